Background: an optimization exercise with open tools, aiming at small area, a short achievable clock period and few clock cycles per item. Do not read the settings as production practice. RTL that was checked went through simulation tests only; none was proved equivalent to the original. The runs stand in the order in which they began. Some may have run side by side, so a run need not build on the results above it, and the first need not be the original design. The series may have gaps, and a smaller design here may also do less where the tests do not look. Function not checked in runs 1, 18, 20, 22 and 25: the RTL went through the layout flow alone.

==> design/flow/design.v <==
`timescale 1ns / 1ps
package lfpd_pkg;
    localparam int SENSOR_W = 8;
    localparam int GAIN_W   = 8;
    localparam int POS_W    = 4;
    localparam int ERR_W    = 5;
    localparam int ACC_W    = 16;
    localparam int DUTY_W   = 10;
    localparam int CFG_IDX_W = 3;
    localparam logic [CFG_IDX_W-1:0] REG_KP_GAIN     = 3'd0;
    localparam logic [CFG_IDX_W-1:0] REG_KI_GAIN     = 3'd1;
    localparam logic [CFG_IDX_W-1:0] REG_KD_GAIN     = 3'd2;
    localparam logic [CFG_IDX_W-1:0] REG_TOP_SPEED   = 3'd3;
    localparam logic [CFG_IDX_W-1:0] REG_FLOOR_SPEED = 3'd4;
    localparam logic [GAIN_W-1:0] KP_RESET  = 8'd10;
    localparam logic [GAIN_W-1:0] KI_RESET  = 8'd0;
    localparam logic [GAIN_W-1:0] KD_RESET  = 8'd5;
    localparam logic [GAIN_W-1:0] MAX_RESET = 8'd255;
    localparam logic [GAIN_W-1:0] MIN_RESET = 8'd0;
    localparam logic [DUTY_W-1:0] LOST_LEFT_LDUTY  = 10'd150;
    localparam logic [DUTY_W-1:0] LOST_LEFT_RDUTY  = 10'd185;
    localparam logic [DUTY_W-1:0] LOST_RIGHT_LDUTY = 10'd180;
    localparam logic [DUTY_W-1:0] LOST_RIGHT_RDUTY = 10'd155;
    localparam logic signed [ACC_W-1:0] LEFT_TRIM  = 16'sd5;
    localparam logic signed [ACC_W-1:0] TURN_BIAS  = 16'sd15;
    localparam logic signed [6:0]       STEP_BIAS  = 7'sd20;
    localparam logic [15:0]             DIV10_RECIP = 16'd52429;
    localparam int                      DIV10_SHIFT = 19;
    localparam int QUEUE_DEPTH = 2;
    localparam int QUEUE_AW    = $clog2(QUEUE_DEPTH);
    typedef struct packed {
        logic [GAIN_W-1:0] kp_gain;
        logic [GAIN_W-1:0] ki_gain;
        logic [GAIN_W-1:0] kd_gain;
        logic [GAIN_W-1:0] top_speed;
        logic [GAIN_W-1:0] floor_speed;
    } cfg_t;
    typedef enum logic [1:0] {
        CMD_PID,
        CMD_LOST_LEFT,
        CMD_LOST_RIGHT
    } cmd_t;
    typedef struct packed {
        cmd_t             cmd;
        logic [POS_W-1:0] position;
        logic             left_rev;
        logic             right_rev;
    } item_t;
    typedef enum logic [2:0] {
        BK_IDLE,
        BK_PROD,
        BK_DIV_I,
        BK_DIV_P,
        BK_DIV_D,
        BK_MUL,
        BK_DUTY
    } back_state_t;
endpackage
`timescale 1ns / 1ps
module lfpd_front (
    input  logic                            aclk,
    input  logic                            aresetn,
    input  logic                            s_valid,
    output logic                            s_ready,
    input  logic [lfpd_pkg::SENSOR_W-1:0]   s_sensor_bits,
    output logic                            push_valid,
    input  logic                            push_ready,
    output lfpd_pkg::item_t                 push_item
);
    localparam logic [lfpd_pkg::SENSOR_W-1:0] ALL_DARK = 8'hFF;
    logic [lfpd_pkg::POS_W-1:0] position_reg, position_next;
    logic             left_rev_reg, left_rev_next;
    logic             right_rev_reg, right_rev_next;
    logic             hit;
    logic [lfpd_pkg::POS_W-1:0] dec_pos;
    logic             all_dark;
    logic             pos_neg;
    logic             pos_pos;
    lfpd_pkg::cmd_t             cmd;
    always_comb begin
        hit     = 1'b1;
        dec_pos = '0;
        unique case (s_sensor_bits)
            8'hFE:        dec_pos = 4'(-7);
            8'hF8, 8'hFC: dec_pos = 4'(-6);
            8'hFD:        dec_pos = 4'(-5);
            8'hF1, 8'hF9: dec_pos = 4'(-4);
            8'hFB:        dec_pos = 4'(-3);
            8'hE3, 8'hF3: dec_pos = 4'(-2);
            8'hF7:        dec_pos = 4'(-1);
            8'hE7:        dec_pos = 4'd0;
            8'hEF:        dec_pos = 4'd1;
            8'hC7, 8'hCF: dec_pos = 4'd2;
            8'hDF:        dec_pos = 4'd3;
            8'h8F, 8'h9F: dec_pos = 4'd4;
            8'hBF:        dec_pos = 4'd5;
            8'h1F, 8'h3F: dec_pos = 4'd6;
            8'h7F:        dec_pos = 4'd7;
            default:      hit = 1'b0;
        endcase
    end
    assign all_dark = (s_sensor_bits == ALL_DARK);
    assign pos_neg  = position_reg[lfpd_pkg::POS_W-1];
    assign pos_pos  = !position_reg[lfpd_pkg::POS_W-1] && (position_reg != '0);
    always_comb begin
        position_next  = hit ? dec_pos : position_reg;
        left_rev_next  = hit ? 1'b0 : left_rev_reg;
        right_rev_next = hit ? 1'b0 : right_rev_reg;
        cmd            = lfpd_pkg::CMD_PID;
        if (all_dark && pos_neg) begin
            cmd           = lfpd_pkg::CMD_LOST_LEFT;
            left_rev_next = 1'b1;
        end else if (all_dark && pos_pos) begin
            cmd            = lfpd_pkg::CMD_LOST_RIGHT;
            right_rev_next = 1'b1;
        end
    end
    assign push_valid          = s_valid;
    assign s_ready             = push_ready;
    assign push_item.cmd       = cmd;
    assign push_item.position  = position_next;
    assign push_item.left_rev  = left_rev_next;
    assign push_item.right_rev = right_rev_next;
    always_ff @(posedge aclk) begin
        if (!aresetn) begin
            position_reg  <= '0;
            left_rev_reg  <= 1'b0;
            right_rev_reg <= 1'b0;
        end else if (s_valid && s_ready) begin
            position_reg  <= position_next;
            left_rev_reg  <= left_rev_next;
            right_rev_reg <= right_rev_next;
        end
    end
endmodule
`timescale 1ns / 1ps
module lfpd_queue (
    input  logic             aclk,
    input  logic             aresetn,
    input  logic             push_valid,
    output logic             push_ready,
    input  lfpd_pkg::item_t  push_item,
    output logic             pop_valid,
    input  logic             pop_en,
    output lfpd_pkg::item_t  pop_item
);
    logic [7:0] entries_reg [lfpd_pkg::QUEUE_DEPTH];
    logic [lfpd_pkg::QUEUE_AW-1:0] wr_ptr_reg;
    logic [lfpd_pkg::QUEUE_AW-1:0] rd_ptr_reg;
    logic [lfpd_pkg::QUEUE_AW:0]   count_reg;
    logic                do_push;
    logic                do_pop;
    assign push_ready = (count_reg != (lfpd_pkg::QUEUE_AW + 1)'(lfpd_pkg::QUEUE_DEPTH));
    assign pop_valid  = (count_reg != '0);
    assign pop_item   = entries_reg[rd_ptr_reg];
    assign do_push    = push_valid && push_ready;
    assign do_pop     = pop_en && pop_valid;
    always_ff @(posedge aclk) begin
        if (do_push) begin
            entries_reg[wr_ptr_reg] <= push_item;
        end
    end
    always_ff @(posedge aclk) begin
        if (!aresetn) begin
            wr_ptr_reg <= '0;
            rd_ptr_reg <= '0;
            count_reg  <= '0;
        end else begin
            if (do_push) begin
                wr_ptr_reg <= wr_ptr_reg + 1'b1;
            end
            if (do_pop) begin
                rd_ptr_reg <= rd_ptr_reg + 1'b1;
            end
            if (do_push && !do_pop) begin
                count_reg <= count_reg + 1'b1;
            end else if (do_pop && !do_push) begin
                count_reg <= count_reg - 1'b1;
            end
        end
    end
endmodule
`timescale 1ns / 1ps
module lfpd_back (
    input  logic                                  aclk,
    input  logic                                  aresetn,
    input  lfpd_pkg::cfg_t                        cfg,
    input  logic                                  q_valid,
    output logic                                  q_pop,
    input  lfpd_pkg::item_t                       q_item,
    output logic                                  m_valid,
    input  logic                                  m_ready,
    output logic signed [lfpd_pkg::DUTY_W-1:0]    m_left_duty,
    output logic signed [lfpd_pkg::DUTY_W-1:0]    m_right_duty,
    output logic                                  m_left_reverse,
    output logic                                  m_right_reverse,
    output logic                                  m_line_lost,
    output logic signed [lfpd_pkg::POS_W-1:0]     m_line_position
);
    function automatic logic signed [lfpd_pkg::ACC_W-1:0] div10_trunc(
        input logic signed [lfpd_pkg::ACC_W-1:0] x
    );
        logic        neg;
        logic [16:0] mag;
        logic [32:0] prod;
        logic [15:0] q;
        neg  = x[lfpd_pkg::ACC_W-1];
        mag  = neg ? (17'd0 - {x[lfpd_pkg::ACC_W-1], x}) : {1'b0, x};
        prod = 33'(mag) * 33'(lfpd_pkg::DIV10_RECIP);
        q    = 16'(prod[32:lfpd_pkg::DIV10_SHIFT]);
        div10_trunc = neg ? $signed(16'd0 - q) : $signed(q);
    endfunction
    function automatic logic signed [lfpd_pkg::ACC_W-1:0] clamp_duty(
        input logic signed [lfpd_pkg::ACC_W-1:0] v,
        input logic signed [lfpd_pkg::ACC_W-1:0] lo,
        input logic signed [lfpd_pkg::ACC_W-1:0] hi
    );
        logic signed [lfpd_pkg::ACC_W-1:0] t;
        t = (v < lo) ? lo : v;
        clamp_duty = (t > hi) ? hi : t;
    endfunction
    lfpd_pkg::back_state_t state_reg, state_next;
    logic        load_item;
    logic        out_load;
    logic        out_free;
    lfpd_pkg::item_t                   item_reg;
    logic signed [lfpd_pkg::ACC_W-1:0] integral_reg;
    logic signed [lfpd_pkg::POS_W-1:0] prev_error_reg;
    logic signed [11:0]      p_raw_reg;
    logic signed [12:0]      d_raw_reg;
    logic signed [lfpd_pkg::ACC_W-1:0] iprod_reg;
    logic signed [lfpd_pkg::ACC_W-1:0] mv_reg, mv_next;
    logic signed [lfpd_pkg::ACC_W-1:0] prod_a_reg;
    logic signed [lfpd_pkg::ACC_W-1:0] prod_b_reg;
    logic                    m_valid_reg;
    logic signed [lfpd_pkg::DUTY_W-1:0] left_duty_reg, left_duty_next;
    logic signed [lfpd_pkg::DUTY_W-1:0] right_duty_reg, right_duty_next;
    logic                     left_rev_reg, right_rev_reg, lost_reg;
    logic signed [lfpd_pkg::POS_W-1:0]  position_reg;
    logic signed [lfpd_pkg::ERR_W-1:0] err;
    logic signed [8:0]       kp_s, ki_s, kd_s;
    logic signed [13:0]      p_full;
    logic signed [lfpd_pkg::ACC_W-1:0] isum;
    logic signed [24:0]      i_full;
    logic signed [5:0]       err_diff;
    logic signed [14:0]      d_full;
    logic signed [lfpd_pkg::ACC_W-1:0] div_in;
    logic signed [lfpd_pkg::ACC_W-1:0] div_q;
    logic signed [8:0]  speed_diff;
    logic signed [8:0]  speed_adj;
    logic signed [5:0]  step;
    logic signed [6:0]  step_m20;
    logic signed [22:0] a_full;
    logic signed [21:0] b_full;
    logic signed [lfpd_pkg::ACC_W-1:0] ceil_s, floor_s, l16, r16;
    assign out_free = !m_valid_reg || m_ready;
    always_comb begin
        state_next = state_reg;
        unique case (state_reg)
            lfpd_pkg::BK_IDLE: begin
                if (q_valid) begin
                    state_next = (q_item.cmd == lfpd_pkg::CMD_PID) ? lfpd_pkg::BK_PROD : lfpd_pkg::BK_DUTY;
                end
            end
            lfpd_pkg::BK_PROD:  state_next = lfpd_pkg::BK_DIV_I;
            lfpd_pkg::BK_DIV_I: state_next = lfpd_pkg::BK_DIV_P;
            lfpd_pkg::BK_DIV_P: state_next = lfpd_pkg::BK_DIV_D;
            lfpd_pkg::BK_DIV_D: state_next = lfpd_pkg::BK_MUL;
            lfpd_pkg::BK_MUL:   state_next = lfpd_pkg::BK_DUTY;
            lfpd_pkg::BK_DUTY: begin
                if (out_free) begin
                    state_next = lfpd_pkg::BK_IDLE;
                end
            end
            default:  state_next = lfpd_pkg::BK_IDLE;
        endcase
    end
    always_comb begin
        load_item = 1'b0;
        out_load  = 1'b0;
        unique case (state_reg)
            lfpd_pkg::BK_IDLE: load_item = q_valid;
            lfpd_pkg::BK_DUTY: out_load  = out_free;
            default: begin
                load_item = 1'b0;
                out_load  = 1'b0;
            end
        endcase
    end
    assign q_pop = load_item;
    assign err      = -$signed({item_reg.position[lfpd_pkg::POS_W-1], item_reg.position});
    assign kp_s     = $signed({1'b0, cfg.kp_gain});
    assign ki_s     = $signed({1'b0, cfg.ki_gain});
    assign kd_s     = $signed({1'b0, cfg.kd_gain});
    assign p_full   = kp_s * err;
    assign isum     = integral_reg + lfpd_pkg::ACC_W'(err);
    assign i_full   = isum * ki_s;
    assign err_diff = 6'(err) - 6'(prev_error_reg);
    assign d_full   = err_diff * kd_s;
    always_comb begin
        case (state_reg)
            lfpd_pkg::BK_DIV_P: div_in = lfpd_pkg::ACC_W'(p_raw_reg);
            lfpd_pkg::BK_DIV_D: div_in = lfpd_pkg::ACC_W'(d_raw_reg);
            default:  div_in = iprod_reg;
        endcase
    end
    assign div_q   = div10_trunc(div_in);
    assign mv_next = (state_reg == lfpd_pkg::BK_DIV_I) ? div_q : mv_reg + div_q;
    assign speed_diff = $signed({1'b0, cfg.top_speed}) - $signed({1'b0, cfg.floor_speed});
    assign speed_adj  = speed_diff + (speed_diff[8] ? 9'sd7 : 9'sd0);
    assign step       = speed_adj[8:3];
    assign step_m20   = 7'(step) - lfpd_pkg::STEP_BIAS;
    assign a_full     = step_m20 * mv_reg;
    assign b_full     = step * mv_reg;
    assign ceil_s  = $signed(lfpd_pkg::ACC_W'(cfg.top_speed) + 16'd1);
    assign floor_s = $signed(lfpd_pkg::ACC_W'(cfg.floor_speed));
    always_comb begin
        if (mv_reg == '0) begin
            l16 = ceil_s - lfpd_pkg::LEFT_TRIM;
            r16 = ceil_s;
        end else if (!mv_reg[lfpd_pkg::ACC_W-1]) begin
            r16 = clamp_duty(ceil_s - prod_a_reg, floor_s, ceil_s);
            l16 = clamp_duty(ceil_s - prod_b_reg - lfpd_pkg::TURN_BIAS - lfpd_pkg::LEFT_TRIM, floor_s, ceil_s);
        end else begin
            l16 = clamp_duty(ceil_s + prod_a_reg, floor_s, ceil_s);
            r16 = clamp_duty(ceil_s + prod_b_reg - lfpd_pkg::TURN_BIAS, floor_s, ceil_s);
        end
    end
    always_comb begin
        case (item_reg.cmd)
            lfpd_pkg::CMD_LOST_LEFT: begin
                left_duty_next  = lfpd_pkg::LOST_LEFT_LDUTY;
                right_duty_next = lfpd_pkg::LOST_LEFT_RDUTY;
            end
            lfpd_pkg::CMD_LOST_RIGHT: begin
                left_duty_next  = lfpd_pkg::LOST_RIGHT_LDUTY;
                right_duty_next = lfpd_pkg::LOST_RIGHT_RDUTY;
            end
            default: begin
                left_duty_next  = l16[lfpd_pkg::DUTY_W-1:0];
                right_duty_next = r16[lfpd_pkg::DUTY_W-1:0];
            end
        endcase
    end
    always_ff @(posedge aclk) begin
        if (!aresetn) begin
            state_reg      <= lfpd_pkg::BK_IDLE;
            m_valid_reg    <= 1'b0;
            integral_reg   <= '0;
            prev_error_reg <= '0;
        end else begin
            state_reg <= state_next;
            if (out_load) begin
                m_valid_reg <= 1'b1;
            end else if (m_ready) begin
                m_valid_reg <= 1'b0;
            end
            if (state_reg == lfpd_pkg::BK_PROD) begin
                prev_error_reg <= err[lfpd_pkg::POS_W-1:0];
            end
            if (state_reg == lfpd_pkg::BK_DIV_I) begin
                integral_reg <= div_q;
            end
        end
    end
    always_ff @(posedge aclk) begin
        if (load_item) begin
            item_reg <= q_item;
        end
        if (state_reg == lfpd_pkg::BK_PROD) begin
            p_raw_reg <= p_full[11:0];
            d_raw_reg <= d_full[12:0];
            iprod_reg <= i_full[lfpd_pkg::ACC_W-1:0];
        end
        if (state_reg == lfpd_pkg::BK_DIV_I || state_reg == lfpd_pkg::BK_DIV_P || state_reg == lfpd_pkg::BK_DIV_D) begin
            mv_reg <= mv_next;
        end
        if (state_reg == lfpd_pkg::BK_MUL) begin
            prod_a_reg <= a_full[lfpd_pkg::ACC_W-1:0];
            prod_b_reg <= b_full[lfpd_pkg::ACC_W-1:0];
        end
        if (out_load) begin
            left_duty_reg  <= left_duty_next;
            right_duty_reg <= right_duty_next;
            left_rev_reg   <= item_reg.left_rev;
            right_rev_reg  <= item_reg.right_rev;
            lost_reg       <= (item_reg.cmd != lfpd_pkg::CMD_PID);
            position_reg   <= $signed(item_reg.position);
        end
    end
    assign m_valid         = m_valid_reg;
    assign m_left_duty     = left_duty_reg;
    assign m_right_duty    = right_duty_reg;
    assign m_left_reverse  = left_rev_reg;
    assign m_right_reverse = right_rev_reg;
    assign m_line_lost     = lost_reg;
    assign m_line_position = position_reg;
endmodule
`timescale 1ns / 1ps
module line_follow_pid_drive (
    input  logic                                  aclk,
    input  logic                                  aresetn,
    input  logic                                  cfg_wr_en,
    input  logic [lfpd_pkg::CFG_IDX_W-1:0]        cfg_index,
    input  logic [lfpd_pkg::GAIN_W-1:0]           cfg_wdata,
    input  logic                                  s_valid,
    output logic                                  s_ready,
    input  logic [lfpd_pkg::SENSOR_W-1:0]         s_sensor_bits,
    output logic                                  m_valid,
    input  logic                                  m_ready,
    output logic signed [lfpd_pkg::DUTY_W-1:0]    m_left_duty,
    output logic signed [lfpd_pkg::DUTY_W-1:0]    m_right_duty,
    output logic                                  m_left_reverse,
    output logic                                  m_right_reverse,
    output logic                                  m_line_lost,
    output logic signed [lfpd_pkg::POS_W-1:0]     m_line_position
);
    lfpd_pkg::cfg_t  cfg_reg;
    always_ff @(posedge aclk) begin
        if (!aresetn) begin
            cfg_reg.kp_gain     <= lfpd_pkg::KP_RESET;
            cfg_reg.ki_gain     <= lfpd_pkg::KI_RESET;
            cfg_reg.kd_gain     <= lfpd_pkg::KD_RESET;
            cfg_reg.top_speed   <= lfpd_pkg::MAX_RESET;
            cfg_reg.floor_speed <= lfpd_pkg::MIN_RESET;
        end else if (cfg_wr_en) begin
            unique case (cfg_index)
                lfpd_pkg::REG_KP_GAIN:     cfg_reg.kp_gain     <= cfg_wdata;
                lfpd_pkg::REG_KI_GAIN:     cfg_reg.ki_gain     <= cfg_wdata;
                lfpd_pkg::REG_KD_GAIN:     cfg_reg.kd_gain     <= cfg_wdata;
                lfpd_pkg::REG_TOP_SPEED:   cfg_reg.top_speed   <= cfg_wdata;
                lfpd_pkg::REG_FLOOR_SPEED: cfg_reg.floor_speed <= cfg_wdata;
                default:         cfg_reg             <= cfg_reg;
            endcase
        end
    end
    logic  push_valid;
    logic  push_ready;
    lfpd_pkg::item_t push_item;
    lfpd_front u_front (
        .aclk          (aclk),
        .aresetn       (aresetn),
        .s_valid       (s_valid),
        .s_ready       (s_ready),
        .s_sensor_bits (s_sensor_bits),
        .push_valid    (push_valid),
        .push_ready    (push_ready),
        .push_item     (push_item)
    );
    logic  pop_valid;
    logic  pop_en;
    lfpd_pkg::item_t pop_item;
    lfpd_queue u_queue (
        .aclk       (aclk),
        .aresetn    (aresetn),
        .push_valid (push_valid),
        .push_ready (push_ready),
        .push_item  (push_item),
        .pop_valid  (pop_valid),
        .pop_en     (pop_en),
        .pop_item   (pop_item)
    );
    lfpd_back u_back (
        .aclk            (aclk),
        .aresetn         (aresetn),
        .cfg             (cfg_reg),
        .q_valid         (pop_valid),
        .q_pop           (pop_en),
        .q_item          (pop_item),
        .m_valid         (m_valid),
        .m_ready         (m_ready),
        .m_left_duty     (m_left_duty),
        .m_right_duty    (m_right_duty),
        .m_left_reverse  (m_left_reverse),
        .m_right_reverse (m_right_reverse),
        .m_line_lost     (m_line_lost),
        .m_line_position (m_line_position)
    );
endmodule
==> design/flow/run.sh <==
#!/bin/bash
# synth_recipe.tcl (not shown) runs the flow's synth.tcl, then flattens the netlist and writes it again
# the make line also repeats each setting of config.mk as NAME=value (left out here)
make -C /OpenROAD-flow-scripts/flow DESIGN_CONFIG=/design/flow/config.mk WORK_HOME=/design/flow/orfs CLKGATE_MAP_FILE= SYNTH_SCRIPT=/design/flow/synth_recipe.tcl finish
==> design/flow/config.mk <==
export PLATFORM = sky130hd
export DESIGN_NAME = line_follow_pid_drive
export DESIGN_NICKNAME = line_follow_pid_drive
export VERILOG_FILES = /design/flow/design.v
export SDC_FILE = /design/flow/constraint.sdc
export NUM_CORES = 4
export LEC_CHECK = 0
export CAP_MARGIN = 20
export CORE_MARGIN = 2
export CORE_UTILIZATION = 40
export SLEW_MARGIN = 20
==> design/flow/constraint.sdc <==
create_clock -name core_clock -period 12.0 [get_ports {aclk}]
set_input_delay 2.4000 -clock core_clock [delete_from_list [all_inputs] [get_ports {aclk}]]
set_output_delay 2.4000 -clock core_clock [all_outputs]
set_load 0.01 [all_outputs]
==> notes.md, run 1 <==
DP Area 33600 um2; CP max stage cell dfxtp_1; # IOs 53; Num CTS Buffers 27; total die area 81600 um2; actual slew at the worst max-slew pin 1010 ps; Clk Latency, worst-skew pair 580 ps; post-synth cell types 97; ys async rst share 0%; max reg flops 40; RSZ-0062 raised after global routing no; gr ovfl total 0; Synth Flop Type edfxtp_1; site row count 103; CP Class register to register; Post-Layout Cell Count 4662; worst hold-check path type register to register; critical path peak fanout 14; final count of hold timing violations 0; Setup Skew 15.5 ps; total core area 78700 um2; first drt pass iteration count 5; Ys Warns 4; Total GRT Usage 20.8%; Setup-failing EPs final 0; Clk pin slew, worst setup/hold paths 60 ps; antenna fix cells 0; via count 24436; Crit. End Element register; Root Buffer clkbuf_16; global-route wire length before repair 135000 um; Syn Area/Cell 8.91 um2; worst hold path depth 0; critical path startpoint category register; Post-synth EDFFs 138; outcome timing/DRC/antenna clean; Die W 286 um; pin count of the biggest net entering global routing 43; Post-route DRC 0; layout net count 4374; Initial Util 40.3%; CP max stage delay 560 ps; min Tclk post-route 11250 ps; final max-slew violation count 0; Fin Setup TNS 0 ps; Longest Clk Path Bufs 3; largest area contributor in the netlist fa_1; top cells by area, synth fa_1 (19%), ha_1 (18%), edfxtp_1 (13%), inv_1 (6.4%), dfxtp_1 (4.7%); Max-cap violations 0; Cells after Synth 3564; detailed placement HPWL 69000 um; routed wire length 84400 um; FMAX 88.9 MHz; Req. time, crit path 12310 ps; layout overhead on the synthesized area 8.64%; Chip Height 286 um; top cells by count, synth inv_1 (542), ha_1 (462), nand2_1 (319); post-synth top area share 18.7%; count leader, synth inv_1; DR WL/cell 18.1 um; fraction of final layout cells with drive strength greater than 1 5.01%; clock sinks 212; Design Area, Final 34500 um2; CTS tree built; DR iter-0 viols 1405; WP data arrival 11560 ps; cell area after synthesis 31700 um2; post-synthesis register bit count 212; RePlAce Congestion 0.949; part of the cycle the worst path needs 93.8%; htree depth 1; initial antenna violation count 3; dpl cells 4612; Slew HR 32.8%; Seq/Total Area, Yosys 17.7%; post-detailed-route count of antenna-violating nets 0; Final Core Density 43.8%; vias in the first global route 24640; Worst R2R Path Depth 37; IO Port Bufs 52; Vias/cell 5.24
==> critical path, delay by kind of cell, from the launching register on <==
kind	cells	cell delay, ps
and+or+nand+nor	15	4100
adders and majority gates	8	3300
AOI/OAI and AO/OA	8	2180
xor gates and xnor gates	2	640
DFF	1	560
buffers and inverters	4	190
==> cell usage in the layout, fill, tap and decap left out, types with 29 or more instances in the layout <==
cell / n
nand3_1: 53
fa_1: 297
xor2_1: 61
dfxtp_1: 73
nor3_1: 60
mux2_2: 31
mux2i_1: 33
nor2_1: 189
a21oi_1: 182
and2_1: 141
edfxtp_1: 138
nand2_1: 319
nand2b_1: 63
clkdlybuf4s50_1: 52
a21o_1: 43
nor2b_1: 85
buf_4: 38
o21ai_0: 129
xnor2_1: 152
ha_1: 462
o21bai_1: 29
inv_1: 542
==> through the flow <==
stage	hold WS, ps	setup slack [ps]
after floorplan	400	2080
after global placement	403	714
after detailed placement	406	574
after CTS	420	530
after global routing	425	41.0
final	419	748
==> timing repair <==
item	4_1_cts	5_1_grt
setup buffers	0	0
gates resized for setup	0	1
hold buffers	0	0
endpoints found under the setup margin	0	4
==> metal layers <==
metal,vias up,share of wire (%),GRT usage (%)
li1,11979,-,-
met1,11830,44,26.5
met2,501,49,37.1
met3,126,4.0,2.38
met4,0,2.9,5.60
met5,-,0,0
==> final cells by class <==
cell class                      count  area (um2)
Fill cell                        7679       44200
Multi-Input combinational cell   2714       23800
Sequential cell                   212        5630
Inverter                          546        2050
Tap cell                         1050        1310
Timing Repair Buffer               90         806
Clock buffer                       35         747
Clock inverter                     15         186
==> final timing paths <==
path | from | endpoint | slack (ps)
max reg2reg | u_back.state_reg[2] | u_back.mv_reg[13] | 750
max | u_back.state_reg[2] | u_back.mv_reg[13] | 750
min | u_back.item_reg[1] | u_back.left_rev_reg | 420
min reg2reg | u_back.item_reg[1] | u_back.left_rev_reg | 420
==> logic make-up (layout without fill, tap and decap cells) <==
logic type | Yosys count | count (layout) | synth area share (%)
multiplexers | 64 | 64 | 2.14
buffers and inverters | 644 | 686 | 7.66
flip-flops | 212 | 212 | 17.7
AO/OA/AOI/OAI | 608 | 608 | 12.7
other | 2 | 8 | 0.0237
AND/OR/NAND/NOR | 1054 | 1054 | 16.6
adder cells (fa/ha/maj) | 760 | 760 | 37.0
XOR/XNOR | 220 | 220 | 6.26
Power of run 1 is not shown: default switching activity piles up to over one toggle a cycle in this logic, so the estimate is an artifact.
==> run 2: changes to the inputs <==
==> design/flow/design.v (replaced) <==
`timescale 1ns / 1ps
package lfpd_pkg;
    localparam int SENSOR_W = 8;
    localparam int GAIN_W   = 8;
    localparam int POS_W    = 4;
    localparam int ERR_W    = 5;
    localparam int ACC_W    = 16;
    localparam int DUTY_W   = 10;
    localparam int CFG_IDX_W = 3;
    localparam logic [CFG_IDX_W-1:0] REG_KP_GAIN     = 3'd0;
    localparam logic [CFG_IDX_W-1:0] REG_KI_GAIN     = 3'd1;
    localparam logic [CFG_IDX_W-1:0] REG_KD_GAIN     = 3'd2;
    localparam logic [CFG_IDX_W-1:0] REG_TOP_SPEED   = 3'd3;
    localparam logic [CFG_IDX_W-1:0] REG_FLOOR_SPEED = 3'd4;
    localparam logic [GAIN_W-1:0] KP_RESET  = 8'd10;
    localparam logic [GAIN_W-1:0] KI_RESET  = 8'd0;
    localparam logic [GAIN_W-1:0] KD_RESET  = 8'd5;
    localparam logic [GAIN_W-1:0] MAX_RESET = 8'd255;
    localparam logic [GAIN_W-1:0] MIN_RESET = 8'd0;
    localparam logic [DUTY_W-1:0] LOST_LEFT_LDUTY  = 10'd150;
    localparam logic [DUTY_W-1:0] LOST_LEFT_RDUTY  = 10'd185;
    localparam logic [DUTY_W-1:0] LOST_RIGHT_LDUTY = 10'd180;
    localparam logic [DUTY_W-1:0] LOST_RIGHT_RDUTY = 10'd155;
    localparam logic signed [ACC_W-1:0] LEFT_TRIM  = 16'sd5;
    localparam logic signed [ACC_W-1:0] TURN_BIAS  = 16'sd15;
    localparam logic signed [6:0]       STEP_BIAS  = 7'sd20;
    localparam logic [15:0]             DIV10_RECIP = 16'd52429;
    localparam int                      DIV10_SHIFT = 19;
    localparam int QUEUE_DEPTH = 2;
    localparam int QUEUE_AW    = $clog2(QUEUE_DEPTH);
    typedef struct packed {
        logic [GAIN_W-1:0] kp_gain;
        logic [GAIN_W-1:0] ki_gain;
        logic [GAIN_W-1:0] kd_gain;
        logic [GAIN_W-1:0] top_speed;
        logic [GAIN_W-1:0] floor_speed;
    } cfg_t;
    typedef enum logic [1:0] {
        CMD_PID,
        CMD_LOST_LEFT,
        CMD_LOST_RIGHT
    } cmd_t;
    typedef struct packed {
        cmd_t             cmd;
        logic [POS_W-1:0] position;
        logic             left_rev;
        logic             right_rev;
    } item_t;
    typedef enum logic [2:0] {
        BK_IDLE,
        BK_PROD,
        BK_DIV_I,
        BK_DIV_P,
        BK_DIV_D,
        BK_MUL,
        BK_DUTY
    } back_state_t;
endpackage
`timescale 1ns / 1ps
module lfpd_front (
    input  logic                            aclk,
    input  logic                            aresetn,
    input  logic                            accept,
    input  logic [lfpd_pkg::SENSOR_W-1:0]   s_sensor_bits,
    output logic                            lost,
    output logic                            lost_left,
    output logic [lfpd_pkg::POS_W-1:0]      position,
    output logic [lfpd_pkg::POS_W:0]        dpos,
    output logic                            left_rev,
    output logic                            right_rev
);
    localparam logic [lfpd_pkg::SENSOR_W-1:0] ALL_DARK = 8'hFF;
    logic [lfpd_pkg::POS_W-1:0] position_reg, position_next;
    logic             left_rev_reg, left_rev_next;
    logic             right_rev_reg, right_rev_next;
    logic             hit;
    logic [lfpd_pkg::POS_W-1:0] dec_pos;
    logic             all_dark;
    logic             pos_neg;
    logic             pos_pos;
    always_comb begin
        hit     = 1'b1;
        dec_pos = '0;
        unique case (s_sensor_bits)
            8'hFE:        dec_pos = 4'(-7);
            8'hF8, 8'hFC: dec_pos = 4'(-6);
            8'hFD:        dec_pos = 4'(-5);
            8'hF1, 8'hF9: dec_pos = 4'(-4);
            8'hFB:        dec_pos = 4'(-3);
            8'hE3, 8'hF3: dec_pos = 4'(-2);
            8'hF7:        dec_pos = 4'(-1);
            8'hE7:        dec_pos = 4'd0;
            8'hEF:        dec_pos = 4'd1;
            8'hC7, 8'hCF: dec_pos = 4'd2;
            8'hDF:        dec_pos = 4'd3;
            8'h8F, 8'h9F: dec_pos = 4'd4;
            8'hBF:        dec_pos = 4'd5;
            8'h1F, 8'h3F: dec_pos = 4'd6;
            8'h7F:        dec_pos = 4'd7;
            default:      hit = 1'b0;
        endcase
    end
    assign all_dark = (s_sensor_bits == ALL_DARK);
    assign pos_neg  = position_reg[lfpd_pkg::POS_W-1];
    assign pos_pos  = !position_reg[lfpd_pkg::POS_W-1] && (position_reg != '0);
    always_comb begin
        position_next  = hit ? dec_pos : position_reg;
        left_rev_next  = hit ? 1'b0 : left_rev_reg;
        right_rev_next = hit ? 1'b0 : right_rev_reg;
        if (all_dark && pos_neg) begin
            left_rev_next = 1'b1;
        end else if (all_dark && pos_pos) begin
            right_rev_next = 1'b1;
        end
    end
    assign lost      = all_dark && (position_reg != '0);
    assign lost_left = pos_neg;
    assign position  = position_next;
    assign dpos      = {position_next[lfpd_pkg::POS_W-1], position_next} - {position_reg[lfpd_pkg::POS_W-1], position_reg};
    assign left_rev  = left_rev_next;
    assign right_rev = right_rev_next;
    always_ff @(posedge aclk) begin
        if (!aresetn) begin
            position_reg  <= '0;
            left_rev_reg  <= 1'b0;
            right_rev_reg <= 1'b0;
        end else if (accept) begin
            position_reg  <= position_next;
            left_rev_reg  <= left_rev_next;
            right_rev_reg <= right_rev_next;
        end
    end
endmodule
`timescale 1ns / 1ps
`timescale 1ns / 1ps
module lfpd_back (
    input  logic                                  aclk,
    input  logic                                  aresetn,
    input  lfpd_pkg::cfg_t                        cfg,
    input  logic                                  en,
    input  logic                                  in_valid,
    input  logic                                  in_lost,
    input  logic                                  in_lost_left,
    input  logic [lfpd_pkg::POS_W-1:0]            in_position,
    input  logic [lfpd_pkg::POS_W:0]              in_dpos,
    input  logic                                  in_left_rev,
    input  logic                                  in_right_rev,
    output logic                                  m_valid,
    output logic signed [lfpd_pkg::DUTY_W-1:0]    m_left_duty,
    output logic signed [lfpd_pkg::DUTY_W-1:0]    m_right_duty,
    output logic                                  m_left_reverse,
    output logic                                  m_right_reverse,
    output logic                                  m_line_lost,
    output logic signed [lfpd_pkg::POS_W-1:0]     m_line_position
);
    function automatic logic signed [12:0] div10_trunc(
        input logic signed [15:0] x
    );
        logic signed [33:0] prod;
        prod = x * $signed(34'sd52429) + $signed({1'b0, x[15], 19'd0});
        div10_trunc = prod[31:19];
    endfunction
    function automatic logic signed [lfpd_pkg::ACC_W-1:0] clamp_duty(
        input logic signed [lfpd_pkg::ACC_W-1:0] v,
        input logic signed [lfpd_pkg::ACC_W-1:0] lo,
        input logic signed [lfpd_pkg::ACC_W-1:0] hi
    );
        logic signed [lfpd_pkg::ACC_W-1:0] t;
        t = (v < lo) ? lo : v;
        clamp_duty = (t > hi) ? hi : t;
    endfunction
    logic                    v1;
    logic                    r1_lost, r1_lost_left, r1_lrev, r1_rrev;
    logic signed [3:0]       r1_pos;
    logic signed [4:0]       r1_dpos;
    logic                    v2;
    logic                    r2_lost, r2_lost_left, r2_lrev, r2_rrev;
    logic signed [3:0]       r2_pos;
    logic signed [10:0]      r2_pd;
    logic signed [12:0]      integral_reg;
    logic                    v3;
    logic signed [9:0]       r3_left, r3_right;
    logic                    r3_lrev, r3_rrev, r3_lost;
    logic signed [3:0]       r3_pos;
    logic signed [5:0]       step_reg;
    logic signed [6:0]       stepm_reg;
    logic signed [8:0]       speed_diff;
    logic signed [8:0]       speed_adj;
    assign speed_diff = $signed({1'b0, cfg.top_speed}) - $signed({1'b0, cfg.floor_speed});
    assign speed_adj  = speed_diff + (speed_diff[8] ? 9'sd7 : 9'sd0);
    logic signed [13:0]      isum;
    logic signed [22:0]      i_full;
    logic signed [12:0]      i_next;
    logic signed [12:0]      p_div, d_div;
    logic signed [11:0]      p_full;
    logic signed [13:0]      d_full;
    logic signed [10:0]      pd;
    assign isum   = integral_reg - r1_pos;
    assign i_full = isum * $signed({1'b0, cfg.ki_gain});
    assign i_next = div10_trunc(i_full[15:0]);
    assign p_full = r1_pos * $signed({1'b0, cfg.kp_gain});
    assign d_full = r1_dpos * $signed({1'b0, cfg.kd_gain});
    assign p_div  = div10_trunc({{4{p_full[11]}}, p_full});
    assign d_div  = div10_trunc({{2{d_full[13]}}, d_full});
    assign pd     = p_div[10:0] + d_div[10:0];
    logic signed [12:0]      mv;
    logic signed [19:0]      a_full, b_full;
    logic signed [15:0]      prod_a, prod_b;
    logic signed [15:0]      ceil_s, floor_s, l16, r16;
    logic signed [9:0]       left_next, right_next;
    assign mv     = integral_reg - r2_pd;
    assign a_full = stepm_reg * mv;
    assign b_full = step_reg * mv;
    assign prod_a = a_full[15:0];
    assign prod_b = b_full[15:0];
    assign ceil_s  = $signed(16'(cfg.top_speed) + 16'd1);
    assign floor_s = $signed(16'(cfg.floor_speed));
    always_comb begin
        if (mv == '0) begin
            l16 = ceil_s - lfpd_pkg::LEFT_TRIM;
            r16 = ceil_s;
        end else if (!mv[12]) begin
            r16 = clamp_duty(ceil_s - prod_a, floor_s, ceil_s);
            l16 = clamp_duty(ceil_s - prod_b - lfpd_pkg::TURN_BIAS - lfpd_pkg::LEFT_TRIM, floor_s, ceil_s);
        end else begin
            l16 = clamp_duty(ceil_s + prod_a, floor_s, ceil_s);
            r16 = clamp_duty(ceil_s + prod_b - lfpd_pkg::TURN_BIAS, floor_s, ceil_s);
        end
    end
    always_comb begin
        if (!r2_lost) begin
            left_next  = l16[9:0];
            right_next = r16[9:0];
        end else if (r2_lost_left) begin
            left_next  = lfpd_pkg::LOST_LEFT_LDUTY;
            right_next = lfpd_pkg::LOST_LEFT_RDUTY;
        end else begin
            left_next  = lfpd_pkg::LOST_RIGHT_LDUTY;
            right_next = lfpd_pkg::LOST_RIGHT_RDUTY;
        end
    end
    always_ff @(posedge aclk) begin
        step_reg  <= speed_adj[8:3];
        stepm_reg <= {speed_adj[8], speed_adj[8:3]} - lfpd_pkg::STEP_BIAS;
    end
    always_ff @(posedge aclk) begin
        if (!aresetn) begin
            v1           <= 1'b0;
            v2           <= 1'b0;
            v3           <= 1'b0;
            integral_reg <= '0;
        end else if (en) begin
            v1 <= in_valid;
            v2 <= v1;
            v3 <= v2;
            if (v1 && !r1_lost) begin
                integral_reg <= i_next;
            end
        end
    end
    always_ff @(posedge aclk) begin
        if (en) begin
            r1_lost      <= in_lost;
            r1_lost_left <= in_lost_left;
            r1_lrev      <= in_left_rev;
            r1_rrev      <= in_right_rev;
            r1_pos       <= in_position;
            r1_dpos      <= in_dpos;
            r2_lost      <= r1_lost;
            r2_lost_left <= r1_lost_left;
            r2_lrev      <= r1_lrev;
            r2_rrev      <= r1_rrev;
            r2_pos       <= r1_pos;
            r2_pd        <= pd;
            r3_left      <= left_next;
            r3_right     <= right_next;
            r3_lrev      <= r2_lrev;
            r3_rrev      <= r2_rrev;
            r3_lost      <= r2_lost;
            r3_pos       <= r2_pos;
        end
    end
    assign m_valid         = v3;
    assign m_left_duty     = r3_left;
    assign m_right_duty    = r3_right;
    assign m_left_reverse  = r3_lrev;
    assign m_right_reverse = r3_rrev;
    assign m_line_lost     = r3_lost;
    assign m_line_position = r3_pos;
endmodule
`timescale 1ns / 1ps
module line_follow_pid_drive (
    input  logic                                  aclk,
    input  logic                                  aresetn,
    input  logic                                  cfg_wr_en,
    input  logic [lfpd_pkg::CFG_IDX_W-1:0]        cfg_index,
    input  logic [lfpd_pkg::GAIN_W-1:0]           cfg_wdata,
    input  logic                                  s_valid,
    output logic                                  s_ready,
    input  logic [lfpd_pkg::SENSOR_W-1:0]         s_sensor_bits,
    output logic                                  m_valid,
    input  logic                                  m_ready,
    output logic signed [lfpd_pkg::DUTY_W-1:0]    m_left_duty,
    output logic signed [lfpd_pkg::DUTY_W-1:0]    m_right_duty,
    output logic                                  m_left_reverse,
    output logic                                  m_right_reverse,
    output logic                                  m_line_lost,
    output logic signed [lfpd_pkg::POS_W-1:0]     m_line_position
);
    lfpd_pkg::cfg_t  cfg_reg;
    always_ff @(posedge aclk) begin
        if (!aresetn) begin
            cfg_reg.kp_gain     <= lfpd_pkg::KP_RESET;
            cfg_reg.ki_gain     <= lfpd_pkg::KI_RESET;
            cfg_reg.kd_gain     <= lfpd_pkg::KD_RESET;
            cfg_reg.top_speed   <= lfpd_pkg::MAX_RESET;
            cfg_reg.floor_speed <= lfpd_pkg::MIN_RESET;
        end else if (cfg_wr_en) begin
            unique case (cfg_index)
                lfpd_pkg::REG_KP_GAIN:     cfg_reg.kp_gain     <= cfg_wdata;
                lfpd_pkg::REG_KI_GAIN:     cfg_reg.ki_gain     <= cfg_wdata;
                lfpd_pkg::REG_KD_GAIN:     cfg_reg.kd_gain     <= cfg_wdata;
                lfpd_pkg::REG_TOP_SPEED:   cfg_reg.top_speed   <= cfg_wdata;
                lfpd_pkg::REG_FLOOR_SPEED: cfg_reg.floor_speed <= cfg_wdata;
                default:         cfg_reg             <= cfg_reg;
            endcase
        end
    end
    logic en;
    assign en      = !m_valid || m_ready;
    assign s_ready = en;
    logic                        f_lost, f_lost_left, f_lrev, f_rrev;
    logic [lfpd_pkg::POS_W-1:0]  f_position;
    logic [lfpd_pkg::POS_W:0]    f_dpos;
    lfpd_front u_front (
        .aclk          (aclk),
        .aresetn       (aresetn),
        .accept        (s_valid && en),
        .s_sensor_bits (s_sensor_bits),
        .lost          (f_lost),
        .lost_left     (f_lost_left),
        .position      (f_position),
        .dpos          (f_dpos),
        .left_rev      (f_lrev),
        .right_rev     (f_rrev)
    );
    lfpd_back u_back (
        .aclk            (aclk),
        .aresetn         (aresetn),
        .cfg             (cfg_reg),
        .en              (en),
        .in_valid        (s_valid),
        .in_lost         (f_lost),
        .in_lost_left    (f_lost_left),
        .in_position     (f_position),
        .in_dpos         (f_dpos),
        .in_left_rev     (f_lrev),
        .in_right_rev    (f_rrev),
        .m_valid         (m_valid),
        .m_left_duty     (m_left_duty),
        .m_right_duty    (m_right_duty),
        .m_left_reverse  (m_left_reverse),
        .m_right_reverse (m_right_reverse),
        .m_line_lost     (m_line_lost),
        .m_line_position (m_line_position)
    );
endmodule
==> run 2 against run 1 <==
  * Fmax is 1.8% lower
  * Non-clock buffer count is 38 higher
  * First-iteration DRC count is 6.8% higher
  * Critical path depth is 14 higher
  * Sequential share of layout area is 7.0 points lower
  * Still clean
==> notes.md, run 2 <==
total die area 81500 um2 (-0.15%); CTS tree built; WP depth 51 (+38%); antenna fix cells 0 (unchanged); min-delay src u_back.r1_lost_left; IO Port Bufs 52 (unchanged); CP Class register to register; Critical R2R Launch u_back.integral_reg[0]; Syn Area/Cell 8.85 um2 (-0.68%); Clk pin slew, worst setup/hold paths 60 ps (about the same); Slew HR 38.6% (+5.8 points); final max-slew violation count 0 (unchanged); Total GRT Usage 19.8% (-0.93 points); actual slew at the worst max-slew pin 921 ps (-84.3 ps); Setup-failing EPs final 0 (unchanged); Worst R2R Path Depth 51 (+38%); total core area 78700 um2 (unchanged); WP data arrival 11820 ps (+260 ps); DP Area 33700 um2 (+0.52%); Post-Layout Cell Count 4716 (+1.2%); Seq/Total Area, Yosys 10.2% (-7.5 points); RSZ-0062 raised after global routing yes; Chip Height 286 um (about the same); max reg flops 40 (unchanged); CP max stage cell fa_1; cell area after synthesis 31700 um2 (-0.15%); Cells after Synth 3583 (+0.53%); via count 24023 (-1.7%); Design Area, Final 34600 um2 (+0.37%); critical path startpoint category register; most frequent CP cell inv_1; dpl cells 4673 (+1.3%); Max-cap violations 0 (unchanged); Post-route DRC 0 (unchanged); global-route wire length before repair 130000 um (-3.6%); FMAX 87.3 MHz (-1.8%); detailed placement HPWL 67500 um (-2.2%); area of the multi-input gates 25800 um2 (+8.6%); Critical path origin u_back.integral_reg[0]; Req. time, crit path 12360 ps (+50 ps); final count of hold timing violations 0 (unchanged); Num CTS Buffers 17 (-37%); routed wire length 78900 um (-6.5%); R2R Setup Slk 540 ps (-200 ps); Synth Flop Type dfxtp_1; pin count of the biggest net entering global routing 38 (-12%); top cells by area, synth ha_1 (25%), fa_1 (23%), inv_1 (8.1%), edfxtp_1 (5.6%), dfxtp_1 (4.6%); DR iter-0 viols 1500 (+6.8%); post-synthesis register bit count 132 (-38%); htree depth 4 (+3); fraction of final layout cells with drive strength greater than 1 5.46% (+0.44 points); Final Core Density 44.0% (+0.16 points); Crit. End Element register; part of the cycle the worst path needs 95.5% (+1.7 points); CTS Hold Buffers Added 0 (unchanged); site row count 103 (unchanged); Clk Latency, worst-skew pair 440 ps (-140 ps); reg2reg end u_back.integral_reg[9]; most common cell after layout, fill and taps aside inv_1; largest area contributor in the netlist ha_1; gr ovfl total 0 (unchanged); RePlAce Congestion 0.930 (-2.0%); Setup Skew 15.5 ps (-0.00690 ps); initial antenna violation count 3 (unchanged); Die W 286 um (about the same); Seq. cell area 3230 um2 (-43%); Fillers 7780 (+1.3%); worst hold-check path type register to register; ys async rst share 0% (unchanged); layout net count 4672 (+6.8%); top cells by count, synth inv_1 (686), ha_1 (629), fa_1 (366); post-synth cell types 95 (-2.1%); Initial Util 40.3% (-0.060 points); count leader, synth inv_1; Ys Warns 3 (-1); Vias/cell 5.09 (-2.8%); outcome timing/DRC/antenna clean; commonest non-fill, non-tap cells in the layout inv_1 (685), ha_1 (628), fa_1 (364); layout overhead on the synthesized area 9.20%; critical path peak fanout 3 (-11); Crit path buffers/inverters 8 (+4); # IOs 53 (unchanged); CP max stage delay 540 ps (-20 ps); vias in the first global route 24207 (-1.8%); Root Buffer clkbuf_16; post-synth top area share 24.8% (+6.1 points); first drt pass iteration count 9 (+4); post-detailed-route count of antenna-violating nets 0 (unchanged); Top Family by Delay on Critical Path adder cells; crit path capture u_back.integral_reg[9]; clock sinks 132 (-38%); min Tclk post-route 11460 ps (+205 ps); Longest Clk Path Bufs 2 (-1); Post-synth EDFFs 59 (-57%); DR WL/cell 16.7 um (-7.6%)
[run 2: cell count changes after synthesis, sizes merged, moves of 17 or more]
cell,delta
fa,+69
ha,+167
edfxtp,-79
o21ai,-24
nor2,-17
nand2,-58
xnor2,-25
a21boi,+20
o21a,+28
clkbuf,-24
inv,+142
a21oi,-18
[run 2: cell type report]
type | count | share of cell area (%)
clock inverter | 12 | 0.412
multi-input combinational | 2687 | 74.5
timing repair buffer | 128 | 3.15
inverter | 687 | 7.45
clock buffer | 20 | 1.32
tap | 1050 | 3.79
sequential | 132 | 9.34
[run 2: worst min-delay path by stage]
stage / slack [ps] / end / depth (start not counted)
detailed placement: 410 / u_back.r2_lost_left / 0
finish: 420 / u_back.r2_lost_left / 0
global route: 430 / u_back.r3_pos[2] / 0
floorplan: 400 / u_back.r2_lost_left / 0
global placement: 400 / u_back.r3_pos[3] / 0
CTS: 420 / u_back.r2_lost_left / 0
[run 2: timing repair]
action,in CTS,in global routing
hold endpoints to repair,0,0
resized for setup,1,44
endpoints found under the setup margin,1,31
setup buffers,0,11
pin swaps,0,16
[run 2: through the flow]
step | TNS (ps) | setup WS, ps | hold slack, ps
6_report | 0 | 544 | 421
5_1_grt | -259 | -128 | 431
4_1_cts | 0 | 52.1 | 423
3_5_place_dp | 0 | 41.3 | 407
3_3_place_gp | 0 | 152 | 404
2_1_floorplan | 0 | 220 | 400
[run 2: routing by layer]
layer | vias up | track usage [%] | wire, um
li1 | 11888 | - | -
met1 | 11570 | 28.9 | 38200
met2 | 492 | 32.1 | 35700
met3 | 73 | 2.15 | 3720
met4 | 0 | 3.36 | 1260
met5 | - | 0 | 0
[run 2: cells by family (layout without fill, tap and decap cells)]
group / count (synthesis) / after routing / share of synthesized area (%)
flops: 132 / 132 / 10.2
fa+ha+maj: 996 / 996 / 48.0
compound gates: 555 / 555 / 11.4
mux: 42 / 42 / 1.41
simple gates: 897 / 897 / 14.2
buf+inv: 764 / 847 / 9.09
xor+xnor: 197 / 197 / 5.70
Testbench counts for the RTL of run 2, summed over its fixed seeds: cycles 1,944, items 1,920.
Power of run 2 is left out for the same reason.
--- run 3: outline of the changes from run 2 ---
design/flow/design.v: 367 -> 1828 lines; modules unchanged: 0
  lfpd_front: edited, 74 -> 72 lines
  lfpd_back: edited, 155 -> 175 lines, not shown
  lfpd_istep: new, 964 lines, shown in part
  lfpd_dsum: new, 487 lines, not shown
  line_follow_pid_drive: edited, 76 -> 88 lines
  code outside the modules changed too, not shown
==> module lfpd_front, changes in run 3 <==
@@ -4,7 +4,6 @@
     input  logic                            accept,
     input  logic [lfpd_pkg::SENSOR_W-1:0]   s_sensor_bits,
     output logic                            lost,
-    output logic                            lost_left,
     output logic [lfpd_pkg::POS_W-1:0]      position,
     output logic [lfpd_pkg::POS_W:0]        dpos,
     output logic                            left_rev,
@@ -55,7 +54,6 @@
         end
     end
     assign lost      = all_dark && (position_reg != '0);
-    assign lost_left = pos_neg;
     assign position  = position_next;
     assign dpos      = {position_next[lfpd_pkg::POS_W-1], position_next} - {position_reg[lfpd_pkg::POS_W-1], position_reg};
     assign left_rev  = left_rev_next;
==> module lfpd_istep as of run 3, first 96 of 964 lines <==
module lfpd_istep (
    input  logic [12:0] integ,
    input  logic [3:0]  pos,
    input  logic [7:0]  ki,
    input  logic [10:0] pd,
    output logic [12:0] inext,
    output logic [12:0] mv
);
    logic [15:0] x;
    logic [30:0] prod, mvsum;
    logic ia_t1;
    logic ia_t2;
    logic ia_t3;
    logic ia_t4;
    logic ia_t5;
    logic ia_t6;
    logic ia_t7;
    logic ia_t8;
    logic ia_t9;
    logic ia_t10;
    logic ia_t11;
    logic ia_t12;
    logic ia_t13;
    logic ia_t14;
    logic ia_t15;
    logic ia_t16;
    logic ia_t17;
    logic ia_t18;
    logic ia_t19;
    logic ia_t20;
    logic ia_t21;
    logic ia_t22;
    logic ia_t23;
    logic ia_t24;
    logic ia_t25;
    logic ia_t26;
    logic ia_t27;
    logic ia_t28;
    logic ia_t29;
    logic ia_t30;
    logic ia_t31;
    logic ia_t32;
    logic ia_t33;
    logic ia_t34;
    logic ia_t35;
    logic ia_t36;
    logic ia_t37;
    logic ia_t38;
    logic ia_t39;
    logic ia_t40;
    logic ia_t41;
    logic ia_t42;
    logic ia_t43;
    logic ia_t44;
    logic ia_t45;
    logic ia_t46;
    logic ia_t47;
    logic ia_t48;
    logic ia_t49;
    logic ia_t50;
    logic ia_t51;
    logic ia_t52;
    logic ia_t53;
    logic ia_t54;
    logic ia_t55;
    logic ia_t56;
    logic ia_t57;
    logic ia_t58;
    logic ia_t59;
    logic ia_t60;
    logic ia_t61;
    logic ia_t62;
    logic ia_t63;
    logic ia_t64;
    logic ia_t65;
    logic ia_t66;
    logic ia_t67;
    logic ia_t68;
    logic ia_t69;
    logic ia_t70;
    logic ia_t71;
    logic ia_t72;
    logic ia_t73;
    logic ia_t74;
    logic ia_t75;
    logic ia_t76;
    logic ia_t77;
    logic ia_t78;
    logic ia_t79;
    logic ia_t80;
    logic ia_t81;
    logic ia_t82;
    logic ia_t83;
    logic ia_t84;
    logic ia_t85;
    logic ia_t86;
==> module line_follow_pid_drive as of run 3 <==
module line_follow_pid_drive (
    input  logic                                  aclk,
    input  logic                                  aresetn,
    input  logic                                  cfg_wr_en,
    input  logic [lfpd_pkg::CFG_IDX_W-1:0]        cfg_index,
    input  logic [lfpd_pkg::GAIN_W-1:0]           cfg_wdata,
    input  logic                                  s_valid,
    output logic                                  s_ready,
    input  logic [lfpd_pkg::SENSOR_W-1:0]         s_sensor_bits,
    output logic                                  m_valid,
    input  logic                                  m_ready,
    output logic signed [lfpd_pkg::DUTY_W-1:0]    m_left_duty,
    output logic signed [lfpd_pkg::DUTY_W-1:0]    m_right_duty,
    output logic                                  m_left_reverse,
    output logic                                  m_right_reverse,
    output logic                                  m_line_lost,
    output logic signed [lfpd_pkg::POS_W-1:0]     m_line_position
);
    lfpd_pkg::cfg_t  cfg_reg;
    logic [15:0]     wdata_x205;
    logic [4:0]      wdata_q;
    logic [3:0]      wdata_r;
    assign wdata_x205 = cfg_wdata * 16'd205;
    assign wdata_q    = wdata_x205[15:11];
    assign wdata_r    = 4'(cfg_wdata - {wdata_q, 3'b000} - {2'b00, wdata_q, 1'b0});
    always_ff @(posedge aclk) begin
        if (!aresetn) begin
            cfg_reg.kp_q        <= 5'd1;
            cfg_reg.kp_r        <= 4'd0;
            cfg_reg.ki_gain     <= lfpd_pkg::KI_RESET;
            cfg_reg.kd_q        <= 5'd0;
            cfg_reg.kd_r        <= 4'd5;
            cfg_reg.top_speed   <= lfpd_pkg::MAX_RESET;
            cfg_reg.floor_speed <= lfpd_pkg::MIN_RESET;
        end else if (cfg_wr_en) begin
            unique case (cfg_index)
                lfpd_pkg::REG_KP_GAIN: begin
                    cfg_reg.kp_q <= wdata_q;
                    cfg_reg.kp_r <= wdata_r;
                end
                lfpd_pkg::REG_KI_GAIN:     cfg_reg.ki_gain     <= cfg_wdata;
                lfpd_pkg::REG_KD_GAIN: begin
                    cfg_reg.kd_q <= wdata_q;
                    cfg_reg.kd_r <= wdata_r;
                end
                lfpd_pkg::REG_TOP_SPEED:   cfg_reg.top_speed   <= cfg_wdata;
                lfpd_pkg::REG_FLOOR_SPEED: cfg_reg.floor_speed <= cfg_wdata;
                default:         cfg_reg             <= cfg_reg;
            endcase
        end
    end
    logic en;
    assign en      = !m_valid || m_ready;
    assign s_ready = en;
    logic                        f_lost, f_lrev, f_rrev;
    logic [lfpd_pkg::POS_W-1:0]  f_position;
    logic [lfpd_pkg::POS_W:0]    f_dpos;
    lfpd_front u_front (
        .aclk          (aclk),
        .aresetn       (aresetn),
        .accept        (s_valid && en),
        .s_sensor_bits (s_sensor_bits),
        .lost          (f_lost),
        .position      (f_position),
        .dpos          (f_dpos),
        .left_rev      (f_lrev),
        .right_rev     (f_rrev)
    );
    lfpd_back u_back (
        .aclk            (aclk),
        .aresetn         (aresetn),
        .cfg             (cfg_reg),
        .en              (en),
        .in_valid        (s_valid),
        .in_lost         (f_lost),
        .in_position     (f_position),
        .in_dpos         (f_dpos),
        .in_left_rev     (f_lrev),
        .in_right_rev    (f_rrev),
        .m_valid         (m_valid),
        .m_left_duty     (m_left_duty),
        .m_right_duty    (m_right_duty),
        .m_left_reverse  (m_left_reverse),
        .m_right_reverse (m_right_reverse),
        .m_line_lost     (m_line_lost),
        .m_line_position (m_line_position)
    );
endmodule
==> run 3 against run 2 <==
  * Still clean on timing, DRC and antenna
  * Register-to-register slack improved by 450 ps
  * Final area fell by 26%
  * Clock skew fell by 2.7 ps
  * Clock-buffer cell count fell by 2
  * Via count fell by 24%
  * Worst setup slack improved by 450 ps
  * Largest cell class unchanged
==> notes.md, run 3 <==
site row count 89 (-14%); FMAX 90.9 MHz (+4.1%); Total GRT Usage 19.9% (+0.099 points); post-synthesis register bit count 129 (-2.3%); CP max stage cell fa_1; Post-synth EDFFs 59 (unchanged); max reg flops 42 (+5.0%); CTS Hold Buffers Added 0 (unchanged); worst slack, placed 1010 ps (+966 ps); Clk Latency, worst-skew pair 440 ps (about the same); area of the multi-input gates 18500 um2 (-28%); CP max stage delay 700 ps (+160 ps); Final Core Density 43.6% (-0.42 points); total die area 61300 um2 (-25%); RSZ-0062 raised after global routing no; critical path peak fanout 16 (+13); top cells by count, synth inv_1 (494), ha_1 (315), fa_1 (301); fraction of final layout cells with drive strength greater than 1 2.77% (-2.7 points); Worst R2R Path Depth 33 (-35%); IO Port Bufs 52 (unchanged); total core area 58900 um2 (-25%); first drt pass iteration count 6 (-3); Die W 248 um (-13%); Clk pin slew, worst setup/hold paths 60 ps (about the same); critical path startpoint category register; DR iter-0 viols 1175 (-22%); Seq/Total Area, Yosys 13.4% (+3.2 points); most common cell after layout, fill and taps aside inv_1; Syn Area/Cell 8.86 um2 (+0.12%); final max-slew violation count 0 (unchanged); Setup Skew 12.8 ps (-2.68 ps); Setup-failing EPs final 0 (unchanged); CP Class register to register; global-route wire length before repair 97000 um (-25%); clock sinks 129 (-2.3%); detailed placement HPWL 49700 um (-26%); Post-route DRC 0 (unchanged); gr ovfl total 0 (unchanged); WP data arrival 11190 ps (-630 ps); Cells after Synth 2681 (-25%); RePlAce Congestion 0.933 (+0.28%); Seq. cell area 3170 um2 (-1.9%); Max-cap violations 0 (unchanged); Vias/cell 5.24 (+2.9%); Crit. End Element register; cell area after synthesis 23700 um2 (-25%); DR WL/cell 17.2 um (+2.6%); worst hold-check path type register to register; routed wire length 59900 um (-24%); htree depth 4 (unchanged); commonest non-fill, non-tap cells in the layout inv_1 (493), ha_1 (315), fa_1 (301); post-synth cell types 88 (-7.4%); outcome timing/DRC/antenna clean; Ys Warns 3 (unchanged); count leader, synth inv_1; post-detailed-route count of antenna-violating nets 0 (unchanged); CTS resizes 0 (-1); pin count of the biggest net entering global routing 66 (+74%); layout overhead on the synthesized area 8.02%; actual slew at the worst max-slew pin 1160 ps (+240 ps); post-layout worst setup margin 996 ps (+453 ps); final count of hold timing violations 0 (unchanged); vias in the first global route 18560 (-23%); CTS tree built; Chip Height 248 um (-13%); initial antenna violation count 0 (-3); largest area contributor in the netlist fa_1; Fin Setup TNS 0 ps (unchanged); most frequent CP cell fa_1; Fillers 5748 (-26%); # IOs 53 (unchanged); layout net count 3339 (-29%); Slew HR 22.1% (-17 points); ys async rst share 0% (unchanged); Post-Layout Cell Count 3486 (-26%); part of the cycle the worst path needs 91.7% (-3.8 points); Num CTS Buffers 17 (unchanged); Initial Util 40.3% (+0.055 points); top cells by area, synth fa_1 (25%), ha_1 (17%), inv_1 (7.8%), edfxtp_1 (7.5%), dfxtp_1 (5.9%); min Tclk post-route 11000 ps (-453 ps); Req. time, crit path 12190 ps (-170 ps); Longest Clk Path Bufs 2 (unchanged); via count 18277 (-24%); dpl cells 3453 (-26%); worst hold path depth 0 (unchanged); R2R Setup Slk 1000 ps (+450 ps); Root Buffer clkbuf_16; post-synth top area share 25.4% (+0.55 points); Synth Flop Type dfxtp_1; postcts setup bufs 0 (unchanged)
==> run 3: changes by cell type after synthesis, sizes merged, moves of 14 or more <==
| cell | before | now |
|---|---|---|
| a21oi | 166 | 112 |
| nand2 | 261 | 236 |
| mux2 | 22 | 8 |
| nor2 | 175 | 79 |
| ha | 629 | 315 |
| o21a | 56 | 22 |
| nand2b | 50 | 11 |
| and2 | 146 | 186 |
| nor2b | 79 | 36 |
| xnor2 | 129 | 107 |
| fa | 366 | 301 |
| o21ai | 111 | 96 |
| inv | 686 | 494 |
==> run 3: area by class of cell <==
type                    count  area share [%]
well taps                 773            3.77
inverters                 495            7.24
diodes                      1         0.00975
flip-flops and latches    129            12.4
repair buffers             63            2.33
clock buffers              18            1.76
clock inverters            14           0.536
multi-input cells        1993            72.0
==> run 3: per-stage QoR <==
stage | hold slack, ps | cell area, um2
detailed placement | 406 | 25100
finish | 425 | 25700
floorplan | 400 | 23700
global placement | 403 | 25100
CTS | 425 | 25600
global route | 445 | 25700
==> run 3: layer usage <==
metal / GRT usage, % / part of all wire [%] / vias up / wire length (um)
met4: 6.08 / 2.8 / 0 / 1670
met2: 32.9 / 47 / 375 / 28200
li1: - / - / 8823 / -
met3: 2.41 / 4.4 / 93 / 2660
met1: 27.4 / 46 / 8986 / 27400
met5: 0 / 0 / - / 0
==> run 3: cells by family (layout without fill, tap and decap cells) <==
kind of cell,count (synthesis),in the layout,synth area share (%)
AOI/OAI and AO/OA,454,454,12.7
xor gates and xnor gates,162,162,6.03
adders and majority gates,619,619,42.1
buffers and inverters,559,590,8.91
DFF,129,129,13.4
muxes,29,29,1.26
other,1,2,0.0158
and+or+nand+nor,728,728,15.6
==> run 3: worst max-delay path, delay by kind of cell (launching register included) <==
family,cells,cell delay (ps)
AND/OR/NAND/NOR,4,700
flip-flops,1,640
buffers and inverters,6,760
adder cells (fa/ha/maj),11,5440
XOR/XNOR,2,510
AO/OA/AOI/OAI,10,2700
==> run 3: path summary, 6_finish.rpt <==
check                                     from         endpoint
worst max-delay path               cfg_reg[30]  u_back.r2_mv[9]
worst min-delay path            u_back.r2_rrev   u_back.r3_rrev
worst max register to register     cfg_reg[30]  u_back.r2_mv[9]
worst min register to register  u_back.r2_rrev   u_back.r3_rrev
Testbench counts for the RTL of run 3, summed over its fixed seeds: cycles 1,944, items 1,920.
Power of run 3 is left out for the same reason.
==> run 4: changes to the inputs <==
--- a/design/flow/design.v
+++ b/design/flow/design.v
@@ -144,14 +144,159 @@
         else                    clamp_duty = v[9:0];
     endfunction
     function automatic logic [2:0] tbl_p(input logic [3:0] r, input logic [2:0] m);
-        logic [6:0] prod;
-        prod  = {3'd0, r} * {4'd0, m};
-        tbl_p = prod / 7'd10;
+        case ({r, m})
+            7'd21: tbl_p = 3'd1;
+            7'd22: tbl_p = 3'd1;
+            7'd23: tbl_p = 3'd1;
+            7'd28: tbl_p = 3'd1;
+            7'd29: tbl_p = 3'd1;
+            7'd30: tbl_p = 3'd1;
+            7'd31: tbl_p = 3'd2;
+            7'd35: tbl_p = 3'd1;
+            7'd36: tbl_p = 3'd1;
+            7'd37: tbl_p = 3'd2;
+            7'd38: tbl_p = 3'd2;
+            7'd39: tbl_p = 3'd2;
+            7'd42: tbl_p = 3'd1;
+            7'd43: tbl_p = 3'd1;
+            7'd44: tbl_p = 3'd2;
+            7'd45: tbl_p = 3'd2;
+            7'd46: tbl_p = 3'd3;
+            7'd47: tbl_p = 3'd3;
+            7'd50: tbl_p = 3'd1;
+            7'd51: tbl_p = 3'd1;
+            7'd52: tbl_p = 3'd2;
+            7'd53: tbl_p = 3'd3;
+            7'd54: tbl_p = 3'd3;
+            7'd55: tbl_p = 3'd4;
+            7'd58: tbl_p = 3'd1;
+            7'd59: tbl_p = 3'd2;
+            7'd60: tbl_p = 3'd2;
+            7'd61: tbl_p = 3'd3;
+            7'd62: tbl_p = 3'd4;
+            7'd63: tbl_p = 3'd4;
+            7'd66: tbl_p = 3'd1;
+            7'd67: tbl_p = 3'd2;
+            7'd68: tbl_p = 3'd3;
+            7'd69: tbl_p = 3'd4;
+            7'd70: tbl_p = 3'd4;
+            7'd71: tbl_p = 3'd5;
+            7'd74: tbl_p = 3'd1;
+            7'd75: tbl_p = 3'd2;
+            7'd76: tbl_p = 3'd3;
+            7'd77: tbl_p = 3'd4;
+            7'd78: tbl_p = 3'd5;
+            7'd79: tbl_p = 3'd6;
+            default: tbl_p = 3'd0;
+        endcase
     endfunction
     function automatic logic [3:0] tbl_d(input logic [3:0] r, input logic [3:0] m);
-        logic [7:0] prod;
-        prod  = {4'd0, r} * {4'd0, m};
-        tbl_d = prod / 8'd10;
+        case ({r, m})
+            8'd26: tbl_d = 4'd1;
+            8'd27: tbl_d = 4'd1;
+            8'd28: tbl_d = 4'd1;
+            8'd29: tbl_d = 4'd1;
+            8'd30: tbl_d = 4'd1;
+            8'd37: tbl_d = 4'd1;
+            8'd38: tbl_d = 4'd1;
+            8'd39: tbl_d = 4'd1;
+            8'd40: tbl_d = 4'd1;
+            8'd41: tbl_d = 4'd1;
+            8'd42: tbl_d = 4'd2;
+            8'd43: tbl_d = 4'd2;
+            8'd44: tbl_d = 4'd2;
+            8'd45: tbl_d = 4'd2;
+            8'd46: tbl_d = 4'd2;
+            8'd52: tbl_d = 4'd1;
+            8'd53: tbl_d = 4'd1;
+            8'd54: tbl_d = 4'd1;
+            8'd55: tbl_d = 4'd2;
+            8'd56: tbl_d = 4'd2;
+            8'd57: tbl_d = 4'd2;
+            8'd58: tbl_d = 4'd3;
+            8'd59: tbl_d = 4'd3;
+            8'd60: tbl_d = 4'd3;
+            8'd61: tbl_d = 4'd3;
+            8'd62: tbl_d = 4'd4;
+            8'd67: tbl_d = 4'd1;
+            8'd68: tbl_d = 4'd1;
+            8'd69: tbl_d = 4'd2;
+            8'd70: tbl_d = 4'd2;
+            8'd71: tbl_d = 4'd2;
+            8'd72: tbl_d = 4'd3;
+            8'd73: tbl_d = 4'd3;
+            8'd74: tbl_d = 4'd4;
+            8'd75: tbl_d = 4'd4;
+            8'd76: tbl_d = 4'd4;
+            8'd77: tbl_d = 4'd5;
+            8'd78: tbl_d = 4'd5;
+            8'd82: tbl_d = 4'd1;
+            8'd83: tbl_d = 4'd1;
+            8'd84: tbl_d = 4'd2;
+            8'd85: tbl_d = 4'd2;
+            8'd86: tbl_d = 4'd3;
+            8'd87: tbl_d = 4'd3;
+            8'd88: tbl_d = 4'd4;
+            8'd89: tbl_d = 4'd4;
+            8'd90: tbl_d = 4'd5;
+            8'd91: tbl_d = 4'd5;
+            8'd92: tbl_d = 4'd6;
+            8'd93: tbl_d = 4'd6;
+            8'd94: tbl_d = 4'd7;
+            8'd98: tbl_d = 4'd1;
+            8'd99: tbl_d = 4'd1;
+            8'd100: tbl_d = 4'd2;
+            8'd101: tbl_d = 4'd3;
+            8'd102: tbl_d = 4'd3;
+            8'd103: tbl_d = 4'd4;
+            8'd104: tbl_d = 4'd4;
+            8'd105: tbl_d = 4'd5;
+            8'd106: tbl_d = 4'd6;
+            8'd107: tbl_d = 4'd6;
+            8'd108: tbl_d = 4'd7;
+            8'd109: tbl_d = 4'd7;
+            8'd110: tbl_d = 4'd8;
+            8'd114: tbl_d = 4'd1;
+            8'd115: tbl_d = 4'd2;
+            8'd116: tbl_d = 4'd2;
+            8'd117: tbl_d = 4'd3;
+            8'd118: tbl_d = 4'd4;
+            8'd119: tbl_d = 4'd4;
+            8'd120: tbl_d = 4'd5;
+            8'd121: tbl_d = 4'd6;
+            8'd122: tbl_d = 4'd7;
+            8'd123: tbl_d = 4'd7;
+            8'd124: tbl_d = 4'd8;
+            8'd125: tbl_d = 4'd9;
+            8'd126: tbl_d = 4'd9;
+            8'd130: tbl_d = 4'd1;
+            8'd131: tbl_d = 4'd2;
+            8'd132: tbl_d = 4'd3;
+            8'd133: tbl_d = 4'd4;
+            8'd134: tbl_d = 4'd4;
+            8'd135: tbl_d = 4'd5;
+            8'd136: tbl_d = 4'd6;
+            8'd137: tbl_d = 4'd7;
+            8'd138: tbl_d = 4'd8;
+            8'd139: tbl_d = 4'd8;
+            8'd140: tbl_d = 4'd9;
+            8'd141: tbl_d = 4'd10;
+            8'd142: tbl_d = 4'd11;
+            8'd146: tbl_d = 4'd1;
+            8'd147: tbl_d = 4'd2;
+            8'd148: tbl_d = 4'd3;
+            8'd149: tbl_d = 4'd4;
+            8'd150: tbl_d = 4'd5;
+            8'd151: tbl_d = 4'd6;
+            8'd152: tbl_d = 4'd7;
+            8'd153: tbl_d = 4'd8;
+            8'd154: tbl_d = 4'd9;
+            8'd155: tbl_d = 4'd9;
+            8'd156: tbl_d = 4'd10;
+            8'd157: tbl_d = 4'd11;
+            8'd158: tbl_d = 4'd12;
+            default: tbl_d = 4'd0;
+        endcase
     endfunction
     logic                    v1;
     logic                    r1_lost, r1_lrev, r1_rrev;
@@ -162,10 +307,6 @@
     logic [3:0]              r2_pos;
     logic [12:0]             r2_mv;
     logic [12:0]             integral_reg;
-    logic                    v3;
-    logic [9:0]              r3_left, r3_right;
-    logic                    r3_lrev, r3_rrev, r3_lost;
-    logic [3:0]              r3_pos;
     logic [5:0]              nstep_reg;
     logic signed [8:0]       speed_diff;
     logic signed [8:0]       speed_adj;
@@ -175,8 +316,6 @@
     logic [12:0]             mv_next;
     logic [2:0]              pos_mag;
     logic [3:0]              dpos_mag;
-    logic [7:0]              p_mag;
-    logic [8:0]              d_mag;
     logic [10:0]             pd;
     lfpd_istep u_istep (
         .integ (integral_reg),
@@ -188,6 +327,8 @@
     );
     logic [7:0]              p_qm;
     logic [8:0]              d_qm;
+    logic [7:0]              p_mag;
+    logic [8:0]              d_mag;
     logic [10:0]             p_ext, d_ext;
     assign pos_mag  = r1_pos[3] ? (3'd0 - r1_pos[2:0]) : r1_pos[2:0];
     assign dpos_mag = r1_dpos[4] ? (4'd0 - r1_dpos[3:0]) : r1_dpos[3:0];
@@ -247,12 +388,10 @@
         if (!aresetn) begin
             v1           <= 1'b0;
             v2           <= 1'b0;
-            v3           <= 1'b0;
             integral_reg <= '0;
         end else if (en) begin
             v1 <= in_valid;
             v2 <= v1;
-            v3 <= v2;
             if (v1 && !r1_lost) begin
                 integral_reg <= i_next;
             end
@@ -270,21 +409,15 @@
             r2_rrev      <= r1_rrev;
             r2_pos       <= r1_pos;
             r2_mv        <= mv_next;
-            r3_left      <= left_next;
-            r3_right     <= right_next;
-            r3_lrev      <= r2_lrev;
-            r3_rrev      <= r2_rrev;
-            r3_lost      <= r2_lost;
-            r3_pos       <= r2_pos;
         end
     end
-    assign m_valid         = v3;
-    assign m_left_duty     = r3_left;
-    assign m_right_duty    = r3_right;
-    assign m_left_reverse  = r3_lrev;
-    assign m_right_reverse = r3_rrev;
-    assign m_line_lost     = r3_lost;
-    assign m_line_position = r3_pos;
+    assign m_valid         = v2;
+    assign m_left_duty     = left_next;
+    assign m_right_duty    = right_next;
+    assign m_left_reverse  = r2_lrev;
+    assign m_right_reverse = r2_rrev;
+    assign m_line_lost     = r2_lost;
+    assign m_line_position = r2_pos;
 endmodule
 module lfpd_istep (
     input  logic [12:0] integ,
@@ -1757,12 +1890,10 @@
     output logic signed [lfpd_pkg::POS_W-1:0]     m_line_position
 );
     lfpd_pkg::cfg_t  cfg_reg;
-    logic [15:0]     wdata_x205;
     logic [4:0]      wdata_q;
     logic [3:0]      wdata_r;
-    assign wdata_x205 = cfg_wdata * 16'd205;
-    assign wdata_q    = wdata_x205[15:11];
-    assign wdata_r    = 4'(cfg_wdata - {wdata_q, 3'b000} - {2'b00, wdata_q, 1'b0});
+    assign wdata_q = 5'(cfg_wdata / 8'd10);
+    assign wdata_r = 4'(cfg_wdata % 8'd10);
     always_ff @(posedge aclk) begin
         if (!aresetn) begin
             cfg_reg.kp_q        <= 5'd1;
==> run 4 against run 3 <==
  * Via count down 3.0%
  * Final area down 9.2%
  * Clock skew up 8.9 ps
  * Die area down 8.2%
  * Hold slack better by 14 ps
  * Sequential share of layout area down 2.3 points
  * Highest routed layer unchanged
  * Critical path depth down 6
  * Non-clock buffer count up 11
==> notes.md, run 4 <==
outcome timing/DRC/antenna clean; post-synth cell types 89 (+1.1%); post-synth top area share 25.5% (+0.11 points); Cells after Synth 2587 (-3.5%); worst hold-check path type register to register; Post-synth EDFFs 32 (-46%); RePlAce Congestion 0.963 (+3.3%); routed wire length 58300 um (-2.7%); Ys Warns 3 (unchanged); Setup-failing EPs final 0 (unchanged); detailed placement HPWL 48300 um (-2.9%); ys async rst share 0% (unchanged); post-detailed-route count of antenna-violating nets 0 (unchanged); actual slew at the worst max-slew pin 1070 ps (-89.0 ps); first drt pass iteration count 7 (+1); commonest non-fill, non-tap cells in the layout inv_1 (464), fa_1 (277), ha_1 (261); total core area 53800 um2 (-8.6%); DR iter-0 viols 1199 (+2.0%); Post-route DRC 0 (unchanged); RSZ-0062 raised after global routing no; Synth Flop Type dfxtp_1; part of the cycle the worst path needs 92.3% (+0.64 points); Slew HR 28.0% (+6.0 points); Fin Setup TNS 0 ps (unchanged); layout net count 3155 (-5.5%); final max-slew violation count 0 (unchanged); Initial Util 40.4% (+0.13 points); Seq. cell area 2340 um2 (-26%); cell area after synthesis 21800 um2 (-8.4%); initial antenna violation count 1 (+1); Root Buffer clkbuf_16; Clk pin slew, worst setup/hold paths 80 ps (+20 ps); top cells by area, synth fa_1 (25%), ha_1 (15%), inv_1 (8.0%), dfxtp_1 (6.3%), nand2_1 (4.4%); Total GRT Usage 20.8% (+0.87 points); Chip Height 237 um (-4.2%); Req. time, crit path 9600 ps (-2590 ps); pin count of the biggest net entering global routing 39 (-41%); area of the multi-input gates 17400 um2 (-6.0%); FMAX 90.3 MHz (-0.69%); Seq/Total Area, Yosys 10.8% (-2.6 points); gr ovfl total 0 (unchanged); max reg flops 42 (unchanged); Die W 237 um (-4.2%); CP Class register to output port; Num CTS Buffers 9 (-8); Max-cap violations 0 (unchanged); final count of hold timing violations 0 (unchanged); global-route wire length before repair 94500 um (-2.6%); Vias/cell 5.38 (+2.6%); DR WL/cell 17.7 um (+3.0%); most common cell after layout, fill and taps aside inv_1; Critical R2R Launch u_back.r1_pos[3]; Critical path origin u_back.r2_mv[12]; fraction of final layout cells with drive strength greater than 1 2.85% (+0.083 points); Longest Clk Path Bufs 2 (unchanged); count leader, synth inv_1; largest area contributor in the netlist fa_1; via count 17732 (-3.0%); IO Port Bufs 51 (-1.9%); site row count 85 (-4.5%); Syn Area/Cell 8.41 um2 (-5.0%); htree depth 3 (-1); WP data arrival 8680 ps (-2510 ps); min Tclk post-route 11080 ps (+76.8 ps); clock sinks 101 (-22%); Setup Skew 21.7 ps (+8.92 ps); Crit. End Element output port; Clk Latency, worst-skew pair 370 ps (-70 ps); critical path peak fanout 17 (+1); critical path startpoint category register; total die area 56300 um2 (-8.2%); post-synthesis register bit count 101 (-22%); # IOs 53 (unchanged); top cells by count, synth inv_1 (464), fa_1 (277), ha_1 (261); vias in the first global route 18087 (-2.5%); CTS tree built; Fillers 5339 (-7.1%); min-delay src u_back.r1_lrev; layout overhead on the synthesized area 7.03%
## run 4: changes by cell type in the layout (fill, tap and decap cells not counted), sizes merged, moves of 13 or more
cell    delta
ha        -54
nor2      +45
and2      -43
inv       -37
edfxtp    -27
fa        -24
a21oi     +23
nand2     +22
o21ai     -15
a21boi    -13
## run 4: cell families after synthesis
logic type,count (synthesis),share of synthesized area (%)
other cells,1,0.0172
compound gates,471,14.6
fa+ha+maj,539,40.5
flops,101,10.8
xor+xnor,151,6.20
simple gates,745,16.8
buf+inv,543,9.47
mux,36,1.71
## run 4: worst max-delay path: stages (launching register included)
cell and delay (ps):
edfxtp_1 390, buf_4 170, xor2_1 370, and2_1 210
fa_1 430, fa_1 510, inv_1 50, fa_1 530
inv_1 50, fa_1 500, fa_1 580, fa_1 430
ha_1 390, a21oi_1 130, nor3b_1 170, a211oi_1 450
nor3b_1 110, nand2b_1 180, ha_1 310, nand2_1 70
nor2_1 100, nand4_1 110, a21oi_1 160, a32o_1 610
and2_1 380, mux2i_1 220, a32o_1 180, clkdlybuf4s50_1 530
## run 4: routing by layer
layer	GRT usage, %	vias up	share of wire [%]
li1	-	8501	-
met1	26.5	8770	44
met2	37.6	383	50
met3	1.72	78	3.1
met4	6.12	0	2.8
met5	0	-	0
## run 4: area by class of cell
class / count / area share [%]
well taps: 696 / 3.74
inverters: 464 / 7.48
repair buffers: 74 / 2.93
diodes: 1 / 0.0107
multi-input cells: 1943 / 74.5
clock buffers: 9 / 0.967
flip-flops and latches: 101 / 10.1
clock inverters: 7 / 0.290
## run 4: stage by stage
stage | hold slack, ps | utilization, % | cells | cell area [um2] | setup WS (ps)
4_1_cts | 449 | 43.2 | 3290 | 23300 | 537
5_1_grt | 461 | 43.3 | 3294 | 23300 | 360
2_1_floorplan | 400 | - | 2587 | 21800 | 1790
6_report | 438 | 43.3 | 3295 | 23300 | 920
3_3_place_gp | 409 | 42.7 | 3274 | 23000 | 1050
3_5_place_dp | 412 | 42.7 | 3274 | 23000 | 952
## run 4: path summary, 6_finish.rpt
kind / to / slack, ps / cells after the start
setup / recovery: m_right_duty[6] / 920 / 27
setup reg to reg: u_back.r2_mv[12] / 1090 / 33
hold reg to reg: u_back.r2_lrev / 440 / 0
hold / removal: u_back.r2_lrev / 440 / 0
## run 4: what timing repair did
item | 4_1_cts | 5_1_grt
endpoints found under the setup margin | 0 | 4
setup buffers | 0 | 4
resized for setup | 0 | 0
hold buffers | 0 | 0
Testbench counts for the RTL of run 4, summed over its fixed seeds: cycles 1,936, items 1,920.
Power of run 4 is left out for the same reason.
==> run 5: changes to the inputs <==
--- a/design/flow/design.v
+++ b/design/flow/design.v
@@ -32,7 +32,7 @@
         logic [GAIN_W-1:0] ki_gain;
         logic [4:0]        kd_q;
         logic [3:0]        kd_r;
-        logic [GAIN_W-1:0] top_speed;
+        logic [GAIN_W:0]   ceil_speed;
         logic [GAIN_W-1:0] floor_speed;
     } cfg_t;
 endpackage
@@ -310,7 +310,9 @@
     logic [5:0]              nstep_reg;
     logic signed [8:0]       speed_diff;
     logic signed [8:0]       speed_adj;
-    assign speed_diff = $signed({1'b0, cfg.top_speed}) - $signed({1'b0, cfg.floor_speed});
+    logic [9:0]              speed_diff10;
+    assign speed_diff10 = {1'b0, cfg.ceil_speed} - {2'b00, cfg.floor_speed} - 10'd1;
+    assign speed_diff   = speed_diff10[8:0];
     assign speed_adj  = speed_diff + (speed_diff[8] ? 9'sd7 : 9'sd0);
     logic [12:0]             i_next;
     logic [12:0]             mv_next;
@@ -329,7 +331,7 @@
     logic [8:0]              d_qm;
     logic [7:0]              p_mag;
     logic [8:0]              d_mag;
-    logic [10:0]             p_ext, d_ext;
+    logic [10:0]             p_ext, d_ext, p_x, d_x;
     assign pos_mag  = r1_pos[3] ? (3'd0 - r1_pos[2:0]) : r1_pos[2:0];
     assign dpos_mag = r1_dpos[4] ? (4'd0 - r1_dpos[3:0]) : r1_dpos[3:0];
     assign p_qm     = cfg.kp_q * pos_mag;
@@ -338,11 +340,12 @@
     assign d_mag    = d_qm + {5'd0, tbl_d(cfg.kd_r, dpos_mag)};
     assign p_ext    = {3'd0, p_mag};
     assign d_ext    = {2'd0, d_mag};
-    assign pd       = (r1_pos[3] ? (11'd0 - p_ext) : p_ext) + (r1_dpos[4] ? (11'd0 - d_ext) : d_ext);
+    assign p_x      = p_ext ^ {11{r1_pos[3]}};
+    assign d_x      = d_ext ^ {11{r1_dpos[4]}};
+    assign pd       = p_x + d_x + {10'd0, r1_pos[3]} + {10'd0, r1_dpos[4]};
     logic                    mv_neg, mv_zero;
     logic [11:0]             mvx;
     logic [15:0]             xsum, ysum;
-    logic [8:0]              ceil_s;
     logic                    floor_above_ceil;
     logic [9:0]              xc, yc;
     logic [9:0]              left_next, right_next;
@@ -353,14 +356,13 @@
         .mvx  (mvx),
         .s    (mv_neg),
         .ns   (nstep_reg),
-        .top  (cfg.top_speed),
+        .ceil (cfg.ceil_speed),
         .ysum (ysum),
         .xsum (xsum)
     );
-    assign ceil_s           = {1'b0, cfg.top_speed} + 9'd1;
-    assign floor_above_ceil = ({1'b0, cfg.floor_speed} > ceil_s);
-    assign xc               = clamp_duty(xsum, cfg.floor_speed, ceil_s, floor_above_ceil);
-    assign yc               = clamp_duty(ysum, cfg.floor_speed, ceil_s, floor_above_ceil);
+    assign floor_above_ceil = ({1'b0, cfg.floor_speed} > cfg.ceil_speed);
+    assign xc               = clamp_duty(xsum, cfg.floor_speed, cfg.ceil_speed, floor_above_ceil);
+    assign yc               = clamp_duty(ysum, cfg.floor_speed, cfg.ceil_speed, floor_above_ceil);
     always_comb begin
         if (r2_lost) begin
             if (r2_pos[3]) begin
@@ -371,8 +373,8 @@
                 right_next = lfpd_pkg::LOST_RIGHT_RDUTY;
             end
         end else if (mv_zero) begin
-            left_next  = {2'b00, cfg.top_speed} - 10'd4;
-            right_next = {2'b00, cfg.top_speed} + 10'd1;
+            left_next  = {1'b0, cfg.ceil_speed} - 10'd5;
+            right_next = {1'b0, cfg.ceil_speed};
         end else if (!mv_neg) begin
             left_next  = yc;
             right_next = xc;
@@ -1387,7 +1389,7 @@
     input  logic [11:0] mvx,
     input  logic        s,
     input  logic [5:0]  ns,
-    input  logic [7:0]  top,
+    input  logic [8:0]  ceil,
     output logic [15:0] ysum,
     output logic [15:0] xsum
 );
@@ -1539,12 +1541,6 @@
     logic dy_t146;
     logic dy_t147;
     logic dy_t148;
-    logic dy_t149;
-    logic dy_t150;
-    logic dy_t151;
-    logic dy_t152;
-    logic dy_t153;
-    logic dy_t154;
     logic dx_t1;
     logic dx_t2;
     logic dx_t3;
@@ -1631,26 +1627,26 @@
     logic dx_t84;
     assign dy_t1 = 1'b1 ^ s;
     assign dy_t2 = 1'b1 & s;
-    assign dy_t3 = 1'b1 ^ top[3] ^ (s & ns[3]);
-    assign dy_t4 = (1'b1 & top[3]) | (1'b1 & (s & ns[3])) | (top[3] & (s & ns[3]));
-    assign dy_t5 = top[4] ^ (s & ns[4]) ^ (ns[4] & mvx[0]);
-    assign dy_t6 = (top[4] & (s & ns[4])) | (top[4] & (ns[4] & mvx[0])) | ((s & ns[4]) & (ns[4] & mvx[0]));
-    assign dy_t7 = 1'b1 ^ top[5] ^ ~(s & ns[5]);
-    assign dy_t8 = (1'b1 & top[5]) | (1'b1 & ~(s & ns[5])) | (top[5] & ~(s & ns[5]));
+    assign dy_t3 = 1'b1 ^ ceil[3] ^ (s & ns[3]);
+    assign dy_t4 = (1'b1 & ceil[3]) | (1'b1 & (s & ns[3])) | (ceil[3] & (s & ns[3]));
+    assign dy_t5 = ceil[4] ^ (s & ns[4]) ^ (ns[4] & mvx[0]);
+    assign dy_t6 = (ceil[4] & (s & ns[4])) | (ceil[4] & (ns[4] & mvx[0])) | ((s & ns[4]) & (ns[4] & mvx[0]));
+    assign dy_t7 = 1'b1 ^ ceil[5] ^ ~(s & ns[5]);
+    assign dy_t8 = (1'b1 & ceil[5]) | (1'b1 & ~(s & ns[5])) | (ceil[5] & ~(s & ns[5]));
     assign dy_t9 = ~(ns[5] & mvx[0]) ^ (ns[4] & mvx[1]) ^ (ns[3] & mvx[2]);
     assign dy_t10 = (~(ns[5] & mvx[0]) & (ns[4] & mvx[1])) | (~(ns[5] & mvx[0]) & (ns[3] & mvx[2])) | ((ns[4] & mvx[1]) & (ns[3] & mvx[2]));
-    assign dy_t11 = 1'b1 ^ top[6] ^ ~(ns[5] & mvx[1]);
-    assign dy_t12 = (1'b1 & top[6]) | (1'b1 & ~(ns[5] & mvx[1])) | (top[6] & ~(ns[5] & mvx[1]));
+    assign dy_t11 = 1'b1 ^ ceil[6] ^ ~(ns[5] & mvx[1]);
+    assign dy_t12 = (1'b1 & ceil[6]) | (1'b1 & ~(ns[5] & mvx[1])) | (ceil[6] & ~(ns[5] & mvx[1]));
     assign dy_t13 = (ns[4] & mvx[2]) ^ (ns[3] & mvx[3]) ^ (ns[2] & mvx[4]);
     assign dy_t14 = ((ns[4] & mvx[2]) & (ns[3] & mvx[3])) | ((ns[4] & mvx[2]) & (ns[2] & mvx[4])) | ((ns[3] & mvx[3]) & (ns[2] & mvx[4]));
-    assign dy_t15 = 1'b1 ^ top[7] ^ ~(ns[5] & mvx[2]);
-    assign dy_t16 = (1'b1 & top[7]) | (1'b1 & ~(ns[5] & mvx[2])) | (top[7] & ~(ns[5] & mvx[2]));
+    assign dy_t15 = 1'b1 ^ ceil[7] ^ ~(ns[5] & mvx[2]);
+    assign dy_t16 = (1'b1 & ceil[7]) | (1'b1 & ~(ns[5] & mvx[2])) | (ceil[7] & ~(ns[5] & mvx[2]));
     assign dy_t17 = (ns[4] & mvx[3]) ^ (ns[3] & mvx[4]) ^ (ns[2] & mvx[5]);
     assign dy_t18 = ((ns[4] & mvx[3]) & (ns[3] & mvx[4])) | ((ns[4] & mvx[3]) & (ns[2] & mvx[5])) | ((ns[3] & mvx[4]) & (ns[2] & mvx[5]));
-    assign dy_t19 = 1'b1 ^ ~(ns[5] & mvx[3]) ^ (ns[4] & mvx[4]);
-    assign dy_t20 = (1'b1 & ~(ns[5] & mvx[3])) | (1'b1 & (ns[4] & mvx[4])) | (~(ns[5] & mvx[3]) & (ns[4] & mvx[4]));
-    assign dy_t21 = (ns[3] & mvx[5]) ^ (ns[2] & mvx[6]);
-    assign dy_t22 = (ns[3] & mvx[5]) & (ns[2] & mvx[6]);
+    assign dy_t19 = 1'b1 ^ ceil[8] ^ ~(ns[5] & mvx[3]);
+    assign dy_t20 = (1'b1 & ceil[8]) | (1'b1 & ~(ns[5] & mvx[3])) | (ceil[8] & ~(ns[5] & mvx[3]));
+    assign dy_t21 = (ns[4] & mvx[4]) ^ (ns[3] & mvx[5]) ^ (ns[2] & mvx[6]);
+    assign dy_t22 = ((ns[4] & mvx[4]) & (ns[3] & mvx[5])) | ((ns[4] & mvx[4]) & (ns[2] & mvx[6])) | ((ns[3] & mvx[5]) & (ns[2] & mvx[6]));
     assign dy_t23 = 1'b1 ^ ~(ns[5] & mvx[4]) ^ (ns[4] & mvx[5]);
     assign dy_t24 = (1'b1 & ~(ns[5] & mvx[4])) | (1'b1 & (ns[4] & mvx[5])) | (~(ns[5] & mvx[4]) & (ns[4] & mvx[5]));
     assign dy_t25 = (ns[3] & mvx[6]) ^ (ns[2] & mvx[7]);
@@ -1665,125 +1661,119 @@
     assign dy_t34 = (ns[3] & mvx[8]) & (ns[2] & mvx[9]);
     assign dy_t35 = 1'b1 ^ ~(ns[5] & mvx[7]) ^ (ns[4] & mvx[8]);
     assign dy_t36 = (1'b1 & ~(ns[5] & mvx[7])) | (1'b1 & (ns[4] & mvx[8])) | (~(ns[5] & mvx[7]) & (ns[4] & mvx[8]));
-    assign dy_t37 = 1'b1 ^ s;
-    assign dy_t38 = 1'b1 & s;
-    assign dy_t39 = top[1] ^ (s & ns[1]);
-    assign dy_t40 = top[1] & (s & ns[1]);
-    assign dy_t41 = top[2] ^ (s & ns[2]) ^ (ns[2] & mvx[0]);
-    assign dy_t42 = (top[2] & (s & ns[2])) | (top[2] & (ns[2] & mvx[0])) | ((s & ns[2]) & (ns[2] & mvx[0]));
-    assign dy_t43 = (ns[1] & mvx[1]) ^ (ns[0] & mvx[2]);
-    assign dy_t44 = (ns[1] & mvx[1]) & (ns[0] & mvx[2]);
-    assign dy_t45 = (ns[3] & mvx[0]) ^ (ns[2] & mvx[1]) ^ (ns[1] & mvx[2]);
-    assign dy_t46 = ((ns[3] & mvx[0]) & (ns[2] & mvx[1])) | ((ns[3] & mvx[0]) & (ns[1] & mvx[2])) | ((ns[2] & mvx[1]) & (ns[1] & mvx[2]));
-    assign dy_t47 = (ns[0] & mvx[3]) ^ dy_t3 ^ dy_t2;
-    assign dy_t48 = ((ns[0] & mvx[3]) & dy_t3) | ((ns[0] & mvx[3]) & dy_t2) | (dy_t3 & dy_t2);
-    assign dy_t49 = (ns[3] & mvx[1]) ^ (ns[2] & mvx[2]) ^ (ns[1] & mvx[3]);
-    assign dy_t50 = ((ns[3] & mvx[1]) & (ns[2] & mvx[2])) | ((ns[3] & mvx[1]) & (ns[1] & mvx[3])) | ((ns[2] & mvx[2]) & (ns[1] & mvx[3]));
-    assign dy_t51 = (ns[0] & mvx[4]) ^ dy_t5 ^ dy_t4;
-    assign dy_t52 = ((ns[0] & mvx[4]) & dy_t5) | ((ns[0] & mvx[4]) & dy_t4) | (dy_t5 & dy_t4);
-    assign dy_t53 = (ns[2] & mvx[3]) ^ (ns[1] & mvx[4]) ^ (ns[0] & mvx[5]);
-    assign dy_t54 = ((ns[2] & mvx[3]) & (ns[1] & mvx[4])) | ((ns[2] & mvx[3]) & (ns[0] & mvx[5])) | ((ns[1] & mvx[4]) & (ns[0] & mvx[5]));
-    assign dy_t55 = dy_t9 ^ dy_t7 ^ dy_t6;
-    assign dy_t56 = (dy_t9 & dy_t7) | (dy_t9 & dy_t6) | (dy_t7 & dy_t6);
-    assign dy_t57 = (ns[1] & mvx[5]) ^ (ns[0] & mvx[6]) ^ dy_t13;
-    assign dy_t58 = ((ns[1] & mvx[5]) & (ns[0] & mvx[6])) | ((ns[1] & mvx[5]) & dy_t13) | ((ns[0] & mvx[6]) & dy_t13);
-    assign dy_t59 = dy_t11 ^ dy_t10 ^ dy_t8;
-    assign dy_t60 = (dy_t11 & dy_t10) | (dy_t11 & dy_t8) | (dy_t10 & dy_t8);
-    assign dy_t61 = (ns[1] & mvx[6]) ^ (ns[0] & mvx[7]) ^ dy_t17;
-    assign dy_t62 = ((ns[1] & mvx[6]) & (ns[0] & mvx[7])) | ((ns[1] & mvx[6]) & dy_t17) | ((ns[0] & mvx[7]) & dy_t17);
-    assign dy_t63 = dy_t15 ^ dy_t14 ^ dy_t12;
-    assign dy_t64 = (dy_t15 & dy_t14) | (dy_t15 & dy_t12) | (dy_t14 & dy_t12);
-    assign dy_t65 = (ns[1] & mvx[7]) ^ (ns[0] & mvx[8]) ^ dy_t21;
-    assign dy_t66 = ((ns[1] & mvx[7]) & (ns[0] & mvx[8])) | ((ns[1] & mvx[7]) & dy_t21) | ((ns[0] & mvx[8]) & dy_t21);
-    assign dy_t67 = dy_t19 ^ dy_t18 ^ dy_t16;
-    assign dy_t68 = (dy_t19 & dy_t18) | (dy_t19 & dy_t16) | (dy_t18 & dy_t16);
-    assign dy_t69 = (ns[1] & mvx[8]) ^ (ns[0] & mvx[9]) ^ dy_t25;
-    assign dy_t70 = ((ns[1] & mvx[8]) & (ns[0] & mvx[9])) | ((ns[1] & mvx[8]) & dy_t25) | ((ns[0] & mvx[9]) & dy_t25);
-    assign dy_t71 = dy_t23 ^ dy_t22 ^ dy_t20;
-    assign dy_t72 = (dy_t23 & dy_t22) | (dy_t23 & dy_t20) | (dy_t22 & dy_t20);
-    assign dy_t73 = (ns[1] & mvx[9]) ^ (ns[0] & mvx[10]) ^ dy_t29;
-    assign dy_t74 = ((ns[1] & mvx[9]) & (ns[0] & mvx[10])) | ((ns[1] & mvx[9]) & dy_t29) | ((ns[0] & mvx[10]) & dy_t29);
-    assign dy_t75 = dy_t27 ^ dy_t26 ^ dy_t24;
-    assign dy_t76 = (dy_t27 & dy_t26) | (dy_t27 & dy_t24) | (dy_t26 & dy_t24);
-    assign dy_t77 = (ns[1] & mvx[10]) ^ (ns[0] & mvx[11]) ^ dy_t33;
-    assign dy_t78 = ((ns[1] & mvx[10]) & (ns[0] & mvx[11])) | ((ns[1] & mvx[10]) & dy_t33) | ((ns[0] & mvx[11]) & dy_t33);
-    assign dy_t79 = dy_t31 ^ dy_t30 ^ dy_t28;
-    assign dy_t80 = (dy_t31 & dy_t30) | (dy_t31 & dy_t28) | (dy_t30 & dy_t28);
-    assign dy_t81 = (ns[3] & mvx[9]) ^ (ns[2] & mvx[10]) ^ (ns[1] & mvx[11]);
-    assign dy_t82 = ((ns[3] & mvx[9]) & (ns[2] & mvx[10])) | ((ns[3] & mvx[9]) & (ns[1] & mvx[11])) | ((ns[2] & mvx[10]) & (ns[1] & mvx[11]));
-    assign dy_t83 = dy_t35 ^ dy_t34 ^ dy_t32;
-    assign dy_t84 = (dy_t35 & dy_t34) | (dy_t35 & dy_t32) | (dy_t34 & dy_t32);
-    assign dy_t85 = 1'b1 ^ ~(ns[5] & mvx[8]) ^ (ns[4] & mvx[9]);
-    assign dy_t86 = (1'b1 & ~(ns[5] & mvx[8])) | (1'b1 & (ns[4] & mvx[9])) | (~(ns[5] & mvx[8]) & (ns[4] & mvx[9]));
-    assign dy_t87 = (ns[3] & mvx[10]) ^ (ns[2] & mvx[11]) ^ dy_t36;
-    assign dy_t88 = ((ns[3] & mvx[10]) & (ns[2] & mvx[11])) | ((ns[3] & mvx[10]) & dy_t36) | ((ns[2] & mvx[11]) & dy_t36);
-    assign dy_t89 = 1'b1 ^ ~(ns[5] & mvx[9]) ^ (ns[4] & mvx[10]);
-    assign dy_t90 = (1'b1 & ~(ns[5] & mvx[9])) | (1'b1 & (ns[4] & mvx[10])) | (~(ns[5] & mvx[9]) & (ns[4] & mvx[10]));
-    assign dy_t91 = top[0] ^ (s & ns[0]);
-    assign dy_t92 = top[0] & (s & ns[0]);
-    assign dy_t93 = (ns[1] & mvx[0]) ^ (ns[0] & mvx[1]) ^ dy_t39;
-    assign dy_t94 = ((ns[1] & mvx[0]) & (ns[0] & mvx[1])) | ((ns[1] & mvx[0]) & dy_t39) | ((ns[0] & mvx[1]) & dy_t39);
-    assign dy_t95 = dy_t1 ^ dy_t43 ^ dy_t41;
-    assign dy_t96 = (dy_t1 & dy_t43) | (dy_t1 & dy_t41) | (dy_t43 & dy_t41);
-    assign dy_t97 = dy_t47 ^ dy_t45 ^ dy_t44;
-    assign dy_t98 = (dy_t47 & dy_t45) | (dy_t47 & dy_t44) | (dy_t45 & dy_t44);
-    assign dy_t99 = dy_t51 ^ dy_t49 ^ dy_t48;
-    assign dy_t100 = (dy_t51 & dy_t49) | (dy_t51 & dy_t48) | (dy_t49 & dy_t48);
-    assign dy_t101 = dy_t55 ^ dy_t53 ^ dy_t52;
-    assign dy_t102 = (dy_t55 & dy_t53) | (dy_t55 & dy_t52) | (dy_t53 & dy_t52);
-    assign dy_t103 = dy_t59 ^ dy_t57 ^ dy_t56;
-    assign dy_t104 = (dy_t59 & dy_t57) | (dy_t59 & dy_t56) | (dy_t57 & dy_t56);
-    assign dy_t105 = dy_t63 ^ dy_t61 ^ dy_t60;
-    assign dy_t106 = (dy_t63 & dy_t61) | (dy_t63 & dy_t60) | (dy_t61 & dy_t60);
-    assign dy_t107 = dy_t67 ^ dy_t65 ^ dy_t64;
-    assign dy_t108 = (dy_t67 & dy_t65) | (dy_t67 & dy_t64) | (dy_t65 & dy_t64);
-    assign dy_t109 = dy_t71 ^ dy_t69 ^ dy_t68;
-    assign dy_t110 = (dy_t71 & dy_t69) | (dy_t71 & dy_t68) | (dy_t69 & dy_t68);
-    assign dy_t111 = dy_t75 ^ dy_t73 ^ dy_t72;
-    assign dy_t112 = (dy_t75 & dy_t73) | (dy_t75 & dy_t72) | (dy_t73 & dy_t72);
-    assign dy_t113 = dy_t79 ^ dy_t77 ^ dy_t76;
-    assign dy_t114 = (dy_t79 & dy_t77) | (dy_t79 & dy_t76) | (dy_t77 & dy_t76);
-    assign dy_t115 = dy_t83 ^ dy_t81 ^ dy_t80;
-    assign dy_t116 = (dy_t83 & dy_t81) | (dy_t83 & dy_t80) | (dy_t81 & dy_t80);
-    assign dy_t117 = dy_t87 ^ dy_t85 ^ dy_t84;
-    assign dy_t118 = (dy_t87 & dy_t85) | (dy_t87 & dy_t84) | (dy_t85 & dy_t84);
-    assign dy_t119 = (ns[3] & mvx[11]) ^ dy_t89 ^ dy_t88;
-    assign dy_t120 = ((ns[3] & mvx[11]) & dy_t89) | ((ns[3] & mvx[11]) & dy_t88) | (dy_t89 & dy_t88);
-    assign dy_t121 = 1'b1 ^ ~(ns[5] & mvx[10]) ^ (ns[4] & mvx[11]);
-    assign dy_t122 = (1'b1 & ~(ns[5] & mvx[10])) | (1'b1 & (ns[4] & mvx[11])) | (~(ns[5] & mvx[10]) & (ns[4] & mvx[11]));
-    assign dy_t123 = (ns[0] & mvx[0]) ^ dy_t37;
-    assign dy_t124 = (ns[0] & mvx[0]) & dy_t37;
-    assign dy_t125 = dy_t38 ^ dy_t93 ^ dy_t92;
-    assign dy_t126 = (dy_t38 & dy_t93) | (dy_t38 & dy_t92) | (dy_t93 & dy_t92);
-    assign dy_t127 = dy_t40 ^ dy_t95 ^ dy_t94;
-    assign dy_t128 = (dy_t40 & dy_t95) | (dy_t40 & dy_t94) | (dy_t95 & dy_t94);
-    assign dy_t129 = dy_t42 ^ dy_t97 ^ dy_t96;
-    assign dy_t130 = (dy_t42 & dy_t97) | (dy_t42 & dy_t96) | (dy_t97 & dy_t96);
-    assign dy_t131 = dy_t46 ^ dy_t99 ^ dy_t98;
-    assign dy_t132 = (dy_t46 & dy_t99) | (dy_t46 & dy_t98) | (dy_t99 & dy_t98);
-    assign dy_t133 = dy_t50 ^ dy_t101 ^ dy_t100;
-    assign dy_t134 = (dy_t50 & dy_t101) | (dy_t50 & dy_t100) | (dy_t101 & dy_t100);
-    assign dy_t135 = dy_t54 ^ dy_t103 ^ dy_t102;
-    assign dy_t136 = (dy_t54 & dy_t103) | (dy_t54 & dy_t102) | (dy_t103 & dy_t102);
-    assign dy_t137 = dy_t58 ^ dy_t105 ^ dy_t104;
-    assign dy_t138 = (dy_t58 & dy_t105) | (dy_t58 & dy_t104) | (dy_t105 & dy_t104);
-    assign dy_t139 = dy_t62 ^ dy_t107 ^ dy_t106;
-    assign dy_t140 = (dy_t62 & dy_t107) | (dy_t62 & dy_t106) | (dy_t107 & dy_t106);
-    assign dy_t141 = dy_t66 ^ dy_t109 ^ dy_t108;
-    assign dy_t142 = (dy_t66 & dy_t109) | (dy_t66 & dy_t108) | (dy_t109 & dy_t108);
-    assign dy_t143 = dy_t70 ^ dy_t111 ^ dy_t110;
-    assign dy_t144 = (dy_t70 & dy_t111) | (dy_t70 & dy_t110) | (dy_t111 & dy_t110);
-    assign dy_t145 = dy_t74 ^ dy_t113 ^ dy_t112;
-    assign dy_t146 = (dy_t74 & dy_t113) | (dy_t74 & dy_t112) | (dy_t113 & dy_t112);
-    assign dy_t147 = dy_t78 ^ dy_t115 ^ dy_t114;
-    assign dy_t148 = (dy_t78 & dy_t115) | (dy_t78 & dy_t114) | (dy_t115 & dy_t114);
-    assign dy_t149 = dy_t82 ^ dy_t117 ^ dy_t116;
-    assign dy_t150 = (dy_t82 & dy_t117) | (dy_t82 & dy_t116) | (dy_t117 & dy_t116);
-    assign dy_t151 = dy_t86 ^ dy_t119 ^ dy_t118;
-    assign dy_t152 = (dy_t86 & dy_t119) | (dy_t86 & dy_t118) | (dy_t119 & dy_t118);
-    assign dy_t153 = dy_t90 ^ dy_t121 ^ dy_t120;
-    assign dy_t154 = (dy_t90 & dy_t121) | (dy_t90 & dy_t120) | (dy_t121 & dy_t120);
-    assign ysum = {dy_t152, dy_t150, dy_t148, dy_t146, dy_t144, dy_t142, dy_t140, dy_t138, dy_t136, dy_t134, dy_t132, dy_t130, dy_t128, dy_t126, dy_t124, dy_t123} + {dy_t153, dy_t151, dy_t149, dy_t147, dy_t145, dy_t143, dy_t141, dy_t139, dy_t137, dy_t135, dy_t133, dy_t131, dy_t129, dy_t127, dy_t125, dy_t91};
+    assign dy_t37 = ceil[2] ^ (s & ns[2]) ^ (ns[2] & mvx[0]);
+    assign dy_t38 = (ceil[2] & (s & ns[2])) | (ceil[2] & (ns[2] & mvx[0])) | ((s & ns[2]) & (ns[2] & mvx[0]));
+    assign dy_t39 = (ns[3] & mvx[0]) ^ (ns[2] & mvx[1]) ^ (ns[1] & mvx[2]);
+    assign dy_t40 = ((ns[3] & mvx[0]) & (ns[2] & mvx[1])) | ((ns[3] & mvx[0]) & (ns[1] & mvx[2])) | ((ns[2] & mvx[1]) & (ns[1] & mvx[2]));
+    assign dy_t41 = (ns[0] & mvx[3]) ^ dy_t3;
+    assign dy_t42 = (ns[0] & mvx[3]) & dy_t3;
+    assign dy_t43 = (ns[3] & mvx[1]) ^ (ns[2] & mvx[2]) ^ (ns[1] & mvx[3]);
+    assign dy_t44 = ((ns[3] & mvx[1]) & (ns[2] & mvx[2])) | ((ns[3] & mvx[1]) & (ns[1] & mvx[3])) | ((ns[2] & mvx[2]) & (ns[1] & mvx[3]));
+    assign dy_t45 = (ns[0] & mvx[4]) ^ dy_t5 ^ dy_t4;
+    assign dy_t46 = ((ns[0] & mvx[4]) & dy_t5) | ((ns[0] & mvx[4]) & dy_t4) | (dy_t5 & dy_t4);
+    assign dy_t47 = (ns[2] & mvx[3]) ^ (ns[1] & mvx[4]) ^ (ns[0] & mvx[5]);
+    assign dy_t48 = ((ns[2] & mvx[3]) & (ns[1] & mvx[4])) | ((ns[2] & mvx[3]) & (ns[0] & mvx[5])) | ((ns[1] & mvx[4]) & (ns[0] & mvx[5]));
+    assign dy_t49 = dy_t9 ^ dy_t7 ^ dy_t6;
+    assign dy_t50 = (dy_t9 & dy_t7) | (dy_t9 & dy_t6) | (dy_t7 & dy_t6);
+    assign dy_t51 = (ns[1] & mvx[5]) ^ (ns[0] & mvx[6]) ^ dy_t13;
+    assign dy_t52 = ((ns[1] & mvx[5]) & (ns[0] & mvx[6])) | ((ns[1] & mvx[5]) & dy_t13) | ((ns[0] & mvx[6]) & dy_t13);
+    assign dy_t53 = dy_t11 ^ dy_t10 ^ dy_t8;
+    assign dy_t54 = (dy_t11 & dy_t10) | (dy_t11 & dy_t8) | (dy_t10 & dy_t8);
+    assign dy_t55 = (ns[1] & mvx[6]) ^ (ns[0] & mvx[7]) ^ dy_t17;
+    assign dy_t56 = ((ns[1] & mvx[6]) & (ns[0] & mvx[7])) | ((ns[1] & mvx[6]) & dy_t17) | ((ns[0] & mvx[7]) & dy_t17);
+    assign dy_t57 = dy_t15 ^ dy_t14 ^ dy_t12;
+    assign dy_t58 = (dy_t15 & dy_t14) | (dy_t15 & dy_t12) | (dy_t14 & dy_t12);
+    assign dy_t59 = (ns[1] & mvx[7]) ^ (ns[0] & mvx[8]) ^ dy_t21;
+    assign dy_t60 = ((ns[1] & mvx[7]) & (ns[0] & mvx[8])) | ((ns[1] & mvx[7]) & dy_t21) | ((ns[0] & mvx[8]) & dy_t21);
+    assign dy_t61 = dy_t19 ^ dy_t18 ^ dy_t16;
+    assign dy_t62 = (dy_t19 & dy_t18) | (dy_t19 & dy_t16) | (dy_t18 & dy_t16);
+    assign dy_t63 = (ns[1] & mvx[8]) ^ (ns[0] & mvx[9]) ^ dy_t25;
+    assign dy_t64 = ((ns[1] & mvx[8]) & (ns[0] & mvx[9])) | ((ns[1] & mvx[8]) & dy_t25) | ((ns[0] & mvx[9]) & dy_t25);
+    assign dy_t65 = dy_t23 ^ dy_t22 ^ dy_t20;
+    assign dy_t66 = (dy_t23 & dy_t22) | (dy_t23 & dy_t20) | (dy_t22 & dy_t20);
+    assign dy_t67 = (ns[1] & mvx[9]) ^ (ns[0] & mvx[10]) ^ dy_t29;
+    assign dy_t68 = ((ns[1] & mvx[9]) & (ns[0] & mvx[10])) | ((ns[1] & mvx[9]) & dy_t29) | ((ns[0] & mvx[10]) & dy_t29);
+    assign dy_t69 = dy_t27 ^ dy_t26 ^ dy_t24;
+    assign dy_t70 = (dy_t27 & dy_t26) | (dy_t27 & dy_t24) | (dy_t26 & dy_t24);
+    assign dy_t71 = (ns[1] & mvx[10]) ^ (ns[0] & mvx[11]) ^ dy_t33;
+    assign dy_t72 = ((ns[1] & mvx[10]) & (ns[0] & mvx[11])) | ((ns[1] & mvx[10]) & dy_t33) | ((ns[0] & mvx[11]) & dy_t33);
+    assign dy_t73 = dy_t31 ^ dy_t30 ^ dy_t28;
+    assign dy_t74 = (dy_t31 & dy_t30) | (dy_t31 & dy_t28) | (dy_t30 & dy_t28);
+    assign dy_t75 = (ns[3] & mvx[9]) ^ (ns[2] & mvx[10]) ^ (ns[1] & mvx[11]);
+    assign dy_t76 = ((ns[3] & mvx[9]) & (ns[2] & mvx[10])) | ((ns[3] & mvx[9]) & (ns[1] & mvx[11])) | ((ns[2] & mvx[10]) & (ns[1] & mvx[11]));
+    assign dy_t77 = dy_t35 ^ dy_t34 ^ dy_t32;
+    assign dy_t78 = (dy_t35 & dy_t34) | (dy_t35 & dy_t32) | (dy_t34 & dy_t32);
+    assign dy_t79 = 1'b1 ^ ~(ns[5] & mvx[8]) ^ (ns[4] & mvx[9]);
+    assign dy_t80 = (1'b1 & ~(ns[5] & mvx[8])) | (1'b1 & (ns[4] & mvx[9])) | (~(ns[5] & mvx[8]) & (ns[4] & mvx[9]));
+    assign dy_t81 = (ns[3] & mvx[10]) ^ (ns[2] & mvx[11]) ^ dy_t36;
+    assign dy_t82 = ((ns[3] & mvx[10]) & (ns[2] & mvx[11])) | ((ns[3] & mvx[10]) & dy_t36) | ((ns[2] & mvx[11]) & dy_t36);
+    assign dy_t83 = 1'b1 ^ ~(ns[5] & mvx[9]) ^ (ns[4] & mvx[10]);
+    assign dy_t84 = (1'b1 & ~(ns[5] & mvx[9])) | (1'b1 & (ns[4] & mvx[10])) | (~(ns[5] & mvx[9]) & (ns[4] & mvx[10]));
+    assign dy_t85 = s ^ ceil[0];
+    assign dy_t86 = s & ceil[0];
+    assign dy_t87 = ceil[1] ^ (s & ns[1]) ^ (ns[1] & mvx[0]);
+    assign dy_t88 = (ceil[1] & (s & ns[1])) | (ceil[1] & (ns[1] & mvx[0])) | ((s & ns[1]) & (ns[1] & mvx[0]));
+    assign dy_t89 = (ns[1] & mvx[1]) ^ (ns[0] & mvx[2]) ^ dy_t1;
+    assign dy_t90 = ((ns[1] & mvx[1]) & (ns[0] & mvx[2])) | ((ns[1] & mvx[1]) & dy_t1) | ((ns[0] & mvx[2]) & dy_t1);
+    assign dy_t91 = dy_t2 ^ dy_t41 ^ dy_t39;
+    assign dy_t92 = (dy_t2 & dy_t41) | (dy_t2 & dy_t39) | (dy_t41 & dy_t39);
+    assign dy_t93 = dy_t45 ^ dy_t43 ^ dy_t42;
+    assign dy_t94 = (dy_t45 & dy_t43) | (dy_t45 & dy_t42) | (dy_t43 & dy_t42);
+    assign dy_t95 = dy_t49 ^ dy_t47 ^ dy_t46;
+    assign dy_t96 = (dy_t49 & dy_t47) | (dy_t49 & dy_t46) | (dy_t47 & dy_t46);
+    assign dy_t97 = dy_t53 ^ dy_t51 ^ dy_t50;
+    assign dy_t98 = (dy_t53 & dy_t51) | (dy_t53 & dy_t50) | (dy_t51 & dy_t50);
+    assign dy_t99 = dy_t57 ^ dy_t55 ^ dy_t54;
+    assign dy_t100 = (dy_t57 & dy_t55) | (dy_t57 & dy_t54) | (dy_t55 & dy_t54);
+    assign dy_t101 = dy_t61 ^ dy_t59 ^ dy_t58;
+    assign dy_t102 = (dy_t61 & dy_t59) | (dy_t61 & dy_t58) | (dy_t59 & dy_t58);
+    assign dy_t103 = dy_t65 ^ dy_t63 ^ dy_t62;
+    assign dy_t104 = (dy_t65 & dy_t63) | (dy_t65 & dy_t62) | (dy_t63 & dy_t62);
+    assign dy_t105 = dy_t69 ^ dy_t67 ^ dy_t66;
+    assign dy_t106 = (dy_t69 & dy_t67) | (dy_t69 & dy_t66) | (dy_t67 & dy_t66);
+    assign dy_t107 = dy_t73 ^ dy_t71 ^ dy_t70;
+    assign dy_t108 = (dy_t73 & dy_t71) | (dy_t73 & dy_t70) | (dy_t71 & dy_t70);
+    assign dy_t109 = dy_t77 ^ dy_t75 ^ dy_t74;
+    assign dy_t110 = (dy_t77 & dy_t75) | (dy_t77 & dy_t74) | (dy_t75 & dy_t74);
+    assign dy_t111 = dy_t81 ^ dy_t79 ^ dy_t78;
+    assign dy_t112 = (dy_t81 & dy_t79) | (dy_t81 & dy_t78) | (dy_t79 & dy_t78);
+    assign dy_t113 = (ns[3] & mvx[11]) ^ dy_t83 ^ dy_t82;
+    assign dy_t114 = ((ns[3] & mvx[11]) & dy_t83) | ((ns[3] & mvx[11]) & dy_t82) | (dy_t83 & dy_t82);
+    assign dy_t115 = 1'b1 ^ ~(ns[5] & mvx[10]) ^ (ns[4] & mvx[11]);
+    assign dy_t116 = (1'b1 & ~(ns[5] & mvx[10])) | (1'b1 & (ns[4] & mvx[11])) | (~(ns[5] & mvx[10]) & (ns[4] & mvx[11]));
+    assign dy_t117 = (s & ns[0]) ^ (ns[0] & mvx[0]);
+    assign dy_t118 = (s & ns[0]) & (ns[0] & mvx[0]);
+    assign dy_t119 = (ns[0] & mvx[1]) ^ dy_t87 ^ dy_t86;
+    assign dy_t120 = ((ns[0] & mvx[1]) & dy_t87) | ((ns[0] & mvx[1]) & dy_t86) | (dy_t87 & dy_t86);
+    assign dy_t121 = dy_t37 ^ dy_t89 ^ dy_t88;
+    assign dy_t122 = (dy_t37 & dy_t89) | (dy_t37 & dy_t88) | (dy_t89 & dy_t88);
+    assign dy_t123 = dy_t38 ^ dy_t91 ^ dy_t90;
+    assign dy_t124 = (dy_t38 & dy_t91) | (dy_t38 & dy_t90) | (dy_t91 & dy_t90);
+    assign dy_t125 = dy_t40 ^ dy_t93 ^ dy_t92;
+    assign dy_t126 = (dy_t40 & dy_t93) | (dy_t40 & dy_t92) | (dy_t93 & dy_t92);
+    assign dy_t127 = dy_t44 ^ dy_t95 ^ dy_t94;
+    assign dy_t128 = (dy_t44 & dy_t95) | (dy_t44 & dy_t94) | (dy_t95 & dy_t94);
+    assign dy_t129 = dy_t48 ^ dy_t97 ^ dy_t96;
+    assign dy_t130 = (dy_t48 & dy_t97) | (dy_t48 & dy_t96) | (dy_t97 & dy_t96);
+    assign dy_t131 = dy_t52 ^ dy_t99 ^ dy_t98;
+    assign dy_t132 = (dy_t52 & dy_t99) | (dy_t52 & dy_t98) | (dy_t99 & dy_t98);
+    assign dy_t133 = dy_t56 ^ dy_t101 ^ dy_t100;
+    assign dy_t134 = (dy_t56 & dy_t101) | (dy_t56 & dy_t100) | (dy_t101 & dy_t100);
+    assign dy_t135 = dy_t60 ^ dy_t103 ^ dy_t102;
+    assign dy_t136 = (dy_t60 & dy_t103) | (dy_t60 & dy_t102) | (dy_t103 & dy_t102);
+    assign dy_t137 = dy_t64 ^ dy_t105 ^ dy_t104;
+    assign dy_t138 = (dy_t64 & dy_t105) | (dy_t64 & dy_t104) | (dy_t105 & dy_t104);
+    assign dy_t139 = dy_t68 ^ dy_t107 ^ dy_t106;
+    assign dy_t140 = (dy_t68 & dy_t107) | (dy_t68 & dy_t106) | (dy_t107 & dy_t106);
+    assign dy_t141 = dy_t72 ^ dy_t109 ^ dy_t108;
+    assign dy_t142 = (dy_t72 & dy_t109) | (dy_t72 & dy_t108) | (dy_t109 & dy_t108);
+    assign dy_t143 = dy_t76 ^ dy_t111 ^ dy_t110;
+    assign dy_t144 = (dy_t76 & dy_t111) | (dy_t76 & dy_t110) | (dy_t111 & dy_t110);
+    assign dy_t145 = dy_t80 ^ dy_t113 ^ dy_t112;
+    assign dy_t146 = (dy_t80 & dy_t113) | (dy_t80 & dy_t112) | (dy_t113 & dy_t112);
+    assign dy_t147 = dy_t84 ^ dy_t115 ^ dy_t114;
+    assign dy_t148 = (dy_t84 & dy_t115) | (dy_t84 & dy_t114) | (dy_t115 & dy_t114);
+    assign ysum = {dy_t146, dy_t144, dy_t142, dy_t140, dy_t138, dy_t136, dy_t134, dy_t132, dy_t130, dy_t128, dy_t126, dy_t124, dy_t122, dy_t120, dy_t118, dy_t117} + {dy_t147, dy_t145, dy_t143, dy_t141, dy_t139, dy_t137, dy_t135, dy_t133, dy_t131, dy_t129, dy_t127, dy_t125, dy_t123, dy_t121, dy_t119, dy_t85};
     assign dx_t1 = 1'b1 ^ s;
     assign dx_t2 = 1'b1 & s;
     assign dx_t3 = s ^ mvx[1];
@@ -1808,40 +1798,40 @@
     assign dx_t22 = mvx[10] & mvx[8];
     assign dx_t23 = mvx[11] ^ mvx[9];
     assign dx_t24 = mvx[11] & mvx[9];
-    assign dx_t25 = mvx[0] ^ dy_t127;
-    assign dx_t26 = mvx[0] & dy_t127;
-    assign dx_t27 = dy_t129 ^ dy_t128 ^ dx_t3;
-    assign dx_t28 = (dy_t129 & dy_t128) | (dy_t129 & dx_t3) | (dy_t128 & dx_t3);
-    assign dx_t29 = dy_t131 ^ dy_t130 ^ dx_t5;
-    assign dx_t30 = (dy_t131 & dy_t130) | (dy_t131 & dx_t5) | (dy_t130 & dx_t5);
-    assign dx_t31 = dy_t133 ^ dy_t132 ^ dx_t7;
-    assign dx_t32 = (dy_t133 & dy_t132) | (dy_t133 & dx_t7) | (dy_t132 & dx_t7);
-    assign dx_t33 = dy_t135 ^ dy_t134 ^ dx_t9;
-    assign dx_t34 = (dy_t135 & dy_t134) | (dy_t135 & dx_t9) | (dy_t134 & dx_t9);
-    assign dx_t35 = dy_t137 ^ dy_t136 ^ dx_t11;
-    assign dx_t36 = (dy_t137 & dy_t136) | (dy_t137 & dx_t11) | (dy_t136 & dx_t11);
-    assign dx_t37 = dy_t139 ^ dy_t138 ^ dx_t13;
-    assign dx_t38 = (dy_t139 & dy_t138) | (dy_t139 & dx_t13) | (dy_t138 & dx_t13);
-    assign dx_t39 = dy_t141 ^ dy_t140 ^ dx_t15;
-    assign dx_t40 = (dy_t141 & dy_t140) | (dy_t141 & dx_t15) | (dy_t140 & dx_t15);
-    assign dx_t41 = dy_t143 ^ dy_t142 ^ dx_t17;
-    assign dx_t42 = (dy_t143 & dy_t142) | (dy_t143 & dx_t17) | (dy_t142 & dx_t17);
-    assign dx_t43 = dy_t145 ^ dy_t144 ^ dx_t19;
-    assign dx_t44 = (dy_t145 & dy_t144) | (dy_t145 & dx_t19) | (dy_t144 & dx_t19);
-    assign dx_t45 = dy_t147 ^ dy_t146 ^ dx_t21;
-    assign dx_t46 = (dy_t147 & dy_t146) | (dy_t147 & dx_t21) | (dy_t146 & dx_t21);
-    assign dx_t47 = dy_t149 ^ dy_t148 ^ dx_t23;
-    assign dx_t48 = (dy_t149 & dy_t148) | (dy_t149 & dx_t23) | (dy_t148 & dx_t23);
-    assign dx_t49 = mvx[10] ^ dy_t151 ^ dy_t150;
-    assign dx_t50 = (mvx[10] & dy_t151) | (mvx[10] & dy_t150) | (dy_t151 & dy_t150);
-    assign dx_t51 = mvx[11] ^ dy_t153;
-    assign dx_t52 = mvx[11] & dy_t153;
-    assign dx_t53 = s ^ dy_t91;
-    assign dx_t54 = s & dy_t91;
-    assign dx_t55 = s ^ dy_t125 ^ dy_t124;
-    assign dx_t56 = (s & dy_t125) | (s & dy_t124) | (dy_t125 & dy_t124);
-    assign dx_t57 = dy_t126 ^ dx_t1 ^ dx_t25;
-    assign dx_t58 = (dy_t126 & dx_t1) | (dy_t126 & dx_t25) | (dx_t1 & dx_t25);
+    assign dx_t25 = mvx[0] ^ dy_t121;
+    assign dx_t26 = mvx[0] & dy_t121;
+    assign dx_t27 = dy_t123 ^ dy_t122 ^ dx_t3;
+    assign dx_t28 = (dy_t123 & dy_t122) | (dy_t123 & dx_t3) | (dy_t122 & dx_t3);
+    assign dx_t29 = dy_t125 ^ dy_t124 ^ dx_t5;
+    assign dx_t30 = (dy_t125 & dy_t124) | (dy_t125 & dx_t5) | (dy_t124 & dx_t5);
+    assign dx_t31 = dy_t127 ^ dy_t126 ^ dx_t7;
+    assign dx_t32 = (dy_t127 & dy_t126) | (dy_t127 & dx_t7) | (dy_t126 & dx_t7);
+    assign dx_t33 = dy_t129 ^ dy_t128 ^ dx_t9;
+    assign dx_t34 = (dy_t129 & dy_t128) | (dy_t129 & dx_t9) | (dy_t128 & dx_t9);
+    assign dx_t35 = dy_t131 ^ dy_t130 ^ dx_t11;
+    assign dx_t36 = (dy_t131 & dy_t130) | (dy_t131 & dx_t11) | (dy_t130 & dx_t11);
+    assign dx_t37 = dy_t133 ^ dy_t132 ^ dx_t13;
+    assign dx_t38 = (dy_t133 & dy_t132) | (dy_t133 & dx_t13) | (dy_t132 & dx_t13);
+    assign dx_t39 = dy_t135 ^ dy_t134 ^ dx_t15;
+    assign dx_t40 = (dy_t135 & dy_t134) | (dy_t135 & dx_t15) | (dy_t134 & dx_t15);
+    assign dx_t41 = dy_t137 ^ dy_t136 ^ dx_t17;
+    assign dx_t42 = (dy_t137 & dy_t136) | (dy_t137 & dx_t17) | (dy_t136 & dx_t17);
+    assign dx_t43 = dy_t139 ^ dy_t138 ^ dx_t19;
+    assign dx_t44 = (dy_t139 & dy_t138) | (dy_t139 & dx_t19) | (dy_t138 & dx_t19);
+    assign dx_t45 = dy_t141 ^ dy_t140 ^ dx_t21;
+    assign dx_t46 = (dy_t141 & dy_t140) | (dy_t141 & dx_t21) | (dy_t140 & dx_t21);
+    assign dx_t47 = dy_t143 ^ dy_t142 ^ dx_t23;
+    assign dx_t48 = (dy_t143 & dy_t142) | (dy_t143 & dx_t23) | (dy_t142 & dx_t23);
+    assign dx_t49 = mvx[10] ^ dy_t145 ^ dy_t144;
+    assign dx_t50 = (mvx[10] & dy_t145) | (mvx[10] & dy_t144) | (dy_t145 & dy_t144);
+    assign dx_t51 = mvx[11] ^ dy_t147;
+    assign dx_t52 = mvx[11] & dy_t147;
+    assign dx_t53 = s ^ dy_t85;
+    assign dx_t54 = s & dy_t85;
+    assign dx_t55 = s ^ dy_t119 ^ dy_t118;
+    assign dx_t56 = (s & dy_t119) | (s & dy_t118) | (dy_t119 & dy_t118);
+    assign dx_t57 = dy_t120 ^ dx_t1 ^ dx_t25;
+    assign dx_t58 = (dy_t120 & dx_t1) | (dy_t120 & dx_t25) | (dx_t1 & dx_t25);
     assign dx_t59 = dx_t2 ^ dx_t27 ^ dx_t26;
     assign dx_t60 = (dx_t2 & dx_t27) | (dx_t2 & dx_t26) | (dx_t27 & dx_t26);
     assign dx_t61 = dx_t4 ^ dx_t29 ^ dx_t28;
@@ -1866,9 +1856,9 @@
     assign dx_t80 = (dx_t22 & dx_t47) | (dx_t22 & dx_t46) | (dx_t47 & dx_t46);
     assign dx_t81 = dx_t24 ^ dx_t49 ^ dx_t48;
     assign dx_t82 = (dx_t24 & dx_t49) | (dx_t24 & dx_t48) | (dx_t49 & dx_t48);
-    assign dx_t83 = dy_t152 ^ dx_t51 ^ dx_t50;
-    assign dx_t84 = (dy_t152 & dx_t51) | (dy_t152 & dx_t50) | (dx_t51 & dx_t50);
-    assign xsum = {dx_t82, dx_t80, dx_t78, dx_t76, dx_t74, dx_t72, dx_t70, dx_t68, dx_t66, dx_t64, dx_t62, dx_t60, dx_t58, dx_t56, dx_t54, dx_t53} + {dx_t83, dx_t81, dx_t79, dx_t77, dx_t75, dx_t73, dx_t71, dx_t69, dx_t67, dx_t65, dx_t63, dx_t61, dx_t59, dx_t57, dx_t55, dy_t123};
+    assign dx_t83 = dy_t146 ^ dx_t51 ^ dx_t50;
+    assign dx_t84 = (dy_t146 & dx_t51) | (dy_t146 & dx_t50) | (dx_t51 & dx_t50);
+    assign xsum = {dx_t82, dx_t80, dx_t78, dx_t76, dx_t74, dx_t72, dx_t70, dx_t68, dx_t66, dx_t64, dx_t62, dx_t60, dx_t58, dx_t56, dx_t54, dx_t53} + {dx_t83, dx_t81, dx_t79, dx_t77, dx_t75, dx_t73, dx_t71, dx_t69, dx_t67, dx_t65, dx_t63, dx_t61, dx_t59, dx_t57, dx_t55, dy_t117};
 endmodule
 `timescale 1ns / 1ps
 module line_follow_pid_drive (
@@ -1901,7 +1891,7 @@
             cfg_reg.ki_gain     <= lfpd_pkg::KI_RESET;
             cfg_reg.kd_q        <= 5'd0;
             cfg_reg.kd_r        <= 4'd5;
-            cfg_reg.top_speed   <= lfpd_pkg::MAX_RESET;
+            cfg_reg.ceil_speed  <= {1'b0, lfpd_pkg::MAX_RESET} + 9'd1;
             cfg_reg.floor_speed <= lfpd_pkg::MIN_RESET;
         end else if (cfg_wr_en) begin
             unique case (cfg_index)
@@ -1914,7 +1904,7 @@
                     cfg_reg.kd_q <= wdata_q;
                     cfg_reg.kd_r <= wdata_r;
                 end
-                lfpd_pkg::REG_TOP_SPEED:   cfg_reg.top_speed   <= cfg_wdata;
+                lfpd_pkg::REG_TOP_SPEED:   cfg_reg.ceil_speed  <= {1'b0, cfg_wdata} + 9'd1;
                 lfpd_pkg::REG_FLOOR_SPEED: cfg_reg.floor_speed <= cfg_wdata;
                 default:         cfg_reg             <= cfg_reg;
             endcase
==> run 5 against run 4 <==
  * Still clean on timing, DRC and antenna
  * Clock-buffer cell count stayed put
  * Non-clock buffer count up 1
  * Worst setup slack lost 200 ps
  * Sequential share of layout area is essentially flat
  * Clock skew shrank 14 ps
  * Synthesized cell count fell by 0.27%
  * Register-to-register slack got worse by 200 ps
  * Hold slack got worse by 15 ps
  * Utilization is 0.16 points higher
==> notes.md, run 5 <==
outcome timing/DRC/antenna clean; CP max stage cell fa_1; Fillers 5316 (-0.43%); FMAX 88.6 MHz (-1.8%); first drt pass iteration count 6 (-1); fraction of final layout cells with drive strength greater than 1 2.55% (-0.30 points); met3 wire len 2380 um (+30%); Total GRT Usage 20.1% (-0.74 points); top sig layer met4; Post-synth EDFFs 32 (unchanged); initial antenna violation count 1 (unchanged); min Tclk post-route 11280 ps (+204 ps); CP max stage delay 550 ps (-60 ps); actual slew at the worst max-slew pin 1020 ps (-46.7 ps); Longest Clk Path Bufs 2 (unchanged); Post-route DRC 0 (unchanged); Fin Setup TNS 0 ps (unchanged); site row count 85 (unchanged); Initial Util 40.6% (+0.16 points); IO Port Bufs 51 (unchanged); Req. time, crit path 9600 ps (about the same); Crit path buffers/inverters 7 (+3); complex-gate fraction of the synthesized area 14.1% (-0.40 points); layout overhead on the synthesized area 6.99% (about the same); routed wire length 56200 um (-3.5%); Synth Flop Type dfxtp_1; post-synth cell types 84 (-5.6%); commonest non-fill, non-tap cells in the layout inv_1 (452), fa_1 (277), ha_1 (273); Slew HR 31.1% (+3.1 points); largest family of logic cells by synthesized area adder cells; WL met1 25900 um (+1.6%); Top Family by Delay on Critical Path adder cells; post-synth top area share 25.3% (-0.15 points); Vias/cell 5.32 (-1.1%); ys async rst share 0% (unchanged); Max-cap violations 0 (unchanged); Seq/Total Area, Yosys 10.8% (+0.027 points); final hold slack 424 ps (-14.6 ps); post-synthesis xor/xnor area fraction 6.64% (+0.44 points); met2 wire length 26900 um (-8.4%); antenna fix cells 0 (-1); post-synthesis register bit count 102 (+0.99%); part of the cycle the worst path needs 94.0% (+1.7 points); Setup-failing EPs final 0 (unchanged); critical path startpoint category register; top cells by area, synth fa_1 (25%), ha_1 (16%), inv_1 (7.8%), dfxtp_1 (6.4%), xnor2_1 (4.4%); worst hold-check path type register to register; global-route wire length before repair 92000 um (-2.7%); vias in the first global route 17661 (-2.4%); final count of hold timing violations 0 (unchanged); gr ovfl total 0 (unchanged); largest area contributor in the netlist fa_1; Die W 238 um (+0.30%); cell area after synthesis 21900 um2 (+0.60%); RePlAce Congestion 0.919 (-4.6%); dpl cells 3266 (-0.24%); pin count of the biggest net entering global routing 54 (+38%); clock sinks 102 (+0.99%); worst slack, placed 861 ps (-91.2 ps); post-detailed-route count of antenna-violating nets 0 (unchanged); total die area 56600 um2 (+0.60%); Cells after Synth 2580 (-0.27%); final max-slew violation count 0 (unchanged); Num CTS Buffers 9 (unchanged); Simple-Gate Fraction of Synth Area 16.0% (-0.76 points); Clk Latency, worst-skew pair 360 ps (about the same); total core area 53900 um2 (+0.20%); Post-Layout Cell Count 3285 (-0.30%); R2R Setup Slk 890 ps (-200 ps); Crit. End Element output port; CP Class register to output port; mux contribution to synthesized area 2.18% (+0.48 points); # IOs 53 (unchanged); detailed placement HPWL 46400 um (-3.9%); WP data arrival 8880 ps (+200 ps); layout net count 3158 (+0.095%); Root Buffer clkbuf_16; Setup Skew 8.20 ps (-13.5 ps); DR iter-0 viols 997 (-17%); Adder-Cell Fraction of Synth Area 41.0% (+0.44 points); max reg flops 43 (+2.4%); top cells by count, synth inv_1 (453), fa_1 (277), ha_1 (273); via count 17483 (-1.4%); most frequent CP cell fa_1; most common cell after layout, fill and taps aside inv_1; Chip Height 238 um (+0.30%); critical path peak fanout 26 (+9); Clk pin slew, worst setup/hold paths 80 ps (about the same); Ys Warns 3 (unchanged); post-layout worst setup margin 715 ps (-204 ps); DR WL/cell 17.1 um (-3.2%); Syn Area/Cell 8.49 um2 (+0.88%); htree depth 3 (unchanged); RSZ-0062 raised after global routing no; CTS tree built; count leader, synth inv_1
## run 5: changes by cell type after synthesis, moves of 12 or more
cell | before | now
ha_1 | 261 | 273
o21a_1 | 29 | 14
a21oi_1 | 134 | 152
xnor2_1 | 99 | 111
nor2_1 | 124 | 141
nand2_1 | 258 | 215
## run 5: area by class of cell
type	instances	area [um2]	area share (%)
inverter	455	1710	7.29
sequential	102	2360	10.1
tap	696	871	3.72
multi-input combinational	1941	17500	74.8
timing repair buffer	75	691	2.95
clock buffer	9	225	0.961
clock inverter	7	55.1	0.235
## run 5: worst reg2reg max path, delay by kind of cell, from the launching register on
kind | cells | cell delay [ps]
buffers and inverters | 10 | 800
and+or+nand+nor | 5 | 1170
xor gates and xnor gates | 2 | 430
adders and majority gates | 11 | 5000
DFF | 1 | 590
AOI/OAI and AO/OA | 11 | 3040
## run 5: what timing repair did
| action | CTS | global route |
|---|---|---|
| hold buffers | 0 | 0 |
| endpoints found under the hold margin | 0 | 0 |
| resized for setup | 0 | 0 |
| setup buffers | 0 | 3 |
| endpoints found under the setup margin | 0 | 1 |
## run 5: path summary, 6_finish.rpt
kind	startpoint	cells past startpoint	to
min	u_back.r1_lrev	0	u_back.r2_lrev
min reg2reg	u_back.r1_lrev	0	u_back.r2_lrev
max	u_back.r2_mv[12]	29	m_right_duty[0]
max reg2reg	u_back.r1_pos[2]	39	u_back.integral_reg[10]
## run 5: routing by layer
layer,GRT usage [%],up-vias
met5,0,-
met4,4.19,0
met3,2.27,60
met2,34.4,377
met1,27.3,8563
li1,-,8483
## run 5: kinds of logic after synthesis
kind of cell,after synthesis
xor+xnor,166
flops,102
mux,45
other cells,1
buf+inv,537
fa+ha+maj,551
compound gates,471
simple gates,707
## run 5: stage by stage
stage	util, %	instance area (um2)
floorplan	-	21900
global placement	42.9	23100
detailed placement	42.9	23100
CTS	43.4	23400
global route	43.4	23400
finish	43.4	23400
Testbench counts for the RTL of run 5, summed over its fixed seeds: cycles 1,936, items 1,920.
Power of run 5 is left out for the same reason.
==> run 6: changes to the inputs <==
--- a/design/flow/config.mk
+++ b/design/flow/config.mk
@@ -7,5 +7,6 @@
 export LEC_CHECK = 0
 export CAP_MARGIN = 20
 export CORE_MARGIN = 2
-export CORE_UTILIZATION = 40
+export CORE_UTILIZATION = 65
+export PLACE_DENSITY = 0.75
 export SLEW_MARGIN = 20
==> run 6 against run 5 <==
  * Critical path depth decreased by 2
  * Register-to-register slack got worse by 50 ps
  * Worst setup slack got worse by 200 ps
  * Fmax decreased by 1.7%
  * Sequential share of layout area increased by 0.13 points
  * Wire length decreased by 3.7%
  * Area after synthesis unchanged
  * Non-clock buffer count decreased by 2
  * Sequential cell count unchanged
  * Critical endpoint is now m_left_duty[2]
  * Largest cell class unchanged
==> notes.md, run 6 <==
Post-route DRC 0 (unchanged); complex-gate fraction of the synthesized area 14.1% (unchanged); Seq/Total Area, Yosys 10.8% (unchanged); Adder-Cell Fraction of Synth Area 41.0% (unchanged); Crit. End Element output port; actual slew at the worst max-slew pin 1080 ps (+59.4 ps); Top Family by Delay on Critical Path adder cells; post-synth cell types 84 (unchanged); Chip Height 188 um (-21%); layout overhead on the synthesized area 5.66%; via count 17878 (+2.3%); largest family of logic cells by synthesized area adder cells; Clk Latency, worst-skew pair 360 ps (about the same); Clk pin slew, worst setup/hold paths 70 ps (about the same); CP max stage cell clkdlybuf4s50_1; Cells after Synth 2580 (unchanged); largest area contributor in the netlist fa_1; cell area after synthesis 21900 um2 (unchanged); WP data arrival 9080 ps (+200 ps); gr ovfl total 0 (unchanged); total die area 35200 um2 (-38%); Req. time, crit path 9600 ps (about the same); layout net count 3156 (-0.063%); Fillers 2778 (-48%); worst hold-check path type register to register; Die W 188 um (-21%); fraction of final layout cells with drive strength greater than 1 2.55% (about the same); Ys Warns 3 (unchanged); postcts setup bufs 0 (unchanged); Max-cap violations 0 (unchanged); mux contribution to synthesized area 2.18% (unchanged); IO Port Bufs 51 (unchanged); Vias/cell 5.89 (+11%); routed wire length 54100 um (-3.7%); CP Class register to output port; top cells by area, synth fa_1 (25%), ha_1 (16%), inv_1 (7.8%), dfxtp_1 (6.4%), xnor2_1 (4.4%); first drt pass iteration count 6 (unchanged); critical path startpoint category register; Fin Setup TNS 0 ps (unchanged); CP max stage delay 600 ps (+50 ps); Num CTS Buffers 9 (unchanged); post-synthesis xor/xnor area fraction 6.64% (unchanged); post-synthesis register bit count 102 (unchanged); post-detailed-route count of antenna-violating nets 0 (unchanged); RSZ-0062 raised after global routing no; min Tclk post-route 11480 ps (+197 ps); top cells by count, synth inv_1 (453), fa_1 (277), ha_1 (273); most common cell after layout, fill and taps aside inv_1; DR iter-0 viols 1273 (+28%); FMAX 87.1 MHz (-1.7%); Longest Clk Path Bufs 2 (unchanged); RePlAce Congestion 0.961 (+4.6%); antenna fix cells 0 (unchanged); count leader, synth inv_1; CTS tree built; Root Buffer clkbuf_16; DR WL/cell 17.8 um (+4.2%); total core area 33400 um2 (-38%); Setup-failing EPs final 0 (unchanged); ys async rst share 0% (unchanged); final count of hold timing violations 0 (unchanged); post-synth top area share 25.3% (unchanged); Post-synth EDFFs 32 (unchanged); part of the cycle the worst path needs 95.7% (+1.6 points); most frequent CP cell fa_1; outcome timing/DRC/antenna clean; Simple-Gate Fraction of Synth Area 16.0% (unchanged); vias in the first global route 18598 (+5.3%); CTS resizes 0 (unchanged); clock sinks 102 (unchanged); global-route wire length before repair 91100 um (-0.91%); Slew HR 25.8% (-5.3 points); pin count of the biggest net entering global routing 44 (-19%); Syn Area/Cell 8.49 um2 (unchanged); final max-slew violation count 0 (unchanged); Synth Flop Type dfxtp_1; Total GRT Usage 31.8% (+12 points); detailed placement HPWL 44400 um (-4.4%); max reg flops 43 (unchanged); CTS Hold Buffers Added 0 (unchanged); htree depth 3 (unchanged); commonest non-fill, non-tap cells in the layout inv_1 (452), fa_1 (277), ha_1 (273); # IOs 53 (unchanged); initial antenna violation count 0 (-1); critical path peak fanout 26 (unchanged); Initial Util 65.6% (+25 points); Crit path buffers/inverters 6 (-1); Setup Skew 9.50 ps (+1.30 ps); site row count 67 (-21%)
[run 6: path summary, 6_finish.rpt]
kind	startpoint	endpoint	slack, ps	cells past startpoint
setup / recovery	u_back.r2_mv[12]	m_left_duty[2]	520	27
hold / removal	u_back.r1_lrev	u_back.r2_lrev	420	0
setup reg to reg	cfg_reg[30]	u_back.integral_reg[10]	840	38
hold reg to reg	u_back.r1_lrev	u_back.r2_lrev	420	0
[run 6: metal layers]
layer / up-vias / global-route usage [%] / share of wire [%]
li1: 8480 / - / -
met1: 8718 / 40.0 / 41
met2: 547 / 57.4 / 51
met3: 133 / 2.79 / 4.9
met4: 0 / 11.0 / 3.7
met5: - / 0 / 0
[run 6: layout make-up]
class / instances / area, um2 / area share, %
Tap cell: 448 / 561 / 2.42
Clock buffer: 10 / 250 / 1.08
Timing Repair Buffer: 73 / 676 / 2.92
Inverter: 455 / 1710 / 7.38
Sequential cell: 102 / 2360 / 10.2
Clock inverter: 6 / 58.8 / 0.254
Multi-Input combinational cell: 1941 / 17500 / 75.7
[run 6: cells by family (layout without fill, tap and decap cells)]
kind of cell,count (synthesis),in the layout
mux,45,45
xor+xnor,166,166
other cells,1,1
flops,102,102
compound gates,471,471
fa+ha+maj,551,551
simple gates,707,707
buf+inv,537,544
[run 6: through the flow]
| stage | setup slack [ps] | area, um2 | cells | hold slack [ps] | util, % |
|---|---|---|---|---|---|
| 6_report | 518 | 23100 | 3035 | 423 | 69.3 |
| 5_1_grt | 70.3 | 23100 | 3035 | 425 | 69.3 |
| 4_1_cts | 413 | 23100 | 3030 | 423 | 69.2 |
| 3_5_place_dp | 811 | 22800 | 3014 | 405 | 68.3 |
| 3_3_place_gp | 1040 | 22800 | 3014 | 401 | 68.3 |
| 2_1_floorplan | 1130 | 21900 | 2580 | 400 | - |
Power of run 6 is left out for the same reason.
==> run 7: changes to the inputs <==
==> design/flow/design.v: back to that of run 4 <==
--- a/design/flow/config.mk
+++ b/design/flow/config.mk
@@ -5,8 +5,8 @@
 export SDC_FILE = /design/flow/constraint.sdc
 export NUM_CORES = 4
 export LEC_CHECK = 0
+export ABC_AREA = 1
 export CAP_MARGIN = 20
 export CORE_MARGIN = 2
-export CORE_UTILIZATION = 65
-export PLACE_DENSITY = 0.75
+export CORE_UTILIZATION = 40
 export SLEW_MARGIN = 20
==> run 7 against run 6 <==
  * Still clean on timing, DRC and antenna
  * Utilization decreased by 26 points
  * Fmax rose by 1.3%
  * Worst setup slack better by 140 ps
  * Hold slack better by 2.8 ps
  * Clock skew up 6.4 ps
  * Non-clock buffer count increased by 2
  * Die area grew 66%
  * Clock-buffer cell count unchanged
  * Sequential cell count down 1
  * Wire length up 14%
==> notes.md, run 7 <==
outcome timing/DRC/antenna clean; Fin Setup TNS 0 ps (unchanged); most common cell after layout, fill and taps aside inv_1; max reg flops 42 (-2.3%); layout net count 3740 (+19%); global-route wire length before repair 103000 um (+14%); CP max stage delay 750 ps (+150 ps); top cells by count, synth inv_1 (750), nand2_1 (616), fa_1 (277); post-synth top area share 24.6% (-0.77 points); FMAX 88.2 MHz (+1.3%); Worst R2R Path Depth 41 (+7.9%); Setup Skew 15.9 ps (+6.39 ps); commonest non-fill, non-tap cells in the layout inv_1 (750), nand2_1 (616), fa_1 (277); critical path peak fanout 16 (-38%); Chip Height 242 um (+29%); Clk pin slew, worst setup/hold paths 80 ps (about the same); postcts setup bufs 0 (unchanged); initial antenna violation count 1 (+1); pin count of the biggest net entering global routing 35 (-20%); htree depth 3 (unchanged); WP depth 33 (+22%); Syn Area/Cell 7.15 um2 (-16%); final max-slew violation count 0 (unchanged); routed wire length 61600 um (+14%); Ys Warns 3 (unchanged); worst hold-check path type register to register; Cells after Synth 3157 (+22%); Slew HR 30.2% (+4.3 points); Initial Util 40.3% (-25 points); Top Family by Delay on Critical Path adder cells; largest area contributor in the netlist fa_1; Post-synth EDFFs 32 (unchanged); Req. time, crit path 9600 ps (about the same); Root Buffer clkbuf_16; worst hold path depth 0 (unchanged); critical path startpoint category register; vias in the first global route 19309 (+3.8%); count leader, synth inv_1; cell area after synthesis 22600 um2 (+3.1%); post-synth cell types 61 (-27%); DR WL/cell 15.6 um (-12%); final count of hold timing violations 0 (unchanged); Max-cap violations 0 (unchanged); Vias/cell 5.00 (-15%); Longest Clk Path Bufs 2 (unchanged); # IOs 53 (unchanged); total die area 58400 um2 (+66%); RSZ-0062 raised after global routing no; part of the cycle the worst path needs 94.5% (-1.2 points); top cells by area, synth fa_1 (25%), ha_1 (14%), inv_1 (12%), nand2_1 (10%), dfxtp_1 (6.1%); Num CTS Buffers 9 (unchanged); clock sinks 101 (-0.98%); CTS Hold Buffers Added 0 (unchanged); RePlAce Congestion 0.963 (+0.22%); Synth Flop Type dfxtp_1; first drt pass iteration count 7 (+1); IO Port Bufs 51 (unchanged); fraction of final layout cells with drive strength greater than 1 2.48% (-0.069 points); CTS tree built; Post-route DRC 0 (unchanged); site row count 87 (+30%); DR iter-0 viols 1311 (+3.0%); Die W 242 um (+29%); actual slew at the worst max-slew pin 1040 ps (-40.2 ps); Crit path buffers/inverters 7 (+1); ys async rst share 0% (unchanged); Crit. End Element output port; post-synthesis register bit count 101 (-0.98%); CP max stage cell edfxtp_1; Total GRT Usage 21.7% (-10 points); CP Class register to output port; post-detailed-route count of antenna-violating nets 0 (unchanged); CTS resizes 0 (unchanged); Clk Latency, worst-skew pair 370 ps (about the same); Setup-failing EPs final 0 (unchanged); gr ovfl total 0 (unchanged); WP data arrival 8940 ps (-140 ps); via count 19700 (+10%); detailed placement HPWL 51400 um (+16%); total core area 56100 um2 (+68%); layout overhead on the synthesized area 7.40%; min Tclk post-route 11340 ps (-144 ps); Seq/Total Area, Yosys 10.4% (-0.42 points)
## run 7: changes by cell type in the layout (fill, tap and decap cells not counted), sizes merged, moves of 29 or more
cell	before	now
nor2b	29	0
and2	150	3
mux2i	35	0
a21oi	152	198
nand3	40	189
o21ai	84	155
inv	456	759
nor2	141	217
xnor2	111	42
nand2	215	627
a211oi	41	4
## run 7: cell families after synthesis
family / Yosys count / share of synthesized area (%)
AO/OA/AOI/OAI: 450 / 11.3
XOR/XNOR: 119 / 4.73
adder cells (fa/ha/maj): 538 / 39.0
buffers and inverters: 827 / 13.8
flip-flops: 101 / 10.4
other: 1 / 0.0166
AND/OR/NAND/NOR: 1121 / 20.7
## run 7: cell type report
cell class / instances / area, um2
multi-input cells: 2229 / 17100
repair buffers: 75 / 691
inverters: 762 / 2860
flip-flops and latches: 101 / 2340
diodes: 1 / 2.50
clock buffers: 10 / 230
well taps: 756 / 946
fillers: 5854 / 31800
clock inverters: 6 / 51.3
## run 7: path summary, 6_finish.rpt
path | start | to | slack [ps]
max reg2reg | u_back.r1_pos[3] | u_back.r2_mv[9] | 1290
min | u_back.r1_rrev | u_back.r2_rrev | 430
max | u_back.r2_mv[12] | m_left_duty[1] | 660
min reg2reg | u_back.r1_rrev | u_back.r2_rrev | 430
## run 7: metrics by stage
step	utilization, %	instance area, um2	cells	setup slack [ps]	hold WS (ps)
2_1_floorplan	-	22600	3157	1950	400
6_report	43.3	24300	3940	662	425
3_5_place_dp	42.8	24000	3923	1150	407
4_1_cts	43.3	24300	3939	724	427
5_1_grt	43.3	24300	3940	80.1	445
3_3_place_gp	42.8	24000	3923	1220	406
## run 7: per-layer routing
| layer | global-route usage, % | wire length (um) | vias up |
|---|---|---|---|
| met5 | 0 | 0 | - |
| met4 | 4.11 | 1000 | 0 |
| met3 | 1.73 | 2700 | 46 |
| met2 | 34.9 | 27500 | 470 |
| met1 | 32.0 | 30500 | 9309 |
| li1 | - | - | 9875 |
Testbench counts for the RTL of run 7, summed over its fixed seeds: cycles 1,936, items 1,920.
Power of run 7 is left out for the same reason.
==> run 8: changes to the inputs <==
==> design/flow/design.v: back to that of run 5 <==
==> run 8 against run 7 <==
  * First-iteration DRC count decreased by 21%
  * Worst setup slack improved by 130 ps
  * Area after synthesis increased by 0.48%
  * Register-to-register slack got worse by 30 ps
  * Final area increased by 0.13%
  * Clock skew decreased by 1.3 ps
  * Non-clock buffer count decreased by 6
  * Sequential cell count increased by 1
  * Highest routed layer unchanged
==> notes.md, run 8 <==
Chip Height 242 um (+0.23%); DR iter-0 viols 1031 (-21%); WP data arrival 8810 ps (-130 ps); fraction of final layout cells with drive strength greater than 1 2.81% (+0.33 points); initial antenna violation count 0 (-1); post-synth top area share 24.4% (-0.12 points); first drt pass iteration count 7 (unchanged); Initial Util 40.3% (about the same); routed wire length 58900 um (-4.5%); global-route wire length before repair 97000 um (-6.3%); actual slew at the worst max-slew pin 1030 ps (-15.2 ps); DR WL/cell 15.1 um (-3.2%); post-detailed-route count of antenna-violating nets 0 (unchanged); total die area 58700 um2 (+0.47%); Crit. End Element output port; Setup Skew 14.6 ps (-1.32 ps); RePlAce Congestion 0.896 (-7.0%); top cells by count, synth inv_1 (735), nand2_1 (589), fa_1 (277); Fin Setup TNS 0 ps (unchanged); Slew HR 31.4% (+1.3 points); worst hold-check path type register to register; CP Class register to output port; worst slack, placed 1250 ps (+95.2 ps); final hold slack 420 ps (-5.45 ps); Root Buffer clkbuf_16; Cells after Synth 3114 (-1.4%); Post-synth EDFFs 32 (unchanged); antenna fix cells 0 (-1); Seq/Total Area, Yosys 10.4% (+0.039 points); Num CTS Buffers 9 (unchanged); total core area 56300 um2 (+0.39%); postcts setup bufs 0 (unchanged); Die W 242 um (+0.23%); outcome timing/DRC/antenna clean; CP max stage cell edfxtp_1; htree depth 3 (unchanged); Syn Area/Cell 7.29 um2 (+1.9%); final count of hold timing violations 0 (unchanged); Req. time, crit path 9600 ps (about the same); Post-Layout Cell Count 3889 (-1.3%); site row count 87 (unchanged); critical path peak fanout 33 (+17); part of the cycle the worst path needs 93.4% (-1.0 points); Longest Clk Path Bufs 2 (unchanged); post-layout worst setup margin 788 ps (+125 ps); Total GRT Usage 20.2% (-1.5 points); IO Port Bufs 51 (unchanged); ys async rst share 0% (unchanged); Synth Flop Type dfxtp_1; pin count of the biggest net entering global routing 36 (+2.9%); cell area after synthesis 22700 um2 (+0.48%); layout net count 3702 (-1.0%); Top Family by Delay on Critical Path adder cells; Crit path buffers/inverters 6 (-1); most common cell after layout, fill and taps aside inv_1; post-synth cell types 59 (-3.3%); final max-slew violation count 0 (unchanged); critical path startpoint category register; CTS resizes 0 (unchanged); most frequent CP cell nand2_1; Max-cap violations 0 (unchanged); detailed placement HPWL 49300 um (-4.1%); Clk Latency, worst-skew pair 370 ps (about the same); dpl cells 3873 (-1.3%); Clk pin slew, worst setup/hold paths 70 ps (about the same); # IOs 53 (unchanged); largest area contributor in the netlist fa_1; vias in the first global route 18881 (-2.2%); min Tclk post-route 11210 ps (-125 ps); CTS Hold Buffers Added 0 (unchanged); Vias/cell 4.95 (-1.1%); top cells by area, synth fa_1 (24%), ha_1 (15%), inv_1 (12%), nand2_1 (9.7%), dfxtp_1 (6.2%); layout overhead on the synthesized area 7.04%; Setup-failing EPs final 0 (unchanged); CP max stage delay 690 ps (-60 ps); FMAX 89.2 MHz (+1.1%); commonest non-fill, non-tap cells in the layout inv_1 (735), nand2_1 (589), fa_1 (277); Post-route DRC 0 (unchanged); RSZ-0062 raised after global routing no; count leader, synth inv_1; gr ovfl total 0 (unchanged); via count 19234 (-2.4%); Ys Warns 3 (unchanged); CTS tree built; post-synthesis register bit count 102 (+0.99%); clock sinks 102 (+0.99%); max reg flops 43 (+2.4%)
## run 8: through the flow
stage	util, %	area (um2)
2_1_floorplan	-	22700
3_3_place_gp	42.6	24000
3_5_place_dp	42.6	24000
4_1_cts	43.2	24300
5_1_grt	43.2	24300
6_report	43.2	24300
## run 8: cells by family after synthesis
kind of cell | after synthesis | share of synthesized area [%]
flip-flops | 102 | 10.4
AND/OR/NAND/NOR | 1050 | 19.5
other | 1 | 0.0165
buffers and inverters | 817 | 13.7
adder cells (fa/ha/maj) | 550 | 39.5
AO/OA/AOI/OAI | 453 | 11.3
XOR/XNOR | 141 | 5.57
## run 8: metal layers
metal / vias up / GRT usage (%) / wire length, um
li1: 9692 / - / -
met5: - / 0 / 0
met2: 391 / 34.3 / 27700
met4: 0 / 3.76 / 871
met1: 9104 / 28.2 / 27700
met3: 47 / 2.06 / 2550
## run 8: final timing paths
| path | from | endpoint | slack (ps) | cells after the start |
|---|---|---|---|---|
| max | u_back.r2_mv[12] | m_right_duty[0] | 790 | 34 |
| min | u_back.r1_lrev | u_back.r2_lrev | 420 | 0 |
| min reg2reg | u_back.r1_lrev | u_back.r2_lrev | 420 | 0 |
| max reg2reg | u_back.r1_pos[2] | u_back.r2_mv[12] | 1260 | 42 |
## run 8: area by class of cell
cell class / instances / area [um2]
clock buffers: 11 / 233
clock inverters: 5 / 57.6
fillers: 5878 / 32000
inverters: 751 / 2820
multi-input cells: 2195 / 17200
flip-flops and latches: 102 / 2360
well taps: 756 / 946
repair buffers: 69 / 646
Testbench counts for the RTL of run 8, summed over its fixed seeds: cycles 1,936, items 1,920.
Power of run 8 is left out for the same reason.
==> run 9: changes to the inputs <==
==> design/flow/design.v: back to that of run 4 <==
==> design/flow/flow/run.sh (new file) <==
#!/bin/bash
# Standard layout with one netlist step added after synthesis: flow/invopt.py
# removes inverters around the full adders of the synthesized netlist (a full
# adder is self-dual, so complementing all of its inputs complements its
# outputs). Registers and every other cell are left as synthesis made them.
set -euo pipefail
R=orfs/results/${FLOW_PLATFORM}/line_follow_pid_drive/base
bash standard.sh synth > synth.log 2>&1
cp "$R/1_2_yosys.v" "$R/1_2_yosys.std.v"
python3 flow/invopt.py "$R/1_2_yosys.std.v" "$R/1_2_yosys.v" > invopt.log 2>&1
rm -f "$R/1_synth.odb" "$R/1_synth.sdc"
bash standard.sh > layout.log 2>&1
==> design/flow/flow/invopt.py (new file) <==
#!/usr/bin/env python3
"""Removes inverters around full adders in a flat sky130 gate netlist.

A full adder is self-dual: FA(~a, ~b, ~c) = (~sum, ~cout). Each FA may be
"flipped" (all inputs and outputs complemented) without changing the
function; inverters are then placed only where a net is needed in the
polarity its driver does not give. Registers and all other cells are kept.
usage: invopt.py IN.v OUT.v
"""
import re, sys
from collections import defaultdict

src = open(sys.argv[1]).read()
m = re.search(r'(module\s+(\w+)\s*\((.*?)\);)(.*?)(endmodule)', src, re.S)
header, top, body = m.group(1), m.group(2), m.group(4)

stmts = [s.strip() for s in body.split(';')]
decls, assigns, cells = [], [], []
cell_re = re.compile(r'^(sky130_fd_sc_hd__\w+)\s+(\S+)\s*\((.*)\)$', re.S)
for s in stmts:
    if not s: continue
    mm = cell_re.match(s)
    if mm:
        pins = [(p, n.strip()) for p, n in re.findall(r'\.(\w+)\(\s*((?:[^()]|\([^()]*\))*?)\s*\)', mm.group(3), re.S)]
        cells.append([mm.group(1), mm.group(2), pins])
    elif s.startswith('assign'):
        assigns.append(s)
    else:
        decls.append(s)

OUTPINS = {'X', 'Y', 'Q', 'Q_N', 'SUM', 'COUT', 'HI', 'LO'}
def is_inv(t): return re.match(r'sky130_fd_sc_hd__(inv|clkinv)_\d+$', t) is not None
def is_fa(t): return re.match(r'sky130_fd_sc_hd__fa_\d+$', t) is not None

fixed = set()
for a in assigns:
    for n in re.findall(r'[\\]?[\w\[\]\.\$]+(?:\s*\[\d+\])?', a[len('assign'):]):
        fixed.add(n.strip())
portnames = set(re.findall(r'(\w+)', m.group(3)))
# net names in decls like "output [3:0] m_line_position" -> port bits are "m_line_position[3]"
def net_is_port(n):
    base = n.split('[')[0].strip()
    return base in portnames

driver = {}
for ci, (t, name, pins) in enumerate(cells):
    for p, n in pins:
        if p in OUTPINS: driver[n] = (ci, p)

# root/parity through inverter chains
def root(n):
    par = 0
    seen = 0
    while n in driver and is_inv(cells[driver[n][0]][0]) and seen < 50:
        ci = driver[n][0]
        n = dict(cells[ci][2])['A']; par ^= 1; seen += 1
    return n, par

inv_cells = [ci for ci, c in enumerate(cells) if is_inv(c[0])]
fa_cells = [ci for ci, c in enumerate(cells) if is_fa(c[0])]
fa_idx = {ci: k for k, ci in enumerate(fa_cells)}

# loads: list of (cell index, pin, root net, parity); plus "fixed" uses of inverter outputs
loads = []
keep_inv = set()
for ci, (t, name, pins) in enumerate(cells):
    if is_inv(t): continue
    for p, n in pins:
        if p in OUTPINS: continue
        r, par = root(n)
        loads.append((ci, p, r, par))
# inverter outputs that are ports or used by assigns must stay as they are
for ci in inv_cells:
    y = dict(cells[ci][2])['Y']
    if y in fixed or net_is_port(y):
        keep_inv.add(ci)
for ci in keep_inv:
    a = dict(cells[ci][2])['A']
    r, par = root(a)
    loads.append((-1 - ci, 'A', r, par))   # a pseudo-load needing r ^ par

flip = [0] * len(fa_cells)
def gflip(net):
    d = driver.get(net)
    if d and is_fa(cells[d[0]][0]): return flip[fa_idx[d[0]]]
    return 0
def lflip(ci):
    if ci >= 0 and is_fa(cells[ci][0]): return flip[fa_idx[ci]]
    return 0

loads_by_net = defaultdict(list)
for k, (ci, p, r, par) in enumerate(loads):
    loads_by_net[r].append(k)
fa_load_nets = defaultdict(set)
for k, (ci, p, r, par) in enumerate(loads):
    if ci >= 0 and is_fa(cells[ci][0]): fa_load_nets[fa_idx[ci]].add(r)
fa_out_nets = defaultdict(set)
for ci in fa_cells:
    for p, n in cells[ci][2]:
        if p in OUTPINS: fa_out_nets[fa_idx[ci]].add(n)

def needs_inv(r):
    g = gflip(r)
    for k in loads_by_net[r]:
        ci, p, _, par = loads[k]
        if par ^ lflip(ci) ^ g: return 1
    return 0
def needs_true(r):
    g = gflip(r)
    for k in loads_by_net[r]:
        ci, p, _, par = loads[k]
        if not (par ^ lflip(ci) ^ g): return 1
    return 0
def cost_nets(nets):
    c = 0
    for r in nets:
        c += needs_inv(r)
        # a flipped FA output that is a port/fixed net needs its true value back
        if gflip(r) and (r in fixed or net_is_port(r)): c += 1
    return c

before = sum(needs_inv(r) for r in loads_by_net)
improved = True; rounds = 0
while improved and rounds < 20:
    improved = False; rounds += 1
    for k in range(len(fa_cells)):
        nets = fa_load_nets[k] | fa_out_nets[k]
        c0 = cost_nets(nets)
        flip[k] ^= 1
        c1 = cost_nets(nets)
        if c1 < c0: improved = True
        else: flip[k] ^= 1

# rewrite
newcells = []
newdecl = []
cnt = [0]
def fresh():
    cnt[0] += 1
    n = f"_invopt_{cnt[0]}_"
    newdecl.append(f"wire {n}")
    return n
# nets driven by flipped FAs that are ports/fixed: FA drives a fresh net, inverter restores
rename_out = {}
for ci in fa_cells:
    if flip[fa_idx[ci]]:
        for p, n in cells[ci][2]:
            if p in OUTPINS and (n in fixed or net_is_port(n)):
                rename_out[n] = fresh()
comp = {}   # root net -> net carrying its complement (w.r.t. the driven wire)
def wire_of(r):
    return rename_out.get(r, r)
def get_comp(r):
    if r not in comp:
        comp[r] = fresh()
        newcells.append(["sky130_fd_sc_hd__inv_1", f"_invopt_c{len(comp)}_", [("A", wire_of(r)), ("Y", comp[r])]])
    return comp[r]
for r in rename_out:
    # the true value of r = complement of the flipped FA's output wire
    newcells.append(["sky130_fd_sc_hd__inv_1", f"_invopt_p{cnt[0]}_{len(newcells)}_", [("A", rename_out[r]), ("Y", r)]])

load_map = {}
for k, (ci, p, r, par) in enumerate(loads):
    load_map[(ci, p)] = (r, par)
out_cells = []
for ci, (t, name, pins) in enumerate(cells):
    if is_inv(t) and ci not in keep_inv: continue
    newpins = []
    for p, n in pins:
        if p in OUTPINS:
            if is_fa(t) and flip[fa_idx[ci]] and n in rename_out:
                newpins.append((p, rename_out[n]))
            else:
                newpins.append((p, n))
        else:
            key = (ci, p) if not (is_inv(t) and ci in keep_inv) else (-1 - ci, 'A')
            r, par = load_map[key]
            need = par ^ lflip(ci if ci in fa_idx or is_fa(t) else -1) ^ gflip(r)
            if is_inv(t) and ci in keep_inv:
                # keep inverter: its input must be the complement of its (true) output
                need = par ^ gflip(r)
                if r in rename_out: need = par  # r itself carries the true value
                newpins.append((p, get_comp(r) if need else (r if r in rename_out else wire_of(r))))
                continue
            if r in rename_out:
                # r (restored true value) available; loads wanting true use r, inverted use FA wire
                need2 = par ^ lflip(ci)
                newpins.append((p, rename_out[r] if need2 else r))
            else:
                newpins.append((p, get_comp(r) if need else r))
    out_cells.append([t, name, newpins])
out_cells += newcells

lines = [header]
for d in decls: lines.append("  " + d + " ;")
for d in newdecl: lines.append("  " + d + " ;")
for t, name, pins in out_cells:
    pl = ",\n".join(f"    .{p}({n} )" for p, n in pins)
    lines.append(f"  {t} {name} (\n{pl}\n  );")
for a in assigns: lines.append("  " + a + " ;")
lines.append("endmodule")
open(sys.argv[2], 'w').write(src[:m.start()] + "\n".join(lines) + "\n" + src[m.end():])
after_inv = sum(1 for c in out_cells if is_inv(c[0]))
print(f"inverters: {len(inv_cells)} -> {after_inv}; flipped {sum(flip)} of {len(fa_cells)} FAs", file=sys.stderr)
==> design/flow/standard.sh (new file) <==
#!/bin/bash
# synth_recipe.tcl (not shown) runs the flow's synth.tcl, then flattens the netlist and writes it again
# the make line also repeats each setting of config.mk as NAME=value (left out here)
make -C /OpenROAD-flow-scripts/flow DESIGN_CONFIG=/design/flow/config.mk WORK_HOME=/design/flow/orfs CLKGATE_MAP_FILE= SYNTH_SCRIPT=/design/flow/synth_recipe.tcl "${@:-finish}"
--- a/design/flow/config.mk
+++ b/design/flow/config.mk
@@ -5,7 +5,6 @@
 export SDC_FILE = /design/flow/constraint.sdc
 export NUM_CORES = 4
 export LEC_CHECK = 0
-export ABC_AREA = 1
 export CAP_MARGIN = 20
 export CORE_MARGIN = 2
 export CORE_UTILIZATION = 40
removed: design/flow/run.sh
==> run 9 against run 8 <==
  * Cell count decreased by 21%
  * Utilization increased by 0.45 points
  * Sequential share of layout area increased by 0.68 points
  * Worst setup slack got worse by 210 ps
  * Non-clock buffer count increased by 7
  * Final area decreased by 7.3%
  * Clock skew decreased by 4.7 ps
  * Global-route usage increased by 0.56 points
  * Register-to-register slack improved by 90 ps
==> notes.md, run 9 <==
Crit path buffers/inverters 2 (-4); initial antenna violation count 0 (unchanged); final max-slew violation count 0 (unchanged); fraction of final layout cells with drive strength greater than 1 3.18% (+0.37 points); layout net count 2949 (-20%); # IOs 53 (unchanged); Clk Latency, worst-skew pair 370 ps (about the same); max reg flops 42 (-2.3%); CTS resizes 0 (unchanged); actual slew at the worst max-slew pin 1030 ps (-1.31 ps); layout overhead on the synthesized area 7.26%; DP Area 22200 um2 (-7.4%); DR WL/cell 18.2 um (+20%); min Tclk post-route 11430 ps (+215 ps); critical path peak fanout 28 (-15%); Crit. End Element output port; pin count of the biggest net entering global routing 51 (+42%); RSZ-0062 raised after global routing no; outcome timing/DRC/antenna clean; part of the cycle the worst path needs 95.2% (+1.8 points); total core area 51600 um2 (-8.3%); CP cell instances buf_4 > and2_1 > fa_1 > fa_1 > fa_1 > fa_1 > fa_1 > fa_1 > ha_1 > a21oi_1 > nor3b_1 > a211oi_1 > nor3b_1 > nand2b_1 > ha_1 > nand2_1 > nor2_1 > nand4_1 > a21oi_1 > a32o_1 > and2_1 > mux2i_1 > a32o_1 > clkdlybuf4s50_1; CP max stage delay 860 ps (+170 ps); FMAX 87.5 MHz (-1.9%); first drt pass iteration count 6 (-1); min-delay src u_back.r1_rrev; htree depth 3 (unchanged); Ys Warns 3 (unchanged); CTS Hold Buffers Added 0 (unchanged); IO Port Bufs 51 (unchanged); final count of hold timing violations 0 (unchanged); cell area after synthesis 21000 um2 (-7.5%); Initial Util 40.7% (+0.33 points); Vias/cell 5.50 (+11%); Longest Clk Path Bufs 2 (unchanged); Total GRT Usage 20.8% (+0.56 points); total die area 54300 um2 (-7.4%); most frequent CP cell fa_1; WP data arrival 9030 ps (+220 ps); Chip Height 233 um (-3.8%); RePlAce Congestion 0.913 (+1.9%); CP max stage cell edfxtp_1; Setup-failing EPs final 0 (unchanged); site row count 83 (-4.6%); commonest non-fill, non-tap cells in the layout fa_1 (277), ha_1 (261), nand2_1 (258); Post-route DRC 0 (unchanged); antenna fix cells 0 (unchanged); Critical path origin u_back.r2_mv[12]; critical path startpoint category register; Top Family by Delay on Critical Path adder cells; Clk pin slew, worst setup/hold paths 80 ps (about the same); Critical R2R Launch cfg_reg[30]; Fin Setup TNS 0 ps (unchanged); Design Area, Final 22500 um2 (-7.3%); most common cell after layout, fill and taps aside fa_1; Slew HR 31.3% (-0.14 points); gr ovfl total 0 (unchanged); clock sinks 101 (-0.98%); Cells after Synth 2379 (-24%); DR iter-0 viols 1103 (+7.0%); via count 16897 (-12%); vias in the first global route 16896 (-11%); detailed placement HPWL 46200 um (-6.3%); post-detailed-route count of antenna-violating nets 0 (unchanged); worst hold-check path type register to register; postcts setup bufs 0 (unchanged); CTS tree built; global-route wire length before repair 90300 um (-6.8%); Num CTS Buffers 9 (unchanged); final hold slack 424 ps (+3.74 ps); Max-cap violations 0 (unchanged); CP Class register to output port; Req. time, crit path 9600 ps (about the same); Root Buffer clkbuf_16; Syn Area/Cell 8.82 um2 (+21%); routed wire length 55900 um (-5.1%); Setup Skew 9.90 ps (-4.67 ps); Die W 233 um (-3.8%)
[run 9: changes by cell type in the layout (fill, tap and decap cells not counted), sizes merged, moves of 27 or more]
cell | before | now
and2 | 0 | 143
nor2b | 0 | 36
mux2i | 0 | 27
nand3 | 147 | 51
nand2 | 608 | 258
o21ai | 151 | 81
a21oi | 196 | 135
xnor2 | 51 | 99
nor2 | 212 | 124
inv | 745 | 259
xor2 | 90 | 52
[run 9: layout make-up]
| class | count | area, um2 |
|---|---|---|
| inverter | 256 | 961 |
| clock inverter | 7 | 68.8 |
| sequential | 101 | 2340 |
| timing repair buffer | 76 | 698 |
| multi-input combinational | 1943 | 17400 |
| tap | 680 | 851 |
| clock buffer | 9 | 225 |
| fill | 5026 | 29100 |
[run 9: per-stage QoR]
stage | std cells | setup WS [ps] | util, %
floorplan | 2379 | 1860 | -
global placement | 3056 | 1170 | 43.0
detailed placement | 3056 | 987 | 43.0
CTS | 3072 | 569 | 43.6
global route | 3072 | 32.2 | 43.6
finish | 3072 | 573 | 43.6
[run 9: path summary, 6_finish.rpt]
check	depth (start not counted)	to	slack (ps)
setup / recovery	24	m_right_duty[6]	570
hold / removal	0	u_back.r2_rrev	420
setup reg to reg	33	u_back.integral_reg[12]	1350
hold reg to reg	0	u_back.r2_rrev	420
[run 9: worst reg2reg max path: cells and delay by family (launching register included)]
kind / cells / cell delay [ps]
buffers and inverters: 4 / 440
adders and majority gates: 11 / 5050
xor gates and xnor gates: 2 / 510
AOI/OAI and AO/OA: 13 / 3350
DFF: 1 / 750
and+or+nand+nor: 3 / 430
[run 9: per-layer routing]
metal / track usage [%] / vias to the layer above / wire, um
met3: 1.42 / 77 / 1990
met5: 0 / - / 0
met2: 36.2 / 420 / 27600
met1: 28.3 / 8312 / 25300
li1: - / 8088 / -
met4: 4.32 / 0 / 1050
Testbench counts for the RTL of run 9, summed over its fixed seeds: cycles 1,936, items 1,920.
Power of run 9 is left out for the same reason.
==> run 10: changes to the inputs <==
--- a/design/flow/config.mk
+++ b/design/flow/config.mk
@@ -8,4 +8,5 @@
 export CAP_MARGIN = 20
 export CORE_MARGIN = 2
 export CORE_UTILIZATION = 40
+export SETUP_SLACK_MARGIN = 1
 export SLEW_MARGIN = 20
==> run 10 against run 9 <==
  * Sequential cell count unchanged
  * Sequential share of layout area down 0.073 points
  * Clock-buffer cell count unchanged
  * First-iteration DRC count up 9.2%
  * Global-route usage is essentially flat
  * Critical endpoint is now m_right_duty[2]
==> notes.md, run 10 <==
outcome timing/DRC/antenna clean; via count 16965 (+0.40%); Fin Setup TNS 0 ps (unchanged); gr ovfl total 0 (unchanged); vias in the first global route 16907 (+0.065%); Initial Util 40.7% (unchanged); CTS tree built; final count of hold timing violations 0 (unchanged); Crit. End Element output port; first drt pass iteration count 5 (-1); max reg flops 42 (unchanged); worst hold-check path type register to register; Clk pin slew, worst setup/hold paths 80 ps (about the same); CP Class register to output port; DR WL/cell 18.2 um (+0.10%); critical path peak fanout 28 (unchanged); critical path startpoint category register; Max-cap violations 0 (unchanged); final max-slew violation count 0 (unchanged); Syn Area/Cell 8.82 um2 (unchanged); Root Buffer clkbuf_16; Setup Skew 12.7 ps (+2.83 ps); total die area 54300 um2 (unchanged); CP cell instances buf_4 > buf_4 > and2_1 > fa_1 > fa_1 > fa_1 > fa_1 > fa_1 > fa_1 > ha_1 > a21oi_1 > nor3b_1 > a211oi_2 > o21bai_1 > nand2b_1 > ha_1 > nand2_1 > o31ai_1 > a21oi_1 > a32o_4 > and2_2 > a211oi_1 > o221a_2 > clkdlybuf4s50_1; part of the cycle the worst path needs 89.2% (-6.0 points); DR iter-0 viols 1204 (+9.2%); Ys Warns 3 (unchanged); Chip Height 233 um (unchanged); commonest non-fill, non-tap cells in the layout fa_1 (277), ha_1 (261), nand2_1 (258); post-detailed-route count of antenna-violating nets 0 (unchanged); global-route wire length before repair 90400 um (about the same); routed wire length 56100 um (+0.40%); site row count 83 (unchanged); clock sinks 101 (unchanged); Longest Clk Path Bufs 2 (unchanged); Req. time, crit path 9600 ps (about the same); WP data arrival 8310 ps (-720 ps); RSZ-0062 raised after global routing no; initial antenna violation count 0 (unchanged); pin count of the biggest net entering global routing 51 (unchanged); htree depth 3 (unchanged); antenna fix cells 0 (unchanged); Clk Latency, worst-skew pair 370 ps (about the same); Num CTS Buffers 9 (unchanged); Setup-failing EPs final 0 (unchanged); cell area after synthesis 21000 um2 (unchanged); most common cell after layout, fill and taps aside fa_1; Post-route DRC 0 (unchanged); Total GRT Usage 20.8% (about the same); min Tclk post-route 10710 ps (-719 ps); actual slew at the worst max-slew pin 1020 ps (-10.6 ps); Cells after Synth 2379 (unchanged); total core area 51600 um2 (unchanged); IO Port Bufs 51 (unchanged); layout overhead on the synthesized area 8.14%; Post-Layout Cell Count 3081 (+0.29%); Die W 233 um (unchanged); CP max stage cell fa_1; most frequent CP cell fa_1; Vias/cell 5.51 (+0.11%); Slew HR 32.0% (+0.71 points); fraction of final layout cells with drive strength greater than 1 4.25% (+1.1 points); detailed placement HPWL 46200 um (unchanged); dpl cells 3056 (unchanged); layout net count 2958 (+0.31%); # IOs 53 (unchanged); CP max stage delay 580 ps (-280 ps); RePlAce Congestion 0.913 (unchanged); FMAX 93.4 MHz (+6.7%)
run 10: critical path, delay by kind of cell (launching register included):
family                   cells  cell delay (ps)
AO/OA/AOI/OAI                8             1850
adder cells (fa/ha/maj)      8             3740
buffers and inverters        3              930
flip-flops                   1              390
AND/OR/NAND/NOR              5             1020
run 10: timing repair:
item	in CTS	in global routing
pin swaps	0	3
cloned	0	0
endpoints found under the setup margin	18	23
setup buffers	3	6
resized for setup	2	23
hold buffers	0	0
run 10: routing by layer:
layer  global-route usage [%]  up-vias  share of wire [%]
met3                     1.41       66                3.5
met5                        0        -                  0
met4                     4.20        0                1.6
met1                     28.3     8410                 45
li1                         -     8107                  -
met2                     36.3      382                 50
run 10: final timing paths:
| kind | start | endpoint | slack (ps) | cells past startpoint |
|---|---|---|---|---|
| setup reg to reg | u_back.r1_pos[1] | u_back.integral_reg[12] | 1670 | 33 |
| hold reg to reg | u_back.r1_rrev | u_back.r2_rrev | 420 | 0 |
| hold / removal | u_back.r1_rrev | u_back.r2_rrev | 420 | 0 |
| setup / recovery | u_back.r2_mv[12] | m_right_duty[2] | 1290 | 24 |
run 10: per-stage QoR:
step | hold WS, ps | util, % | setup slack (ps) | area [um2]
CTS | 424 | 43.7 | 1000 | 22500
finish | 423 | 44.0 | 1290 | 22700
global route | 434 | 44.0 | 1010 | 22700
global placement | 409 | 43.0 | 1170 | 22200
floorplan | 400 | - | 1860 | 21000
detailed placement | 405 | 43.0 | 987 | 22200
run 10: layout make-up:
type	count	area, um2
clock inverters	7	68.8
fillers	5019	28900
repair buffers	85	771
clock buffers	9	225
multi-input cells	1943	17500
well taps	680	851
flip-flops and latches	101	2340
inverters	256	961
Power of run 10 is left out for the same reason.
==> run 11: changes to the inputs <==
--- a/design/flow/design.v
+++ b/design/flow/design.v
@@ -42,9 +42,11 @@
     input  logic                            aresetn,
     input  logic                            accept,
     input  logic [lfpd_pkg::SENSOR_W-1:0]   s_sensor_bits,
+    input  logic [lfpd_pkg::GAIN_W-1:0]     ki_gain,
     output logic                            lost,
     output logic [lfpd_pkg::POS_W-1:0]      position,
     output logic [lfpd_pkg::POS_W:0]        dpos,
+    output logic [11:0]                     ki_term,
     output logic                            left_rev,
     output logic                            right_rev
 );
@@ -57,6 +59,7 @@
     logic             all_dark;
     logic             pos_neg;
     logic             pos_pos;
+    logic [lfpd_pkg::POS_W-1:0] neg_pos;
     always_comb begin
         hit     = 1'b1;
         dec_pos = '0;
@@ -95,6 +98,8 @@
     assign lost      = all_dark && (position_reg != '0);
     assign position  = position_next;
     assign dpos      = {position_next[lfpd_pkg::POS_W-1], position_next} - {position_reg[lfpd_pkg::POS_W-1], position_reg};
+    assign neg_pos   = 4'd0 - position_next;
+    assign ki_term   = $signed(neg_pos) * $signed({1'b0, ki_gain});
     assign left_rev  = left_rev_next;
     assign right_rev = right_rev_next;
     always_ff @(posedge aclk) begin
@@ -120,6 +125,7 @@
     input  logic                                  in_lost,
     input  logic [lfpd_pkg::POS_W-1:0]            in_position,
     input  logic [lfpd_pkg::POS_W:0]              in_dpos,
+    input  logic [11:0]                           in_ki_term,
     input  logic                                  in_left_rev,
     input  logic                                  in_right_rev,
     output logic                                  m_valid,
@@ -302,11 +308,17 @@
     logic                    r1_lost, r1_lrev, r1_rrev;
     logic [3:0]              r1_pos;
     logic [4:0]              r1_dpos;
+    logic [11:0]             r1_ki_term;
     logic                    v2;
     logic                    r2_lost, r2_lrev, r2_rrev;
     logic [3:0]              r2_pos;
     logic [12:0]             r2_mv;
     logic [12:0]             integral_reg;
+    logic                    izero_reg;
+    logic                    v3;
+    logic [9:0]              r3_left, r3_right;
+    logic                    r3_lrev, r3_rrev, r3_lost;
+    logic [3:0]              r3_pos;
     logic [5:0]              nstep_reg;
     logic signed [8:0]       speed_diff;
     logic signed [8:0]       speed_adj;
@@ -319,7 +331,8 @@
     logic [10:0]             pd;
     lfpd_istep u_istep (
         .integ (integral_reg),
-        .pos   (r1_pos),
+        .izero (izero_reg),
+        .e     (r1_ki_term),
         .ki    (cfg.ki_gain),
         .pd    (pd),
         .inext (i_next),
@@ -388,40 +401,55 @@
         if (!aresetn) begin
             v1           <= 1'b0;
             v2           <= 1'b0;
-            integral_reg <= '0;
+            v3           <= 1'b0;
+            izero_reg    <= 1'b1;
         end else if (en) begin
             v1 <= in_valid;
             v2 <= v1;
+            v3 <= v2;
             if (v1 && !r1_lost) begin
-                integral_reg <= i_next;
+                izero_reg <= 1'b0;
             end
         end
     end
     always_ff @(posedge aclk) begin
+        if (en && v1 && !r1_lost) begin
+            integral_reg <= i_next;
+        end
+    end
+    always_ff @(posedge aclk) begin
         if (en) begin
             r1_lost      <= in_lost;
             r1_lrev      <= in_left_rev;
             r1_rrev      <= in_right_rev;
             r1_pos       <= in_position;
             r1_dpos      <= in_dpos;
+            r1_ki_term   <= in_ki_term;
             r2_lost      <= r1_lost;
             r2_lrev      <= r1_lrev;
             r2_rrev      <= r1_rrev;
             r2_pos       <= r1_pos;
             r2_mv        <= mv_next;
+            r3_left      <= left_next;
+            r3_right     <= right_next;
+            r3_lrev      <= r2_lrev;
+            r3_rrev      <= r2_rrev;
+            r3_lost      <= r2_lost;
+            r3_pos       <= r2_pos;
         end
     end
-    assign m_valid         = v2;
-    assign m_left_duty     = left_next;
-    assign m_right_duty    = right_next;
-    assign m_left_reverse  = r2_lrev;
-    assign m_right_reverse = r2_rrev;
-    assign m_line_lost     = r2_lost;
-    assign m_line_position = r2_pos;
+    assign m_valid         = v3;
+    assign m_left_duty     = r3_left;
+    assign m_right_duty    = r3_right;
+    assign m_left_reverse  = r3_lrev;
+    assign m_right_reverse = r3_rrev;
+    assign m_line_lost     = r3_lost;
+    assign m_line_position = r3_pos;
 endmodule
 module lfpd_istep (
     input  logic [12:0] integ,
-    input  logic [3:0]  pos,
+    input  logic        izero,
+    input  logic [11:0] e,
     input  logic [7:0]  ki,
     input  logic [10:0] pd,
     output logic [12:0] inext,
@@ -587,60 +615,6 @@
     logic ia_t156;
     logic ia_t157;
     logic ia_t158;
-    logic ia_t159;
-    logic ia_t160;
-    logic ia_t161;
-    logic ia_t162;
-    logic ia_t163;
-    logic ia_t164;
-    logic ia_t165;
-    logic ia_t166;
-    logic ia_t167;
-    logic ia_t168;
-    logic ia_t169;
-    logic ia_t170;
-    logic ia_t171;
-    logic ia_t172;
-    logic ia_t173;
-    logic ia_t174;
-    logic ia_t175;
-    logic ia_t176;
-    logic ia_t177;
-    logic ia_t178;
-    logic ia_t179;
-    logic ia_t180;
-    logic ia_t181;
-    logic ia_t182;
-    logic ia_t183;
-    logic ia_t184;
-    logic ia_t185;
-    logic ia_t186;
-    logic ia_t187;
-    logic ia_t188;
-    logic ia_t189;
-    logic ia_t190;
-    logic ia_t191;
-    logic ia_t192;
-    logic ia_t193;
-    logic ia_t194;
-    logic ia_t195;
-    logic ia_t196;
-    logic ia_t197;
-    logic ia_t198;
-    logic ia_t199;
-    logic ia_t200;
-    logic ia_t201;
-    logic ia_t202;
-    logic ia_t203;
-    logic ia_t204;
-    logic ia_t205;
-    logic ia_t206;
-    logic ia_t207;
-    logic ia_t208;
-    logic ia_t209;
-    logic ia_t210;
-    logic ia_t211;
-    logic ia_t212;
     logic ib_t1;
     logic ib_t2;
     logic ib_t3;
@@ -903,219 +877,165 @@
     logic im_t48;
     logic im_t49;
     logic im_t50;
-    assign ia_t1 = (pos[3] & ki[2]) ^ ~(pos[2] & ki[3]);
-    assign ia_t2 = (pos[3] & ki[2]) & ~(pos[2] & ki[3]);
-    assign ia_t3 = (pos[3] & ki[3]) ^ ~(pos[2] & ki[4]) ^ ~(pos[1] & ki[5]);
-    assign ia_t4 = ((pos[3] & ki[3]) & ~(pos[2] & ki[4])) | ((pos[3] & ki[3]) & ~(pos[1] & ki[5])) | (~(pos[2] & ki[4]) & ~(pos[1] & ki[5]));
-    assign ia_t5 = ~(pos[0] & ki[6]) ^ (ki[6] & integ[0]);
-    assign ia_t6 = ~(pos[0] & ki[6]) & (ki[6] & integ[0]);
-    assign ia_t7 = (pos[3] & ki[4]) ^ ~(pos[2] & ki[5]) ^ ~(pos[1] & ki[6]);
-    assign ia_t8 = ((pos[3] & ki[4]) & ~(pos[2] & ki[5])) | ((pos[3] & ki[4]) & ~(pos[1] & ki[6])) | (~(pos[2] & ki[5]) & ~(pos[1] & ki[6]));
-    assign ia_t9 = ~(pos[0] & ki[7]) ^ (ki[7] & integ[0]) ^ (ki[6] & integ[1]);
-    assign ia_t10 = (~(pos[0] & ki[7]) & (ki[7] & integ[0])) | (~(pos[0] & ki[7]) & (ki[6] & integ[1])) | ((ki[7] & integ[0]) & (ki[6] & integ[1]));
-    assign ia_t11 = (ki[5] & integ[2]) ^ (ki[4] & integ[3]);
-    assign ia_t12 = (ki[5] & integ[2]) & (ki[4] & integ[3]);
-    assign ia_t13 = 1'b1 ^ (pos[3] & ki[5]) ^ ~(pos[2] & ki[6]);
-    assign ia_t14 = (1'b1 & (pos[3] & ki[5])) | (1'b1 & ~(pos[2] & ki[6])) | ((pos[3] & ki[5]) & ~(pos[2] & ki[6]));
-    assign ia_t15 = ~(pos[1] & ki[7]) ^ (ki[7] & integ[1]) ^ (ki[6] & integ[2]);
-    assign ia_t16 = (~(pos[1] & ki[7]) & (ki[7] & integ[1])) | (~(pos[1] & ki[7]) & (ki[6] & integ[2])) | ((ki[7] & integ[1]) & (ki[6] & integ[2]));
-    assign ia_t17 = (ki[5] & integ[3]) ^ (ki[4] & integ[4]) ^ (ki[3] & integ[5]);
-    assign ia_t18 = ((ki[5] & integ[3]) & (ki[4] & integ[4])) | ((ki[5] & integ[3]) & (ki[3] & integ[5])) | ((ki[4] & integ[4]) & (ki[3] & integ[5]));
-    assign ia_t19 = (pos[3] & ki[6]) ^ ~(pos[2] & ki[7]) ^ (ki[7] & integ[2]);
-    assign ia_t20 = ((pos[3] & ki[6]) & ~(pos[2] & ki[7])) | ((pos[3] & ki[6]) & (ki[7] & integ[2])) | (~(pos[2] & ki[7]) & (ki[7] & integ[2]));
-    assign ia_t21 = (ki[6] & integ[3]) ^ (ki[5] & integ[4]) ^ (ki[4] & integ[5]);
-    assign ia_t22 = ((ki[6] & integ[3]) & (ki[5] & integ[4])) | ((ki[6] & integ[3]) & (ki[4] & integ[5])) | ((ki[5] & integ[4]) & (ki[4] & integ[5]));
-    assign ia_t23 = (pos[3] & ki[7]) ^ (ki[7] & integ[3]) ^ (ki[6] & integ[4]);
-    assign ia_t24 = ((pos[3] & ki[7]) & (ki[7] & integ[3])) | ((pos[3] & ki[7]) & (ki[6] & integ[4])) | ((ki[7] & integ[3]) & (ki[6] & integ[4]));
-    assign ia_t25 = 1'b1 ^ (ki[7] & integ[4]);
-    assign ia_t26 = 1'b1 & (ki[7] & integ[4]);
-    assign ia_t27 = 1'b1 ^ ~(pos[2] & ki[0]);
-    assign ia_t28 = 1'b1 & ~(pos[2] & ki[0]);
-    assign ia_t29 = (pos[3] & ki[0]) ^ ~(pos[2] & ki[1]) ^ ~(pos[1] & ki[2]);
-    assign ia_t30 = ((pos[3] & ki[0]) & ~(pos[2] & ki[1])) | ((pos[3] & ki[0]) & ~(pos[1] & ki[2])) | (~(pos[2] & ki[1]) & ~(pos[1] & ki[2]));
-    assign ia_t31 = ~(pos[0] & ki[3]) ^ (ki[3] & integ[0]);
-    assign ia_t32 = ~(pos[0] & ki[3]) & (ki[3] & integ[0]);
-    assign ia_t33 = (pos[3] & ki[1]) ^ ~(pos[2] & ki[2]) ^ ~(pos[1] & ki[3]);
-    assign ia_t34 = ((pos[3] & ki[1]) & ~(pos[2] & ki[2])) | ((pos[3] & ki[1]) & ~(pos[1] & ki[3])) | (~(pos[2] & ki[2]) & ~(pos[1] & ki[3]));
-    assign ia_t35 = ~(pos[0] & ki[4]) ^ (ki[4] & integ[0]) ^ (ki[3] & integ[1]);
-    assign ia_t36 = (~(pos[0] & ki[4]) & (ki[4] & integ[0])) | (~(pos[0] & ki[4]) & (ki[3] & integ[1])) | ((ki[4] & integ[0]) & (ki[3] & integ[1]));
-    assign ia_t37 = (ki[2] & integ[2]) ^ (ki[1] & integ[3]);
-    assign ia_t38 = (ki[2] & integ[2]) & (ki[1] & integ[3]);
-    assign ia_t39 = ~(pos[1] & ki[4]) ^ ~(pos[0] & ki[5]) ^ (ki[5] & integ[0]);
-    assign ia_t40 = (~(pos[1] & ki[4]) & ~(pos[0] & ki[5])) | (~(pos[1] & ki[4]) & (ki[5] & integ[0])) | (~(pos[0] & ki[5]) & (ki[5] & integ[0]));
-    assign ia_t41 = (ki[4] & integ[1]) ^ (ki[3] & integ[2]) ^ (ki[2] & integ[3]);
-    assign ia_t42 = ((ki[4] & integ[1]) & (ki[3] & integ[2])) | ((ki[4] & integ[1]) & (ki[2] & integ[3])) | ((ki[3] & integ[2]) & (ki[2] & integ[3]));
-    assign ia_t43 = (ki[1] & integ[4]) ^ (ki[0] & integ[5]) ^ ia_t1;
-    assign ia_t44 = ((ki[1] & integ[4]) & (ki[0] & integ[5])) | ((ki[1] & integ[4]) & ia_t1) | ((ki[0] & integ[5]) & ia_t1);
-    assign ia_t45 = (ki[5] & integ[1]) ^ (ki[4] & integ[2]) ^ (ki[3] & integ[3]);
-    assign ia_t46 = ((ki[5] & integ[1]) & (ki[4] & integ[2])) | ((ki[5] & integ[1]) & (ki[3] & integ[3])) | ((ki[4] & integ[2]) & (ki[3] & integ[3]));
-    assign ia_t47 = (ki[2] & integ[4]) ^ (ki[1] & integ[5]) ^ (ki[0] & integ[6]);
-    assign ia_t48 = ((ki[2] & integ[4]) & (ki[1] & integ[5])) | ((ki[2] & integ[4]) & (ki[0] & integ[6])) | ((ki[1] & integ[5]) & (ki[0] & integ[6]));
-    assign ia_t49 = ia_t5 ^ ia_t3 ^ ia_t2;
-    assign ia_t50 = (ia_t5 & ia_t3) | (ia_t5 & ia_t2) | (ia_t3 & ia_t2);
-    assign ia_t51 = (ki[3] & integ[4]) ^ (ki[2] & integ[5]) ^ (ki[1] & integ[6]);
-    assign ia_t52 = ((ki[3] & integ[4]) & (ki[2] & integ[5])) | ((ki[3] & integ[4]) & (ki[1] & integ[6])) | ((ki[2] & integ[5]) & (ki[1] & integ[6]));
-    assign ia_t53 = (ki[0] & integ[7]) ^ ia_t11 ^ ia_t9;
-    assign ia_t54 = ((ki[0] & integ[7]) & ia_t11) | ((ki[0] & integ[7]) & ia_t9) | (ia_t11 & ia_t9);
-    assign ia_t55 = ia_t7 ^ ia_t6 ^ ia_t4;
-    assign ia_t56 = (ia_t7 & ia_t6) | (ia_t7 & ia_t4) | (ia_t6 & ia_t4);
-    assign ia_t57 = (ki[2] & integ[6]) ^ (ki[1] & integ[7]) ^ (ki[0] & integ[8]);
-    assign ia_t58 = ((ki[2] & integ[6]) & (ki[1] & integ[7])) | ((ki[2] & integ[6]) & (ki[0] & integ[8])) | ((ki[1] & integ[7]) & (ki[0] & integ[8]));
-    assign ia_t59 = ia_t17 ^ ia_t15 ^ ia_t13;
-    assign ia_t60 = (ia_t17 & ia_t15) | (ia_t17 & ia_t13) | (ia_t15 & ia_t13);
-    assign ia_t61 = ia_t12 ^ ia_t10 ^ ia_t8;
-    assign ia_t62 = (ia_t12 & ia_t10) | (ia_t12 & ia_t8) | (ia_t10 & ia_t8);
-    assign ia_t63 = (ki[3] & integ[6]) ^ (ki[2] & integ[7]) ^ (ki[1] & integ[8]);
-    assign ia_t64 = ((ki[3] & integ[6]) & (ki[2] & integ[7])) | ((ki[3] & integ[6]) & (ki[1] & integ[8])) | ((ki[2] & integ[7]) & (ki[1] & integ[8]));
-    assign ia_t65 = (ki[0] & integ[9]) ^ ia_t21 ^ ia_t19;
-    assign ia_t66 = ((ki[0] & integ[9]) & ia_t21) | ((ki[0] & integ[9]) & ia_t19) | (ia_t21 & ia_t19);
-    assign ia_t67 = ia_t18 ^ ia_t16 ^ ia_t14;
-    assign ia_t68 = (ia_t18 & ia_t16) | (ia_t18 & ia_t14) | (ia_t16 & ia_t14);
-    assign ia_t69 = (ki[5] & integ[5]) ^ (ki[4] & integ[6]) ^ (ki[3] & integ[7]);
-    assign ia_t70 = ((ki[5] & integ[5]) & (ki[4] & integ[6])) | ((ki[5] & integ[5]) & (ki[3] & integ[7])) | ((ki[4] & integ[6]) & (ki[3] & integ[7]));
-    assign ia_t71 = (ki[2] & integ[8]) ^ (ki[1] & integ[9]) ^ (ki[0] & integ[10]);
-    assign ia_t72 = ((ki[2] & integ[8]) & (ki[1] & integ[9])) | ((ki[2] & integ[8]) & (ki[0] & integ[10])) | ((ki[1] & integ[9]) & (ki[0] & integ[10]));
-    assign ia_t73 = ia_t23 ^ ia_t22 ^ ia_t20;
-    assign ia_t74 = (ia_t23 & ia_t22) | (ia_t23 & ia_t20) | (ia_t22 & ia_t20);
-    assign ia_t75 = (ki[6] & integ[5]) ^ (ki[5] & integ[6]) ^ (ki[4] & integ[7]);
-    assign ia_t76 = ((ki[6] & integ[5]) & (ki[5] & integ[6])) | ((ki[6] & integ[5]) & (ki[4] & integ[7])) | ((ki[5] & integ[6]) & (ki[4] & integ[7]));
-    assign ia_t77 = (ki[3] & integ[8]) ^ (ki[2] & integ[9]) ^ (ki[1] & integ[10]);
-    assign ia_t78 = ((ki[3] & integ[8]) & (ki[2] & integ[9])) | ((ki[3] & integ[8]) & (ki[1] & integ[10])) | ((ki[2] & integ[9]) & (ki[1] & integ[10]));
-    assign ia_t79 = (ki[0] & integ[11]) ^ ia_t25 ^ ia_t24;
-    assign ia_t80 = ((ki[0] & integ[11]) & ia_t25) | ((ki[0] & integ[11]) & ia_t24) | (ia_t25 & ia_t24);
-    assign ia_t81 = (ki[7] & integ[5]) ^ (ki[6] & integ[6]) ^ (ki[5] & integ[7]);
-    assign ia_t82 = ((ki[7] & integ[5]) & (ki[6] & integ[6])) | ((ki[7] & integ[5]) & (ki[5] & integ[7])) | ((ki[6] & integ[6]) & (ki[5] & integ[7]));
-    assign ia_t83 = (ki[4] & integ[8]) ^ (ki[3] & integ[9]) ^ (ki[2] & integ[10]);
-    assign ia_t84 = ((ki[4] & integ[8]) & (ki[3] & integ[9])) | ((ki[4] & integ[8]) & (ki[2] & integ[10])) | ((ki[3] & integ[9]) & (ki[2] & integ[10]));
-    assign ia_t85 = (ki[1] & integ[11]) ^ ~(ki[0] & integ[12]) ^ ia_t26;
-    assign ia_t86 = ((ki[1] & integ[11]) & ~(ki[0] & integ[12])) | ((ki[1] & integ[11]) & ia_t26) | (~(ki[0] & integ[12]) & ia_t26);
-    assign ia_t87 = (ki[7] & integ[6]) ^ (ki[6] & integ[7]) ^ (ki[5] & integ[8]);
-    assign ia_t88 = ((ki[7] & integ[6]) & (ki[6] & integ[7])) | ((ki[7] & integ[6]) & (ki[5] & integ[8])) | ((ki[6] & integ[7]) & (ki[5] & integ[8]));
-    assign ia_t89 = (ki[4] & integ[9]) ^ (ki[3] & integ[10]) ^ (ki[2] & integ[11]);
-    assign ia_t90 = ((ki[4] & integ[9]) & (ki[3] & integ[10])) | ((ki[4] & integ[9]) & (ki[2] & integ[11])) | ((ki[3] & integ[10]) & (ki[2] & integ[11]));
-    assign ia_t91 = (ki[7] & integ[7]) ^ (ki[6] & integ[8]) ^ (ki[5] & integ[9]);
-    assign ia_t92 = ((ki[7] & integ[7]) & (ki[6] & integ[8])) | ((ki[7] & integ[7]) & (ki[5] & integ[9])) | ((ki[6] & integ[8]) & (ki[5] & integ[9]));
-    assign ia_t93 = 1'b1 ^ ~(pos[1] & ki[0]);
-    assign ia_t94 = 1'b1 & ~(pos[1] & ki[0]);
-    assign ia_t95 = ~(pos[1] & ki[1]) ^ ~(pos[0] & ki[2]) ^ (ki[2] & integ[0]);
-    assign ia_t96 = (~(pos[1] & ki[1]) & ~(pos[0] & ki[2])) | (~(pos[1] & ki[1]) & (ki[2] & integ[0])) | (~(pos[0] & ki[2]) & (ki[2] & integ[0]));
-    assign ia_t97 = (ki[1] & integ[1]) ^ (ki[0] & integ[2]);
-    assign ia_t98 = (ki[1] & integ[1]) & (ki[0] & integ[2]);
-    assign ia_t99 = (ki[2] & integ[1]) ^ (ki[1] & integ[2]) ^ (ki[0] & integ[3]);
-    assign ia_t100 = ((ki[2] & integ[1]) & (ki[1] & integ[2])) | ((ki[2] & integ[1]) & (ki[0] & integ[3])) | ((ki[1] & integ[2]) & (ki[0] & integ[3]));
-    assign ia_t101 = ia_t31 ^ ia_t29 ^ ia_t28;
-    assign ia_t102 = (ia_t31 & ia_t29) | (ia_t31 & ia_t28) | (ia_t29 & ia_t28);
-    assign ia_t103 = (ki[0] & integ[4]) ^ ia_t37 ^ ia_t35;
-    assign ia_t104 = ((ki[0] & integ[4]) & ia_t37) | ((ki[0] & integ[4]) & ia_t35) | (ia_t37 & ia_t35);
-    assign ia_t105 = ia_t33 ^ ia_t32 ^ ia_t30;
-    assign ia_t106 = (ia_t33 & ia_t32) | (ia_t33 & ia_t30) | (ia_t32 & ia_t30);
-    assign ia_t107 = ia_t43 ^ ia_t41 ^ ia_t39;
-    assign ia_t108 = (ia_t43 & ia_t41) | (ia_t43 & ia_t39) | (ia_t41 & ia_t39);
-    assign ia_t109 = ia_t38 ^ ia_t36 ^ ia_t34;
-    assign ia_t110 = (ia_t38 & ia_t36) | (ia_t38 & ia_t34) | (ia_t36 & ia_t34);
-    assign ia_t111 = ia_t49 ^ ia_t47 ^ ia_t45;
-    assign ia_t112 = (ia_t49 & ia_t47) | (ia_t49 & ia_t45) | (ia_t47 & ia_t45);
-    assign ia_t113 = ia_t44 ^ ia_t42 ^ ia_t40;
-    assign ia_t114 = (ia_t44 & ia_t42) | (ia_t44 & ia_t40) | (ia_t42 & ia_t40);
-    assign ia_t115 = ia_t55 ^ ia_t53 ^ ia_t51;
-    assign ia_t116 = (ia_t55 & ia_t53) | (ia_t55 & ia_t51) | (ia_t53 & ia_t51);
-    assign ia_t117 = ia_t50 ^ ia_t48 ^ ia_t46;
-    assign ia_t118 = (ia_t50 & ia_t48) | (ia_t50 & ia_t46) | (ia_t48 & ia_t46);
-    assign ia_t119 = ia_t61 ^ ia_t59 ^ ia_t57;
-    assign ia_t120 = (ia_t61 & ia_t59) | (ia_t61 & ia_t57) | (ia_t59 & ia_t57);
-    assign ia_t121 = ia_t56 ^ ia_t54 ^ ia_t52;
-    assign ia_t122 = (ia_t56 & ia_t54) | (ia_t56 & ia_t52) | (ia_t54 & ia_t52);
-    assign ia_t123 = ia_t67 ^ ia_t65 ^ ia_t63;
-    assign ia_t124 = (ia_t67 & ia_t65) | (ia_t67 & ia_t63) | (ia_t65 & ia_t63);
-    assign ia_t125 = ia_t62 ^ ia_t60 ^ ia_t58;
-    assign ia_t126 = (ia_t62 & ia_t60) | (ia_t62 & ia_t58) | (ia_t60 & ia_t58);
-    assign ia_t127 = ia_t73 ^ ia_t71 ^ ia_t69;
-    assign ia_t128 = (ia_t73 & ia_t71) | (ia_t73 & ia_t69) | (ia_t71 & ia_t69);
-    assign ia_t129 = ia_t68 ^ ia_t66 ^ ia_t64;
-    assign ia_t130 = (ia_t68 & ia_t66) | (ia_t68 & ia_t64) | (ia_t66 & ia_t64);
-    assign ia_t131 = ia_t79 ^ ia_t77 ^ ia_t75;
-    assign ia_t132 = (ia_t79 & ia_t77) | (ia_t79 & ia_t75) | (ia_t77 & ia_t75);
-    assign ia_t133 = ia_t74 ^ ia_t72 ^ ia_t70;
-    assign ia_t134 = (ia_t74 & ia_t72) | (ia_t74 & ia_t70) | (ia_t72 & ia_t70);
-    assign ia_t135 = ia_t85 ^ ia_t83 ^ ia_t81;
-    assign ia_t136 = (ia_t85 & ia_t83) | (ia_t85 & ia_t81) | (ia_t83 & ia_t81);
-    assign ia_t137 = ia_t80 ^ ia_t78 ^ ia_t76;
-    assign ia_t138 = (ia_t80 & ia_t78) | (ia_t80 & ia_t76) | (ia_t78 & ia_t76);
-    assign ia_t139 = ~(ki[1] & integ[12]) ^ ia_t89 ^ ia_t87;
-    assign ia_t140 = (~(ki[1] & integ[12]) & ia_t89) | (~(ki[1] & integ[12]) & ia_t87) | (ia_t89 & ia_t87);
-    assign ia_t141 = ia_t86 ^ ia_t84 ^ ia_t82;
-    assign ia_t142 = (ia_t86 & ia_t84) | (ia_t86 & ia_t82) | (ia_t84 & ia_t82);
-    assign ia_t143 = (ki[4] & integ[10]) ^ (ki[3] & integ[11]) ^ ~(ki[2] & integ[12]);
-    assign ia_t144 = ((ki[4] & integ[10]) & (ki[3] & integ[11])) | ((ki[4] & integ[10]) & ~(ki[2] & integ[12])) | ((ki[3] & integ[11]) & ~(ki[2] & integ[12]));
-    assign ia_t145 = ia_t91 ^ ia_t90 ^ ia_t88;
-    assign ia_t146 = (ia_t91 & ia_t90) | (ia_t91 & ia_t88) | (ia_t90 & ia_t88);
-    assign ia_t147 = (ki[7] & integ[8]) ^ (ki[6] & integ[9]) ^ (ki[5] & integ[10]);
-    assign ia_t148 = ((ki[7] & integ[8]) & (ki[6] & integ[9])) | ((ki[7] & integ[8]) & (ki[5] & integ[10])) | ((ki[6] & integ[9]) & (ki[5] & integ[10]));
-    assign ia_t149 = (ki[4] & integ[11]) ^ ~(ki[3] & integ[12]) ^ ia_t92;
-    assign ia_t150 = ((ki[4] & integ[11]) & ~(ki[3] & integ[12])) | ((ki[4] & integ[11]) & ia_t92) | (~(ki[3] & integ[12]) & ia_t92);
-    assign ia_t151 = ~(pos[0] & ki[1]) ^ (ki[1] & integ[0]);
-    assign ia_t152 = ~(pos[0] & ki[1]) & (ki[1] & integ[0]);
-    assign ia_t153 = ia_t27 ^ ia_t97 ^ ia_t95;
-    assign ia_t154 = (ia_t27 & ia_t97) | (ia_t27 & ia_t95) | (ia_t97 & ia_t95);
-    assign ia_t155 = ia_t101 ^ ia_t99 ^ ia_t98;
-    assign ia_t156 = (ia_t101 & ia_t99) | (ia_t101 & ia_t98) | (ia_t99 & ia_t98);
-    assign ia_t157 = ia_t105 ^ ia_t103 ^ ia_t102;
-    assign ia_t158 = (ia_t105 & ia_t103) | (ia_t105 & ia_t102) | (ia_t103 & ia_t102);
-    assign ia_t159 = ia_t109 ^ ia_t107 ^ ia_t106;
-    assign ia_t160 = (ia_t109 & ia_t107) | (ia_t109 & ia_t106) | (ia_t107 & ia_t106);
-    assign ia_t161 = ia_t113 ^ ia_t111 ^ ia_t110;
-    assign ia_t162 = (ia_t113 & ia_t111) | (ia_t113 & ia_t110) | (ia_t111 & ia_t110);
-    assign ia_t163 = ia_t117 ^ ia_t115 ^ ia_t114;
-    assign ia_t164 = (ia_t117 & ia_t115) | (ia_t117 & ia_t114) | (ia_t115 & ia_t114);
-    assign ia_t165 = ia_t121 ^ ia_t119 ^ ia_t118;
-    assign ia_t166 = (ia_t121 & ia_t119) | (ia_t121 & ia_t118) | (ia_t119 & ia_t118);
-    assign ia_t167 = ia_t125 ^ ia_t123 ^ ia_t122;
-    assign ia_t168 = (ia_t125 & ia_t123) | (ia_t125 & ia_t122) | (ia_t123 & ia_t122);
-    assign ia_t169 = ia_t129 ^ ia_t127 ^ ia_t126;
-    assign ia_t170 = (ia_t129 & ia_t127) | (ia_t129 & ia_t126) | (ia_t127 & ia_t126);
-    assign ia_t171 = ia_t133 ^ ia_t131 ^ ia_t130;
-    assign ia_t172 = (ia_t133 & ia_t131) | (ia_t133 & ia_t130) | (ia_t131 & ia_t130);
-    assign ia_t173 = ia_t137 ^ ia_t135 ^ ia_t134;
-    assign ia_t174 = (ia_t137 & ia_t135) | (ia_t137 & ia_t134) | (ia_t135 & ia_t134);
-    assign ia_t175 = ia_t141 ^ ia_t139 ^ ia_t138;
-    assign ia_t176 = (ia_t141 & ia_t139) | (ia_t141 & ia_t138) | (ia_t139 & ia_t138);
-    assign ia_t177 = ia_t145 ^ ia_t143 ^ ia_t142;
-    assign ia_t178 = (ia_t145 & ia_t143) | (ia_t145 & ia_t142) | (ia_t143 & ia_t142);
-    assign ia_t179 = ia_t149 ^ ia_t147 ^ ia_t146;
-    assign ia_t180 = (ia_t149 & ia_t147) | (ia_t149 & ia_t146) | (ia_t147 & ia_t146);
-    assign ia_t181 = 1'b1 ^ ~(pos[0] & ki[0]);
-    assign ia_t182 = 1'b1 & ~(pos[0] & ki[0]);
-    assign ia_t183 = (ki[0] & integ[1]) ^ ia_t93 ^ ia_t151;
-    assign ia_t184 = ((ki[0] & integ[1]) & ia_t93) | ((ki[0] & integ[1]) & ia_t151) | (ia_t93 & ia_t151);
-    assign ia_t185 = ia_t94 ^ ia_t153 ^ ia_t152;
-    assign ia_t186 = (ia_t94 & ia_t153) | (ia_t94 & ia_t152) | (ia_t153 & ia_t152);
-    assign ia_t187 = ia_t96 ^ ia_t155 ^ ia_t154;
-    assign ia_t188 = (ia_t96 & ia_t155) | (ia_t96 & ia_t154) | (ia_t155 & ia_t154);
-    assign ia_t189 = ia_t100 ^ ia_t157 ^ ia_t156;
-    assign ia_t190 = (ia_t100 & ia_t157) | (ia_t100 & ia_t156) | (ia_t157 & ia_t156);
-    assign ia_t191 = ia_t104 ^ ia_t159 ^ ia_t158;
-    assign ia_t192 = (ia_t104 & ia_t159) | (ia_t104 & ia_t158) | (ia_t159 & ia_t158);
-    assign ia_t193 = ia_t108 ^ ia_t161 ^ ia_t160;
-    assign ia_t194 = (ia_t108 & ia_t161) | (ia_t108 & ia_t160) | (ia_t161 & ia_t160);
-    assign ia_t195 = ia_t112 ^ ia_t163 ^ ia_t162;
-    assign ia_t196 = (ia_t112 & ia_t163) | (ia_t112 & ia_t162) | (ia_t163 & ia_t162);
-    assign ia_t197 = ia_t116 ^ ia_t165 ^ ia_t164;
-    assign ia_t198 = (ia_t116 & ia_t165) | (ia_t116 & ia_t164) | (ia_t165 & ia_t164);
-    assign ia_t199 = ia_t120 ^ ia_t167 ^ ia_t166;
-    assign ia_t200 = (ia_t120 & ia_t167) | (ia_t120 & ia_t166) | (ia_t167 & ia_t166);
-    assign ia_t201 = ia_t124 ^ ia_t169 ^ ia_t168;
-    assign ia_t202 = (ia_t124 & ia_t169) | (ia_t124 & ia_t168) | (ia_t169 & ia_t168);
-    assign ia_t203 = ia_t128 ^ ia_t171 ^ ia_t170;
-    assign ia_t204 = (ia_t128 & ia_t171) | (ia_t128 & ia_t170) | (ia_t171 & ia_t170);
-    assign ia_t205 = ia_t132 ^ ia_t173 ^ ia_t172;
-    assign ia_t206 = (ia_t132 & ia_t173) | (ia_t132 & ia_t172) | (ia_t173 & ia_t172);
-    assign ia_t207 = ia_t136 ^ ia_t175 ^ ia_t174;
-    assign ia_t208 = (ia_t136 & ia_t175) | (ia_t136 & ia_t174) | (ia_t175 & ia_t174);
-    assign ia_t209 = ia_t140 ^ ia_t177 ^ ia_t176;
-    assign ia_t210 = (ia_t140 & ia_t177) | (ia_t140 & ia_t176) | (ia_t177 & ia_t176);
-    assign ia_t211 = ia_t144 ^ ia_t179 ^ ia_t178;
-    assign ia_t212 = (ia_t144 & ia_t179) | (ia_t144 & ia_t178) | (ia_t179 & ia_t178);
-    assign x = {ia_t210, ia_t208, ia_t206, ia_t204, ia_t202, ia_t200, ia_t198, ia_t196, ia_t194, ia_t192, ia_t190, ia_t188, ia_t186, ia_t184, ia_t182, ia_t181} + {ia_t211, ia_t209, ia_t207, ia_t205, ia_t203, ia_t201, ia_t199, ia_t197, ia_t195, ia_t193, ia_t191, ia_t189, ia_t187, ia_t185, ia_t183, (ki[0] & integ[0])};
+    assign ia_t1 = 1'b1 ^ ~e[11];
+    assign ia_t2 = 1'b1 & ~e[11];
+    assign ia_t3 = e[5] ^ (ki[5] & integ[0] & ~izero);
+    assign ia_t4 = e[5] & (ki[5] & integ[0] & ~izero);
+    assign ia_t5 = e[6] ^ (ki[6] & integ[0] & ~izero) ^ (ki[5] & integ[1] & ~izero);
+    assign ia_t6 = (e[6] & (ki[6] & integ[0] & ~izero)) | (e[6] & (ki[5] & integ[1] & ~izero)) | ((ki[6] & integ[0] & ~izero) & (ki[5] & integ[1] & ~izero));
+    assign ia_t7 = (ki[4] & integ[2] & ~izero) ^ (ki[3] & integ[3] & ~izero);
+    assign ia_t8 = (ki[4] & integ[2] & ~izero) & (ki[3] & integ[3] & ~izero);
+    assign ia_t9 = e[7] ^ (ki[7] & integ[0] & ~izero) ^ (ki[6] & integ[1] & ~izero);
+    assign ia_t10 = (e[7] & (ki[7] & integ[0] & ~izero)) | (e[7] & (ki[6] & integ[1] & ~izero)) | ((ki[7] & integ[0] & ~izero) & (ki[6] & integ[1] & ~izero));
+    assign ia_t11 = (ki[5] & integ[2] & ~izero) ^ (ki[4] & integ[3] & ~izero) ^ (ki[3] & integ[4] & ~izero);
+    assign ia_t12 = ((ki[5] & integ[2] & ~izero) & (ki[4] & integ[3] & ~izero)) | ((ki[5] & integ[2] & ~izero) & (ki[3] & integ[4] & ~izero)) | ((ki[4] & integ[3] & ~izero) & (ki[3] & integ[4] & ~izero));
+    assign ia_t13 = (ki[2] & integ[5] & ~izero) ^ (ki[1] & integ[6] & ~izero);
+    assign ia_t14 = (ki[2] & integ[5] & ~izero) & (ki[1] & integ[6] & ~izero);
+    assign ia_t15 = e[8] ^ (ki[7] & integ[1] & ~izero) ^ (ki[6] & integ[2] & ~izero);
+    assign ia_t16 = (e[8] & (ki[7] & integ[1] & ~izero)) | (e[8] & (ki[6] & integ[2] & ~izero)) | ((ki[7] & integ[1] & ~izero) & (ki[6] & integ[2] & ~izero));
+    assign ia_t17 = (ki[5] & integ[3] & ~izero) ^ (ki[4] & integ[4] & ~izero) ^ (ki[3] & integ[5] & ~izero);
+    assign ia_t18 = ((ki[5] & integ[3] & ~izero) & (ki[4] & integ[4] & ~izero)) | ((ki[5] & integ[3] & ~izero) & (ki[3] & integ[5] & ~izero)) | ((ki[4] & integ[4] & ~izero) & (ki[3] & integ[5] & ~izero));
+    assign ia_t19 = (ki[2] & integ[6] & ~izero) ^ (ki[1] & integ[7] & ~izero) ^ (ki[0] & integ[8] & ~izero);
+    assign ia_t20 = ((ki[2] & integ[6] & ~izero) & (ki[1] & integ[7] & ~izero)) | ((ki[2] & integ[6] & ~izero) & (ki[0] & integ[8] & ~izero)) | ((ki[1] & integ[7] & ~izero) & (ki[0] & integ[8] & ~izero));
+    assign ia_t21 = e[9] ^ (ki[7] & integ[2] & ~izero) ^ (ki[6] & integ[3] & ~izero);
+    assign ia_t22 = (e[9] & (ki[7] & integ[2] & ~izero)) | (e[9] & (ki[6] & integ[3] & ~izero)) | ((ki[7] & integ[2] & ~izero) & (ki[6] & integ[3] & ~izero));
+    assign ia_t23 = (ki[5] & integ[4] & ~izero) ^ (ki[4] & integ[5] & ~izero) ^ (ki[3] & integ[6] & ~izero);
+    assign ia_t24 = ((ki[5] & integ[4] & ~izero) & (ki[4] & integ[5] & ~izero)) | ((ki[5] & integ[4] & ~izero) & (ki[3] & integ[6] & ~izero)) | ((ki[4] & integ[5] & ~izero) & (ki[3] & integ[6] & ~izero));
+    assign ia_t25 = (ki[2] & integ[7] & ~izero) ^ (ki[1] & integ[8] & ~izero) ^ (ki[0] & integ[9] & ~izero);
+    assign ia_t26 = ((ki[2] & integ[7] & ~izero) & (ki[1] & integ[8] & ~izero)) | ((ki[2] & integ[7] & ~izero) & (ki[0] & integ[9] & ~izero)) | ((ki[1] & integ[8] & ~izero) & (ki[0] & integ[9] & ~izero));
+    assign ia_t27 = e[10] ^ (ki[7] & integ[3] & ~izero) ^ (ki[6] & integ[4] & ~izero);
+    assign ia_t28 = (e[10] & (ki[7] & integ[3] & ~izero)) | (e[10] & (ki[6] & integ[4] & ~izero)) | ((ki[7] & integ[3] & ~izero) & (ki[6] & integ[4] & ~izero));
+    assign ia_t29 = (ki[5] & integ[5] & ~izero) ^ (ki[4] & integ[6] & ~izero) ^ (ki[3] & integ[7] & ~izero);
+    assign ia_t30 = ((ki[5] & integ[5] & ~izero) & (ki[4] & integ[6] & ~izero)) | ((ki[5] & integ[5] & ~izero) & (ki[3] & integ[7] & ~izero)) | ((ki[4] & integ[6] & ~izero) & (ki[3] & integ[7] & ~izero));
+    assign ia_t31 = (ki[2] & integ[8] & ~izero) ^ (ki[1] & integ[9] & ~izero) ^ (ki[0] & integ[10] & ~izero);
+    assign ia_t32 = ((ki[2] & integ[8] & ~izero) & (ki[1] & integ[9] & ~izero)) | ((ki[2] & integ[8] & ~izero) & (ki[0] & integ[10] & ~izero)) | ((ki[1] & integ[9] & ~izero) & (ki[0] & integ[10] & ~izero));
+    assign ia_t33 = (ki[7] & integ[4] & ~izero) ^ (ki[6] & integ[5] & ~izero) ^ (ki[5] & integ[6] & ~izero);
+    assign ia_t34 = ((ki[7] & integ[4] & ~izero) & (ki[6] & integ[5] & ~izero)) | ((ki[7] & integ[4] & ~izero) & (ki[5] & integ[6] & ~izero)) | ((ki[6] & integ[5] & ~izero) & (ki[5] & integ[6] & ~izero));
+    assign ia_t35 = (ki[4] & integ[7] & ~izero) ^ (ki[3] & integ[8] & ~izero) ^ (ki[2] & integ[9] & ~izero);
+    assign ia_t36 = ((ki[4] & integ[7] & ~izero) & (ki[3] & integ[8] & ~izero)) | ((ki[4] & integ[7] & ~izero) & (ki[2] & integ[9] & ~izero)) | ((ki[3] & integ[8] & ~izero) & (ki[2] & integ[9] & ~izero));
+    assign ia_t37 = (ki[1] & integ[10] & ~izero) ^ (ki[0] & integ[11] & ~izero) ^ ia_t1;
+    assign ia_t38 = ((ki[1] & integ[10] & ~izero) & (ki[0] & integ[11] & ~izero)) | ((ki[1] & integ[10] & ~izero) & ia_t1) | ((ki[0] & integ[11] & ~izero) & ia_t1);
+    assign ia_t39 = (ki[7] & integ[5] & ~izero) ^ (ki[6] & integ[6] & ~izero) ^ (ki[5] & integ[7] & ~izero);
+    assign ia_t40 = ((ki[7] & integ[5] & ~izero) & (ki[6] & integ[6] & ~izero)) | ((ki[7] & integ[5] & ~izero) & (ki[5] & integ[7] & ~izero)) | ((ki[6] & integ[6] & ~izero) & (ki[5] & integ[7] & ~izero));
+    assign ia_t41 = (ki[4] & integ[8] & ~izero) ^ (ki[3] & integ[9] & ~izero) ^ (ki[2] & integ[10] & ~izero);
+    assign ia_t42 = ((ki[4] & integ[8] & ~izero) & (ki[3] & integ[9] & ~izero)) | ((ki[4] & integ[8] & ~izero) & (ki[2] & integ[10] & ~izero)) | ((ki[3] & integ[9] & ~izero) & (ki[2] & integ[10] & ~izero));
+    assign ia_t43 = (ki[1] & integ[11] & ~izero) ^ ~(ki[0] & integ[12] & ~izero) ^ ia_t2;
+    assign ia_t44 = ((ki[1] & integ[11] & ~izero) & ~(ki[0] & integ[12] & ~izero)) | ((ki[1] & integ[11] & ~izero) & ia_t2) | (~(ki[0] & integ[12] & ~izero) & ia_t2);
+    assign ia_t45 = (ki[7] & integ[6] & ~izero) ^ (ki[6] & integ[7] & ~izero) ^ (ki[5] & integ[8] & ~izero);
+    assign ia_t46 = ((ki[7] & integ[6] & ~izero) & (ki[6] & integ[7] & ~izero)) | ((ki[7] & integ[6] & ~izero) & (ki[5] & integ[8] & ~izero)) | ((ki[6] & integ[7] & ~izero) & (ki[5] & integ[8] & ~izero));
+    assign ia_t47 = (ki[4] & integ[9] & ~izero) ^ (ki[3] & integ[10] & ~izero) ^ (ki[2] & integ[11] & ~izero);
+    assign ia_t48 = ((ki[4] & integ[9] & ~izero) & (ki[3] & integ[10] & ~izero)) | ((ki[4] & integ[9] & ~izero) & (ki[2] & integ[11] & ~izero)) | ((ki[3] & integ[10] & ~izero) & (ki[2] & integ[11] & ~izero));
+    assign ia_t49 = (ki[7] & integ[7] & ~izero) ^ (ki[6] & integ[8] & ~izero) ^ (ki[5] & integ[9] & ~izero);
+    assign ia_t50 = ((ki[7] & integ[7] & ~izero) & (ki[6] & integ[8] & ~izero)) | ((ki[7] & integ[7] & ~izero) & (ki[5] & integ[9] & ~izero)) | ((ki[6] & integ[8] & ~izero) & (ki[5] & integ[9] & ~izero));
+    assign ia_t51 = e[3] ^ (ki[3] & integ[0] & ~izero);
+    assign ia_t52 = e[3] & (ki[3] & integ[0] & ~izero);
+    assign ia_t53 = e[4] ^ (ki[4] & integ[0] & ~izero) ^ (ki[3] & integ[1] & ~izero);
+    assign ia_t54 = (e[4] & (ki[4] & integ[0] & ~izero)) | (e[4] & (ki[3] & integ[1] & ~izero)) | ((ki[4] & integ[0] & ~izero) & (ki[3] & integ[1] & ~izero));
+    assign ia_t55 = (ki[2] & integ[2] & ~izero) ^ (ki[1] & integ[3] & ~izero);
+    assign ia_t56 = (ki[2] & integ[2] & ~izero) & (ki[1] & integ[3] & ~izero);
+    assign ia_t57 = (ki[4] & integ[1] & ~izero) ^ (ki[3] & integ[2] & ~izero) ^ (ki[2] & integ[3] & ~izero);
+    assign ia_t58 = ((ki[4] & integ[1] & ~izero) & (ki[3] & integ[2] & ~izero)) | ((ki[4] & integ[1] & ~izero) & (ki[2] & integ[3] & ~izero)) | ((ki[3] & integ[2] & ~izero) & (ki[2] & integ[3] & ~izero));
+    assign ia_t59 = (ki[1] & integ[4] & ~izero) ^ (ki[0] & integ[5] & ~izero) ^ ia_t3;
+    assign ia_t60 = ((ki[1] & integ[4] & ~izero) & (ki[0] & integ[5] & ~izero)) | ((ki[1] & integ[4] & ~izero) & ia_t3) | ((ki[0] & integ[5] & ~izero) & ia_t3);
+    assign ia_t61 = (ki[2] & integ[4] & ~izero) ^ (ki[1] & integ[5] & ~izero) ^ (ki[0] & integ[6] & ~izero);
+    assign ia_t62 = ((ki[2] & integ[4] & ~izero) & (ki[1] & integ[5] & ~izero)) | ((ki[2] & integ[4] & ~izero) & (ki[0] & integ[6] & ~izero)) | ((ki[1] & integ[5] & ~izero) & (ki[0] & integ[6] & ~izero));
+    assign ia_t63 = ia_t7 ^ ia_t5 ^ ia_t4;
+    assign ia_t64 = (ia_t7 & ia_t5) | (ia_t7 & ia_t4) | (ia_t5 & ia_t4);
+    assign ia_t65 = (ki[0] & integ[7] & ~izero) ^ ia_t13 ^ ia_t11;
+    assign ia_t66 = ((ki[0] & integ[7] & ~izero) & ia_t13) | ((ki[0] & integ[7] & ~izero) & ia_t11) | (ia_t13 & ia_t11);
+    assign ia_t67 = ia_t9 ^ ia_t8 ^ ia_t6;
+    assign ia_t68 = (ia_t9 & ia_t8) | (ia_t9 & ia_t6) | (ia_t8 & ia_t6);
+    assign ia_t69 = ia_t19 ^ ia_t17 ^ ia_t15;
+    assign ia_t70 = (ia_t19 & ia_t17) | (ia_t19 & ia_t15) | (ia_t17 & ia_t15);
+    assign ia_t71 = ia_t14 ^ ia_t12 ^ ia_t10;
+    assign ia_t72 = (ia_t14 & ia_t12) | (ia_t14 & ia_t10) | (ia_t12 & ia_t10);
+    assign ia_t73 = ia_t25 ^ ia_t23 ^ ia_t21;
+    assign ia_t74 = (ia_t25 & ia_t23) | (ia_t25 & ia_t21) | (ia_t23 & ia_t21);
+    assign ia_t75 = ia_t20 ^ ia_t18 ^ ia_t16;
+    assign ia_t76 = (ia_t20 & ia_t18) | (ia_t20 & ia_t16) | (ia_t18 & ia_t16);
+    assign ia_t77 = ia_t31 ^ ia_t29 ^ ia_t27;
+    assign ia_t78 = (ia_t31 & ia_t29) | (ia_t31 & ia_t27) | (ia_t29 & ia_t27);
+    assign ia_t79 = ia_t26 ^ ia_t24 ^ ia_t22;
+    assign ia_t80 = (ia_t26 & ia_t24) | (ia_t26 & ia_t22) | (ia_t24 & ia_t22);
+    assign ia_t81 = ia_t37 ^ ia_t35 ^ ia_t33;
+    assign ia_t82 = (ia_t37 & ia_t35) | (ia_t37 & ia_t33) | (ia_t35 & ia_t33);
+    assign ia_t83 = ia_t32 ^ ia_t30 ^ ia_t28;
+    assign ia_t84 = (ia_t32 & ia_t30) | (ia_t32 & ia_t28) | (ia_t30 & ia_t28);
+    assign ia_t85 = ia_t43 ^ ia_t41 ^ ia_t39;
+    assign ia_t86 = (ia_t43 & ia_t41) | (ia_t43 & ia_t39) | (ia_t41 & ia_t39);
+    assign ia_t87 = ia_t38 ^ ia_t36 ^ ia_t34;
+    assign ia_t88 = (ia_t38 & ia_t36) | (ia_t38 & ia_t34) | (ia_t36 & ia_t34);
+    assign ia_t89 = ~(ki[1] & integ[12] & ~izero) ^ ia_t47 ^ ia_t45;
+    assign ia_t90 = (~(ki[1] & integ[12] & ~izero) & ia_t47) | (~(ki[1] & integ[12] & ~izero) & ia_t45) | (ia_t47 & ia_t45);
+    assign ia_t91 = ia_t44 ^ ia_t42 ^ ia_t40;
+    assign ia_t92 = (ia_t44 & ia_t42) | (ia_t44 & ia_t40) | (ia_t42 & ia_t40);
+    assign ia_t93 = (ki[4] & integ[10] & ~izero) ^ (ki[3] & integ[11] & ~izero) ^ ~(ki[2] & integ[12] & ~izero);
+    assign ia_t94 = ((ki[4] & integ[10] & ~izero) & (ki[3] & integ[11] & ~izero)) | ((ki[4] & integ[10] & ~izero) & ~(ki[2] & integ[12] & ~izero)) | ((ki[3] & integ[11] & ~izero) & ~(ki[2] & integ[12] & ~izero));
+    assign ia_t95 = ia_t49 ^ ia_t48 ^ ia_t46;
+    assign ia_t96 = (ia_t49 & ia_t48) | (ia_t49 & ia_t46) | (ia_t48 & ia_t46);
+    assign ia_t97 = (ki[7] & integ[8] & ~izero) ^ (ki[6] & integ[9] & ~izero) ^ (ki[5] & integ[10] & ~izero);
+    assign ia_t98 = ((ki[7] & integ[8] & ~izero) & (ki[6] & integ[9] & ~izero)) | ((ki[7] & integ[8] & ~izero) & (ki[5] & integ[10] & ~izero)) | ((ki[6] & integ[9] & ~izero) & (ki[5] & integ[10] & ~izero));
+    assign ia_t99 = (ki[4] & integ[11] & ~izero) ^ ~(ki[3] & integ[12] & ~izero) ^ ia_t50;
+    assign ia_t100 = ((ki[4] & integ[11] & ~izero) & ~(ki[3] & integ[12] & ~izero)) | ((ki[4] & integ[11] & ~izero) & ia_t50) | (~(ki[3] & integ[12] & ~izero) & ia_t50);
+    assign ia_t101 = e[2] ^ (ki[2] & integ[0] & ~izero);
+    assign ia_t102 = e[2] & (ki[2] & integ[0] & ~izero);
+    assign ia_t103 = (ki[2] & integ[1] & ~izero) ^ (ki[1] & integ[2] & ~izero) ^ (ki[0] & integ[3] & ~izero);
+    assign ia_t104 = ((ki[2] & integ[1] & ~izero) & (ki[1] & integ[2] & ~izero)) | ((ki[2] & integ[1] & ~izero) & (ki[0] & integ[3] & ~izero)) | ((ki[1] & integ[2] & ~izero) & (ki[0] & integ[3] & ~izero));
+    assign ia_t105 = (ki[0] & integ[4] & ~izero) ^ ia_t55 ^ ia_t53;
+    assign ia_t106 = ((ki[0] & integ[4] & ~izero) & ia_t55) | ((ki[0] & integ[4] & ~izero) & ia_t53) | (ia_t55 & ia_t53);
+    assign ia_t107 = ia_t59 ^ ia_t57 ^ ia_t56;
+    assign ia_t108 = (ia_t59 & ia_t57) | (ia_t59 & ia_t56) | (ia_t57 & ia_t56);
+    assign ia_t109 = ia_t63 ^ ia_t61 ^ ia_t60;
+    assign ia_t110 = (ia_t63 & ia_t61) | (ia_t63 & ia_t60) | (ia_t61 & ia_t60);
+    assign ia_t111 = ia_t67 ^ ia_t65 ^ ia_t64;
+    assign ia_t112 = (ia_t67 & ia_t65) | (ia_t67 & ia_t64) | (ia_t65 & ia_t64);
+    assign ia_t113 = ia_t71 ^ ia_t69 ^ ia_t68;
+    assign ia_t114 = (ia_t71 & ia_t69) | (ia_t71 & ia_t68) | (ia_t69 & ia_t68);
+    assign ia_t115 = ia_t75 ^ ia_t73 ^ ia_t72;
+    assign ia_t116 = (ia_t75 & ia_t73) | (ia_t75 & ia_t72) | (ia_t73 & ia_t72);
+    assign ia_t117 = ia_t79 ^ ia_t77 ^ ia_t76;
+    assign ia_t118 = (ia_t79 & ia_t77) | (ia_t79 & ia_t76) | (ia_t77 & ia_t76);
+    assign ia_t119 = ia_t83 ^ ia_t81 ^ ia_t80;
+    assign ia_t120 = (ia_t83 & ia_t81) | (ia_t83 & ia_t80) | (ia_t81 & ia_t80);
+    assign ia_t121 = ia_t87 ^ ia_t85 ^ ia_t84;
+    assign ia_t122 = (ia_t87 & ia_t85) | (ia_t87 & ia_t84) | (ia_t85 & ia_t84);
+    assign ia_t123 = ia_t91 ^ ia_t89 ^ ia_t88;
+    assign ia_t124 = (ia_t91 & ia_t89) | (ia_t91 & ia_t88) | (ia_t89 & ia_t88);
+    assign ia_t125 = ia_t95 ^ ia_t93 ^ ia_t92;
+    assign ia_t126 = (ia_t95 & ia_t93) | (ia_t95 & ia_t92) | (ia_t93 & ia_t92);
+    assign ia_t127 = ia_t99 ^ ia_t97 ^ ia_t96;
+    assign ia_t128 = (ia_t99 & ia_t97) | (ia_t99 & ia_t96) | (ia_t97 & ia_t96);
+    assign ia_t129 = e[1] ^ (ki[1] & integ[0] & ~izero);
+    assign ia_t130 = e[1] & (ki[1] & integ[0] & ~izero);
+    assign ia_t131 = (ki[1] & integ[1] & ~izero) ^ (ki[0] & integ[2] & ~izero) ^ ia_t101;
+    assign ia_t132 = ((ki[1] & integ[1] & ~izero) & (ki[0] & integ[2] & ~izero)) | ((ki[1] & integ[1] & ~izero) & ia_t101) | ((ki[0] & integ[2] & ~izero) & ia_t101);
+    assign ia_t133 = ia_t51 ^ ia_t103 ^ ia_t102;
+    assign ia_t134 = (ia_t51 & ia_t103) | (ia_t51 & ia_t102) | (ia_t103 & ia_t102);
+    assign ia_t135 = ia_t52 ^ ia_t105 ^ ia_t104;
+    assign ia_t136 = (ia_t52 & ia_t105) | (ia_t52 & ia_t104) | (ia_t105 & ia_t104);
+    assign ia_t137 = ia_t54 ^ ia_t107 ^ ia_t106;
+    assign ia_t138 = (ia_t54 & ia_t107) | (ia_t54 & ia_t106) | (ia_t107 & ia_t106);
+    assign ia_t139 = ia_t58 ^ ia_t109 ^ ia_t108;
+    assign ia_t140 = (ia_t58 & ia_t109) | (ia_t58 & ia_t108) | (ia_t109 & ia_t108);
+    assign ia_t141 = ia_t62 ^ ia_t111 ^ ia_t110;
+    assign ia_t142 = (ia_t62 & ia_t111) | (ia_t62 & ia_t110) | (ia_t111 & ia_t110);
+    assign ia_t143 = ia_t66 ^ ia_t113 ^ ia_t112;
+    assign ia_t144 = (ia_t66 & ia_t113) | (ia_t66 & ia_t112) | (ia_t113 & ia_t112);
+    assign ia_t145 = ia_t70 ^ ia_t115 ^ ia_t114;
+    assign ia_t146 = (ia_t70 & ia_t115) | (ia_t70 & ia_t114) | (ia_t115 & ia_t114);
+    assign ia_t147 = ia_t74 ^ ia_t117 ^ ia_t116;
+    assign ia_t148 = (ia_t74 & ia_t117) | (ia_t74 & ia_t116) | (ia_t117 & ia_t116);
+    assign ia_t149 = ia_t78 ^ ia_t119 ^ ia_t118;
+    assign ia_t150 = (ia_t78 & ia_t119) | (ia_t78 & ia_t118) | (ia_t119 & ia_t118);
+    assign ia_t151 = ia_t82 ^ ia_t121 ^ ia_t120;
+    assign ia_t152 = (ia_t82 & ia_t121) | (ia_t82 & ia_t120) | (ia_t121 & ia_t120);
+    assign ia_t153 = ia_t86 ^ ia_t123 ^ ia_t122;
+    assign ia_t154 = (ia_t86 & ia_t123) | (ia_t86 & ia_t122) | (ia_t123 & ia_t122);
+    assign ia_t155 = ia_t90 ^ ia_t125 ^ ia_t124;
+    assign ia_t156 = (ia_t90 & ia_t125) | (ia_t90 & ia_t124) | (ia_t125 & ia_t124);
+    assign ia_t157 = ia_t94 ^ ia_t127 ^ ia_t126;
+    assign ia_t158 = (ia_t94 & ia_t127) | (ia_t94 & ia_t126) | (ia_t127 & ia_t126);
+    assign x = {ia_t156, ia_t154, ia_t152, ia_t150, ia_t148, ia_t146, ia_t144, ia_t142, ia_t140, ia_t138, ia_t136, ia_t134, ia_t132, ia_t130, ia_t129, (ki[0] & integ[0] & ~izero)} + {ia_t157, ia_t155, ia_t153, ia_t151, ia_t149, ia_t147, ia_t145, ia_t143, ia_t141, ia_t139, ia_t137, ia_t135, ia_t133, ia_t131, (ki[0] & integ[1] & ~izero), e[0]};
     assign ib_t1 = 1'b1 ^ x[1];
     assign ib_t2 = 1'b1 & x[1];
     assign ib_t3 = x[0] ^ x[1];
@@ -1890,6 +1810,7 @@
     output logic signed [lfpd_pkg::POS_W-1:0]     m_line_position
 );
     lfpd_pkg::cfg_t  cfg_reg;
+    logic [lfpd_pkg::GAIN_W-1:0] ki_front_reg;
     logic [4:0]      wdata_q;
     logic [3:0]      wdata_r;
     assign wdata_q = 5'(cfg_wdata / 8'd10);
@@ -1899,6 +1820,7 @@
             cfg_reg.kp_q        <= 5'd1;
             cfg_reg.kp_r        <= 4'd0;
             cfg_reg.ki_gain     <= lfpd_pkg::KI_RESET;
+            ki_front_reg        <= lfpd_pkg::KI_RESET;
             cfg_reg.kd_q        <= 5'd0;
             cfg_reg.kd_r        <= 4'd5;
             cfg_reg.top_speed   <= lfpd_pkg::MAX_RESET;
@@ -1909,7 +1831,10 @@
                     cfg_reg.kp_q <= wdata_q;
                     cfg_reg.kp_r <= wdata_r;
                 end
-                lfpd_pkg::REG_KI_GAIN:     cfg_reg.ki_gain     <= cfg_wdata;
+                lfpd_pkg::REG_KI_GAIN: begin
+                    cfg_reg.ki_gain <= cfg_wdata;
+                    ki_front_reg    <= cfg_wdata;
+                end
                 lfpd_pkg::REG_KD_GAIN: begin
                     cfg_reg.kd_q <= wdata_q;
                     cfg_reg.kd_r <= wdata_r;
@@ -1926,14 +1851,17 @@
     logic                        f_lost, f_lrev, f_rrev;
     logic [lfpd_pkg::POS_W-1:0]  f_position;
     logic [lfpd_pkg::POS_W:0]    f_dpos;
+    logic [11:0]                 f_ki_term;
     lfpd_front u_front (
         .aclk          (aclk),
         .aresetn       (aresetn),
         .accept        (s_valid && en),
         .s_sensor_bits (s_sensor_bits),
+        .ki_gain       (ki_front_reg),
         .lost          (f_lost),
         .position      (f_position),
         .dpos          (f_dpos),
+        .ki_term       (f_ki_term),
         .left_rev      (f_lrev),
         .right_rev     (f_rrev)
     );
@@ -1946,6 +1874,7 @@
         .in_lost         (f_lost),
         .in_position     (f_position),
         .in_dpos         (f_dpos),
+        .in_ki_term      (f_ki_term),
         .in_left_rev     (f_lrev),
         .in_right_rev    (f_rrev),
         .m_valid         (m_valid),
--- a/design/flow/config.mk
+++ b/design/flow/config.mk
@@ -8,5 +8,4 @@
 export CAP_MARGIN = 20
 export CORE_MARGIN = 2
 export CORE_UTILIZATION = 40
-export SETUP_SLACK_MARGIN = 1
 export SLEW_MARGIN = 20
==> run 11 against run 10 <==
  * Still clean
  * Synthesized cell count up 4.1%
  * Fmax grew 3.1%
  * Clock-buffer cell count up 9
  * Critical endpoint is now u_back.integral_reg[11]
==> notes.md, run 11 <==
postcts setup bufs 0 (-3); CP max stage delay 750 ps (+170 ps); Worst R2R Path Depth 34 (+3.0%); Num CTS Buffers 17 (+8); antenna fix cells 0 (unchanged); gr ovfl total 0 (unchanged); post-detailed-route count of antenna-violating nets 0 (unchanged); worst hold path depth 0 (unchanged); Chip Height 242 um (+4.0%); Clk pin slew, worst setup/hold paths 70 ps (about the same); part of the cycle the worst path needs 86.6% (-2.7 points); post-layout worst setup margin 1610 ps (+319 ps); IO Port Bufs 52 (+2.0%); Hold EP u_back.r3_pos[1]; Crit. End Element register; min-delay src u_back.r2_pos[1]; global-route wire length before repair 95100 um (+5.2%); fraction of final layout cells with drive strength greater than 1 3.52% (-0.73 points); # IOs 53 (unchanged); reg2reg end u_back.integral_reg[11]; Syn Area/Cell 9.18 um2 (+4.0%); layout overhead on the synthesized area 8.46%; Slew HR 30.4% (-1.6 points); critical path startpoint category register; Ys Warns 3 (unchanged); actual slew at the worst max-slew pin 1040 ps (+20.3 ps); final hold slack 423 ps (-0.738 ps); Fin Setup TNS 0 ps (unchanged); met1 GRT Util 28.4% (+0.086 points); GRT met2 Usage 32.3% (-4.0 points); Die W 242 um (+4.0%); outcome timing/DRC/antenna clean; Fillers 5423 (+8.0%); Total GRT Usage 20.0% (-0.80 points); busiest grt layer met2; layout net count 3066 (+3.7%); Req. time, crit path 12180 ps (+2580 ps); Critical R2R Launch ki_front_reg[2]; RSZ-0062 raised after global routing no; total core area 56300 um2 (+9.0%); final count of hold timing violations 0 (unchanged); Longest Clk Path Bufs 2 (unchanged); critical path peak fanout 13 (-54%); DR WL/cell 17.9 um (-1.6%); routed wire length 58300 um (+4.0%); DP Area 24000 um2 (+8.2%); site row count 87 (+4.8%); Top Family by Delay on Critical Path adder cells; total die area 58700 um2 (+8.1%); detailed placement HPWL 47800 um (+3.5%); CP Class register to register; pin count of the biggest net entering global routing 39 (-24%); first drt pass iteration count 5 (unchanged); Design Area, Final 24600 um2 (+8.6%); initial antenna violation count 0 (unchanged); clock sinks 142 (+41%); worst hold-check path type register to register; met3 Use GR 2.25% (+0.84 points); CP max stage cell nor2b_1; RePlAce Congestion 0.897 (-1.7%); CTS tree built; Root Buffer clkbuf_16; most common cell after layout, fill and taps aside ha_1; Cells after Synth 2476 (+4.1%); Max-cap violations 0 (unchanged); vias in the first global route 17998 (+6.5%); Clk Latency, worst-skew pair 440 ps (+70 ps); Initial Util 40.4% (-0.28 points); most frequent CP cell fa_1; R2R Setup Slk 1610 ps (-60 ps); worst slack, placed 1680 ps (+696 ps); htree depth 4 (+1); via count 17623 (+3.9%); cell area after synthesis 22700 um2 (+8.3%); commonest non-fill, non-tap cells in the layout ha_1 (286), fa_1 (268), inv_1 (266); DR iter-0 viols 1151 (-4.4%); WP data arrival 10560 ps (+2250 ps); Setup Skew 8.09 ps (-4.63 ps); Crit path buffers/inverters 4 (+1); Post-route DRC 0 (unchanged); FMAX 96.3 MHz (+3.1%); Setup-failing EPs final 0 (unchanged); min Tclk post-route 10390 ps (-319 ps); max reg flops 34 (-19%); final max-slew violation count 0 (unchanged); CTS resizes 0 (-2); Vias/cell 5.41 (-1.7%); CTS Hold Buffers Added 0 (unchanged)
==> run 11: worst register-to-register path: cells and delay by family, from the launching register on <==
kind,cells,cell delay (ps)
fa+ha+maj,10,4420
flops,1,400
xor+xnor,3,590
compound gates,12,2590
simple gates,5,1590
buf+inv,4,540
==> run 11: worst max path at each step <==
stage                               start                 endpoint  slack (ps)  cells after the start
after floorplan           ki_front_reg[0]  u_back.integral_reg[11]        2370                     34
after global placement    ki_front_reg[0]  u_back.integral_reg[11]        1890                     34
after detailed placement  ki_front_reg[0]  u_back.integral_reg[11]        1680                     34
after CTS                 ki_front_reg[0]  u_back.integral_reg[11]        1680                     34
after global routing      ki_front_reg[2]  u_back.integral_reg[11]         820                     34
final                     ki_front_reg[2]  u_back.integral_reg[11]        1610                     34
==> run 11: layout make-up <==
cell class	instances	area, um2	share of cell area [%]
multi-input cells	1988	17700	72.0
flip-flops and latches	142	3680	14.9
inverters	267	1000	4.07
well taps	756	946	3.84
repair buffers	72	671	2.72
clock buffers	18	439	1.78
clock inverters	14	168	0.680
==> run 11: routing by layer <==
| layer | part of all wire (%) | up-vias |
|---|---|---|
| met5 | 0 | - |
| met2 | 46 | 396 |
| met4 | 2.3 | 0 |
| met3 | 3.8 | 78 |
| met1 | 48 | 8673 |
| li1 | - | 8476 |
==> run 11: stage by stage <==
stage / instances / util, %
detailed placement: 3225 / 42.7
CTS: 3257 / 43.8
floorplan: 2476 / -
global route: 3257 / 43.8
global placement: 3225 / 42.7
finish: 3257 / 43.8
Testbench counts for the RTL of run 11, summed over its fixed seeds: cycles 1,944, items 1,920.
Power of run 11 is left out for the same reason.
==> run 12: changes to the inputs <==
==> design/flow/design.v: back to that of run 4 <==
--- a/design/flow/config.mk
+++ b/design/flow/config.mk
@@ -8,4 +8,5 @@
 export CAP_MARGIN = 20
 export CORE_MARGIN = 2
 export CORE_UTILIZATION = 40
+export SETUP_SLACK_MARGIN = 3
 export SLEW_MARGIN = 20
==> run 12 against run 11 <==
  * First-iteration DRC count decreased by 7.0%
  * Highest routed layer unchanged
  * Wire length increased by 3.3%
  * Still clean
  * Clock-buffer cell count decreased by 8
  * Critical path depth decreased by 7
  * Utilization increased by 4.4 points
  * Non-clock buffer count increased by 125
==> notes.md, run 12 <==
global-route wire length before repair 96100 um (+1.1%); Fin Setup TNS 0 ps (unchanged); Chip Height 233 um (-3.8%); detailed placement HPWL 47400 um (-0.83%); final max-slew violation count 0 (unchanged); DR iter-0 viols 1070 (-7.0%); part of the cycle the worst path needs 82.7% (-3.8 points); most common cell after layout, fill and taps aside fa_1; Total GRT Usage 22.2% (+2.2 points); Fillers 4812 (-11%); busiest grt layer met2; # IOs 53 (unchanged); worst hold-check path type register to register; WP data arrival 7530 ps (-3030 ps); Clk pin slew, worst setup/hold paths 70 ps (about the same); layout overhead on the synthesized area 18.6%; Setup-failing EPs final 0 (unchanged); Max-cap violations 0 (unchanged); total die area 54300 um2 (-7.5%); CP Class register to output port; Syn Area/Cell 8.82 um2 (-3.9%); Ys Warns 3 (unchanged); Die W 233 um (-3.8%); Cells after Synth 2379 (-3.9%); Vias/cell 5.56 (+2.7%); CTS Hold Buffers Added 0 (unchanged); FMAX 101 MHz (+4.6%); via count 17740 (+0.66%); critical path peak fanout 5 (-8); antenna fix cells 0 (unchanged); cell area after synthesis 21000 um2 (-7.6%); pin count of the biggest net entering global routing 40 (+2.6%); commonest non-fill, non-tap cells in the layout fa_1 (267), nand2_1 (252), inv_1 (238); CTS tree built; outcome timing/DRC/antenna clean; IO Port Bufs 51 (-1.9%); Crit. End Element output port; gr ovfl total 0 (unchanged); layout net count 3070 (+0.13%); fraction of final layout cells with drive strength greater than 1 16.6% (+13 points); CP max stage delay 610 ps (-140 ps); most frequent CP cell fa_1; met1 GRT Util 28.1% (-0.34 points); CP max stage cell fa_1; Post-route DRC 0 (unchanged); total core area 51600 um2 (-8.3%); Root Buffer clkbuf_16; clock sinks 101 (-29%); RePlAce Congestion 0.952 (+6.1%); Num CTS Buffers 9 (-8); initial antenna violation count 0 (unchanged); site row count 83 (-4.6%); Slew HR 27.2% (-3.1 points); htree depth 3 (-1); RSZ-0062 raised after global routing yes; final count of hold timing violations 0 (unchanged); Longest Clk Path Bufs 2 (unchanged); max reg flops 42 (+24%); GRT met2 Usage 39.9% (+7.6 points); Setup Skew 17.7 ps (+9.60 ps); vias in the first global route 18233 (+1.3%); met3 Use GR 1.74% (-0.51 points); post-detailed-route count of antenna-violating nets 0 (unchanged); actual slew at the worst max-slew pin 1090 ps (+50.4 ps); routed wire length 60300 um (+3.3%); DR WL/cell 18.9 um (+5.4%); first drt pass iteration count 5 (unchanged); Req. time, crit path 9600 ps (-2580 ps); Initial Util 40.7% (+0.28 points); min Tclk post-route 9930 ps (-462 ps); Clk Latency, worst-skew pair 370 ps (-70 ps); critical path startpoint category register
[run 12: changes by cell type in the layout (fill, tap and decap cells not counted), moves of 19 or more]
cell,change
buf_4,+96
edfxtp_1,-52
ha_1,-51
xnor2_1,-30
inv_1,-28
buf_6,+27
a21oi_1,-24
ha_4,+22
clkdlybuf4s50_1,-19
[run 12: final timing paths]
check                                       from         endpoint  depth (start not counted)  slack (ps)
worst min register to register    u_back.r1_rrev   u_back.r2_rrev                          0         440
worst max-delay path            u_back.r2_mv[12]  m_right_duty[4]                         27        2070
worst max register to register  u_back.r1_pos[2]  u_back.r2_mv[9]                         30        2690
worst min-delay path              u_back.r1_rrev   u_back.r2_rrev                          0         440
[run 12: through the flow]
step	hold slack [ps]	utilization, %	std cells	instance area, um2	worst slack, ps
6_report	438	48.2	3193	24900	2070
5_1_grt	447	48.2	3193	24900	1790
4_1_cts	435	46.9	3152	24200	2080
3_5_place_dp	414	43.5	3039	22400	1200
3_3_place_gp	404	43.5	3039	22400	1300
2_1_floorplan	400	-	2379	21400	2850
[run 12: per-layer routing]
metal  wire (um)  vias to the layer above
met2       30600                      472
met3        2280                      112
met4        1930                        0
met5           0                        -
li1            -                     8316
met1       25500                     8840
[run 12: final cells by class]
type / count / area [um2] / share of cell area (%)
multi-input combinational: 1943 / 18700 / 75.0
sequential: 101 / 2370 / 9.53
timing repair buffer: 197 / 1710 / 6.86
inverter: 256 / 982 / 3.95
tap: 680 / 851 / 3.42
clock buffer: 10 / 229 / 0.920
clock inverter: 6 / 70.1 / 0.282
[run 12: critical path, delay by kind of cell (launching register included)]
kind | cells | cell delay, ps
AOI/OAI and AO/OA | 8 | 1060
DFF | 1 | 450
xor gates and xnor gates | 2 | 320
and+or+nand+nor | 3 | 880
buffers and inverters | 5 | 790
adders and majority gates | 7 | 3210
muxes | 2 | 440
[run 12: what timing repair did]
| item | in CTS | in global routing |
|---|---|---|
| gates resized for setup | 237 | 85 |
| setup endpoints to repair | 44 | 41 |
| pin swaps | 95 | 92 |
| cloned | 1 | 0 |
| setup buffers | 96 | 41 |
Testbench counts for the RTL of run 12, summed over its fixed seeds: cycles 1,936, items 1,920.
Power of run 12 is left out for the same reason.
==> run 13: changes to the inputs <==
==> design/flow/design.v: back to that of run 11 <==
--- a/design/flow/config.mk
+++ b/design/flow/config.mk
@@ -8,5 +8,5 @@
 export CAP_MARGIN = 20
 export CORE_MARGIN = 2
 export CORE_UTILIZATION = 40
-export SETUP_SLACK_MARGIN = 3
+export SETUP_SLACK_MARGIN = 2
 export SLEW_MARGIN = 20
==> run 13 against run 12 <==
  * Non-clock buffer count down 108
  * Global-route usage down 2.2 points
  * Clock skew down 8.1 ps
  * Clock-buffer cell count up 8
  * Register-to-register slack worse by 240 ps
  * Still clean
  * Hold slack worse by 15 ps
  * Sequential share of layout area up 5.3 points
  * Worst setup slack better by 370 ps
  * Area after synthesis up 8.3%
  * Sequential cell count up 41
  * Cell count up 2.6%
  * Critical path depth up 8
==> notes.md, run 13 <==
antenna fix cells 0 (unchanged); detailed placement HPWL 47800 um (+0.83%); Clk Latency, worst-skew pair 440 ps (+70 ps); pin count of the biggest net entering global routing 39 (-2.5%); CP max stage cell fa_1; Setup-failing EPs final 0 (unchanged); layout net count 3084 (+0.46%); min Tclk post-route 9550 ps (-373 ps); CP Class register to register; post-layout worst setup margin 2450 ps (+373 ps); post-detailed-route count of antenna-violating nets 0 (unchanged); Clk pin slew, worst setup/hold paths 70 ps (about the same); Top Family by Delay on Critical Path adder cells; Longest Clk Path Bufs 2 (unchanged); total core area 56300 um2 (+9.0%); clock sinks 142 (+41%); Total GRT Usage 20.0% (-2.2 points); Cells after Synth 2476 (+4.1%); Slew HR 31.7% (+4.4 points); IO Port Bufs 52 (+2.0%); critical path startpoint category register; vias in the first global route 18025 (-1.1%); most frequent CP cell fa_1; Syn Area/Cell 9.18 um2 (+4.0%); fraction of final layout cells with drive strength greater than 1 5.00% (-12 points); Chip Height 242 um (+4.0%); final count of hold timing violations 0 (unchanged); total die area 58700 um2 (+8.1%); part of the cycle the worst path needs 79.6% (-3.1 points); CTS Hold Buffers Added 0 (unchanged); Req. time, crit path 12180 ps (+2580 ps); initial antenna violation count 0 (unchanged); Crit. End Element register; # IOs 53 (unchanged); Crit path buffers/inverters 5 (unchanged); Root Buffer clkbuf_16; Vias/cell 5.43 (-2.3%); commonest non-fill, non-tap cells in the layout ha_1 (286), fa_1 (268), inv_1 (265); FMAX 105 MHz (+3.9%); CTS tree built; first drt pass iteration count 5 (unchanged); R2R Setup Slk 2450 ps (-240 ps); htree depth 4 (+1); Fin Setup TNS 0 ps (unchanged); routed wire length 58800 um (-2.4%); final max-slew violation count 0 (unchanged); cell area after synthesis 22700 um2 (+8.3%); Ys Warns 3 (unchanged); Num CTS Buffers 17 (+8); Setup Skew 9.60 ps (-8.09 ps); via count 17776 (+0.20%); outcome timing/DRC/antenna clean; DR WL/cell 18.0 um (-4.8%); Initial Util 40.4% (-0.28 points); RePlAce Congestion 0.897 (-5.7%); critical path peak fanout 9 (+4); Die W 242 um (+4.0%); Post-route DRC 0 (unchanged); worst hold-check path type register to register; layout overhead on the synthesized area 9.70%; WP data arrival 9740 ps (+2210 ps); actual slew at the worst max-slew pin 1020 ps (-66.1 ps); worst slack, placed 1680 ps (+486 ps); global-route wire length before repair 95100 um (-1.0%); Fillers 5401 (+12%); CP max stage delay 570 ps (-40 ps); most common cell after layout, fill and taps aside ha_1; Max-cap violations 0 (unchanged); max reg flops 34 (-19%); Final Core Density 44.3% (-3.9 points); DR iter-0 viols 1167 (+9.1%); RSZ-0062 raised after global routing yes; gr ovfl total 0 (unchanged); site row count 87 (+4.8%)
run 13: layer usage:
| metal | GRT usage (%) | vias to the layer above | part of all wire [%] |
|---|---|---|---|
| met5 | 0 | - | 0 |
| met4 | 5.48 | 0 | 2.4 |
| met3 | 2.25 | 79 | 4.1 |
| met2 | 32.3 | 437 | 46 |
| met1 | 28.5 | 8753 | 47 |
| li1 | - | 8507 | - |
run 13: per-stage QoR:
stage | instance area, um2 | cells | hold WS, ps
after floorplan | 22700 | 2476 | 400
after global placement | 24000 | 3225 | 404
after detailed placement | 24000 | 3225 | 406
after CTS | 24700 | 3257 | 424
after global routing | 24900 | 3275 | 426
final | 24900 | 3275 | 423
run 13: final timing paths:
| kind | start | to | cells past startpoint |
|---|---|---|---|
| worst min register to register | u_back.r2_pos[1] | u_back.r3_pos[1] | 0 |
| worst max-delay path | u_back.izero_reg | u_back.integral_reg[11] | 35 |
| worst max register to register | u_back.izero_reg | u_back.integral_reg[11] | 35 |
| worst min-delay path | u_back.r2_pos[1] | u_back.r3_pos[1] | 0 |
run 13: area by class of cell:
class | count | area [um2] | share of cell area [%]
timing repair buffer | 89 | 806 | 3.23
inverter | 267 | 1010 | 4.04
clock buffer | 18 | 439 | 1.76
multi-input combinational | 1989 | 17900 | 71.7
sequential | 142 | 3690 | 14.8
tap | 756 | 946 | 3.79
clock inverter | 14 | 168 | 0.673
run 13: timing repair:
action	in CTS	in global routing
hold endpoints to repair	0	0
resized for setup	10	22
cloned	0	1
setup buffers	0	17
pin swaps	0	2
endpoints found under the setup margin	9	24
Testbench counts for the RTL of run 13, summed over its fixed seeds: cycles 1,944, items 1,920.
Power of run 13 is left out for the same reason.
==> run 14: changes to the inputs <==
==> design/flow/design.v: back to that of run 4 <==
--- a/design/flow/config.mk
+++ b/design/flow/config.mk
@@ -8,5 +8,5 @@
 export CAP_MARGIN = 20
 export CORE_MARGIN = 2
 export CORE_UTILIZATION = 40
-export SETUP_SLACK_MARGIN = 2
+export SETUP_SLACK_MARGIN = 1.5
 export SLEW_MARGIN = 20
==> run 14 against run 13 <==
  * Still clean
  * Via count shrank 4.0%
  * Non-clock buffer count grew 15
  * Register-to-register slack lost 440 ps
  * Clock skew grew 2.7 ps
  * Fmax shrank 7.1%
  * Synthesized cell count shrank 3.9%
  * Critical path depth shrank 11
  * Utilization grew 0.67 points
  * Cell count shrank 5.3%
  * Global-route usage grew 0.84 points
  * Worst setup slack lost 730 ps
  * Sequential cell count shrank 41
  * Critical path type is now register to output port
  * Largest cell class unchanged
==> notes.md, run 14 <==
RSZ-0062 raised after global routing yes; FMAX 97.2 MHz (-7.1%); site row count 83 (-4.6%); Longest Clk Path Bufs 2 (unchanged); initial antenna violation count 0 (unchanged); Critical path origin u_back.r2_mv[12]; CTS tree built; antenna fix cells 0 (unchanged); clock sinks 101 (-29%); final max-slew violation count 0 (unchanged); CP max stage delay 580 ps (about the same); DP Area 22200 um2 (-7.6%); cell area after synthesis 21000 um2 (-7.6%); Total GRT Usage 20.9% (+0.84 points); part of the cycle the worst path needs 85.7% (+6.1 points); RePlAce Congestion 0.913 (+1.8%); max reg flops 42 (+24%); post-detailed-route count of antenna-violating nets 0 (unchanged); commonest non-fill, non-tap cells in the layout fa_1 (276), nand2_1 (258), ha_1 (256); Setup-failing EPs final 0 (unchanged); routed wire length 56900 um (-3.3%); Crit path buffers/inverters 2 (-3); Die W 233 um (-3.8%); Root Buffer clkbuf_16; total core area 51600 um2 (-8.3%); Slew HR 32.3% (+0.68 points); Clk pin slew, worst setup/hold paths 80 ps (about the same); WP data arrival 7890 ps (-1850 ps); first drt pass iteration count 5 (unchanged); layout net count 2978 (-3.4%); # IOs 53 (unchanged); gr ovfl total 0 (unchanged); critical path peak fanout 6 (-3); htree depth 3 (-1); CP max stage cell fa_1; Clk Latency, worst-skew pair 370 ps (-70 ps); global-route wire length before repair 90600 um (-4.7%); via count 17062 (-4.0%); final hold slack 423 ps (+0.720 ps); DR WL/cell 18.4 um (+2.1%); total die area 54300 um2 (-7.5%); pin count of the biggest net entering global routing 51 (+31%); dpl cells 3056 (-5.2%); Chip Height 233 um (-3.8%); Vias/cell 5.50 (+1.4%); Req. time, crit path 9600 ps (-2580 ps); critical path startpoint category register; Post-Layout Cell Count 3101 (-5.3%); DR iter-0 viols 1241 (+6.3%); Fin Setup TNS 0 ps (unchanged); most common cell after layout, fill and taps aside fa_1; IO Port Bufs 51 (-1.9%); min Tclk post-route 10290 ps (+730 ps); CP cell instances buf_4 > xor2_4 > and2_1 > fa_1 > fa_1 > fa_1 > fa_1 > fa_1 > fa_1 > ha_4 > o211ai_1 > nand2_1 > a21oi_2 > xnor2_2 > ha_1 > o21a_1 > o31ai_1 > or4bb_4 > nor3_4 > a21oi_4 > o211ai_1 > o211ai_1 > a31oi_1 > clkdlybuf4s50_1; outcome timing/DRC/antenna clean; detailed placement HPWL 46200 um (-3.4%); vias in the first global route 16954 (-5.9%); Post-route DRC 0 (unchanged); actual slew at the worst max-slew pin 1010 ps (-10.1 ps); Syn Area/Cell 8.82 um2 (-3.9%); Max-cap violations 0 (unchanged); worst hold-check path type register to register; fraction of final layout cells with drive strength greater than 1 6.65% (+1.6 points); Critical R2R Launch cfg_reg[27]; min-delay src u_back.r1_rrev; layout overhead on the synthesized area 10.6%; Ys Warns 3 (unchanged); Initial Util 40.7% (+0.28 points); CP Class register to output port; Design Area, Final 23200 um2 (-6.9%); Crit. End Element output port; Top Family by Delay on Critical Path adder cells; Num CTS Buffers 9 (-8); final count of hold timing violations 0 (unchanged); Cells after Synth 2379 (-3.9%); Setup Skew 12.3 ps (+2.73 ps); most frequent CP cell fa_1
[run 14: path summary, 6_finish.rpt]
path	endpoint	slack, ps	cells past startpoint
hold / removal	u_back.r2_rrev	420	0
setup reg to reg	u_back.r2_mv[12]	2010	33
hold reg to reg	u_back.r2_rrev	420	0
setup / recovery	m_left_duty[5]	1710	24
[run 14: per-layer routing]
metal | GRT usage (%) | wire [um] | part of all wire (%) | vias to the layer above
li1 | - | - | - | 8151
met1 | 28.5 | 25600 | 45 | 8434
met2 | 36.3 | 28300 | 50 | 409
met3 | 1.42 | 2040 | 3.6 | 68
met4 | 4.50 | 989 | 1.7 | 0
met5 | 0 | 0 | 0 | -
[run 14: metrics by stage]
stage,util (%),setup slack [ps]
floorplan,-,1860
global placement,43.0,1170
detailed placement,43.0,987
CTS,44.1,1500
global route,45.0,1440
finish,45.0,1710
[run 14: cell type report]
| class | count | area, um2 |
|---|---|---|
| Multi-Input combinational cell | 1944 | 17800 |
| Tap cell | 680 | 851 |
| Fill cell | 4994 | 28400 |
| Sequential cell | 101 | 2350 |
| Inverter | 256 | 961 |
| Clock buffer | 9 | 225 |
| Clock inverter | 7 | 68.8 |
| Timing Repair Buffer | 104 | 965 |
[run 14: what timing repair did]
item / CTS / global route
gates cloned: 0 / 1
gates resized for setup: 28 / 70
endpoints found under the setup margin: 22 / 28
setup buffers: 10 / 18
pin swaps: 3 / 18
hold buffers: 0 / 0
Testbench counts for the RTL of run 14, summed over its fixed seeds: cycles 1,936, items 1,920.
Power of run 14 is left out for the same reason.
==> run 15: changes to the inputs <==
--- a/design/flow/config.mk
+++ b/design/flow/config.mk
@@ -8,5 +8,5 @@
 export CAP_MARGIN = 20
 export CORE_MARGIN = 2
 export CORE_UTILIZATION = 40
-export SETUP_SLACK_MARGIN = 1.5
+export SETUP_SLACK_MARGIN = 2
 export SLEW_MARGIN = 20
==> run 15 against run 14 <==
  * Utilization is 1.2 points higher
  * Area after synthesis did not move
  * Fmax increased by 3.2%
  * Clock skew is 1.0 ps higher
  * Hold slack gained 8.7 ps
  * Largest cell class unchanged
==> notes.md, run 15 <==
Total GRT Usage 21.4% (+0.56 points); layout overhead on the synthesized area 13.5%; Num CTS Buffers 9 (unchanged); Req. time, crit path 9600 ps (about the same); final max-slew violation count 0 (unchanged); Setup-failing EPs final 0 (unchanged); post-detailed-route count of antenna-violating nets 0 (unchanged); part of the cycle the worst path needs 83.1% (-2.6 points); actual slew at the worst max-slew pin 996 ps (-15.4 ps); outcome timing/DRC/antenna clean; final count of hold timing violations 0 (unchanged); DR WL/cell 18.5 um (+0.65%); Syn Area/Cell 8.82 um2 (unchanged); min Tclk post-route 9970 ps (-317 ps); Critical R2R Launch u_back.r1_pos[2]; WP data arrival 7570 ps (-320 ps); via count 17384 (+1.9%); fraction of final layout cells with drive strength greater than 1 10.9% (+4.2 points); area of the multi-input gates 18200 um2 (+2.1%); RSZ-0062 raised after global routing yes; initial antenna violation count 1 (+1); CTS tree built; critical path peak fanout 6 (unchanged); Crit path buffers/inverters 3 (+1); Worst R2R Path Depth 31 (-6.1%); Initial Util 40.7% (unchanged); most frequent CP cell fa_1; Chip Height 233 um (unchanged); min-delay src u_back.r1_rrev; Fin Setup TNS 0 ps (unchanged); Root Buffer clkbuf_16; CP Class register to output port; Crit. End Element output port; pin count of the biggest net entering global routing 51 (unchanged); Fillers 4886 (-2.2%); critical path startpoint category register; Clk pin slew, worst setup/hold paths 80 ps (about the same); routed wire length 58000 um (+1.9%); most common cell after layout, fill and taps aside fa_1; RePlAce Congestion 0.975 (+6.8%); total die area 54300 um2 (unchanged); site row count 83 (unchanged); layout net count 3017 (+1.3%); total core area 51600 um2 (unchanged); Max-cap violations 0 (unchanged); Ys Warns 3 (unchanged); Seq. cell area 2350 um2 (+0.11%); CTS Hold Buffers Added 0 (unchanged); htree depth 3 (unchanged); Vias/cell 5.54 (+0.62%); IO Port Bufs 51 (unchanged); global-route wire length before repair 92800 um (+2.4%); Setup Skew 13.4 ps (+1.03 ps); Longest Clk Path Bufs 2 (unchanged); R2R Setup Slk 2320 ps (+310 ps); CP max stage delay 580 ps (about the same); DR iter-0 viols 1067 (-14%); worst hold path depth 0 (unchanged); Hold EP u_back.r2_rrev; Die W 233 um (unchanged); worst hold-check path type register to register; detailed placement HPWL 46300 um (+0.13%); reg2reg end u_back.r2_mv[12]; gr ovfl total 0 (unchanged); CP max stage cell fa_1; commonest non-fill, non-tap cells in the layout fa_1 (276), nand2_1 (256), inv_1 (251); FMAX 100 MHz (+3.2%); Slew HR 33.4% (+1.0 points); cell area after synthesis 21000 um2 (unchanged); antenna fix cells 0 (unchanged); clock sinks 101 (unchanged); Post-route DRC 0 (unchanged); max reg flops 42 (unchanged); vias in the first global route 17676 (+4.3%); Clk Latency, worst-skew pair 370 ps (about the same); Top Family by Delay on Critical Path adder cells; Cells after Synth 2379 (unchanged); first drt pass iteration count 5 (unchanged); # IOs 53 (unchanged)
run 15: stage by stage:
| stage | hold WS (ps) | util, % | worst slack, ps | cell area [um2] | instances |
|---|---|---|---|---|---|
| 3_3_place_gp | 405 | 43.0 | 1090 | 22200 | 3053 |
| 3_5_place_dp | 413 | 43.0 | 902 | 22200 | 3053 |
| 2_1_floorplan | 400 | - | 2000 | 21000 | 2379 |
| 6_report | 432 | 46.2 | 2030 | 23800 | 3140 |
| 5_1_grt | 446 | 46.2 | 1790 | 23800 | 3140 |
| 4_1_cts | 433 | 45.0 | 1850 | 23200 | 3107 |
run 15: routing by layer:
layer	track usage (%)	routed length, um
met1	29.0	26300
met2	37.3	28500
met3	1.50	2030
met4	4.82	1130
met5	0	13
run 15: final cells by class:
cell class                      instances  area share (%)
Inverter                              256            4.08
Timing Repair Buffer                  144            5.05
Clock inverter                          7           0.268
Clock buffer                            9           0.945
Multi-Input combinational cell       1943            76.2
Sequential cell                       101            9.87
Tap cell                              680            3.57
run 15: what timing repair did:
action,CTS,global route
setup buffers,38,33
endpoints found under the setup margin,36,36
pin swaps,30,72
resized for setup,99,125
run 15: worst max path at each step:
stage                     startpoint              end  slack (ps)  cells after the start
finish              u_back.r2_mv[12]  m_right_duty[2]        2030                     25
detailed placement  u_back.r2_mv[12]  m_right_duty[5]         900                     25
global placement    u_back.r2_mv[12]  m_right_duty[5]        1090                     25
CTS                 u_back.r2_mv[12]   m_left_duty[4]        1850                     28
global route        u_back.r2_mv[12]  m_right_duty[3]        1790                     26
floorplan           u_back.r2_mv[12]  m_right_duty[5]        2000                     26
Power of run 15 is left out for the same reason.
==> run 16: changes to the inputs <==
==> design/flow/design.v: back to that of run 11 <==
--- a/design/flow/config.mk
+++ b/design/flow/config.mk
@@ -8,5 +8,5 @@
 export CAP_MARGIN = 20
 export CORE_MARGIN = 2
 export CORE_UTILIZATION = 40
-export SETUP_SLACK_MARGIN = 2
+export SETUP_SLACK_MARGIN = 3
 export SLEW_MARGIN = 20
==> run 16 against run 15 <==
  * Final area rose by 8.7%
  * Wire length increased by 3.3%
  * Global-route usage shrank 0.93 points
  * Non-clock buffer count is 6 lower
  * Critical path depth grew 8
  * Cell count is 5.8% higher
  * Sequential share of layout area increased by 4.4 points
  * Sequential cell count grew 41
==> notes.md, run 16 <==
global-route wire length before repair 98200 um (+5.8%); commonest non-fill, non-tap cells in the layout ha_1 (271), fa_1 (262), inv_1 (257); Setup Skew 13.5 ps (+0.163 ps); final hold slack 423 ps (-9.12 ps); worst hold-check path type register to register; Setup-failing EPs final 0 (unchanged); outcome timing/DRC/antenna clean; Initial Util 40.4% (-0.28 points); Design Area, Final 25900 um2 (+8.7%); DR iter-0 viols 1102 (+3.3%); Clk pin slew, worst setup/hold paths 70 ps (about the same); fraction of final layout cells with drive strength greater than 1 9.97% (-0.92 points); vias in the first global route 18759 (+6.1%); max reg flops 34 (-19%); actual slew at the worst max-slew pin 998 ps (+2.24 ps); Syn Area/Cell 9.18 um2 (+4.0%); Ys Warns 3 (unchanged); Req. time, crit path 12180 ps (+2580 ps); gr ovfl total 0 (unchanged); Clk Latency, worst-skew pair 440 ps (+70 ps); min Tclk post-route 8850 ps (-1110 ps); met2 wire length 29600 um (+3.9%); WP data arrival 9030 ps (+1460 ps); CTS Hold Buffers Added 0 (unchanged); Vias/cell 5.43 (-1.9%); top sig layer met4; critical path startpoint category register; most common cell after layout, fill and taps aside ha_1; Die W 242 um (+4.0%); Max-cap violations 0 (unchanged); antenna fix cells 0 (unchanged); initial antenna violation count 0 (-1); CTS tree built; area of the multi-input gates 18400 um2 (+1.6%); CP max stage delay 580 ps (about the same); final max-slew violation count 0 (unchanged); Total GRT Usage 20.5% (-0.93 points); part of the cycle the worst path needs 73.8% (-9.3 points); first drt pass iteration count 5 (unchanged); Root Buffer clkbuf_16; Fillers 5328 (+9.0%); Cells after Synth 2476 (+4.1%); DR WL/cell 18.0 um (-2.4%); Fin Setup TNS 0 ps (unchanged); htree depth 4 (+1); via count 18046 (+3.8%); FMAX 113 MHz (+13%); IO Port Bufs 52 (+2.0%); RSZ-0062 raised after global routing yes; site row count 87 (+4.8%); total core area 56300 um2 (+9.0%); layout overhead on the synthesized area 13.9%; critical path peak fanout 5 (-1); detailed placement HPWL 47500 um (+2.7%); Crit. End Element register; Longest Clk Path Bufs 2 (unchanged); clock sinks 142 (+41%); WL met1 27200 um (+3.3%); CP Class register to register; Slew HR 31.7% (-1.6 points); CP max stage cell fa_2; RePlAce Congestion 0.929 (-4.7%); Num CTS Buffers 17 (+8); layout net count 3132 (+3.8%); post-detailed-route count of antenna-violating nets 0 (unchanged); cell area after synthesis 22700 um2 (+8.3%); most frequent CP cell fa_1; met3 wire len 2140 um (+5.4%); # IOs 53 (unchanged); total die area 58700 um2 (+8.1%); Post-route DRC 0 (unchanged); Chip Height 242 um (+4.0%); DP Area 24100 um2 (+8.4%); Seq. cell area 3700 um2 (+57%); routed wire length 59900 um (+3.3%); pin count of the biggest net entering global routing 72 (+41%); final count of hold timing violations 0 (unchanged)
[run 16: critical path, delay by kind of cell, from the launching register on]
kind | cells | cell delay, ps
fa+ha+maj | 12 | 4910
buf+inv | 4 | 420
simple gates | 5 | 800
xor+xnor | 2 | 350
compound gates | 10 | 1700
flops | 1 | 370
[run 16: path summary, 6_finish.rpt]
kind         slack (ps)                to  depth (start not counted)             start
max                3150  u_back.r2_mv[12]                         33  u_back.izero_reg
min                 420    u_back.r3_lrev                          0    u_back.r2_lrev
max reg2reg        3150  u_back.r2_mv[12]                         33  u_back.izero_reg
min reg2reg         420    u_back.r3_lrev                          0    u_back.r2_lrev
[run 16: stage by stage]
stage               instances  utilization (%)  setup slack, ps
global placement         3223             42.8             1950
global route             3323             46.0             2910
floorplan                2476                -             2990
detailed placement       3223             42.8             1750
CTS                      3302             45.0             3000
finish                   3323             46.0             3150
[run 16: final cells by class]
class	count	share of cell area (%)
Tap cell	756	3.65
Inverter	267	3.92
Sequential cell	142	14.3
Clock inverter	15	0.541
Timing Repair Buffer	138	4.72
Clock buffer	17	1.64
Multi-Input combinational cell	1988	71.2
[run 16: layer usage]
metal	global-route usage (%)	vias up
met5	0	-
met4	4.74	0
met3	2.10	66
met2	35.4	372
met1	27.6	8995
li1	-	8613
[run 16: what timing repair did]
item | 4_1_cts | 5_1_grt
setup buffers | 47 | 21
pin swaps | 24 | 66
hold endpoints to repair | 0 | 0
endpoints found under the setup margin | 44 | 41
gates resized for setup | 64 | 77
Testbench counts for the RTL of run 16, summed over its fixed seeds: cycles 1,944, items 1,920.
Power of run 16 is left out for the same reason.
==> run 17: changes to the inputs <==
--- a/design/flow/config.mk
+++ b/design/flow/config.mk
@@ -8,5 +8,5 @@
 export CAP_MARGIN = 20
 export CORE_MARGIN = 2
 export CORE_UTILIZATION = 40
-export SETUP_SLACK_MARGIN = 3
+export SETUP_SLACK_MARGIN = 4
 export SLEW_MARGIN = 20
==> run 17 against run 16 <==
  * Highest routed layer unchanged
  * Synthesized cell count did not move
  * Die area did not move
  * Critical path type unchanged
  * Clock-buffer cell count did not move
  * Largest cell class unchanged
==> notes.md, run 17 <==
cell area after synthesis 22700 um2 (unchanged); CTS tree built; initial antenna violation count 1 (+1); Req. time, crit path 12210 ps (+30 ps); Fillers 5289 (-0.73%); Total GRT Usage 20.9% (+0.45 points); RSZ-0062 raised after global routing yes; pin count of the biggest net entering global routing 47 (-35%); detailed placement HPWL 48300 um (+1.6%); post-detailed-route count of antenna-violating nets 0 (unchanged); DR WL/cell 18.4 um (+2.1%); Num CTS Buffers 17 (unchanged); met1 GRT Util 28.7% (+1.1 points); commonest non-fill, non-tap cells in the layout ha_1 (264), fa_1 (263), inv_1 (255); vias in the first global route 18564 (-1.0%); reg2reg end u_back.r2_mv[11]; Crit. End Element register; via count 18127 (+0.45%); Post-route DRC 0 (unchanged); Setup-failing EPs final 0 (unchanged); routed wire length 61600 um (+2.7%); FMAX 111 MHz (-1.7%); layout overhead on the synthesized area 16.4%; Clk Latency, worst-skew pair 460 ps (+20 ps); RePlAce Congestion 0.904 (-2.7%); Setup Skew 10.6 ps (-2.90 ps); Ys Warns 3 (unchanged); Hold EP u_back.r3_lrev; Longest Clk Path Bufs 2 (unchanged); worst hold path depth 0 (unchanged); total die area 58700 um2 (unchanged); actual slew at the worst max-slew pin 1030 ps (+29.4 ps); total core area 56300 um2 (unchanged); site row count 87 (unchanged); part of the cycle the worst path needs 75.1% (+1.3 points); Max-cap violations 0 (unchanged); Syn Area/Cell 9.18 um2 (unchanged); antenna fix cells 0 (unchanged); DR iter-0 viols 1093 (-0.82%); min-delay src u_back.r2_lrev; first drt pass iteration count 5 (unchanged); dpl cells 3221 (-0.062%); CP max stage delay 580 ps (about the same); CP Class register to register; global-route wire length before repair 99400 um (+1.2%); Vias/cell 5.42 (-0.12%); R2R Setup Slk 2990 ps (-150 ps); worst hold-check path type register to register; IO Port Bufs 52 (unchanged); layout net count 3151 (+0.61%); critical path peak fanout 6 (+1); gr ovfl total 0 (unchanged); Initial Util 40.4% (unchanged); final count of hold timing violations 0 (unchanged); Chip Height 242 um (unchanged); max reg flops 34 (unchanged); most common cell after layout, fill and taps aside ha_1; # IOs 53 (unchanged); final max-slew violation count 0 (unchanged); Critical R2R Launch u_back.izero_reg; htree depth 4 (unchanged); clock sinks 142 (unchanged); CP max stage cell fa_2; busiest grt layer met2; GRT met2 Usage 35.9% (+0.48 points); Post-Layout Cell Count 3342 (+0.57%); Die W 242 um (unchanged); met3 Use GR 2.30% (+0.20 points); critical path startpoint category register; most frequent CP cell fa_1; Slew HR 31.3% (-0.47 points); Fin Setup TNS 0 ps (unchanged); WP data arrival 9210 ps (+180 ps); Clk pin slew, worst setup/hold paths 70 ps (about the same); Worst R2R Path Depth 35 (+6.1%); min Tclk post-route 9010 ps (+153 ps); Cells after Synth 2476 (unchanged); outcome timing/DRC/antenna clean; fraction of final layout cells with drive strength greater than 1 12.4% (+2.4 points); CTS Hold Buffers Added 0 (unchanged); Root Buffer clkbuf_16
run 17: routing by layer:
metal,wire [um],share of wire (%)
met5,0,0
met4,864,1.4
met3,2300,3.7
met2,30400,49
met1,28000,46
run 17: how the worst max path moves through the flow:
stage,from,endpoint,slack [ps],cells after the start
after floorplan,ki_front_reg[0],u_back.r2_mv[11],3470,33
after global placement,ki_front_reg[5],u_back.integral_reg[11],2460,29
after detailed placement,ki_front_reg[5],u_back.integral_reg[11],2250,29
after CTS,u_back.izero_reg,u_back.integral_reg[9],3120,37
after global routing,ki_front_reg[5],u_back.r2_mv[11],2720,35
final,u_back.izero_reg,u_back.r2_mv[11],2990,35
run 17: cell type report:
cell class	count	area (um2)	area share, %
multi-input cells	1990	18800	71.2
clock inverters	15	166	0.629
well taps	756	946	3.58
inverters	267	1010	3.82
repair buffers	155	1380	5.22
clock buffers	17	425	1.61
flip-flops and latches	142	3700	14.0
run 17: through the flow:
| stage | setup slack, ps | hold WS [ps] | util [%] | area (um2) |
|---|---|---|---|---|
| 6_report | 2990 | 422 | 47.0 | 26400 |
| 5_1_grt | 2720 | 433 | 47.0 | 26400 |
| 4_1_cts | 3120 | 425 | 45.7 | 25700 |
| 3_5_place_dp | 2250 | 409 | 43.0 | 24200 |
| 3_3_place_gp | 2460 | 401 | 43.0 | 24200 |
| 2_1_floorplan | 3470 | 400 | - | 23000 |
run 17: worst max-delay path: cells and delay by family (launching register included):
kind / cells / cell delay [ps]
fa+ha+maj: 12 / 4770
simple gates: 6 / 890
compound gates: 10 / 1770
flops: 1 / 390
xor+xnor: 2 / 340
buf+inv: 5 / 600
run 17: repair_timing:
item / CTS / global route
gates cloned: 2 / 0
setup endpoints to repair: 47 / 45
endpoints found under the hold margin: 0 / 0
gates resized for setup: 82 / 100
pin swaps: 47 / 77
setup buffers: 52 / 35
Power of run 17 is left out for the same reason.
==> run 18: too many edits to list; what changed since run 17 <==
design/flow/design.v: 1888 -> 2456 lines; modules unchanged: 4
  lfpd_istep: edited, 857 -> 1425 lines, shown in part
==> module lfpd_istep, changes in run 18, first 90 of 1404 lines <==
@@ -7,8 +7,12 @@
     output logic [12:0] inext,
     output logic [12:0] mv
 );
-    logic [15:0] x;
+    logic [15:0] sa, ca;
+    logic [16:0] sc;
+    logic        c16, x15;
     logic [30:0] prod, mvsum;
+    logic [7:0]  kiz;
+    assign kiz = ki & {8{~izero}};
     logic ia_t1;
     logic ia_t2;
     logic ia_t3;
@@ -379,122 +383,402 @@
     logic ib_t210;
     logic ib_t211;
     logic ib_t212;
-    logic im_t1;
-    logic im_t2;
-    logic im_t3;
-    logic im_t4;
-    logic im_t5;
-    logic im_t6;
-    logic im_t7;
-    logic im_t8;
-    logic im_t9;
-    logic im_t10;
-    logic im_t11;
-    logic im_t12;
-    logic im_t13;
-    logic im_t14;
-    logic im_t15;
-    logic im_t16;
-    logic im_t17;
-    logic im_t18;
-    logic im_t19;
-    logic im_t20;
-    logic im_t21;
-    logic im_t22;
-    logic im_t23;
-    logic im_t24;
-    logic im_t25;
-    logic im_t26;
-    logic im_t27;
-    logic im_t28;
-    logic im_t29;
-    logic im_t30;
-    logic im_t31;
-    logic im_t32;
-    logic im_t33;
-    logic im_t34;
-    logic im_t35;
-    logic im_t36;
-    logic im_t37;
-    logic im_t38;
-    logic im_t39;
-    logic im_t40;
-    logic im_t41;
-    logic im_t42;
-    logic im_t43;
-    logic im_t44;
-    logic im_t45;
-    logic im_t46;
-    logic im_t47;
-    logic im_t48;
-    logic im_t49;
-    logic im_t50;
+    logic ib_t213;
+    logic ib_t214;
+    logic ib_t215;
+    logic ib_t216;
+    logic ib_t217;
+    logic ib_t218;
+    logic ib_t219;
+    logic ib_t220;
+    logic ib_t221;
+    logic ib_t222;
+    logic ib_t223;
+    logic ib_t224;
+    logic ib_t225;
+    logic ib_t226;
+    logic ib_t227;
+    logic ib_t228;
+    logic ib_t229;
+    logic ib_t230;
+    logic ib_t231;
+    logic ib_t232;
+    logic ib_t233;
+    logic ib_t234;
--- a/design/flow/config.mk
+++ b/design/flow/config.mk
@@ -8,5 +8,5 @@
 export CAP_MARGIN = 20
 export CORE_MARGIN = 2
 export CORE_UTILIZATION = 40
-export SETUP_SLACK_MARGIN = 4
+export SETUP_SLACK_MARGIN = 3
 export SLEW_MARGIN = 20
==> run 18 against run 17 <==
  * Highest routed layer unchanged
  * Area after synthesis rose by 9.2%
  * Clock-buffer cell count rose by 2
  * Worst setup slack better by 160 ps
  * Non-clock buffer count decreased by 31
  * Clock skew rose by 1.7 ps
==> notes.md, run 18 <==
Num CTS Buffers 17 (unchanged); RSZ-0062 raised after global routing yes; most common cell after layout, fill and taps aside fa_1; total die area 64000 um2 (+9.0%); R2R Setup Slk 3160 ps (+160 ps); Hold EP u_back.r3_pos[2]; gr ovfl total 0 (unchanged); Crit. End Element register; # IOs 53 (unchanged); commonest non-fill, non-tap cells in the layout fa_1 (340), ha_1 (291), inv_1 (288); Clk pin slew, worst setup/hold paths 60 ps (about the same); actual slew at the worst max-slew pin 1020 ps (-6.49 ps); Longest Clk Path Bufs 2 (unchanged); Slew HR 31.3% (+0.037 points); Die W 253 um (+4.4%); Req. time, crit path 12190 ps (-20 ps); Clk Latency, worst-skew pair 440 ps (-20 ps); Crit path buffers/inverters 3 (-2); site row count 91 (+4.6%); min Tclk post-route 8840 ps (-165 ps); Vias/cell 5.45 (+0.52%); outcome timing/DRC/antenna clean; worst hold-check path type register to register; final max-slew violation count 0 (unchanged); reg2reg end u_back.r2_mv[11]; Setup-failing EPs final 0 (unchanged); Top Family by Delay on Critical Path adder cells; DR iter-0 viols 1417 (+30%); Cells after Synth 2553 (+3.1%); FMAX 113 MHz (+1.9%); post-detailed-route count of antenna-violating nets 0 (unchanged); Max-cap violations 0 (unchanged); pin count of the biggest net entering global routing 53 (+13%); antenna fix cells 0 (unchanged); Setup Skew 12.3 ps (+1.70 ps); critical path peak fanout 6 (unchanged); vias in the first global route 19392 (+4.5%); part of the cycle the worst path needs 73.7% (-1.4 points); Ys Warns 3 (unchanged); Critical R2R Launch u_back.izero_reg; most frequent CP cell fa_1; CP max stage cell fa_1; routed wire length 66800 um (+8.6%); fraction of final layout cells with drive strength greater than 1 8.84% (-3.5 points); RePlAce Congestion 0.991 (+9.7%); clock sinks 142 (unchanged); CP max stage delay 590 ps (about the same); DR WL/cell 19.5 um (+5.9%); Fillers 5888 (+11%); Root Buffer clkbuf_16; Syn Area/Cell 9.72 um2 (+5.9%); total core area 61500 um2 (+9.3%); layout net count 3315 (+5.2%); detailed placement HPWL 55200 um (+14%); global-route wire length before repair 107000 um (+7.5%); Fin Setup TNS 0 ps (unchanged); Post-route DRC 0 (unchanged); Worst R2R Path Depth 28 (-20%); Initial Util 40.3% (about the same); CTS Hold Buffers Added 0 (unchanged); CP Class register to register; max reg flops 34 (unchanged); WP data arrival 9030 ps (-180 ps); htree depth 4 (unchanged); cell area after synthesis 24800 um2 (+9.2%); IO Port Bufs 52 (unchanged); worst hold path depth 0 (unchanged); first drt pass iteration count 5 (unchanged); Total GRT Usage 21.3% (+0.34 points); critical path startpoint category register; dpl cells 3332 (+3.4%); min-delay src u_back.r2_pos[2]; layout overhead on the synthesized area 11.1%; via count 18684 (+3.1%); CTS tree built; Post-Layout Cell Count 3427 (+2.5%); initial antenna violation count 1 (unchanged); final count of hold timing violations 0 (unchanged); Chip Height 253 um (+4.4%)
==> run 18: area by class of cell <==
class	instances	area, um2	area share (%)
Multi-Input combinational cell	2039	20100	72.8
Sequential cell	142	3690	13.4
Inverter	300	1130	4.11
Timing Repair Buffer	124	1100	4.01
Tap cell	790	988	3.59
Clock buffer	19	454	1.65
Clock inverter	13	111	0.404
==> run 18: worst max path at each step <==
stage	to	startpoint	cells past startpoint	slack [ps]
after detailed placement	u_back.r2_mv[12]	ki_front_reg[4]	26	1910
after global placement	u_back.integral_reg[11]	ki_front_reg[5]	30	2140
after floorplan	u_back.r2_mv[12]	u_back.izero_reg	28	3010
final	u_back.r2_mv[11]	u_back.izero_reg	28	3160
after CTS	u_back.r2_mv[11]	u_back.izero_reg	27	2990
after global routing	u_back.r2_mv[12]	u_back.izero_reg	28	2920
==> run 18: worst register-to-register path, delay by kind of cell, from the launching register on <==
kind | cells | cell delay (ps)
buf+inv | 3 | 250
flops | 1 | 390
fa+ha+maj | 14 | 6420
compound gates | 5 | 680
simple gates | 6 | 840
==> run 18: routing by layer <==
layer | up-vias | track usage, % | share of wire [%]
li1 | 8721 | - | -
met5 | - | 0 | 0
met1 | 9433 | 29.5 | 45
met2 | 458 | 35.9 | 48
met4 | 0 | 4.60 | 1.8
met3 | 72 | 2.35 | 4.4
==> run 18: timing repair <==
action | 4_1_cts | 5_1_grt
resized for setup | 48 | 59
setup endpoints to repair | 27 | 16
pin swaps | 14 | 64
cloned | 1 | 0
endpoints found under the hold margin | 0 | 0
setup buffers | 31 | 31
==> run 18: through the flow <==
step / hold slack [ps] / setup WS (ps) / utilization [%] / cell area, um2
5_1_grt: 429 / 2920 / 44.8 / 27600
4_1_cts: 420 / 2990 / 44.1 / 27100
6_report: 418 / 3160 / 44.8 / 27600
2_1_floorplan: 400 / 3010 / - / 24800
3_5_place_dp: 405 / 1910 / 42.5 / 26100
3_3_place_gp: 402 / 2140 / 42.5 / 26100
Power of run 18 is left out for the same reason.
## Run 19: large edit since run 18, in outline
design/flow/design.v: 2456 -> 1890 lines; modules unchanged: 4
  lfpd_istep: edited, 1425 -> 859 lines, shown in part
==> module lfpd_istep as of run 19, first 94 of 859 lines <==
module lfpd_istep (
    input  logic [12:0] integ,
    input  logic        izero,
    input  logic [11:0] e,
    input  logic [7:0]  ki,
    input  logic [10:0] pd,
    output logic [12:0] inext,
    output logic [12:0] mv
);
    logic [15:0] x;
    logic [30:0] prod, mvsum;
    logic [7:0]  kiz;
    assign kiz = ki & {8{~izero}};
    logic ia_t1;
    logic ia_t2;
    logic ia_t3;
    logic ia_t4;
    logic ia_t5;
    logic ia_t6;
    logic ia_t7;
    logic ia_t8;
    logic ia_t9;
    logic ia_t10;
    logic ia_t11;
    logic ia_t12;
    logic ia_t13;
    logic ia_t14;
    logic ia_t15;
    logic ia_t16;
    logic ia_t17;
    logic ia_t18;
    logic ia_t19;
    logic ia_t20;
    logic ia_t21;
    logic ia_t22;
    logic ia_t23;
    logic ia_t24;
    logic ia_t25;
    logic ia_t26;
    logic ia_t27;
    logic ia_t28;
    logic ia_t29;
    logic ia_t30;
    logic ia_t31;
    logic ia_t32;
    logic ia_t33;
    logic ia_t34;
    logic ia_t35;
    logic ia_t36;
    logic ia_t37;
    logic ia_t38;
    logic ia_t39;
    logic ia_t40;
    logic ia_t41;
    logic ia_t42;
    logic ia_t43;
    logic ia_t44;
    logic ia_t45;
    logic ia_t46;
    logic ia_t47;
    logic ia_t48;
    logic ia_t49;
    logic ia_t50;
    logic ia_t51;
    logic ia_t52;
    logic ia_t53;
    logic ia_t54;
    logic ia_t55;
    logic ia_t56;
    logic ia_t57;
    logic ia_t58;
    logic ia_t59;
    logic ia_t60;
    logic ia_t61;
    logic ia_t62;
    logic ia_t63;
    logic ia_t64;
    logic ia_t65;
    logic ia_t66;
    logic ia_t67;
    logic ia_t68;
    logic ia_t69;
    logic ia_t70;
    logic ia_t71;
    logic ia_t72;
    logic ia_t73;
    logic ia_t74;
    logic ia_t75;
    logic ia_t76;
    logic ia_t77;
    logic ia_t78;
    logic ia_t79;
    logic ia_t80;
    logic ia_t81;
==> run 19 against run 18 <==
  * Still clean
  * Non-clock buffer count shrank 3
  * Fmax increased by 0.95%
  * Synthesized cell count down 4.9%
  * Register-to-register slack better by 80 ps
  * First-iteration DRC count shrank 28%
  * Clock skew is 4.4 ps higher
==> notes.md, run 19 <==
Longest Clk Path Bufs 2 (unchanged); final max-slew violation count 0 (unchanged); Total GRT Usage 20.1% (-1.2 points); Clk pin slew, worst setup/hold paths 70 ps (about the same); R2R Setup Slk 3240 ps (+80 ps); htree depth 4 (unchanged); outcome timing/DRC/antenna clean; reg2reg end u_back.integral_reg[12]; detailed placement HPWL 46900 um (-15%); FMAX 114 MHz (+0.95%); Max-cap violations 0 (unchanged); Ys Warns 3 (unchanged); min Tclk post-route 8760 ps (-83.6 ps); WP data arrival 8970 ps (-60 ps); CP Class register to register; actual slew at the worst max-slew pin 1060 ps (+43.6 ps); Root Buffer clkbuf_16; RePlAce Congestion 0.927 (-6.5%); part of the cycle the worst path needs 73.0% (-0.70 points); cell area after synthesis 22600 um2 (-8.9%); Critical R2R Launch u_back.izero_reg; site row count 87 (-4.4%); DR WL/cell 17.9 um (-8.0%); routed wire length 58600 um (-12%); post-detailed-route count of antenna-violating nets 0 (unchanged); Setup-failing EPs final 0 (unchanged); Post-route DRC 0 (unchanged); RSZ-0062 raised after global routing yes; Crit. End Element register; initial antenna violation count 0 (-1); total core area 56100 um2 (-8.8%); final count of hold timing violations 0 (unchanged); Initial Util 40.3% (-0.056 points); worst hold-check path type register to register; via count 17678 (-5.4%); antenna fix cells 0 (unchanged); crit path capture u_back.integral_reg[12]; Cells after Synth 2428 (-4.9%); IO Port Bufs 52 (unchanged); Chip Height 242 um (-4.5%); first drt pass iteration count 5 (unchanged); commonest non-fill, non-tap cells in the layout ha_1 (281), fa_1 (265), inv_1 (250); layout net count 3081 (-7.1%); Worst R2R Path Depth 33 (+18%); most frequent CP cell fa_1; gr ovfl total 0 (unchanged); Vias/cell 5.41 (-0.72%); # IOs 53 (unchanged); total die area 58400 um2 (-8.8%); CP max stage delay 580 ps (about the same); Fin Setup TNS 0 ps (unchanged); Fillers 5336 (-9.4%); critical path startpoint category register; Die W 242 um (-4.5%); vias in the first global route 18003 (-7.2%); Num CTS Buffers 17 (unchanged); Slew HR 28.8% (-2.5 points); Clk Latency, worst-skew pair 450 ps (about the same); Req. time, crit path 12210 ps (+20 ps); clock sinks 142 (unchanged); CTS Hold Buffers Added 0 (unchanged); Setup Skew 16.8 ps (+4.42 ps); DR iter-0 viols 1027 (-28%); layout overhead on the synthesized area 13.2%; CTS tree built; fraction of final layout cells with drive strength greater than 1 9.24% (+0.41 points); CP max stage cell fa_2; most common cell after layout, fill and taps aside ha_1; pin count of the biggest net entering global routing 44 (-17%); global-route wire length before repair 95100 um (-11%); critical path peak fanout 6 (unchanged); Critical path origin u_back.izero_reg; max reg flops 34 (unchanged); Syn Area/Cell 9.30 um2 (-4.3%)
[run 19: changes by cell type in the layout (fill, tap and decap cells not counted), moves of 8 or more]
cell | previous run | this run
mux2i_1 | 26 | 34
fa_2 | 28 | 3
o211a_1 | 15 | 1
ha_1 | 291 | 281
nor3_1 | 25 | 39
a31oi_1 | 7 | 19
fa_1 | 340 | 265
a21boi_0 | 23 | 2
inv_1 | 288 | 250
nor2_1 | 101 | 131
a211oi_1 | 20 | 31
nor2b_1 | 56 | 31
[run 19: cell type report]
type                            count  area (um2)  share of cell area (%)
Sequential cell                   142        3690                    14.5
Clock buffer                       18         439                    1.72
Multi-Input combinational cell   1957       18200                    71.3
Inverter                          258         978                    3.83
Clock inverter                     14         170                   0.666
Timing Repair Buffer              121        1110                    4.35
Tap cell                          756         946                    3.70
[run 19: metrics by stage]
step | util (%) | hold slack [ps] | std cells | setup slack, ps | instance area [um2]
floorplan | - | 400 | 2428 | 3170 | 22600
global placement | 42.6 | 405 | 3176 | 2060 | 23900
detailed placement | 42.6 | 407 | 3176 | 1890 | 23900
CTS | 44.6 | 423 | 3236 | 2990 | 25000
global route | 45.6 | 428 | 3266 | 2880 | 25600
finish | 45.6 | 420 | 3266 | 3240 | 25600
[run 19: critical path: cells and delay by family (launching register included)]
kind | cells | cell delay (ps)
adder cells (fa/ha/maj) | 10 | 4600
AO/OA/AOI/OAI | 8 | 1470
buffers and inverters | 7 | 960
AND/OR/NAND/NOR | 7 | 960
flip-flops | 1 | 370
XOR/XNOR | 1 | 140
[run 19: how the worst min path moves through the flow]
stage	start	depth (start not counted)	endpoint
after floorplan	u_back.r1_lrev	0	u_back.r2_lrev
after global placement	u_back.r1_rrev	0	u_back.r2_rrev
after CTS	u_back.r1_rrev	0	u_back.r2_rrev
after detailed placement	u_back.r1_rrev	0	u_back.r2_rrev
after global routing	u_back.r1_lrev	0	u_back.r2_lrev
final	u_back.r1_rrev	0	u_back.r2_rrev
[run 19: layer usage]
layer | up-vias | global-route usage, % | share of wire [%]
met5 | - | 0 | 0
met4 | 0 | 3.89 | 1.4
met3 | 64 | 2.40 | 4.0
met2 | 407 | 34.2 | 49
met1 | 8764 | 27.5 | 46
li1 | 8443 | - | -
[run 19: timing repair]
item / CTS / global route
endpoints found under the hold margin: 0 / 0
cloned: 0 / 1
setup endpoints to repair: 26 / 22
resized for setup: 57 / 54
pin swaps: 5 / 42
setup buffers: 28 / 29
Testbench counts for the RTL of run 19, summed over its fixed seeds: cycles 1,944, items 1,920.
Power of run 19 is left out for the same reason.
==> run 20: changes to the inputs <==
--- a/design/flow/design.v
+++ b/design/flow/design.v
@@ -147,7 +147,7 @@
         gt = !v[15] && ((v[14:9] != 6'd0) || (v[8:0] > hi));
         if (lo_above_hi || gt)  clamp_duty = {1'b0, hi};
         else if (lt)            clamp_duty = {2'b00, lo};
-        else                    clamp_duty = v[9:0];
+        else                    clamp_duty = {1'b0, v[8:0]};   
     endfunction
     function automatic logic [2:0] tbl_p(input logic [3:0] r, input logic [2:0] m);
         case ({r, m})
@@ -1812,7 +1812,6 @@
     output logic signed [lfpd_pkg::POS_W-1:0]     m_line_position
 );
     lfpd_pkg::cfg_t  cfg_reg;
-    logic [lfpd_pkg::GAIN_W-1:0] ki_front_reg;
     logic [4:0]      wdata_q;
     logic [3:0]      wdata_r;
     assign wdata_q = 5'(cfg_wdata / 8'd10);
@@ -1822,7 +1821,6 @@
             cfg_reg.kp_q        <= 5'd1;
             cfg_reg.kp_r        <= 4'd0;
             cfg_reg.ki_gain     <= lfpd_pkg::KI_RESET;
-            ki_front_reg        <= lfpd_pkg::KI_RESET;
             cfg_reg.kd_q        <= 5'd0;
             cfg_reg.kd_r        <= 4'd5;
             cfg_reg.top_speed   <= lfpd_pkg::MAX_RESET;
@@ -1833,10 +1831,7 @@
                     cfg_reg.kp_q <= wdata_q;
                     cfg_reg.kp_r <= wdata_r;
                 end
-                lfpd_pkg::REG_KI_GAIN: begin
-                    cfg_reg.ki_gain <= cfg_wdata;
-                    ki_front_reg    <= cfg_wdata;
-                end
+                lfpd_pkg::REG_KI_GAIN:     cfg_reg.ki_gain     <= cfg_wdata;
                 lfpd_pkg::REG_KD_GAIN: begin
                     cfg_reg.kd_q <= wdata_q;
                     cfg_reg.kd_r <= wdata_r;
@@ -1859,7 +1854,7 @@
         .aresetn       (aresetn),
         .accept        (s_valid && en),
         .s_sensor_bits (s_sensor_bits),
-        .ki_gain       (ki_front_reg),
+        .ki_gain       (cfg_reg.ki_gain),
         .lost          (f_lost),
         .position      (f_position),
         .dpos          (f_dpos),
==> run 20 against run 19 <==
  * First-iteration DRC count decreased by 5.9%
  * Clock-buffer cell count unchanged
  * Fmax shrank 2.1%
  * Wire length fell by 1.8%
  * Die area down 0.73%
  * Cell count hardly changed
  * Non-clock buffer count up 11
==> notes.md, run 20 <==
Design Area, Final 25500 um2 (-0.19%); Chip Height 241 um (-0.37%); routed wire length 57600 um (-1.8%); RSZ-0062 raised after global routing yes; CP max stage cell fa_1; Fillers 5222 (-2.1%); CP Class register to register; pin count of the biggest net entering global routing 71 (+61%); layout overhead on the synthesized area 13.8%; clock sinks 141 (-0.70%); htree depth 4 (unchanged); worst hold path depth 0 (unchanged); min-delay src u_back.r2_lrev; total die area 58000 um2 (-0.73%); detailed placement HPWL 45800 um (-2.4%); CP max stage delay 590 ps (about the same); Req. time, crit path 12190 ps (-20 ps); Hold EP u_back.r3_lrev; Num CTS Buffers 17 (unchanged); Root Buffer clkbuf_16; CTS tree built; most common cell after layout, fill and taps aside ha_1; Cells after Synth 2431 (+0.12%); Post-Layout Cell Count 3267 (+0.031%); min Tclk post-route 8940 ps (+185 ps); Crit. End Element register; gr ovfl total 0 (unchanged); worst slack, placed 1800 ps (-83.6 ps); reg2reg end u_back.r2_mv[12]; Ys Warns 3 (unchanged); Longest Clk Path Bufs 2 (unchanged); Worst R2R Path Depth 30 (-9.1%); Slew HR 28.7% (-0.053 points); R2R Setup Slk 3060 ps (-190 ps); Setup-failing EPs final 0 (unchanged); total core area 55200 um2 (-1.5%); Die W 241 um (-0.37%); first drt pass iteration count 5 (unchanged); post-detailed-route count of antenna-violating nets 0 (unchanged); site row count 86 (-1.1%); part of the cycle the worst path needs 74.5% (+1.5 points); outcome timing/DRC/antenna clean; # IOs 53 (unchanged); dpl cells 3164 (-0.38%); Max-cap violations 0 (unchanged); IO Port Bufs 51 (-1.9%); RePlAce Congestion 0.870 (-6.2%); fraction of final layout cells with drive strength greater than 1 10.6% (+1.4 points); critical path peak fanout 6 (unchanged); actual slew at the worst max-slew pin 1070 ps (+3.24 ps); commonest non-fill, non-tap cells in the layout ha_1 (269), fa_1 (258), nand2_1 (252); vias in the first global route 17975 (-0.16%); cell area after synthesis 22400 um2 (-0.74%); DR iter-0 viols 966 (-5.9%); max reg flops 42 (+24%); Initial Util 40.6% (+0.32 points); antenna fix cells 0 (unchanged); Post-route DRC 0 (unchanged); DP Area 23800 um2 (-0.41%); final max-slew violation count 0 (unchanged); Total GRT Usage 20.2% (+0.17 points); FMAX 112 MHz (-2.1%); post-layout worst setup margin 3060 ps (-185 ps); Critical R2R Launch u_back.izero_reg; final count of hold timing violations 0 (unchanged); critical path startpoint category register; Vias/cell 5.36 (-0.99%); global-route wire length before repair 93500 um (-1.6%); DR WL/cell 17.6 um (-1.8%); WP data arrival 9130 ps (+160 ps); worst hold-check path type register to register; Syn Area/Cell 9.22 um2 (-0.86%); Setup Skew 12.5 ps (-4.21 ps); Clk Latency, worst-skew pair 450 ps (about the same); Clk pin slew, worst setup/hold paths 70 ps (about the same); via count 17509 (-0.96%); initial antenna violation count 1 (+1); most frequent CP cell fa_1; layout net count 3084 (+0.097%); Fin Setup TNS 0 ps (unchanged)
[run 20: cell types whose count changed in the layout (fill, tap and decap cells not counted), moves of 12 or more]
cell,previous run,this run
ha_1,281,269
a21oi_1,123,103
nand2_1,232,252
o21ai_0,68,87
o21a_1,30,18
nand3_1,34,50
[run 20: metal layers]
metal	global-route usage, %	wire length [um]	vias up
met2	34.7	28200	379
li1	-	-	8432
met1	26.8	25500	8625
met4	4.81	1190	2
met3	3.24	2630	71
met5	0	12	-
[run 20: cell type report]
class                           count  area (um2)  share of cell area [%]
Timing Repair Buffer              132        1170                    4.59
Clock inverter                     14         116                   0.456
Clock buffer                       18         450                    1.77
Inverter                          254         958                    3.76
Tap cell                          748         936                    3.67
Sequential cell                   141        3670                    14.4
Multi-Input combinational cell   1960       18200                    71.4
[run 20: critical path, delay by kind of cell (launching register included)]
family	cells	cell delay, ps
XOR/XNOR	2	400
AO/OA/AOI/OAI	4	750
flip-flops	1	370
AND/OR/NAND/NOR	8	1260
buffers and inverters	4	450
adder cells (fa/ha/maj)	12	5470
[run 20: worst max path at each step]
stage                startpoint                      end
6_report       u_back.izero_reg         u_back.r2_mv[12]
5_1_grt        u_back.izero_reg  u_back.integral_reg[11]
4_1_cts        u_back.izero_reg         u_back.r2_mv[12]
3_5_place_dp        cfg_reg[25]  u_back.integral_reg[11]
3_3_place_gp        cfg_reg[25]  u_back.integral_reg[11]
2_1_floorplan       cfg_reg[27]  u_back.integral_reg[11]
[run 20: what timing repair did]
| item | 4_1_cts | 5_1_grt |
|---|---|---|
| gates cloned | 4 | 0 |
| resized for setup | 74 | 59 |
| setup buffers | 39 | 28 |
| pin swaps | 39 | 60 |
| hold buffers | 0 | 0 |
| endpoints found under the setup margin | 22 | 15 |
[run 20: per-stage QoR]
stage | hold slack (ps) | utilization [%]
after floorplan | 400 | -
after global placement | 403 | 43.1
after detailed placement | 405 | 43.1
after CTS | 421 | 45.3
after global routing | 427 | 46.2
final | 420 | 46.2
Power of run 20 is left out for the same reason.
==> run 21: changes to the inputs <==
--- a/design/flow/design.v
+++ b/design/flow/design.v
@@ -147,7 +147,7 @@
         gt = !v[15] && ((v[14:9] != 6'd0) || (v[8:0] > hi));
         if (lo_above_hi || gt)  clamp_duty = {1'b0, hi};
         else if (lt)            clamp_duty = {2'b00, lo};
-        else                    clamp_duty = {1'b0, v[8:0]};   
+        else                    clamp_duty = v[9:0];
     endfunction
     function automatic logic [2:0] tbl_p(input logic [3:0] r, input logic [2:0] m);
         case ({r, m})
@@ -1812,6 +1812,7 @@
     output logic signed [lfpd_pkg::POS_W-1:0]     m_line_position
 );
     lfpd_pkg::cfg_t  cfg_reg;
+    logic [lfpd_pkg::GAIN_W-1:0] ki_front_reg;
     logic [4:0]      wdata_q;
     logic [3:0]      wdata_r;
     assign wdata_q = 5'(cfg_wdata / 8'd10);
@@ -1821,6 +1822,7 @@
             cfg_reg.kp_q        <= 5'd1;
             cfg_reg.kp_r        <= 4'd0;
             cfg_reg.ki_gain     <= lfpd_pkg::KI_RESET;
+            ki_front_reg        <= lfpd_pkg::KI_RESET;
             cfg_reg.kd_q        <= 5'd0;
             cfg_reg.kd_r        <= 4'd5;
             cfg_reg.top_speed   <= lfpd_pkg::MAX_RESET;
@@ -1831,7 +1833,10 @@
                     cfg_reg.kp_q <= wdata_q;
                     cfg_reg.kp_r <= wdata_r;
                 end
-                lfpd_pkg::REG_KI_GAIN:     cfg_reg.ki_gain     <= cfg_wdata;
+                lfpd_pkg::REG_KI_GAIN: begin
+                    cfg_reg.ki_gain <= cfg_wdata;
+                    ki_front_reg    <= cfg_wdata;
+                end
                 lfpd_pkg::REG_KD_GAIN: begin
                     cfg_reg.kd_q <= wdata_q;
                     cfg_reg.kd_r <= wdata_r;
@@ -1854,7 +1859,7 @@
         .aresetn       (aresetn),
         .accept        (s_valid && en),
         .s_sensor_bits (s_sensor_bits),
-        .ki_gain       (cfg_reg.ki_gain),
+        .ki_gain       (ki_front_reg),
         .lost          (f_lost),
         .position      (f_position),
         .dpos          (f_dpos),
--- a/design/flow/config.mk
+++ b/design/flow/config.mk
@@ -8,5 +8,5 @@
 export CAP_MARGIN = 20
 export CORE_MARGIN = 2
 export CORE_UTILIZATION = 40
-export SETUP_SLACK_MARGIN = 3
+export SETUP_SLACK_MARGIN = 3.5
 export SLEW_MARGIN = 20
==> run 21 against run 20 <==
  * Critical endpoint unchanged
  * Register-to-register slack improved by 330 ps
  * Cell count up 1.0%
  * Highest routed layer unchanged
  * Clock skew about the same
  * Worst setup slack gained 330 ps
  * Clock-buffer cell count unchanged
  * Via count is 1.5% higher
  * Sequential cell count up 1
==> notes.md, run 21 <==
CP max stage delay 580 ps (about the same); IO Port Bufs 52 (+2.0%); Clk Latency, worst-skew pair 450 ps (about the same); Chip Height 242 um (+0.37%); Post-Layout Cell Count 3300 (+1.0%); DR WL/cell 17.9 um (+1.7%); Cells after Synth 2428 (-0.12%); total core area 56100 um2 (+1.6%); most common cell after layout, fill and taps aside ha_1; CTS Hold Buffers Added 0 (unchanged); RePlAce Congestion 0.903 (+3.8%); commonest non-fill, non-tap cells in the layout ha_1 (271), fa_1 (257), inv_1 (244); Vias/cell 5.39 (+0.51%); Setup Skew 12.6 ps (+0.0297 ps); CP max stage cell fa_1; total die area 58400 um2 (+0.74%); clock sinks 142 (+0.71%); post-detailed-route count of antenna-violating nets 0 (unchanged); layout overhead on the synthesized area 16.1%; Longest Clk Path Bufs 2 (unchanged); max reg flops 34 (-19%); # IOs 53 (unchanged); Syn Area/Cell 9.30 um2 (+0.87%); Fin Setup TNS 0 ps (unchanged); CP Class register to register; first drt pass iteration count 5 (unchanged); pin count of the biggest net entering global routing 40 (-44%); vias in the first global route 18147 (+0.96%); worst slack, placed 2190 ps (+382 ps); Fillers 5203 (-0.36%); routed wire length 59200 um (+2.8%); actual slew at the worst max-slew pin 1120 ps (+54.1 ps); site row count 87 (+1.2%); worst hold-check path type register to register; Req. time, crit path 12180 ps (about the same); Clk pin slew, worst setup/hold paths 70 ps (about the same); dpl cells 3176 (+0.38%); part of the cycle the worst path needs 71.8% (-2.8 points); htree depth 4 (unchanged); most frequent CP cell fa_1; initial antenna violation count 1 (unchanged); Initial Util 40.3% (-0.32 points); DR iter-0 viols 1157 (+20%); final max-slew violation count 0 (unchanged); Root Buffer clkbuf_16; fraction of final layout cells with drive strength greater than 1 12.9% (+2.3 points); WP data arrival 8790 ps (-340 ps); Crit. End Element register; min Tclk post-route 8610 ps (-333 ps); Setup-failing EPs final 0 (unchanged); global-route wire length before repair 95900 um (+2.5%); via count 17776 (+1.5%); Total GRT Usage 20.2% (-0.063 points); RSZ-0062 raised after global routing yes; post-layout worst setup margin 3390 ps (+333 ps); Slew HR 24.9% (-3.8 points); critical path startpoint category register; final count of hold timing violations 0 (unchanged); Critical path origin u_back.izero_reg; Num CTS Buffers 17 (unchanged); outcome timing/DRC/antenna clean; gr ovfl total 0 (unchanged); FMAX 116 MHz (+3.9%); Die W 242 um (+0.37%); layout net count 3115 (+1.0%); Critical R2R Launch u_back.izero_reg; critical path peak fanout 8 (+2); Max-cap violations 0 (unchanged); antenna fix cells 0 (unchanged); cell area after synthesis 22600 um2 (+0.75%); min-delay src u_back.r2_lrev; Post-route DRC 0 (unchanged); Ys Warns 3 (unchanged); detailed placement HPWL 46500 um (+1.6%); CTS tree built
run 21: final timing paths:
check	endpoint	slack, ps	depth (start not counted)
setup reg to reg	u_back.r2_mv[12]	3390	29
setup / recovery	u_back.r2_mv[12]	3390	29
hold reg to reg	u_back.r3_lrev	420	0
hold / removal	u_back.r3_lrev	420	0
run 21: per-stage QoR:
| step | utilization (%) | hold WS (ps) | cell area, um2 |
|---|---|---|---|
| 5_1_grt | 46.8 | 434 | 26200 |
| 2_1_floorplan | - | 400 | 22700 |
| 4_1_cts | 45.9 | 424 | 25800 |
| 3_3_place_gp | 42.8 | 406 | 24000 |
| 3_5_place_dp | 42.8 | 407 | 24000 |
| 6_report | 46.8 | 421 | 26200 |
run 21: final cells by class:
type                    instances  area, um2  area share [%]
inverters                     258        977            3.73
multi-input cells            1959      18600            71.0
repair buffers                153       1370            5.23
flip-flops and latches        142       3690            14.1
well taps                     756        946            3.61
clock inverters                14        175           0.668
clock buffers                  18        439            1.67
run 21: critical path: cells and delay by family, from the launching register on:
kind | cells | cell delay (ps)
AO/OA/AOI/OAI | 8 | 1800
XOR/XNOR | 2 | 260
adder cells (fa/ha/maj) | 11 | 4940
buffers and inverters | 4 | 400
flip-flops | 1 | 390
AND/OR/NAND/NOR | 4 | 550
run 21: layer usage:
layer	up-vias	share of wire (%)	GRT usage (%)
met2	390	49	34.7
met1	8833	45	27.2
li1	8492	-	-
met3	59	3.9	2.75
met4	2	1.4	4.00
met5	-	0.022	0
run 21: what timing repair did:
action / 4_1_cts / 5_1_grt
setup buffers: 62 / 27
setup endpoints to repair: 30 / 27
gates resized for setup: 120 / 63
pin swaps: 98 / 47
cloned: 2 / 1
Testbench counts for the RTL of run 21, summed over its fixed seeds: cycles 1,944, items 1,920.
Power of run 21 is left out for the same reason.
==> run 22: changes to the inputs <==
--- a/design/flow/design.v
+++ b/design/flow/design.v
@@ -120,6 +120,7 @@
     input  logic                                  aclk,
     input  logic                                  aresetn,
     input  lfpd_pkg::cfg_t                        cfg,
+    input  logic [lfpd_pkg::GAIN_W-1:0]           ki_next,
     input  logic                                  en,
     input  logic                                  in_valid,
     input  logic                                  in_lost,
@@ -147,7 +148,7 @@
         gt = !v[15] && ((v[14:9] != 6'd0) || (v[8:0] > hi));
         if (lo_above_hi || gt)  clamp_duty = {1'b0, hi};
         else if (lt)            clamp_duty = {2'b00, lo};
-        else                    clamp_duty = v[9:0];
+        else                    clamp_duty = {1'b0, v[8:0]};   
     endfunction
     function automatic logic [2:0] tbl_p(input logic [3:0] r, input logic [2:0] m);
         case ({r, m})
@@ -314,7 +315,8 @@
     logic [3:0]              r2_pos;
     logic [12:0]             r2_mv;
     logic [12:0]             integral_reg;
-    logic                    izero_reg;
+    logic                    izero_reg, izero_next;
+    logic [7:0]              kie_reg;
     logic                    v3;
     logic [9:0]              r3_left, r3_right;
     logic                    r3_lrev, r3_rrev, r3_lost;
@@ -331,9 +333,8 @@
     logic [10:0]             pd;
     lfpd_istep u_istep (
         .integ (integral_reg),
-        .izero (izero_reg),
+        .kie   (kie_reg),
         .e     (r1_ki_term),
-        .ki    (cfg.ki_gain),
         .pd    (pd),
         .inext (i_next),
         .mv    (mv_next)
@@ -402,16 +403,17 @@
             v1           <= 1'b0;
             v2           <= 1'b0;
             v3           <= 1'b0;
-            izero_reg    <= 1'b1;
         end else if (en) begin
             v1 <= in_valid;
             v2 <= v1;
             v3 <= v2;
-            if (v1 && !r1_lost) begin
-                izero_reg <= 1'b0;
-            end
         end
     end
+    assign izero_next = !aresetn || (izero_reg && !(en && v1 && !r1_lost));
+    always_ff @(posedge aclk) begin
+        izero_reg <= izero_next;
+        kie_reg   <= ki_next & {8{!izero_next}};
+    end
     always_ff @(posedge aclk) begin
         if (en && v1 && !r1_lost) begin
             integral_reg <= i_next;
@@ -448,17 +450,14 @@
 endmodule
 module lfpd_istep (
     input  logic [12:0] integ,
-    input  logic        izero,
     input  logic [11:0] e,
-    input  logic [7:0]  ki,
+    input  logic [7:0]  kie,
     input  logic [10:0] pd,
     output logic [12:0] inext,
     output logic [12:0] mv
 );
     logic [15:0] x;
     logic [30:0] prod, mvsum;
-    logic [7:0]  kiz;
-    assign kiz = ki & {8{~izero}};
     logic ia_t1;
     logic ia_t2;
     logic ia_t3;
@@ -881,70 +880,70 @@
     logic im_t50;
     assign ia_t1 = 1'b1 ^ ~e[11];
     assign ia_t2 = 1'b1 & ~e[11];
-    assign ia_t3 = e[5] ^ (kiz[5] & integ[0]);
-    assign ia_t4 = e[5] & (kiz[5] & integ[0]);
-    assign ia_t5 = e[6] ^ (kiz[6] & integ[0]) ^ (kiz[5] & integ[1]);
-    assign ia_t6 = (e[6] & (kiz[6] & integ[0])) | (e[6] & (kiz[5] & integ[1])) | ((kiz[6] & integ[0]) & (kiz[5] & integ[1]));
-    assign ia_t7 = (kiz[4] & integ[2]) ^ (kiz[3] & integ[3]);
-    assign ia_t8 = (kiz[4] & integ[2]) & (kiz[3] & integ[3]);
-    assign ia_t9 = e[7] ^ (kiz[7] & integ[0]) ^ (kiz[6] & integ[1]);
-    assign ia_t10 = (e[7] & (kiz[7] & integ[0])) | (e[7] & (kiz[6] & integ[1])) | ((kiz[7] & integ[0]) & (kiz[6] & integ[1]));
-    assign ia_t11 = (kiz[5] & integ[2]) ^ (kiz[4] & integ[3]) ^ (kiz[3] & integ[4]);
-    assign ia_t12 = ((kiz[5] & integ[2]) & (kiz[4] & integ[3])) | ((kiz[5] & integ[2]) & (kiz[3] & integ[4])) | ((kiz[4] & integ[3]) & (kiz[3] & integ[4]));
-    assign ia_t13 = (kiz[2] & integ[5]) ^ (kiz[1] & integ[6]);
-    assign ia_t14 = (kiz[2] & integ[5]) & (kiz[1] & integ[6]);
-    assign ia_t15 = e[8] ^ (kiz[7] & integ[1]) ^ (kiz[6] & integ[2]);
-    assign ia_t16 = (e[8] & (kiz[7] & integ[1])) | (e[8] & (kiz[6] & integ[2])) | ((kiz[7] & integ[1]) & (kiz[6] & integ[2]));
-    assign ia_t17 = (kiz[5] & integ[3]) ^ (kiz[4] & integ[4]) ^ (kiz[3] & integ[5]);
-    assign ia_t18 = ((kiz[5] & integ[3]) & (kiz[4] & integ[4])) | ((kiz[5] & integ[3]) & (kiz[3] & integ[5])) | ((kiz[4] & integ[4]) & (kiz[3] & integ[5]));
-    assign ia_t19 = (kiz[2] & integ[6]) ^ (kiz[1] & integ[7]) ^ (kiz[0] & integ[8]);
-    assign ia_t20 = ((kiz[2] & integ[6]) & (kiz[1] & integ[7])) | ((kiz[2] & integ[6]) & (kiz[0] & integ[8])) | ((kiz[1] & integ[7]) & (kiz[0] & integ[8]));
-    assign ia_t21 = e[9] ^ (kiz[7] & integ[2]) ^ (kiz[6] & integ[3]);
-    assign ia_t22 = (e[9] & (kiz[7] & integ[2])) | (e[9] & (kiz[6] & integ[3])) | ((kiz[7] & integ[2]) & (kiz[6] & integ[3]));
-    assign ia_t23 = (kiz[5] & integ[4]) ^ (kiz[4] & integ[5]) ^ (kiz[3] & integ[6]);
-    assign ia_t24 = ((kiz[5] & integ[4]) & (kiz[4] & integ[5])) | ((kiz[5] & integ[4]) & (kiz[3] & integ[6])) | ((kiz[4] & integ[5]) & (kiz[3] & integ[6]));
-    assign ia_t25 = (kiz[2] & integ[7]) ^ (kiz[1] & integ[8]) ^ (kiz[0] & integ[9]);
-    assign ia_t26 = ((kiz[2] & integ[7]) & (kiz[1] & integ[8])) | ((kiz[2] & integ[7]) & (kiz[0] & integ[9])) | ((kiz[1] & integ[8]) & (kiz[0] & integ[9]));
-    assign ia_t27 = e[10] ^ (kiz[7] & integ[3]) ^ (kiz[6] & integ[4]);
-    assign ia_t28 = (e[10] & (kiz[7] & integ[3])) | (e[10] & (kiz[6] & integ[4])) | ((kiz[7] & integ[3]) & (kiz[6] & integ[4]));
-    assign ia_t29 = (kiz[5] & integ[5]) ^ (kiz[4] & integ[6]) ^ (kiz[3] & integ[7]);
-    assign ia_t30 = ((kiz[5] & integ[5]) & (kiz[4] & integ[6])) | ((kiz[5] & integ[5]) & (kiz[3] & integ[7])) | ((kiz[4] & integ[6]) & (kiz[3] & integ[7]));
-    assign ia_t31 = (kiz[2] & integ[8]) ^ (kiz[1] & integ[9]) ^ (kiz[0] & integ[10]);
-    assign ia_t32 = ((kiz[2] & integ[8]) & (kiz[1] & integ[9])) | ((kiz[2] & integ[8]) & (kiz[0] & integ[10])) | ((kiz[1] & integ[9]) & (kiz[0] & integ[10]));
-    assign ia_t33 = (kiz[7] & integ[4]) ^ (kiz[6] & integ[5]) ^ (kiz[5] & integ[6]);
-    assign ia_t34 = ((kiz[7] & integ[4]) & (kiz[6] & integ[5])) | ((kiz[7] & integ[4]) & (kiz[5] & integ[6])) | ((kiz[6] & integ[5]) & (kiz[5] & integ[6]));
-    assign ia_t35 = (kiz[4] & integ[7]) ^ (kiz[3] & integ[8]) ^ (kiz[2] & integ[9]);
-    assign ia_t36 = ((kiz[4] & integ[7]) & (kiz[3] & integ[8])) | ((kiz[4] & integ[7]) & (kiz[2] & integ[9])) | ((kiz[3] & integ[8]) & (kiz[2] & integ[9]));
-    assign ia_t37 = (kiz[1] & integ[10]) ^ (kiz[0] & integ[11]) ^ ia_t1;
-    assign ia_t38 = ((kiz[1] & integ[10]) & (kiz[0] & integ[11])) | ((kiz[1] & integ[10]) & ia_t1) | ((kiz[0] & integ[11]) & ia_t1);
-    assign ia_t39 = (kiz[7] & integ[5]) ^ (kiz[6] & integ[6]) ^ (kiz[5] & integ[7]);
-    assign ia_t40 = ((kiz[7] & integ[5]) & (kiz[6] & integ[6])) | ((kiz[7] & integ[5]) & (kiz[5] & integ[7])) | ((kiz[6] & integ[6]) & (kiz[5] & integ[7]));
-    assign ia_t41 = (kiz[4] & integ[8]) ^ (kiz[3] & integ[9]) ^ (kiz[2] & integ[10]);
-    assign ia_t42 = ((kiz[4] & integ[8]) & (kiz[3] & integ[9])) | ((kiz[4] & integ[8]) & (kiz[2] & integ[10])) | ((kiz[3] & integ[9]) & (kiz[2] & integ[10]));
-    assign ia_t43 = (kiz[1] & integ[11]) ^ ~(kiz[0] & integ[12]) ^ ia_t2;
-    assign ia_t44 = ((kiz[1] & integ[11]) & ~(kiz[0] & integ[12])) | ((kiz[1] & integ[11]) & ia_t2) | (~(kiz[0] & integ[12]) & ia_t2);
-    assign ia_t45 = (kiz[7] & integ[6]) ^ (kiz[6] & integ[7]) ^ (kiz[5] & integ[8]);
-    assign ia_t46 = ((kiz[7] & integ[6]) & (kiz[6] & integ[7])) | ((kiz[7] & integ[6]) & (kiz[5] & integ[8])) | ((kiz[6] & integ[7]) & (kiz[5] & integ[8]));
-    assign ia_t47 = (kiz[4] & integ[9]) ^ (kiz[3] & integ[10]) ^ (kiz[2] & integ[11]);
-    assign ia_t48 = ((kiz[4] & integ[9]) & (kiz[3] & integ[10])) | ((kiz[4] & integ[9]) & (kiz[2] & integ[11])) | ((kiz[3] & integ[10]) & (kiz[2] & integ[11]));
-    assign ia_t49 = (kiz[7] & integ[7]) ^ (kiz[6] & integ[8]) ^ (kiz[5] & integ[9]);
-    assign ia_t50 = ((kiz[7] & integ[7]) & (kiz[6] & integ[8])) | ((kiz[7] & integ[7]) & (kiz[5] & integ[9])) | ((kiz[6] & integ[8]) & (kiz[5] & integ[9]));
-    assign ia_t51 = e[3] ^ (kiz[3] & integ[0]);
-    assign ia_t52 = e[3] & (kiz[3] & integ[0]);
-    assign ia_t53 = e[4] ^ (kiz[4] & integ[0]) ^ (kiz[3] & integ[1]);
-    assign ia_t54 = (e[4] & (kiz[4] & integ[0])) | (e[4] & (kiz[3] & integ[1])) | ((kiz[4] & integ[0]) & (kiz[3] & integ[1]));
-    assign ia_t55 = (kiz[2] & integ[2]) ^ (kiz[1] & integ[3]);
-    assign ia_t56 = (kiz[2] & integ[2]) & (kiz[1] & integ[3]);
-    assign ia_t57 = (kiz[4] & integ[1]) ^ (kiz[3] & integ[2]) ^ (kiz[2] & integ[3]);
-    assign ia_t58 = ((kiz[4] & integ[1]) & (kiz[3] & integ[2])) | ((kiz[4] & integ[1]) & (kiz[2] & integ[3])) | ((kiz[3] & integ[2]) & (kiz[2] & integ[3]));
-    assign ia_t59 = (kiz[1] & integ[4]) ^ (kiz[0] & integ[5]) ^ ia_t3;
-    assign ia_t60 = ((kiz[1] & integ[4]) & (kiz[0] & integ[5])) | ((kiz[1] & integ[4]) & ia_t3) | ((kiz[0] & integ[5]) & ia_t3);
-    assign ia_t61 = (kiz[2] & integ[4]) ^ (kiz[1] & integ[5]) ^ (kiz[0] & integ[6]);
-    assign ia_t62 = ((kiz[2] & integ[4]) & (kiz[1] & integ[5])) | ((kiz[2] & integ[4]) & (kiz[0] & integ[6])) | ((kiz[1] & integ[5]) & (kiz[0] & integ[6]));
+    assign ia_t3 = e[5] ^ (kie[5] & integ[0]);
+    assign ia_t4 = e[5] & (kie[5] & integ[0]);
+    assign ia_t5 = e[6] ^ (kie[6] & integ[0]) ^ (kie[5] & integ[1]);
+    assign ia_t6 = (e[6] & (kie[6] & integ[0])) | (e[6] & (kie[5] & integ[1])) | ((kie[6] & integ[0]) & (kie[5] & integ[1]));
+    assign ia_t7 = (kie[4] & integ[2]) ^ (kie[3] & integ[3]);
+    assign ia_t8 = (kie[4] & integ[2]) & (kie[3] & integ[3]);
+    assign ia_t9 = e[7] ^ (kie[7] & integ[0]) ^ (kie[6] & integ[1]);
+    assign ia_t10 = (e[7] & (kie[7] & integ[0])) | (e[7] & (kie[6] & integ[1])) | ((kie[7] & integ[0]) & (kie[6] & integ[1]));
+    assign ia_t11 = (kie[5] & integ[2]) ^ (kie[4] & integ[3]) ^ (kie[3] & integ[4]);
+    assign ia_t12 = ((kie[5] & integ[2]) & (kie[4] & integ[3])) | ((kie[5] & integ[2]) & (kie[3] & integ[4])) | ((kie[4] & integ[3]) & (kie[3] & integ[4]));
+    assign ia_t13 = (kie[2] & integ[5]) ^ (kie[1] & integ[6]);
+    assign ia_t14 = (kie[2] & integ[5]) & (kie[1] & integ[6]);
+    assign ia_t15 = e[8] ^ (kie[7] & integ[1]) ^ (kie[6] & integ[2]);
+    assign ia_t16 = (e[8] & (kie[7] & integ[1])) | (e[8] & (kie[6] & integ[2])) | ((kie[7] & integ[1]) & (kie[6] & integ[2]));
+    assign ia_t17 = (kie[5] & integ[3]) ^ (kie[4] & integ[4]) ^ (kie[3] & integ[5]);
+    assign ia_t18 = ((kie[5] & integ[3]) & (kie[4] & integ[4])) | ((kie[5] & integ[3]) & (kie[3] & integ[5])) | ((kie[4] & integ[4]) & (kie[3] & integ[5]));
+    assign ia_t19 = (kie[2] & integ[6]) ^ (kie[1] & integ[7]) ^ (kie[0] & integ[8]);
+    assign ia_t20 = ((kie[2] & integ[6]) & (kie[1] & integ[7])) | ((kie[2] & integ[6]) & (kie[0] & integ[8])) | ((kie[1] & integ[7]) & (kie[0] & integ[8]));
+    assign ia_t21 = e[9] ^ (kie[7] & integ[2]) ^ (kie[6] & integ[3]);
+    assign ia_t22 = (e[9] & (kie[7] & integ[2])) | (e[9] & (kie[6] & integ[3])) | ((kie[7] & integ[2]) & (kie[6] & integ[3]));
+    assign ia_t23 = (kie[5] & integ[4]) ^ (kie[4] & integ[5]) ^ (kie[3] & integ[6]);
+    assign ia_t24 = ((kie[5] & integ[4]) & (kie[4] & integ[5])) | ((kie[5] & integ[4]) & (kie[3] & integ[6])) | ((kie[4] & integ[5]) & (kie[3] & integ[6]));
+    assign ia_t25 = (kie[2] & integ[7]) ^ (kie[1] & integ[8]) ^ (kie[0] & integ[9]);
+    assign ia_t26 = ((kie[2] & integ[7]) & (kie[1] & integ[8])) | ((kie[2] & integ[7]) & (kie[0] & integ[9])) | ((kie[1] & integ[8]) & (kie[0] & integ[9]));
+    assign ia_t27 = e[10] ^ (kie[7] & integ[3]) ^ (kie[6] & integ[4]);
+    assign ia_t28 = (e[10] & (kie[7] & integ[3])) | (e[10] & (kie[6] & integ[4])) | ((kie[7] & integ[3]) & (kie[6] & integ[4]));
+    assign ia_t29 = (kie[5] & integ[5]) ^ (kie[4] & integ[6]) ^ (kie[3] & integ[7]);
+    assign ia_t30 = ((kie[5] & integ[5]) & (kie[4] & integ[6])) | ((kie[5] & integ[5]) & (kie[3] & integ[7])) | ((kie[4] & integ[6]) & (kie[3] & integ[7]));
+    assign ia_t31 = (kie[2] & integ[8]) ^ (kie[1] & integ[9]) ^ (kie[0] & integ[10]);
+    assign ia_t32 = ((kie[2] & integ[8]) & (kie[1] & integ[9])) | ((kie[2] & integ[8]) & (kie[0] & integ[10])) | ((kie[1] & integ[9]) & (kie[0] & integ[10]));
+    assign ia_t33 = (kie[7] & integ[4]) ^ (kie[6] & integ[5]) ^ (kie[5] & integ[6]);
+    assign ia_t34 = ((kie[7] & integ[4]) & (kie[6] & integ[5])) | ((kie[7] & integ[4]) & (kie[5] & integ[6])) | ((kie[6] & integ[5]) & (kie[5] & integ[6]));
+    assign ia_t35 = (kie[4] & integ[7]) ^ (kie[3] & integ[8]) ^ (kie[2] & integ[9]);
+    assign ia_t36 = ((kie[4] & integ[7]) & (kie[3] & integ[8])) | ((kie[4] & integ[7]) & (kie[2] & integ[9])) | ((kie[3] & integ[8]) & (kie[2] & integ[9]));
+    assign ia_t37 = (kie[1] & integ[10]) ^ (kie[0] & integ[11]) ^ ia_t1;
+    assign ia_t38 = ((kie[1] & integ[10]) & (kie[0] & integ[11])) | ((kie[1] & integ[10]) & ia_t1) | ((kie[0] & integ[11]) & ia_t1);
+    assign ia_t39 = (kie[7] & integ[5]) ^ (kie[6] & integ[6]) ^ (kie[5] & integ[7]);
+    assign ia_t40 = ((kie[7] & integ[5]) & (kie[6] & integ[6])) | ((kie[7] & integ[5]) & (kie[5] & integ[7])) | ((kie[6] & integ[6]) & (kie[5] & integ[7]));
+    assign ia_t41 = (kie[4] & integ[8]) ^ (kie[3] & integ[9]) ^ (kie[2] & integ[10]);
+    assign ia_t42 = ((kie[4] & integ[8]) & (kie[3] & integ[9])) | ((kie[4] & integ[8]) & (kie[2] & integ[10])) | ((kie[3] & integ[9]) & (kie[2] & integ[10]));
+    assign ia_t43 = (kie[1] & integ[11]) ^ ~(kie[0] & integ[12]) ^ ia_t2;
+    assign ia_t44 = ((kie[1] & integ[11]) & ~(kie[0] & integ[12])) | ((kie[1] & integ[11]) & ia_t2) | (~(kie[0] & integ[12]) & ia_t2);
+    assign ia_t45 = (kie[7] & integ[6]) ^ (kie[6] & integ[7]) ^ (kie[5] & integ[8]);
+    assign ia_t46 = ((kie[7] & integ[6]) & (kie[6] & integ[7])) | ((kie[7] & integ[6]) & (kie[5] & integ[8])) | ((kie[6] & integ[7]) & (kie[5] & integ[8]));
+    assign ia_t47 = (kie[4] & integ[9]) ^ (kie[3] & integ[10]) ^ (kie[2] & integ[11]);
+    assign ia_t48 = ((kie[4] & integ[9]) & (kie[3] & integ[10])) | ((kie[4] & integ[9]) & (kie[2] & integ[11])) | ((kie[3] & integ[10]) & (kie[2] & integ[11]));
+    assign ia_t49 = (kie[7] & integ[7]) ^ (kie[6] & integ[8]) ^ (kie[5] & integ[9]);
+    assign ia_t50 = ((kie[7] & integ[7]) & (kie[6] & integ[8])) | ((kie[7] & integ[7]) & (kie[5] & integ[9])) | ((kie[6] & integ[8]) & (kie[5] & integ[9]));
+    assign ia_t51 = e[3] ^ (kie[3] & integ[0]);
+    assign ia_t52 = e[3] & (kie[3] & integ[0]);
+    assign ia_t53 = e[4] ^ (kie[4] & integ[0]) ^ (kie[3] & integ[1]);
+    assign ia_t54 = (e[4] & (kie[4] & integ[0])) | (e[4] & (kie[3] & integ[1])) | ((kie[4] & integ[0]) & (kie[3] & integ[1]));
+    assign ia_t55 = (kie[2] & integ[2]) ^ (kie[1] & integ[3]);
+    assign ia_t56 = (kie[2] & integ[2]) & (kie[1] & integ[3]);
+    assign ia_t57 = (kie[4] & integ[1]) ^ (kie[3] & integ[2]) ^ (kie[2] & integ[3]);
+    assign ia_t58 = ((kie[4] & integ[1]) & (kie[3] & integ[2])) | ((kie[4] & integ[1]) & (kie[2] & integ[3])) | ((kie[3] & integ[2]) & (kie[2] & integ[3]));
+    assign ia_t59 = (kie[1] & integ[4]) ^ (kie[0] & integ[5]) ^ ia_t3;
+    assign ia_t60 = ((kie[1] & integ[4]) & (kie[0] & integ[5])) | ((kie[1] & integ[4]) & ia_t3) | ((kie[0] & integ[5]) & ia_t3);
+    assign ia_t61 = (kie[2] & integ[4]) ^ (kie[1] & integ[5]) ^ (kie[0] & integ[6]);
+    assign ia_t62 = ((kie[2] & integ[4]) & (kie[1] & integ[5])) | ((kie[2] & integ[4]) & (kie[0] & integ[6])) | ((kie[1] & integ[5]) & (kie[0] & integ[6]));
     assign ia_t63 = ia_t7 ^ ia_t5 ^ ia_t4;
     assign ia_t64 = (ia_t7 & ia_t5) | (ia_t7 & ia_t4) | (ia_t5 & ia_t4);
-    assign ia_t65 = (kiz[0] & integ[7]) ^ ia_t13 ^ ia_t11;
-    assign ia_t66 = ((kiz[0] & integ[7]) & ia_t13) | ((kiz[0] & integ[7]) & ia_t11) | (ia_t13 & ia_t11);
+    assign ia_t65 = (kie[0] & integ[7]) ^ ia_t13 ^ ia_t11;
+    assign ia_t66 = ((kie[0] & integ[7]) & ia_t13) | ((kie[0] & integ[7]) & ia_t11) | (ia_t13 & ia_t11);
     assign ia_t67 = ia_t9 ^ ia_t8 ^ ia_t6;
     assign ia_t68 = (ia_t9 & ia_t8) | (ia_t9 & ia_t6) | (ia_t8 & ia_t6);
     assign ia_t69 = ia_t19 ^ ia_t17 ^ ia_t15;
@@ -967,24 +966,24 @@
     assign ia_t86 = (ia_t43 & ia_t41) | (ia_t43 & ia_t39) | (ia_t41 & ia_t39);
     assign ia_t87 = ia_t38 ^ ia_t36 ^ ia_t34;
     assign ia_t88 = (ia_t38 & ia_t36) | (ia_t38 & ia_t34) | (ia_t36 & ia_t34);
-    assign ia_t89 = ~(kiz[1] & integ[12]) ^ ia_t47 ^ ia_t45;
-    assign ia_t90 = (~(kiz[1] & integ[12]) & ia_t47) | (~(kiz[1] & integ[12]) & ia_t45) | (ia_t47 & ia_t45);
+    assign ia_t89 = ~(kie[1] & integ[12]) ^ ia_t47 ^ ia_t45;
+    assign ia_t90 = (~(kie[1] & integ[12]) & ia_t47) | (~(kie[1] & integ[12]) & ia_t45) | (ia_t47 & ia_t45);
     assign ia_t91 = ia_t44 ^ ia_t42 ^ ia_t40;
     assign ia_t92 = (ia_t44 & ia_t42) | (ia_t44 & ia_t40) | (ia_t42 & ia_t40);
-    assign ia_t93 = (kiz[4] & integ[10]) ^ (kiz[3] & integ[11]) ^ ~(kiz[2] & integ[12]);
-    assign ia_t94 = ((kiz[4] & integ[10]) & (kiz[3] & integ[11])) | ((kiz[4] & integ[10]) & ~(kiz[2] & integ[12])) | ((kiz[3] & integ[11]) & ~(kiz[2] & integ[12]));
+    assign ia_t93 = (kie[4] & integ[10]) ^ (kie[3] & integ[11]) ^ ~(kie[2] & integ[12]);
+    assign ia_t94 = ((kie[4] & integ[10]) & (kie[3] & integ[11])) | ((kie[4] & integ[10]) & ~(kie[2] & integ[12])) | ((kie[3] & integ[11]) & ~(kie[2] & integ[12]));
     assign ia_t95 = ia_t49 ^ ia_t48 ^ ia_t46;
     assign ia_t96 = (ia_t49 & ia_t48) | (ia_t49 & ia_t46) | (ia_t48 & ia_t46);
-    assign ia_t97 = (kiz[7] & integ[8]) ^ (kiz[6] & integ[9]) ^ (kiz[5] & integ[10]);
-    assign ia_t98 = ((kiz[7] & integ[8]) & (kiz[6] & integ[9])) | ((kiz[7] & integ[8]) & (kiz[5] & integ[10])) | ((kiz[6] & integ[9]) & (kiz[5] & integ[10]));
-    assign ia_t99 = (kiz[4] & integ[11]) ^ ~(kiz[3] & integ[12]) ^ ia_t50;
-    assign ia_t100 = ((kiz[4] & integ[11]) & ~(kiz[3] & integ[12])) | ((kiz[4] & integ[11]) & ia_t50) | (~(kiz[3] & integ[12]) & ia_t50);
-    assign ia_t101 = e[2] ^ (kiz[2] & integ[0]);
-    assign ia_t102 = e[2] & (kiz[2] & integ[0]);
-    assign ia_t103 = (kiz[2] & integ[1]) ^ (kiz[1] & integ[2]) ^ (kiz[0] & integ[3]);
-    assign ia_t104 = ((kiz[2] & integ[1]) & (kiz[1] & integ[2])) | ((kiz[2] & integ[1]) & (kiz[0] & integ[3])) | ((kiz[1] & integ[2]) & (kiz[0] & integ[3]));
-    assign ia_t105 = (kiz[0] & integ[4]) ^ ia_t55 ^ ia_t53;
-    assign ia_t106 = ((kiz[0] & integ[4]) & ia_t55) | ((kiz[0] & integ[4]) & ia_t53) | (ia_t55 & ia_t53);
+    assign ia_t97 = (kie[7] & integ[8]) ^ (kie[6] & integ[9]) ^ (kie[5] & integ[10]);
+    assign ia_t98 = ((kie[7] & integ[8]) & (kie[6] & integ[9])) | ((kie[7] & integ[8]) & (kie[5] & integ[10])) | ((kie[6] & integ[9]) & (kie[5] & integ[10]));
+    assign ia_t99 = (kie[4] & integ[11]) ^ ~(kie[3] & integ[12]) ^ ia_t50;
+    assign ia_t100 = ((kie[4] & integ[11]) & ~(kie[3] & integ[12])) | ((kie[4] & integ[11]) & ia_t50) | (~(kie[3] & integ[12]) & ia_t50);
+    assign ia_t101 = e[2] ^ (kie[2] & integ[0]);
+    assign ia_t102 = e[2] & (kie[2] & integ[0]);
+    assign ia_t103 = (kie[2] & integ[1]) ^ (kie[1] & integ[2]) ^ (kie[0] & integ[3]);
+    assign ia_t104 = ((kie[2] & integ[1]) & (kie[1] & integ[2])) | ((kie[2] & integ[1]) & (kie[0] & integ[3])) | ((kie[1] & integ[2]) & (kie[0] & integ[3]));
+    assign ia_t105 = (kie[0] & integ[4]) ^ ia_t55 ^ ia_t53;
+    assign ia_t106 = ((kie[0] & integ[4]) & ia_t55) | ((kie[0] & integ[4]) & ia_t53) | (ia_t55 & ia_t53);
     assign ia_t107 = ia_t59 ^ ia_t57 ^ ia_t56;
     assign ia_t108 = (ia_t59 & ia_t57) | (ia_t59 & ia_t56) | (ia_t57 & ia_t56);
     assign ia_t109 = ia_t63 ^ ia_t61 ^ ia_t60;
@@ -1007,10 +1006,10 @@
     assign ia_t126 = (ia_t95 & ia_t93) | (ia_t95 & ia_t92) | (ia_t93 & ia_t92);
     assign ia_t127 = ia_t99 ^ ia_t97 ^ ia_t96;
     assign ia_t128 = (ia_t99 & ia_t97) | (ia_t99 & ia_t96) | (ia_t97 & ia_t96);
-    assign ia_t129 = e[1] ^ (kiz[1] & integ[0]);
-    assign ia_t130 = e[1] & (kiz[1] & integ[0]);
-    assign ia_t131 = (kiz[1] & integ[1]) ^ (kiz[0] & integ[2]) ^ ia_t101;
-    assign ia_t132 = ((kiz[1] & integ[1]) & (kiz[0] & integ[2])) | ((kiz[1] & integ[1]) & ia_t101) | ((kiz[0] & integ[2]) & ia_t101);
+    assign ia_t129 = e[1] ^ (kie[1] & integ[0]);
+    assign ia_t130 = e[1] & (kie[1] & integ[0]);
+    assign ia_t131 = (kie[1] & integ[1]) ^ (kie[0] & integ[2]) ^ ia_t101;
+    assign ia_t132 = ((kie[1] & integ[1]) & (kie[0] & integ[2])) | ((kie[1] & integ[1]) & ia_t101) | ((kie[0] & integ[2]) & ia_t101);
     assign ia_t133 = ia_t51 ^ ia_t103 ^ ia_t102;
     assign ia_t134 = (ia_t51 & ia_t103) | (ia_t51 & ia_t102) | (ia_t103 & ia_t102);
     assign ia_t135 = ia_t52 ^ ia_t105 ^ ia_t104;
@@ -1037,7 +1036,7 @@
     assign ia_t156 = (ia_t90 & ia_t125) | (ia_t90 & ia_t124) | (ia_t125 & ia_t124);
     assign ia_t157 = ia_t94 ^ ia_t127 ^ ia_t126;
     assign ia_t158 = (ia_t94 & ia_t127) | (ia_t94 & ia_t126) | (ia_t127 & ia_t126);
-    assign x = {ia_t156, ia_t154, ia_t152, ia_t150, ia_t148, ia_t146, ia_t144, ia_t142, ia_t140, ia_t138, ia_t136, ia_t134, ia_t132, ia_t130, ia_t129, (kiz[0] & integ[0])} + {ia_t157, ia_t155, ia_t153, ia_t151, ia_t149, ia_t147, ia_t145, ia_t143, ia_t141, ia_t139, ia_t137, ia_t135, ia_t133, ia_t131, (kiz[0] & integ[1]), e[0]};
+    assign x = {ia_t156, ia_t154, ia_t152, ia_t150, ia_t148, ia_t146, ia_t144, ia_t142, ia_t140, ia_t138, ia_t136, ia_t134, ia_t132, ia_t130, ia_t129, (kie[0] & integ[0])} + {ia_t157, ia_t155, ia_t153, ia_t151, ia_t149, ia_t147, ia_t145, ia_t143, ia_t141, ia_t139, ia_t137, ia_t135, ia_t133, ia_t131, (kie[0] & integ[1]), e[0]};
     assign ib_t1 = 1'b1 ^ x[1];
     assign ib_t2 = 1'b1 & x[1];
     assign ib_t3 = x[0] ^ x[1];
@@ -1812,7 +1811,6 @@
     output logic signed [lfpd_pkg::POS_W-1:0]     m_line_position
 );
     lfpd_pkg::cfg_t  cfg_reg;
-    logic [lfpd_pkg::GAIN_W-1:0] ki_front_reg;
     logic [4:0]      wdata_q;
     logic [3:0]      wdata_r;
     assign wdata_q = 5'(cfg_wdata / 8'd10);
@@ -1822,7 +1820,6 @@
             cfg_reg.kp_q        <= 5'd1;
             cfg_reg.kp_r        <= 4'd0;
             cfg_reg.ki_gain     <= lfpd_pkg::KI_RESET;
-            ki_front_reg        <= lfpd_pkg::KI_RESET;
             cfg_reg.kd_q        <= 5'd0;
             cfg_reg.kd_r        <= 4'd5;
             cfg_reg.top_speed   <= lfpd_pkg::MAX_RESET;
@@ -1833,10 +1830,7 @@
                     cfg_reg.kp_q <= wdata_q;
                     cfg_reg.kp_r <= wdata_r;
                 end
-                lfpd_pkg::REG_KI_GAIN: begin
-                    cfg_reg.ki_gain <= cfg_wdata;
-                    ki_front_reg    <= cfg_wdata;
-                end
+                lfpd_pkg::REG_KI_GAIN:     cfg_reg.ki_gain     <= cfg_wdata;
                 lfpd_pkg::REG_KD_GAIN: begin
                     cfg_reg.kd_q <= wdata_q;
                     cfg_reg.kd_r <= wdata_r;
@@ -1847,6 +1841,10 @@
             endcase
         end
     end
+    logic [lfpd_pkg::GAIN_W-1:0] ki_next;
+    assign ki_next = !aresetn ? lfpd_pkg::KI_RESET
+                   : (cfg_wr_en && cfg_index == lfpd_pkg::REG_KI_GAIN) ? cfg_wdata
+                   : cfg_reg.ki_gain;
     logic en;
     assign en      = !m_valid || m_ready;
     assign s_ready = en;
@@ -1859,7 +1857,7 @@
         .aresetn       (aresetn),
         .accept        (s_valid && en),
         .s_sensor_bits (s_sensor_bits),
-        .ki_gain       (ki_front_reg),
+        .ki_gain       (cfg_reg.ki_gain),
         .lost          (f_lost),
         .position      (f_position),
         .dpos          (f_dpos),
@@ -1871,6 +1869,7 @@
         .aclk            (aclk),
         .aresetn         (aresetn),
         .cfg             (cfg_reg),
+        .ki_next         (ki_next),
         .en              (en),
         .in_valid        (s_valid),
         .in_lost         (f_lost),
--- a/design/flow/config.mk
+++ b/design/flow/config.mk
@@ -8,5 +8,5 @@
 export CAP_MARGIN = 20
 export CORE_MARGIN = 2
 export CORE_UTILIZATION = 40
-export SETUP_SLACK_MARGIN = 3.5
+export SETUP_SLACK_MARGIN = 3
 export SLEW_MARGIN = 20
==> run 22 against run 21 <==
  * Fmax shrank 5.0%
  * Non-clock buffer count is 42 lower
  * Wire length shrank 1.1%
  * Largest cell class unchanged
  * Highest routed layer is now met4
==> notes.md, run 22 <==
WP data arrival 9250 ps (+460 ps); Vias/cell 5.45 (+1.1%); Num CTS Buffers 17 (unchanged); via count 17729 (-0.26%); part of the cycle the worst path needs 75.5% (+3.7 points); layout net count 3069 (-1.5%); CP Class register to register; Cells after Synth 2433 (+0.21%); min Tclk post-route 9060 ps (+449 ps); Slew HR 34.0% (+9.1 points); detailed placement HPWL 47000 um (+1.0%); actual slew at the worst max-slew pin 983 ps (-139 ps); final max-slew violation count 0 (unchanged); Root Buffer clkbuf_16; Setup-failing EPs final 0 (unchanged); post-layout worst setup margin 2940 ps (-449 ps); site row count 87 (unchanged); CTS Hold Buffers Added 0 (unchanged); Worst R2R Path Depth 34 (+17%); initial antenna violation count 0 (-1); cell area after synthesis 22700 um2 (+0.30%); Total GRT Usage 20.0% (-0.19 points); Syn Area/Cell 9.31 um2 (about the same); total die area 58600 um2 (+0.30%); post-detailed-route count of antenna-violating nets 0 (unchanged); outcome timing/DRC/antenna clean; most frequent CP cell fa_1; commonest non-fill, non-tap cells in the layout ha_1 (281), fa_1 (265), nand2_1 (244); total core area 56200 um2 (+0.19%); RSZ-0062 raised after global routing yes; reg2reg end u_back.r2_mv[11]; R2R Setup Slk 2940 ps (-450 ps); global-route wire length before repair 94900 um (-1.0%); IO Port Bufs 51 (-1.9%); pin count of the biggest net entering global routing 73 (+83%); clock sinks 149 (+4.9%); critical path startpoint category register; Req. time, crit path 12190 ps (about the same); worst hold path depth 0 (unchanged); Critical R2R Launch u_back.integral_reg[3]; DR iter-0 viols 905 (-22%); Top Family by Delay on Critical Path adder cells; worst slack, placed 2120 ps (-69.0 ps); Fillers 5442 (+4.6%); max reg flops 42 (+24%); min-delay src u_back.r2_pos[0]; Crit path buffers/inverters 5 (+1); gr ovfl total 0 (unchanged); # IOs 53 (unchanged); Setup Skew 13.0 ps (+0.428 ps); routed wire length 58500 um (-1.1%); Chip Height 242 um (+0.15%); Seq. cell area 3820 um2 (+3.5%); fraction of final layout cells with drive strength greater than 1 8.28% (-4.6 points); worst hold-check path type register to register; Hold EP u_back.r3_pos[0]; area of the multi-input gates 18100 um2 (-2.9%); Clk pin slew, worst setup/hold paths 70 ps (about the same); CTS tree built; RePlAce Congestion 0.929 (+2.8%); Ys Warns 3 (unchanged); layout overhead on the synthesized area 11.8%; CP max stage delay 600 ps (+20 ps); Longest Clk Path Bufs 2 (unchanged); first drt pass iteration count 6 (+1); Max-cap violations 0 (unchanged); Initial Util 40.3% (+0.044 points); antenna fix cells 0 (unchanged); FMAX 110 MHz (-5.0%); Die W 242 um (+0.15%); Critical path origin u_back.integral_reg[3]; Crit. End Element register; Post-route DRC 0 (unchanged); DR WL/cell 18.0 um (+0.22%); vias in the first global route 18138 (-0.050%); most common cell after layout, fill and taps aside ha_1; critical path peak fanout 6 (-2); Fin Setup TNS 0 ps (unchanged); htree depth 4 (unchanged); Clk Latency, worst-skew pair 440 ps (about the same); Final Core Density 45.1% (-1.7 points); CP max stage cell fa_2; final count of hold timing violations 0 (unchanged)
## run 22: worst max path at each step
stage,end,cells past startpoint
floorplan,u_back.r2_mv[11],32
global placement,u_back.integral_reg[11],30
detailed placement,u_back.integral_reg[11],30
CTS,u_back.r2_mv[11],34
global route,u_back.r2_mv[11],32
finish,u_back.r2_mv[11],34
## run 22: per-stage QoR
| stage | hold slack (ps) | cell area, um2 | instances |
|---|---|---|---|
| 3_5_place_dp | 406 | 24000 | 3175 |
| 5_1_grt | 423 | 25300 | 3256 |
| 3_3_place_gp | 400 | 24000 | 3175 |
| 2_1_floorplan | 400 | 22800 | 2433 |
| 4_1_cts | 420 | 25100 | 3244 |
| 6_report | 419 | 25300 | 3256 |
## run 22: per-layer routing
metal  up-vias  global-route usage, %  routed length [um]
li1       8417                      -                   -
met1      8830                   26.7               26100
met2       412                   34.8               28900
met3        70                   2.06                2290
met4         0                   4.90                1200
met5         -                      0                   0
## run 22: layout make-up
| class | instances | area share, % |
|---|---|---|
| tap | 756 | 3.74 |
| inverter | 246 | 3.67 |
| clock buffer | 19 | 1.71 |
| timing repair buffer | 111 | 3.83 |
| clock inverter | 13 | 0.519 |
| sequential | 149 | 15.1 |
| multi-input combinational | 1962 | 71.4 |
## run 22: timing repair
| action | CTS | global route |
|---|---|---|
| resized for setup | 55 | 34 |
| endpoints found under the setup margin | 22 | 18 |
| pin swaps | 47 | 46 |
| setup buffers | 37 | 12 |
## run 22: worst register-to-register path, delay by kind of cell, from the launching register on
family          cells  cell delay [ps]
compound gates      8             1450
xor+xnor            2              330
fa+ha+maj          12             5020
buf+inv             5              470
flops               1              510
simple gates        7             1050
Power of run 22 is left out for the same reason.
==> run 23: changes to the inputs <==
==> design/flow/design.v: back to that of run 19 <==
--- a/design/flow/config.mk
+++ b/design/flow/config.mk
@@ -5,6 +5,7 @@
 export SDC_FILE = /design/flow/constraint.sdc
 export NUM_CORES = 4
 export LEC_CHECK = 0
+export ABC_AREA = 1
 export CAP_MARGIN = 20
 export CORE_MARGIN = 2
 export CORE_UTILIZATION = 40
==> run 23 against run 22 <==
  * Still clean on timing, DRC and antenna
  * Synthesized cell count grew 19%
  * Worst setup slack gained 280 ps
  * Non-clock buffer count shrank 16
  * Wire length grew 9.2%
  * Via count grew 11%
  * Sequential share of layout area shrank 0.85 points
  * Global-route usage grew 1.8 points
  * Sequential cell count shrank 7
  * Cell count grew 15%
  * Clock skew shrank 2.6 ps
  * Die area grew 1.9%
  * Critical endpoint unchanged
  * Largest cell class unchanged
==> notes.md, run 23 <==
site row count 88 (+1.1%); Req. time, crit path 12190 ps (about the same); DR WL/cell 17.0 um (-5.4%); Die W 244 um (+0.95%); RePlAce Congestion 0.909 (-2.2%); WP data arrival 8970 ps (-280 ps); Vias/cell 5.24 (-3.7%); layout net count 3565 (+16%); vias in the first global route 20015 (+10%); Crit. End Element register; actual slew at the worst max-slew pin 1070 ps (+83.0 ps); antenna fix cells 0 (unchanged); Setup-failing EPs final 0 (unchanged); DR iter-0 viols 1355 (+50%); area of the multi-input gates 17900 um2 (-0.85%); Chip Height 244 um (+0.95%); RSZ-0062 raised after global routing no; fraction of final layout cells with drive strength greater than 1 7.01% (-1.3 points); total core area 57400 um2 (+2.1%); Ys Warns 3 (unchanged); CP Class register to register; Cells after Synth 2903 (+19%); CP max stage delay 570 ps (-30 ps); Root Buffer clkbuf_16; critical path peak fanout 7 (+1); max reg flops 34 (-19%); Initial Util 40.3% (-0.073 points); first drt pass iteration count 6 (unchanged); part of the cycle the worst path needs 73.1% (-2.4 points); via count 19705 (+11%); Post-route DRC 0 (unchanged); Max-cap violations 0 (unchanged); CP max stage cell fa_1; commonest non-fill, non-tap cells in the layout nand2_1 (508), inv_1 (466), nor2_1 (284); Clk Latency, worst-skew pair 450 ps (about the same); CTS tree built; critical path startpoint category register; Fin Setup TNS 0 ps (unchanged); FMAX 114 MHz (+3.2%); final count of hold timing violations 0 (unchanged); IO Port Bufs 52 (+2.0%); htree depth 4 (unchanged); most frequent CP cell fa_1; Longest Clk Path Bufs 2 (unchanged); final max-slew violation count 0 (unchanged); Fillers 5659 (+4.0%); total die area 59700 um2 (+1.9%); pin count of the biggest net entering global routing 44 (-40%); Final Core Density 45.2% (+0.13 points); clock sinks 142 (-4.7%); Num CTS Buffers 17 (unchanged); detailed placement HPWL 53200 um (+13%); # IOs 53 (unchanged); global-route wire length before repair 104000 um (+9.9%); Clk pin slew, worst setup/hold paths 60 ps (about the same); outcome timing/DRC/antenna clean; post-detailed-route count of antenna-violating nets 0 (unchanged); Seq. cell area 3700 um2 (-3.3%); Total GRT Usage 21.8% (+1.8 points); worst hold-check path type register to register; most common cell after layout, fill and taps aside nand2_1; Syn Area/Cell 7.96 um2 (-15%); layout overhead on the synthesized area 12.3%; Setup Skew 10.4 ps (-2.64 ps); initial antenna violation count 0 (unchanged); cell area after synthesis 23100 um2 (+1.9%); min Tclk post-route 8780 ps (-284 ps); Slew HR 28.7% (-5.3 points); routed wire length 63900 um (+9.2%); gr ovfl total 0 (unchanged)
-- run 23: layout make-up --
class	count	share of cell area (%)
clock inverter	14	0.820
tap	765	3.69
timing repair buffer	95	3.30
multi-input combinational	2239	69.1
sequential	142	14.3
inverter	485	7.12
clock buffer	18	1.66
timing repair inverter	1	0.0193
-- run 23: per-stage QoR --
step	cell area [um2]	worst slack, ps	cells	hold slack, ps
after floorplan	23100	3000	2903	400
after global placement	24500	2330	3688	405
after detailed placement	24500	2100	3688	408
after CTS	25400	3000	3732	421
after global routing	25900	2940	3759	433
final	25900	3220	3759	419
-- run 23: routing by layer --
layer / global-route usage, % / wire length [um]
met1: 29.0 / 29100
met2: 38.2 / 31300
met3: 2.61 / 2390
met4: 4.04 / 1060
met5: 0 / 0
-- run 23: worst max-delay path: cells and delay by family, from the launching register on --
kind / cells / cell delay, ps
compound gates: 7 / 870
fa+ha+maj: 12 / 5220
simple gates: 10 / 1230
buf+inv: 6 / 470
xor+xnor: 2 / 360
flops: 1 / 360
-- run 23: final timing paths --
path	slack [ps]	startpoint	endpoint	depth (start not counted)
worst max-delay path	3220	ki_front_reg[5]	u_back.r2_mv[11]	37
worst min register to register	420	u_back.r1_lrev	u_back.r2_lrev	0
worst min-delay path	420	u_back.r1_lrev	u_back.r2_lrev	0
worst max register to register	3220	ki_front_reg[5]	u_back.r2_mv[11]	37
-- run 23: repair_timing --
item,4_1_cts,5_1_grt
setup endpoints to repair,25,41
gates resized for setup,39,84
hold buffers,0,0
setup buffers,12,26
pin swaps,12,38
gates cloned,0,1
Testbench counts for the RTL of run 23, summed over its fixed seeds: cycles 1,944, items 1,920.
Power of run 23 is left out for the same reason.
==> run 24: changes to the inputs <==
==> design/flow/flow/run.sh (replaced) <==
#!/bin/bash
# Standard layout with one netlist step added after synthesis: flow/polopt.py
# chooses the output polarity of the full adders (self-dual: complementing all
# inputs complements the outputs) and of gates that have a complementary cell
# with the same pins (and2/nand2, o21a/o21ai, ...), to drop inverters.
# Registers and all other cells are left as synthesis made them.
set -euo pipefail
R=orfs/results/${FLOW_PLATFORM}/line_follow_pid_drive/base
bash standard.sh synth > synth.log 2>&1
cp "$R/1_2_yosys.v" "$R/1_2_yosys.std.v"
python3 flow/polopt.py "$R/1_2_yosys.std.v" "$R/1_2_yosys.v" > polopt.log 2>&1
rm -f "$R/1_synth.odb" "$R/1_synth.sdc"
bash standard.sh > layout.log 2>&1
==> design/flow/flow/polopt.py (new file) <==
#!/usr/bin/env python3
"""Polarity optimisation of a flat sky130 gate netlist.

Inverters are dissolved into wires with a polarity, then every full adder
(self-dual: FA(~a,~b,~c) = (~s,~co)) and every gate that has a complementary
cell with the same pins (and2/nand2, o21a/o21ai, mux2/mux2i, ...) may be
flipped, which complements its output (and, for a full adder, its inputs).
Flips are chosen greedily to reduce the area of the inverters needed plus the
area change of the swapped cells. Registers are never touched.
usage: invopt2.py IN.v OUT.v
"""
import re, sys
from collections import defaultdict

PAIRS = [
 ('and2_1','nand2_1'),('and3_1','nand3_1'),('and4_1','nand4_1'),('or2_1','nor2_1'),('or3_1','nor3_1'),
 ('or4_1','nor4_1'),('xor2_1','xnor2_1'),('a21o_1','a21oi_1'),('a21bo_1','a21boi_0'),('a22o_1','a22oi_1'),
 ('a211o_1','a211oi_1'),('a31o_1','a31oi_1'),('a32o_1','a32oi_1'),('a41o_1','a41oi_1'),('a221o_1','a221oi_1'),
 ('a311o_1','a311oi_1'),('a2111o_1','a2111oi_0'),('o21a_1','o21ai_0'),('o21ba_1','o21bai_1'),('o22a_1','o22ai_1'),
 ('o211a_1','o211ai_1'),('o31a_1','o31ai_1'),('o32a_1','o32ai_1'),('o41a_1','o41ai_1'),('o221a_1','o221ai_1'),
 ('o311a_1','o311ai_0'),('o2111a_1','o2111ai_1'),('and2b_1','nand2b_1'),('or2b_1','nor2b_1'),('mux2_1','mux2i_1'),
 ('buf_1','inv_1'),('clkbuf_1','clkinv_1'),('a2bb2o_1','a2bb2oi_1'),('o2bb2a_1','o2bb2ai_1'),
 ('nand3b_1','and3b_1'),('nor3b_1','or3b_1'),('nand4b_1','and4b_1'),('nor4b_1','or4b_1')]
AREA = {}
def load_areas():
    lib = open('/OpenROAD-flow-scripts/flow/platforms/sky130hd/lib/sky130_fd_sc_hd__tt_025C_1v80.lib').read() \
        if len(sys.argv) < 4 else open(sys.argv[3]).read()
    parts = re.split(r'\n\s*cell\s*\(\s*"?(sky130_fd_sc_hd__\w+)"?\s*\)', lib)
    for i in range(1, len(parts), 2):
        m = re.search(r'\barea\s*:\s*([\d.]+)', parts[i + 1])
        if m: AREA[parts[i]] = float(m.group(1))
load_areas()
P = 'sky130_fd_sc_hd__'
COMP = {}
OUTPIN = {}
for a, b in PAIRS:
    COMP[P + a] = P + b; COMP[P + b] = P + a
INV_AREA = AREA[P + 'inv_1']

src = open(sys.argv[1]).read()
m = re.search(r'(module\s+(\w+)\s*\((.*?)\);)(.*?)(endmodule)', src, re.S)
header, body = m.group(1), m.group(4)
portnames = set(re.findall(r'(\w+)', m.group(3)))
stmts = [s.strip() for s in body.split(';')]
decls, assigns, cells = [], [], []
cell_re = re.compile(r'^(sky130_fd_sc_hd__\w+)\s+(\S+)\s*\((.*)\)$', re.S)
for s in stmts:
    if not s: continue
    mm = cell_re.match(s)
    if mm:
        pins = [(p, n.strip()) for p, n in re.findall(r'\.(\w+)\(\s*((?:[^()]|\([^()]*\))*?)\s*\)', mm.group(3), re.S)]
        cells.append([mm.group(1), mm.group(2), pins])
    elif s.startswith('assign'):
        assigns.append(s)
    else:
        decls.append(s)

OUTPINS = {'X', 'Y', 'Q', 'Q_N', 'SUM', 'COUT', 'HI', 'LO', 'GCLK'}
def is_inv(t): return re.match(P + r'(inv|clkinv)_\d+$', t) is not None
def is_fa(t): return re.match(P + r'fa_\d+$', t) is not None
def flippable(t): return is_fa(t) or t in COMP

fixed = set()
for a in assigns:
    for n in re.findall(r'\\\S+|[A-Za-z_][\w$]*(?:\s*\[\d+\])?', a[len('assign'):]):
        fixed.add(n.strip())
def must_true(n):
    return n in fixed or n.split('[')[0].strip().lstrip('\\') in portnames

driver = {}
for ci, (t, name, pins) in enumerate(cells):
    for p, n in pins:
        if p in OUTPINS: driver[n] = ci
def root(n):
    par = 0
    for _ in range(64):
        ci = driver.get(n)
        if ci is None or not is_inv(cells[ci][0]): break
        n = dict(cells[ci][2])['A']; par ^= 1
    return n, par

keep_inv = set(ci for ci, c in enumerate(cells) if is_inv(c[0]) and must_true(dict(c[2])['Y']))
# loads: (cell, pin, root, parity); a kept inverter is a load of its input
loads = []
for ci, (t, name, pins) in enumerate(cells):
    if is_inv(t) and ci not in keep_inv: continue
    for p, n in pins:
        if p in OUTPINS: continue
        r, par = root(n)
        loads.append((ci, p, r, par))
flip = {ci: 0 for ci, c in enumerate(cells) if flippable(c[0]) and not (is_inv(c[0]))}
def gflip(r):
    ci = driver.get(r)
    return flip.get(ci, 0) if ci is not None else 0
def lflip(ci):
    return flip.get(ci, 0) if is_fa(cells[ci][0]) else 0
loads_by_net = defaultdict(list)
for k, l in enumerate(loads): loads_by_net[l[2]].append(k)
in_nets = defaultdict(set); out_nets = defaultdict(set)
for k, (ci, p, r, par) in enumerate(loads):
    if ci in flip and is_fa(cells[ci][0]): in_nets[ci].add(r)
for ci in flip:
    for p, n in cells[ci][2]:
        if p in OUTPINS: out_nets[ci].add(n)
def net_cost(r):
    g = gflip(r)
    need = False
    for k in loads_by_net[r]:
        ci, p, _, par = loads[k]
        if par ^ lflip(ci) ^ g: need = True; break
    if g and must_true(r): need = True
    return INV_AREA if need else 0.0
def cell_cost(ci):
    if flip[ci] and not is_fa(cells[ci][0]):
        t = cells[ci][0]
        return AREA.get(COMP[t], 99) - AREA.get(t, 0)
    return 0.0
order = sorted(flip)
import itertools
def in_drivers(ci):
    ds = []
    for p, n in cells[ci][2]:
        if p in OUTPINS: continue
        r, par = load_of0[(ci, p)]
        d = driver.get(r)
        if d is not None and d in flip and d != ci and d not in ds: ds.append(d)
    return ds
load_of0 = {(ci, p): (r, par) for ci, p, r, par in loads}
def affected(cs):
    nets = set()
    for c in cs: nets |= in_nets[c] | out_nets[c]
    return nets
for rnd in range(30):
    changed = False
    for ci in order:
        if not is_fa(cells[ci][0]): continue
        ds = in_drivers(ci)
        best = None
        base_nets = None
        for k in range(1, len(ds) + 1):
            for sub in itertools.combinations(ds, k):
                cs = (ci,) + sub
                nets = affected(cs)
                c0 = sum(net_cost(r) for r in nets) + sum(cell_cost(c) for c in cs)
                for c in cs: flip[c] ^= 1
                c1 = sum(net_cost(r) for r in nets) + sum(cell_cost(c) for c in cs)
                for c in cs: flip[c] ^= 1
                if c1 < c0 - 1e-9 and (best is None or c1 - c0 < best[0]): best = (c1 - c0, cs)
        if best:
            for c in best[1]: flip[c] ^= 1
            changed = True
    if not changed: break
for rnd in range(30):
    changed = False
    for ci in order:
        nets = in_nets[ci] | out_nets[ci]
        c0 = sum(net_cost(r) for r in nets) + cell_cost(ci)
        flip[ci] ^= 1
        c1 = sum(net_cost(r) for r in nets) + cell_cost(ci)
        if c1 < c0 - 1e-9: changed = True
        else: flip[ci] ^= 1
    if not changed: break

# rewrite
newdecl, newcells = [], []
cnt = [0]
def fresh(tag):
    cnt[0] += 1
    n = f"_pol{tag}{cnt[0]}_"
    newdecl.append(f"wire {n}")
    return n
W = {}
for ci in flip:
    if not flip[ci]: continue
    for p, n in cells[ci][2]:
        if p in OUTPINS and must_true(n):
            W[n] = fresh('w')
            newcells.append([P + 'inv_1', fresh('i').strip('_') + '_c', [('A', W[n]), ('Y', n)]])
def wire(r): return W.get(r, r)
comp = {}
def get_comp(r):
    if r not in comp:
        comp[r] = fresh('n')
        newcells.append([P + 'inv_1', f"_polinv{len(comp)}_", [('A', wire(r)), ('Y', comp[r])]])
    return comp[r]
load_of = {(ci, p): (r, par) for ci, p, r, par in loads}
out = []
for ci, (t, name, pins) in enumerate(cells):
    if is_inv(t) and ci not in keep_inv: continue
    nt = COMP[t] if (flip.get(ci, 0) and not is_fa(t)) else t
    np_ = []
    for p, n in pins:
        if p in OUTPINS:
            q = p
            if nt != t:
                # complementary cell: output pin name may differ (X <-> Y)
                q = 'Y' if p == 'X' else ('X' if p == 'Y' else p)
            np_.append((q, wire(n) if flip.get(ci, 0) else n))
        else:
            r, par = load_of[(ci, p)]
            want = par ^ lflip(ci)            # load wants v_r ^ want
            g = gflip(r)
            if want == g: np_.append((p, wire(r)))
            elif r in W: np_.append((p, r))   # r itself carries the true value
            else: np_.append((p, get_comp(r)))
    out.append([nt, name, np_])
out += newcells
lines = [header]
for d in decls: lines.append("  " + d + " ;")
for d in newdecl: lines.append("  " + d + " ;")
for t, name, pins in out:
    pl = ",\n".join(f"    .{p}({n} )" for p, n in pins)
    lines.append(f"  {t} {name} (\n{pl}\n  );")
for a in assigns: lines.append("  " + a + " ;")
lines.append("endmodule")
open(sys.argv[2], 'w').write(src[:m.start()] + "\n".join(lines) + "\n" + src[m.end():])
a0 = sum(AREA.get(c[0], 0) for c in cells); a1 = sum(AREA.get(c[0], 0) for c in out)
ninv0 = sum(1 for c in cells if is_inv(c[0])); ninv1 = sum(1 for c in out if is_inv(c[0]))
print(f"area {a0:.1f} -> {a1:.1f}; inverters {ninv0} -> {ninv1}; flipped {sum(flip.values())} of {len(flip)}", file=sys.stderr)
--- a/design/flow/config.mk
+++ b/design/flow/config.mk
@@ -5,7 +5,6 @@
 export SDC_FILE = /design/flow/constraint.sdc
 export NUM_CORES = 4
 export LEC_CHECK = 0
-export ABC_AREA = 1
 export CAP_MARGIN = 20
 export CORE_MARGIN = 2
 export CORE_UTILIZATION = 40
removed: design/flow/flow/invopt.py
==> run 24 against run 23 <==
  * Non-clock buffer count grew 28
  * First-iteration DRC count is 23% lower
  * Hold slack better by 3.2 ps
  * Still clean on timing, DRC and antenna
  * Clock skew rose by 4.9 ps
  * Sequential cell count unchanged
  * Global-route usage decreased by 0.49 points
  * Clock-buffer cell count down 1
  * Area after synthesis fell by 3.3%
  * Final area shrank 2.1%
  * Highest routed layer unchanged
  * Fmax shrank 1.3%
  * Cell count down 14%
==> notes.md, run 24 <==
critical path startpoint category register; # IOs 53 (unchanged); Slew HR 30.0% (+1.3 points); pin count of the biggest net entering global routing 45 (+2.3%); Req. time, crit path 12180 ps (about the same); CP Class register to register; Num CTS Buffers 17 (unchanged); Max-cap violations 0 (unchanged); actual slew at the worst max-slew pin 1050 ps (-19.7 ps); CP max stage delay 590 ps (+20 ps); htree depth 4 (unchanged); R2R Setup Slk 3110 ps (-110 ps); vias in the first global route 18180 (-9.2%); final count of hold timing violations 0 (unchanged); detailed placement HPWL 47900 um (-9.9%); final hold slack 422 ps (+3.25 ps); Clk Latency, worst-skew pair 440 ps (about the same); Fin Setup TNS 0 ps (unchanged); antenna fix cells 0 (unchanged); Die W 240 um (-1.6%); most common cell after layout, fill and taps aside nand2_1; initial antenna violation count 0 (unchanged); layout net count 3050 (-14%); Vias/cell 5.46 (+4.1%); min-delay src u_back.r1_lrev; Worst R2R Path Depth 31 (-16%); DR iter-0 viols 1037 (-23%); critical path peak fanout 6 (-1); via count 17604 (-11%); total die area 57800 um2 (-3.2%); Ys Warns 3 (unchanged); Total GRT Usage 21.3% (-0.49 points); post-detailed-route count of antenna-violating nets 0 (unchanged); Root Buffer clkbuf_16; gr ovfl total 0 (unchanged); cell area after synthesis 22300 um2 (-3.3%); worst hold-check path type register to register; Setup-failing EPs final 0 (unchanged); reg2reg end u_back.r2_mv[9]; Clk pin slew, worst setup/hold paths 70 ps (about the same); Chip Height 240 um (-1.6%); most frequent CP cell fa_1; IO Port Bufs 52 (unchanged); final max-slew violation count 0 (unchanged); CP max stage cell fa_2; Post-route DRC 0 (unchanged); clock sinks 142 (unchanged); fraction of final layout cells with drive strength greater than 1 9.92% (+2.9 points); total core area 55200 um2 (-3.8%); commonest non-fill, non-tap cells in the layout nand2_1 (280), ha_1 (274), fa_1 (258); Crit. End Element register; part of the cycle the worst path needs 74.1% (+0.95 points); site row count 86 (-2.3%); Critical R2R Launch u_back.izero_reg; DP Area 23600 um2 (-3.3%); first drt pass iteration count 5 (-1); Cells after Synth 2394 (-18%); RePlAce Congestion 0.921 (+1.4%); CTS tree built; DR WL/cell 18.6 um (+9.2%); Design Area, Final 25400 um2 (-2.1%); layout overhead on the synthesized area 13.6%; Setup Skew 15.2 ps (+4.86 ps); max reg flops 34 (unchanged); routed wire length 59900 um (-6.2%); Longest Clk Path Bufs 2 (unchanged); RSZ-0062 raised after global routing yes; global-route wire length before repair 97700 um (-6.3%); Final Core Density 46.0% (+0.78 points); min Tclk post-route 8890 ps (+114 ps); Syn Area/Cell 9.33 um2 (+17%); outcome timing/DRC/antenna clean; Initial Util 40.5% (+0.21 points); WP data arrival 9070 ps (+100 ps); Hold EP u_back.r2_lrev; worst hold path depth 0 (unchanged); FMAX 112 MHz (-1.3%)
==> run 24: layout make-up <==
cell class / instances / area, um2
clock inverters: 15 / 190
flip-flops and latches: 142 / 3700
well taps: 748 / 936
clock buffers: 17 / 425
repair buffers: 123 / 1100
multi-input cells: 1957 / 18200
inverters: 225 / 857
fillers: 5226 / 29800
==> run 24: routing by layer <==
layer | GRT usage [%] | part of all wire, % | vias up
li1 | - | - | 8377
met2 | 35.4 | 47 | 437
met1 | 29.7 | 46 | 8716
met5 | 0 | 0 | -
met3 | 2.43 | 4.4 | 74
met4 | 4.67 | 1.8 | 0
==> run 24: how the worst max path moves through the flow <==
stage / start / to / cells after the start
final: u_back.izero_reg / u_back.r2_mv[9] / 31
after global routing: u_back.izero_reg / u_back.r2_mv[12] / 30
after CTS: u_back.izero_reg / u_back.integral_reg[12] / 33
after detailed placement: ki_front_reg[1] / u_back.r2_mv[12] / 31
after global placement: ki_front_reg[1] / u_back.integral_reg[12] / 32
after floorplan: ki_front_reg[5] / u_back.r2_mv[12] / 29
==> run 24: critical path, delay by kind of cell, from the launching register on <==
family / cells / cell delay (ps)
flops: 1 / 390
simple gates: 5 / 770
buf+inv: 5 / 630
fa+ha+maj: 11 / 4850
compound gates: 8 / 1650
xor+xnor: 2 / 340
==> run 24: per-stage QoR <==
step,setup WS (ps),cells
2_1_floorplan,2990,2394
3_3_place_gp,2020,3138
3_5_place_dp,1840,3138
4_1_cts,3000,3196
5_1_grt,2860,3227
6_report,3110,3227
==> run 24: repair_timing <==
action / CTS / global route
setup buffers: 26 / 30
endpoints found under the setup margin: 26 / 35
gates resized for setup: 48 / 77
cloned: 0 / 1
pin swaps: 7 / 56
hold buffers: 0 / 0
Power of run 24 is left out for the same reason.
==> run 25: changes to the inputs <==
--- a/design/flow/design.v
+++ b/design/flow/design.v
@@ -147,7 +147,7 @@
         gt = !v[15] && ((v[14:9] != 6'd0) || (v[8:0] > hi));
         if (lo_above_hi || gt)  clamp_duty = {1'b0, hi};
         else if (lt)            clamp_duty = {2'b00, lo};
-        else                    clamp_duty = v[9:0];
+        else                    clamp_duty = {1'b0, v[8:0]};   
     endfunction
     function automatic logic [2:0] tbl_p(input logic [3:0] r, input logic [2:0] m);
         case ({r, m})
@@ -312,7 +312,7 @@
     logic                    v2;
     logic                    r2_lost, r2_lrev, r2_rrev;
     logic [3:0]              r2_pos;
-    logic [12:0]             r2_mv;
+    logic [10:0]             r2_pd;
     logic [12:0]             integral_reg;
     logic                    izero_reg;
     logic                    v3;
@@ -325,7 +325,6 @@
     assign speed_diff = $signed({1'b0, cfg.top_speed}) - $signed({1'b0, cfg.floor_speed});
     assign speed_adj  = speed_diff + (speed_diff[8] ? 9'sd7 : 9'sd0);
     logic [12:0]             i_next;
-    logic [12:0]             mv_next;
     logic [2:0]              pos_mag;
     logic [3:0]              dpos_mag;
     logic [10:0]             pd;
@@ -334,9 +333,7 @@
         .izero (izero_reg),
         .e     (r1_ki_term),
         .ki    (cfg.ki_gain),
-        .pd    (pd),
-        .inext (i_next),
-        .mv    (mv_next)
+        .inext (i_next)
     );
     logic [7:0]              p_qm;
     logic [8:0]              d_qm;
@@ -352,6 +349,7 @@
     assign p_ext    = {3'd0, p_mag};
     assign d_ext    = {2'd0, d_mag};
     assign pd       = (r1_pos[3] ? (11'd0 - p_ext) : p_ext) + (r1_dpos[4] ? (11'd0 - d_ext) : d_ext);
+    logic [12:0]             mv;
     logic                    mv_neg, mv_zero;
     logic [11:0]             mvx;
     logic [15:0]             xsum, ysum;
@@ -359,9 +357,10 @@
     logic                    floor_above_ceil;
     logic [9:0]              xc, yc;
     logic [9:0]              left_next, right_next;
-    assign mv_neg  = r2_mv[12];
-    assign mv_zero = (r2_mv == 13'd0);
-    assign mvx     = r2_mv[11:0] ^ {12{mv_neg}};
+    assign mv      = integral_reg - {r2_pd[10], r2_pd[10], r2_pd};
+    assign mv_neg  = mv[12];
+    assign mv_zero = (mv == 13'd0);
+    assign mvx     = mv[11:0] ^ {12{mv_neg}};
     lfpd_dsum u_dsum (
         .mvx  (mvx),
         .s    (mv_neg),
@@ -429,7 +428,7 @@
             r2_lrev      <= r1_lrev;
             r2_rrev      <= r1_rrev;
             r2_pos       <= r1_pos;
-            r2_mv        <= mv_next;
+            r2_pd        <= pd;
             r3_left      <= left_next;
             r3_right     <= right_next;
             r3_lrev      <= r2_lrev;
@@ -451,12 +450,10 @@
     input  logic        izero,
     input  logic [11:0] e,
     input  logic [7:0]  ki,
-    input  logic [10:0] pd,
-    output logic [12:0] inext,
-    output logic [12:0] mv
+    output logic [12:0] inext
 );
     logic [15:0] x;
-    logic [30:0] prod, mvsum;
+    logic [30:0] prod;
     logic [7:0]  kiz;
     assign kiz = ki & {8{~izero}};
     logic ia_t1;
@@ -829,56 +826,6 @@
     logic ib_t210;
     logic ib_t211;
     logic ib_t212;
-    logic im_t1;
-    logic im_t2;
-    logic im_t3;
-    logic im_t4;
-    logic im_t5;
-    logic im_t6;
-    logic im_t7;
-    logic im_t8;
-    logic im_t9;
-    logic im_t10;
-    logic im_t11;
-    logic im_t12;
-    logic im_t13;
-    logic im_t14;
-    logic im_t15;
-    logic im_t16;
-    logic im_t17;
-    logic im_t18;
-    logic im_t19;
-    logic im_t20;
-    logic im_t21;
-    logic im_t22;
-    logic im_t23;
-    logic im_t24;
-    logic im_t25;
-    logic im_t26;
-    logic im_t27;
-    logic im_t28;
-    logic im_t29;
-    logic im_t30;
-    logic im_t31;
-    logic im_t32;
-    logic im_t33;
-    logic im_t34;
-    logic im_t35;
-    logic im_t36;
-    logic im_t37;
-    logic im_t38;
-    logic im_t39;
-    logic im_t40;
-    logic im_t41;
-    logic im_t42;
-    logic im_t43;
-    logic im_t44;
-    logic im_t45;
-    logic im_t46;
-    logic im_t47;
-    logic im_t48;
-    logic im_t49;
-    logic im_t50;
     assign ia_t1 = 1'b1 ^ ~e[11];
     assign ia_t2 = 1'b1 & ~e[11];
     assign ia_t3 = e[5] ^ (kiz[5] & integ[0]);
@@ -1251,59 +1198,7 @@
     assign ib_t211 = x[14] ^ ~x[15] ^ ib_t158;
     assign ib_t212 = (x[14] & ~x[15]) | (x[14] & ib_t158) | (~x[15] & ib_t158);
     assign prod = {1'b1, ib_t212, ib_t210, ib_t208, ib_t206, ib_t204, ib_t202, ib_t200, ib_t198, ib_t196, ib_t194, ib_t192, ib_t190, ib_t188, ib_t186, ib_t184, ib_t182, ib_t180, ib_t178, ib_t176, ib_t174, ib_t172, ib_t170, ib_t168, ib_t166, ib_t164, ib_t162, ib_t160, ib_t159, x[1], x[0]} + {1'b0, ~x[15], ib_t211, ib_t209, ib_t207, ib_t205, ib_t203, ib_t201, ib_t199, ib_t197, ib_t195, ib_t193, ib_t191, ib_t189, ib_t187, ib_t185, ib_t183, ib_t181, ib_t179, ib_t177, ib_t175, ib_t173, ib_t171, ib_t169, ib_t167, ib_t165, ib_t163, ib_t161, x[2], x[0], 1'b0};
-    assign im_t1 = 1'b1 ^ ~pd[0];
-    assign im_t2 = 1'b1 & ~pd[0];
-    assign im_t3 = ~pd[1] ^ ib_t193;
-    assign im_t4 = ~pd[1] & ib_t193;
-    assign im_t5 = ~pd[2] ^ ib_t195;
-    assign im_t6 = ~pd[2] & ib_t195;
-    assign im_t7 = ~pd[3] ^ ib_t197;
-    assign im_t8 = ~pd[3] & ib_t197;
-    assign im_t9 = ~pd[4] ^ ib_t199;
-    assign im_t10 = ~pd[4] & ib_t199;
-    assign im_t11 = ~pd[5] ^ ib_t201;
-    assign im_t12 = ~pd[5] & ib_t201;
-    assign im_t13 = ~pd[6] ^ ib_t203;
-    assign im_t14 = ~pd[6] & ib_t203;
-    assign im_t15 = ~pd[7] ^ ib_t205;
-    assign im_t16 = ~pd[7] & ib_t205;
-    assign im_t17 = ~pd[8] ^ ib_t207;
-    assign im_t18 = ~pd[8] & ib_t207;
-    assign im_t19 = ~pd[9] ^ ib_t209;
-    assign im_t20 = ~pd[9] & ib_t209;
-    assign im_t21 = 1'b1 ^ pd[10] ^ ib_t211;
-    assign im_t22 = (1'b1 & pd[10]) | (1'b1 & ib_t211) | (pd[10] & ib_t211);
-    assign im_t23 = 1'b1 ^ ~x[15];
-    assign im_t24 = 1'b1 & ~x[15];
-    assign im_t25 = ib_t191 ^ ib_t190;
-    assign im_t26 = ib_t191 & ib_t190;
-    assign im_t27 = ib_t192 ^ im_t3 ^ im_t2;
-    assign im_t28 = (ib_t192 & im_t3) | (ib_t192 & im_t2) | (im_t3 & im_t2);
-    assign im_t29 = ib_t194 ^ im_t5 ^ im_t4;
-    assign im_t30 = (ib_t194 & im_t5) | (ib_t194 & im_t4) | (im_t5 & im_t4);
-    assign im_t31 = ib_t196 ^ im_t7 ^ im_t6;
-    assign im_t32 = (ib_t196 & im_t7) | (ib_t196 & im_t6) | (im_t7 & im_t6);
-    assign im_t33 = ib_t198 ^ im_t9 ^ im_t8;
-    assign im_t34 = (ib_t198 & im_t9) | (ib_t198 & im_t8) | (im_t9 & im_t8);
-    assign im_t35 = ib_t200 ^ im_t11 ^ im_t10;
-    assign im_t36 = (ib_t200 & im_t11) | (ib_t200 & im_t10) | (im_t11 & im_t10);
-    assign im_t37 = ib_t202 ^ im_t13 ^ im_t12;
-    assign im_t38 = (ib_t202 & im_t13) | (ib_t202 & im_t12) | (im_t13 & im_t12);
-    assign im_t39 = ib_t204 ^ im_t15 ^ im_t14;
-    assign im_t40 = (ib_t204 & im_t15) | (ib_t204 & im_t14) | (im_t15 & im_t14);
-    assign im_t41 = ib_t206 ^ im_t17 ^ im_t16;
-    assign im_t42 = (ib_t206 & im_t17) | (ib_t206 & im_t16) | (im_t17 & im_t16);
-    assign im_t43 = ib_t208 ^ im_t19 ^ im_t18;
-    assign im_t44 = (ib_t208 & im_t19) | (ib_t208 & im_t18) | (im_t19 & im_t18);
-    assign im_t45 = ib_t210 ^ im_t21 ^ im_t20;
-    assign im_t46 = (ib_t210 & im_t21) | (ib_t210 & im_t20) | (im_t21 & im_t20);
-    assign im_t47 = ib_t212 ^ im_t23 ^ im_t22;
-    assign im_t48 = (ib_t212 & im_t23) | (ib_t212 & im_t22) | (im_t23 & im_t22);
-    assign im_t49 = 1'b0 ^ im_t24;
-    assign im_t50 = 1'b0 & im_t24;
-    assign mvsum = {im_t48, im_t46, im_t44, im_t42, im_t40, im_t38, im_t36, im_t34, im_t32, im_t30, im_t28, im_t26, im_t25, ib_t188, ib_t186, ib_t184, ib_t182, ib_t180, ib_t178, ib_t176, ib_t174, ib_t172, ib_t170, ib_t168, ib_t166, ib_t164, ib_t162, ib_t160, ib_t159, x[1], x[0]} + {im_t49, im_t47, im_t45, im_t43, im_t41, im_t39, im_t37, im_t35, im_t33, im_t31, im_t29, im_t27, im_t1, ib_t189, ib_t187, ib_t185, ib_t183, ib_t181, ib_t179, ib_t177, ib_t175, ib_t173, ib_t171, ib_t169, ib_t167, ib_t165, ib_t163, ib_t161, x[2], x[0], 1'b0};
     assign inext = prod[30:18];
-    assign mv    = mvsum[30:18];
 endmodule
 module lfpd_dsum (
     input  logic [11:0] mvx,
==> run 25 against run 24 <==
  * Cell count grew 3.9%
  * Area after synthesis grew 0.53%
  * Synthesized cell count grew 3.8%
  * Worst setup slack better by 74 ps
  * First-iteration DRC count rose by 16%
  * Fmax is 0.84% higher
  * Utilization grew 1.7 points
  * Via count increased by 5.1%
  * Critical endpoint is now u_back.integral_reg[12]
  * Still clean
==> notes.md, run 25 <==
Crit. End Element register; global-route wire length before repair 99000 um (+1.3%); clock sinks 139 (-2.1%); routed wire length 62700 um (+4.7%); cell area after synthesis 22500 um2 (+0.53%); pin count of the biggest net entering global routing 51 (+13%); Post-route DRC 0 (unchanged); met2 wire length 29400 um (+3.5%); CP max stage cell fa_1; total die area 58100 um2 (+0.52%); Longest Clk Path Bufs 2 (unchanged); # IOs 53 (unchanged); RePlAce Congestion 0.923 (+0.15%); Total GRT Usage 21.6% (+0.36 points); final count of hold timing violations 0 (unchanged); vias in the first global route 18715 (+2.9%); first drt pass iteration count 5 (unchanged); Setup-failing EPs final 0 (unchanged); Setup Skew 12.6 ps (-2.64 ps); Fin Setup TNS 0 ps (unchanged); layout net count 3141 (+3.0%); top sig layer met4; RSZ-0062 raised after global routing no; max reg flops 34 (unchanged); actual slew at the worst max-slew pin 1210 ps (+168 ps); most common cell after layout, fill and taps aside inv_1; fraction of final layout cells with drive strength greater than 1 13.6% (+3.7 points); worst hold-check path type register to register; post-detailed-route count of antenna-violating nets 0 (unchanged); Root Buffer clkbuf_16; antenna fix cells 0 (unchanged); Initial Util 40.6% (+0.13 points); DR WL/cell 18.7 um (+0.74%); detailed placement HPWL 48600 um (+1.4%); htree depth 4 (unchanged); WP data arrival 9020 ps (-50 ps); min Tclk post-route 8820 ps (-74.0 ps); most frequent CP cell fa_1; CP Class register to register; Cells after Synth 2484 (+3.8%); outcome timing/DRC/antenna clean; DR iter-0 viols 1206 (+16%); Num CTS Buffers 17 (unchanged); via count 18506 (+5.1%); Fillers 5294 (+1.3%); CTS Hold Buffers Added 0 (unchanged); Slew HR 18.5% (-12 points); initial antenna violation count 0 (unchanged); IO Port Bufs 51 (-1.9%); part of the cycle the worst path needs 73.5% (-0.62 points); gr ovfl total 0 (unchanged); Clk Latency, worst-skew pair 450 ps (about the same); Syn Area/Cell 9.04 um2 (-3.1%); layout overhead on the synthesized area 17.4%; WL met1 28100 um (+1.3%); met3 wire len 3470 um (+31%); Clk pin slew, worst setup/hold paths 60 ps (about the same); critical path peak fanout 6 (unchanged); Vias/cell 5.52 (+1.1%); CP max stage delay 560 ps (-30 ps); Req. time, crit path 12210 ps (+30 ps); Max-cap violations 0 (unchanged); CTS tree built; Die W 241 um (+0.26%); Chip Height 241 um (+0.26%); total core area 55300 um2 (+0.19%); FMAX 113 MHz (+0.84%); critical path startpoint category register; Ys Warns 3 (unchanged); commonest non-fill, non-tap cells in the layout inv_1 (263), nand2_1 (259), fa_1 (244); site row count 86 (unchanged); final max-slew violation count 0 (unchanged)
## run 25: cell type report
type                    count  area (um2)  share of cell area [%]
clock buffers              21         503                    1.91
clock inverters            11        87.6                   0.332
inverters                 269        1040                    3.95
multi-input cells        1995       18600                    70.7
flip-flops and latches    139        3610                    13.7
well taps                 748         936                    3.55
repair buffers            168        1510                    5.72
repair inverters            3        33.8                   0.128
## run 25: path summary, 6_finish.rpt
| check | start | end | slack [ps] | cells past startpoint |
|---|---|---|---|---|
| setup / recovery | ki_front_reg[6] | u_back.integral_reg[12] | 3180 | 31 |
| hold / removal | u_back.r1_lrev | u_back.r2_lrev | 420 | 0 |
| setup reg to reg | ki_front_reg[6] | u_back.integral_reg[12] | 3180 | 31 |
| hold reg to reg | u_back.r1_lrev | u_back.r2_lrev | 420 | 0 |
## run 25: stage by stage
step / util (%) / setup slack (ps) / area [um2] / hold WS [ps] / instances
CTS: 45.1 / 3000 / 24900 / 419 / 3276
floorplan: - / 3010 / 22500 / 400 / 2484
detailed placement: 42.9 / 1560 / 23700 / 408 / 3216
global placement: 42.9 / 1690 / 23700 / 402 / 3216
finish: 47.7 / 3180 / 26400 / 419 / 3354
global route: 47.7 / 2900 / 26400 / 428 / 3354
## run 25: worst max-delay path, delay by kind of cell (launching register included)
kind | cells | cell delay, ps
flip-flops | 1 | 390
adder cells (fa/ha/maj) | 10 | 4470
AO/OA/AOI/OAI | 11 | 2420
buffers and inverters | 4 | 430
AND/OR/NAND/NOR | 6 | 840
## run 25: what timing repair did
| item | 4_1_cts | 5_1_grt |
|---|---|---|
| pin swaps | 23 | 92 |
| resized for setup | 78 | 169 |
| setup endpoints to repair | 32 | 31 |
| setup buffers | 25 | 75 |
| cloned | 3 | 3 |
## run 25: per-layer routing
layer | vias up | GRT usage (%)
li1 | 8768 | -
met1 | 9127 | 29.2
met2 | 507 | 35.4
met3 | 104 | 3.71
met4 | 0 | 6.77
met5 | - | 0
Power of run 25 is left out for the same reason.
==> run 26: changes to the inputs <==
==> design/flow/design.v: back to that of run 19 <==
==> design/flow/flow/run.sh (replaced) <==
#!/bin/bash
# Standard layout with one netlist step added after synthesis: flow/invopt.py
# removes inverters around the full adders of the synthesized netlist (a full
# adder is self-dual, so complementing all of its inputs complements its
# outputs). Registers and every other cell are left as synthesis made them.
set -euo pipefail
R=orfs/results/${FLOW_PLATFORM}/line_follow_pid_drive/base
bash standard.sh synth > synth.log 2>&1
cp "$R/1_2_yosys.v" "$R/1_2_yosys.std.v"
python3 flow/invopt.py "$R/1_2_yosys.std.v" "$R/1_2_yosys.v" > invopt.log 2>&1
rm -f "$R/1_synth.odb" "$R/1_synth.sdc"
bash standard.sh > layout.log 2>&1
==> design/flow/flow/invopt.py: back to that of run 9 <==
--- a/design/flow/config.mk
+++ b/design/flow/config.mk
@@ -7,6 +7,6 @@
 export LEC_CHECK = 0
 export CAP_MARGIN = 20
 export CORE_MARGIN = 2
-export CORE_UTILIZATION = 40
+export CORE_UTILIZATION = 70
 export SETUP_SLACK_MARGIN = 3
 export SLEW_MARGIN = 20
removed: design/flow/flow/polopt.py
==> run 26 against run 25 <==
  * Worst setup slack got worse by 180 ps
  * Final area down 4.6%
  * Die area is 42% lower
  * Clock skew down 0.52 ps
==> notes.md, run 26 <==
via count 18396 (-0.59%); Die W 184 um (-24%); worst hold-check path type register to register; dpl cells 2822 (-12%); CP max stage delay 620 ps (+60 ps); global-route wire length before repair 94400 um (-4.7%); commonest non-fill, non-tap cells in the layout ha_1 (277), fa_1 (261), inv_1 (247); RePlAce Congestion 0.967 (+4.8%); WP data arrival 9170 ps (+150 ps); Chip Height 184 um (-24%); layout net count 3067 (-2.4%); Setup-failing EPs final 0 (unchanged); Syn Area/Cell 9.30 um2 (+2.9%); Fillers 2018 (-62%); Total GRT Usage 35.5% (+14 points); post-detailed-route count of antenna-violating nets 0 (unchanged); Req. time, crit path 12180 ps (-30 ps); Critical path origin u_back.izero_reg; critical path peak fanout 7 (+1); reg2reg end u_back.integral_reg[12]; initial antenna violation count 0 (unchanged); gr ovfl total 0 (unchanged); min Tclk post-route 8990 ps (+175 ps); Fin Setup TNS 0 ps (unchanged); clock sinks 142 (+2.2%); pin count of the biggest net entering global routing 44 (-14%); max reg flops 34 (unchanged); antenna fix cells 0 (unchanged); Initial Util 71.4% (+31 points); layout overhead on the synthesized area 11.3%; Root Buffer clkbuf_16; CTS Hold Buffers Added 0 (unchanged); IO Port Bufs 52 (+2.0%); CP max stage cell fa_1; Num CTS Buffers 17 (unchanged); final hold slack 421 ps (+1.17 ps); Worst R2R Path Depth 29 (-6.5%); RSZ-0062 raised after global routing yes; Clk Latency, worst-skew pair 430 ps (-20 ps); # IOs 53 (unchanged); actual slew at the worst max-slew pin 1080 ps (-135 ps); Top Family by Delay on Critical Path adder cells; total core area 31600 um2 (-43%); detailed placement HPWL 45900 um (-5.6%); Clk pin slew, worst setup/hold paths 70 ps (about the same); most frequent CP cell fa_1; cell area after synthesis 22600 um2 (+0.56%); DR iter-0 viols 1761 (+46%); first drt pass iteration count 10 (+5); outcome timing/DRC/antenna clean; Vias/cell 6.35 (+15%); critical path startpoint category register; DR WL/cell 20.7 um (+11%); CP Class register to register; CTS tree built; routed wire length 60000 um (-4.3%); Critical R2R Launch u_back.izero_reg; Crit path buffers/inverters 3 (-1); FMAX 111 MHz (-2.0%); final count of hold timing violations 0 (unchanged); Cells after Synth 2428 (-2.3%); Crit. End Element register; part of the cycle the worst path needs 74.9% (+1.5 points); Ys Warns 3 (unchanged); Max-cap violations 0 (unchanged); site row count 65 (-24%); Setup Skew 12.1 ps (-0.517 ps); most common cell after layout, fill and taps aside ha_1; Post-route DRC 0 (unchanged); final max-slew violation count 0 (unchanged); total die area 33700 um2 (-42%); Longest Clk Path Bufs 2 (unchanged); vias in the first global route 18594 (-0.65%); Post-Layout Cell Count 2898 (-14%); R2R Setup Slk 3010 ps (-180 ps); fraction of final layout cells with drive strength greater than 1 9.66% (-3.9 points); crit path capture u_back.integral_reg[12]; htree depth 4 (unchanged); Slew HR 27.8% (+9.4 points); WP depth 29 (-6.5%)
run 26: cell count changes in the layout (fill, tap and decap cells not counted), moves of 9 or more:
| cell | change |
|---|---|
| buf_4 | -53 |
| and2_1 | +44 |
| ha_1 | +36 |
| nand2_1 | -27 |
| a21oi_1 | -20 |
| fa_1 | +17 |
| inv_1 | -16 |
| mux2i_1 | +14 |
| nor3_1 | +12 |
| nor2_1 | +11 |
| nor2b_1 | -9 |
run 26: routing by layer:
metal | vias up | part of all wire [%] | GRT usage, %
met5 | - | 0 | 0
met4 | 0 | 4.3 | 13.2
met3 | 193 | 6.2 | 4.26
met2 | 796 | 50 | 61.4
met1 | 9020 | 40 | 45.9
li1 | 8387 | - | -
run 26: worst min path at each step:
stage,start,end,depth (start not counted)
2_1_floorplan,u_back.r1_lrev,u_back.r2_lrev,0
3_3_place_gp,u_back.r2_pos[1],u_back.r3_pos[1],0
3_5_place_dp,u_back.r2_pos[1],u_back.r3_pos[1],0
4_1_cts,u_back.r2_pos[1],u_back.r3_pos[1],0
5_1_grt,u_back.r1_rrev,u_back.r2_rrev,0
6_report,u_back.r2_pos[1],u_back.r3_pos[1],0
run 26: cell type report:
| class | count | area [um2] | area share, % |
|---|---|---|---|
| repair buffers | 108 | 998 | 3.97 |
| well taps | 402 | 503 | 2.00 |
| inverters | 258 | 968 | 3.85 |
| clock inverters | 12 | 124 | 0.493 |
| flip-flops and latches | 142 | 3690 | 14.7 |
| multi-input cells | 1956 | 18400 | 73.1 |
| clock buffers | 20 | 468 | 1.86 |
run 26: worst reg2reg max path, delay by kind of cell (launching register included):
family	cells	cell delay (ps)
flip-flops	1	380
AO/OA/AOI/OAI	8	1610
AND/OR/NAND/NOR	7	1230
XOR/XNOR	1	340
buffers and inverters	3	380
adder cells (fa/ha/maj)	10	4810
run 26: repair_timing:
item                       4_1_cts  5_1_grt
pin swaps                       19       50
setup endpoints to repair       27       21
gates cloned                     0        0
setup buffers                   29       15
gates resized for setup         60       83
run 26: per-stage QoR:
| stage | setup slack [ps] | instance area [um2] | utilization [%] |
|---|---|---|---|
| floorplan | 3170 | 22600 | - |
| global placement | 2240 | 23400 | 74.1 |
| detailed placement | 1950 | 23400 | 74.1 |
| CTS | 2990 | 24600 | 77.6 |
| global route | 2710 | 25100 | 79.5 |
| finish | 3010 | 25100 | 79.5 |
Testbench counts for the RTL of run 26, summed over its fixed seeds: cycles 1,944, items 1,920.
Power of run 26 is left out for the same reason.
==> run 27: changes to the inputs <==
==> design/flow/flow/run.sh (replaced) <==
#!/bin/bash
# Standard layout with one netlist step added after synthesis: flow/polopt.py
# chooses the output polarity of the full adders (self-dual: complementing all
# inputs complements the outputs) and of gates that have a complementary cell
# with the same pins (and2/nand2, o21a/o21ai, ...), to drop inverters.
# Registers and all other cells are left as synthesis made them.
set -euo pipefail
R=orfs/results/${FLOW_PLATFORM}/line_follow_pid_drive/base
bash standard.sh synth > synth.log 2>&1
cp "$R/1_2_yosys.v" "$R/1_2_yosys.std.v"
python3 flow/polopt.py "$R/1_2_yosys.std.v" "$R/1_2_yosys.v" > polopt.log 2>&1
rm -f "$R/1_synth.odb" "$R/1_synth.sdc"
bash standard.sh > layout.log 2>&1
==> design/flow/flow/polopt.py: back to that of run 24 <==
--- a/design/flow/config.mk
+++ b/design/flow/config.mk
@@ -7,6 +7,6 @@
 export LEC_CHECK = 0
 export CAP_MARGIN = 20
 export CORE_MARGIN = 2
-export CORE_UTILIZATION = 70
+export CORE_UTILIZATION = 55
 export SETUP_SLACK_MARGIN = 3
 export SLEW_MARGIN = 20
removed: design/flow/flow/invopt.py
==> run 27 against run 26 <==
  * Utilization is 17 points lower
  * Area after synthesis fell by 1.1%
  * Critical path depth up 1
  * Global-route usage shrank 6.9 points
  * Fmax is 2.8% higher
  * Highest routed layer unchanged
  * Clock skew up 0.93 ps
  * Hold slack worse by 2.3 ps
  * Wire length fell by 3.3%
  * Synthesized cell count shrank 1.4%
  * Largest cell class unchanged
  * Final area is 0.19% lower
==> notes.md, run 27 <==
Ys Warns 3 (unchanged); DR WL/cell 19.3 um (-6.6%); outcome timing/DRC/antenna clean; Setup-failing EPs final 0 (unchanged); total core area 39900 um2 (+26%); antenna fix cells 0 (unchanged); Worst R2R Path Depth 30 (+3.4%); layout overhead on the synthesized area 12.3%; Crit path buffers/inverters 4 (+1); Chip Height 206 um (+12%); Setup Skew 13.0 ps (+0.926 ps); DR iter-0 viols 1063 (-40%); cell area after synthesis 22300 um2 (-1.1%); RePlAce Congestion 0.899 (-7.0%); critical path startpoint category register; worst hold path depth 0 (unchanged); Post-route DRC 0 (unchanged); Clk Latency, worst-skew pair 430 ps (about the same); final count of hold timing violations 0 (unchanged); most common cell after layout, fill and taps aside nand2_1; most frequent CP cell fa_1; FMAX 114 MHz (+2.8%); routed wire length 58000 um (-3.3%); min Tclk post-route 8750 ps (-241 ps); Req. time, crit path 12170 ps (about the same); Cells after Synth 2394 (-1.4%); Syn Area/Cell 9.33 um2 (+0.32%); Critical R2R Launch u_back.izero_reg; clock sinks 142 (unchanged); WP depth 30 (+3.4%); initial antenna violation count 0 (unchanged); CP Class register to register; R2R Setup Slk 3250 ps (+240 ps); Crit. End Element register; vias in the first global route 17720 (-4.7%); final max-slew violation count 0 (unchanged); Longest Clk Path Bufs 2 (unchanged); critical path peak fanout 6 (-1); htree depth 4 (unchanged); Vias/cell 5.79 (-8.9%); CP max stage delay 610 ps (about the same); CP max stage cell fa_2; worst hold-check path type register to register; max reg flops 34 (unchanged); # IOs 53 (unchanged); Max-cap violations 0 (unchanged); total die area 42200 um2 (+25%); Top Family by Delay on Critical Path adder cells; fraction of final layout cells with drive strength greater than 1 9.85% (+0.20 points); Num CTS Buffers 17 (unchanged); via count 17362 (-5.6%); post-detailed-route count of antenna-violating nets 0 (unchanged); actual slew at the worst max-slew pin 984 ps (-95.1 ps); commonest non-fill, non-tap cells in the layout nand2_1 (280), ha_1 (274), fa_1 (258); Fin Setup TNS 0 ps (unchanged); CTS tree built; site row count 73 (+12%); Root Buffer clkbuf_16; Slew HR 34.2% (+6.3 points); part of the cycle the worst path needs 72.9% (-2.0 points); min-delay src u_back.r1_rrev; detailed placement HPWL 46600 um (+1.4%); gr ovfl total 0 (unchanged); pin count of the biggest net entering global routing 44 (unchanged); IO Port Bufs 52 (unchanged); WP data arrival 8920 ps (-250 ps); global-route wire length before repair 94700 um (+0.31%); RSZ-0062 raised after global routing yes; Critical path origin u_back.izero_reg; first drt pass iteration count 5 (-5); Total GRT Usage 28.6% (-6.9 points); Initial Util 56.0% (-15 points); layout net count 3047 (-0.65%); Die W 206 um (+12%); CTS Hold Buffers Added 0 (unchanged); Clk pin slew, worst setup/hold paths 60 ps (about the same)
[run 27: routing by layer]
metal / routed length, um / vias up / track usage, % / share of wire, %
met2: 28900 / 358 / 49.4 / 50
met5: 0 / - / 0 / 0
met1: 25900 / 8578 / 38.7 / 45
li1: - / 8350 / - / -
met4: 1310 / 0 / 7.76 / 2.3
met3: 1910 / 76 / 2.22 / 3.3
[run 27: per-stage QoR]
step | utilization, % | area [um2] | hold WS, ps | worst slack (ps) | instances
floorplan | - | 22300 | 400 | 2990 | 2394
global placement | 58.6 | 23400 | 401 | 2100 | 2916
detailed placement | 58.6 | 23400 | 405 | 1770 | 2916
CTS | 61.1 | 24400 | 420 | 2980 | 2971
global route | 62.9 | 25100 | 435 | 2930 | 3001
finish | 62.9 | 25100 | 418 | 3250 | 3001
[run 27: worst paths after layout]
check | endpoint
setup / recovery | u_back.r2_mv[12]
hold / removal | u_back.r2_rrev
setup reg to reg | u_back.r2_mv[12]
hold reg to reg | u_back.r2_rrev
[run 27: layout make-up]
type	count	area (um2)
clock inverter	11	203
tap	525	657
timing repair buffer	121	1090
multi-input combinational	1956	18100
fill	3377	14800
clock buffer	21	462
sequential	142	3700
inverter	225	856
[run 27: what timing repair did]
action	in CTS	in global routing
setup buffers	23	30
hold endpoints to repair	0	0
pin swaps	3	55
resized for setup	39	87
setup endpoints to repair	27	20
Power of run 27 is left out for the same reason.
==> run 28: changes to the inputs <==
--- a/design/flow/config.mk
+++ b/design/flow/config.mk
@@ -7,6 +7,7 @@
 export LEC_CHECK = 0
 export CAP_MARGIN = 20
 export CORE_MARGIN = 2
-export CORE_UTILIZATION = 55
+export CORE_UTILIZATION = 60
+export PLACE_DENSITY = 0.7
 export SETUP_SLACK_MARGIN = 3
 export SLEW_MARGIN = 20
==> run 28 against run 27 <==
  * Still clean on timing, DRC and antenna
  * Wire length shrank 1.6%
  * Final area decreased by 0.97%
  * Die area shrank 8.2%
  * Register-to-register slack got worse by 70 ps
  * Area after synthesis did not move
  * Non-clock buffer count increased by 7
  * Fmax shrank 0.78%
  * Critical path type unchanged
==> notes.md, run 28 <==
Ys Warns 3 (unchanged); antenna fix cells 0 (unchanged); layout net count 3055 (+0.26%); Cells after Synth 2394 (unchanged); Num CTS Buffers 17 (unchanged); final max-slew violation count 0 (unchanged); htree depth 4 (unchanged); Post-route DRC 0 (unchanged); Fin Setup TNS 0 ps (unchanged); DR WL/cell 19.3 um (about the same); first drt pass iteration count 6 (+1); detailed placement HPWL 45100 um (-3.1%); CP max stage cell fa_1; total die area 38800 um2 (-8.2%); via count 17803 (+2.5%); Setup-failing EPs final 0 (unchanged); Syn Area/Cell 9.33 um2 (unchanged); layout overhead on the synthesized area 11.2%; min-delay src u_back.r2_lrev; Top Family by Delay on Critical Path adder cells; post-detailed-route count of antenna-violating nets 0 (unchanged); RSZ-0062 raised after global routing yes; Longest Clk Path Bufs 2 (unchanged); min Tclk post-route 8820 ps (+68.7 ps); cell area after synthesis 22300 um2 (unchanged); CP max stage delay 580 ps (-30 ps); clock sinks 142 (unchanged); Setup Skew 17.5 ps (+4.49 ps); Crit. End Element register; critical path peak fanout 5 (-1); commonest non-fill, non-tap cells in the layout nand2_1 (283), ha_1 (276), fa_1 (261); fraction of final layout cells with drive strength greater than 1 9.58% (-0.27 points); pin count of the biggest net entering global routing 48 (+9.1%); CP Class register to register; FMAX 113 MHz (-0.78%); Crit path buffers/inverters 7 (+3); Chip Height 197 um (-4.2%); Total GRT Usage 29.8% (+1.3 points); Die W 197 um (-4.2%); most common cell after layout, fill and taps aside nand2_1; global-route wire length before repair 91700 um (-3.1%); Initial Util 61.0% (+5.1 points); worst hold path depth 0 (unchanged); # IOs 53 (unchanged); Clk pin slew, worst setup/hold paths 70 ps (about the same); IO Port Bufs 52 (unchanged); WP data arrival 9010 ps (+90 ps); RePlAce Congestion 0.926 (+3.0%); routed wire length 57100 um (-1.6%); Req. time, crit path 12190 ps (+20 ps); part of the cycle the worst path needs 73.5% (+0.57 points); Max-cap violations 0 (unchanged); CTS tree built; Clk Latency, worst-skew pair 440 ps (about the same); CTS Hold Buffers Added 0 (unchanged); gr ovfl total 0 (unchanged); Vias/cell 6.03 (+4.2%); R2R Setup Slk 3180 ps (-70 ps); total core area 36600 um2 (-8.3%); Slew HR 29.6% (-4.6 points); vias in the first global route 18045 (+1.8%); initial antenna violation count 0 (unchanged); Critical R2R Launch u_back.izero_reg; Worst R2R Path Depth 34 (+13%); outcome timing/DRC/antenna clean; reg2reg end u_back.integral_reg[12]; final count of hold timing violations 0 (unchanged); worst hold-check path type register to register; Hold EP u_back.r3_lrev; actual slew at the worst max-slew pin 1050 ps (+64.8 ps); critical path startpoint category register; max reg flops 34 (unchanged); DR iter-0 viols 1144 (+7.6%); Root Buffer clkbuf_16; most frequent CP cell fa_1; site row count 70 (-4.1%)
==> run 28: worst max path at each step <==
stage                                 from                       to  slack (ps)  depth (start not counted)
after CTS                  ki_front_reg[6]         u_back.r2_mv[12]        3000                         27
after floorplan            ki_front_reg[5]         u_back.r2_mv[12]        2990                         29
after global placement     ki_front_reg[3]  u_back.integral_reg[12]        2110                         32
after detailed placement   ki_front_reg[0]  u_back.integral_reg[12]        1930                         32
final                     u_back.izero_reg  u_back.integral_reg[12]        3180                         34
after global routing      u_back.izero_reg  u_back.integral_reg[12]        2880                         34
==> run 28: per-stage QoR <==
step                      worst slack (ps)  cell area, um2  utilization [%]  cells  hold slack (ps)
final                                 3180           24800             67.9   2952              425
after global routing                  2880           24800             67.9   2952              445
after global placement                2110           23300             63.7   2860              405
after floorplan                       2990           22300                -   2394              400
after CTS                             3000           24100             65.9   2908              430
after detailed placement              1930           23300             63.7   2860              407
==> run 28: per-layer routing <==
layer / vias up / track usage, % / wire (um)
li1: 8371 / - / -
met1: 8748 / 38.2 / 24000
met2: 554 / 52.5 / 28400
met3: 130 / 3.41 / 2710
met4: 0 / 10.3 / 1960
met5: - / 0 / 0
==> run 28: what timing repair did <==
item,4_1_cts,5_1_grt
pin swaps,2,51
setup buffers,16,43
endpoints found under the setup margin,26,18
cloned,0,1
gates resized for setup,37,64
==> run 28: layout make-up <==
type	count	area (um2)
Sequential cell	142	3700
Clock buffer	22	478
Timing Repair Buffer	128	1120
Inverter	225	856
Fill cell	2938	11800
Clock inverter	10	77.6
Multi-Input combinational cell	1957	18000
Tap cell	468	586
Power of run 28 is left out for the same reason.
==> run 29: changes to the inputs <==
==> design/flow/flow/run.sh (replaced) <==
#!/bin/bash
# Standard layout with one netlist step added after synthesis: flow/invopt.py
# removes inverters around the full adders of the synthesized netlist (a full
# adder is self-dual, so complementing all of its inputs complements its
# outputs). Registers and every other cell are left as synthesis made them.
set -euo pipefail
R=orfs/results/${FLOW_PLATFORM}/line_follow_pid_drive/base
bash standard.sh synth > synth.log 2>&1
cp "$R/1_2_yosys.v" "$R/1_2_yosys.std.v"
python3 flow/invopt.py "$R/1_2_yosys.std.v" "$R/1_2_yosys.v" > invopt.log 2>&1
rm -f "$R/1_synth.odb" "$R/1_synth.sdc"
bash standard.sh > layout.log 2>&1
==> design/flow/flow/invopt.py: back to that of run 9 <==
--- a/design/flow/config.mk
+++ b/design/flow/config.mk
@@ -7,7 +7,6 @@
 export LEC_CHECK = 0
 export CAP_MARGIN = 20
 export CORE_MARGIN = 2
-export CORE_UTILIZATION = 60
-export PLACE_DENSITY = 0.7
+export CORE_UTILIZATION = 55
 export SETUP_SLACK_MARGIN = 3
 export SLEW_MARGIN = 20
removed: design/flow/flow/polopt.py
==> run 29 against run 28 <==
  * Die area is 10% higher
  * Final area is 1.3% higher
  * Fmax is 1.4% higher
  * First-iteration DRC count is 3.5% higher
  * Worst setup slack better by 130 ps
  * Cell count is 2.7% higher
  * Hold slack worse by 5.5 ps
  * Clock-buffer cell count is 4 lower
  * Clock skew is 6.4 ps lower
  * Non-clock buffer count is 18 lower
  * Critical path type unchanged
==> notes.md, run 29 <==
first drt pass iteration count 5 (-1); CP Class register to register; RSZ-0062 raised after global routing yes; max reg flops 34 (unchanged); # IOs 53 (unchanged); via count 17605 (-1.1%); critical path startpoint category register; fraction of final layout cells with drive strength greater than 1 8.96% (-0.62 points); Setup-failing EPs final 0 (unchanged); Vias/cell 5.81 (-3.7%); Max-cap violations 0 (unchanged); post-detailed-route count of antenna-violating nets 0 (unchanged); layout overhead on the synthesized area 11.5%; Die W 207 um (+4.9%); GRT met2 Usage 49.6% (-2.9 points); gr ovfl total 0 (unchanged); Ys Warns 3 (unchanged); layout net count 3070 (+0.49%); Longest Clk Path Bufs 2 (unchanged); Critical path origin u_back.izero_reg; Total GRT Usage 28.1% (-1.7 points); busiest grt layer met2; antenna fix cells 0 (unchanged); pin count of the biggest net entering global routing 45 (-6.3%); global-route wire length before repair 93800 um (+2.3%); detailed placement HPWL 47000 um (+4.1%); cell area after synthesis 22600 um2 (+1.1%); Crit. End Element register; RePlAce Congestion 0.905 (-2.3%); met1 GRT Util 35.7% (-2.5 points); clock sinks 142 (unchanged); CP max stage cell fa_1; routed wire length 58600 um (+2.7%); WP data arrival 8880 ps (-130 ps); Slew HR 29.2% (-0.36 points); DR WL/cell 19.3 um (about the same); site row count 74 (+5.7%); Chip Height 207 um (+4.9%); initial antenna violation count 1 (+1); Clk pin slew, worst setup/hold paths 60 ps (about the same); final max-slew violation count 0 (unchanged); IO Port Bufs 52 (unchanged); total core area 40600 um2 (+11%); Fin Setup TNS 0 ps (unchanged); Post-route DRC 0 (unchanged); Root Buffer clkbuf_16; min Tclk post-route 8690 ps (-125 ps); Final Core Density 61.9% (-5.9 points); outcome timing/DRC/antenna clean; Setup Skew 11.0 ps (-6.44 ps); Clk Latency, worst-skew pair 430 ps (about the same); vias in the first global route 17984 (-0.34%); critical path peak fanout 5 (unchanged); CP max stage delay 570 ps (about the same); met3 Use GR 3.19% (-0.22 points); DR iter-0 viols 1184 (+3.5%); most common cell after layout, fill and taps aside ha_1; Req. time, crit path 12190 ps (about the same); CTS tree built; Syn Area/Cell 9.30 um2 (-0.32%); Initial Util 55.6% (-5.5 points); Num CTS Buffers 17 (unchanged); Critical R2R Launch u_back.izero_reg; part of the cycle the worst path needs 72.5% (-1.0 points); most frequent CP cell fa_1; worst hold-check path type register to register; Cells after Synth 2428 (+1.4%); htree depth 4 (unchanged); actual slew at the worst max-slew pin 1060 ps (+9.07 ps); final count of hold timing violations 0 (unchanged); CTS Hold Buffers Added 0 (unchanged); FMAX 115 MHz (+1.4%); commonest non-fill, non-tap cells in the layout ha_1 (280), fa_1 (267), inv_1 (248); min-delay src u_back.r2_rrev; total die area 42700 um2 (+10%)
==> run 29: path summary, 6_finish.rpt <==
| path | endpoint | slack, ps | cells past startpoint |
|---|---|---|---|
| worst min-delay path | u_back.r3_rrev | 420 | 0 |
| worst max register to register | u_back.integral_reg[12] | 3310 | 32 |
| worst max-delay path | u_back.integral_reg[12] | 3310 | 32 |
| worst min register to register | u_back.r3_rrev | 420 | 0 |
==> run 29: layout make-up <==
type	instances	area [um2]
clock buffer	18	439
tap	532	666
multi-input combinational	1957	18300
fill	3480	15500
clock inverter	14	159
inverter	258	973
sequential	142	3690
timing repair buffer	110	980
==> run 29: per-stage QoR <==
stage               cells  hold slack, ps  area (um2)  setup WS (ps)
floorplan            2428             400       22600           3170
global placement     2954             402       23600           2190
detailed placement   2954             405       23600           1940
CTS                  3011             420       24600           3020
global route         3031             426       25200           2880
finish               3031             419       25200           3310
==> run 29: what timing repair did <==
item	CTS	global route
setup endpoints to repair	26	35
gates resized for setup	50	66
gates cloned	0	1
setup buffers	25	19
pin swaps	5	40
==> run 29: critical path: cells and delay by family, from the launching register on <==
| kind | cells | cell delay, ps |
|---|---|---|
| adders and majority gates | 10 | 4500 |
| DFF | 1 | 350 |
| xor gates and xnor gates | 1 | 190 |
| and+or+nand+nor | 5 | 810 |
| AOI/OAI and AO/OA | 11 | 1920 |
| buffers and inverters | 5 | 670 |
==> run 29: per-layer routing <==
layer | part of all wire, % | wire length, um
met4 | 3.4 | 1990
met1 | 42 | 24700
met2 | 50 | 29500
met3 | 4.1 | 2430
met5 | 0 | 0
Power of run 29 is left out for the same reason.
==> run 30: changes to the inputs <==
--- a/design/flow/config.mk
+++ b/design/flow/config.mk
@@ -8,5 +8,5 @@
 export CAP_MARGIN = 20
 export CORE_MARGIN = 2
 export CORE_UTILIZATION = 55
-export SETUP_SLACK_MARGIN = 3
+export SETUP_SLACK_MARGIN = 3.5
 export SLEW_MARGIN = 20
==> run 30 against run 29 <==
  * Still clean on timing, DRC and antenna
  * Wire length grew 1.6%
  * Utilization grew 1.7 points
  * Area after synthesis is the same
  * Cell count grew 1.2%
  * Register-to-register slack gained 80 ps
==> notes.md, run 30 <==
Syn Area/Cell 9.30 um2 (unchanged); Total GRT Usage 28.4% (+0.23 points); detailed placement HPWL 46600 um (-0.74%); Hold EP u_back.r3_pos[2]; DR iter-0 viols 1243 (+5.0%); Die W 207 um (unchanged); Fin Setup TNS 0 ps (unchanged); Post-route DRC 0 (unchanged); Req. time, crit path 12190 ps (about the same); final hold slack 421 ps (+1.87 ps); RePlAce Congestion 0.926 (+2.3%); global-route wire length before repair 94600 um (+0.91%); gr ovfl total 0 (unchanged); max reg flops 34 (unchanged); Setup-failing EPs final 0 (unchanged); Ys Warns 3 (unchanged); Critical R2R Launch u_back.izero_reg; final max-slew violation count 0 (unchanged); Vias/cell 5.80 (about the same); WP data arrival 8800 ps (-80 ps); worst hold path depth 0 (unchanged); vias in the first global route 18074 (+0.50%); min Tclk post-route 8610 ps (-81.4 ps); Num CTS Buffers 17 (unchanged); Final Core Density 63.7% (+1.7 points); critical path peak fanout 6 (+1); Setup Skew 12.3 ps (+1.30 ps); Crit. End Element register; FMAX 116 MHz (+0.95%); CP Class register to register; layout overhead on the synthesized area 14.6%; cell area after synthesis 22600 um2 (unchanged); fraction of final layout cells with drive strength greater than 1 12.1% (+3.1 points); commonest non-fill, non-tap cells in the layout ha_1 (272), fa_1 (258), inv_1 (246); total core area 40600 um2 (unchanged); Max-cap violations 0 (unchanged); Fillers 3379 (-2.9%); Initial Util 55.6% (unchanged); Cells after Synth 2428 (unchanged); outcome timing/DRC/antenna clean; final count of hold timing violations 0 (unchanged); Clk pin slew, worst setup/hold paths 60 ps (about the same); layout net count 3105 (+1.1%); routed wire length 59600 um (+1.6%); actual slew at the worst max-slew pin 1050 ps (-10.4 ps); most common cell after layout, fill and taps aside ha_1; via count 17796 (+1.1%); post-detailed-route count of antenna-violating nets 0 (unchanged); IO Port Bufs 52 (unchanged); initial antenna violation count 0 (-1); Longest Clk Path Bufs 2 (unchanged); worst slack, placed 2260 ps (+314 ps); reg2reg end u_back.integral_reg[11]; CTS tree built; most frequent CP cell fa_1; DR WL/cell 19.4 um (+0.45%); # IOs 53 (unchanged); worst hold-check path type register to register; Chip Height 207 um (unchanged); total die area 42700 um2 (unchanged); clock sinks 142 (unchanged); CTS Hold Buffers Added 0 (unchanged); first drt pass iteration count 7 (+2); pin count of the biggest net entering global routing 47 (+4.4%); part of the cycle the worst path needs 71.8% (-0.68 points); min-delay src u_back.r2_pos[2]; antenna fix cells 0 (unchanged); R2R Setup Slk 3390 ps (+80 ps); post-layout worst setup margin 3390 ps (+81.4 ps); RSZ-0062 raised after global routing yes; Clk Latency, worst-skew pair 440 ps (about the same); htree depth 4 (unchanged); Slew HR 30.0% (+0.72 points); site row count 74 (unchanged); Root Buffer clkbuf_16; Worst R2R Path Depth 34 (+6.3%); CP max stage delay 570 ps (about the same); CP max stage cell fa_1; critical path startpoint category register
-- run 30: stage by stage --
step / area, um2 / std cells
6_report: 25900 / 3066
3_3_place_gp: 23700 / 2952
4_1_cts: 25200 / 3030
2_1_floorplan: 22700 / 2428
3_5_place_dp: 23700 / 2952
5_1_grt: 25900 / 3066
-- run 30: worst max-delay path, delay by kind of cell (launching register included) --
kind	cells	cell delay [ps]
buffers and inverters	5	490
AO/OA/AOI/OAI	12	2200
flip-flops	1	370
adder cells (fa/ha/maj)	10	4230
XOR/XNOR	3	440
AND/OR/NAND/NOR	4	620
-- run 30: worst max path at each step --
stage	start	end	depth (start not counted)
floorplan	ki_front_reg[2]	u_back.integral_reg[11]	32
global placement	ki_front_reg[1]	u_back.integral_reg[11]	31
detailed placement	ki_front_reg[1]	u_back.integral_reg[11]	30
CTS	u_back.izero_reg	u_back.r2_mv[12]	33
global route	u_back.izero_reg	u_back.integral_reg[11]	34
finish	u_back.izero_reg	u_back.integral_reg[11]	34
-- run 30: what timing repair did --
| action | 4_1_cts | 5_1_grt |
|---|---|---|
| gates resized for setup | 101 | 90 |
| setup buffers | 46 | 34 |
| setup endpoints to repair | 28 | 37 |
| cloned | 0 | 2 |
| pin swaps | 68 | 83 |
-- run 30: layout make-up --
cell class,instances,area [um2],share of cell area [%]
multi-input cells,1958,18700,72.0
flip-flops and latches,142,3690,14.3
repair buffers,144,1310,5.07
inverters,258,977,3.77
well taps,532,666,2.57
clock buffers,26,542,2.09
clock inverters,6,45.0,0.174
-- run 30: metal layers --
layer	vias up	share of wire, %	global-route usage, %	wire [um]
met3	77	4.4	4.22	2600
met4	0	2.3	7.98	1370
met2	431	51	50.1	30500
li1	8486	-	-	-
met5	-	0	0	0
met1	8802	42	36.1	25200
Power of run 30 is left out for the same reason.

[afterwards: timing with drivers on the ports]
The results above use ideal ports. As a check the final layouts listed here were re-extracted and re-timed, cells and wires unchanged.
Step 1: set_driving_cell puts a clkbuf_16 on aclk and a buf_2 on each other input, an assumption about the parent block.
Step 2 times the ports against the registers' clock, not the clock port: input delays grow and output delays shrink by t, the midpoint of the rising clock arrivals with the driver on.
a / b / c = ideal / step 1 / step 2; a / b = the first two.
| run | t, ns | slack for setup (ns) | worst setup path at the end | worst slew at a driven data input, ns | pins driven straight from the clock port |
|---|---|---|---|---|---|
| run 1 | 0.639 | 0.748 / 0.748 / 0.748 | register to register | 0.05 | 1 |
| run 2 | 0.489 | 0.544 / 0.544 / 0.544 | register to register | 0.04 | 1 |
| run 3 | 0.484 | 0.996 / 0.996 / 0.996 | register to register | 0.08 | 1 |
| run 4 | 0.408 | 0.920 / 0.866 / 1.093 | register to register | 0.04 | 1 |
| run 5 | 0.402 | 0.715 / 0.672 / 0.890 | register to register | 0.04 | 1 |
| run 6 | 0.392 | 0.518 / 0.477 / 0.837 | register to register | 0.09 | 1 |
| run 7 | 0.412 | 0.662 / 0.614 / 1.026 | register to output | 0.11 | 1 |
| run 8 | 0.408 | 0.788 / 0.738 / 1.146 | register to output | 0.04 | 1 |
| run 9 | 0.411 | 0.573 / 0.525 / 0.936 | register to output | 0.04 | 1 |
| run 10 | 0.408 | 1.292 / 1.244 / 1.652 | register to output | 0.04 | 1 |
| run 11 | 0.490 | 1.611 / 1.611 / 1.611 | register to register | 0.08 | 1 |
| run 12 | 0.408 | 2.072 / 2.024 / 2.432 | register to output | 0.05 | 1 |
| run 13 | 0.492 | 2.445 / 2.445 / 2.445 | register to register | 0.08 | 1 |
| run 14 | 0.411 | 1.715 / 1.667 / 2.015 | register to register | 0.04 | 1 |
| run 15 | 0.407 | 2.032 / 1.983 / 2.325 | register to register | 0.04 | 1 |
| run 16 | 0.488 | 3.145 / 3.145 / 3.093 | input to register | 0.04 | 1 |
| run 17 | 0.503 | 2.992 / 2.992 / 2.992 | register to register | 0.10 | 1 |
| run 18 | 0.486 | 3.157 / 3.157 / 3.060 | input to register | 0.05 | 1 |
| run 19 | 0.498 | 3.241 / 3.241 / 2.938 | input to register | 0.11 | 1 |
| run 20 | 0.491 | 3.055 / 3.055 / 3.055 | register to register | 0.04 | 1 |
| run 21 | 0.494 | 3.389 / 3.389 / 3.389 | register to register | 0.03 | 1 |
| run 22 | 0.485 | 2.940 / 2.940 / 2.940 | register to register | 0.04 | 1 |
| run 23 | 0.496 | 3.224 / 3.224 / 3.072 | input to register | 0.04 | 1 |
| run 24 | 0.488 | 3.110 / 3.110 / 3.046 | input to register | 0.10 | 1 |
| run 25 | 0.499 | 3.184 / 3.184 / 3.058 | input to register | 0.04 | 1 |
| run 26 | 0.467 | 3.008 / 3.008 / 3.008 | register to register | 0.07 | 1 |
| run 27 | 0.471 | 3.249 / 3.249 / 2.987 | input to register | 0.06 | 1 |
| run 28 | 0.475 | 3.181 / 3.181 / 3.051 | input to register | 0.04 | 1 |
| run 29 | 0.480 | 3.306 / 3.306 / 3.054 | input to register | 0.04 | 1 |
| run 30 | 0.488 | 3.387 / 3.387 / 3.387 | register to register | 0.03 | 1 |
After both steps setup and hold are still met in every run listed. The setup slack of run 19, which loses most, moves by 0.000 ns with the drivers and by -0.303 ns with both steps.
